Source: an optimization exercise on an open RTL-to-GDS flow (aim: small area and a short achievable clock period). Production flows keep margins and buffers that such runs may drop. At most, simulation tests tie the RTL to the original design; equivalence was not proved. Runs are listed by start time; runs that overlapped did not see each other's results, and the first one shown may already differ from the original design. Not every run is shown, and edits may drop behaviour that the tests do not exercise. For runs 5, 6, 10, 11, 14 to 19, 22, 25 to 27, 33, 34 and 37, only the layout was checked, not whether the RTL still works. Power is estimated from default activity; no workload was simulated.

==> flow/design.v <==
`timescale 1ns/100ps
package csr_pkg;
    typedef enum logic [1:0] {
        csr_op_rw = 2'b01,
        csr_op_rs = 2'b10,
        csr_op_rc = 2'b11
    } csr_op_e;
    typedef enum logic [1:0] {
        priv_user    = 2'b00,
        priv_machine = 2'b11
    } priv_e;
    typedef enum logic [4:0] {
        csr_sel_none,
        csr_sel_mstatus,
        csr_sel_misa,
        csr_sel_mtvec,
        csr_sel_mscratch,
        csr_sel_mepc,
        csr_sel_mcause,
        csr_sel_mhartid,
        csr_sel_mcycle,
        csr_sel_mcycleh,
        csr_sel_minstret,
        csr_sel_minstreth,
        csr_sel_cycle,
        csr_sel_cycleh,
        csr_sel_instret,
        csr_sel_instreth
    } csr_sel_e;
    typedef struct packed {
        logic [18:0] zero_hi;
        logic [1:0]  mpp;
        logic [2:0]  zero_mid;
        logic        mpie;
        logic [2:0]  zero_lo2;
        logic        mie;
        logic [2:0]  zero_lo;
    } mstatus_t;
endpackage
`timescale 1ns/100ps
module csr_access_decode (
    input  logic [12-1:0]    csr_addr,
    input  logic [1:0]                csr_op,
    input  logic [32-1:0]      rs1,
    input  logic                      new_request,
    input  logic                      commit,
    input  logic [1:0]                priv,
    input  logic [32-1:0]      read_q,
    output logic                      illegal,
    output logic [4:0]                sel,
    output logic [4:0]                wr_sel,
    output logic                      wr_write_en,
    output logic [32-1:0]      wr_wdata
);
    logic priv_fail;
    logic read_only;
    logic access_ok;
    always_comb begin
        case (csr_addr)
            12'h300:   sel = csr_pkg::csr_sel_mstatus;
            12'h301:      sel = csr_pkg::csr_sel_misa;
            12'h305:     sel = csr_pkg::csr_sel_mtvec;
            12'h340:  sel = csr_pkg::csr_sel_mscratch;
            12'h341:      sel = csr_pkg::csr_sel_mepc;
            12'h342:    sel = csr_pkg::csr_sel_mcause;
            12'hF14:   sel = csr_pkg::csr_sel_mhartid;
            12'hB00:    sel = csr_pkg::csr_sel_mcycle;
            12'hB80:   sel = csr_pkg::csr_sel_mcycleh;
            12'hB02:  sel = csr_pkg::csr_sel_minstret;
            12'hB82: sel = csr_pkg::csr_sel_minstreth;
            12'hC00:     sel = csr_pkg::csr_sel_cycle;
            12'hC80:    sel = csr_pkg::csr_sel_cycleh;
            12'hC02:   sel = csr_pkg::csr_sel_instret;
            12'hC82:  sel = csr_pkg::csr_sel_instreth;
            default:             sel = csr_pkg::csr_sel_none;
        endcase
    end
    assign priv_fail = csr_addr[9:8] > priv;
    assign read_only = csr_addr[11:10] == 2'b11;
    assign access_ok = (sel != csr_pkg::csr_sel_none) && !priv_fail;
    assign illegal = new_request && !access_ok;
    always_comb begin
        case (csr_op)
            csr_pkg::csr_op_rw: wr_wdata = rs1;
            csr_pkg::csr_op_rs: wr_wdata = read_q | rs1;
            csr_pkg::csr_op_rc: wr_wdata = read_q & ~rs1;
            default:   wr_wdata = rs1;
        endcase
    end
    assign wr_sel      = sel;
    assign wr_write_en = commit && access_ok && !read_only;
endmodule
`timescale 1ns/100ps
module csr_machine_regs (
    input  logic                      clk,
    input  logic                      rst,
    input  logic [4:0]                wr_sel,
    input  logic                      wr_write_en,
    input  logic [32-1:0]      wr_wdata,
    input  logic                      exception_valid,
    input  logic [4-1:0]   exception_code,
    input  logic [32-1:0]      exception_pc,
    input  logic                      mret,
    input  logic                      instruction_complete,
    output logic [32-1:0]      st_mstatus,
    output logic [32-1:0]      st_mtvec,
    output logic [32-1:0]      st_mepc,
    output logic [32-1:0]      st_mcause,
    output logic [32-1:0]      st_mscratch,
    output logic [64-1:0] st_mcycle,
    output logic [64-1:0] st_minstret,
    output logic [1:0]                priv,
    output logic [32-1:0]      trap_pc,
    output logic [32-1:0]      mepc_out
);
    csr_pkg::mstatus_t                  mstatus;
    csr_pkg::mstatus_t                  mstatus_next;
    logic [1:0]                priv_next;
    logic [32-1:0]      mtvec;
    logic [32-1:0]      mepc;
    logic [32-1:0]      mcause;
    logic [32-1:0]      mscratch;
    logic [64-1:0] mcycle;
    logic [64-1:0] minstret;
    logic                      instret_inc;
    function automatic logic hit(logic [4:0] target);
        hit = wr_write_en && (wr_sel == target);
    endfunction
    always_comb begin
        priv_next    = priv;
        mstatus_next = mstatus;
        if (exception_valid) begin
            mstatus_next.mpie = mstatus.mie;
            mstatus_next.mie  = 1'b0;
            mstatus_next.mpp  = priv;
            priv_next         = csr_pkg::priv_machine;
        end else if (mret) begin
            priv_next = (mstatus.mpp == csr_pkg::priv_machine) ? csr_pkg::priv_machine : csr_pkg::priv_user;
            mstatus_next.mie  = mstatus.mpie;
            mstatus_next.mpie = 1'b1;
            mstatus_next.mpp  = csr_pkg::priv_user;
        end else if (hit(csr_pkg::csr_sel_mstatus)) begin
            mstatus_next = csr_pkg::mstatus_t'(wr_wdata & 32'h0000_1888);
        end
    end
    always_ff @(posedge clk) begin
        if (rst) begin
            priv        <= 2'b11;
            mstatus     <= '0;
            mstatus.mpp <= 2'b11;
        end else begin
            priv    <= priv_next;
            mstatus <= mstatus_next;
        end
    end
    always_ff @(posedge clk) begin
        if (rst) begin
            mtvec    <= '0;
            mepc     <= '0;
            mcause   <= '0;
            mscratch <= '0;
        end else begin
            if (hit(csr_pkg::csr_sel_mtvec))
                mtvec <= {wr_wdata[32-1:2], 2'b00};
            if (hit(csr_pkg::csr_sel_mscratch))
                mscratch <= wr_wdata;
            if (exception_valid) begin
                mepc   <= {exception_pc[32-1:2], 2'b00};
                mcause <= {{(32-4){1'b0}}, exception_code};
            end else begin
                if (hit(csr_pkg::csr_sel_mepc))
                    mepc <= {wr_wdata[32-1:2], 2'b00};
                if (hit(csr_pkg::csr_sel_mcause))
                    mcause <= wr_wdata;
            end
        end
    end
    always_ff @(posedge clk) begin
        if (rst) begin
            instret_inc <= 1'b0;
            mcycle      <= '0;
            minstret    <= '0;
        end else begin
            instret_inc <= instruction_complete;
            if (hit(csr_pkg::csr_sel_mcycle))
                mcycle <= {mcycle[64-1:32], wr_wdata};
            else if (hit(csr_pkg::csr_sel_mcycleh))
                mcycle <= {wr_wdata, mcycle[32-1:0]};
            else
                mcycle <= mcycle + 1'b1;
            if (hit(csr_pkg::csr_sel_minstret))
                minstret <= {minstret[64-1:32], wr_wdata};
            else if (hit(csr_pkg::csr_sel_minstreth))
                minstret <= {wr_wdata, minstret[32-1:0]};
            else
                minstret <= minstret + 64'(instret_inc);
        end
    end
    assign st_mstatus  = mstatus;
    assign st_mtvec    = mtvec;
    assign st_mepc     = mepc;
    assign st_mcause   = mcause;
    assign st_mscratch = mscratch;
    assign st_mcycle   = mcycle;
    assign st_minstret = minstret;
    assign trap_pc  = mtvec;
    assign mepc_out = mepc;
endmodule
`timescale 1ns/100ps
module csr_read_stage (
    input  logic                      clk,
    input  logic                      rst,
    input  logic                      read_regs,
    input  logic [4:0]                sel,
    input  logic [32-1:0]      st_mstatus,
    input  logic [32-1:0]      st_mtvec,
    input  logic [32-1:0]      st_mepc,
    input  logic [32-1:0]      st_mcause,
    input  logic [32-1:0]      st_mscratch,
    input  logic [64-1:0] st_mcycle,
    input  logic [64-1:0] st_minstret,
    output logic [32-1:0]      read_q
);
    logic [32-1:0] selected;
    always_comb begin
        case (sel)
            csr_pkg::csr_sel_mstatus:  selected = st_mstatus;
            csr_pkg::csr_sel_misa:     selected = 32'h4000_0100;
            csr_pkg::csr_sel_mtvec:    selected = st_mtvec;
            csr_pkg::csr_sel_mscratch: selected = st_mscratch;
            csr_pkg::csr_sel_mepc:     selected = st_mepc;
            csr_pkg::csr_sel_mcause:   selected = st_mcause;
            csr_pkg::csr_sel_mhartid:  selected = 32'h0000_0000;
            csr_pkg::csr_sel_mcycle,
            csr_pkg::csr_sel_cycle:    selected = st_mcycle[32-1:0];
            csr_pkg::csr_sel_mcycleh,
            csr_pkg::csr_sel_cycleh:   selected = st_mcycle[64-1:32];
            csr_pkg::csr_sel_minstret,
            csr_pkg::csr_sel_instret:  selected = st_minstret[32-1:0];
            csr_pkg::csr_sel_minstreth,
            csr_pkg::csr_sel_instreth: selected = st_minstret[64-1:32];
            default:          selected = '0;
        endcase
    end
    always_ff @(posedge clk) begin
        if (rst)
            read_q <= '0;
        else if (read_regs)
            read_q <= selected;
        else
            read_q <= '0;
    end
endmodule
`timescale 1ns/100ps
module csr_unit (
    input  logic                      clk,
    input  logic                      rst,
    input  logic                      new_request,
    input  logic [12-1:0]    csr_addr,
    input  logic [1:0]                csr_op,
    input  logic [32-1:0]      rs1,
    input  logic                      read_regs,
    input  logic                      commit,
    input  logic                      exception_valid,
    input  logic [4-1:0]   exception_code,
    input  logic [32-1:0]      exception_pc,
    input  logic                      mret,
    input  logic                      instruction_complete,
    output logic                      csr_exception,
    output logic [32-1:0]      wb_csr,
    output logic [32-1:0]      trap_pc,
    output logic [32-1:0]      csr_mepc,
    output logic [1:0]                current_privilege
);
    logic [4:0]           sel;
    logic [1:0]           priv;
    logic [32-1:0] read_q;
    logic [4:0]                wr_sel;
    logic                      wr_write_en;
    logic [32-1:0]      wr_wdata;
    logic [32-1:0]      st_mstatus;
    logic [32-1:0]      st_mtvec;
    logic [32-1:0]      st_mepc;
    logic [32-1:0]      st_mcause;
    logic [32-1:0]      st_mscratch;
    logic [64-1:0] st_mcycle;
    logic [64-1:0] st_minstret;
    csr_access_decode decode_i (
        .csr_addr    (csr_addr),
        .csr_op      (csr_op),
        .rs1         (rs1),
        .new_request (new_request),
        .commit      (commit),
        .priv        (priv),
        .read_q      (read_q),
        .illegal     (csr_exception),
        .sel         (sel),
        .wr_sel      (wr_sel),
        .wr_write_en (wr_write_en),
        .wr_wdata    (wr_wdata)
    );
    csr_machine_regs regs_i (
        .clk                  (clk),
        .rst                  (rst),
        .wr_sel               (wr_sel),
        .wr_write_en          (wr_write_en),
        .wr_wdata             (wr_wdata),
        .exception_valid      (exception_valid),
        .exception_code       (exception_code),
        .exception_pc         (exception_pc),
        .mret                 (mret),
        .instruction_complete (instruction_complete),
        .st_mstatus            (st_mstatus),
        .st_mtvec              (st_mtvec),
        .st_mepc               (st_mepc),
        .st_mcause             (st_mcause),
        .st_mscratch           (st_mscratch),
        .st_mcycle             (st_mcycle),
        .st_minstret           (st_minstret),
        .priv                 (priv),
        .trap_pc              (trap_pc),
        .mepc_out             (csr_mepc)
    );
    csr_read_stage read_i (
        .clk       (clk),
        .rst       (rst),
        .read_regs (read_regs),
        .sel       (sel),
        .st_mstatus (st_mstatus),
        .st_mtvec   (st_mtvec),
        .st_mepc    (st_mepc),
        .st_mcause  (st_mcause),
        .st_mscratch(st_mscratch),
        .st_mcycle  (st_mcycle),
        .st_minstret(st_minstret),
        .read_q    (read_q)
    );
    assign wb_csr            = read_q;
    assign current_privilege = priv;
endmodule
==> flow/run.sh <==
#!/bin/bash
# synth_recipe.tcl (not shown) runs the flow's synth.tcl, then flattens the netlist and writes it again
# the make line also repeats each setting of config.mk as NAME=value (left out here)
make -C /OpenROAD-flow-scripts/flow DESIGN_CONFIG=/design/flow/config.mk WORK_HOME=/design/flow/orfs CLKGATE_MAP_FILE= SYNTH_SCRIPT=/design/flow/synth_recipe.tcl finish
==> flow/config.mk <==
export PLATFORM = sky130hd
export DESIGN_NAME = csr_unit
export DESIGN_NICKNAME = csr_unit
export VERILOG_FILES = /design/flow/design.v
export SDC_FILE = /design/flow/constraint.sdc
export NUM_CORES = 4
export LEC_CHECK = 0
export CAP_MARGIN = 20
export CORE_MARGIN = 2
export CORE_UTILIZATION = 40
export SLEW_MARGIN = 20
==> flow/constraint.sdc <==
create_clock -name core_clock -period 4.2 [get_ports {clk}]
set_input_delay 0.8400 -clock core_clock [delete_from_list [all_inputs] [get_ports {clk}]]
set_output_delay 0.8400 -clock core_clock [all_outputs]
set_load 0.01 [all_outputs]
==> run notes, run 1 <==
In this run the critical register-to-register path is launched from regs_i.mcycle[0]. The initial DRC count came out at 2325. The worst endpoint required time is 3360 ps. The worst register-to-register path has a depth of 7. The number of nets with antenna violations after routing came out at 0. The share of layout cells above drive strength 1 is 9.12%.

The signed area change from the synthesized netlist to the final layout came out at 24.5%. In the final design database the tool counted 2407 nets. Synthesis handed over a netlist of 2151 instances. The worst max-slew margin expressed relative to the limit came out at between 30 and 40%.

about 190 I/O pins were placed. The clock latency on the worst-skew pair came out at 560 ps. The number of sinks driven by the clock tree came out at 290.

The number of maximum-capacitance constraint violations is 0. The sequential cell area fraction in the yosys report is 36.0%. The count of different cell masters after synthesis came out at around 80. The number of instances on the worst hold path came out at 2. In the routed design, unresolved DRC markers number 0.

The async set or reset register ratio after synthesis came out at 0%. The flow ran to the end and the layout has no timing, DRC or antenna violations. The number of hold violations in the final report is 0. The path class of the tightest hold or removal check is reg -> reg. The buffers inserted during post-CTS setup optimization is 0. The master cell of the clock root buffer is sky130_fd_sc_hd__clkbuf_16.

The reg2reg setup slack is 970 ps. The count of hold buffers inserted by post-cts repair came out at 0. The sink of the worst hold path is regs_i.mscratch[2]. The CTS buffer count came out at 35. The width of the chip is 205 um. The starting density of the core came out at between 40% and 50%. The number of global-route vias before repair was 16800. The region available for standard cell placement spans 39700 um2.

The final count of pins violating max slew came out at 0. The first global-routing pass estimated 106000 um of wire. The setup clock skew after layout is 25.7 ps.

The worst setup path is captured at an output pin. The die outline height is roughly 200 um. After layout, the worst path uses 95.7% of the clock period. The number of antenna violations at the first check in global routing is 1.

After legalization and detailed placement, the total HPWL measured 49700 um. The dominant register cell in the synthesized netlist is sky130_fd_sc_hd__dfxtp_1. The hold slack came out at 452 ps. The minimum period implied by the final worst setup slack came out at 4020 ps. Routability-driven placement finished with a final weighted congestion of 0.937. The clock transition at the register clock pins on the worst setup and hold paths after CTS is 60 ps.

The netlist area before placement is 16100 um2. The average cell area after synthesis is 7.49 um2. The routed via count came out at 18200. The total power divided by cell area is 321 nW/um2. Entering global routing, the biggest net connects 84 pins.

Post-CTS repair changed the size of 0 cells. Based on the critical path, the design can be clocked at up to roughly 0.25 GHz. The static leakage came out at 0.00670 uW. The worst vdd rail ir drop is 0.000364 V.

The actual transition at the worst max-transition pin came out at about 1000 ps. The category of the critical setup timing path is in -> out. The maximum count of clock buffers along a single path came out at 3. 0 antenna diodes ended up in the layout.

The setup TNS after final layout came out at 0 ps. The global-route congestion overflow total came out at 0. The type of origin of the critical path is an input pin. The count of flip-flops with a built-in enable after synthesis came out at 0. The sum of internal, switching and leakage power came out at 6440 uW. The die covers 41900 um2. The worst register-to-register path ends at regs_i.mcycle[61]. The number of warnings issued by yosys is 3.

Setup repair after global routing left no endpoint under its margin. The endpoint arrival time on the critical path came out at 3180 ps. The H-tree was split into 2 levels. The aggregate global-route resource usage came out at 32.9%. The placement row count is 73. The routed wire length came out at approximately 70000 um. Setup violations remaining at the end of the flow were counted as 0. The number of buffer cells added on primary ports is 182. In this run the worst path has a maximum fanout of 11. The wire length per cell is 24.6 um. The total of flip-flops plus latches after synthesis came out at 290. The count of TritonRoute iterations in the first routing pass came out at 6. The worst hold path begins at regs_i.mscratch[2]. The TritonCTS clock tree is built.

The ratio of routed vias to standard cells came out at approximately 6.4.
## per-layer routing
layer	share of wire (%)	wire length, um	GRT usage, %	up-vias
met2	43	30100	48.8	998
met4	2.6	1800	9.78	0
met1	44	31100	48.2	8855
met3	10	7300	6.05	127
li1	-	-	-	8266
met5	0	0	0	-
## stage by stage
step / utilization (%) / worst slack (ps) / cells / area [um2]
after floorplan: - / 575 / 2154 / 16100
after global placement: 47.6 / 185 / 2800 / 18900
after detailed placement: 47.6 / 205 / 2800 / 18900
after CTS: 50.5 / 197 / 2861 / 20100
after global routing: 50.5 / 29.1 / 2861 / 20100
final: 50.5 / 179 / 2861 / 20100
## power by group
| group | switching [uW] | internal, uW |
|---|---|---|
| clock network | 1290 | 1840 |
| registers | 32.4 | 2780 |
| logic | 297 | 204 |
| total | 1620 | 4820 |
## sequential cells by signal, summed over array words and instances (netlist names)
name,count
regs_i.minstret,64
regs_i.mcycle,64
regs_i.mepc,30
read_i.read_q,32
regs_i.instret_inc,1
regs_i.mtvec,30
regs_i.mstatus,4
regs_i.mcause,32
regs_i.priv,1
regs_i.mscratch,32
## logic make-up (layout without fill, tap and decap cells)
group,Yosys count,in the layout,share of synthesized area [%]
AO/OA/AOI/OAI,738,738,28.7
XOR/XNOR,2,2,0.109
adder cells (fa/ha/maj),5,5,0.388
buffers and inverters,200,382,5.21
flip-flops,290,290,36.0
multiplexers,63,63,4.04
other,1,4,0.0233
AND/OR/NAND/NOR,852,852,25.5
## synth_stat cells, types with 28 or more instances
cell                       number  share of area [%]
sky130_fd_sc_hd__a211oi_1      28                1.3
sky130_fd_sc_hd__a21oi_1      366                 11
sky130_fd_sc_hd__a31oi_1       32                1.2
sky130_fd_sc_hd__and3_1        42                1.6
sky130_fd_sc_hd__buf_2         44                1.4
sky130_fd_sc_hd__clkbuf_1     111                2.6
sky130_fd_sc_hd__dfxtp_1      290                 36
sky130_fd_sc_hd__inv_1         32               0.75
sky130_fd_sc_hd__mux2i_1       47                2.9
sky130_fd_sc_hd__nand2_1      365                8.5
sky130_fd_sc_hd__nand3_1       60                1.9
sky130_fd_sc_hd__nand4_1       45                1.7
sky130_fd_sc_hd__nor2_1       125                2.9
sky130_fd_sc_hd__nor3_1        77                2.4
sky130_fd_sc_hd__o21ai_0      104                3.2
## area by class of cell
type,instances,area (um2)
fill,3838,19700
multi-input combinational,1664,9560
sequential,290,5810
timing repair buffer,289,2770
clock buffer,49,988
tap,525,657
clock inverter,12,158
inverter,32,120
## how the worst max path moves through the flow
stage / start / to
2_1_floorplan: csr_addr[6] / csr_exception
3_3_place_gp: csr_addr[11] / regs_i.mcycle[61]
3_5_place_dp: csr_addr[11] / regs_i.mcycle[61]
4_1_cts: csr_addr[11] / csr_exception
5_1_grt: csr_addr[11] / csr_exception
6_report: csr_addr[11] / csr_exception
## layout by cell type, fill, tap and decap left out, drive strengths merged, types with 49 or more instances in the layout
cell,n
nand2,367
a21oi,366
dfxtp,290
clkdlybuf4s50,180
nor2,126
buf,109
o21ai,104
nor3,77
nand3,60
clkbuf,49
## worst max-delay path, stage by stage
cell	delay (ps)
sky130_fd_sc_hd__clkdlybuf4s50_1	610
sky130_fd_sc_hd__nor4bb_1	340
sky130_fd_sc_hd__buf_4	170
sky130_fd_sc_hd__nand2_1	60
sky130_fd_sc_hd__nor3_1	290
sky130_fd_sc_hd__nor3_1	100
sky130_fd_sc_hd__nand4_1	140
sky130_fd_sc_hd__a21boi_0	120
sky130_fd_sc_hd__clkdlybuf4s50_1	500
==> run 2: changes to the inputs <==
==> flow/design.v (replaced) <==
`timescale 1ns/100ps
package csr_pkg;
    typedef enum logic [1:0] {
        csr_op_rw = 2'b01,
        csr_op_rs = 2'b10,
        csr_op_rc = 2'b11
    } csr_op_e;
    typedef enum logic [1:0] {
        priv_user    = 2'b00,
        priv_machine = 2'b11
    } priv_e;
    typedef enum logic [4:0] {
        csr_sel_none,
        csr_sel_mstatus,
        csr_sel_misa,
        csr_sel_mtvec,
        csr_sel_mscratch,
        csr_sel_mepc,
        csr_sel_mcause,
        csr_sel_mhartid,
        csr_sel_mcycle,
        csr_sel_mcycleh,
        csr_sel_minstret,
        csr_sel_minstreth,
        csr_sel_cycle,
        csr_sel_cycleh,
        csr_sel_instret,
        csr_sel_instreth
    } csr_sel_e;
    typedef struct packed {
        logic [18:0] zero_hi;
        logic [1:0]  mpp;
        logic [2:0]  zero_mid;
        logic        mpie;
        logic [2:0]  zero_lo2;
        logic        mie;
        logic [2:0]  zero_lo;
    } mstatus_t;
endpackage
`timescale 1ns/100ps
module csr_unit (
    input  logic                      clk,
    input  logic                      rst,
    input  logic                      new_request,
    input  logic [12-1:0]    csr_addr,
    input  logic [1:0]                csr_op,
    input  logic [32-1:0]      rs1,
    input  logic                      read_regs,
    input  logic                      commit,
    input  logic                      exception_valid,
    input  logic [4-1:0]   exception_code,
    input  logic [32-1:0]      exception_pc,
    input  logic                      mret,
    input  logic                      instruction_complete,
    output logic                      csr_exception,
    output logic [32-1:0]      wb_csr,
    output logic [32-1:0]      trap_pc,
    output logic [32-1:0]      csr_mepc,
    output logic [1:0]                current_privilege
);
    logic        pm;
    logic        mie, mpie;
    logic [1:0]  mpp;
    logic [31:2] mtvec;
    logic [31:2] mepc;
    logic [31:0] mcause;
    logic [31:0] mscratch;
    logic [63:0] mcycle;
    logic [63:0] minstret;
    logic        instret_inc;
    logic [11:0] a;
    assign a = csr_addr;
    logic is_m3, is_ctr, is_ctr_m;
    logic h_mstatus, h_misa, h_mtvec, h_mscratch, h_mepc, h_mcause, h_mhartid;
    logic h_cyc_lo, h_cyc_hi, h_ins_lo, h_ins_hi;
    logic implemented, legal;
    assign is_m3      = a[11:8] == 4'h3;
    assign h_mstatus  = is_m3 && a[7:0] == 8'h00;
    assign h_misa     = is_m3 && a[7:0] == 8'h01;
    assign h_mtvec    = is_m3 && a[7:0] == 8'h05;
    assign h_mscratch = is_m3 && a[7:0] == 8'h40;
    assign h_mepc     = is_m3 && a[7:0] == 8'h41;
    assign h_mcause   = is_m3 && a[7:0] == 8'h42;
    assign h_mhartid  = a == 12'hF14;
    assign is_ctr     = (a[11:8] == 4'hB || a[11:8] == 4'hC) && a[6:2] == 5'd0 && !a[0];
    assign is_ctr_m   = is_ctr && !a[10];
    assign h_cyc_lo   = is_ctr && !a[7] && !a[1];
    assign h_cyc_hi   = is_ctr &&  a[7] && !a[1];
    assign h_ins_lo   = is_ctr && !a[7] &&  a[1];
    assign h_ins_hi   = is_ctr &&  a[7] &&  a[1];
    assign implemented = h_mstatus || h_misa || h_mtvec || h_mscratch || h_mepc ||
                         h_mcause || h_mhartid || is_ctr;
    assign legal = implemented && (pm || a[9:8] == 2'b00);
    assign csr_exception = new_request && !legal;
    logic [31:0] wd, wdr;
    always_comb begin
        case (csr_op)
            2'b10:   wd = wb_csr | rs1;
            2'b11:   wd = wb_csr & ~rs1;
            default: wd = rs1;
        endcase
    end
    assign wdr = wd & {32{!rst}};
    logic wm;
    logic we_mstatus, we_mtvec, we_mscratch, we_mepc, we_mcause;
    logic we_cyc_lo, we_cyc_hi, we_ins_lo, we_ins_hi;
    assign wm          = commit && pm;
    assign we_mstatus  = wm && h_mstatus;
    assign we_mtvec    = wm && h_mtvec;
    assign we_mscratch = wm && h_mscratch;
    assign we_mepc     = wm && h_mepc;
    assign we_mcause   = wm && h_mcause;
    assign we_cyc_lo   = wm && is_ctr_m && !a[7] && !a[1];
    assign we_cyc_hi   = wm && is_ctr_m &&  a[7] && !a[1];
    assign we_ins_lo   = wm && is_ctr_m && !a[7] &&  a[1];
    assign we_ins_hi   = wm && is_ctr_m &&  a[7] &&  a[1];
    always_ff @(posedge clk) begin
        if (rst) begin
            pm   <= 1'b1;
            mie  <= 1'b0;
            mpie <= 1'b0;
            mpp  <= 2'b11;
        end else if (exception_valid) begin
            pm   <= 1'b1;
            mpie <= mie;
            mie  <= 1'b0;
            mpp  <= {pm, pm};
        end else if (mret) begin
            pm   <= mpp == 2'b11;
            mie  <= mpie;
            mpie <= 1'b1;
            mpp  <= 2'b00;
        end else if (we_mstatus) begin
            mie  <= wd[3];
            mpie <= wd[7];
            mpp  <= wd[12:11];
        end
    end
    always_ff @(posedge clk) begin
        if (rst || we_mtvec)
            mtvec <= wdr[31:2];
        if (rst || we_mscratch)
            mscratch <= wdr;
        if (rst || exception_valid || we_mepc)
            mepc <= (exception_valid ? exception_pc[31:2] : wd[31:2]) & {30{!rst}};
        if (rst || exception_valid || we_mcause)
            mcause <= (exception_valid ? {28'd0, exception_code} : wd) & {32{!rst}};
    end
    logic [63:0] cyc_nx, ins_nx;
    assign cyc_nx = mcycle + {63'd0, !(we_cyc_lo || we_cyc_hi)};
    assign ins_nx = minstret + {63'd0, instret_inc && !(we_ins_lo || we_ins_hi)};
    always_ff @(posedge clk) begin
        instret_inc <= instruction_complete && !rst;
        mcycle[31:0]    <= (rst || we_cyc_lo) ? wdr : cyc_nx[31:0];
        mcycle[63:32]   <= (rst || we_cyc_hi) ? wdr : cyc_nx[63:32];
        minstret[31:0]  <= (rst || we_ins_lo) ? wdr : ins_nx[31:0];
        minstret[63:32] <= (rst || we_ins_hi) ? wdr : ins_nx[63:32];
    end
    logic        rd;
    logic [31:0] rdata;
    assign rd = read_regs && !rst;
    always_comb begin
        rdata = '0;
        if (rd && h_mstatus)  rdata = rdata | {19'd0, mpp, 3'd0, mpie, 3'd0, mie, 3'd0};
        if (rd && h_misa)     rdata = rdata | 32'h4000_0100;
        if (rd && h_mtvec)    rdata = rdata | {mtvec, 2'b00};
        if (rd && h_mscratch) rdata = rdata | mscratch;
        if (rd && h_mepc)     rdata = rdata | {mepc, 2'b00};
        if (rd && h_mcause)   rdata = rdata | mcause;
        if (rd && h_cyc_lo)   rdata = rdata | mcycle[31:0];
        if (rd && h_cyc_hi)   rdata = rdata | mcycle[63:32];
        if (rd && h_ins_lo)   rdata = rdata | minstret[31:0];
        if (rd && h_ins_hi)   rdata = rdata | minstret[63:32];
    end
    always_ff @(posedge clk)
        wb_csr <= rdata;
    assign trap_pc           = {mtvec, 2'b00};
    assign csr_mepc          = {mepc, 2'b00};
    assign current_privilege = {pm, pm};
endmodule
==> run 2 against run 1 <==
Compared with the run above:
- clock skew decreased by 16 ps
- combinational power increased by 8.8%
- wire length decreased by 29%
- synthesized cell count decreased by 32%
- hold slack got worse by 16 ps
- clock power decreased by 6.7%
- critical endpoint unchanged
- still clean
- sequential cell count unchanged
- non-clock buffer count decreased by 38
- critical path depth decreased by 1
- largest power group is now sequential cells
- design area decreased by 10%
==> run notes, run 2 <==
The wire length per cell came out at 23.3 um (was 24.6 um). The net count reported at finish was 1754 (was 2407). The combinational share of power came out at 8.3% (was 7.8%).

The maximum level of the CTS H-tree is 1 (was 2). The number of sinks driven by the clock tree came out at 290 (unchanged). The most frequent cell after synthesis is sky130_fd_sc_hd__nand2_1 (was sky130_fd_sc_hd__a21oi_1). The worst vdd rail ir drop was 0.000246 V (was 0.000364 V).

The number of DRC violations after detailed routing is 0 (unchanged). The fraction of power consumed by sequential logic came to 47.4% (was 43.6%). The number of buffers and inverters on the critical path came to 3 (unchanged).

The signed area change from the synthesized netlist to the final layout came out at 26.2% (was 24.5%). The net switching power figure came out at 1520 uW (was 1620 uW). The post-route clock period utilization is 96.9% (was 95.7%). Unrepaired setup endpoints after global routing: false (unchanged). The actual transition at the worst max-transition pin was 1030 ps (about the same). Crit path cell chain: clkdlybuf4s50_1 -> or3b_4 -> buf_4 -> or4_1 -> a21oi_1 -> nor4_1 -> o21a_1 -> clkdlybuf4s50_1 (was clkdlybuf4s50_1 -> nor4bb_1 -> buf_4 -> nand2_1 -> nor3_1 -> nor3_1 -> nand4_1 -> a21boi_0 -> clkdlybuf4s50_1). The setup TNS after final layout is 0 ps (unchanged). The most common cell after layout, fill and taps aside is sky130_fd_sc_hd__nand2_1.

The internal portion of total power came out at 5060 uW (was 4820 uW). The kind of capture point of the worst setup path was an output pin (unchanged). The number of maximum-capacitance constraint violations is 0 (unchanged). Among the stages of the critical path, the cell type that occurs most often is sky130_fd_sc_hd__clkdlybuf4s50_1. The number of global-route vias before repair is 12100 (was 16800). The routed via count came to 12600 (was 18200). The I/O pin count is 189 (unchanged). The clock latency on the worst-skew pair is 560 ps (about the same). The share of layout cells above drive strength 1 came to 11.6% (was 9.12%).

The count of hold buffers inserted by post-cts repair came out at 0 (unchanged). The initial DRC count was 1314 (was 2325). The footprint of the flip-flops and latches is 7050 um2 (was 5810 um2). The sum of internal, switching and leakage power is 6590 uW (was 6440 uW). The number of buffer cells added on primary ports was 182 (unchanged). The combinational family with the most area after synthesis is simple AND/OR/NAND/NOR gates (was compound AO/OA/AOI/OAI gates). The placement row count was 69 (was 73). The async set or reset register ratio after synthesis came out at 0% (unchanged).

The count of fill cells added during filler insertion was 3256 (was 3838). The share of cell area taken by muxes after synthesis is 5.27% (was 4.04%). The total of flip-flops plus latches after synthesis was 290 (unchanged). The routed wire length came to 49900 um (was 70300 um). The post-route standard cell area excluding fillers came out at 18100 um2 (was 20100 um2).

The average cell area after synthesis came out at 9.77 um2 (was 7.49 um2). The number of hold violations in the final report is 0 (unchanged). The number of nets with antenna violations after routing came to 0 (unchanged). The hold slack came to 437 ps (was 452 ps). The setup clock skew after layout came out at 9.87 ps (was 25.7 ps). The TritonCTS clock tree was built (unchanged).

The endpoint arrival time on the critical path is 3230 ps (was 3180 ps). The count of TritonRoute iterations in the first routing pass is 8 (was 6). The maximum fanout along the worst path came out at 3 (was 11). The post-cts gate resize count was 0 (unchanged). The number of antenna violations at the first check in global routing is 0 (was 1). Post-synth top cells: sky130_fd_sc_hd__nand2_1 (204), sky130_fd_sc_hd__dfxtp_1 (166), sky130_fd_sc_hd__edfxtp_1 (124) (was sky130_fd_sc_hd__a21oi_1 (366), sky130_fd_sc_hd__nand2_1 (365), sky130_fd_sc_hd__dfxtp_1 (290)).

The clock transition at the register clock pins on the worst setup and hold paths after CTS is 60 ps (about the same). The largest net degree at the start of global routing came to 45 (was 84). The routability congestion estimate from global placement came to 0.937 (about the same). The type of origin of the critical path is an input pin (unchanged). The count of flip-flops with a built-in enable after synthesis is 124 (was 0). The CTS buffer count came to 31 (was 35).

The dominant register cell in the synthesized netlist is sky130_fd_sc_hd__dfxtp_1 (unchanged). The global-route congestion overflow total is 0 (unchanged). The master of the slowest instance on the critical path is sky130_fd_sc_hd__clkdlybuf4s50_1 (unchanged). The count of inserted antenna diode cells is 0 (unchanged).

The worst max-slew margin expressed relative to the limit is 31.2% (about the same). The switching fraction of total power is 23.1% (was 25.2%). Top area cells in the synthesized netlist: sky130_fd_sc_hd__edfxtp_1 (26%), sky130_fd_sc_hd__dfxtp_1 (23%), sky130_fd_sc_hd__nand2_1 (5.4%), sky130_fd_sc_hd__mux4_2 (4.9%), sky130_fd_sc_hd__xnor2_1 (4.7%) (was sky130_fd_sc_hd__dfxtp_1 (36%), sky130_fd_sc_hd__a21oi_1 (11%), sky130_fd_sc_hd__nand2_1 (8.5%), sky130_fd_sc_hd__o21ai_0 (3.2%), sky130_fd_sc_hd__mux2i_1 (2.9%)).

The number of warnings issued by yosys came out at 1 (was 3). The category of the critical setup timing path is in -> out (unchanged). The number of failing setup endpoints in the final timing report is 0 (unchanged).

The worst endpoint required time came out at 3360 ps (about the same). The sequential cell area fraction in the yosys report came out at 49.2% (was 36.0%). The cell area after placement came out at 17000 um2 (was 18900 um2). The proportion of netlist area held by the largest area contributor was 26.0% (was 36.0%).

The width of the chip came out at 193 um (was 205 um). Result of the run: complete, no violations (unchanged). The area fraction in compound gates after synthesis came out at 13.2% (was 28.7%). The starting density of the core is 40.4% (was 40.5%). The leading area contributor after synthesis was sky130_fd_sc_hd__edfxtp_1 (was sky130_fd_sc_hd__dfxtp_1). The netlist area before placement came out at 14300 um2 (was 16100 um2). The post-synthesis share of cell area spent on and, or, nand and nor gates is 20.4% (was 25.5%). The xor/xnor share of the synthesized area is 7.41% (was 0.109%).

The HPWL after detailed placement came out at 35500 um (was 49700 um). The minimum period implied by the final worst setup slack is 4070 ps (was 4020 ps). Most used cells in the layout excluding fill and tap cells: sky130_fd_sc_hd__nand2_1 (204), sky130_fd_sc_hd__clkdlybuf4s50_1 (178), sky130_fd_sc_hd__dfxtp_1 (166) (was sky130_fd_sc_hd__nand2_1 (365), sky130_fd_sc_hd__a21oi_1 (365), sky130_fd_sc_hd__dfxtp_1 (290)). Biggest regs: mcycle: 64 flops, minstret: 64 flops (was regs_i.mcycle: 64 flops, regs_i.minstret: 64 flops).

The family of cells with the greatest summed delay on the critical path was buffers and inverters (unchanged). The clock power share is 44.3% (was 48.6%). The master cell of the clock root buffer was sky130_fd_sc_hd__clkbuf_16 (unchanged). The area of the die came out at 37300 um2 (was 41900 um2).

The ratio of routed vias to standard cells was 5.90 (was 6.38). The highest attainable clock frequency came to 0.246 GHz (was 0.249 GHz). The first-pass GRT wire length came out at 74300 um (was 106000 um). The aggregate global-route resource usage was 26.4% (was 32.9%). The total power divided by cell area was 365 nW/um2 (was 321 nW/um2). The peak per-stage delay on the critical path was 470 ps (was 610 ps).

The final count of pins violating max slew is 0 (unchanged). The post-synthesis share of cell area spent on full adders, half adders and majority gates came out at 0.350% (was 0.388%). The count of different cell masters after synthesis was 65 (was 81). The total area of multi-input combinational cells is 6770 um2 (was 9560 um2). The die outline height is 193 um (was 205 um).

The buffers inserted during post-CTS setup optimization is 0 (unchanged). The area of the core is 35400 um2 (was 39700 um2). The synthesized instance count is 1464 (was 2151). The static leakage came out at 0.00667 uW (was 0.00670 uW).

The maximum count of clock buffers along a single path came out at 3 (unchanged). The worst hold-check path type was reg -> reg (unchanged).
## run 2: cell type report
| cell class | count | area share (%) |
|---|---|---|
| sequential | 290 | 39.0 |
| tap | 461 | 3.19 |
| inverter | 46 | 0.956 |
| multi-input combinational | 1040 | 37.5 |
| clock buffer | 37 | 4.53 |
| timing repair buffer | 251 | 13.3 |
| clock inverter | 20 | 1.48 |
## run 2: stage by stage
| step | std cells | util [%] | worst slack, ps |
|---|---|---|---|
| after floorplan | 1467 | - | 162 |
| after global placement | 2088 | 47.9 | 7.28 |
| after detailed placement | 2088 | 47.9 | 1.31 |
| after CTS | 2145 | 51.0 | 13.2 |
| after global routing | 2145 | 51.0 | 31.4 |
| final | 2145 | 51.0 | 129 |
## run 2: routing by layer
metal / vias up / track usage, % / part of all wire, %
li1: 5768 / - / -
met1: 6187 / 37.0 / 43
met2: 623 / 41.4 / 45
met3: 67 / 6.15 / 10
met4: 0 / 6.47 / 2.0
met5: - / 0 / 0
## run 2: worst min-delay path, cell delays in order (launching register included)
cell                       delay (ps)
sky130_fd_sc_hd__edfxtp_1         320
sky130_fd_sc_hd__nand2_1           50
sky130_fd_sc_hd__nand2_1           40
## run 2: logic make-up (layout without fill, tap and decap cells)
| group | after synthesis | in the layout |
|---|---|---|
| muxes | 35 | 35 |
| AOI/OAI and AO/OA | 280 | 280 |
| adders and majority gates | 4 | 4 |
| buffers and inverters | 137 | 354 |
| other | 1 | 4 |
| xor gates and xnor gates | 121 | 121 |
| DFF | 290 | 290 |
| and+or+nand+nor | 596 | 596 |
## run 2: power by group through the flow
stage | Combinational (uW) | Clock (uW) | Sequential (uW)
3_5_place_dp | 540 | 0 | 3180
6_report | 545 | 2920 | 3120
3_3_place_gp | 537 | 0 | 3180
4_1_cts | 542 | 2950 | 3120
2_1_floorplan | 192 | 0 | 3190
5_1_grt | 582 | 3060 | 3130
## run 2: final timing paths
path / startpoint / to / slack [ps] / cells after the start
max reg2reg: pm / minstret[56] / 940 / 13
max: csr_addr[11] / csr_exception / 130 / 8
min reg2reg: mcause[0] / wb_csr[0] / 440 / 2
min: mcause[0] / wb_csr[0] / 440 / 2
==> run 3: changes to the inputs <==
--- a/flow/config.mk
+++ b/flow/config.mk
@@ -5,7 +5,9 @@
 export SDC_FILE = /design/flow/constraint.sdc
 export NUM_CORES = 4
 export LEC_CHECK = 0
+export ABC_CLOCK_PERIOD_IN_PS = 2400
 export CAP_MARGIN = 20
 export CORE_MARGIN = 2
 export CORE_UTILIZATION = 40
+export SETUP_SLACK_MARGIN = 1.8
 export SLEW_MARGIN = 20
==> run 3 against run 2 <==
Compared with the run above:
- global-route usage grew 2.4 points
- sequential share of layout area down 4.8 points
- total power up 0.47%
- critical path depth did not move
- worst setup slack improved by 790 ps
- fmax up 24%
- register-to-register slack improved by 180 ps
- die area is the same
- non-clock buffer count grew 87
- clock skew increased by 2.4 ps
- synthesized area unchanged
- via count rose by 6.5%
- largest cell class is now multi-input gates
==> run notes, run 3 <==
Biggest regs: mcycle: 64 flops, minstret: 64 flops (unchanged). The routability congestion estimate from global placement came out at 0.941 (was 0.937). The number of buffer cells added on primary ports came out at 182 (unchanged). The placement row count came out at 69 (unchanged).

The peak per-stage delay on the critical path came out at 550 ps (was 470 ps). The async set or reset register ratio after synthesis is 0% (unchanged). The clock transition at the register clock pins on the worst setup and hold paths after CTS was 60 ps (about the same). The master cell of the clock root buffer is sky130_fd_sc_hd__clkbuf_16 (unchanged). Most used cells in the layout excluding fill and tap cells: sky130_fd_sc_hd__nand2_1 (192), sky130_fd_sc_hd__dfxtp_1 (165), sky130_fd_sc_hd__clkdlybuf4s50_1 (163) (was sky130_fd_sc_hd__nand2_1 (204), sky130_fd_sc_hd__clkdlybuf4s50_1 (178), sky130_fd_sc_hd__dfxtp_1 (166)). The count of hold buffers inserted by post-cts repair came out at 0 (unchanged). The maximum fanout along the worst path came out at 4 (was 3). The number of maximum-capacitance constraint violations came out at 0 (unchanged).

The switching fraction of total power came out at 24.1% (was 23.1%). The starting density of the core is 40.4% (unchanged). The setup clock skew after layout is 12.2 ps (was 9.87 ps). The I/O pin count is 189 (unchanged). The number of failing setup endpoints in the final timing report came to 0 (unchanged). The count of flip-flops with a built-in enable after synthesis is 124 (unchanged). The signed area change from the synthesized netlist to the final layout is 44.0% (was 26.2%). The ratio of routed vias to standard cells is 6.03 (was 5.90). Top area cells in the synthesized netlist: sky130_fd_sc_hd__edfxtp_1 (26%), sky130_fd_sc_hd__dfxtp_1 (23%), sky130_fd_sc_hd__nand2_1 (5.4%), sky130_fd_sc_hd__mux4_2 (4.9%), sky130_fd_sc_hd__xnor2_1 (4.7%) (unchanged). The netlist area before placement came to 14300 um2 (unchanged). The post-route clock period utilization came out at 78.2% (was 96.9%). The number of warnings issued by yosys is 1 (unchanged).

The worst vdd rail ir drop came to 0.000290 V (was 0.000246 V). The sum of internal, switching and leakage power is 6620 uW (was 6590 uW). The area of the core was 35400 um2 (unchanged). The largest net degree at the start of global routing is 45 (unchanged). The number of global-route vias before repair is 12900 (was 12100). The sequential cell area fraction in the yosys report was 49.2% (unchanged). The synthesized instance count came out at 1464 (unchanged). The area of the die is 37300 um2 (unchanged). The leading area contributor after synthesis is sky130_fd_sc_hd__edfxtp_1 (unchanged). The endpoint arrival time on the critical path is 2440 ps (was 3230 ps). The worst max-slew margin expressed relative to the limit is 34.3% (was 31.2%).

The total of flip-flops plus latches after synthesis is 290 (unchanged). The HPWL after detailed placement is 35800 um (was 35500 um). The number of hold violations in the final report was 0 (unchanged). The reg2reg setup slack is 1120 ps (was 940 ps). The internal portion of total power is 5020 uW (was 5060 uW). The maximum level of the CTS H-tree is 1 (unchanged). The share of layout cells above drive strength 1 came out at 26.2% (was 11.6%). The count of different cell masters after synthesis came out at 65 (unchanged). The actual transition at the worst max-transition pin is 985 ps (was 1030 ps). The kind of capture point of the worst setup path is an output pin (unchanged). The CTS buffer count is 31 (unchanged). The width of the chip is 193 um (unchanged).

The total power divided by cell area is 321 nW/um2 (was 365 nW/um2). The combinational share of power is 9.5% (was 8.3%). The routed via count came out at 13500 (was 12600). Unrepaired setup endpoints after global routing: true (was false). The number of nets with antenna violations after routing came out at 0 (unchanged).

The first-pass GRT wire length is 80600 um (was 74300 um). The most frequent cell after synthesis is sky130_fd_sc_hd__nand2_1 (unchanged). The average cell area after synthesis is 9.77 um2 (unchanged).

The master of the slowest instance on the critical path was sky130_fd_sc_hd__or4_4 (was sky130_fd_sc_hd__clkdlybuf4s50_1). Result of the run: complete, no violations (unchanged). The dominant register cell in the synthesized netlist is sky130_fd_sc_hd__dfxtp_1 (unchanged). The worst endpoint required time is 3360 ps (about the same). The count of TritonRoute iterations in the first routing pass is 6 (was 8). The net count reported at finish came out at 1842 (was 1754). The category of the critical setup timing path is in -> out (unchanged). The setup TNS after final layout is 0 ps (unchanged). Post-synth top cells: sky130_fd_sc_hd__nand2_1 (204), sky130_fd_sc_hd__dfxtp_1 (166), sky130_fd_sc_hd__edfxtp_1 (124) (unchanged).

The number of antenna violations at the first check in global routing was 2 (was 0). The cell with the most instances on the worst path is sky130_fd_sc_hd__buf_6 (was sky130_fd_sc_hd__clkdlybuf4s50_1). Crit path cell chain: buf_6 -> or4_4 -> buf_6 -> buf_4 -> a211oi_4 -> nor4_2 -> o21a_1 -> buf_2 (was clkdlybuf4s50_1 -> or3b_4 -> buf_4 -> or4_1 -> a21oi_1 -> nor4_1 -> o21a_1 -> clkdlybuf4s50_1). The routed wire length came to 55400 um (was 49900 um). The die outline height came out at 193 um (unchanged). The global-route congestion overflow total is 0 (unchanged). The minimum period implied by the final worst setup slack came out at 3280 ps (was 4070 ps). The clock power share is 43.3% (was 44.3%).

The type of origin of the critical path is an input pin (unchanged). The highest attainable clock frequency is 0.305 GHz (was 0.246 GHz). The TritonCTS clock tree is built (unchanged). The clock latency on the worst-skew pair is 570 ps (was 560 ps).

The number of sinks driven by the clock tree came to 290 (unchanged). The fraction of power consumed by sequential logic came out at 47.2% (was 47.4%). The most common cell after layout, fill and taps aside is sky130_fd_sc_hd__nand2_1 (unchanged). The final count of pins violating max slew came to 0 (unchanged). The aggregate global-route resource usage is 28.9% (was 26.4%).

The wire length per cell was 24.8 um (was 23.3 um). The proportion of netlist area held by the largest area contributor is 26.0% (unchanged). The net switching power figure is 1590 uW (was 1520 uW). The number of DRC violations after detailed routing came out at 0 (unchanged). The initial DRC count came out at 1561 (was 1314). The static leakage came out at 0.00801 uW (was 0.00667 uW). The worst hold-check path type is reg -> reg (unchanged). The maximum count of clock buffers along a single path came out at 3 (unchanged).
[run 3: final cells by class]
type	instances	area, um2
inverters	46	173
well taps	461	577
clock inverters	19	215
repair buffers	338	3780
clock buffers	38	842
multi-input cells	1041	7980
fillers	2924	14800
diodes	1	2.50
flip-flops and latches	290	7050
[run 3: per-layer routing]
metal	part of all wire (%)	vias up	GRT usage, %
met5	0.023	-	0
met4	4.0	2	9.62
met3	10	126	6.19
met2	45	712	45.4
met1	41	6660	39.7
li1	-	5969	-
[run 3: cell families (layout without fill, tap and decap cells)]
kind of cell | after synthesis | count (layout) | synth area share [%]
compound gates | 280 | 280 | 13.2
xor+xnor | 121 | 121 | 7.41
fa+ha+maj | 4 | 4 | 0.350
buf+inv | 137 | 441 | 4.10
flops | 290 | 290 | 49.2
mux | 35 | 35 | 5.27
other cells | 1 | 5 | 0.0262
simple gates | 596 | 597 | 20.4
[run 3: path summary, 6_finish.rpt]
check / endpoint / cells after the start / start
setup / recovery: csr_exception / 8 / csr_addr[4]
hold / removal: wb_csr[1] / 2 / mcause[1]
setup reg to reg: minstret[62] / 13 / pm
hold reg to reg: wb_csr[1] / 2 / mcause[1]
[run 3: worst max-delay path: cells and delay by family]
kind | cells | cell delay [ps]
compound gates | 2 | 430
buf+inv | 4 | 520
simple gates | 2 | 640
[run 3: metrics by stage]
step	hold WS (ps)	instances	util (%)	cell area (um2)	worst slack (ps)
floorplan	408	1467	-	14900	745
global placement	414	2072	48.8	17300	75.0
detailed placement	419	2072	48.8	17300	73.6
CTS	436	2201	55.5	19600	838
global route	456	2233	58.2	20600	841
finish	435	2234	58.2	20600	917
[run 3: power by group through the flow]
stage | sequential [uW] | combinational (uW) | clock (uW)
after floorplan | 3190 | 204 | 0
after global placement | 3180 | 539 | 0
after detailed placement | 3180 | 543 | 0
after CTS | 3120 | 597 | 2880
after global routing | 3130 | 662 | 2990
final | 3120 | 628 | 2870
[run 3: timing repair]
action	CTS	global route
gates resized for setup	161	154
setup endpoints to repair	295	308
pin swaps	65	88
setup buffers	57	29
cloned	15	3
==> run 4: changes to the inputs <==
==> flow/config.mk (replaced) <==
export PLATFORM = sky130hd
export DESIGN_NAME = csr_unit
export DESIGN_NICKNAME = csr_unit
export VERILOG_FILES = /design/flow/design.v
export SDC_FILE = /design/flow/constraint.sdc
export NUM_CORES = 4
export LEC_CHECK = 0
export ABC_CLOCK_PERIOD_IN_PS = 3000
export CAP_MARGIN = 20
export CORE_MARGIN = 2
export CORE_UTILIZATION = 40
export SETUP_SLACK_MARGIN = 1.2
export SLEW_MARGIN = 20
==> run 4 against run 3 <==
Compared with the run above:
- critical path depth grew 1
- wire length shrank 6.4%
- core utilization shrank 5.1 points
- clock skew grew 1.7 ps
- final cell count shrank 2.8%
- sequential cell count is the same
- non-clock buffer count shrank 60
- largest cell class unchanged
==> run notes, run 4 <==
Result of the run: complete, no violations (unchanged). The most common cell after layout, fill and taps aside is sky130_fd_sc_hd__nand2_1 (unchanged). The I/O pin count is 189 (unchanged). The area of the core came out at 35400 um2 (unchanged).

The master cell of the clock root buffer was sky130_fd_sc_hd__clkbuf_16 (unchanged). The number of cells on the worst reg-to-reg path came to 13 (unchanged). The endpoint of the lowest-slack register-to-register path is minstret[62] (unchanged). The path length in cells of the critical path is 9 (was 8).

The final cell count without fillers is 2172 (was 2234). The peak per-stage delay on the critical path came out at 550 ps (about the same). The number of buffers and inverters on the critical path is 4 (unchanged). Post-synth top cells: sky130_fd_sc_hd__nand2_1 (204), sky130_fd_sc_hd__dfxtp_1 (166), sky130_fd_sc_hd__edfxtp_1 (124) (unchanged). The first-pass GRT wire length is 76500 um (was 80600 um). The HPWL after detailed placement came out at 36100 um (was 35800 um). The launching point of the worst reg2reg path is pm (unchanged). The global-route congestion overflow total is 0 (unchanged). The sink of the worst hold path is wb_csr[0] (was wb_csr[1]). The async set or reset register ratio after synthesis came out at 0% (unchanged).

The TritonCTS clock tree is built (unchanged). The synthesized instance count came to 1464 (unchanged). The starting density of the core was 40.4% (unchanged).

The highest attainable clock frequency is 0.307 GHz (was 0.305 GHz). The number of maximum-capacitance constraint violations came out at 0 (unchanged). The total of flip-flops plus latches after synthesis is 290 (unchanged). The endpoint arrival time on the critical path came out at 2420 ps (was 2440 ps). Most used cells in the layout excluding fill and tap cells: sky130_fd_sc_hd__nand2_1 (201), sky130_fd_sc_hd__clkdlybuf4s50_1 (166), sky130_fd_sc_hd__dfxtp_1 (166) (was sky130_fd_sc_hd__nand2_1 (192), sky130_fd_sc_hd__dfxtp_1 (165), sky130_fd_sc_hd__clkdlybuf4s50_1 (163)). The netlist area before placement came out at 14300 um2 (unchanged). The family of cells with the greatest summed delay on the critical path was simple AND/OR/NAND/NOR gates (unchanged). The setup TNS after final layout is 0 ps (unchanged). The worst max-slew margin expressed relative to the limit was 24.2% (was 34.3%). The clock power share came to 41.8% (was 43.3%). The number of antenna violations at the first check in global routing came out at 3 (was 2).

The beginning of the worst hold path was mcause[0] (was mcause[1]). The reg2reg setup slack is 1150 ps (was 1120 ps). The maximum level of the CTS H-tree was 1 (unchanged). The ratio of routed vias to standard cells came out at 5.94 (was 6.03). The master of the slowest instance on the critical path was sky130_fd_sc_hd__or4_4 (unchanged).

The setup clock skew after layout came out at 13.9 ps (was 12.2 ps). The number of failing setup endpoints in the final timing report was 0 (unchanged). The leading area contributor after synthesis is sky130_fd_sc_hd__edfxtp_1 (unchanged).

The number of buffer cells added on primary ports is 182 (unchanged). The net switching power figure came out at 1480 uW (was 1590 uW). Unrepaired setup endpoints after global routing: true (unchanged).

The net count reported at finish is 1781 (was 1842). The clock latency on the worst-skew pair came out at 560 ps (was 570 ps). The number of warnings issued by yosys is 1 (unchanged).

The sequential cell area fraction in the yosys report came to 49.2% (unchanged). The placement row count came to 69 (unchanged). The initial DRC count is 1646 (was 1561). The routability congestion estimate from global placement is 0.925 (was 0.941). The area of the die is 37300 um2 (unchanged).

Crit path cell chain: buf_6 -> or4_4 -> buf_6 -> nor4_4 -> inv_1 -> a21oi_2 -> nor4_2 -> o21a_1 -> buf_2 (was buf_6 -> or4_4 -> buf_6 -> buf_4 -> a211oi_4 -> nor4_2 -> o21a_1 -> buf_2). The number of nets with antenna violations after routing is 0 (unchanged). The width of the chip was 193 um (unchanged).

The average cell area after synthesis came out at 9.77 um2 (unchanged). The category of the critical setup timing path is in -> out (unchanged). The wire length per cell is 23.9 um (was 24.8 um). The maximum fanout along the worst path is 3 (was 4). The worst vdd rail ir drop came out at 0.000241 V (was 0.000290 V). The actual transition at the worst max-transition pin came out at 1130 ps (was 985 ps). The cell with the most instances on the worst path is sky130_fd_sc_hd__buf_6 (unchanged).

The largest net degree at the start of global routing came out at 45 (unchanged). The count of TritonRoute iterations in the first routing pass is 8 (was 6). The total power divided by cell area is 336 nW/um2 (was 321 nW/um2).

The CTS buffer count came out at 30 (was 31). The combinational share of power came out at 8.8% (was 9.5%). The number of instances on the worst hold path is 2 (unchanged). The maximum count of clock buffers along a single path came out at 3 (unchanged). The minimum period implied by the final worst setup slack came out at 3260 ps (was 3280 ps). The dominant register cell in the synthesized netlist is sky130_fd_sc_hd__dfxtp_1 (unchanged). Top area cells in the synthesized netlist: sky130_fd_sc_hd__edfxtp_1 (26%), sky130_fd_sc_hd__dfxtp_1 (23%), sky130_fd_sc_hd__nand2_1 (5.4%), sky130_fd_sc_hd__mux4_2 (4.9%), sky130_fd_sc_hd__xnor2_1 (4.7%) (unchanged). The count of different cell masters after synthesis was 65 (unchanged).

The aggregate global-route resource usage came out at 27.4% (was 28.9%). The worst endpoint required time is 3360 ps (about the same). The die outline height was 193 um (unchanged). The core occupancy in the finished layout is 53.1% (was 58.2%).

The worst hold-check path type was reg -> reg (unchanged). The final count of pins violating max slew came out at 0 (unchanged). The number of sinks driven by the clock tree is 290 (unchanged). The routed wire length came out at 51900 um (was 55400 um).

The post-route clock period utilization is 77.6% (was 78.2%). The static leakage came out at 0.00701 uW (was 0.00801 uW). The routed via count was 12900 (was 13500). The type of origin of the critical path is an input pin (unchanged).

The number of global-route vias before repair came to 12600 (was 12900). The share of layout cells above drive strength 1 is 18.7% (was 26.2%). The kind of capture point of the worst setup path was an output pin (unchanged). The internal portion of total power is 4840 uW (was 5020 uW).

The fraction of power consumed by sequential logic came out at 49.4% (was 47.2%). The switching fraction of total power is 23.4% (was 24.1%). The count of flip-flops with a built-in enable after synthesis was 124 (unchanged). Biggest regs: mcycle: 64 flops, minstret: 64 flops (unchanged). The signed area change from the synthesized netlist to the final layout came out at 31.4% (was 44.0%). The number of DRC violations after detailed routing came out at 0 (unchanged). The most frequent cell after synthesis was sky130_fd_sc_hd__nand2_1 (unchanged). The number of cells after detailed placement was 2077 (was 2072).

The number of hold violations in the final report came to 0 (unchanged). The proportion of netlist area held by the largest area contributor came out at 26.0% (unchanged). The clock transition at the register clock pins on the worst setup and hold paths after CTS is 60 ps (about the same).
==> run 4: cell counts after synthesis <==
Identical to the previous run, type by type.
==> run 4: worst reg2reg max path: cells and delay by family, from the launching register on <==
kind / cells / cell delay, ps
AO/OA/AOI/OAI: 2 / 160
XOR/XNOR: 1 / 150
adder cells (fa/ha/maj): 2 / 290
buffers and inverters: 1 / 120
flip-flops: 1 / 410
AND/OR/NAND/NOR: 7 / 1810
==> run 4: repair_timing <==
item	4_1_cts	5_1_grt
gates cloned	1	0
endpoints found under the setup margin	135	82
setup buffers	28	10
pin swaps	29	45
hold buffers	0	0
gates resized for setup	70	38
==> run 4: layout make-up <==
class | instances | area (um2)
well taps | 461 | 577
diodes | 1 | 2.50
clock buffers | 38 | 842
flip-flops and latches | 290 | 7050
inverters | 46 | 173
repair buffers | 278 | 2640
fillers | 3162 | 16600
clock inverters | 17 | 131
multi-input cells | 1041 | 7390
==> run 4: through the flow <==
step                hold WS, ps  area (um2)  setup slack, ps  total power (uW)
finish                      440       18800              942              6320
global route                471       18800              885              6510
CTS                         433       18600              831              6330
detailed placement          424       17200             53.7              3720
global placement            417       17200             80.3              3720
floorplan                   408       14800              729              3390
==> run 4: kinds of logic (layout without fill, tap and decap cells) <==
family                   Yosys count  after routing  share of synthesized area [%]
other                              1              5                         0.0262
flip-flops                       290            290                           49.2
adder cells (fa/ha/maj)            4              4                          0.350
XOR/XNOR                         121            121                           7.41
multiplexers                      35             35                           5.27
AO/OA/AOI/OAI                    280            280                           13.2
AND/OR/NAND/NOR                  596            597                           20.4
buffers and inverters            137            379                           4.10
==> run 4: power by group through the flow <==
stage	registers (uW)	clock network, uW	logic (uW)
final	3120	2640	558
after global routing	3130	2780	593
after CTS	3120	2660	549
after detailed placement	3180	0	541
after global placement	3180	0	538
after floorplan	3190	0	202
==> run 4: worst max-delay path by stage <==
stage                                to         start
final                     csr_exception   csr_addr[5]
after global routing      csr_exception   csr_addr[5]
after CTS                 csr_exception   csr_addr[2]
after detailed placement   minstret[62]  csr_addr[10]
after global placement     minstret[62]  csr_addr[10]
after floorplan            minstret[62]  csr_addr[10]
==> run 4: layer usage <==
metal	global-route usage [%]	vias to the layer above	routed length (um)
li1	-	5828	-
met1	38.9	6353	21800
met2	42.5	645	23300
met3	5.38	82	5480
met4	8.10	2	1330
met5	0	-	10
==> run 5: changes to the inputs <==
--- a/flow/design.v
+++ b/flow/design.v
@@ -38,6 +38,34 @@
     } mstatus_t;
 endpackage
 `timescale 1ns/100ps
+module csr_illegal (
+    input  logic [11:0] a,
+    input  logic        new_request,
+    input  logic        pm,
+    output logic        illegal
+);
+    logic low_m3, ctr_low, legal;
+    assign low_m3  = !a[7] && !a[5] && !a[4] && !a[3] &&
+                     (a[6] ? (!a[2] && !(a[1] && a[0])) : (!a[1] && (!a[2] || a[0])));
+    assign ctr_low = a[6:2] == 5'd0 && !a[0];
+    assign legal = (pm && a[11:8] == 4'h3 && low_m3) ||
+                   (pm && a == 12'hF14) ||
+                   (pm && a[11:8] == 4'hB && ctr_low) ||
+                   (a[11:8] == 4'hC && ctr_low);
+    assign illegal = new_request && !legal;
+endmodule
+`timescale 1ns/100ps
+module csr_ctr_prefix (
+    input  logic [63:0] q,
+    output logic [63:0] p
+);
+    always_comb begin
+        p[0] = 1'b1;
+        for (int i = 1; i < 64; i++)
+            p[i] = p[i-1] & q[i-1];
+    end
+endmodule
+`timescale 1ns/100ps
 module csr_unit (
     input  logic                      clk,
     input  logic                      rst,
@@ -73,7 +101,6 @@
     logic is_m3, is_ctr, is_ctr_m;
     logic h_mstatus, h_misa, h_mtvec, h_mscratch, h_mepc, h_mcause, h_mhartid;
     logic h_cyc_lo, h_cyc_hi, h_ins_lo, h_ins_hi;
-    logic implemented, legal;
     assign is_m3      = a[11:8] == 4'h3;
     assign h_mstatus  = is_m3 && a[7:0] == 8'h00;
     assign h_misa     = is_m3 && a[7:0] == 8'h01;
@@ -88,10 +115,12 @@
     assign h_cyc_hi   = is_ctr &&  a[7] && !a[1];
     assign h_ins_lo   = is_ctr && !a[7] &&  a[1];
     assign h_ins_hi   = is_ctr &&  a[7] &&  a[1];
-    assign implemented = h_mstatus || h_misa || h_mtvec || h_mscratch || h_mepc ||
-                         h_mcause || h_mhartid || is_ctr;
-    assign legal = implemented && (pm || a[9:8] == 2'b00);
-    assign csr_exception = new_request && !legal;
+    csr_illegal illegal_i (
+        .a           (a),
+        .new_request (new_request),
+        .pm          (pm),
+        .illegal     (csr_exception)
+    );
     logic [31:0] wd, wdr;
     always_comb begin
         case (csr_op)
@@ -146,9 +175,14 @@
         if (rst || exception_valid || we_mcause)
             mcause <= (exception_valid ? {28'd0, exception_code} : wd) & {32{!rst}};
     end
-    logic [63:0] cyc_nx, ins_nx;
-    assign cyc_nx = mcycle + {63'd0, !(we_cyc_lo || we_cyc_hi)};
-    assign ins_nx = minstret + {63'd0, instret_inc && !(we_ins_lo || we_ins_hi)};
+    logic [63:0] cyc_p, ins_p, cyc_nx, ins_nx;
+    logic        cyc_en, ins_en;
+    csr_ctr_prefix cyc_prefix_i (.q(mcycle),   .p(cyc_p));
+    csr_ctr_prefix ins_prefix_i (.q(minstret), .p(ins_p));
+    assign cyc_en = !(we_cyc_lo || we_cyc_hi);
+    assign ins_en = instret_inc && !(we_ins_lo || we_ins_hi);
+    assign cyc_nx = mcycle ^ (cyc_p & {64{cyc_en}});
+    assign ins_nx = minstret ^ (ins_p & {64{ins_en}});
     always_ff @(posedge clk) begin
         instret_inc <= instruction_complete && !rst;
         mcycle[31:0]    <= (rst || we_cyc_lo) ? wdr : cyc_nx[31:0];
==> flow/config.mk (replaced) <==
export PLATFORM = sky130hd
export DESIGN_NAME = csr_unit
export DESIGN_NICKNAME = csr_unit
export VERILOG_FILES = /design/flow/design.v
export SDC_FILE = /design/flow/constraint.sdc
export NUM_CORES = 4
export LEC_CHECK = 0
export ABC_CLOCK_PERIOD_IN_PS = 1500
export CAP_MARGIN = 20
export CORE_MARGIN = 2
export CORE_UTILIZATION = 40
export SETUP_SLACK_MARGIN = 1.7
export SLEW_MARGIN = 20
export SYNTH_HIERARCHICAL = 1
==> run 5 against run 4 <==
Compared with the run above:
- total power grew 8.5%
- combinational power grew 11%
- fmax grew 14%
- synthesized area grew 6.9%
- first-iteration DRC count shrank 21%
- design area grew 1.1%
- sequential cell count is the same
- largest power group unchanged
- wire length shrank 1.8%
- largest cell class unchanged
- still clean
==> run notes, run 5 <==
Result of the run: complete, no violations (unchanged). The count of TritonRoute iterations in the first routing pass came out at 5 (was 8). The number of global-route vias before repair came out at 12500 (was 12600). The sequential cell area fraction in the yosys report came to 46.1% (was 49.2%). The number of sinks driven by the clock tree was 290 (unchanged).

The die outline height came out at 200 um (was 193 um). The first-pass GRT wire length was 75400 um (was 76500 um). Top area cells in the synthesized netlist: sky130_fd_sc_hd__edfxtp_1 (24%), sky130_fd_sc_hd__dfxtp_1 (22%), sky130_fd_sc_hd__xor2_1 (7.3%), sky130_fd_sc_hd__o22ai_1 (6.5%), sky130_fd_sc_hd__mux2i_1 (4.4%) (was sky130_fd_sc_hd__edfxtp_1 (26%), sky130_fd_sc_hd__dfxtp_1 (23%), sky130_fd_sc_hd__nand2_1 (5.4%), sky130_fd_sc_hd__mux4_2 (4.9%), sky130_fd_sc_hd__xnor2_1 (4.7%)). The internal portion of total power was 5240 uW (was 4840 uW).

The worst max-slew margin expressed relative to the limit is 34.2% (was 24.2%). The master cell of the clock root buffer is sky130_fd_sc_hd__clkbuf_16 (unchanged). The setup TNS after final layout came out at 0 ps (unchanged). The endpoint arrival time on the critical path came out at 2030 ps (was 2420 ps). The routability congestion estimate from global placement came to 0.851 (was 0.925). The peak per-stage delay on the critical path came to 460 ps (was 550 ps).

The I/O pin count came out at 189 (unchanged). The async set or reset register ratio after synthesis came out at 0% (unchanged). The final count of pins violating max slew is 0 (unchanged). The count of fill cells added during filler insertion came out at 3480 (was 3162). The count of flip-flops with a built-in enable after synthesis is 124 (unchanged). The highest attainable clock frequency is 0.348 GHz (was 0.307 GHz). The setup clock skew after layout came to 22.8 ps (was 13.9 ps). The TritonCTS clock tree is built (unchanged). The switching fraction of total power came out at 23.6% (was 23.4%). The global-route congestion overflow total is 0 (unchanged). The combinational share of power came out at 9.0% (was 8.8%). The net switching power figure is 1620 uW (was 1480 uW). The largest net degree at the start of global routing is 65 (was 45). The number of buffer cells added on primary ports is 182 (unchanged). The starting density of the core came to 40.6% (was 40.4%). The synthesized instance count was 1623 (was 1464).

The average cell area after synthesis came out at 9.43 um2 (was 9.77 um2). The footprint of the flip-flops and latches is 7060 um2 (was 7050 um2). The sum of internal, switching and leakage power is 6860 uW (was 6320 uW). The count of different cell masters after synthesis came out at 66 (was 65). The routed wire length came out at 50900 um (was 51900 um). The HPWL after detailed placement is 33700 um (was 36100 um). The number of cells after detailed placement is 2223 (was 2077). The dominant register cell in the synthesized netlist is sky130_fd_sc_hd__dfxtp_1 (unchanged). The maximum count of clock buffers along a single path is 3 (unchanged).

The most frequent cell after synthesis is sky130_fd_sc_hd__dfxtp_1 (was sky130_fd_sc_hd__nand2_1). The total area of multi-input combinational cells came out at 7590 um2 (was 7390 um2). The CTS buffer count came to 34 (was 30). The master of the slowest instance on the critical path was sky130_fd_sc_hd__or4b_4 (was sky130_fd_sc_hd__or4_4). The initial DRC count came out at 1306 (was 1646). The worst vdd rail ir drop came out at 0.000287 V (was 0.000241 V). The worst endpoint required time came out at 3360 ps (about the same). The minimum period implied by the final worst setup slack came out at 2870 ps (was 3260 ps). The count of hold buffers inserted by post-cts repair is 0 (unchanged). The total of flip-flops plus latches after synthesis is 290 (unchanged).

The width of the chip came to 200 um (was 193 um). The placement row count came out at 71 (was 69). The number of warnings issued by yosys is 8 (was 1).

The number of nets with antenna violations after routing is 0 (unchanged). Post-synth top cells: sky130_fd_sc_hd__dfxtp_1 (166), sky130_fd_sc_hd__nand2_1 (160), sky130_fd_sc_hd__o22ai_1 (159) (was sky130_fd_sc_hd__nand2_1 (204), sky130_fd_sc_hd__dfxtp_1 (166), sky130_fd_sc_hd__edfxtp_1 (124)). The clock power share is 45.4% (was 41.8%).

The leading area contributor after synthesis is sky130_fd_sc_hd__edfxtp_1 (unchanged). The fraction of power consumed by sequential logic is 45.6% (was 49.4%). The number of failing setup endpoints in the final timing report came out at 0 (unchanged).

The share of layout cells above drive strength 1 was 11.7% (was 18.7%). The aggregate global-route resource usage was 24.6% (was 27.4%). Crit path cell chain: buf_8 -> and4bb_1 -> or4b_4 -> o22ai_2 -> a211oi_2 -> buf_2 (was buf_6 -> or4_4 -> buf_6 -> nor4_4 -> inv_1 -> a21oi_2 -> nor4_2 -> o21a_1 -> buf_2). The actual transition at the worst max-transition pin came to 984 ps (was 1130 ps). The clock latency on the worst-skew pair was 520 ps (was 560 ps). The total power divided by cell area came out at 361 nW/um2 (was 336 nW/um2). The static leakage is 0.00697 uW (was 0.00701 uW).

The most common cell after layout, fill and taps aside is sky130_fd_sc_hd__clkdlybuf4s50_1 (was sky130_fd_sc_hd__nand2_1). Biggest regs: mcycle: 64 flops, minstret: 64 flops (unchanged). The net count reported at finish is 1857 (was 1781). The maximum fanout along the worst path is 2 (was 3).

The clock transition at the register clock pins on the worst setup and hold paths after CTS is 60 ps (about the same). The routed via count is 13600 (was 12900). The worst hold-check path type is reg -> reg (unchanged).

The ratio of routed vias to standard cells is 5.89 (was 5.94). The number of hold violations in the final report came out at 0 (unchanged). The type of origin of the critical path is an input pin (unchanged). The area of the core came out at 37700 um2 (was 35400 um2). The number of maximum-capacitance constraint violations is 0 (unchanged). The final cell count without fillers came out at 2303 (was 2172). Unrepaired setup endpoints after global routing: true (unchanged). Most used cells in the layout excluding fill and tap cells: sky130_fd_sc_hd__clkdlybuf4s50_1 (167), sky130_fd_sc_hd__o22ai_1 (158), sky130_fd_sc_hd__dfxtp_1 (156) (was sky130_fd_sc_hd__nand2_1 (201), sky130_fd_sc_hd__clkdlybuf4s50_1 (166), sky130_fd_sc_hd__dfxtp_1 (166)). The post-route clock period utilization came out at 68.3% (was 77.6%). The category of the critical setup timing path is in -> out (unchanged). The number of DRC violations after detailed routing is 0 (unchanged). The netlist area before placement came out at 15300 um2 (was 14300 um2). The wire length per cell came out at 22.1 um (was 23.9 um). The kind of capture point of the worst setup path is an output pin (unchanged). The number of antenna violations at the first check in global routing came out at 1 (was 3).

The area of the die is 39800 um2 (was 37300 um2). The signed area change from the synthesized netlist to the final layout was 24.2% (was 31.4%). The maximum level of the CTS H-tree came to 2 (was 1).

The proportion of netlist area held by the largest area contributor came out at 24.3% (was 26.0%).
[run 5: area by class of cell]
cell class	count	share of cell area, %
multi-input cells	1138	39.9
flip-flops and latches	290	37.1
repair buffers	239	12.2
clock buffers	43	4.98
well taps	511	3.36
inverters	64	1.28
clock inverters	17	1.15
diodes	1	0.0132
[run 5: final timing paths]
path,startpoint,to,cells after the start,slack (ps)
worst min-delay path,mcause[16],wb_csr[16],1,450
worst max register to register,minstret[0],minstret[45],9,1810
worst min register to register,mcause[16],wb_csr[16],1,450
worst max-delay path,csr_addr[7],csr_exception,6,1330
[run 5: cells by family after synthesis]
kind of cell    after synthesis  share of synthesized area, %
flops                       290                          46.1
simple gates                463                          15.7
mux                          68                          4.45
compound gates              471                          20.2
buf+inv                     200                          6.18
xor+xnor                    128                          7.33
other cells                   3                        0.0736
[run 5: power groups by stage]
| stage | Sequential (uW) | Clock, uW | Combinational (uW) |
|---|---|---|---|
| after floorplan | 3190 | 0 | 255 |
| after global placement | 3180 | 0 | 582 |
| after detailed placement | 3190 | 0 | 586 |
| after CTS | 3130 | 3150 | 595 |
| after global routing | 3140 | 3260 | 659 |
| final | 3130 | 3110 | 618 |
[run 5: what timing repair did]
action                                  4_1_cts  5_1_grt
pin swaps                                     6       17
cloned                                        1        2
endpoints found under the setup margin      389      179
setup buffers                                 3       13
resized for setup                            59       49
[run 5: critical path, delay by kind of cell]
kind	cells	cell delay, ps
simple gates	2	720
buf+inv	2	240
compound gates	2	220
[run 5: modules after synthesis (local to each module, per instance)]
module / copies in the design / cells inside / cell area [um2] / flops+latches
csr_ctr_prefix: 2 / 130 / 703 / 0
csr_unit: 1 / 1347 / 13800 / 290
csr_illegal: 1 / 16 / 113 / 0
[run 5: per-stage QoR]
stage                     worst slack [ps]  cell area, um2  util [%]  hold slack (ps)
after floorplan                       1330           15400         -              428
after global placement                 465           17400      46.3              433
after detailed placement               475           17400      46.3              435
after CTS                             1340           18700      49.7              442
after global routing                  1290           19000      50.5              465
final                                 1330           19000      50.5              450
[run 5: per-layer routing]
layer  vias up  track usage [%]  wire length (um)
li1       6285                -                 -
met4         0             5.68               823
met1      6654             35.6             22900
met5         -                0                 0
met3        53             4.30              4450
met2       565             38.0             22700
==> run 6: changes to the inputs <==
--- a/flow/config.mk
+++ b/flow/config.mk
@@ -5,7 +5,7 @@
 export SDC_FILE = /design/flow/constraint.sdc
 export NUM_CORES = 4
 export LEC_CHECK = 0
-export ABC_CLOCK_PERIOD_IN_PS = 1500
+export ABC_CLOCK_PERIOD_IN_PS = 600
 export CAP_MARGIN = 20
 export CORE_MARGIN = 2
 export CORE_UTILIZATION = 40
==> run 6 against run 5 <==
Compared with the run above:
- global-route usage stayed put
- total power stayed put
- worst setup slack stayed put
- critical path depth stayed put
- core utilization stayed put
- fmax stayed put
- via count stayed put
- non-clock buffer count stayed put
- wire length stayed put
- final cell count stayed put
- die area stayed put
- first-iteration DRC count stayed put
==> run notes, run 6 <==
The category of the critical setup timing path is in -> out (unchanged). The number of global-route vias before repair is 12500 (unchanged). Most used cells in the layout excluding fill and tap cells: sky130_fd_sc_hd__clkdlybuf4s50_1 (167), sky130_fd_sc_hd__o22ai_1 (158), sky130_fd_sc_hd__dfxtp_1 (156) (unchanged). The netlist area before placement came out at 15300 um2 (unchanged).

Unrepaired setup endpoints after global routing: true (unchanged). The setup clock skew after layout came to 22.8 ps (unchanged). The number of cells on the worst reg-to-reg path is 9 (unchanged). The leading area contributor after synthesis was sky130_fd_sc_hd__edfxtp_1 (unchanged). The starting density of the core was 40.6% (unchanged).

The maximum fanout along the worst path came out at 2 (unchanged). The number of hold violations in the final report is 0 (unchanged). The final count of pins violating max slew was 0 (unchanged). The async set or reset register ratio after synthesis came out at 0% (unchanged). The static leakage is 0.00697 uW (unchanged). The most frequent cell after synthesis is sky130_fd_sc_hd__dfxtp_1 (unchanged). The I/O pin count is 189 (unchanged). The share of layout cells above drive strength 1 is 11.7% (unchanged). The type of origin of the critical path is an input pin (unchanged). The routed via count came out at 13600 (unchanged).

The endpoint arrival time on the critical path came out at 2030 ps (about the same). The TritonCTS clock tree is built (unchanged). The routability congestion estimate from global placement came out at 0.851 (unchanged).

The reg2reg setup slack came out at 1810 ps (about the same). The count of different cell masters after synthesis was 66 (unchanged). The highest attainable clock frequency is 0.348 GHz (unchanged). The width of the chip came out at 200 um (unchanged). The endpoint of the lowest-slack register-to-register path is minstret[45] (unchanged).

The master cell of the clock root buffer is sky130_fd_sc_hd__clkbuf_16 (unchanged). The total power divided by cell area was 361 nW/um2 (unchanged). The beginning of the worst hold path is mcause[16] (unchanged). The dominant register cell in the synthesized netlist was sky130_fd_sc_hd__dfxtp_1 (unchanged). The count of hold buffers inserted by post-cts repair came out at 0 (unchanged). The placement row count is 71 (unchanged).

Top area cells in the synthesized netlist: sky130_fd_sc_hd__edfxtp_1 (24%), sky130_fd_sc_hd__dfxtp_1 (22%), sky130_fd_sc_hd__xor2_1 (7.3%), sky130_fd_sc_hd__o22ai_1 (6.5%), sky130_fd_sc_hd__mux2i_1 (4.4%) (unchanged). The CTS buffer count is 34 (unchanged). The area of the die was 39800 um2 (unchanged). The worst vdd rail ir drop is 0.000287 V (unchanged). The synthesized instance count came to 1623 (unchanged). The average cell area after synthesis was 9.43 um2 (unchanged). The initial DRC count came out at 1306 (unchanged). The clock transition at the register clock pins on the worst setup and hold paths after CTS was 60 ps (about the same). The proportion of netlist area held by the largest area contributor is 24.3% (unchanged). The total of flip-flops plus latches after synthesis is 290 (unchanged).

The sink of the worst hold path was wb_csr[16] (unchanged). The maximum level of the CTS H-tree came out at 2 (unchanged). The number of buffer cells added on primary ports came to 182 (unchanged). The ratio of routed vias to standard cells is 5.89 (unchanged). The number of antenna violations at the first check in global routing is 1 (unchanged). The die outline height came out at 200 um (unchanged). Post-synth top cells: sky130_fd_sc_hd__dfxtp_1 (166), sky130_fd_sc_hd__nand2_1 (160), sky130_fd_sc_hd__o22ai_1 (159) (unchanged). The aggregate global-route resource usage came out at 24.6% (unchanged). The worst max-slew margin expressed relative to the limit is 34.2% (unchanged). Biggest regs: mcycle: 64 flops, minstret: 64 flops (unchanged). The clock latency on the worst-skew pair is 520 ps (about the same). The area of the core came out at 37700 um2 (unchanged). The launching point of the worst reg2reg path is minstret[0] (unchanged). The number of maximum-capacitance constraint violations is 0 (unchanged). The number of sinks driven by the clock tree is 290 (unchanged). The number of nets with antenna violations after routing is 0 (unchanged).

Result of the run: complete, no violations (unchanged). The most common cell after layout, fill and taps aside is sky130_fd_sc_hd__clkdlybuf4s50_1 (unchanged). The actual transition at the worst max-transition pin came to 984 ps (unchanged). The maximum count of clock buffers along a single path came out at 3 (unchanged). The global-route congestion overflow total came out at 0 (unchanged).

The hold slack is 450 ps (unchanged). The count of flip-flops with a built-in enable after synthesis is 124 (unchanged). The worst endpoint required time is 3360 ps (about the same). The count of TritonRoute iterations in the first routing pass is 5 (unchanged).

The wire length per cell came to 22.1 um (unchanged). The number of instances on the worst hold path came out at 1 (unchanged). The routed wire length came out at 50900 um (unchanged). The setup TNS after final layout is 0 ps (unchanged). The signed area change from the synthesized netlist to the final layout is 24.2% (unchanged).

The sequential cell area fraction in the yosys report is 46.1% (unchanged). The number of warnings issued by yosys came out at 8 (unchanged). The minimum period implied by the final worst setup slack is 2870 ps (unchanged).

The number of failing setup endpoints in the final timing report is 0 (unchanged). The kind of capture point of the worst setup path is an output pin (unchanged). The post-route clock period utilization is 68.3% (unchanged). The net count reported at finish came to 1857 (unchanged). The HPWL after detailed placement came to 33700 um (unchanged). The critical path startpoint is csr_addr[7] (unchanged). The worst hold-check path type was reg -> reg (unchanged). The largest net degree at the start of global routing is 65 (unchanged). The number of DRC violations after detailed routing is 0 (unchanged). The first-pass GRT wire length is 75400 um (unchanged).
[run 6: cell counts after synthesis]
Identical to the previous run, type by type.
[run 6: metrics by stage]
stage / worst slack, ps / instance area [um2] / power [uW] / cells / utilization (%)
after detailed placement: 475 / 17400 / 3770 / 2223 / 46.3
final: 1330 / 19000 / 6860 / 2303 / 50.5
after global routing: 1290 / 19000 / 7060 / 2302 / 50.5
after floorplan: 1330 / 15400 / 3450 / 1626 / -
after global placement: 465 / 17400 / 3770 / 2223 / 46.3
after CTS: 1340 / 18700 / 6870 / 2287 / 49.7
[run 6: routing by layer]
| layer | global-route usage, % | wire (um) | part of all wire [%] | vias to the layer above |
|---|---|---|---|---|
| li1 | - | - | - | 6285 |
| met1 | 35.6 | 22900 | 45 | 6654 |
| met2 | 38.0 | 22700 | 45 | 565 |
| met3 | 4.30 | 4450 | 8.7 | 53 |
| met4 | 5.68 | 823 | 1.6 | 0 |
| met5 | 0 | 0 | 0 | - |
[run 6: logic make-up (layout without fill, tap and decap cells)]
logic type	Yosys count	in the layout	synth area share [%]
AOI/OAI and AO/OA	471	471	20.2
and+or+nand+nor	463	465	15.7
DFF	290	290	46.1
buffers and inverters	200	363	6.18
xor gates and xnor gates	128	128	7.33
muxes	68	68	4.45
other	3	7	0.0736
[run 6: what timing repair did]
| action | CTS | global route |
|---|---|---|
| resized for setup | 59 | 49 |
| cloned | 1 | 2 |
| pin swaps | 6 | 17 |
| setup buffers | 3 | 13 |
| endpoints found under the setup margin | 389 | 179 |
[run 6: critical path: stages]
cell and delay (ps):
sky130_fd_sc_hd__buf_8 90, sky130_fd_sc_hd__and4bb_1 260, sky130_fd_sc_hd__or4b_4 460, sky130_fd_sc_hd__o22ai_2 130
sky130_fd_sc_hd__a211oi_2 90, sky130_fd_sc_hd__buf_2 150
[run 6: area by class of cell]
type,count,area (um2)
sequential,290,7060
fill,3480,18700
antenna,1,2.50
timing repair buffer,239,2310
multi-input combinational,1138,7590
clock buffer,43,947
inverter,64,244
clock inverter,17,218
tap,511,639
[run 6: per-module statistics from Yosys (local to each module, per instance)]
| module | flops+latches | times used |
|---|---|---|
| csr_illegal | 0 | 1 |
| csr_unit | 290 | 1 |
| csr_ctr_prefix | 0 | 2 |
[run 6: power breakdown]
group | leakage (uW) | switching, uW | internal (uW) | total (uW)
logic | 0.00379 | 354 | 264 | 618
registers | 0.00260 | 63.4 | 3060 | 3130
clock network | 0.000583 | 1200 | 1910 | 3110
[run 6: worst max-delay path by stage]
| stage | to | slack (ps) | cells past startpoint |
|---|---|---|---|
| floorplan | mcause[0] | 1330 | 6 |
| global placement | csr_exception | 460 | 6 |
| detailed placement | csr_exception | 480 | 6 |
| CTS | csr_exception | 1340 | 6 |
| global route | csr_exception | 1290 | 6 |
| finish | csr_exception | 1330 | 6 |
==> run 7: changes to the inputs <==
--- a/flow/design.v
+++ b/flow/design.v
@@ -38,21 +38,66 @@
     } mstatus_t;
 endpackage
 `timescale 1ns/100ps
+module csr_g_nor2 (input logic a, b, output logic y);
+    assign y = !(a || b);
+endmodule
+module csr_g_nor3 (input logic a, b, c, output logic y);
+    assign y = !(a || b || c);
+endmodule
+module csr_g_nor3b (input logic a, b, cn, output logic y);
+    assign y = !(a || b || !cn);
+endmodule
+module csr_g_nor4bb (input logic a, b, cn, dn, output logic y);
+    assign y = !(a || b || !cn || !dn);
+endmodule
+module csr_g_and3b (input logic an, b, c, output logic y);
+    assign y = !an && b && c;
+endmodule
+module csr_g_and3 (input logic a, b, c, output logic y);
+    assign y = a && b && c;
+endmodule
+module csr_g_and4bb (input logic an, bn, c, d, output logic y);
+    assign y = !an && !bn && c && d;
+endmodule
+module csr_g_nor2b (input logic a, bn, output logic y);
+    assign y = !(a || !bn);
+endmodule
+module csr_g_nand3 (input logic a, b, c, output logic y);
+    assign y = !(a && b && c);
+endmodule
+module csr_g_nand4 (input logic a, b, c, d, output logic y);
+    assign y = !(a && b && c && d);
+endmodule
 module csr_illegal (
     input  logic [11:0] a,
     input  logic        new_request,
     input  logic        pm,
     output logic        illegal
 );
-    logic low_m3, ctr_low, legal;
-    assign low_m3  = !a[7] && !a[5] && !a[4] && !a[3] &&
-                     (a[6] ? (!a[2] && !(a[1] && a[0])) : (!a[1] && (!a[2] || a[0])));
-    assign ctr_low = a[6:2] == 5'd0 && !a[0];
-    assign legal = (pm && a[11:8] == 4'h3 && low_m3) ||
-                   (pm && a == 12'hF14) ||
-                   (pm && a[11:8] == 4'hB && ctr_low) ||
-                   (a[11:8] == 4'hC && ctr_low);
-    assign illegal = new_request && !legal;
+    logic x, z543, z620, z_ab7, z21, m61, m620, h_f0, f_765, f_3142, h_b, h_c;
+    csr_g_and3   g_x     (.a(pm), .b(a[9]), .c(a[8]), .y(x));           
+    csr_g_nor3   g_z543  (.a(a[5]), .b(a[4]), .c(a[3]), .y(z543));
+    csr_g_nor3   g_z620  (.a(a[6]), .b(a[2]), .c(a[0]), .y(z620));
+    csr_g_nor3   g_zab7  (.a(a[11]), .b(a[10]), .c(a[7]), .y(z_ab7));
+    csr_g_nor2   g_z21   (.a(a[2]), .b(a[1]), .y(z21));
+    csr_g_nor3b  g_m61   (.a(a[6]), .b(a[1]), .cn(a[0]), .y(m61));      
+    csr_g_nor3b  g_m620  (.a(a[2]), .b(a[0]), .cn(a[6]), .y(m620));     
+    csr_g_and3b  g_hf0   (.an(a[0]), .b(a[11]), .c(a[10]), .y(h_f0));   
+    csr_g_nor3   g_f765  (.a(a[7]), .b(a[6]), .c(a[5]), .y(f_765));
+    csr_g_nor4bb g_f3142 (.a(a[3]), .b(a[1]), .cn(a[4]), .dn(a[2]), .y(f_3142));  
+    csr_g_nor2b  g_hb    (.a(a[10]), .bn(a[11]), .y(h_b));              
+    csr_g_and4bb g_hc    (.an(a[9]), .bn(a[8]), .c(a[11]), .d(a[10]), .y(h_c));  
+    logic n1a, n1b, n1c, n2, n3, n4;
+    csr_g_nand4 g_n1a (.a(x), .b(z_ab7), .c(z543), .d(z21),  .y(n1a));
+    csr_g_nand4 g_n1b (.a(x), .b(z_ab7), .c(z543), .d(m61),  .y(n1b));
+    csr_g_nand4 g_n1c (.a(x), .b(z_ab7), .c(z543), .d(m620), .y(n1c));
+    csr_g_nand4 g_n2  (.a(x), .b(h_f0),  .c(f_765), .d(f_3142), .y(n2));
+    csr_g_nand4 g_n3  (.a(x), .b(h_b),   .c(z543), .d(z620), .y(n3));
+    csr_g_nand3 g_n4  (.a(h_c), .b(z543), .c(z620), .y(n4));
+    logic u1, u2;
+    csr_g_nand3 g_u1 (.a(n1a), .b(n1b), .c(n1c), .y(u1));
+    csr_g_nand3 g_u2 (.a(n2),  .b(n3),  .c(n4),  .y(u2));
+    csr_g_nor3b g_ill (.a(u1), .b(u2), .cn(new_request), .y(illegal));
 endmodule
 `timescale 1ns/100ps
 module csr_ctr_prefix (
==> flow/flow/run.sh (new file) <==
#!/bin/bash
# Standard layout, with the port buffers inserted as buf_1 (the resizer sizes them up where timing needs it)
set -euo pipefail
export BUFFER_PORTS_ARGS="-buffer_cell sky130_fd_sc_hd__buf_1"
bash standard.sh finish > standard.log 2>&1
==> flow/standard.sh (new file) <==
#!/bin/bash
# synth_recipe.tcl (not shown) runs the flow's synth.tcl, then flattens the netlist and writes it again
# the make line also repeats each setting of config.mk as NAME=value (left out here)
make -C /OpenROAD-flow-scripts/flow DESIGN_CONFIG=/design/flow/config.mk WORK_HOME=/design/flow/orfs CLKGATE_MAP_FILE= SYNTH_SCRIPT=/design/flow/synth_recipe.tcl "${@:-finish}"
==> flow/config.mk (replaced) <==
export PLATFORM = sky130hd
export DESIGN_NAME = csr_unit
export DESIGN_NICKNAME = csr_unit
export VERILOG_FILES = /design/flow/design.v
export SDC_FILE = /design/flow/constraint.sdc
export NUM_CORES = 4
export LEC_CHECK = 0
export CAP_MARGIN = 20
export CORE_MARGIN = 2
export CORE_UTILIZATION = 40
export CTS_BUF_LIST = sky130_fd_sc_hd__clkbuf_4 sky130_fd_sc_hd__clkbuf_8
export SETUP_SLACK_MARGIN = 1.9
export SLEW_MARGIN = 20
export SYNTH_HIERARCHICAL = 1
removed: flow/run.sh
==> run 7 against run 6 <==
Compared with the run above:
- worst setup slack improved by 270 ps
- sequential cell count did not move
- critical endpoint unchanged
- first-iteration DRC count rose by 14%
- core utilization fell by 1.1 points
- still clean
- final cell count rose by 3.0%
- register-to-register slack barely moved
- hold slack improved by 0.53 ps
==> run notes, run 7 <==
The number of maximum-capacitance constraint violations came to 0 (unchanged). The number of global-route vias before repair is 12900 (was 12500). The static leakage came out at 0.00709 uW (was 0.00697 uW). The width of the chip is 200 um (about the same). The number of hold violations in the final report came out at 0 (unchanged). The first-pass GRT wire length came out at 76300 um (was 75400 um). The count of inserted antenna diode cells came out at 0 (was 1).

The setup TNS after final layout came out at 0 ps (unchanged). The synthesized instance count is 1628 (was 1623). The type of origin of the critical path was an input pin (unchanged).

The number of buffers and inverters on the critical path is 4 (was 2). The total of flip-flops plus latches after synthesis is 290 (unchanged). The clock transition at the register clock pins on the worst setup and hold paths after CTS came out at 60 ps (about the same). The number of buffer cells added on primary ports is 182 (unchanged).

The number of antenna violations at the first check in global routing was 1 (unchanged). Biggest regs: mcycle: 64 flops, minstret: 64 flops (unchanged). The number of nets with antenna violations after routing is 0 (unchanged). The number of DRC violations after detailed routing is 0 (unchanged). The clock latency on the worst-skew pair came out at 590 ps (was 520 ps). The share of layout cells above drive strength 1 is 17.5% (was 11.7%). The I/O pin count was 189 (unchanged). The starting density of the core is 40.7% (was 40.6%).

Result of the run: complete, no violations (unchanged). The worst hold-check path type is reg -> reg (unchanged). The netlist area before placement came out at 15400 um2 (was 15300 um2). Top area cells in the synthesized netlist: sky130_fd_sc_hd__edfxtp_1 (24%), sky130_fd_sc_hd__dfxtp_1 (22%), sky130_fd_sc_hd__xor2_1 (7.3%), sky130_fd_sc_hd__o22ai_1 (6.4%), sky130_fd_sc_hd__mux2i_1 (4.4%) (was sky130_fd_sc_hd__edfxtp_1 (24%), sky130_fd_sc_hd__dfxtp_1 (22%), sky130_fd_sc_hd__xor2_1 (7.3%), sky130_fd_sc_hd__o22ai_1 (6.5%), sky130_fd_sc_hd__mux2i_1 (4.4%)). The HPWL after detailed placement came out at 33000 um (was 33700 um). The master of the slowest instance on the critical path is sky130_fd_sc_hd__nor3b_2 (was sky130_fd_sc_hd__or4b_4).

The largest net degree at the start of global routing came out at 73 (was 65). Unrepaired setup endpoints after global routing: true (unchanged). The minimum period implied by the final worst setup slack came to 2600 ps (was 2870 ps). The count of different cell masters after synthesis came to 61 (was 66). The routability congestion estimate from global placement came to 0.833 (was 0.851).

The worst max-slew margin expressed relative to the limit came to 45.9% (was 34.2%). The count of hold buffers inserted by post-cts repair was 0 (unchanged). The final count of pins violating max slew came out at 0 (unchanged).

The number of warnings issued by yosys is 8 (unchanged). The dominant register cell in the synthesized netlist is sky130_fd_sc_hd__dfxtp_1 (unchanged). The async set or reset register ratio after synthesis is 0% (unchanged). The most common cell after layout, fill and taps aside is sky130_fd_sc_hd__buf_1 (was sky130_fd_sc_hd__clkdlybuf4s50_1). The leading area contributor after synthesis is sky130_fd_sc_hd__edfxtp_1 (unchanged). The peak per-stage delay on the critical path is 150 ps (was 460 ps). The signed area change from the synthesized netlist to the final layout came out at 21.3% (was 24.2%). The category of the critical setup timing path is in -> out (unchanged). The maximum fanout along the worst path is 5 (was 2). The endpoint arrival time on the critical path came out at 1760 ps (was 2030 ps).

Crit path cell chain: clkbuf_16 -> buf_12 -> buf_6 -> nor3b_2 -> nand4_1 -> nand3_2 -> nor3b_2 -> buf_2 (was buf_8 -> and4bb_1 -> or4b_4 -> o22ai_2 -> a211oi_2 -> buf_2). The total power divided by cell area is 338 nW/um2 (was 361 nW/um2). The number of sinks driven by the clock tree is 290 (unchanged).

The die outline height came out at 200 um (about the same). The average cell area after synthesis is 9.44 um2 (was 9.43 um2). The core occupancy in the finished layout is 49.4% (was 50.5%).

The actual transition at the worst max-transition pin came out at 812 ps (was 984 ps). The maximum count of clock buffers along a single path is 3 (unchanged). The setup clock skew after layout is 17.2 ps (was 22.8 ps). The initial DRC count is 1486 (was 1306). The CTS buffer count came out at 47 (was 34). The global-route congestion overflow total is 0 (unchanged). The worst endpoint required time is 3360 ps (about the same).

The aggregate global-route resource usage is 24.8% (was 24.6%). The ratio of routed vias to standard cells came out at 5.92 (was 5.89). The master cell of the clock root buffer is sky130_fd_sc_hd__clkbuf_8 (was sky130_fd_sc_hd__clkbuf_16). The count of fill cells added during filler insertion is 3491 (was 3480). The area of the core came to 37800 um2 (was 37700 um2). The area of the die came out at 40000 um2 (was 39800 um2). The reg2reg setup slack came out at 1800 ps (was 1810 ps). The highest attainable clock frequency is 0.384 GHz (was 0.348 GHz). The wire length per cell came to 22.1 um (about the same).

The routed wire length is 52500 um (was 50900 um). The count of flip-flops with a built-in enable after synthesis was 124 (unchanged). The proportion of netlist area held by the largest area contributor came out at 24.2% (was 24.3%). Post-synth top cells: sky130_fd_sc_hd__dfxtp_1 (166), sky130_fd_sc_hd__nand2_1 (158), sky130_fd_sc_hd__o22ai_1 (158) (was sky130_fd_sc_hd__dfxtp_1 (166), sky130_fd_sc_hd__nand2_1 (160), sky130_fd_sc_hd__o22ai_1 (159)). Counting stages on the worst path, the most repeated cell is sky130_fd_sc_hd__nor3b_2.

The number of failing setup endpoints in the final timing report came to 0 (unchanged). The placement row count came out at 71 (unchanged). The routed via count is 14000 (was 13600). The maximum level of the CTS H-tree is 2 (unchanged). The post-route clock period utilization is 62.0% (was 68.3%). The kind of capture point of the worst setup path is an output pin (unchanged).

The TritonCTS clock tree is built (unchanged). The most frequent cell after synthesis is sky130_fd_sc_hd__dfxtp_1 (unchanged). The family of cells with the greatest summed delay on the critical path is buffers and inverters (was simple AND/OR/NAND/NOR gates). The sequential cell area fraction in the yosys report came out at 45.9% (was 46.1%).

The count of TritonRoute iterations in the first routing pass came out at 8 (was 5). The worst vdd rail ir drop is 0.000206 V (was 0.000287 V). The net count reported at finish is 1913 (was 1857).

Most used cells in the layout excluding fill and tap cells: sky130_fd_sc_hd__buf_1 (169), sky130_fd_sc_hd__nand2_1 (155), sky130_fd_sc_hd__o22ai_1 (152) (was sky130_fd_sc_hd__clkdlybuf4s50_1 (167), sky130_fd_sc_hd__o22ai_1 (158), sky130_fd_sc_hd__dfxtp_1 (156)).
[run 7: cell types whose count changed after synthesis, moves of 2 or more]
cell / change
sky130_fd_sc_hd__nand3_1: +2
sky130_fd_sc_hd__and4bb_2: +2
sky130_fd_sc_hd__nor3_2: +4
sky130_fd_sc_hd__nor4_1: -2
sky130_fd_sc_hd__nor3b_2: +3
sky130_fd_sc_hd__nand2_1: -2
sky130_fd_sc_hd__nand4_1: +5
[run 7: stage by stage]
step           power (uW)  setup WS [ps]  cell area, um2  hold WS [ps]  std cells
6_report             6290           1600           18600           450       2371
5_1_grt              6490           1550           18600           456       2371
4_1_cts              6290           1590           17800           450       2334
3_5_place_dp         3650            736           16400           436       2227
3_3_place_gp         3650            805           16400           432       2227
2_1_floorplan        3450           1330           15400           428       1631
[run 7: repair_timing]
action	CTS	global route
pin swaps	14	76
gates cloned	5	6
setup endpoints to repair	250	223
resized for setup	63	107
endpoints found under the hold margin	0	0
setup buffers	16	31
[run 7: kinds of logic after synthesis]
family / synth area share (%)
AO/OA/AOI/OAI: 19.8
XOR/XNOR: 7.29
buffers and inverters: 6.15
flip-flops: 45.9
multiplexers: 4.43
other: 0.0733
AND/OR/NAND/NOR: 16.3
[run 7: path summary, 6_finish.rpt]
check	startpoint	to	cells past startpoint
max	csr_addr[0]	csr_exception	8
min	mcause[28]	wb_csr[28]	1
max reg2reg	minstret[50]	minstret[62]	8
min reg2reg	mcause[28]	wb_csr[28]	1
[run 7: routing by layer]
layer	vias to the layer above	wire length (um)	GRT usage (%)
li1	6423	-	-
met1	6871	22800	34.4
met2	645	24200	39.6
met3	90	4330	4.70
met4	2	1150	7.22
met5	-	18	0
[run 7: area by class of cell]
class,count,area [um2],share of cell area (%)
Multi-Input combinational cell,1145,7980,42.8
Sequential cell,290,7110,38.1
Timing Repair Buffer,275,1680,9.02
Clock buffer,71,852,4.57
Tap cell,511,639,3.43
Inverter,64,240,1.29
Clock inverter,15,151,0.812
[run 7: worst register-to-register path: cells and delay by family (launching register included)]
kind,cells,cell delay (ps)
simple gates,4,1310
compound gates,2,270
flops,1,370
xor+xnor,1,200
buf+inv,1,180
[run 7: per-module statistics from Yosys (local to each module, per instance), a selection]
| module | cells inside | times used | area, um2 | flops+latches |
|---|---|---|---|---|
| csr_g_nand4 | 1 | 5 | 6.26 | 0 |
| csr_g_nand3 | 1 | 3 | 5.00 | 0 |
| csr_g_and4bb | 1 | 1 | 12.5 | 0 |
| csr_g_nor3b | 1 | 3 | 12.5 | 0 |
| csr_g_nor2 | 1 | 1 | 3.75 | 0 |
| csr_g_nor4bb | 1 | 1 | 12.5 | 0 |
| csr_g_and3 | 1 | 1 | 6.26 | 0 |
| csr_unit | 1347 | 1 | 13800 | 290 |
| csr_ctr_prefix | 130 | 2 | 703 | 0 |
| csr_g_nor3 | 1 | 4 | 10.0 | 0 |
[run 7: power breakdown]
group          internal (uW)  total [uW]  switching (uW)
logic                    164         524             360
registers               3060        3120            60.2
clock network           1480        2650            1170
==> run 8: changes to the inputs <==
==> flow/run.sh (new file) <==
#!/bin/bash
# synth_recipe.tcl (not shown) runs the flow's synth.tcl, then flattens the netlist and writes it again
# the make line also repeats each setting of config.mk as NAME=value (left out here)
make -C /OpenROAD-flow-scripts/flow DESIGN_CONFIG=/design/flow/config.mk WORK_HOME=/design/flow/orfs CLKGATE_MAP_FILE= SYNTH_SCRIPT=/design/flow/synth_recipe.tcl finish
--- a/flow/config.mk
+++ b/flow/config.mk
@@ -8,7 +8,6 @@
 export CAP_MARGIN = 20
 export CORE_MARGIN = 2
 export CORE_UTILIZATION = 40
-export CTS_BUF_LIST = sky130_fd_sc_hd__clkbuf_4 sky130_fd_sc_hd__clkbuf_8
 export SETUP_SLACK_MARGIN = 1.9
 export SLEW_MARGIN = 20
 export SYNTH_HIERARCHICAL = 1
removed: flow/flow/run.sh
removed: flow/standard.sh
==> run 8 against run 7 <==
Compared with the run above:
- first-iteration DRC count fell by 9.6%
- design area increased by 3.9%
- global-route usage is 0.29 points higher
- worst setup slack improved by 110 ps
- largest power group unchanged
==> run notes, run 8 <==
Result of the run: complete, no violations (unchanged). The area of the core is 37800 um2 (unchanged). The reg2reg setup slack is 1840 ps (was 1800 ps). The worst vdd rail ir drop came out at 0.000231 V (was 0.000206 V). The worst max-slew margin expressed relative to the limit is 51.2% (was 45.9%).

The routability congestion estimate from global placement is 0.859 (was 0.833). The clock latency on the worst-skew pair came out at 550 ps (was 590 ps). The minimum period implied by the final worst setup slack came out at 2500 ps (was 2600 ps). The category of the critical setup timing path was in -> out (unchanged). The highest attainable clock frequency came out at 0.401 GHz (was 0.384 GHz). The beginning of the worst hold path is mcause[31] (was mcause[28]). The area of the die is 40000 um2 (unchanged).

The number of failing setup endpoints in the final timing report came out at 0 (unchanged). The async set or reset register ratio after synthesis is 0% (unchanged). The static leakage is 0.00776 uW (was 0.00709 uW). The count of TritonRoute iterations in the first routing pass is 6 (was 8).

The number of warnings issued by yosys is 8 (unchanged). The wire length per cell is 22.3 um (was 22.1 um). The count of flip-flops with a built-in enable after synthesis is 124 (unchanged).

The sum of internal, switching and leakage power is 6470 uW (was 6290 uW). The sequential cell area fraction in the yosys report came out at 45.9% (unchanged). The path length in cells of the critical path came out at 6 (was 8). The family of cells with the greatest summed delay on the critical path is simple AND/OR/NAND/NOR gates (was buffers and inverters). The number of global-route vias before repair came out at 13000 (was 12900). The number of DRC violations after detailed routing came out at 0 (unchanged). The routed wire length is 52100 um (was 52500 um). The dominant register cell in the synthesized netlist is sky130_fd_sc_hd__dfxtp_1 (unchanged). Post-synth top cells: sky130_fd_sc_hd__dfxtp_1 (166), sky130_fd_sc_hd__nand2_1 (158), sky130_fd_sc_hd__o22ai_1 (158) (unchanged). The net count reported at finish is 1886 (was 1913). The leading area contributor after synthesis is sky130_fd_sc_hd__edfxtp_1 (unchanged). The placement row count came out at 71 (unchanged). The number of buffer cells added on primary ports is 182 (unchanged). The total of flip-flops plus latches after synthesis is 290 (unchanged). The post-route standard cell area excluding fillers was 19400 um2 (was 18600 um2).

The actual transition at the worst max-transition pin is 732 ps (was 812 ps). Top area cells in the synthesized netlist: sky130_fd_sc_hd__edfxtp_1 (24%), sky130_fd_sc_hd__dfxtp_1 (22%), sky130_fd_sc_hd__xor2_1 (7.3%), sky130_fd_sc_hd__o22ai_1 (6.4%), sky130_fd_sc_hd__mux2i_1 (4.4%) (unchanged). The setup TNS after final layout is 0 ps (unchanged). The master cell of the clock root buffer is sky130_fd_sc_hd__clkbuf_16 (was sky130_fd_sc_hd__clkbuf_8). The post-route clock period utilization came to 59.4% (was 62.0%). The launching point of the worst reg2reg path is mcycle[41] (was minstret[50]). The master of the slowest instance on the critical path was sky130_fd_sc_hd__nor3_4 (was sky130_fd_sc_hd__nor3b_2). The worst hold-check path type is reg -> reg (unchanged). The number of nets with antenna violations after routing is 0 (unchanged). The total power divided by cell area came out at 334 nW/um2 (was 338 nW/um2).

The number of sinks driven by the clock tree came out at 290 (unchanged). The synthesized instance count came to 1628 (unchanged). The global-route congestion overflow total was 0 (unchanged). Biggest regs: mcycle: 64 flops, minstret: 64 flops (unchanged). The sink of the worst hold path was wb_csr[31] (was wb_csr[28]).

The share of layout cells above drive strength 1 came out at 15.0% (was 17.5%). The average cell area after synthesis came out at 9.44 um2 (unchanged). The worst endpoint required time was 3360 ps (about the same). The aggregate global-route resource usage came out at 25.1% (was 24.8%). The ratio of routed vias to standard cells is 5.90 (was 5.92). The starting density of the core was 40.7% (unchanged). The worst setup slack before clock tree synthesis came to 595 ps (was 736 ps).

The number of buffers and inverters on the critical path was 2 (was 4). The cell area after placement is 17500 um2 (was 16400 um2). The kind of capture point of the worst setup path was an output pin (unchanged). The endpoint arrival time on the critical path is 1660 ps (was 1760 ps). The type of origin of the critical path is an input pin (unchanged).

The HPWL after detailed placement came out at 34900 um (was 33000 um). The clock transition at the register clock pins on the worst setup and hold paths after CTS came out at 60 ps (about the same). The signed area change from the synthesized netlist to the final layout is 26.1% (was 21.3%). The most frequent cell after synthesis is sky130_fd_sc_hd__dfxtp_1 (unchanged). Most used cells in the layout excluding fill and tap cells: sky130_fd_sc_hd__o22ai_1 (153), sky130_fd_sc_hd__nand2_1 (153), sky130_fd_sc_hd__dfxtp_1 (137) (was sky130_fd_sc_hd__buf_1 (169), sky130_fd_sc_hd__nand2_1 (155), sky130_fd_sc_hd__o22ai_1 (152)). The proportion of netlist area held by the largest area contributor is 24.2% (unchanged). The peak per-stage delay on the critical path is 280 ps (was 150 ps). The largest net degree at the start of global routing came out at 65 (was 73). The die outline height came out at 200 um (unchanged). The setup clock skew after layout is 8.13 ps (was 17.2 ps).

The TritonCTS clock tree is built (unchanged). The routed via count is 13700 (was 14000). The number of cells on the worst reg-to-reg path is 8 (unchanged). The I/O pin count is 189 (unchanged). The netlist area before placement is 15400 um2 (unchanged).

The number of hold violations in the final report is 0 (unchanged). The endpoint of the lowest-slack register-to-register path is mcycle[62] (was minstret[62]). The maximum fanout along the worst path is 5 (unchanged).

The maximum level of the CTS H-tree came out at 1 (was 2). The CTS buffer count came out at 31 (was 47). The number of antenna violations at the first check in global routing is 1 (unchanged). The count of different cell masters after synthesis is 61 (unchanged). The width of the chip came out at 200 um (unchanged). The post-route worst setup slack is 1700 ps (was 1600 ps). The number of instances on the worst hold path is 1 (unchanged). Crit path cell chain: buf_12 -> nor3_4 -> nand4_1 -> nand3_2 -> nor3b_2 -> buf_2 (was clkbuf_16 -> buf_12 -> buf_6 -> nor3b_2 -> nand4_1 -> nand3_2 -> nor3b_2 -> buf_2). The final count of pins violating max slew was 0 (unchanged).

Unrepaired setup endpoints after global routing: true (unchanged). The first-pass GRT wire length came out at 77800 um (was 76300 um). The maximum count of clock buffers along a single path is 3 (unchanged). The number of maximum-capacitance constraint violations is 0 (unchanged). The initial DRC count came out at 1343 (was 1486).
run 8: cell counts after synthesis:
No cell type changed its count.
run 8: how the worst max path moves through the flow:
stage                      startpoint  slack, ps            end
after global placement    csr_addr[2]        600  csr_exception
final                     csr_addr[4]       1700  csr_exception
after global routing      csr_addr[5]       1610  csr_exception
after floorplan           csr_addr[7]       1330      mcause[0]
after CTS                 csr_addr[4]       1700  csr_exception
after detailed placement  csr_addr[2]        590  csr_exception
run 8: area by class of cell:
class                   count  area [um2]
clock buffers              38         832
flip-flops and latches    290        7110
multi-input cells        1143        7830
fillers                  3420       18400
inverters                  64         244
well taps                 511         639
diodes                      1        2.50
clock inverters            18         181
repair buffers            266        2540
run 8: logic make-up after synthesis:
group	count (synthesis)	synth area share, %
AO/OA/AOI/OAI	466	19.8
buffers and inverters	200	6.15
XOR/XNOR	128	7.29
AND/OR/NAND/NOR	473	16.3
other	3	0.0733
multiplexers	68	4.43
flip-flops	290	45.9
run 8: per-module statistics from Yosys (local to each module, per instance), a selection:
module	copies in the design	cells	area [um2]
csr_ctr_prefix	2	130	703
csr_g_and3	1	1	6.26
csr_g_and3b	1	1	8.76
csr_g_and4bb	1	1	12.5
csr_g_nand3	3	1	5.00
csr_g_nand4	5	1	6.26
csr_g_nor2	1	1	3.75
csr_g_nor2b	1	1	13.8
csr_g_nor3	4	1	10.0
csr_g_nor3b	3	1	12.5
csr_g_nor4bb	1	1	12.5
csr_unit	1	1347	13800
run 8: stage by stage:
stage                     hold slack [ps]  util (%)  std cells
final                                 447      51.3       2331
after global routing                  462      51.3       2330
after CTS                             452      49.9       2307
after detailed placement              436      46.5       2233
after global placement                434      46.5       2233
after floorplan                       428         -       1631
run 8: power breakdown:
part           internal, uW  switching, uW  total [uW]
logic                   238            365         603
clock network          1640           1120        2750
registers              3060           53.8        3110
run 8: timing repair:
| item | 4_1_cts | 5_1_grt |
|---|---|---|
| resized for setup | 200 | 104 |
| cloned | 1 | 1 |
| pin swaps | 21 | 32 |
| hold buffers | 0 | 0 |
| endpoints found under the setup margin | 452 | 173 |
| setup buffers | 17 | 22 |
run 8: routing by layer:
metal / vias up / part of all wire, % / global-route usage (%)
met3: 68 / 8.5 / 3.76
met4: 0 / 1.5 / 5.38
met5: - / 0 / 0
met1: 6737 / 45 / 36.3
li1: 6362 / - / -
met2: 580 / 45 / 39.8
run 8: worst register-to-register path: stages (launching register included):
cell and delay, ps:
sky130_fd_sc_hd__dfxtp_4 370, sky130_fd_sc_hd__nand2_2 90, sky130_fd_sc_hd__or4_4 580, sky130_fd_sc_hd__or3_4 460
sky130_fd_sc_hd__buf_12 150, sky130_fd_sc_hd__nor4_4 200, sky130_fd_sc_hd__o21ai_1 110, sky130_fd_sc_hd__xor2_1 170
sky130_fd_sc_hd__o22ai_1 90
==> run 9: changes to the inputs <==
==> flow/flow/run.sh (new file) <==
#!/bin/bash
# Standard layout, with the port buffers inserted as buf_1 (the resizer sizes them up where timing needs it)
set -euo pipefail
export BUFFER_PORTS_ARGS="-buffer_cell sky130_fd_sc_hd__buf_1"
bash standard.sh finish > standard.log 2>&1
==> flow/standard.sh (new file) <==
#!/bin/bash
# synth_recipe.tcl (not shown) runs the flow's synth.tcl, then flattens the netlist and writes it again
# the make line also repeats each setting of config.mk as NAME=value (left out here)
make -C /OpenROAD-flow-scripts/flow DESIGN_CONFIG=/design/flow/config.mk WORK_HOME=/design/flow/orfs CLKGATE_MAP_FILE= SYNTH_SCRIPT=/design/flow/synth_recipe.tcl "${@:-finish}"
--- a/flow/config.mk
+++ b/flow/config.mk
@@ -8,6 +8,8 @@
 export CAP_MARGIN = 20
 export CORE_MARGIN = 2
 export CORE_UTILIZATION = 40
-export SETUP_SLACK_MARGIN = 1.9
+export CTS_CLUSTER_DIAMETER = 100
+export CTS_CLUSTER_SIZE = 30
+export SETUP_SLACK_MARGIN = 2.0
 export SLEW_MARGIN = 20
 export SYNTH_HIERARCHICAL = 1
removed: flow/run.sh
==> run 9 against run 8 <==
Compared with the run above:
- still clean
- register-to-register slack gained 40 ps
- worst setup slack worse by 67 ps
- hold slack better by 9.9 ps
- die area unchanged
- sequential share of layout area down 0.42 points
- final cell count is 1.8% higher
- sequential cell count unchanged
- clock-buffer cell count is 17 lower
- clock skew rose by 28 ps
- clock power is 39% lower
==> run notes, run 9 <==
The count of hold buffers inserted by post-cts repair came out at 0 (unchanged). The worst vdd rail ir drop is 0.000225 V (was 0.000231 V). Result of the run: complete, no violations (unchanged). The kind of capture point of the worst setup path is an output pin (unchanged). The routed wire length is 57700 um (was 52100 um). The wire length per cell is 24.3 um (was 22.3 um). The die outline height is 200 um (unchanged). The HPWL after detailed placement came out at 33300 um (was 34900 um).

The final count of pins violating max slew is 0 (unchanged). The number of cells on the worst reg-to-reg path came to 10 (was 8). The endpoint arrival time on the critical path came out at 1720 ps (was 1660 ps). The number of antenna violations at the first check in global routing came out at 0 (was 1). The number of maximum-capacitance constraint violations is 0 (unchanged). The dominant register cell in the synthesized netlist is sky130_fd_sc_hd__dfxtp_1 (unchanged). The routability congestion estimate from global placement is 0.858 (was 0.859). The ratio of routed vias to standard cells is 6.10 (was 5.90). The number of global-route vias before repair came out at 12800 (was 13000). The post-route clock period utilization is 61.0% (was 59.4%).

The area of the die is 40000 um2 (unchanged). The library cell used most frequently in the layout, excluding fill and tap cells, is sky130_fd_sc_hd__buf_1. The area of the core is 37800 um2 (unchanged). The minimum period implied by the final worst setup slack is 2560 ps (was 2500 ps).

The setup clock skew after layout came out at 36.2 ps (was 8.13 ps). The worst setup slack before clock tree synthesis came out at 820 ps (was 595 ps). The beginning of the worst hold path is mcause[15] (was mcause[31]). The global-route congestion overflow total was 0 (unchanged). The clock transition at the register clock pins on the worst setup and hold paths after CTS came out at 120 ps (was 60 ps). The number of warnings issued by yosys came out at 8 (unchanged). Among the stages of the critical path, the cell type that occurs most often is sky130_fd_sc_hd__nor3b_2.

The average cell area after synthesis is 9.44 um2 (unchanged). The static leakage came out at 0.00750 uW (was 0.00776 uW). The count of fill cells added during filler insertion came out at 3369 (was 3420). The maximum fanout along the worst path is 5 (unchanged). The total power divided by cell area is 275 nW/um2 (was 334 nW/um2).

The async set or reset register ratio after synthesis was 0% (unchanged). The post-route worst setup slack is 1640 ps (was 1700 ps). The number of sinks driven by the clock tree came to 290 (unchanged).

The number of failing setup endpoints in the final timing report is 0 (unchanged). The number of hold violations in the final report is 0 (unchanged). Post-synth top cells: sky130_fd_sc_hd__dfxtp_1 (166), sky130_fd_sc_hd__nand2_1 (158), sky130_fd_sc_hd__o22ai_1 (158) (unchanged).

The starting density of the core came out at 40.7% (unchanged). The signed area change from the synthesized netlist to the final layout was 28.0% (was 26.1%). The initial DRC count came out at 1680 (was 1343). The maximum count of clock buffers along a single path came out at 3 (unchanged).

The net count reported at finish came out at 1944 (was 1886). The share of layout cells above drive strength 1 is 21.6% (was 15.0%). The number of DRC violations after detailed routing was 0 (unchanged). The launching point of the worst reg2reg path is mcycle[3] (was mcycle[41]). The count of inserted antenna diode cells came out at 0 (was 1).

The worst endpoint required time is 3360 ps (about the same). Most used cells in the layout excluding fill and tap cells: sky130_fd_sc_hd__buf_1 (168), sky130_fd_sc_hd__o22ai_1 (151), sky130_fd_sc_hd__nand2_1 (151) (was sky130_fd_sc_hd__o22ai_1 (153), sky130_fd_sc_hd__nand2_1 (153), sky130_fd_sc_hd__dfxtp_1 (137)). The worst hold-check path type is reg -> reg (unchanged).

The aggregate global-route resource usage came out at 25.6% (was 25.1%). The number of instances on the worst hold path is 1 (unchanged). The setup TNS after final layout came out at 0 ps (unchanged). The leading area contributor after synthesis was sky130_fd_sc_hd__edfxtp_1 (unchanged).

The synthesized instance count is 1628 (unchanged). The largest net degree at the start of global routing came to 72 (was 65). The worst max-slew margin expressed relative to the limit came out at 43.8% (was 51.2%). The placement row count is 71 (unchanged). The peak per-stage delay on the critical path is 180 ps (was 280 ps). The category of the critical setup timing path was in -> out (unchanged). The number of buffer cells added on primary ports is 182 (unchanged). Unrepaired setup endpoints after global routing: true (unchanged). Biggest regs: mcycle: 64 flops, minstret: 64 flops (unchanged). The endpoint of the lowest-slack register-to-register path is mcycle[45] (was mcycle[62]). Crit path cell chain: clkbuf_16 -> buf_12 -> nor3b_2 -> nand4_1 -> nand3_1 -> nor3b_2 -> buf_2 (was buf_12 -> nor3_4 -> nand4_1 -> nand3_2 -> nor3b_2 -> buf_2). The width of the chip was 200 um (unchanged). The TritonCTS clock tree is built (unchanged). The core occupancy in the finished layout came to 52.1% (was 51.3%). The total of flip-flops plus latches after synthesis came out at 290 (unchanged). The CTS buffer count was 14 (was 31).

The most frequent cell after synthesis was sky130_fd_sc_hd__dfxtp_1 (unchanged). The clock latency on the worst-skew pair came out at 530 ps (was 550 ps). The master cell of the clock root buffer is sky130_fd_sc_hd__clkbuf_16 (unchanged).

The number of nets with antenna violations after routing is 0 (unchanged). The maximum level of the CTS H-tree was 1 (unchanged). The number of buffers and inverters on the critical path came out at 3 (was 2). The sequential cell area fraction in the yosys report came to 45.9% (unchanged). The count of TritonRoute iterations in the first routing pass is 6 (unchanged). The count of flip-flops with a built-in enable after synthesis came out at 124 (unchanged). The I/O pin count was 189 (unchanged). Top area cells in the synthesized netlist: sky130_fd_sc_hd__edfxtp_1 (24%), sky130_fd_sc_hd__dfxtp_1 (22%), sky130_fd_sc_hd__xor2_1 (7.3%), sky130_fd_sc_hd__o22ai_1 (6.4%), sky130_fd_sc_hd__mux2i_1 (4.4%) (unchanged). The proportion of netlist area held by the largest area contributor came out at 24.2% (unchanged). The highest attainable clock frequency is 0.390 GHz (was 0.401 GHz). The actual transition at the worst max-transition pin is 841 ps (was 732 ps).

The type of origin of the critical path is an input pin (unchanged). The netlist area before placement came out at 15400 um2 (unchanged). The reg2reg setup slack is 1880 ps (was 1840 ps). The routed via count is 14500 (was 13700). The sink of the worst hold path is wb_csr[15] (was wb_csr[31]).

The master of the slowest instance on the critical path is sky130_fd_sc_hd__nor3b_2 (was sky130_fd_sc_hd__nor3_4). The count of different cell masters after synthesis came out at 61 (unchanged). The first-pass GRT wire length came out at 78300 um (was 77800 um). The family of cells with the greatest summed delay on the critical path is simple AND/OR/NAND/NOR gates (unchanged).
[run 9: worst max path at each step]
stage / from / to / depth (start not counted)
after floorplan: csr_addr[7] / mcause[0] / 6
after global placement: csr_addr[5] / mcycle[47] / 8
after detailed placement: csr_addr[5] / mcycle[57] / 8
after CTS: csr_addr[0] / csr_exception / 7
after global routing: csr_addr[1] / csr_exception / 7
final: csr_addr[0] / csr_exception / 7
[run 9: per-module statistics from Yosys (local to each module, per instance), a selection]
| module | times used | area [um2] | cells | flops+latches |
|---|---|---|---|---|
| csr_g_nand3 | 3 | 5.00 | 1 | 0 |
| csr_g_nor3 | 4 | 10.0 | 1 | 0 |
| csr_g_nor2 | 1 | 3.75 | 1 | 0 |
| csr_g_nand4 | 5 | 6.26 | 1 | 0 |
| csr_ctr_prefix | 2 | 703 | 130 | 0 |
| csr_g_nor4bb | 1 | 12.5 | 1 | 0 |
| csr_unit | 1 | 13800 | 1347 | 290 |
| csr_g_and3b | 1 | 8.76 | 1 | 0 |
| csr_g_and4bb | 1 | 12.5 | 1 | 0 |
| csr_g_nor3b | 3 | 12.5 | 1 | 0 |
| csr_g_nor2b | 1 | 13.8 | 1 | 0 |
[run 9: cells by family (layout without fill, tap and decap cells)]
group	count (synthesis)	after routing	synth area share, %
AO/OA/AOI/OAI	466	466	19.8
other	3	6	0.0733
flip-flops	290	290	45.9
AND/OR/NAND/NOR	473	479	16.3
multiplexers	68	68	4.43
XOR/XNOR	128	128	7.29
buffers and inverters	200	425	6.15
[run 9: per-stage QoR]
stage	instances	hold WS [ps]	cell area [um2]	total power (uW)
after floorplan	1631	428	15600	3450
after global placement	2222	432	16400	3640
after detailed placement	2222	440	16400	3650
after CTS	2308	466	18000	5350
after global routing	2373	470	19700	5560
final	2373	457	19700	5410
[run 9: report_power, final]
part	internal, uW	switching [uW]	leakage (uW)	total (uW)
Combinational	208	392	0.00466	600
Clock	699	988	0.000214	1690
Sequential	3050	72.8	0.00262	3130
Total	3960	1450	0.00750	5410
[run 9: layout make-up]
cell class | instances | area, um2 | area share [%]
Tap cell | 511 | 639 | 3.25
Inverter | 64 | 244 | 1.24
Multi-Input combinational cell | 1147 | 8580 | 43.6
Clock buffer | 21 | 398 | 2.02
Clock inverter | 3 | 45.0 | 0.229
Timing Repair Buffer | 337 | 2630 | 13.4
Sequential cell | 290 | 7130 | 36.3
[run 9: layer usage]
layer  wire length, um  GRT usage [%]
met1             23300           35.1
met2             26700           41.6
met3              5550           3.80
met4              2200           8.20
met5                 0              0
[run 9: repair_timing]
item                       4_1_cts  5_1_grt
setup buffers                   50       51
pin swaps                       32      142
setup endpoints to repair      350      234
gates cloned                    12       14
resized for setup              143      211
==> run 10: changes to the inputs <==
--- a/flow/design.v
+++ b/flow/design.v
@@ -74,9 +74,11 @@
     input  logic        pm,
     output logic        illegal
 );
-    logic x, z543, z620, z_ab7, z21, m61, m620, h_f0, f_765, f_3142, h_b, h_c;
+    logic x, xb, z543, z543b, z620, z_ab7, z21, m61, m620, h_f0, f_765, f_3142, h_b, h_c;
     csr_g_and3   g_x     (.a(pm), .b(a[9]), .c(a[8]), .y(x));           
+    csr_g_and3   g_xb    (.a(pm), .b(a[9]), .c(a[8]), .y(xb));
     csr_g_nor3   g_z543  (.a(a[5]), .b(a[4]), .c(a[3]), .y(z543));
+    csr_g_nor3   g_z543b (.a(a[5]), .b(a[4]), .c(a[3]), .y(z543b));
     csr_g_nor3   g_z620  (.a(a[6]), .b(a[2]), .c(a[0]), .y(z620));
     csr_g_nor3   g_zab7  (.a(a[11]), .b(a[10]), .c(a[7]), .y(z_ab7));
     csr_g_nor2   g_z21   (.a(a[2]), .b(a[1]), .y(z21));
@@ -91,13 +93,28 @@
     csr_g_nand4 g_n1a (.a(x), .b(z_ab7), .c(z543), .d(z21),  .y(n1a));
     csr_g_nand4 g_n1b (.a(x), .b(z_ab7), .c(z543), .d(m61),  .y(n1b));
     csr_g_nand4 g_n1c (.a(x), .b(z_ab7), .c(z543), .d(m620), .y(n1c));
-    csr_g_nand4 g_n2  (.a(x), .b(h_f0),  .c(f_765), .d(f_3142), .y(n2));
-    csr_g_nand4 g_n3  (.a(x), .b(h_b),   .c(z543), .d(z620), .y(n3));
-    csr_g_nand3 g_n4  (.a(h_c), .b(z543), .c(z620), .y(n4));
+    csr_g_nand4 g_n2  (.a(xb), .b(h_f0),  .c(f_765), .d(f_3142), .y(n2));
+    csr_g_nand4 g_n3  (.a(xb), .b(h_b),   .c(z543b), .d(z620), .y(n3));
+    csr_g_nand3 g_n4  (.a(h_c), .b(z543b), .c(z620), .y(n4));
     logic u1, u2;
     csr_g_nand3 g_u1 (.a(n1a), .b(n1b), .c(n1c), .y(u1));
     csr_g_nand3 g_u2 (.a(n2),  .b(n3),  .c(n4),  .y(u2));
     csr_g_nor3b g_ill (.a(u1), .b(u2), .cn(new_request), .y(illegal));
+endmodule
+module csr_g_a222oi (input logic a1, a2, b1, b2, c1, c2, output logic y);
+    assign y = !((a1 && a2) || (b1 && b2) || (c1 && c2));
+endmodule
+module csr_g_a22oi (input logic a1, a2, b1, b2, output logic y);
+    assign y = !((a1 && a2) || (b1 && b2));
+endmodule
+module csr_g_nand2 (input logic a, b, output logic y);
+    assign y = !(a && b);
+endmodule
+module csr_g_and2 (input logic a, b, output logic y);
+    assign y = a && b;
+endmodule
+module csr_g_and4 (input logic a, b, c, d, output logic y);
+    assign y = a && b && c && d;
 endmodule
 `timescale 1ns/100ps
 module csr_ctr_prefix (
@@ -108,6 +125,41 @@
         p[0] = 1'b1;
         for (int i = 1; i < 64; i++)
             p[i] = p[i-1] & q[i-1];
+    end
+endmodule
+`timescale 1ns/100ps
+module csr_read_mux (
+    input  logic        s_st, s_isa, s_tv, s_sc, s_ep, s_ca,
+    input  logic        s_cl, s_ch, s_il, s_ih,
+    input  logic [31:0] mstatus_v,
+    input  logic [31:0] mtvec_v, mscratch_v, mepc_v, mcause_v,
+    input  logic [63:0] cyc, ins,
+    output logic [31:0] rdata
+);
+    localparam logic [31:0] MSTATUS_BITS = 32'h0000_1888;
+    localparam logic [31:0] MISA_BITS    = 32'h4000_0100;
+    logic n_isa;
+    assign n_isa = !s_isa;
+    for (genvar i = 0; i < 32; i++) begin : g_bit
+        logic t1, t2, t3, t4;
+        if (i >= 2) begin : g_full
+            csr_g_a222oi g_t1 (.a1(s_sc), .a2(mscratch_v[i]), .b1(s_ep), .b2(mepc_v[i]),
+                               .c1(s_ca), .c2(mcause_v[i]), .y(t1));
+            csr_g_a22oi  g_t3 (.a1(s_ih), .a2(ins[32+i]), .b1(s_tv), .b2(mtvec_v[i]), .y(t3));
+        end else begin : g_low
+            csr_g_a22oi  g_t1 (.a1(s_sc), .a2(mscratch_v[i]), .b1(s_ca), .b2(mcause_v[i]), .y(t1));
+            csr_g_nand2  g_t3 (.a(s_ih), .b(ins[32+i]), .y(t3));
+        end
+        csr_g_a222oi g_t2 (.a1(s_cl), .a2(cyc[i]), .b1(s_ch), .b2(cyc[32+i]),
+                           .c1(s_il), .c2(ins[i]), .y(t2));
+        if (MSTATUS_BITS[i]) begin : g_st
+            csr_g_nand2 g_t4 (.a(s_st), .b(mstatus_v[i]), .y(t4));
+            csr_g_nand4 g_y  (.a(t1), .b(t2), .c(t3), .d(t4), .y(rdata[i]));
+        end else if (MISA_BITS[i]) begin : g_isa
+            csr_g_nand4 g_y  (.a(t1), .b(t2), .c(t3), .d(n_isa), .y(rdata[i]));
+        end else begin : g_plain
+            csr_g_nand3 g_y  (.a(t1), .b(t2), .c(t3), .y(rdata[i]));
+        end
     end
 endmodule
 `timescale 1ns/100ps
@@ -238,19 +290,26 @@
     logic        rd;
     logic [31:0] rdata;
     assign rd = read_regs && !rst;
-    always_comb begin
-        rdata = '0;
-        if (rd && h_mstatus)  rdata = rdata | {19'd0, mpp, 3'd0, mpie, 3'd0, mie, 3'd0};
-        if (rd && h_misa)     rdata = rdata | 32'h4000_0100;
-        if (rd && h_mtvec)    rdata = rdata | {mtvec, 2'b00};
-        if (rd && h_mscratch) rdata = rdata | mscratch;
-        if (rd && h_mepc)     rdata = rdata | {mepc, 2'b00};
-        if (rd && h_mcause)   rdata = rdata | mcause;
-        if (rd && h_cyc_lo)   rdata = rdata | mcycle[31:0];
-        if (rd && h_cyc_hi)   rdata = rdata | mcycle[63:32];
-        if (rd && h_ins_lo)   rdata = rdata | minstret[31:0];
-        if (rd && h_ins_hi)   rdata = rdata | minstret[63:32];
-    end
+    csr_read_mux read_i (
+        .s_st       (rd && h_mstatus),
+        .s_isa      (rd && h_misa),
+        .s_tv       (rd && h_mtvec),
+        .s_sc       (rd && h_mscratch),
+        .s_ep       (rd && h_mepc),
+        .s_ca       (rd && h_mcause),
+        .s_cl       (rd && h_cyc_lo),
+        .s_ch       (rd && h_cyc_hi),
+        .s_il       (rd && h_ins_lo),
+        .s_ih       (rd && h_ins_hi),
+        .mstatus_v  ({19'd0, mpp, 3'd0, mpie, 3'd0, mie, 3'd0}),
+        .mtvec_v    ({mtvec, 2'b00}),
+        .mscratch_v (mscratch),
+        .mepc_v     ({mepc, 2'b00}),
+        .mcause_v   (mcause),
+        .cyc        (mcycle),
+        .ins        (minstret),
+        .rdata      (rdata)
+    );
     always_ff @(posedge clk)
         wb_csr <= rdata;
     assign trap_pc           = {mtvec, 2'b00};
--- a/flow/config.mk
+++ b/flow/config.mk
@@ -8,8 +8,6 @@
 export CAP_MARGIN = 20
 export CORE_MARGIN = 2
 export CORE_UTILIZATION = 40
-export CTS_CLUSTER_DIAMETER = 100
-export CTS_CLUSTER_SIZE = 30
-export SETUP_SLACK_MARGIN = 2.0
+export SETUP_SLACK_MARGIN = 1.8
 export SLEW_MARGIN = 20
 export SYNTH_HIERARCHICAL = 1
==> run 10 against run 9 <==
Compared with the run above:
- fmax up 1.8%
- global-route usage down 0.33 points
- register-to-register slack worse by 30 ps
- via count down 6.2%
- synthesized cell count down 2.4%
- non-clock buffer count down 70
- sequential cell count unchanged
- clock skew down 17 ps
- wire length down 12%
- sequential share of layout area up 2.5 points
- clock-buffer cell count up 26
- sequential power about the same
==> run notes, run 10 <==
The average cell area after synthesis came out at 9.50 um2 (was 9.44 um2). The routability congestion estimate from global placement is 0.877 (was 0.858). The maximum level of the CTS H-tree came out at 2 (was 1). The netlist area before placement is 15100 um2 (was 15400 um2). The setup clock skew after layout was 19.1 ps (was 36.2 ps). The width of the chip came out at 198 um (was 200 um). The clock transition at the register clock pins on the worst setup and hold paths after CTS is 60 ps (was 120 ps). The dominant register cell in the synthesized netlist is sky130_fd_sc_hd__dfxtp_1 (unchanged). The number of warnings issued by yosys is 8 (unchanged). The maximum count of clock buffers along a single path was 3 (unchanged). The TritonCTS clock tree was built (unchanged). The I/O pin count is 189 (unchanged). The async set or reset register ratio after synthesis came out at 0% (unchanged).

The sequential cell area fraction in the yosys report was 46.7% (was 45.9%). The total power divided by cell area came out at 351 nW/um2 (was 275 nW/um2). The number of nets with antenna violations after routing is 0 (unchanged).

The highest attainable clock frequency came out at 0.397 GHz (was 0.390 GHz). The minimum period implied by the final worst setup slack came out at 2520 ps (was 2560 ps). The aggregate global-route resource usage is 25.3% (was 25.6%). The worst vdd rail ir drop is 0.000249 V (was 0.000225 V).

The count of inserted antenna diode cells is 0 (unchanged). The placement row count is 71 (unchanged). Most used cells in the layout excluding fill and tap cells: sky130_fd_sc_hd__buf_1 (166), sky130_fd_sc_hd__dfxtp_1 (133), sky130_fd_sc_hd__nand2_1 (131) (was sky130_fd_sc_hd__buf_1 (168), sky130_fd_sc_hd__o22ai_1 (151), sky130_fd_sc_hd__nand2_1 (151)). The kind of capture point of the worst setup path is an output pin (unchanged). The sum of internal, switching and leakage power came out at 6450 uW (was 5410 uW).

The final count of pins violating max slew came out at 0 (unchanged). The wire length per cell is 21.8 um (was 24.3 um). The worst hold-check path type is reg -> reg (unchanged). The signed area change from the synthesized netlist to the final layout came out at 21.6% (was 28.0%). The static leakage is 0.00640 uW (was 0.00750 uW). The worst endpoint required time is 3360 ps (about the same).

The ratio of routed vias to standard cells is 5.83 (was 6.10). The CTS buffer count is 34 (was 14). The cell area after placement is 16300 um2 (was 16400 um2). The reg2reg setup slack came out at 1850 ps (was 1880 ps).

The category of the critical setup timing path is reg -> out (was in -> out). The most frequent cell after synthesis is sky130_fd_sc_hd__dfxtp_1 (unchanged). Top area cells in the synthesized netlist: sky130_fd_sc_hd__edfxtp_1 (25%), sky130_fd_sc_hd__dfxtp_1 (22%), sky130_fd_sc_hd__a222oi_1 (4.1%), sky130_fd_sc_hd__nand3_1 (4.1%), sky130_fd_sc_hd__xnor2_1 (3.7%) (was sky130_fd_sc_hd__edfxtp_1 (24%), sky130_fd_sc_hd__dfxtp_1 (22%), sky130_fd_sc_hd__xor2_1 (7.3%), sky130_fd_sc_hd__o22ai_1 (6.4%), sky130_fd_sc_hd__mux2i_1 (4.4%)).

The area of the die is 39300 um2 (was 40000 um2). The initial DRC count is 1385 (was 1680). The type of origin of the critical path was a flip-flop (was input pin). The net count reported at finish is 1880 (was 1944). The post-route clock period utilization was 59.9% (was 61.0%). The actual transition at the worst max-transition pin came out at 878 ps (was 841 ps). The area of the core came out at 37400 um2 (was 37800 um2). The worst max-slew margin expressed relative to the limit is 41.3% (was 43.8%). The number of antenna violations at the first check in global routing was 1 (was 0). The number of failing setup endpoints in the final timing report came out at 0 (unchanged). The share of layout cells above drive strength 1 is 17.6% (was 21.6%). The number of hold violations in the final report is 0 (unchanged). The most common cell after layout, fill and taps aside was sky130_fd_sc_hd__buf_1 (unchanged).

The synthesized instance count is 1589 (was 1628). The endpoint arrival time on the critical path is 1680 ps (was 1720 ps). The routed wire length is 50800 um (was 57700 um). Unrepaired setup endpoints after global routing: true (unchanged).

The global-route congestion overflow total came out at 0 (unchanged). The leading area contributor after synthesis is sky130_fd_sc_hd__edfxtp_1 (unchanged). The routed via count was 13600 (was 14500). The die outline height came out at 198 um (was 200 um). The maximum fanout along the worst path was 12 (was 5). The largest net degree at the start of global routing is 66 (was 72). The count of TritonRoute iterations in the first routing pass came out at 6 (unchanged). The number of sinks driven by the clock tree was 290 (unchanged). The first-pass GRT wire length is 76900 um (was 78300 um). Post-synth top cells: sky130_fd_sc_hd__dfxtp_1 (166), sky130_fd_sc_hd__nand2_1 (133), sky130_fd_sc_hd__edfxtp_1 (124) (was sky130_fd_sc_hd__dfxtp_1 (166), sky130_fd_sc_hd__nand2_1 (158), sky130_fd_sc_hd__o22ai_1 (158)). The total of flip-flops plus latches after synthesis came out at 290 (unchanged).

Result of the run: complete, no violations (unchanged). The number of global-route vias before repair came out at 13100 (was 12800). The setup TNS after final layout came out at 0 ps (unchanged). The count of flip-flops with a built-in enable after synthesis came to 124 (unchanged).

The count of different cell masters after synthesis came out at 62 (was 61). The master cell of the clock root buffer is sky130_fd_sc_hd__clkbuf_16 (unchanged). The number of DRC violations after detailed routing came to 0 (unchanged). The HPWL after detailed placement was 32100 um (was 33300 um). The proportion of netlist area held by the largest area contributor is 24.7% (was 24.2%). The clock latency on the worst-skew pair came out at 510 ps (was 530 ps). Biggest regs: mcycle: 64 flops, minstret: 64 flops (unchanged). The number of buffer cells added on primary ports came to 182 (unchanged). The number of maximum-capacitance constraint violations came out at 0 (unchanged).

The post-route standard cell area excluding fillers is 18400 um2 (was 19700 um2). The starting density of the core is 40.4% (was 40.7%).
run 10: changes by cell type after synthesis, sizes merged, moves of 27 or more:
cell / delta
nand2b: +27
xnor2: +64
nor3: +62
o22ai: -94
a222oi: +62
xor2: -64
nand3: +90
mux2i: -65
o211ai: -65
a31oi: +63
run 10: per-stage QoR:
step | hold WS (ps) | utilization, % | setup slack, ps | std cells
after floorplan | 451 | - | 1330 | 1592
after detailed placement | 478 | 43.6 | 607 | 2215
after global placement | 465 | 43.6 | 624 | 2215
after global routing | 500 | 49.1 | 1610 | 2326
final | 480 | 49.1 | 1680 | 2326
after CTS | 487 | 47.7 | 1700 | 2302
run 10: area by class of cell:
class                      instances  area (um2)
fill                            3544       19000
multi-input combinational       1136        7680
sequential                       290        7120
timing repair buffer             267        1620
clock buffer                      47         941
tap                              511         639
inverter                          61         229
clock inverter                    14         129
run 10: repair_timing:
item | 4_1_cts | 5_1_grt
gates cloned | 3 | 1
pin swaps | 27 | 29
gates resized for setup | 82 | 73
endpoints found under the setup margin | 223 | 111
setup buffers | 23 | 23
endpoints found under the hold margin | 0 | 0
hold buffers | 0 | 0
run 10: power breakdown:
| part | switching (uW) | total (uW) | internal [uW] |
|---|---|---|---|
| logic | 310 | 461 | 150 |
| registers | 68.5 | 3120 | 3060 |
| clock network | 1170 | 2860 | 1700 |
| total | 1540 | 6450 | 4900 |
run 10: logic make-up (layout without fill, tap and decap cells):
logic type,Yosys count,after routing,synth area share [%]
AO/OA/AOI/OAI,373,375,17.6
XOR/XNOR,128,128,7.42
buffers and inverters,170,389,6.15
multiplexers,3,3,0.199
other,3,6,0.0746
flip-flops,290,290,46.7
AND/OR/NAND/NOR,622,624,21.9
run 10: critical path, stage by stage (launching register included):
cell                      delay, ps
sky130_fd_sc_hd__dfxtp_2        470
sky130_fd_sc_hd__and3_4         250
sky130_fd_sc_hd__nand4_1        130
sky130_fd_sc_hd__nand3_1        140
sky130_fd_sc_hd__nor3b_2         50
sky130_fd_sc_hd__buf_2          140
run 10: worst paths after layout:
check,startpoint,to,cells after the start
setup / recovery,pm,csr_exception,5
hold / removal,mpie,mpie,2
setup reg to reg,minstret[43],minstret[63],7
hold reg to reg,mpie,mpie,2
run 10: per-layer routing:
| layer | share of wire [%] | track usage (%) | wire length (um) | vias to the layer above |
|---|---|---|---|---|
| met4 | 2.6 | 8.13 | 1340 | 0 |
| met1 | 44 | 35.0 | 22600 | 6577 |
| met3 | 6.5 | 3.10 | 3280 | 82 |
| met5 | 0 | 0 | 0 | - |
| li1 | - | - | - | 6363 |
| met2 | 46 | 41.0 | 23600 | 546 |
run 10: Yosys stat by module, one instance, submodules excluded, excerpt:
module | cell area [um2] | cells inside
csr_g_nor4bb | 12.5 | 1
csr_g_a222oi | 10.0 | 1
csr_g_nor3 | 10.0 | 1
csr_g_nand3 | 5.00 | 1
csr_g_and3b | 8.76 | 1
csr_g_nor2 | 3.75 | 1
csr_g_a22oi | 12.5 | 1
csr_g_and4bb | 12.5 | 1
csr_g_nand4 | 6.26 | 1
csr_g_nor2b | 13.8 | 1
csr_ctr_prefix | 703 | 130
csr_g_nand2 | 3.75 | 1
csr_unit | 12300 | 1173
==> run 11: changes to the inputs <==
--- a/flow/config.mk
+++ b/flow/config.mk
@@ -8,6 +8,6 @@
 export CAP_MARGIN = 20
 export CORE_MARGIN = 2
 export CORE_UTILIZATION = 40
-export SETUP_SLACK_MARGIN = 1.8
+export SETUP_SLACK_MARGIN = 1.95
 export SLEW_MARGIN = 20
 export SYNTH_HIERARCHICAL = 1
==> run 11 against run 10 <==
Compared with the run above:
- worst setup slack better by 7.8 ps
- register-to-register slack better by 20 ps
- largest cell class unchanged
- synthesized cell count stayed put
- critical endpoint unchanged
- combinational power is 5.4% higher
- non-clock buffer count is 61 higher
- via count is 6.8% higher
- fmax is 0.31% higher
- core utilization is 4.6 points higher
==> run notes, run 11 <==
The width of the chip is 198 um (unchanged). The endpoint of the lowest-slack register-to-register path is minstret[62] (was minstret[63]). The netlist area before placement came out at 15100 um2 (unchanged). The synthesized instance count is 1589 (unchanged).

The number of nets with antenna violations after routing came to 0 (unchanged). The final count of pins violating max slew came out at 0 (unchanged). The hold slack is 493 ps (was 480 ps). The net switching power figure is 1620 uW (was 1540 uW). The reg2reg setup slack came out at 1870 ps (was 1850 ps). The setup TNS after final layout came out at 0 ps (unchanged).

The HPWL after detailed placement came out at 32300 um (was 32100 um). The number of maximum-capacitance constraint violations came out at 0 (unchanged). The area of the die came out at 39300 um2 (unchanged). The count of TritonRoute iterations in the first routing pass came to 7 (was 6).

The routability congestion estimate from global placement was 0.845 (was 0.877). The endpoint arrival time on the critical path came out at 1670 ps (was 1680 ps). The number of cells on the worst reg-to-reg path was 8 (was 7). The ratio of routed vias to standard cells came out at 6.05 (was 5.83). The setup clock skew after layout came to 13.5 ps (was 19.1 ps). The die outline height came out at 198 um (unchanged). The total area of multi-input combinational cells came out at 8290 um2 (was 7680 um2). The first-pass GRT wire length came out at 80400 um (was 76900 um).

The master cell of the clock root buffer is sky130_fd_sc_hd__clkbuf_16 (unchanged). The master of the slowest instance on the critical path is sky130_fd_sc_hd__nor3_4 (was sky130_fd_sc_hd__dfxtp_2). The count of different cell masters after synthesis was 62 (unchanged). The number of warnings issued by yosys came out at 8 (unchanged). The proportion of netlist area held by the largest area contributor came out at 24.7% (unchanged). The footprint of the flip-flops and latches is 7200 um2 (was 7120 um2).

The signed area change from the synthesized netlist to the final layout came out at 33.0% (was 21.6%). The type of origin of the critical path is an input pin (was flip-flop). The number of DRC violations after detailed routing came out at 0 (unchanged). Top area cells in the synthesized netlist: sky130_fd_sc_hd__edfxtp_1 (25%), sky130_fd_sc_hd__dfxtp_1 (22%), sky130_fd_sc_hd__a222oi_1 (4.1%), sky130_fd_sc_hd__nand3_1 (4.1%), sky130_fd_sc_hd__xnor2_1 (3.7%) (unchanged). The highest attainable clock frequency came out at 0.398 GHz (was 0.397 GHz). The share of layout cells above drive strength 1 came out at 25.7% (was 17.6%).

The number of global-route vias before repair is 13400 (was 13100). The dominant register cell in the synthesized netlist is sky130_fd_sc_hd__dfxtp_1 (unchanged). The average cell area after synthesis came out at 9.50 um2 (unchanged). The category of the critical setup timing path was in -> out (was reg -> out). The post-route clock period utilization is 59.7% (was 59.9%). The number of instances on the worst hold path is 2 (unchanged). The count of fill cells added during filler insertion is 3253 (was 3544). The aggregate global-route resource usage came to 26.6% (was 25.3%). Biggest regs: mcycle: 64 flops, minstret: 64 flops (unchanged).

The CTS buffer count is 34 (unchanged). The family of cells with the greatest summed delay on the critical path is simple AND/OR/NAND/NOR gates (unchanged). The starting density of the core is 40.4% (unchanged). Crit path cell chain: buf_4 -> nor3_4 -> nand4_1 -> nand3_2 -> nor3b_2 -> buf_2 (was and3_4 -> nand4_1 -> nand3_1 -> nor3b_2 -> buf_2). The most common cell after layout, fill and taps aside is sky130_fd_sc_hd__buf_1 (unchanged). The beginning of the worst hold path was mpie (unchanged).

The worst max-slew margin expressed relative to the limit is 30.7% (was 41.3%). The most frequent cell after synthesis is sky130_fd_sc_hd__dfxtp_1 (unchanged). The net count reported at finish is 1946 (was 1880). The sequential cell area fraction in the yosys report is 46.7% (unchanged). The placement row count came out at 71 (unchanged). The launching point of the worst reg2reg path was minstret[42] (was minstret[43]). The area of the core came out at 37400 um2 (unchanged). The total of flip-flops plus latches after synthesis was 290 (unchanged). Most used cells in the layout excluding fill and tap cells: sky130_fd_sc_hd__buf_1 (166), sky130_fd_sc_hd__nand2_1 (131), sky130_fd_sc_hd__edfxtp_1 (124) (was sky130_fd_sc_hd__buf_1 (166), sky130_fd_sc_hd__dfxtp_1 (133), sky130_fd_sc_hd__nand2_1 (131)).

The leading area contributor after synthesis is sky130_fd_sc_hd__edfxtp_1 (unchanged). The maximum count of clock buffers along a single path came out at 3 (unchanged). The kind of capture point of the worst setup path is an output pin (unchanged). The peak per-stage delay on the critical path came out at 200 ps (was 470 ps). The async set or reset register ratio after synthesis is 0% (unchanged). The initial DRC count came out at 1572 (was 1385). The total power divided by cell area came out at 337 nW/um2 (was 351 nW/um2). The number of buffers and inverters on the critical path is 2 (was 1).

The routed via count came to 14500 (was 13600). Post-synth top cells: sky130_fd_sc_hd__dfxtp_1 (166), sky130_fd_sc_hd__nand2_1 (133), sky130_fd_sc_hd__edfxtp_1 (124) (unchanged). The switching fraction of total power is 24.0% (was 23.9%). The number of hold violations in the final report came to 0 (unchanged). The maximum level of the CTS H-tree was 2 (unchanged). The worst hold-check path type is reg -> reg (unchanged).

The number of buffer cells added on primary ports is 182 (unchanged). The wire length per cell came out at 23.9 um (was 21.8 um). The routed wire length came out at 57100 um (was 50800 um). The count of flip-flops with a built-in enable after synthesis is 124 (unchanged). The worst vdd rail ir drop is 0.000282 V (was 0.000249 V).

The number of failing setup endpoints in the final timing report came to 0 (unchanged). Result of the run: complete, no violations (unchanged). The largest net degree at the start of global routing came to 68 (was 66). The clock transition at the register clock pins on the worst setup and hold paths after CTS was 60 ps (about the same).

The internal portion of total power is 5140 uW (was 4900 uW). The maximum fanout along the worst path is 6 (was 12). The static leakage came out at 0.00732 uW (was 0.00640 uW). The actual transition at the worst max-transition pin is 1040 ps (was 878 ps). The combinational share of power was 7.2% (was 7.1%). The global-route congestion overflow total came out at 0 (unchanged). The I/O pin count is 189 (unchanged).

The fraction of power consumed by sequential logic is 46.2% (was 48.5%). The number of sinks driven by the clock tree is 290 (unchanged). The worst endpoint required time came out at 3360 ps (about the same). The clock latency on the worst-skew pair came out at 530 ps (was 510 ps).

The TritonCTS clock tree is built (unchanged). Unrepaired setup endpoints after global routing: true (unchanged). The minimum period implied by the final worst setup slack is 2510 ps (was 2520 ps).

The sink of the worst hold path is mpie (unchanged). The clock power share is 46.6% (was 44.4%). The number of antenna violations at the first check in global routing came out at 1 (unchanged).
[run 11: logic make-up (layout without fill, tap and decap cells)]
group	count (synthesis)	count (layout)	share of synthesized area [%]
AND/OR/NAND/NOR	622	628	21.9
AO/OA/AOI/OAI	373	376	17.6
flip-flops	290	290	46.7
buffers and inverters	170	450	6.15
XOR/XNOR	128	128	7.42
other	3	7	0.0746
multiplexers	3	3	0.199
[run 11: power groups by stage]
stage	clock [uW]	sequential, uW	combinational, uW
floorplan	0	3200	218
global placement	0	3190	409
detailed placement	0	3200	417
CTS	3180	3130	469
global route	3290	3130	525
finish	3150	3120	486
[run 11: per-module statistics from Yosys (local to each module, per instance), a selection]
| module | flops+latches | cells | times used | cell area, um2 |
|---|---|---|---|---|
| csr_g_nand3 | 0 | 1 | 29 | 5.00 |
| csr_g_nor2 | 0 | 1 | 1 | 3.75 |
| csr_g_and3 | 0 | 1 | 2 | 6.26 |
| csr_g_a222oi | 0 | 1 | 62 | 10.0 |
| csr_read_mux | 0 | 1 | 1 | 3.75 |
| csr_g_nor2b | 0 | 1 | 1 | 13.8 |
[run 11: worst max path at each step]
stage,depth (start not counted),end,start,slack (ps)
after floorplan,5,wb_csr[11],csr_addr[5],1330
after global placement,7,wb_csr[18],csr_addr[10],930
after detailed placement,7,wb_csr[12],csr_addr[10],880
after CTS,6,csr_exception,csr_addr[2],1720
after global routing,6,csr_exception,csr_addr[9],1660
final,6,csr_exception,csr_addr[5],1690
[run 11: metrics by stage]
| step | instance area (um2) | instances | setup WS, ps | total power [uW] | util (%) |
|---|---|---|---|---|---|
| after floorplan | 15400 | 1592 | 1330 | 3410 | - |
| after global routing | 20100 | 2392 | 1660 | 6950 | 53.7 |
| after global placement | 16400 | 2209 | 927 | 3600 | 43.8 |
| after CTS | 18800 | 2342 | 1720 | 6780 | 50.4 |
| after detailed placement | 16400 | 2209 | 879 | 3620 | 43.8 |
| final | 20100 | 2393 | 1690 | 6760 | 53.7 |
[run 11: worst reg2reg max path, cell delays in order, from the launching register on]
cell	delay, ps
sky130_fd_sc_hd__dfxtp_2	380
sky130_fd_sc_hd__nand2_2	130
sky130_fd_sc_hd__or4_4	500
sky130_fd_sc_hd__or3_4	420
sky130_fd_sc_hd__buf_4	160
sky130_fd_sc_hd__nor4_2	210
sky130_fd_sc_hd__nand3_1	120
sky130_fd_sc_hd__xor2_1	190
sky130_fd_sc_hd__o22ai_1	80
[run 11: layer usage]
layer	vias to the layer above	track usage [%]	routed length, um
li1	6526	-	-
met5	-	0	0
met3	139	4.70	5290
met1	7077	36.2	23400
met2	746	43.5	26200
met4	0	7.18	2210
[run 11: what timing repair did]
item,CTS,global route
hold buffers,0,0
setup endpoints to repair,286,149
setup buffers,62,40
gates cloned,10,10
pin swaps,68,119
resized for setup,141,169
[run 11: cell type report]
cell class | count | share of cell area (%)
inverters | 61 | 1.14
multi-input cells | 1141 | 41.3
repair buffers | 328 | 12.6
flip-flops and latches | 290 | 35.9
well taps | 511 | 3.18
clock inverters | 20 | 1.35
diodes | 1 | 0.0125
clock buffers | 41 | 4.52
==> run 12: changes to the inputs <==
--- a/flow/design.v
+++ b/flow/design.v
@@ -116,6 +116,9 @@
 module csr_g_and4 (input logic a, b, c, d, output logic y);
     assign y = a && b && c && d;
 endmodule
+module csr_g_a21o (input logic a1, a2, b1, output logic y);
+    assign y = (a1 && a2) || b1;
+endmodule
 `timescale 1ns/100ps
 module csr_ctr_prefix (
     input  logic [63:0] q,
@@ -184,6 +187,7 @@
     output logic [1:0]                current_privilege
 );
     logic        pm;
+    logic        pm_dec;
     logic        mie, mpie;
     logic [1:0]  mpp;
     logic [31:2] mtvec;
@@ -215,7 +219,7 @@
     csr_illegal illegal_i (
         .a           (a),
         .new_request (new_request),
-        .pm          (pm),
+        .pm          (pm_dec),
         .illegal     (csr_exception)
     );
     logic [31:0] wd, wdr;
@@ -262,6 +266,14 @@
             mpp  <= wd[12:11];
         end
     end
+    logic pm_dec_nx;
+    csr_g_a21o g_pm_dec_nx (.a1(mpp[1]), .a2(mpp[0]), .b1(exception_valid), .y(pm_dec_nx));
+    always_ff @(posedge clk) begin
+        if (rst)
+            pm_dec <= 1'b1;
+        else if (exception_valid || mret)
+            pm_dec <= pm_dec_nx;
+    end
     always_ff @(posedge clk) begin
         if (rst || we_mtvec)
             mtvec <= wdr[31:2];
--- a/flow/config.mk
+++ b/flow/config.mk
@@ -8,6 +8,6 @@
 export CAP_MARGIN = 20
 export CORE_MARGIN = 2
 export CORE_UTILIZATION = 40
-export SETUP_SLACK_MARGIN = 1.95
+export SETUP_SLACK_MARGIN = 1.85
 export SLEW_MARGIN = 20
 export SYNTH_HIERARCHICAL = 1
==> run 12 against run 11 <==
Compared with the run above:
- synthesized cell count up 0.25%
- global-route usage shrank 2.2 points
- wire length decreased by 11%
- design area down 8.9%
- hold slack worse by 8.6 ps
- register-to-register slack got worse by 70 ps
- still clean on timing, DRC and antenna
- largest cell class unchanged
- critical path depth unchanged
==> run notes, run 12 <==
The maximum count of clock buffers along a single path came out at 3 (unchanged). The starting density of the core is 40.4% (about the same). The post-synthesis share of cell area spent on full adders, half adders and majority gates is 0% (unchanged).

The signed area change from the synthesized netlist to the final layout is 20.7% (was 33.0%). The number of sinks driven by the clock tree is 291 (was 290). The hold slack came out at 485 ps (was 493 ps). The routed wire length came to 51100 um (was 57100 um).

The xor/xnor share of the synthesized area came to 7.40% (was 7.42%). The highest attainable clock frequency came out at 0.391 GHz (was 0.398 GHz). The post-synthesis share of cell area spent on and, or, nand and nor gates came out at 21.9% (about the same).

The number of warnings issued by yosys is 8 (unchanged). The number of DRC violations after detailed routing is 0 (unchanged). The kind of capture point of the worst setup path is an output pin (unchanged).

The initial DRC count is 1440 (was 1572). The most frequent cell after synthesis is sky130_fd_sc_hd__dfxtp_1 (unchanged). Most used cells in the layout excluding fill and tap cells: sky130_fd_sc_hd__buf_1 (168), sky130_fd_sc_hd__dfxtp_1 (136), sky130_fd_sc_hd__nand2_1 (130) (was sky130_fd_sc_hd__buf_1 (166), sky130_fd_sc_hd__nand2_1 (131), sky130_fd_sc_hd__edfxtp_1 (124)). The worst max-slew margin expressed relative to the limit is 34.8% (was 30.7%). The cell with the most instances on the worst path is sky130_fd_sc_hd__buf_2. The number of maximum-capacitance constraint violations is 0 (unchanged). The combinational family with the most area after synthesis is simple AND/OR/NAND/NOR gates (unchanged). The number of failing setup endpoints in the final timing report came to 0 (unchanged). The TritonCTS clock tree is built (unchanged). The number of antenna violations at the first check in global routing came out at 0 (was 1).

The dominant register cell in the synthesized netlist is sky130_fd_sc_hd__dfxtp_1 (unchanged). The maximum level of the CTS H-tree is 2 (unchanged). The category of the critical setup timing path is in -> out (unchanged). The number of hold violations in the final report is 0 (unchanged).

The peak per-stage delay on the critical path came out at 260 ps (was 200 ps). Post-synth top cells: sky130_fd_sc_hd__dfxtp_1 (167), sky130_fd_sc_hd__nand2_1 (133), sky130_fd_sc_hd__edfxtp_1 (124) (was sky130_fd_sc_hd__dfxtp_1 (166), sky130_fd_sc_hd__nand2_1 (133), sky130_fd_sc_hd__edfxtp_1 (124)). The HPWL after detailed placement is 31600 um (was 32300 um). The count of TritonRoute iterations in the first routing pass is 6 (was 7). The actual transition at the worst max-transition pin was 975 ps (was 1040 ps). The first-pass GRT wire length came out at 74700 um (was 80400 um). The average cell area after synthesis is 9.51 um2 (was 9.50 um2). The setup TNS after final layout was 0 ps (unchanged). The ratio of routed vias to standard cells is 5.90 (was 6.05). The area of the die came out at 39400 um2 (was 39300 um2). The most common cell after layout, fill and taps aside is sky130_fd_sc_hd__buf_1 (unchanged). The number of buffers and inverters on the critical path was 2 (unchanged). The maximum fanout along the worst path came out at 6 (unchanged). The post-route clock period utilization is 60.9% (was 59.7%). The sum of internal, switching and leakage power is 6530 uW (was 6760 uW).

Unrepaired setup endpoints after global routing: true (unchanged). The proportion of netlist area held by the largest area contributor was 24.6% (was 24.7%). The I/O pin count is 189 (unchanged). Top area cells in the synthesized netlist: sky130_fd_sc_hd__edfxtp_1 (25%), sky130_fd_sc_hd__dfxtp_1 (22%), sky130_fd_sc_hd__a222oi_1 (4.1%), sky130_fd_sc_hd__nand3_1 (4.1%), sky130_fd_sc_hd__xnor2_1 (3.7%) (unchanged). The clock transition at the register clock pins on the worst setup and hold paths after CTS is 60 ps (about the same).

The endpoint arrival time on the critical path came out at 1720 ps (was 1670 ps). The master cell of the clock root buffer is sky130_fd_sc_hd__clkbuf_16 (unchanged). The number of nets with antenna violations after routing was 0 (unchanged).

The aggregate global-route resource usage was 24.4% (was 26.6%). The static leakage is 0.00640 uW (was 0.00732 uW). The count of flip-flops with a built-in enable after synthesis was 124 (unchanged). The leading area contributor after synthesis is sky130_fd_sc_hd__edfxtp_1 (unchanged). The net count reported at finish came out at 1865 (was 1946). The area of the core was 37500 um2 (was 37400 um2). Biggest regs: mcycle: 64 flops, minstret: 64 flops (unchanged). The total power divided by cell area is 357 nW/um2 (was 337 nW/um2).

The count of inserted antenna diode cells is 0 (was 1). The number of global-route vias before repair is 12700 (was 13400). The placement row count came out at 71 (unchanged). The master of the slowest instance on the critical path is sky130_fd_sc_hd__and4bb_2 (was sky130_fd_sc_hd__nor3_4). The type of origin of the critical path is an input pin (unchanged). The clock latency on the worst-skew pair came out at 540 ps (was 530 ps).

The share of layout cells above drive strength 1 is 17.0% (was 25.7%). The wire length per cell is 22.1 um (was 23.9 um). The async set or reset register ratio after synthesis is 0% (unchanged).

The worst endpoint required time came out at 3360 ps (about the same). The share of cell area taken by muxes after synthesis is 0.198% (was 0.199%). The die outline height is 199 um (was 198 um). The routed via count is 13600 (was 14500). The synthesized instance count came out at 1593 (was 1589). The core occupancy in the finished layout came to 48.8% (was 53.7%).

The count of different cell masters after synthesis is 62 (unchanged). The total of flip-flops plus latches after synthesis is 291 (was 290). The routability congestion estimate from global placement is 0.860 (was 0.845).

The global-route congestion overflow total is 0 (unchanged). The minimum period implied by the final worst setup slack came to 2560 ps (was 2510 ps). The family of cells with the greatest summed delay on the critical path is simple AND/OR/NAND/NOR gates (unchanged).

Result of the run: complete, no violations (unchanged). The netlist area before placement came out at 15100 um2 (about the same). The final count of pins violating max slew came out at 0 (unchanged). The setup clock skew after layout is 29.4 ps (was 13.5 ps). The width of the chip is 199 um (was 198 um). The number of buffer cells added on primary ports came out at 182 (unchanged).

The number of cells after detailed placement came out at 2214 (was 2209). The largest net degree at the start of global routing is 129 (was 68). The area fraction in compound gates after synthesis was 17.6% (about the same). The worst vdd rail ir drop came to 0.000280 V (was 0.000282 V). The final cell count without fillers is 2312 (was 2393). The CTS buffer count came to 34 (unchanged).

Crit path cell chain: buf_2 -> and4bb_2 -> nand4_1 -> nand3_1 -> nor3b_2 -> buf_2 (was buf_4 -> nor3_4 -> nand4_1 -> nand3_2 -> nor3b_2 -> buf_2). The sequential cell area fraction in the yosys report came out at 46.7% (about the same). The worst hold-check path type is reg -> reg (unchanged).
-- run 12: worst min-delay path: stages, from the launching register on --
cell	delay, ps
sky130_fd_sc_hd__dfxtp_1	320
sky130_fd_sc_hd__nand2_1	60
sky130_fd_sc_hd__a21oi_1	50
-- run 12: path summary, 6_finish.rpt --
path	startpoint	end	slack, ps	cells past startpoint
min reg2reg	mpie	mpie	480	2
min	mpie	mpie	480	2
max reg2reg	mcycle[28]	mcycle[63]	1800	9
max	csr_addr[4]	csr_exception	1640	6
-- run 12: layer usage --
| layer | global-route usage, % | part of all wire, % | vias up |
|---|---|---|---|
| met3 | 4.65 | 7.5 | 64 |
| met2 | 38.6 | 45 | 540 |
| met4 | 6.74 | 2.1 | 0 |
| li1 | - | - | 6346 |
| met1 | 34.2 | 45 | 6698 |
| met5 | 0 | 0 | - |
-- run 12: Yosys stat by module (local to each module, per instance), excerpt --
module          flops+latches  cells inside  times used  cell area (um2)
csr_g_nor4bb                0             1           1             12.5
csr_read_mux                0             1           1             3.75
csr_g_nor3b                 0             1           3             12.5
csr_g_nand2                 0             1           6             3.75
csr_g_a222oi                0             1          62             10.0
csr_ctr_prefix              0           130           2              703
csr_g_and4bb                0             1           1             12.5
csr_g_and3                  0             1           2             6.26
csr_g_a22oi                 0             1          32             12.5
csr_g_a21o                  0             1           1             7.51
csr_g_nor2                  0             1           1             3.75
csr_g_nand4                 0             1          11             6.26
csr_unit                  291          1176           1            12300
csr_g_and3b                 0             1           1             8.76
csr_g_nor3                  0             1           5             10.0
-- run 12: per-stage QoR --
stage	setup WS, ps	area, um2
floorplan	1330	15400
global placement	885	16400
detailed placement	870	16400
CTS	1630	17700
global route	1580	18300
finish	1640	18300
-- run 12: what timing repair did --
item | CTS | global route
cloned | 1 | 5
hold buffers | 0 | 0
setup buffers | 14 | 16
pin swaps | 18 | 22
setup endpoints to repair | 238 | 173
resized for setup | 43 | 66
-- run 12: logic make-up after synthesis --
group	count (synthesis)
xor+xnor	128
buf+inv	170
flops	291
other cells	3
mux	3
simple gates	623
compound gates	375
-- run 12: layout make-up --
| class | count | area (um2) |
|---|---|---|
| clock buffer | 42 | 931 |
| clock inverter | 20 | 186 |
| fill | 3604 | 19200 |
| inverter | 61 | 229 |
| multi-input combinational | 1137 | 7700 |
| sequential | 291 | 7130 |
| tap | 511 | 639 |
| timing repair buffer | 250 | 1470 |
-- run 12: power breakdown --
part           internal (uW)  leakage [uW]  total [uW]  switching, uW
clock network           1720      0.000546        2950           1230
registers               3070       0.00262        3140           69.2
logic                    135       0.00323         440            305
total                   4920       0.00640        6530           1610
==> run 13: changes to the inputs <==
--- a/flow/config.mk
+++ b/flow/config.mk
@@ -8,6 +8,6 @@
 export CAP_MARGIN = 20
 export CORE_MARGIN = 2
 export CORE_UTILIZATION = 40
-export SETUP_SLACK_MARGIN = 1.85
+export SETUP_SLACK_MARGIN = 1.75
 export SLEW_MARGIN = 20
 export SYNTH_HIERARCHICAL = 1
==> run 13 against run 12 <==
Compared with the run above:
- sequential cell count stayed put
- largest power group unchanged
- clock skew is 3.5 ps lower
- final cell count shrank 0.26%
- design area down 1.3%
- combinational power is 1% higher
- still clean
- core utilization down 0.63 points
- via count shrank 0.86%
- synthesized cell count unchanged
- non-clock buffer count is 3 lower
- critical path depth grew 1
- global-route usage about the same
- fmax is 2.8% higher
==> run notes, run 13 <==
The area of the core is 37500 um2 (unchanged). Top area cells in the synthesized netlist: sky130_fd_sc_hd__edfxtp_1 (25%), sky130_fd_sc_hd__dfxtp_1 (22%), sky130_fd_sc_hd__a222oi_1 (4.1%), sky130_fd_sc_hd__nand3_1 (4.1%), sky130_fd_sc_hd__xnor2_1 (3.7%) (unchanged). The aggregate global-route resource usage is 24.4% (about the same). The clock transition at the register clock pins on the worst setup and hold paths after CTS came out at 70 ps (was 60 ps). The minimum period implied by the final worst setup slack is 2490 ps (was 2560 ps). The synthesized instance count is 1593 (unchanged). The most common cell after layout, fill and taps aside is sky130_fd_sc_hd__buf_1 (unchanged). The count of flip-flops with a built-in enable after synthesis came out at 124 (unchanged).

The count of TritonRoute iterations in the first routing pass was 7 (was 6). The clock latency on the worst-skew pair came to 580 ps (was 540 ps). The post-route clock period utilization came out at 59.2% (was 60.9%). The met2 usage is 39.2% (was 38.6%). The kind of capture point of the worst setup path is an output pin (unchanged). The leading area contributor after synthesis was sky130_fd_sc_hd__edfxtp_1 (unchanged). The maximum fanout along the worst path is 8 (was 6). The ratio of routed vias to standard cells came to 5.87 (was 5.90).

The global-route congestion overflow total came out at 0 (unchanged). The number of failing setup endpoints in the final timing report is 0 (unchanged). Result of the run: complete, no violations (unchanged). The number of maximum-capacitance constraint violations came out at 0 (unchanged). The worst vdd rail ir drop is 0.000362 V (was 0.000280 V).

The HPWL after detailed placement was 32200 um (was 31600 um). The setup TNS after final layout came out at 0 ps (unchanged). The most frequent cell after synthesis is sky130_fd_sc_hd__dfxtp_1 (unchanged). The number of nets with antenna violations after routing is 0 (unchanged). The routed via count is 13500 (was 13600). Unrepaired setup endpoints after global routing: true (unchanged). The largest net degree at the start of global routing came out at 67 (was 129). The average cell area after synthesis came out at 9.51 um2 (unchanged). The die outline height is 199 um (unchanged). The highest attainable clock frequency is 0.402 GHz (was 0.391 GHz). The cell area after placement is 16300 um2 (was 16400 um2). The initial DRC count came out at 1411 (was 1440). The async set or reset register ratio after synthesis is 0% (unchanged). The maximum count of clock buffers along a single path is 3 (unchanged). Biggest regs: mcycle: 64 flops, minstret: 64 flops (unchanged). The worst max-slew margin expressed relative to the limit came out at 36.8% (was 34.8%). The CTS buffer count is 31 (was 34). The number of warnings issued by yosys came to 8 (unchanged). The netlist area before placement came to 15100 um2 (unchanged). The post-route standard cell area excluding fillers is 18100 um2 (was 18300 um2). The endpoint arrival time on the critical path is 1650 ps (was 1720 ps). The count of different cell masters after synthesis is 62 (unchanged).

The met3 layer usage reported by global route is 3.83% (was 4.65%). The count of inserted antenna diode cells came out at 0 (unchanged). The wire length per cell came out at 21.8 um (was 22.1 um). The net count reported at finish came out at 1860 (was 1865). The static leakage came out at 0.00624 uW (was 0.00640 uW).

The number of antenna violations at the first check in global routing is 0 (unchanged). The total power divided by cell area is 351 nW/um2 (was 357 nW/um2). The master cell of the clock root buffer is sky130_fd_sc_hd__clkbuf_16 (unchanged). Most used cells in the layout excluding fill and tap cells: sky130_fd_sc_hd__buf_1 (166), sky130_fd_sc_hd__dfxtp_1 (136), sky130_fd_sc_hd__nand2_1 (131) (was sky130_fd_sc_hd__buf_1 (168), sky130_fd_sc_hd__dfxtp_1 (136), sky130_fd_sc_hd__nand2_1 (130)). The routability congestion estimate from global placement came out at 0.859 (was 0.860). The first-pass GRT wire length is 75200 um (was 74700 um). The signed area change from the synthesized netlist to the final layout came out at 19.2% (was 20.7%). The number of DRC violations after detailed routing is 0 (unchanged). The number of sinks driven by the clock tree is 291 (unchanged). The number of hold violations in the final report is 0 (unchanged).

The proportion of netlist area held by the largest area contributor came out at 24.6% (unchanged). The sequential cell area fraction in the yosys report is 46.7% (unchanged). The dominant register cell in the synthesized netlist is sky130_fd_sc_hd__dfxtp_1 (unchanged).

The number of buffer cells added on primary ports is 182 (unchanged). The count of fill cells added during filler insertion is 3577 (was 3604). The starting density of the core is 40.4% (unchanged). The maximum level of the CTS H-tree was 1 (was 2). The total of flip-flops plus latches after synthesis is 291 (unchanged). The area of the die came to 39400 um2 (unchanged). The type of origin of the critical path is an input pin (unchanged). The actual transition at the worst max-transition pin came out at 946 ps (was 975 ps). The most congested layer reported by global routing is met2 (unchanged). The worst hold-check path type is reg -> reg (unchanged).

The worst endpoint required time is 3360 ps (about the same). The I/O pin count came to 189 (unchanged). The final count of pins violating max slew came out at 0 (unchanged). The placement row count came out at 71 (unchanged).

The routed wire length came to 50200 um (was 51100 um). Post-synth top cells: sky130_fd_sc_hd__dfxtp_1 (167), sky130_fd_sc_hd__nand2_1 (133), sky130_fd_sc_hd__edfxtp_1 (124) (unchanged). The met1 global-route usage is 34.9% (was 34.2%). The setup clock skew after layout is 25.9 ps (was 29.4 ps). The share of layout cells above drive strength 1 came out at 16.3% (was 17.0%).

The width of the chip came out at 199 um (unchanged). The TritonCTS clock tree was built (unchanged). The category of the critical setup timing path is in -> out (unchanged). The number of global-route vias before repair is 12600 (was 12700).
## run 13: cell types whose count changed in the layout (fill, tap and decap cells not counted), sizes merged
cell      change
clkinv        -5
buf           +3
bufinv        +1
o2111a        +1
clkbuf        -2
clkinvlp      -2
inv           -2
## run 13: metal layers
metal	up-vias	share of wire [%]
met5	-	0
met4	0	1.6
met1	6623	45
li1	6322	-
met3	51	6.9
met2	534	47
## run 13: final cells by class
type	instances	area (um2)	share of cell area, %
multi-input cells	1138	7650	42.4
flip-flops and latches	291	7140	39.6
repair buffers	247	1380	7.64
clock buffers	46	866	4.80
well taps	511	639	3.54
inverters	61	229	1.27
clock inverters	12	146	0.811
## run 13: Yosys stat by module, one instance, submodules excluded, a selection
module          cell area, um2  flip-flops and latches  copies in the design
csr_g_nor4bb              12.5                       0                     1
csr_g_nand4               6.26                       0                    11
csr_g_nor2                3.75                       0                     1
csr_g_nor3                10.0                       0                     5
csr_read_mux              3.75                       0                     1
csr_g_nand2               3.75                       0                     6
csr_g_a222oi              10.0                       0                    62
csr_g_and4bb              12.5                       0                     1
csr_g_nor3b               12.5                       0                     3
csr_ctr_prefix             703                       0                     2
csr_g_nor2b               13.8                       0                     1
csr_g_a22oi               12.5                       0                    32
csr_g_a21o                7.51                       0                     1
csr_g_nand3               5.00                       0                    29
csr_g_and3b               8.76                       0                     1
csr_unit                 12300                     291                     1
## run 13: power by group
group	internal, uW	total (uW)	switching [uW]
combinational	137	445	308
sequential	3070	3130	65.9
clock	1610	2750	1140
total	4810	6330	1520
## run 13: cells by family (layout without fill, tap and decap cells)
group | Yosys count | count (layout) | synth area share (%)
compound gates | 375 | 376 | 17.6
xor+xnor | 128 | 128 | 7.40
buf+inv | 170 | 366 | 6.14
flops | 291 | 291 | 46.7
mux | 3 | 3 | 0.198
other cells | 3 | 6 | 0.0743
simple gates | 623 | 625 | 21.9
## run 13: what timing repair did
| item | CTS | global route |
|---|---|---|
| resized for setup | 73 | 71 |
| pin swaps | 16 | 21 |
| endpoints found under the setup margin | 175 | 91 |
| setup buffers | 6 | 22 |
| hold buffers | 0 | 0 |
| cloned | 1 | 2 |
## run 13: critical path: stages
cell                      delay, ps
sky130_fd_sc_hd__buf_12         120
sky130_fd_sc_hd__buf_4          130
sky130_fd_sc_hd__nor3b_2        150
sky130_fd_sc_hd__nand4_1        120
sky130_fd_sc_hd__nand3_1        110
sky130_fd_sc_hd__nor3b_2         50
sky130_fd_sc_hd__buf_2          140
## run 13: stage by stage
stage / util (%) / hold slack, ps / std cells / power (uW) / worst slack (ps)
global placement: 43.4 / 459 / 2217 / 3610 / 855
CTS: 46.9 / 475 / 2282 / 6370 / 1710
floorplan: - / 442 / 1596 / 3420 / 1330
finish: 48.2 / 476 / 2306 / 6330 / 1710
detailed placement: 43.4 / 465 / 2217 / 3620 / 781
global route: 48.2 / 496 / 2306 / 6520 / 1650
## run 13: final timing paths
path	from	endpoint	slack (ps)	depth (start not counted)
min	mpie	mpie	480	2
max reg2reg	minstret[42]	minstret[63]	1810	7
max	csr_addr[2]	csr_exception	1710	7
min reg2reg	mpie	mpie	480	2
==> run 14: changes to the inputs <==
--- a/flow/design.v
+++ b/flow/design.v
@@ -120,14 +120,40 @@
     assign y = (a1 && a2) || b1;
 endmodule
 `timescale 1ns/100ps
-module csr_ctr_prefix (
+module csr_g_ha (input logic a, b, output logic s, c);
+    assign s = a ^ b;
+    assign c = a & b;
+endmodule
+module csr_g_xor2 (input logic a, b, output logic y);
+    assign y = a ^ b;
+endmodule
+module csr_ctr_blk_carry (
     input  logic [63:0] q,
-    output logic [63:0] p
+    output logic [15:0] g
 );
+    logic [15:0] all4;
     always_comb begin
-        p[0] = 1'b1;
-        for (int i = 1; i < 64; i++)
-            p[i] = p[i-1] & q[i-1];
+        for (int b = 0; b < 16; b++)
+            all4[b] = &q[4*b +: 4];
+        g[0] = 1'b1;
+        for (int b = 1; b < 16; b++)
+            g[b] = g[b-1] & all4[b-1];
+    end
+endmodule
+module csr_ctr_inc (
+    input  logic [63:0] q,
+    input  logic        en,
+    output logic [63:0] nx
+);
+    logic [15:0] g;
+    csr_ctr_blk_carry carry_i (.q(q), .g(g));
+    for (genvar b = 0; b < 16; b++) begin : g_blk
+        logic c0, c1, c2, c3;
+        csr_g_and2 g_cin (.a(g[b]), .b(en), .y(c0));
+        csr_g_ha   g_h0  (.a(q[4*b]),   .b(c0), .s(nx[4*b]),   .c(c1));
+        csr_g_ha   g_h1  (.a(q[4*b+1]), .b(c1), .s(nx[4*b+1]), .c(c2));
+        csr_g_ha   g_h2  (.a(q[4*b+2]), .b(c2), .s(nx[4*b+2]), .c(c3));
+        csr_g_xor2 g_h3  (.a(q[4*b+3]), .b(c3), .y(nx[4*b+3]));
     end
 endmodule
 `timescale 1ns/100ps
@@ -284,14 +310,12 @@
         if (rst || exception_valid || we_mcause)
             mcause <= (exception_valid ? {28'd0, exception_code} : wd) & {32{!rst}};
     end
-    logic [63:0] cyc_p, ins_p, cyc_nx, ins_nx;
+    logic [63:0] cyc_nx, ins_nx;
     logic        cyc_en, ins_en;
-    csr_ctr_prefix cyc_prefix_i (.q(mcycle),   .p(cyc_p));
-    csr_ctr_prefix ins_prefix_i (.q(minstret), .p(ins_p));
     assign cyc_en = !(we_cyc_lo || we_cyc_hi);
     assign ins_en = instret_inc && !(we_ins_lo || we_ins_hi);
-    assign cyc_nx = mcycle ^ (cyc_p & {64{cyc_en}});
-    assign ins_nx = minstret ^ (ins_p & {64{ins_en}});
+    csr_ctr_inc cyc_inc_i (.q(mcycle),   .en(cyc_en), .nx(cyc_nx));
+    csr_ctr_inc ins_inc_i (.q(minstret), .en(ins_en), .nx(ins_nx));
     always_ff @(posedge clk) begin
         instret_inc <= instruction_complete && !rst;
         mcycle[31:0]    <= (rst || we_cyc_lo) ? wdr : cyc_nx[31:0];
==> run 14 against run 13 <==
Compared with the run above:
- non-clock buffer count up 27
- design area up 8.3%
- clock skew down 8.4 ps
- core utilization up 5.4 points
- synthesized area down 2.4%
- largest cell class unchanged
==> run notes, run 14 <==
Result of the run: complete, no violations (unchanged). The number of instances on the worst hold path came to 2 (unchanged). The total power divided by cell area came out at 342 nW/um2 (was 351 nW/um2). The largest net degree at the start of global routing came out at 154 (was 67). The HPWL after detailed placement came to 31000 um (was 32200 um). Top area cells in the synthesized netlist: sky130_fd_sc_hd__edfxtp_1 (25%), sky130_fd_sc_hd__dfxtp_1 (23%), sky130_fd_sc_hd__ha_1 (8.1%), sky130_fd_sc_hd__o21ai_0 (6.8%), sky130_fd_sc_hd__nor2b_1 (4.4%) (was sky130_fd_sc_hd__edfxtp_1 (25%), sky130_fd_sc_hd__dfxtp_1 (22%), sky130_fd_sc_hd__a222oi_1 (4.1%), sky130_fd_sc_hd__nand3_1 (4.1%), sky130_fd_sc_hd__xnor2_1 (3.7%)).

The async set or reset register ratio after synthesis came out at 0% (unchanged). The clock transition at the register clock pins on the worst setup and hold paths after CTS was 60 ps (was 70 ps). The CTS buffer count came to 34 (was 31). The area of the core came to 36500 um2 (was 37500 um2). The routed wire length is 50500 um (was 50200 um).

Biggest regs: mcycle: 64 flops, minstret: 64 flops (unchanged). Post-synth top cells: sky130_fd_sc_hd__o21ai_0 (200), sky130_fd_sc_hd__dfxtp_1 (167), sky130_fd_sc_hd__edfxtp_1 (124) (was sky130_fd_sc_hd__dfxtp_1 (167), sky130_fd_sc_hd__nand2_1 (133), sky130_fd_sc_hd__edfxtp_1 (124)). The number of global-route vias before repair came to 12500 (was 12600). The proportion of netlist area held by the largest area contributor is 25.2% (was 24.6%).

The beginning of the worst hold path is mcause[0] (was mpie). The net switching power figure came out at 1560 uW (was 1520 uW). The met3 layer usage reported by global route is 3.97% (was 3.83%). The die outline height came out at 196 um (was 199 um). The routed via count is 12500 (was 13500). The worst endpoint required time came out at 4580 ps (was 3360 ps). The number of DRC violations after detailed routing came out at 0 (unchanged).

The count of hold buffers inserted by post-cts repair came out at 0 (unchanged). The number of buffer cells added on primary ports is 182 (unchanged). The ratio of routed vias to standard cells is 5.84 (was 5.87). The maximum count of clock buffers along a single path came to 3 (unchanged). The TritonCTS clock tree is built (unchanged).

The most congested layer reported by global routing is met2 (unchanged). The number of maximum-capacitance constraint violations came to 0 (unchanged). The actual transition at the worst max-transition pin is 920 ps (was 946 ps). The number of warnings issued by yosys is 8 (unchanged). The maximum level of the CTS H-tree is 2 (was 1). The minimum period implied by the final worst setup slack is 2740 ps (was 2490 ps). The placement row count is 70 (was 71). The clock latency on the worst-skew pair came out at 520 ps (was 580 ps). The number of failing setup endpoints in the final timing report came out at 0 (unchanged). The count of fill cells added during filler insertion came to 3231 (was 3577). The maximum fanout along the worst path is 8 (unchanged).

Most used cells in the layout excluding fill and tap cells: sky130_fd_sc_hd__buf_1 (166), sky130_fd_sc_hd__o21ai_1 (136), sky130_fd_sc_hd__dfxtp_1 (130) (was sky130_fd_sc_hd__buf_1 (166), sky130_fd_sc_hd__dfxtp_1 (136), sky130_fd_sc_hd__nand2_1 (131)). The most frequent cell after synthesis is sky130_fd_sc_hd__o21ai_0 (was sky130_fd_sc_hd__dfxtp_1). The switching fraction of total power is 23.4% (was 24.0%). The I/O pin count is 189 (unchanged). The synthesized instance count was 1418 (was 1593). The net count reported at finish came out at 1842 (was 1860). The first-pass GRT wire length came to 75400 um (was 75200 um). The endpoint arrival time on the critical path came to 3120 ps (was 1650 ps). The sequential cell area fraction in the yosys report was 47.8% (was 46.7%). The master cell of the clock root buffer is sky130_fd_sc_hd__clkbuf_16 (unchanged).

The met2 usage is 42.2% (was 39.2%). The type of origin of the critical path is an input pin (unchanged). The count of flip-flops with a built-in enable after synthesis came out at 124 (unchanged). The number of sinks driven by the clock tree is 291 (unchanged). The highest attainable clock frequency came out at 0.365 GHz (was 0.402 GHz). The share of layout cells above drive strength 1 was 25.5% (was 16.3%). The sink of the worst hold path is wb_csr[0] (was mpie).

The wire length per cell is 23.5 um (was 21.8 um). The worst hold-check path type is reg -> reg (unchanged). The kind of capture point of the worst setup path is a flip-flop (was output pin). The routability congestion estimate from global placement came out at 0.827 (was 0.859).

The netlist area before placement came to 14800 um2 (was 15100 um2). The count of inserted antenna diode cells came out at 0 (unchanged). The area of the die came out at 38500 um2 (was 39400 um2).

The setup clock skew after layout is 17.5 ps (was 25.9 ps). The met1 global-route usage came out at 35.8% (was 34.9%). The total of flip-flops plus latches after synthesis is 291 (unchanged).

The setup TNS after final layout is 0 ps (unchanged). The leading area contributor after synthesis is sky130_fd_sc_hd__edfxtp_1 (unchanged). The count of TritonRoute iterations in the first routing pass is 8 (was 7).

The global-route congestion overflow total is 0 (unchanged). The final count of pins violating max slew is 0 (unchanged). The starting density of the core is 40.5% (was 40.4%). The category of the critical setup timing path is in -> reg (was in -> out). The initial DRC count is 1078 (was 1411). The number of cells on the worst reg-to-reg path was 11 (was 7). The post-route clock period utilization is 65.3% (was 59.2%).

The number of antenna violations at the first check in global routing is 1 (was 0). The static leakage came to 0.00752 uW (was 0.00624 uW). The worst vdd rail ir drop is 0.000182 V (was 0.000362 V). The width of the chip is 196 um (was 199 um). The count of different cell masters after synthesis is 54 (was 62). The internal portion of total power came out at 5120 uW (was 4810 uW).

The number of hold violations in the final report came out at 0 (unchanged). The worst max-slew margin expressed relative to the limit came out at 38.6% (was 36.8%). The endpoint of the lowest-slack register-to-register path was minstret[59] (was minstret[63]). The aggregate global-route resource usage is 25.8% (was 24.4%). The number of nets with antenna violations after routing was 0 (unchanged).

The fraction of power consumed by sequential logic is 46.8% (was 49.5%). The sum of internal, switching and leakage power came out at 6680 uW (was 6330 uW). The reg2reg setup slack came out at 1490 ps (was 1810 ps). The average cell area after synthesis is 10.4 um2 (was 9.51 um2). The launching point of the worst reg2reg path is minstret[0] (was minstret[42]). The most common cell after layout, fill and taps aside is sky130_fd_sc_hd__buf_1 (unchanged). The signed area change from the synthesized netlist to the final layout came out at 32.2% (was 19.2%). The clock power share is 46.7% (was 43.5%).

The combinational share of power is 6.4% (was 7.0%). Unrepaired setup endpoints after global routing: true (unchanged). The dominant register cell in the synthesized netlist is sky130_fd_sc_hd__dfxtp_1 (unchanged).
[run 14: timing repair]
action	4_1_cts	5_1_grt
cloned	9	0
setup buffers	35	26
pin swaps	52	41
gates resized for setup	144	60
setup endpoints to repair	179	143
[run 14: kinds of logic after synthesis]
family	count (synthesis)	synth area share, %
mux	37	2.51
xor+xnor	32	1.90
simple gates	467	18.8
flops	291	47.8
compound gates	370	17.0
fa+ha+maj	96	8.13
other cells	3	0.0762
buf+inv	122	3.87
[run 14: power by group through the flow]
stage                     registers [uW]  clock network (uW)  logic [uW]
after floorplan                     3200                   0         193
after global placement              3190                   0         399
after detailed placement            3200                   0         406
after CTS                           3140                3160         425
after global routing                3140                3270         466
final                               3130                3120         429
[run 14: how the worst max path moves through the flow]
stage / from / endpoint / slack [ps] / cells past startpoint
6_report: csr_addr[4] / minstret[59] / 1460 / 13
5_1_grt: csr_addr[4] / minstret[35] / 1350 / 13
4_1_cts: csr_addr[5] / minstret[35] / 1410 / 13
3_5_place_dp: csr_addr[10] / wb_csr[21] / 480 / 7
3_3_place_gp: csr_addr[10] / wb_csr[11] / 560 / 6
2_1_floorplan: csr_addr[6] / minstret[35] / 1210 / 13
[run 14: through the flow]
step | worst slack (ps) | cells | util [%] | instance area (um2) | hold slack (ps)
2_1_floorplan | 1210 | 1421 | - | 15900 | 442
3_3_place_gp | 562 | 2018 | 46.6 | 17000 | 472
3_5_place_dp | 481 | 2018 | 46.6 | 17000 | 473
4_1_cts | 1410 | 2123 | 52.5 | 19200 | 495
5_1_grt | 1350 | 2149 | 53.5 | 19500 | 519
6_report | 1460 | 2149 | 53.5 | 19500 | 497
[run 14: area by class of cell]
cell class,instances,area (um2),share of cell area [%]
multi-input cells,1016,8850,45.3
flip-flops and latches,291,7150,36.6
repair buffers,274,1640,8.37
clock buffers,40,947,4.85
well taps,468,586,3.00
clock inverters,21,229,1.17
inverters,39,146,0.749
[run 14: worst max-delay path: stages]
cell	delay, ps
sky130_fd_sc_hd__buf_12	110
sky130_fd_sc_hd__nor4b_4	350
sky130_fd_sc_hd__nand4_4	190
sky130_fd_sc_hd__or2_4	300
sky130_fd_sc_hd__and3_4	250
sky130_fd_sc_hd__and2_4	190
sky130_fd_sc_hd__ha_4	160
sky130_fd_sc_hd__ha_4	160
sky130_fd_sc_hd__ha_4	150
sky130_fd_sc_hd__xor2_1	130
sky130_fd_sc_hd__nor2b_1	130
sky130_fd_sc_hd__o21ai_1	100
sky130_fd_sc_hd__o21ai_1	70
[run 14: modules after synthesis, one instance, submodules excluded, a selection]
module | times used | cell area [um2] | cells | flops+latches
csr_g_nor4bb | 1 | 12.5 | 1 | 0
csr_g_nand3 | 29 | 5.00 | 1 | 0
csr_unit | 1 | 11100 | 1019 | 291
csr_g_and4bb | 1 | 12.5 | 1 | 0
csr_ctr_blk_carry | 2 | 268 | 41 | 0
csr_g_nor3 | 5 | 10.0 | 1 | 0
csr_g_ha | 96 | 12.5 | 1 | 0
csr_g_and3b | 1 | 8.76 | 1 | 0
csr_g_and3 | 2 | 6.26 | 1 | 0
csr_g_nor2 | 1 | 3.75 | 1 | 0
csr_g_and2 | 32 | 6.26 | 1 | 0
csr_g_a222oi | 62 | 10.0 | 1 | 0
csr_g_nand2 | 6 | 3.75 | 1 | 0
[run 14: metal layers]
layer | part of all wire (%) | wire length [um] | up-vias
met5 | 0 | 0 | -
met4 | 2.0 | 996 | 0
met3 | 6.8 | 3440 | 69
met2 | 46 | 23400 | 476
met1 | 45 | 22600 | 6225
li1 | - | - | 5771
==> run 15: changes to the inputs <==
--- a/flow/design.v
+++ b/flow/design.v
@@ -119,41 +119,54 @@
 module csr_g_a21o (input logic a1, a2, b1, output logic y);
     assign y = (a1 && a2) || b1;
 endmodule
-`timescale 1ns/100ps
-module csr_g_ha (input logic a, b, output logic s, c);
-    assign s = a ^ b;
-    assign c = a & b;
-endmodule
-module csr_g_xor2 (input logic a, b, output logic y);
-    assign y = a ^ b;
-endmodule
-module csr_ctr_blk_carry (
-    input  logic [63:0] q,
-    output logic [15:0] g
-);
-    logic [15:0] all4;
-    always_comb begin
-        for (int b = 0; b < 16; b++)
-            all4[b] = &q[4*b +: 4];
-        g[0] = 1'b1;
-        for (int b = 1; b < 16; b++)
-            g[b] = g[b-1] & all4[b-1];
-    end
+module csr_g_inv (input logic a, output logic y);
+    assign y = !a;
 endmodule
-module csr_ctr_inc (
+`timescale 1ns/100ps
+module csr_ctr_prefix (
     input  logic [63:0] q,
-    input  logic        en,
-    output logic [63:0] nx
+    output logic [63:0] p
 );
-    logic [15:0] g;
-    csr_ctr_blk_carry carry_i (.q(q), .g(g));
-    for (genvar b = 0; b < 16; b++) begin : g_blk
-        logic c0, c1, c2, c3;
-        csr_g_and2 g_cin (.a(g[b]), .b(en), .y(c0));
-        csr_g_ha   g_h0  (.a(q[4*b]),   .b(c0), .s(nx[4*b]),   .c(c1));
-        csr_g_ha   g_h1  (.a(q[4*b+1]), .b(c1), .s(nx[4*b+1]), .c(c2));
-        csr_g_ha   g_h2  (.a(q[4*b+2]), .b(c2), .s(nx[4*b+2]), .c(c3));
-        csr_g_xor2 g_h3  (.a(q[4*b+3]), .b(c3), .y(nx[4*b+3]));
+    logic [15:0] nl1, nl2, nl3, na;
+    for (genvar g = 0; g < 16; g++) begin : g_grp
+        csr_g_inv   g_l1 (.a(q[4*g]), .y(nl1[g]));
+        csr_g_nand2 g_l2 (.a(q[4*g]), .b(q[4*g+1]), .y(nl2[g]));
+        csr_g_nand3 g_l3 (.a(q[4*g]), .b(q[4*g+1]), .c(q[4*g+2]), .y(nl3[g]));
+        csr_g_nand4 g_l4 (.a(q[4*g]), .b(q[4*g+1]), .c(q[4*g+2]), .d(q[4*g+3]), .y(na[g]));
+    end
+    logic [3:0] sl1, sl2, sl3, sh, nsa;
+    for (genvar s = 0; s < 4; s++) begin : g_sup
+        csr_g_inv   g_s1 (.a(na[4*s]), .y(sl1[s]));
+        csr_g_nor2  g_s2 (.a(na[4*s]), .b(na[4*s+1]), .y(sl2[s]));
+        csr_g_nor3  g_s3 (.a(na[4*s]), .b(na[4*s+1]), .c(na[4*s+2]), .y(sl3[s]));
+        csr_g_nor2  g_sh (.a(na[4*s+2]), .b(na[4*s+3]), .y(sh[s]));
+        csr_g_nand2 g_sa (.a(sl2[s]), .b(sh[s]), .y(nsa[s]));
+    end
+    logic [3:1] sg;
+    csr_g_inv  g_sg1 (.a(nsa[0]), .y(sg[1]));
+    csr_g_nor2 g_sg2 (.a(nsa[0]), .b(nsa[1]), .y(sg[2]));
+    csr_g_nor3 g_sg3 (.a(nsa[0]), .b(nsa[1]), .c(nsa[2]), .y(sg[3]));
+    logic [15:1] ng;
+    assign ng[1] = na[0];
+    csr_g_inv g_ng2 (.a(sl2[0]), .y(ng[2]));
+    csr_g_inv g_ng3 (.a(sl3[0]), .y(ng[3]));
+    assign ng[4] = nsa[0];
+    csr_g_inv g_ng8  (.a(sg[2]), .y(ng[8]));
+    csr_g_inv g_ng12 (.a(sg[3]), .y(ng[12]));
+    for (genvar s = 1; s < 4; s++) begin : g_ng
+        csr_g_nand2 g_j1 (.a(sg[s]), .b(sl1[s]), .y(ng[4*s+1]));
+        csr_g_nand2 g_j2 (.a(sg[s]), .b(sl2[s]), .y(ng[4*s+2]));
+        csr_g_nand2 g_j3 (.a(sg[s]), .b(sl3[s]), .y(ng[4*s+3]));
+    end
+    assign p[0] = 1'b1;
+    assign p[1] = q[0];
+    csr_g_inv g_p2 (.a(nl2[0]), .y(p[2]));
+    csr_g_inv g_p3 (.a(nl3[0]), .y(p[3]));
+    for (genvar g = 1; g < 16; g++) begin : g_p
+        csr_g_inv  g_k0 (.a(ng[g]), .y(p[4*g]));
+        csr_g_nor2 g_k1 (.a(ng[g]), .b(nl1[g]), .y(p[4*g+1]));
+        csr_g_nor2 g_k2 (.a(ng[g]), .b(nl2[g]), .y(p[4*g+2]));
+        csr_g_nor2 g_k3 (.a(ng[g]), .b(nl3[g]), .y(p[4*g+3]));
     end
 endmodule
 `timescale 1ns/100ps
@@ -310,12 +323,14 @@
         if (rst || exception_valid || we_mcause)
             mcause <= (exception_valid ? {28'd0, exception_code} : wd) & {32{!rst}};
     end
-    logic [63:0] cyc_nx, ins_nx;
+    logic [63:0] cyc_p, ins_p, cyc_nx, ins_nx;
     logic        cyc_en, ins_en;
+    csr_ctr_prefix cyc_prefix_i (.q(mcycle),   .p(cyc_p));
+    csr_ctr_prefix ins_prefix_i (.q(minstret), .p(ins_p));
     assign cyc_en = !(we_cyc_lo || we_cyc_hi);
     assign ins_en = instret_inc && !(we_ins_lo || we_ins_hi);
-    csr_ctr_inc cyc_inc_i (.q(mcycle),   .en(cyc_en), .nx(cyc_nx));
-    csr_ctr_inc ins_inc_i (.q(minstret), .en(ins_en), .nx(ins_nx));
+    assign cyc_nx = mcycle ^ (cyc_p & {64{cyc_en}});
+    assign ins_nx = minstret ^ (ins_p & {64{ins_en}});
     always_ff @(posedge clk) begin
         instret_inc <= instruction_complete && !rst;
         mcycle[31:0]    <= (rst || we_cyc_lo) ? wdr : cyc_nx[31:0];
==> run 15 against run 14 <==
Compared with the run above:
- wire length decreased by 2.3%
- register-to-register slack improved by 330 ps
- clock skew is 7.8 ps lower
- via count is 7.1% higher
- critical path depth decreased by 7
- sequential power hardly changed
- non-clock buffer count down 33
- clock power shrank 14%
- sequential cell count unchanged
- first-iteration DRC count increased by 33%
- largest cell class unchanged
==> run notes, run 15 <==
Result of the run: complete, no violations (unchanged). The number of hold violations in the final report is 0 (unchanged). The share of cell area taken by muxes after synthesis came out at 0.198% (was 2.51%). The aggregate global-route resource usage came out at 24.0% (was 25.8%). The proportion of netlist area held by the largest area contributor is 24.6% (was 25.2%). The worst endpoint required time is 3360 ps (was 4580 ps). The maximum count of clock buffers along a single path is 3 (unchanged). The post-route clock period utilization came out at 59.0% (was 65.3%). The number of instances on the worst hold path was 2 (unchanged). The share of layout cells above drive strength 1 came out at 12.8% (was 25.5%). The worst vdd rail ir drop came out at 0.000348 V (was 0.000182 V).

The maximum level of the CTS H-tree is 1 (was 2). The routed wire length is 49300 um (was 50500 um). The met1 global-route usage is 33.9% (was 35.8%). The category of the critical setup timing path is in -> out (was in -> reg). The synthesized instance count came out at 1653 (was 1418). The routability congestion estimate from global placement is 0.850 (was 0.827). The actual transition at the worst max-transition pin came to 949 ps (was 920 ps).

The highest attainable clock frequency came out at 0.403 GHz (was 0.365 GHz). The number of cells on the worst reg-to-reg path is 10 (was 11). The wire length per cell is 20.8 um (was 23.5 um). The area of the core is 37500 um2 (was 36500 um2).

The dominant register cell in the synthesized netlist is sky130_fd_sc_hd__dfxtp_1 (unchanged). The count of fill cells added during filler insertion came out at 3665 (was 3231). The sum of internal, switching and leakage power is 6280 uW (was 6680 uW).

The total power divided by cell area is 353 nW/um2 (was 342 nW/um2). The clock latency on the worst-skew pair is 560 ps (was 520 ps). The xor/xnor share of the synthesized area is 7.41% (was 1.90%). The number of buffer cells added on primary ports was 182 (unchanged). The leading area contributor after synthesis is sky130_fd_sc_hd__edfxtp_1 (unchanged). The placement row count came out at 71 (was 70).

The launching point of the worst reg2reg path is mcycle[0] (was minstret[0]). Unrepaired setup endpoints after global routing: true (unchanged). The peak per-stage delay on the critical path came out at 230 ps (was 350 ps).

The reg2reg setup slack is 1820 ps (was 1490 ps). Biggest regs: mcycle: 64 flops, minstret: 64 flops (unchanged). The endpoint of the lowest-slack register-to-register path is mcycle[63] (was minstret[59]). The post-synthesis share of cell area spent on full adders, half adders and majority gates came to 0% (was 8.13%). The count of different cell masters after synthesis is 56 (was 54).

The largest net degree at the start of global routing came out at 117 (was 154). The number of sinks driven by the clock tree came out at 291 (unchanged). The maximum fanout along the worst path was 6 (was 8).

The signed area change from the synthesized netlist to the final layout came out at 17.7% (was 32.2%). The most congested layer reported by global routing is met2 (unchanged). The endpoint arrival time on the critical path was 1640 ps (was 3120 ps). The post-synthesis share of cell area spent on and, or, nand and nor gates came out at 20.9% (was 18.8%). The worst max-slew margin expressed relative to the limit is 36.6% (was 38.6%). The cell with the most instances on the worst path is sky130_fd_sc_hd__nand3_2 (was sky130_fd_sc_hd__ha_4).

The beginning of the worst hold path is mpie (was mcause[0]). The final count of pins violating max slew is 0 (unchanged). The area fraction in compound gates after synthesis is 17.6% (was 17.0%).

The worst hold-check path type is reg -> reg (unchanged). The CTS buffer count is 31 (was 34). The met3 layer usage reported by global route came out at 2.48% (was 3.97%). The global-route congestion overflow total is 0 (unchanged). The number of nets with antenna violations after routing came out at 0 (unchanged). The count of inserted antenna diode cells is 0 (unchanged). Most used cells in the layout excluding fill and tap cells: sky130_fd_sc_hd__buf_1 (166), sky130_fd_sc_hd__dfxtp_1 (160), sky130_fd_sc_hd__nor2_1 (151) (was sky130_fd_sc_hd__buf_1 (166), sky130_fd_sc_hd__o21ai_1 (136), sky130_fd_sc_hd__dfxtp_1 (130)). The average cell area after synthesis came out at 9.16 um2 (was 10.4 um2).

The type of origin of the critical path is an input pin (unchanged). The I/O pin count came to 189 (unchanged). The routed via count came to 13400 (was 12500). The area of the die is 39400 um2 (was 38500 um2). The number of maximum-capacitance constraint violations came out at 0 (unchanged).

The sequential cell area fraction in the yosys report came out at 46.7% (was 47.8%). The count of flip-flops with a built-in enable after synthesis came out at 124 (unchanged). The async set or reset register ratio after synthesis came out at 0% (unchanged). The minimum period implied by the final worst setup slack is 2480 ps (was 2740 ps). The clock transition at the register clock pins on the worst setup and hold paths after CTS was 60 ps (about the same). The setup TNS after final layout is 0 ps (unchanged). The net count reported at finish is 1923 (was 1842). The most common cell after layout, fill and taps aside was sky130_fd_sc_hd__buf_1 (unchanged). The setup clock skew after layout is 9.70 ps (was 17.5 ps). The met2 usage was 40.5% (was 42.2%). Crit path cell chain: buf_6 -> and4bb_2 -> nand3_2 -> nand3_2 -> nor3b_2 -> buf_2 (was buf_12 -> nor4b_4 -> nand4_4 -> or2_4 -> and3_4 -> and2_4 -> ha_4 -> ha_4 -> ha_4 -> xor2_1 -> nor2b_1 -> o21ai_1 -> o21ai_1).

The combinational family with the most area after synthesis is simple AND/OR/NAND/NOR gates (unchanged). The static leakage is 0.00616 uW (was 0.00752 uW). The master cell of the clock root buffer is sky130_fd_sc_hd__clkbuf_16 (unchanged). The starting density of the core came out at 40.4% (was 40.5%). The first-pass GRT wire length came to 73800 um (was 75400 um).

The most frequent cell after synthesis is sky130_fd_sc_hd__dfxtp_1 (was sky130_fd_sc_hd__o21ai_0). The sink of the worst hold path is mpie (was wb_csr[0]). The count of TritonRoute iterations in the first routing pass came out at 6 (was 8). Post-synth top cells: sky130_fd_sc_hd__dfxtp_1 (167), sky130_fd_sc_hd__nor2_1 (159), sky130_fd_sc_hd__nand2_1 (151) (was sky130_fd_sc_hd__o21ai_0 (200), sky130_fd_sc_hd__dfxtp_1 (167), sky130_fd_sc_hd__edfxtp_1 (124)).

The number of failing setup endpoints in the final timing report came out at 0 (unchanged). The netlist area before placement was 15100 um2 (was 14800 um2). The ratio of routed vias to standard cells came out at 5.67 (was 5.84). The number of DRC violations after detailed routing came to 0 (unchanged). The total of flip-flops plus latches after synthesis is 291 (unchanged). The TritonCTS clock tree was built (unchanged). The number of antenna violations at the first check in global routing was 0 (was 1). The width of the chip came to 199 um (was 196 um).

The number of global-route vias before repair is 12500 (about the same). The HPWL after detailed placement is 31500 um (was 31000 um). The kind of capture point of the worst setup path was an output pin (was flip-flop). The number of warnings issued by yosys was 7 (was 8).

The die outline height is 199 um (was 196 um). The initial DRC count came out at 1433 (was 1078). Top area cells in the synthesized netlist: sky130_fd_sc_hd__edfxtp_1 (25%), sky130_fd_sc_hd__dfxtp_1 (22%), sky130_fd_sc_hd__nand3_1 (4.3%), sky130_fd_sc_hd__a222oi_1 (4.1%), sky130_fd_sc_hd__nor2_1 (3.9%) (was sky130_fd_sc_hd__edfxtp_1 (25%), sky130_fd_sc_hd__dfxtp_1 (23%), sky130_fd_sc_hd__ha_1 (8.1%), sky130_fd_sc_hd__o21ai_0 (6.8%), sky130_fd_sc_hd__nor2b_1 (4.4%)). The master of the slowest instance on the critical path is sky130_fd_sc_hd__and4bb_2 (was sky130_fd_sc_hd__nor4b_4).
-- run 15: cell count changes after synthesis, moves of 57 or more --
| cell | before | now |
|---|---|---|
| sky130_fd_sc_hd__nor2_1 | 50 | 159 |
| sky130_fd_sc_hd__xnor2_1 | 0 | 64 |
| sky130_fd_sc_hd__o21ai_0 | 200 | 77 |
| sky130_fd_sc_hd__nor3_1 | 9 | 66 |
| sky130_fd_sc_hd__nor2b_1 | 103 | 4 |
| sky130_fd_sc_hd__nand3_1 | 38 | 129 |
| sky130_fd_sc_hd__o22ai_1 | 0 | 63 |
| sky130_fd_sc_hd__ha_1 | 96 | 0 |
| sky130_fd_sc_hd__inv_1 | 39 | 117 |
| sky130_fd_sc_hd__a31oi_1 | 0 | 64 |
| sky130_fd_sc_hd__nand2_1 | 71 | 151 |
-- run 15: what timing repair did --
action / CTS / global route
pin swaps: 15 / 18
gates cloned: 0 / 2
hold buffers: 0 / 0
resized for setup: 59 / 16
setup buffers: 13 / 17
setup endpoints to repair: 151 / 125
-- run 15: cells by family after synthesis --
group,count (synthesis)
AND/OR/NAND/NOR,637
AO/OA/AOI/OAI,375
flip-flops,291
buffers and inverters,216
XOR/XNOR,128
multiplexers,3
other,3
-- run 15: through the flow --
| step | cells | hold slack, ps | setup slack (ps) | area, um2 | util, % |
|---|---|---|---|---|---|
| 2_1_floorplan | 1656 | 442 | 1330 | 15300 | - |
| 3_3_place_gp | 2279 | 461 | 665 | 16300 | 43.4 |
| 3_5_place_dp | 2279 | 472 | 623 | 16300 | 43.4 |
| 4_1_cts | 2349 | 479 | 1680 | 17600 | 46.9 |
| 5_1_grt | 2368 | 504 | 1660 | 17800 | 47.5 |
| 6_report | 2368 | 486 | 1720 | 17800 | 47.5 |
-- run 15: per-module statistics from Yosys (local to each module, per instance), excerpt --
module	times used	flops+latches	area (um2)
csr_g_and3b	1	0	8.76
csr_g_nor4bb	1	0	12.5
csr_g_a222oi	62	0	10.0
csr_g_nor3	15	0	10.0
csr_unit	1	291	12300
csr_g_nand4	41	0	6.26
csr_g_nand2	62	0	3.75
csr_ctr_prefix	2	0	18.8
csr_g_nor2b	1	0	13.8
-- run 15: routing by layer --
metal | up-vias | wire length (um)
li1 | 6380 | -
met1 | 6559 | 22200
met2 | 436 | 23200
met4 | 0 | 728
met3 | 51 | 3170
met5 | - | 0
-- run 15: worst max-delay path: cells and delay by family --
kind          cells  cell delay [ps]
buf+inv           2              250
simple gates      4              530
-- run 15: cell type report --
cell class	count	area, um2	share of cell area, %
multi-input cells	1151	7290	40.9
flip-flops and latches	291	7080	39.7
repair buffers	241	1390	7.80
clock buffers	41	855	4.80
well taps	511	639	3.59
inverters	117	439	2.47
clock inverters	16	126	0.710
-- run 15: how the worst max path moves through the flow --
stage,from,to,slack (ps),depth (start not counted)
global placement,csr_addr[5],wb_csr[8],670,7
CTS,csr_addr[5],mcycle[5],1680,7
finish,csr_addr[11],csr_exception,1720,6
floorplan,csr_addr[5],wb_csr[11],1330,5
detailed placement,csr_addr[5],wb_csr[6],620,7
global route,csr_addr[4],csr_exception,1660,6
-- run 15: report_power, final --
part           switching (uW)  leakage [uW]  total (uW)  internal (uW)
registers                66.0       0.00261        3140           3080
logic                     316       0.00306         459            144
clock network            1140      0.000493        2680           1540
total                    1520       0.00616        6280           4760
==> run 16: changes to the inputs <==
--- a/flow/config.mk
+++ b/flow/config.mk
@@ -7,7 +7,7 @@
 export LEC_CHECK = 0
 export CAP_MARGIN = 20
 export CORE_MARGIN = 2
-export CORE_UTILIZATION = 40
+export CORE_UTILIZATION = 60
 export SETUP_SLACK_MARGIN = 1.75
 export SLEW_MARGIN = 20
 export SYNTH_HIERARCHICAL = 1
==> run 16 against run 15 <==
Compared with the run above:
- global-route usage is 9.7 points higher
- hold slack worse by 6.2 ps
- first-iteration DRC count is 9.8% higher
- clock-buffer cell count is 2 higher
==> run notes, run 16 <==
The placement row count came to 58 (was 71). The leading area contributor after synthesis is sky130_fd_sc_hd__edfxtp_1 (unchanged). The category of the critical setup timing path is in -> out (unchanged). The minimum period implied by the final worst setup slack is 2540 ps (was 2480 ps). The clock latency on the worst-skew pair was 510 ps (was 560 ps). The amount of wire on met3 after detailed routing came out at 3960 um (was 3170 um). The number of DRC violations after detailed routing came out at 0 (unchanged).

The setup TNS after final layout came out at 0 ps (unchanged). The total of flip-flops plus latches after synthesis is 291 (unchanged). The netlist area before placement came out at 15100 um2 (unchanged). The highest attainable clock frequency came out at 0.394 GHz (was 0.403 GHz). The clock transition at the register clock pins on the worst setup and hold paths after CTS is 50 ps (was 60 ps).

The launching point of the worst reg2reg path is mcycle[32] (was mcycle[0]). The ratio of routed vias to standard cells came out at 6.27 (was 5.67). The area of the die came out at 26500 um2 (was 39400 um2). The critical path startpoint is csr_addr[8] (was csr_addr[11]).

The dominant register cell in the synthesized netlist is sky130_fd_sc_hd__dfxtp_1 (unchanged). The total length of routed met2 wires came out at 21700 um (was 23200 um). The first-pass GRT wire length is 69900 um (was 73800 um).

The global-route congestion overflow total is 0 (unchanged). The routed via count came out at 13800 (was 13400). The async set or reset register ratio after synthesis came out at 0% (unchanged).

The endpoint of the lowest-slack register-to-register path is mcycle[63] (unchanged). The number of cells on the worst reg-to-reg path is 10 (unchanged). The number of global-route vias before repair came out at 12400 (was 12500). The count of hold buffers inserted by post-cts repair came out at 0 (unchanged). The most common cell after layout, fill and taps aside is sky130_fd_sc_hd__buf_1 (unchanged).

Top area cells in the synthesized netlist: sky130_fd_sc_hd__edfxtp_1 (25%), sky130_fd_sc_hd__dfxtp_1 (22%), sky130_fd_sc_hd__nand3_1 (4.3%), sky130_fd_sc_hd__a222oi_1 (4.1%), sky130_fd_sc_hd__nor2_1 (3.9%) (unchanged). The final cell count without fillers is 2194 (was 2368). The maximum fanout along the worst path came out at 6 (unchanged). The average cell area after synthesis came to 9.16 um2 (unchanged).

The proportion of netlist area held by the largest area contributor came out at 24.6% (unchanged). The synthesized instance count came out at 1653 (unchanged). The type of origin of the critical path is an input pin (unchanged). The area of the core was 25000 um2 (was 37500 um2). Post-synth top cells: sky130_fd_sc_hd__dfxtp_1 (167), sky130_fd_sc_hd__nor2_1 (159), sky130_fd_sc_hd__nand2_1 (151) (unchanged). The endpoint arrival time on the critical path was 1700 ps (was 1640 ps).

The largest net degree at the start of global routing came out at 69 (was 117). The beginning of the worst hold path is mpie (unchanged). The count of TritonRoute iterations in the first routing pass came out at 6 (unchanged). The maximum level of the CTS H-tree came to 2 (was 1). The worst endpoint required time is 3360 ps (about the same).

The total power divided by cell area is 362 nW/um2 (was 353 nW/um2). The highest metal layer with signal wires is met4 (unchanged). Most used cells in the layout excluding fill and tap cells: sky130_fd_sc_hd__buf_1 (166), sky130_fd_sc_hd__dfxtp_1 (160), sky130_fd_sc_hd__nor2_1 (150) (was sky130_fd_sc_hd__buf_1 (166), sky130_fd_sc_hd__dfxtp_1 (160), sky130_fd_sc_hd__nor2_1 (151)).

The worst hold-check path type was reg -> reg (unchanged). The TritonCTS clock tree was built (unchanged). The die outline height is 163 um (was 199 um). The number of antenna violations at the first check in global routing is 0 (unchanged). The final count of pins violating max slew was 0 (unchanged). The actual transition at the worst max-transition pin is 937 ps (was 949 ps). Biggest regs: mcycle: 64 flops, minstret: 64 flops (unchanged). The aggregate global-route resource usage is 33.8% (was 24.0%).

The detailed-routing wirelength on met1 came out at 19700 um (was 22200 um). The master cell of the clock root buffer was sky130_fd_sc_hd__clkbuf_16 (unchanged). The number of sinks driven by the clock tree is 291 (unchanged). Result of the run: complete, no violations (unchanged). The share of layout cells above drive strength 1 came out at 13.1% (was 12.8%). The count of inserted antenna diode cells came out at 0 (unchanged). The starting density of the core came out at 60.6% (was 40.4%).

The HPWL after detailed placement came out at 28500 um (was 31500 um). The CTS buffer count came out at 34 (was 31). The wire length per cell is 21.2 um (was 20.8 um). The width of the chip came out at 163 um (was 199 um).

The reg2reg setup slack is 1850 ps (was 1820 ps). The post-route clock period utilization was 60.5% (was 59.0%). The setup clock skew after layout is 20.8 ps (was 9.70 ps). The number of failing setup endpoints in the final timing report is 0 (unchanged). The net count reported at finish is 1929 (was 1923). The number of nets with antenna violations after routing was 0 (unchanged). The count of flip-flops with a built-in enable after synthesis came to 124 (unchanged).

The routed wire length is 46500 um (was 49300 um). The maximum count of clock buffers along a single path came to 3 (unchanged). The routability congestion estimate from global placement came out at 0.912 (was 0.850). The I/O pin count came out at 189 (unchanged). The end of the critical path is csr_exception (unchanged).

The worst max-slew margin expressed relative to the limit was 37.2% (was 36.6%). The number of maximum-capacitance constraint violations is 0 (unchanged). The sequential cell area fraction in the yosys report is 46.7% (unchanged).

The number of buffer cells added on primary ports is 182 (unchanged). The initial DRC count came to 1574 (was 1433). The kind of capture point of the worst setup path is an output pin (unchanged). The signed area change from the synthesized netlist to the final layout came out at 16.9% (was 17.7%). The number of cells after detailed placement is 2099 (was 2279). The most frequent cell after synthesis is sky130_fd_sc_hd__dfxtp_1 (unchanged).

The count of different cell masters after synthesis came out at 56 (unchanged). The number of warnings issued by yosys came out at 7 (unchanged). Unrepaired setup endpoints after global routing: true (unchanged).

The core occupancy in the finished layout came out at 70.9% (was 47.5%). The number of hold violations in the final report is 0 (unchanged). The worst vdd rail ir drop came out at 0.000399 V (was 0.000348 V). The static leakage is 0.00620 uW (was 0.00616 uW).
==> run 16: worst min path at each step <==
stage,slack [ps],cells past startpoint,endpoint
after global placement,460,2,mpie
after CTS,480,2,mpie
after global routing,500,2,mpie
final,480,2,mpie
after floorplan,440,2,mpie
after detailed placement,470,2,mpie
==> run 16: power by group <==
group          switching, uW  total (uW)  internal, uW
clock network           1150        2800          1650
registers               66.2        3140          3080
logic                    310         463           153
total                   1530        6410          4880
==> run 16: area by class of cell <==
type | count | area [um2]
repair buffers | 244 | 1430
clock inverters | 18 | 115
well taps | 330 | 413
multi-input cells | 1151 | 7270
clock buffers | 43 | 946
inverters | 117 | 439
flip-flops and latches | 291 | 7080
fillers | 1987 | 7280
==> run 16: Yosys stat by module (local to each module, per instance), excerpt <==
module / times used / area [um2]
csr_ctr_prefix: 2 / 18.8
csr_g_a22oi: 32 / 12.5
csr_g_and3: 2 / 6.26
csr_g_and3b: 1 / 8.76
csr_g_nor2: 107 / 3.75
csr_g_nor2b: 1 / 13.8
csr_g_nor3b: 3 / 12.5
csr_g_nor4bb: 1 / 12.5
==> run 16: metrics by stage <==
stage | hold slack [ps] | total power [uW] | setup WS, ps | instance area (um2)
after global routing | 503 | 6580 | 1620 | 17700
after CTS | 477 | 6390 | 1640 | 17300
after floorplan | 442 | 3420 | 1330 | 15300
after global placement | 461 | 3600 | 1030 | 16100
final | 480 | 6410 | 1660 | 17700
after detailed placement | 469 | 3610 | 940 | 16100
==> run 16: repair_timing <==
| item | CTS | global route |
|---|---|---|
| endpoints found under the setup margin | 192 | 199 |
| setup buffers | 6 | 26 |
| gates resized for setup | 26 | 49 |
| cloned | 1 | 1 |
| pin swaps | 8 | 20 |
==> run 16: cells by family after synthesis <==
kind of cell    share of synthesized area, %
xor+xnor                                7.41
other cells                           0.0744
compound gates                          17.6
simple gates                            20.9
mux                                    0.198
flops                                   46.7
buf+inv                                 7.15
==> run 16: worst max-delay path, stage by stage <==
cell and delay (ps):
sky130_fd_sc_hd__buf_4 140, sky130_fd_sc_hd__and3_4 180, sky130_fd_sc_hd__nand4_1 110, sky130_fd_sc_hd__nand3_2 110, sky130_fd_sc_hd__nor3b_2 150, sky130_fd_sc_hd__buf_2 150
==> run 16: layer usage <==
layer | vias up | track usage [%]
met5 | - | 0
met4 | 0 | 8.93
met3 | 85 | 4.91
met2 | 681 | 54.6
met1 | 6584 | 47.8
li1 | 6403 | -
==> run 17: changes to the inputs <==
--- a/flow/config.mk
+++ b/flow/config.mk
@@ -7,7 +7,10 @@
 export LEC_CHECK = 0
 export CAP_MARGIN = 20
 export CORE_MARGIN = 2
-export CORE_UTILIZATION = 60
+export CORE_UTILIZATION = 40
+export CTS_BUF_LIST = sky130_fd_sc_hd__clkbuf_8
+export CTS_CLUSTER_DIAMETER = 60
+export CTS_CLUSTER_SIZE = 20
 export SETUP_SLACK_MARGIN = 1.75
 export SLEW_MARGIN = 20
 export SYNTH_HIERARCHICAL = 1
==> run 17 against run 16 <==
Compared with the run above:
- wire length is 4.9% higher
- total power is 16% lower
- highest routed layer unchanged
- synthesized area stayed put
- hold slack worse by 46 ps
- non-clock buffer count is 12 lower
- sequential cell count stayed put
- final cell count is 7.1% higher
- core utilization is 25 points lower
- still clean on timing, DRC and antenna
- design area is 2.4% lower
==> run notes, run 17 <==
The cell with the most instances on the worst path is sky130_fd_sc_hd__nand3_2. Unrepaired setup endpoints after global routing: true (unchanged). The number of buffer cells added on primary ports came out at 182 (unchanged). The sink of the worst hold path was instret_inc (was mpie). The type of origin of the critical path is an input pin (unchanged). The clock latency on the worst-skew pair is 610 ps (was 510 ps). The number of DRC violations after detailed routing is 0 (unchanged). The sequential cell area fraction in the yosys report is 46.7% (unchanged). Top area cells in the synthesized netlist: sky130_fd_sc_hd__edfxtp_1 (25%), sky130_fd_sc_hd__dfxtp_1 (22%), sky130_fd_sc_hd__nand3_1 (4.3%), sky130_fd_sc_hd__a222oi_1 (4.1%), sky130_fd_sc_hd__nor2_1 (3.9%) (unchanged). Crit path cell chain: buf_4 -> and4bb_2 -> nand3_2 -> nand3_2 -> nor3b_2 -> buf_2 (was buf_4 -> and3_4 -> nand4_1 -> nand3_2 -> nor3b_2 -> buf_2). The number of buffers and inverters on the critical path came to 2 (unchanged). The master cell of the clock root buffer is sky130_fd_sc_hd__clkbuf_8 (was sky130_fd_sc_hd__clkbuf_16). The ratio of routed vias to standard cells is 5.66 (was 6.27). Biggest regs: mcycle: 64 flops, minstret: 64 flops (unchanged).

The number of sinks driven by the clock tree came out at 291 (unchanged). The initial DRC count came out at 1305 (was 1574). The routed via count came to 13300 (was 13800). The number of hold violations in the final report came out at 0 (unchanged).

The TritonCTS clock tree is built (unchanged). The family of cells with the greatest summed delay on the critical path is simple AND/OR/NAND/NOR gates (unchanged). The I/O pin count was 189 (unchanged). The count of different cell masters after synthesis was 56 (unchanged). The worst vdd rail ir drop is 0.000186 V (was 0.000399 V).

The wire length per cell came out at 20.7 um (was 21.2 um). The HPWL after detailed placement came out at 31500 um (was 28500 um). The area of the die was 39400 um2 (was 26500 um2). Post-synth top cells: sky130_fd_sc_hd__dfxtp_1 (167), sky130_fd_sc_hd__nor2_1 (159), sky130_fd_sc_hd__nand2_1 (151) (unchanged). The aggregate global-route resource usage came out at 23.8% (was 33.8%). The reg2reg setup slack is 1800 ps (was 1850 ps). The number of cells on the worst reg-to-reg path is 10 (unchanged). The post-route clock period utilization came out at 59.8% (was 60.5%). The most frequent cell after synthesis is sky130_fd_sc_hd__dfxtp_1 (unchanged). The peak per-stage delay on the critical path is 240 ps (was 180 ps). The number of global-route vias before repair is 12400 (about the same). The netlist area before placement was 15100 um2 (unchanged).

The count of flip-flops with a built-in enable after synthesis is 124 (unchanged). The number of warnings issued by yosys was 7 (unchanged). The count of inserted antenna diode cells is 0 (unchanged).

The total power divided by cell area came out at 311 nW/um2 (was 362 nW/um2). The global-route congestion overflow total came out at 0 (unchanged). The endpoint arrival time on the critical path came out at 1670 ps (was 1700 ps). The worst endpoint required time is 3360 ps (about the same). The average cell area after synthesis came out at 9.16 um2 (unchanged). The setup TNS after final layout was 0 ps (unchanged).

The kind of capture point of the worst setup path is an output pin (unchanged). Most used cells in the layout excluding fill and tap cells: sky130_fd_sc_hd__buf_1 (166), sky130_fd_sc_hd__dfxtp_1 (155), sky130_fd_sc_hd__nor2_1 (151) (was sky130_fd_sc_hd__buf_1 (166), sky130_fd_sc_hd__dfxtp_1 (160), sky130_fd_sc_hd__nor2_1 (150)). The total of flip-flops plus latches after synthesis came out at 291 (unchanged). The number of antenna violations at the first check in global routing came to 0 (unchanged).

The final count of pins violating max slew is 0 (unchanged). The master of the slowest instance on the critical path is sky130_fd_sc_hd__and4bb_2 (was sky130_fd_sc_hd__and3_4). The clock transition at the register clock pins on the worst setup and hold paths after CTS came to 110 ps (was 50 ps). The actual transition at the worst max-transition pin is 936 ps (was 937 ps). The highest attainable clock frequency came out at 0.398 GHz (was 0.394 GHz). The count of fill cells added during filler insertion came out at 3718 (was 1987). The starting density of the core came out at 40.4% (was 60.6%). The largest net degree at the start of global routing came out at 117 (was 69).

The maximum level of the CTS H-tree came to 1 (was 2). The hold slack is 433 ps (was 480 ps). The net count reported at finish is 1908 (was 1929).

The routability congestion estimate from global placement came to 0.850 (was 0.912). The signed area change from the synthesized netlist to the final layout is 14.0% (was 16.9%). The category of the critical setup timing path was in -> out (unchanged). The number of instances on the worst hold path was 2 (unchanged). The die outline height is 199 um (was 163 um). The share of layout cells above drive strength 1 was 12.6% (was 13.1%). The beginning of the worst hold path is instruction_complete (was mpie). The maximum fanout along the worst path came out at 6 (unchanged). The number of failing setup endpoints in the final timing report came out at 0 (unchanged). The synthesized instance count is 1653 (unchanged). The first-pass GRT wire length came out at 73100 um (was 69900 um).

The count of TritonRoute iterations in the first routing pass is 6 (unchanged). The minimum period implied by the final worst setup slack is 2510 ps (was 2540 ps). The width of the chip is 199 um (was 163 um).

The routed wire length came to 48700 um (was 46500 um). The area of the core is 37500 um2 (was 25000 um2). The maximum count of clock buffers along a single path came out at 3 (unchanged).

The static leakage came to 0.00589 uW (was 0.00620 uW). The launching point of the worst reg2reg path was mcycle[3] (was mcycle[32]). The placement row count came out at 71 (was 58). The leading area contributor after synthesis is sky130_fd_sc_hd__edfxtp_1 (unchanged). The number of nets with antenna violations after routing is 0 (unchanged). The CTS buffer count was 26 (was 34). The proportion of netlist area held by the largest area contributor came out at 24.6% (unchanged).

The async set or reset register ratio after synthesis came out at 0% (unchanged). The number of maximum-capacitance constraint violations came out at 0 (unchanged). The endpoint of the lowest-slack register-to-register path is mcycle[63] (unchanged). The most common cell after layout, fill and taps aside is sky130_fd_sc_hd__buf_1 (unchanged). The setup clock skew after layout was 52.0 ps (was 20.8 ps). The worst hold-check path type is in -> reg (was reg -> reg). Result of the run: complete, no violations (unchanged). The dominant register cell in the synthesized netlist was sky130_fd_sc_hd__dfxtp_1 (unchanged). The worst max-slew margin expressed relative to the limit came out at 37.5% (was 37.2%).
[run 17: cell count changes in the layout (fill, tap and decap cells not counted), moves of 4 or more]
cell	delta
sky130_fd_sc_hd__clkbuf_1	-4
sky130_fd_sc_hd__clkbuf_8	+23
sky130_fd_sc_hd__inv_6	+4
sky130_fd_sc_hd__buf_4	-7
sky130_fd_sc_hd__dfxtp_2	+5
sky130_fd_sc_hd__inv_8	+4
sky130_fd_sc_hd__dfxtp_1	-5
sky130_fd_sc_hd__buf_12	-5
sky130_fd_sc_hd__clkinv_2	-8
sky130_fd_sc_hd__clkbuf_16	-35
[run 17: worst reg2reg max path: stages, from the launching register on]
cell and delay, ps:
sky130_fd_sc_hd__dfxtp_1 420, sky130_fd_sc_hd__nand4_1 290, sky130_fd_sc_hd__nor2_2 270, sky130_fd_sc_hd__nand2_4 130, sky130_fd_sc_hd__nor3_4 370, sky130_fd_sc_hd__nand2_2 150, sky130_fd_sc_hd__nor2_1 150, sky130_fd_sc_hd__xnor2_1 140
sky130_fd_sc_hd__nor3_1 80, sky130_fd_sc_hd__a31oi_1 180, sky130_fd_sc_hd__o21ai_0 100
[run 17: how the worst max path moves through the flow]
stage | startpoint | endpoint | slack (ps) | cells after the start
after floorplan | csr_addr[5] | wb_csr[11] | 1330 | 5
after global placement | csr_addr[5] | wb_csr[8] | 670 | 7
after detailed placement | csr_addr[5] | wb_csr[6] | 620 | 7
after CTS | csr_addr[9] | csr_exception | 1620 | 6
after global routing | csr_addr[8] | csr_exception | 1610 | 6
final | csr_addr[8] | csr_exception | 1690 | 6
[run 17: per-module statistics from Yosys (local to each module, per instance), excerpt]
module,times used,cell area (um2)
csr_unit,1,12300
csr_ctr_prefix,2,18.8
csr_g_nor2b,1,13.8
csr_g_nor3b,3,12.5
csr_g_and4bb,1,12.5
csr_g_a22oi,32,12.5
csr_g_nor4bb,1,12.5
csr_g_a222oi,62,10.0
csr_g_nand4,41,6.26
csr_g_and3,2,6.26
csr_g_nor2,107,3.75
csr_g_inv,80,3.75
csr_read_mux,1,3.75
[run 17: cells by family (layout without fill, tap and decap cells)]
| family | count (synthesis) | after routing | synth area share, % |
|---|---|---|---|
| simple gates | 637 | 637 | 20.9 |
| compound gates | 375 | 376 | 17.6 |
| flops | 291 | 291 | 46.7 |
| buf+inv | 216 | 397 | 7.15 |
| xor+xnor | 128 | 128 | 7.41 |
| other cells | 3 | 6 | 0.0744 |
| mux | 3 | 3 | 0.198 |
[run 17: report_power, final]
group | internal (uW) | switching (uW)
combinational | 135 | 311
sequential | 3070 | 66.4
clock | 670 | 1110
[run 17: cell type report]
| cell class | count | area [um2] | area share, % |
|---|---|---|---|
| clock buffer | 27 | 372 | 2.15 |
| timing repair buffer | 232 | 1280 | 7.41 |
| clock inverter | 21 | 178 | 1.03 |
| sequential | 291 | 7080 | 41.0 |
| tap | 511 | 639 | 3.70 |
| multi-input combinational | 1150 | 7270 | 42.1 |
| inverter | 117 | 439 | 2.54 |
[run 17: per-layer routing]
layer | wire [um] | track usage, % | vias to the layer above
met5 | 0 | 0 | -
met4 | 750 | 4.64 | 0
met3 | 3200 | 2.10 | 43
met2 | 22800 | 39.7 | 432
met1 | 22000 | 33.9 | 6490
li1 | - | - | 6333
[run 17: repair_timing]
action	in CTS	in global routing
hold buffers	0	0
setup buffers	9	12
setup endpoints to repair	128	111
gates resized for setup	24	52
cloned	0	1
pin swaps	6	19
[run 17: metrics by stage]
stage               instance area (um2)  util [%]  power (uW)  instances  worst slack, ps
floorplan                         15300         -        3420       1656             1330
global placement                  16300      43.4        3620       2279              665
detailed placement                16300      43.4        3630       2279              623
CTS                               17000      45.3        5400       2336             1620
global route                      17300      46.0        5580       2349             1610
finish                            17300      46.0        5370       2349             1690
==> run 18: changes to the inputs <==
--- a/flow/design.v
+++ b/flow/design.v
@@ -122,10 +122,23 @@
 module csr_g_inv (input logic a, output logic y);
     assign y = !a;
 endmodule
+module csr_g_xor2 (input logic a, b, output logic y);
+    assign y = a ^ b;
+endmodule
+module csr_g_xnor2 (input logic a, b, output logic y);
+    assign y = !(a ^ b);
+endmodule
+module csr_g_mux2i (input logic a0, a1, s, output logic y);
+    assign y = !(s ? a1 : a0);
+endmodule
 `timescale 1ns/100ps
-module csr_ctr_prefix (
+module csr_ctr_next (
     input  logic [63:0] q,
-    output logic [63:0] p
+    input  logic        ncin,      
+    input  logic        sel_lo,    
+    input  logic        sel_hi,    
+    input  logic [31:0] wdrn,      
+    output logic [63:0] d
 );
     logic [15:0] nl1, nl2, nl3, na;
     for (genvar g = 0; g < 16; g++) begin : g_grp
@@ -158,15 +171,21 @@
         csr_g_nand2 g_j2 (.a(sg[s]), .b(sl2[s]), .y(ng[4*s+2]));
         csr_g_nand2 g_j3 (.a(sg[s]), .b(sl3[s]), .y(ng[4*s+3]));
     end
-    assign p[0] = 1'b1;
-    assign p[1] = q[0];
-    csr_g_inv g_p2 (.a(nl2[0]), .y(p[2]));
-    csr_g_inv g_p3 (.a(nl3[0]), .y(p[3]));
-    for (genvar g = 1; g < 16; g++) begin : g_p
-        csr_g_inv  g_k0 (.a(ng[g]), .y(p[4*g]));
-        csr_g_nor2 g_k1 (.a(ng[g]), .b(nl1[g]), .y(p[4*g+1]));
-        csr_g_nor2 g_k2 (.a(ng[g]), .b(nl2[g]), .y(p[4*g+2]));
-        csr_g_nor2 g_k3 (.a(ng[g]), .b(nl3[g]), .y(p[4*g+3]));
+    logic [63:0] c;
+    csr_g_inv  g_c0 (.a(ncin), .y(c[0]));
+    csr_g_nor2 g_c1 (.a(nl1[0]), .b(ncin), .y(c[1]));
+    csr_g_nor2 g_c2 (.a(nl2[0]), .b(ncin), .y(c[2]));
+    csr_g_nor2 g_c3 (.a(nl3[0]), .b(ncin), .y(c[3]));
+    for (genvar g = 1; g < 16; g++) begin : g_c
+        csr_g_nor2 g_k0 (.a(ng[g]), .b(ncin), .y(c[4*g]));
+        csr_g_nor3 g_k1 (.a(ng[g]), .b(nl1[g]), .c(ncin), .y(c[4*g+1]));
+        csr_g_nor3 g_k2 (.a(ng[g]), .b(nl2[g]), .c(ncin), .y(c[4*g+2]));
+        csr_g_nor3 g_k3 (.a(ng[g]), .b(nl3[g]), .c(ncin), .y(c[4*g+3]));
+    end
+    for (genvar i = 0; i < 64; i++) begin : g_bit
+        logic nt;
+        csr_g_xnor2 g_t (.a(q[i]), .b(c[i]), .y(nt));
+        csr_g_mux2i g_d (.a0(nt), .a1(wdrn[i % 32]), .s(i < 32 ? sel_lo : sel_hi), .y(d[i]));
     end
 endmodule
 `timescale 1ns/100ps
@@ -323,20 +342,29 @@
         if (rst || exception_valid || we_mcause)
             mcause <= (exception_valid ? {28'd0, exception_code} : wd) & {32{!rst}};
     end
-    logic [63:0] cyc_p, ins_p, cyc_nx, ins_nx;
-    logic        cyc_en, ins_en;
-    csr_ctr_prefix cyc_prefix_i (.q(mcycle),   .p(cyc_p));
-    csr_ctr_prefix ins_prefix_i (.q(minstret), .p(ins_p));
-    assign cyc_en = !(we_cyc_lo || we_cyc_hi);
-    assign ins_en = instret_inc && !(we_ins_lo || we_ins_hi);
-    assign cyc_nx = mcycle ^ (cyc_p & {64{cyc_en}});
-    assign ins_nx = minstret ^ (ins_p & {64{ins_en}});
+    logic [63:0] cyc_d, ins_d;
+    logic [31:0] wdrn;
+    assign wdrn = ~wdr;
+    csr_ctr_next cyc_next_i (
+        .q      (mcycle),
+        .ncin   (we_cyc_lo || we_cyc_hi),
+        .sel_lo (rst || we_cyc_lo),
+        .sel_hi (rst || we_cyc_hi),
+        .wdrn   (wdrn),
+        .d      (cyc_d)
+    );
+    csr_ctr_next ins_next_i (
+        .q      (minstret),
+        .ncin   (!instret_inc || we_ins_lo || we_ins_hi),
+        .sel_lo (rst || we_ins_lo),
+        .sel_hi (rst || we_ins_hi),
+        .wdrn   (wdrn),
+        .d      (ins_d)
+    );
     always_ff @(posedge clk) begin
         instret_inc <= instruction_complete && !rst;
-        mcycle[31:0]    <= (rst || we_cyc_lo) ? wdr : cyc_nx[31:0];
-        mcycle[63:32]   <= (rst || we_cyc_hi) ? wdr : cyc_nx[63:32];
-        minstret[31:0]  <= (rst || we_ins_lo) ? wdr : ins_nx[31:0];
-        minstret[63:32] <= (rst || we_ins_hi) ? wdr : ins_nx[63:32];
+        mcycle      <= cyc_d;
+        minstret    <= ins_d;
     end
     logic        rd;
     logic [31:0] rdata;
--- a/flow/config.mk
+++ b/flow/config.mk
@@ -10,7 +10,7 @@
 export CORE_UTILIZATION = 40
 export CTS_BUF_LIST = sky130_fd_sc_hd__clkbuf_8
 export CTS_CLUSTER_DIAMETER = 60
-export CTS_CLUSTER_SIZE = 20
+export CTS_CLUSTER_SIZE = 12
 export SETUP_SLACK_MARGIN = 1.75
 export SLEW_MARGIN = 20
 export SYNTH_HIERARCHICAL = 1
==> run 18 against run 17 <==
Compared with the run above:
- final cell count down 9.5%
- via count down 12%
- combinational power up 47%
- register-to-register slack better by 140 ps
- sequential cell count unchanged
- worst setup slack worse by 27 ps
- sequential power up 8.3%
- fmax down 1.0%
- design area up 0.17%
- total power up 8.1%
- critical endpoint unchanged
- highest routed layer unchanged
==> run notes, run 18 <==
The routability congestion estimate from global placement is 0.827 (was 0.850). The worst setup slack before clock tree synthesis was 777 ps (was 623 ps). The count of different cell masters after synthesis came out at 50 (was 56).

The area of the core came out at 36300 um2 (was 37500 um2). The type of origin of the critical path is an input pin (unchanged). Unrepaired setup endpoints after global routing: true (unchanged). The maximum level of the CTS H-tree came out at 1 (unchanged). The worst hold-check path type is in -> reg (unchanged). The count of inserted antenna diode cells came out at 0 (unchanged). The I/O pin count is 189 (unchanged). The fraction of power consumed by sequential logic came to 58.7% (was 58.5%). The combinational share of power came out at 11.3% (was 8.3%). The async set or reset register ratio after synthesis came out at 0% (unchanged). The category of the critical setup timing path is in -> out (unchanged).

The signed area change from the synthesized netlist to the final layout came out at 17.9% (was 14.0%). The number of nets with antenna violations after routing came to 0 (unchanged). The number of failing setup endpoints in the final timing report came out at 0 (unchanged). The maximum fanout along the worst path is 5 (was 6). The post-route standard cell area excluding fillers came to 17300 um2 (about the same).

The width of the chip is 195 um (was 199 um). The average cell area after synthesis came out at 10.6 um2 (was 9.16 um2). The total of flip-flops plus latches after synthesis came out at 291 (unchanged). The routed via count came out at 11700 (was 13300).

The cell with the most instances on the worst path is sky130_fd_sc_hd__nor3b_2 (was sky130_fd_sc_hd__nand3_2). The number of buffers and inverters on the critical path came to 3 (was 2). The starting density of the core is 40.3% (was 40.4%). The proportion of netlist area held by the largest area contributor is 25.4% (was 24.6%). The largest net degree at the start of global routing is 40 (was 117).

The netlist area before placement is 14700 um2 (was 15100 um2). The count of TritonRoute iterations in the first routing pass came out at 6 (unchanged). The cell area after placement came out at 16300 um2 (about the same). The total power divided by cell area is 336 nW/um2 (was 311 nW/um2). The number of antenna violations at the first check in global routing came to 0 (unchanged).

The path length in cells of the critical path is 7 (was 6). The number of warnings issued by yosys is 7 (unchanged). The internal portion of total power came out at 4190 uW (was 3880 uW). The family of cells with the greatest summed delay on the critical path was simple AND/OR/NAND/NOR gates (unchanged). The master of the slowest instance on the critical path is sky130_fd_sc_hd__nor3b_2 (was sky130_fd_sc_hd__and4bb_2). The sink of the worst hold path is instret_inc (unchanged). The number of instances on the worst hold path is 2 (unchanged). The worst vdd rail ir drop was 0.000239 V (was 0.000186 V).

The number of maximum-capacitance constraint violations is 0 (unchanged). The clock latency on the worst-skew pair came out at 610 ps (about the same). The reg2reg setup slack came to 1940 ps (was 1800 ps).

The most frequent cell after synthesis is sky130_fd_sc_hd__dfxtp_1 (unchanged). The synthesized instance count is 1388 (was 1653). The count of hold buffers inserted by post-cts repair is 0 (unchanged). The maximum count of clock buffers along a single path is 3 (unchanged).

Post-synth top cells: sky130_fd_sc_hd__dfxtp_1 (167), sky130_fd_sc_hd__mux2i_1 (131), sky130_fd_sc_hd__nand2_1 (131) (was sky130_fd_sc_hd__dfxtp_1 (167), sky130_fd_sc_hd__nor2_1 (159), sky130_fd_sc_hd__nand2_1 (151)). The number of sinks driven by the clock tree came to 291 (unchanged). The master cell of the clock root buffer is sky130_fd_sc_hd__clkbuf_8 (unchanged). The kind of capture point of the worst setup path was an output pin (unchanged). The clock power share is 30.1% (was 33.2%). The count of flip-flops with a built-in enable after synthesis came out at 124 (unchanged). The aggregate global-route resource usage came out at 22.6% (was 23.8%). The clock transition at the register clock pins on the worst setup and hold paths after CTS came out at 70 ps (was 110 ps). The actual transition at the worst max-transition pin came out at 827 ps (was 936 ps). The peak per-stage delay on the critical path is 160 ps (was 240 ps).

The wire length per cell came to 21.0 um (was 20.7 um). The placement row count is 70 (was 71). The worst endpoint required time is 3360 ps (about the same). Crit path cell chain: buf_8 -> buf_6 -> nor3b_2 -> nand4_1 -> nand3_2 -> nor3b_2 -> buf_2 (was buf_4 -> and4bb_2 -> nand3_2 -> nand3_2 -> nor3b_2 -> buf_2). The number of global-route vias before repair is 11400 (was 12400).

The first-pass GRT wire length came out at 67100 um (was 73100 um). The routed wire length is 44700 um (was 48700 um). The beginning of the worst hold path is instruction_complete (unchanged).

The global-route congestion overflow total is 0 (unchanged). The die outline height came out at 195 um (was 199 um). The number of DRC violations after detailed routing came to 0 (unchanged). The endpoint of the lowest-slack register-to-register path is minstret[54] (was mcycle[63]).

The net count reported at finish was 1725 (was 1908). The highest attainable clock frequency is 0.394 GHz (was 0.398 GHz). The worst max-slew margin expressed relative to the limit came to 44.7% (was 37.5%). The number of cells on the worst reg-to-reg path came out at 6 (was 10). The area of the die came out at 38200 um2 (was 39400 um2). The initial DRC count came out at 839 (was 1305).

Top area cells in the synthesized netlist: sky130_fd_sc_hd__edfxtp_1 (25%), sky130_fd_sc_hd__dfxtp_1 (23%), sky130_fd_sc_hd__mux2i_1 (8.9%), sky130_fd_sc_hd__xnor2_1 (7.6%), sky130_fd_sc_hd__nor3_2 (7.2%) (was sky130_fd_sc_hd__edfxtp_1 (25%), sky130_fd_sc_hd__dfxtp_1 (22%), sky130_fd_sc_hd__nand3_1 (4.3%), sky130_fd_sc_hd__a222oi_1 (4.1%), sky130_fd_sc_hd__nor2_1 (3.9%)). The number of buffer cells added on primary ports came out at 182 (unchanged). The static leakage was 0.00612 uW (was 0.00589 uW). The sum of internal, switching and leakage power was 5800 uW (was 5370 uW). Most used cells in the layout excluding fill and tap cells: sky130_fd_sc_hd__buf_1 (167), sky130_fd_sc_hd__dfxtp_1 (167), sky130_fd_sc_hd__mux2i_1 (131) (was sky130_fd_sc_hd__buf_1 (166), sky130_fd_sc_hd__dfxtp_1 (155), sky130_fd_sc_hd__nor2_1 (151)).

The final cell count without fillers is 2125 (was 2349). The endpoint arrival time on the critical path was 1700 ps (was 1670 ps). The setup TNS after final layout came out at 0 ps (unchanged).

The TritonCTS clock tree is built (unchanged). The dominant register cell in the synthesized netlist is sky130_fd_sc_hd__dfxtp_1 (unchanged). The net switching power figure is 1620 uW (was 1490 uW). The setup clock skew after layout came out at 32.2 ps (was 52.0 ps).

The HPWL after detailed placement came out at 29600 um (was 31500 um). The ratio of routed vias to standard cells came out at 5.52 (was 5.66). The number of cells after detailed placement came out at 2048 (was 2279). The switching fraction of total power is 27.9% (was 27.8%).

Biggest regs: mcycle: 64 flops, minstret: 64 flops (unchanged). The launching point of the worst reg2reg path is pm (was mcycle[3]). The minimum period implied by the final worst setup slack is 2540 ps (was 2510 ps). The number of hold violations in the final report is 0 (unchanged). The sequential cell area fraction in the yosys report is 48.2% (was 46.7%). The post-route clock period utilization was 60.5% (was 59.8%). The CTS buffer count came out at 30 (was 26).

The post-route worst setup slack came out at 1660 ps (was 1690 ps). The leading area contributor after synthesis is sky130_fd_sc_hd__edfxtp_1 (unchanged). Result of the run: complete, no violations (unchanged). The share of layout cells above drive strength 1 came to 18.4% (was 12.6%). The final count of pins violating max slew came to 0 (unchanged).
run 18: cell types whose count changed after synthesis, moves of 35 or more:
cell / previous run / this run
sky130_fd_sc_hd__mux2i_1: 3 / 131
sky130_fd_sc_hd__xor2_1: 64 / 0
sky130_fd_sc_hd__xnor2_1: 64 / 128
sky130_fd_sc_hd__o21ai_0: 77 / 42
sky130_fd_sc_hd__nand3_1: 129 / 67
sky130_fd_sc_hd__nor3_2: 16 / 106
sky130_fd_sc_hd__a31oi_1: 64 / 0
sky130_fd_sc_hd__o22ai_1: 63 / 0
sky130_fd_sc_hd__nor3_1: 66 / 3
run 18: per-module statistics from Yosys (local to each module, per instance), a selection:
module / copies in the design / cell area [um2]
csr_g_nor2b: 1 / 13.8
csr_unit: 1 / 8900
csr_g_and3b: 1 / 8.76
csr_g_nand3: 61 / 5.00
csr_g_a222oi: 62 / 10.0
csr_g_nand4: 41 / 6.26
csr_g_nor4bb: 1 / 12.5
csr_g_nor3: 105 / 10.0
csr_g_nor3b: 3 / 12.5
csr_g_nor2: 53 / 3.75
csr_read_mux: 1 / 3.75
csr_g_a22oi: 32 / 12.5
csr_g_a21o: 1 / 7.51
csr_g_nand2: 62 / 3.75
csr_g_and3: 2 / 6.26
run 18: power by group through the flow:
| stage | clock network (uW) | logic, uW | registers [uW] |
|---|---|---|---|
| 2_1_floorplan | 0 | 398 | 3430 |
| 3_3_place_gp | 0 | 617 | 3460 |
| 3_5_place_dp | 0 | 633 | 3460 |
| 4_1_cts | 1790 | 649 | 3400 |
| 5_1_grt | 1890 | 715 | 3430 |
| 6_report | 1740 | 654 | 3400 |
run 18: worst max-delay path by stage:
stage	startpoint	to	slack, ps
6_report	csr_addr[6]	csr_exception	1660
5_1_grt	csr_addr[6]	csr_exception	1610
4_1_cts	csr_addr[1]	csr_exception	1630
3_5_place_dp	csr_addr[10]	wb_csr[12]	780
3_3_place_gp	csr_addr[10]	wb_csr[12]	800
2_1_floorplan	csr_addr[5]	mcycle[0]	-320
run 18: layout make-up:
type                       count  area [um2]
timing repair buffer         241        1380
multi-input combinational    986        7390
inverter                      85         319
fill                        3423       19100
sequential                   291        7070
clock buffer                  33         454
tap                          468         586
clock inverter                21        93.8
run 18: per-stage QoR:
step,util [%],hold slack [ps]
global route,47.6,487
detailed placement,44.9,479
finish,47.6,464
floorplan,-,446
CTS,47.0,438
global placement,44.9,474
run 18: kinds of logic after synthesis:
kind of cell	count (synthesis)	synth area share, %
mux	131	8.94
xor+xnor	128	7.65
flops	291	48.2
other cells	1	0.0256
simple gates	537	21.3
compound gates	185	10.7
buf+inv	115	3.19
run 18: repair_timing:
item / 4_1_cts / 5_1_grt
endpoints found under the hold margin: 0 / 0
setup endpoints to repair: 264 / 203
gates cloned: 2 / 4
setup buffers: 10 / 7
gates resized for setup: 34 / 25
pin swaps: 9 / 8
run 18: per-layer routing:
metal / up-vias / wire length (um) / global-route usage, %
met5: - / 0 / 0
met4: 0 / 917 / 4.16
li1: 5565 / - / -
met2: 358 / 21300 / 38.7
met3: 60 / 2480 / 2.52
met1: 5745 / 20000 / 31.0
==> run 19: changes to the inputs <==
--- a/flow/config.mk
+++ b/flow/config.mk
@@ -8,9 +8,6 @@
 export CAP_MARGIN = 20
 export CORE_MARGIN = 2
 export CORE_UTILIZATION = 40
-export CTS_BUF_LIST = sky130_fd_sc_hd__clkbuf_8
-export CTS_CLUSTER_DIAMETER = 60
-export CTS_CLUSTER_SIZE = 12
 export SETUP_SLACK_MARGIN = 1.75
 export SLEW_MARGIN = 20
 export SYNTH_HIERARCHICAL = 1
==> run 19 against run 18 <==
Compared with the run above:
- still clean
- wire length is 0.55% higher
- first-iteration DRC count shrank 8.7%
- critical path depth unchanged
- design area grew 4.7%
- clock-buffer cell count grew 7
- sequential share of layout area down 1.8 points
- synthesized area did not move
==> run notes, run 19 <==
Result of the run: complete, no violations (unchanged). The routed via count is 11900 (was 11700). The endpoint of the lowest-slack register-to-register path was minstret[3] (was minstret[54]).

The number of cells on the worst reg-to-reg path came out at 9 (was 6). The setup TNS after final layout is 0 ps (unchanged). The kind of capture point of the worst setup path was an output pin (unchanged). The count of flip-flops with a built-in enable after synthesis is 124 (unchanged). The count of TritonRoute iterations in the first routing pass came out at 6 (unchanged).

The die outline height is 195 um (unchanged). The placement row count came to 70 (unchanged). The switching fraction of total power came out at 25.7% (was 27.9%). The maximum count of clock buffers along a single path was 3 (unchanged).

The area of the die is 38200 um2 (unchanged). The number of hold violations in the final report came out at 0 (unchanged). The dominant register cell in the synthesized netlist is sky130_fd_sc_hd__dfxtp_1 (unchanged). The clock transition at the register clock pins on the worst setup and hold paths after CTS is 60 ps (was 70 ps). The number of buffer cells added on primary ports is 182 (unchanged). The clock power share came out at 42.6% (was 30.1%).

The maximum fanout along the worst path was 5 (unchanged). The wire length per cell came out at 21.0 um (about the same). The count of hold buffers inserted by post-cts repair is 0 (unchanged). The worst endpoint required time came out at 3360 ps (about the same).

The net count reported at finish came out at 1731 (was 1725). The final count of pins violating max slew came out at 0 (unchanged). The first-pass GRT wire length came to 68300 um (was 67100 um). The post-route standard cell area excluding fillers came out at 18100 um2 (was 17300 um2). The number of global-route vias before repair came to 11600 (was 11400). The count of different cell masters after synthesis is 50 (unchanged). The HPWL after detailed placement came out at 29600 um (unchanged). The type of origin of the critical path is an input pin (unchanged). The setup clock skew after layout came out at 23.5 ps (was 32.2 ps).

The netlist area before placement is 14700 um2 (unchanged). The core occupancy in the finished layout came out at 49.8% (was 47.6%). The net switching power figure came out at 1820 uW (was 1620 uW). The count of inserted antenna diode cells is 0 (unchanged). The TritonCTS clock tree is built (unchanged). The ratio of routed vias to standard cells is 5.57 (was 5.52). The total power divided by cell area is 392 nW/um2 (was 336 nW/um2).

The highest attainable clock frequency came out at 0.395 GHz (was 0.394 GHz). The count of fill cells added during filler insertion was 3336 (was 3423). The number of sinks driven by the clock tree was 291 (unchanged). The async set or reset register ratio after synthesis came out at 0% (unchanged). The average cell area after synthesis came out at 10.6 um2 (unchanged). The maximum level of the CTS H-tree came out at 2 (was 1).

Top area cells in the synthesized netlist: sky130_fd_sc_hd__edfxtp_1 (25%), sky130_fd_sc_hd__dfxtp_1 (23%), sky130_fd_sc_hd__mux2i_1 (8.9%), sky130_fd_sc_hd__xnor2_1 (7.6%), sky130_fd_sc_hd__nor3_2 (7.2%) (unchanged). The I/O pin count came to 189 (unchanged). The minimum period implied by the final worst setup slack is 2530 ps (was 2540 ps). The area of the core is 36300 um2 (unchanged). The sum of internal, switching and leakage power came to 7090 uW (was 5800 uW). The aggregate global-route resource usage came out at 23.0% (was 22.6%). The number of warnings issued by yosys is 7 (unchanged).

The routability congestion estimate from global placement is 0.827 (unchanged). The post-route clock period utilization is 60.3% (was 60.5%). The most frequent cell after synthesis was sky130_fd_sc_hd__dfxtp_1 (unchanged). The launching point of the worst reg2reg path is pm (unchanged). Biggest regs: mcycle: 64 flops, minstret: 64 flops (unchanged). The internal portion of total power was 5270 uW (was 4190 uW).

The number of instances on the worst hold path is 2 (unchanged). The number of failing setup endpoints in the final timing report is 0 (unchanged). The share of layout cells above drive strength 1 is 20.2% (was 18.4%).

The category of the critical setup timing path was in -> out (unchanged). The sink of the worst hold path is pm_dec (was instret_inc). The clock latency on the worst-skew pair came to 520 ps (was 610 ps). The number of nets with antenna violations after routing came to 0 (unchanged). The reg2reg setup slack was 1890 ps (was 1940 ps). The beginning of the worst hold path is pm_dec (was instruction_complete). The sequential cell area fraction in the yosys report is 48.2% (unchanged). The leading area contributor after synthesis is sky130_fd_sc_hd__edfxtp_1 (unchanged).

The endpoint arrival time on the critical path came to 1690 ps (was 1700 ps). The number of antenna violations at the first check in global routing came out at 0 (unchanged). The worst hold-check path type is reg -> reg (was in -> reg).

The combinational share of power came out at 9.4% (was 11.3%). The worst vdd rail ir drop is 0.000288 V (was 0.000239 V). Most used cells in the layout excluding fill and tap cells: sky130_fd_sc_hd__dfxtp_1 (167), sky130_fd_sc_hd__buf_1 (166), sky130_fd_sc_hd__mux2i_1 (131) (was sky130_fd_sc_hd__buf_1 (167), sky130_fd_sc_hd__dfxtp_1 (167), sky130_fd_sc_hd__mux2i_1 (131)).

The largest net degree at the start of global routing came out at 40 (unchanged). Unrepaired setup endpoints after global routing: true (unchanged). The CTS buffer count came out at 34 (was 30).

The number of maximum-capacitance constraint violations was 0 (unchanged). The static leakage is 0.00642 uW (was 0.00612 uW). The cell area after placement came to 16300 um2 (unchanged). The initial DRC count is 766 (was 839). The actual transition at the worst max-transition pin came out at 844 ps (was 827 ps). The global-route congestion overflow total is 0 (unchanged). The fraction of power consumed by sequential logic is 48.0% (was 58.7%). The most common cell after layout, fill and taps aside is sky130_fd_sc_hd__dfxtp_1.

The worst max-slew margin expressed relative to the limit came to 43.5% (was 44.7%). The routed wire length is 44900 um (was 44700 um). The width of the chip came out at 195 um (unchanged). The number of cells after detailed placement is 2048 (unchanged).

The master cell of the clock root buffer is sky130_fd_sc_hd__clkbuf_16 (was sky130_fd_sc_hd__clkbuf_8). Post-synth top cells: sky130_fd_sc_hd__dfxtp_1 (167), sky130_fd_sc_hd__mux2i_1 (131), sky130_fd_sc_hd__nand2_1 (131) (unchanged). The final cell count without fillers was 2135 (was 2125). The total of flip-flops plus latches after synthesis came to 291 (unchanged). The signed area change from the synthesized netlist to the final layout is 23.5% (was 17.9%). The proportion of netlist area held by the largest area contributor came to 25.4% (unchanged).

The starting density of the core came out at 40.3% (unchanged). The synthesized instance count came out at 1388 (unchanged). The number of DRC violations after detailed routing came out at 0 (unchanged).
==> run 19: cell counts after synthesis <==
No cell type changed its count.
==> run 19: Yosys stat by module, one instance, submodules excluded, a selection <==
| module | cells | cell area [um2] |
|---|---|---|
| csr_g_a222oi | 1 | 10.0 |
| csr_g_a22oi | 1 | 12.5 |
| csr_g_and3 | 1 | 6.26 |
| csr_g_and4bb | 1 | 12.5 |
| csr_g_nand2 | 1 | 3.75 |
| csr_g_nand4 | 1 | 6.26 |
| csr_g_nor2 | 1 | 3.75 |
| csr_g_nor2b | 1 | 13.8 |
| csr_g_nor3b | 1 | 12.5 |
| csr_g_nor4bb | 1 | 12.5 |
| csr_g_xnor2 | 1 | 8.76 |
| csr_unit | 655 | 8900 |
==> run 19: logic make-up after synthesis <==
logic type	after synthesis	share of synthesized area (%)
XOR/XNOR	128	7.65
other	1	0.0256
multiplexers	131	8.94
AO/OA/AOI/OAI	185	10.7
buffers and inverters	115	3.19
AND/OR/NAND/NOR	537	21.3
flip-flops	291	48.2
==> run 19: cell type report <==
| class | count | area (um2) | share of cell area [%] |
|---|---|---|---|
| Multi-Input combinational cell | 986 | 7470 | 41.3 |
| Sequential cell | 291 | 7070 | 39.0 |
| Timing Repair Buffer | 243 | 1510 | 8.35 |
| Clock buffer | 40 | 903 | 4.99 |
| Tap cell | 468 | 586 | 3.23 |
| Inverter | 85 | 319 | 1.76 |
| Clock inverter | 22 | 241 | 1.33 |
==> run 19: repair_timing <==
action                                  CTS  global route
gates resized for setup                  37            64
pin swaps                                12            17
endpoints found under the setup margin  309           212
setup buffers                            17             2
gates cloned                              4             2
hold endpoints to repair                  0             0
==> run 19: power groups by stage <==
stage                     Combinational [uW]  Sequential (uW)  Clock, uW
final                                    665             3410       3020
after global routing                     727             3440       3180
after CTS                                653             3400       3070
after detailed placement                 633             3460          0
after global placement                   617             3460          0
after floorplan                          398             3430          0
==> run 19: worst max path at each step <==
stage | start | end | slack [ps] | cells after the start
after floorplan | csr_addr[5] | mcycle[0] | -320 | 6
after global placement | csr_addr[10] | wb_csr[12] | 800 | 8
after detailed placement | csr_addr[10] | wb_csr[12] | 780 | 8
after CTS | csr_addr[1] | csr_exception | 1490 | 6
after global routing | csr_addr[6] | csr_exception | 1620 | 7
final | csr_addr[6] | csr_exception | 1670 | 7
==> run 19: worst max-delay path: stages <==
cell,delay [ps]
sky130_fd_sc_hd__buf_8,100
sky130_fd_sc_hd__buf_8,120
sky130_fd_sc_hd__nor3_2,220
sky130_fd_sc_hd__nand4_1,140
sky130_fd_sc_hd__nand3_2,100
sky130_fd_sc_hd__nor3b_2,40
sky130_fd_sc_hd__buf_2,130
==> run 19: layer usage <==
layer / GRT usage [%] / vias to the layer above / part of all wire, %
li1: - / 5599 / -
met1: 31.3 / 5840 / 45
met2: 39.5 / 392 / 48
met3: 2.87 / 53 / 5.9
met4: 4.78 / 0 / 1.4
met5: 0 / - / 0
==> run 19: stage by stage <==
stage	hold slack [ps]	setup WS, ps
finish	488	1670
global route	518	1620
CTS	486	1490
detailed placement	479	777
global placement	474	798
floorplan	446	-319
==> run 20: changes to the inputs <==
--- a/flow/design.v
+++ b/flow/design.v
@@ -131,6 +131,77 @@
 module csr_g_mux2i (input logic a0, a1, s, output logic y);
     assign y = !(s ? a1 : a0);
 endmodule
+module csr_g_nand4b (input logic an, b, c, d, output logic y);
+    assign y = !(!an && b && c && d);
+endmodule
+module csr_g_nand3b (input logic an, b, c, output logic y);
+    assign y = !(!an && b && c);
+endmodule
+module csr_g_nand2b (input logic an, b, output logic y);
+    assign y = !(!an && b);
+endmodule
+module csr_g_o31ai (input logic a1, a2, a3, b1, output logic y);
+    assign y = !((a1 || a2 || a3) && b1);
+endmodule
+module csr_wdec (
+    input  logic [11:0] a,
+    input  logic        commit,
+    input  logic        pm,
+    input  logic        rst,
+    input  logic        exc,
+    input  logic        inc,
+    output logic        en_mtvec,
+    output logic        en_mscratch,
+    output logic        en_mepc,
+    output logic        en_mcause,
+    output logic        we_mstatus,
+    output logic        sel_cyc_lo,
+    output logic        sel_cyc_hi,
+    output logic        sel_ins_lo,
+    output logic        sel_ins_hi,
+    output logic        ncin_cyc,
+    output logic        ncin_ins
+);
+    logic g1, m3a, m3b, ct1, ct2, ct3, z61, z210, z21, z20, z62, z10;
+    logic nrst, nexc, na7, na1;
+    csr_g_and4  g_g1   (.a(commit), .b(pm), .c(a[9]), .d(a[8]), .y(g1));    
+    csr_g_nor3  g_m3a  (.a(a[11]), .b(a[10]), .c(a[7]), .y(m3a));
+    csr_g_nor3  g_m3b  (.a(a[5]), .b(a[4]), .c(a[3]), .y(m3b));
+    csr_g_nor2b g_ct1  (.a(a[10]), .bn(a[11]), .y(ct1));                   
+    csr_g_nor3  g_ct2  (.a(a[6]), .b(a[5]), .c(a[4]), .y(ct2));
+    csr_g_nor3  g_ct3  (.a(a[3]), .b(a[2]), .c(a[0]), .y(ct3));
+    csr_g_nor2  g_z61  (.a(a[6]), .b(a[1]), .y(z61));
+    csr_g_nor3  g_z210 (.a(a[2]), .b(a[1]), .c(a[0]), .y(z210));
+    csr_g_nor2  g_z21  (.a(a[2]), .b(a[1]), .y(z21));
+    csr_g_nor2  g_z20  (.a(a[2]), .b(a[0]), .y(z20));
+    csr_g_nor2  g_z62  (.a(a[6]), .b(a[2]), .y(z62));
+    csr_g_nor2  g_z10  (.a(a[1]), .b(a[0]), .y(z10));
+    csr_g_inv   g_nrst (.a(rst), .y(nrst));
+    csr_g_inv   g_nexc (.a(exc), .y(nexc));
+    csr_g_inv   g_na7  (.a(a[7]), .y(na7));
+    csr_g_inv   g_na1  (.a(a[1]), .y(na1));
+    logic nm3, nwc;
+    csr_g_nand3 g_nm3 (.a(g1), .b(m3a), .c(m3b), .y(nm3));
+    csr_g_nand4 g_nwc (.a(g1), .b(ct1), .c(ct2), .d(ct3), .y(nwc));
+    logic nwe_mtvec, nwe_msc, nwe_mepc, nwe_mcause, nwe_mstatus, t_ins;
+    csr_g_nand4b g_wtv (.an(nm3), .b(z61), .c(a[2]), .d(a[0]), .y(nwe_mtvec));    
+    csr_g_nand3b g_wsc (.an(nm3), .b(a[6]), .c(z210), .y(nwe_msc));               
+    csr_g_nand4b g_wep (.an(nm3), .b(a[6]), .c(z21), .d(a[0]), .y(nwe_mepc));     
+    csr_g_nand4b g_wca (.an(nm3), .b(a[6]), .c(z20), .d(a[1]), .y(nwe_mcause));   
+    csr_g_nand3b g_wst (.an(nm3), .b(z62), .c(z10), .y(nwe_mstatus));             
+    csr_g_o31ai  g_scl (.a1(nwc), .a2(a[7]), .a3(a[1]), .b1(nrst), .y(sel_cyc_lo));
+    csr_g_o31ai  g_sch (.a1(nwc), .a2(na7),  .a3(a[1]), .b1(nrst), .y(sel_cyc_hi));
+    csr_g_o31ai  g_sil (.a1(nwc), .a2(a[7]), .a3(na1),  .b1(nrst), .y(sel_ins_lo));
+    csr_g_o31ai  g_sih (.a1(nwc), .a2(na7),  .a3(na1),  .b1(nrst), .y(sel_ins_hi));
+    csr_g_nor2   g_ncc (.a(nwc), .b(a[1]), .y(ncin_cyc));
+    csr_g_nand2b g_tin (.an(nwc), .b(a[1]), .y(t_ins));
+    csr_g_nand2  g_nci (.a(inc), .b(t_ins), .y(ncin_ins));
+    csr_g_nand2 g_etv (.a(nrst), .b(nwe_mtvec), .y(en_mtvec));
+    csr_g_nand2 g_esc (.a(nrst), .b(nwe_msc), .y(en_mscratch));
+    csr_g_nand3 g_eep (.a(nrst), .b(nexc), .c(nwe_mepc), .y(en_mepc));
+    csr_g_nand3 g_eca (.a(nrst), .b(nexc), .c(nwe_mcause), .y(en_mcause));
+    csr_g_inv   g_wms (.a(nwe_mstatus), .y(we_mstatus));
+endmodule
 `timescale 1ns/100ps
 module csr_ctr_next (
     input  logic [63:0] q,
@@ -257,7 +328,7 @@
     logic        instret_inc;
     logic [11:0] a;
     assign a = csr_addr;
-    logic is_m3, is_ctr, is_ctr_m;
+    logic is_m3, is_ctr;
     logic h_mstatus, h_misa, h_mtvec, h_mscratch, h_mepc, h_mcause, h_mhartid;
     logic h_cyc_lo, h_cyc_hi, h_ins_lo, h_ins_hi;
     assign is_m3      = a[11:8] == 4'h3;
@@ -269,7 +340,6 @@
     assign h_mcause   = is_m3 && a[7:0] == 8'h42;
     assign h_mhartid  = a == 12'hF14;
     assign is_ctr     = (a[11:8] == 4'hB || a[11:8] == 4'hC) && a[6:2] == 5'd0 && !a[0];
-    assign is_ctr_m   = is_ctr && !a[10];
     assign h_cyc_lo   = is_ctr && !a[7] && !a[1];
     assign h_cyc_hi   = is_ctr &&  a[7] && !a[1];
     assign h_ins_lo   = is_ctr && !a[7] &&  a[1];
@@ -289,19 +359,27 @@
         endcase
     end
     assign wdr = wd & {32{!rst}};
-    logic wm;
-    logic we_mstatus, we_mtvec, we_mscratch, we_mepc, we_mcause;
-    logic we_cyc_lo, we_cyc_hi, we_ins_lo, we_ins_hi;
-    assign wm          = commit && pm;
-    assign we_mstatus  = wm && h_mstatus;
-    assign we_mtvec    = wm && h_mtvec;
-    assign we_mscratch = wm && h_mscratch;
-    assign we_mepc     = wm && h_mepc;
-    assign we_mcause   = wm && h_mcause;
-    assign we_cyc_lo   = wm && is_ctr_m && !a[7] && !a[1];
-    assign we_cyc_hi   = wm && is_ctr_m &&  a[7] && !a[1];
-    assign we_ins_lo   = wm && is_ctr_m && !a[7] &&  a[1];
-    assign we_ins_hi   = wm && is_ctr_m &&  a[7] &&  a[1];
+    logic we_mstatus, en_mtvec, en_mscratch, en_mepc, en_mcause;
+    logic sel_cyc_lo, sel_cyc_hi, sel_ins_lo, sel_ins_hi, ncin_cyc, ncin_ins;
+    csr_wdec wdec_i (
+        .a           (a),
+        .commit      (commit),
+        .pm          (pm),
+        .rst         (rst),
+        .exc         (exception_valid),
+        .inc         (instret_inc),
+        .en_mtvec    (en_mtvec),
+        .en_mscratch (en_mscratch),
+        .en_mepc     (en_mepc),
+        .en_mcause   (en_mcause),
+        .we_mstatus  (we_mstatus),
+        .sel_cyc_lo  (sel_cyc_lo),
+        .sel_cyc_hi  (sel_cyc_hi),
+        .sel_ins_lo  (sel_ins_lo),
+        .sel_ins_hi  (sel_ins_hi),
+        .ncin_cyc    (ncin_cyc),
+        .ncin_ins    (ncin_ins)
+    );
     always_ff @(posedge clk) begin
         if (rst) begin
             pm   <= 1'b1;
@@ -333,13 +411,13 @@
             pm_dec <= pm_dec_nx;
     end
     always_ff @(posedge clk) begin
-        if (rst || we_mtvec)
+        if (en_mtvec)
             mtvec <= wdr[31:2];
-        if (rst || we_mscratch)
+        if (en_mscratch)
             mscratch <= wdr;
-        if (rst || exception_valid || we_mepc)
+        if (en_mepc)
             mepc <= (exception_valid ? exception_pc[31:2] : wd[31:2]) & {30{!rst}};
-        if (rst || exception_valid || we_mcause)
+        if (en_mcause)
             mcause <= (exception_valid ? {28'd0, exception_code} : wd) & {32{!rst}};
     end
     logic [63:0] cyc_d, ins_d;
@@ -347,17 +425,17 @@
     assign wdrn = ~wdr;
     csr_ctr_next cyc_next_i (
         .q      (mcycle),
-        .ncin   (we_cyc_lo || we_cyc_hi),
-        .sel_lo (rst || we_cyc_lo),
-        .sel_hi (rst || we_cyc_hi),
+        .ncin   (ncin_cyc),
+        .sel_lo (sel_cyc_lo),
+        .sel_hi (sel_cyc_hi),
         .wdrn   (wdrn),
         .d      (cyc_d)
     );
     csr_ctr_next ins_next_i (
         .q      (minstret),
-        .ncin   (!instret_inc || we_ins_lo || we_ins_hi),
-        .sel_lo (rst || we_ins_lo),
-        .sel_hi (rst || we_ins_hi),
+        .ncin   (ncin_ins),
+        .sel_lo (sel_ins_lo),
+        .sel_hi (sel_ins_hi),
         .wdrn   (wdrn),
         .d      (ins_d)
     );
==> flow/flow/run.sh (replaced) <==
#!/bin/bash
# Standard layout (standard.sh) with two changes:
# - the port buffers are inserted as buf_1 (later repair sizes them up where needed);
# - before floorplan, every combinational cell is set to the smallest drive
#   strength of its function (downsize.tcl); the floorplan, placement and CTS
#   repair steps then size up what timing, slew and capacitance need.
# ORFS writes each step's full log under orfs/logs/; make's output goes to standard.log.
set -euo pipefail
here="$(cd "$(dirname "${BASH_SOURCE[0]}")" && pwd)"
export BUFFER_PORTS_ARGS="-buffer_cell sky130_fd_sc_hd__buf_1"
export PRE_FLOORPLAN_TCL="$here/downsize.tcl"
bash standard.sh finish > standard.log 2>&1
==> flow/flow/downsize.tcl (new file) <==
# Before floorplan: set every combinational cell to the smallest drive
# strength of its function. The floorplan, placement and CTS repair steps
# then size up what timing, slew and capacitance need.
set db [ord::get_db]
set block [ord::get_db_block]
set n 0
foreach inst [$block getInsts] {
  set master [$inst getMaster]
  set name [$master getName]
  if { ![regexp {^(sky130_fd_sc_hd__[a-z0-9]+)_([0-9]+)$} $name -> base drive] } { continue }
  if { [regexp {__(df|edf|sdf|dl|sedf|conb|clk|tap|fill|decap|diode|lpflow|probe)} $base] } { continue }
  set best $master
  set best_area [expr { [$master getWidth] * [$master getHeight] }]
  foreach d {0 1 2} {
    set cand [$db findMaster "${base}_$d"]
    if { $cand == "NULL" || $cand == "" } { continue }
    set a [expr { [$cand getWidth] * [$cand getHeight] }]
    if { $a < $best_area } {
      set best $cand
      set best_area $a
    }
  }
  if { $best != $master } {
    $inst swapMaster $best
    incr n
  }
}
puts "downsize: $n cells set to a smaller drive strength"
==> run 20 against run 19 <==
Compared with the run above:
- first-iteration DRC count up 49%
- critical endpoint unchanged
- fmax down 1.3%
- total power is 1.5% lower
- still clean on timing, DRC and antenna
- die area down 5.5%
- largest cell class is now sequential cells
- register-to-register slack improved by 30 ps
- critical path type unchanged
==> run notes, run 20 <==
The count of fill cells added during filler insertion is 3203 (was 3336). The critical path startpoint was csr_addr[6] (unchanged). The switching fraction of total power is 24.8% (was 25.7%).

The post-route clock period utilization came to 61.1% (was 60.3%). The CTS buffer count was 34 (unchanged). The core occupancy in the finished layout is 49.3% (was 49.8%). The clock power share came out at 42.5% (was 42.6%). The I/O pin count is 189 (unchanged). The maximum level of the CTS H-tree came out at 2 (unchanged). The number of nets with antenna violations after routing is 0 (unchanged). The beginning of the worst hold path was mscratch[0] (was pm_dec).

The number of cells on the worst reg-to-reg path came out at 8 (was 9). The HPWL after detailed placement came out at 28700 um (was 29600 um). The ratio of routed vias to standard cells came out at 5.64 (was 5.57). The number of failing setup endpoints in the final timing report is 0 (unchanged).

The maximum count of clock buffers along a single path came to 3 (unchanged). The global-route congestion overflow total came out at 0 (unchanged). The category of the critical setup timing path is in -> out (unchanged). The final count of pins violating max slew is 0 (unchanged).

The type of origin of the critical path was an input pin (unchanged). The worst endpoint required time is 3360 ps (about the same). The fraction of power consumed by sequential logic was 48.7% (was 48.0%). The actual transition at the worst max-transition pin came to 956 ps (was 844 ps). Most used cells in the layout excluding fill and tap cells: sky130_fd_sc_hd__buf_1 (169), sky130_fd_sc_hd__dfxtp_1 (166), sky130_fd_sc_hd__mux2i_1 (128), sky130_fd_sc_hd__xnor2_1 (128), sky130_fd_sc_hd__edfxtp_1 (124) (was sky130_fd_sc_hd__dfxtp_1 (167), sky130_fd_sc_hd__buf_1 (166), sky130_fd_sc_hd__mux2i_1 (131)). The clock latency on the worst-skew pair came out at 510 ps (was 520 ps). The post-route worst setup slack is 1630 ps (was 1670 ps). The static leakage is 0.00614 uW (was 0.00642 uW). The area of the core came out at 34300 um2 (was 36300 um2). The synthesized instance count is 1350 (was 1388). The internal portion of total power came to 5260 uW (was 5270 uW). The aggregate global-route resource usage came out at 23.6% (was 23.0%).

The area of the die came out at 36100 um2 (was 38200 um2). The starting density of the core is 40.4% (was 40.3%). The largest net degree at the start of global routing came to 76 (was 40). The number of hold violations in the final report came out at 0 (unchanged). The first-pass GRT wire length came out at 65900 um (was 68300 um). The final cell count without fillers is 2073 (was 2135). The number of buffer cells added on primary ports is 182 (unchanged).

The clock transition at the register clock pins on the worst setup and hold paths after CTS came out at 50 ps (was 60 ps). The footprint of the flip-flops and latches is 7070 um2 (about the same). The number of global-route vias before repair is 11300 (was 11600).

The worst vdd rail ir drop is 0.000226 V (was 0.000288 V). The worst hold-check path type is reg -> reg (unchanged). The count of TritonRoute iterations in the first routing pass is 7 (was 6). The kind of capture point of the worst setup path is an output pin (unchanged). The minimum period implied by the final worst setup slack came out at 2570 ps (was 2530 ps). The die outline height is 190 um (was 195 um).

The count of inserted antenna diode cells is 0 (unchanged). The total power divided by cell area came out at 413 nW/um2 (was 392 nW/um2). The total area of multi-input combinational cells was 6590 um2 (was 7470 um2). The net switching power figure came out at 1730 uW (was 1820 uW). The share of layout cells above drive strength 1 came out at 9.89% (was 20.2%). The setup clock skew after layout came out at 11.3 ps (was 23.5 ps). The number of warnings issued by yosys came out at 7 (unchanged).

The maximum fanout along the worst path is 13 (was 5). The net count reported at finish came to 1683 (was 1731). The number of DRC violations after detailed routing came out at 0 (unchanged). The number of maximum-capacitance constraint violations is 0 (unchanged). Unrepaired setup endpoints after global routing: true (unchanged). The combinational share of power came out at 8.8% (was 9.4%). The routed via count came out at 11700 (was 11900). Result of the run: complete, no violations (unchanged).

The count of hold buffers inserted by post-cts repair came to 0 (unchanged). The routability congestion estimate from global placement is 0.882 (was 0.827). The routed wire length came out at 43100 um (was 44900 um). The worst max-slew margin expressed relative to the limit came out at 36.2% (was 43.5%).

The endpoint arrival time on the critical path came to 1730 ps (was 1690 ps). The TritonCTS clock tree is built (unchanged). The master cell of the clock root buffer is sky130_fd_sc_hd__clkbuf_16 (unchanged). The worst setup slack before clock tree synthesis came to 905 ps (was 777 ps).

The number of sinks driven by the clock tree is 291 (unchanged). The launching point of the worst reg2reg path was mcycle[0] (was pm). The width of the chip is 190 um (was 195 um). The wire length per cell was 20.8 um (was 21.0 um). The number of cells after detailed placement came out at 2001 (was 2048).

The most common cell after layout, fill and taps aside is sky130_fd_sc_hd__buf_1 (was sky130_fd_sc_hd__dfxtp_1). The number of instances on the worst hold path came out at 2 (unchanged). The placement row count is 68 (was 70). Biggest regs: mcycle: 64 flops, minstret: 64 flops (unchanged).

The initial DRC count is 1144 (was 766). The setup TNS after final layout came out at 0 ps (unchanged). The highest attainable clock frequency came out at 0.390 GHz (was 0.395 GHz).

The number of antenna violations at the first check in global routing is 0 (unchanged).
==> run 20: metrics by stage <==
step           power (uW)  cell area [um2]  hold WS (ps)
4_1_cts              7040            16800           503
2_1_floorplan        3790            14000           447
6_report             6990            16900           501
3_3_place_gp         4040            15500           483
3_5_place_dp         4060            15500           488
5_1_grt              7260            16900           525
==> run 20: area by class of cell <==
class                           instances  area share [%]
Tap cell                              455            3.36
Sequential cell                       291            41.8
Timing Repair Buffer                  234            7.23
Clock inverter                         12           0.710
Inverter                               88            1.95
Multi-Input combinational cell        944            38.9
Clock buffer                           49            6.03
==> run 20: worst max-delay path, cell delays in order <==
cell and delay, ps:
sky130_fd_sc_hd__buf_2 190, sky130_fd_sc_hd__nor3_1 260, sky130_fd_sc_hd__nand4_1 120, sky130_fd_sc_hd__nand3_1 130
sky130_fd_sc_hd__nor3b_2 50, sky130_fd_sc_hd__buf_2 130
==> run 20: path summary, 6_finish.rpt <==
check	to	slack (ps)
max	csr_exception	1630
min	wb_csr[0]	500
max reg2reg	mcycle[63]	1920
min reg2reg	wb_csr[0]	500
==> run 20: repair_timing <==
action	in CTS	in global routing
pin swaps	11	4
setup buffers	9	2
cloned	0	0
setup endpoints to repair	149	63
gates resized for setup	31	11
==> run 20: routing by layer <==
metal	share of wire, %	routed length (um)	GRT usage (%)	up-vias
met1	43	18300	30.9	5699
li1	-	-	-	5525
met5	0	0	0	-
met2	49	21300	40.7	406
met3	5.5	2350	2.82	67
met4	2.6	1100	7.10	0
==> run 20: power groups by stage <==
stage | registers, uW | clock network, uW | logic [uW]
after floorplan | 3420 | 0 | 366
after CTS | 3400 | 3030 | 617
final | 3400 | 2970 | 615
after detailed placement | 3460 | 0 | 605
after global routing | 3430 | 3150 | 674
after global placement | 3450 | 0 | 589
==> run 21: changes to the inputs <==
--- a/flow/config.mk
+++ b/flow/config.mk
@@ -8,6 +8,9 @@
 export CAP_MARGIN = 20
 export CORE_MARGIN = 2
 export CORE_UTILIZATION = 40
+export CTS_BUF_LIST = sky130_fd_sc_hd__clkbuf_8
+export CTS_CLUSTER_DIAMETER = 60
+export CTS_CLUSTER_SIZE = 12
 export SETUP_SLACK_MARGIN = 1.75
 export SLEW_MARGIN = 20
 export SYNTH_HIERARCHICAL = 1
==> run 21 against run 20 <==
Compared with the run above:
- fmax about the same
- first-iteration DRC count down 0.87%
- worst setup slack about the same
- synthesized cell count unchanged
- design area down 3.5%
- hold slack better by 3.5 ps
==> run notes, run 21 <==
The number of buffers and inverters on the critical path is 2 (unchanged). The endpoint of the lowest-slack register-to-register path is mcycle[63] (unchanged). The first-pass GRT wire length is 65600 um (was 65900 um).

The static leakage is 0.00594 uW (was 0.00614 uW). The beginning of the worst hold path is instruction_complete (was mscratch[0]). The maximum fanout along the worst path came out at 13 (unchanged). The largest net degree at the start of global routing is 76 (unchanged).

The routed via count came out at 11700 (about the same). The post-route clock period utilization came out at 61.1% (about the same). The peak per-stage delay on the critical path came out at 260 ps (about the same).

The hold slack came out at 504 ps (was 501 ps). The cell with the most instances on the worst path is sky130_fd_sc_hd__buf_2 (unchanged). The TritonCTS clock tree was built (unchanged). The clock latency on the worst-skew pair is 590 ps (was 510 ps). The post-route worst setup slack was 1630 ps (about the same). The width of the chip is 190 um (unchanged). The setup TNS after final layout is 0 ps (unchanged).

The master of the slowest instance on the critical path is sky130_fd_sc_hd__nor3_1 (unchanged). The number of maximum-capacitance constraint violations was 0 (unchanged). Unrepaired setup endpoints after global routing: true (unchanged). The number of global-route vias before repair came out at 11200 (was 11300). The category of the critical setup timing path is in -> out (unchanged). The master cell of the clock root buffer was sky130_fd_sc_hd__clkbuf_8 (was sky130_fd_sc_hd__clkbuf_16).

The area of the core was 34300 um2 (unchanged). The ratio of routed vias to standard cells is 5.66 (was 5.64). The number of failing setup endpoints in the final timing report is 0 (unchanged). Crit path cell chain: buf_2 -> nor3_1 -> nand4_1 -> nand3_1 -> nor3b_2 -> buf_2 (unchanged). The launching point of the worst reg2reg path is mcycle[0] (unchanged).

The highest attainable clock frequency came to 0.390 GHz (about the same). The CTS buffer count is 31 (was 34). The share of layout cells above drive strength 1 came out at 8.81% (was 9.89%). The number of cells on the worst reg-to-reg path was 8 (unchanged).

The net count reported at finish was 1678 (was 1683). The sink of the worst hold path is instret_inc (was wb_csr[0]). The worst max-slew margin expressed relative to the limit came out at 34.7% (was 36.2%).

The worst hold-check path type is in -> reg (was reg -> reg). The number of hold violations in the final report was 0 (unchanged). Most used cells in the layout excluding fill and tap cells: sky130_fd_sc_hd__buf_1 (169), sky130_fd_sc_hd__dfxtp_1 (166), sky130_fd_sc_hd__mux2i_1 (128), sky130_fd_sc_hd__xnor2_1 (128), sky130_fd_sc_hd__edfxtp_1 (124) (unchanged). The number of sinks driven by the clock tree came out at 291 (unchanged). The count of hold buffers inserted by post-cts repair came out at 0 (unchanged).

The minimum period implied by the final worst setup slack is 2570 ps (about the same). The aggregate global-route resource usage is 23.3% (was 23.6%). The synthesized instance count is 1350 (unchanged). The maximum level of the CTS H-tree is 1 (was 2). The total power divided by cell area came out at 366 nW/um2 (was 413 nW/um2).

The endpoint arrival time on the critical path is 1730 ps (about the same). The number of warnings issued by yosys is 7 (unchanged). The count of fill cells added during filler insertion is 3282 (was 3203). The routability congestion estimate from global placement came out at 0.882 (unchanged). The count of inserted antenna diode cells came out at 0 (unchanged). The final count of pins violating max slew was 0 (unchanged). The number of antenna violations at the first check in global routing is 0 (unchanged). The number of nets with antenna violations after routing came out at 0 (unchanged). The starting density of the core came to 40.4% (unchanged). The most common cell after layout, fill and taps aside is sky130_fd_sc_hd__buf_1 (unchanged). The I/O pin count is 189 (unchanged). The maximum count of clock buffers along a single path came out at 3 (unchanged). The kind of capture point of the worst setup path is an output pin (unchanged). The area of the die came out at 36100 um2 (unchanged). The clock transition at the register clock pins on the worst setup and hold paths after CTS came out at 70 ps (was 50 ps). The worst endpoint required time is 3360 ps (about the same).

The HPWL after detailed placement is 28700 um (unchanged). Result of the run: complete, no violations (unchanged). The wire length per cell is 20.7 um (was 20.8 um).

The reg2reg setup slack is 1900 ps (was 1920 ps). The count of TritonRoute iterations in the first routing pass came out at 9 (was 7). The global-route congestion overflow total came to 0 (unchanged). The worst vdd rail ir drop is 0.000216 V (was 0.000226 V). The type of origin of the critical path is an input pin (unchanged).

The number of buffer cells added on primary ports is 182 (unchanged). The routed wire length came to 42700 um (was 43100 um). The number of instances on the worst hold path came out at 2 (unchanged). The setup clock skew after layout was 20.9 ps (was 11.3 ps). The die outline height came out at 190 um (unchanged). The initial DRC count came out at 1134 (was 1144).

The worst setup slack before clock tree synthesis is 905 ps (unchanged). The actual transition at the worst max-transition pin is 979 ps (was 956 ps). The placement row count came out at 68 (unchanged). The family of cells with the greatest summed delay on the critical path was simple AND/OR/NAND/NOR gates (unchanged). Biggest regs: mcycle: 64 flops, minstret: 64 flops (unchanged). The number of DRC violations after detailed routing is 0 (unchanged).
run 21: per-layer routing:
metal / global-route usage (%) / share of wire, % / vias to the layer above / routed length (um)
li1: - / - / 5516 / -
met1: 30.9 / 42 / 5746 / 18100
met2: 41.0 / 50 / 387 / 21500
met3: 2.60 / 5.5 / 53 / 2360
met4: 5.13 / 1.9 / 0 / 807
met5: 0 / 0 / - / 0
run 21: worst reg2reg max path: stages, from the launching register on:
cell,delay (ps)
sky130_fd_sc_hd__dfxtp_1,470
sky130_fd_sc_hd__nand4_1,260
sky130_fd_sc_hd__nor2_1,190
sky130_fd_sc_hd__nand2_1,250
sky130_fd_sc_hd__nor3_4,290
sky130_fd_sc_hd__nand2_1,190
sky130_fd_sc_hd__nor3_1,280
sky130_fd_sc_hd__xnor2_1,150
sky130_fd_sc_hd__mux2i_1,80
run 21: worst max-delay path by stage:
stage	from	end	slack, ps	cells past startpoint
final	csr_addr[6]	csr_exception	1630	6
after global routing	csr_addr[1]	csr_exception	1560	7
after CTS	csr_addr[1]	csr_exception	1640	8
after detailed placement	csr_addr[2]	mcycle[19]	900	8
after global placement	csr_addr[2]	mcycle[42]	980	8
after floorplan	csr_addr[9]	mcycle[0]	1050	4
run 21: what timing repair did:
| item | in CTS | in global routing |
|---|---|---|
| cloned | 0 | 0 |
| pin swaps | 8 | 3 |
| gates resized for setup | 30 | 3 |
| endpoints found under the setup margin | 129 | 138 |
| setup buffers | 5 | 4 |
run 21: area by class of cell:
type                       count  area [um2]  share of cell area, %
inverter                      88         330                   2.02
clock inverter                23         184                   1.13
tap                          455         569                   3.49
sequential                   291        7070                   43.3
timing repair buffer         232        1150                   7.03
multi-input combinational    944        6560                   40.2
clock buffer                  34         468                   2.87
run 21: stage by stage:
step / utilization, % / instances / power [uW] / cell area [um2]
6_report: 47.6 / 2067 / 5970 / 16300
3_3_place_gp: 45.2 / 2001 / 4040 / 15500
2_1_floorplan: - / 1353 / 3790 / 14000
4_1_cts: 47.5 / 2063 / 6020 / 16300
5_1_grt: 47.6 / 2067 / 6220 / 16300
3_5_place_dp: 45.2 / 2001 / 4060 / 15500
run 21: where the power goes:
| part | switching [uW] | leakage [uW] | internal [uW] | total, uW |
|---|---|---|---|---|
| Combinational | 361 | 0.00292 | 252 | 612 |
| Sequential | 213 | 0.00264 | 3180 | 3400 |
| Clock | 1020 | 0.000390 | 938 | 1960 |
==> run 22: changes to the inputs <==
--- a/flow/design.v
+++ b/flow/design.v
@@ -145,6 +145,7 @@
 endmodule
 module csr_wdec (
     input  logic [11:0] a,
+    input  logic        read_regs,
     input  logic        commit,
     input  logic        pm,
     input  logic        rst,
@@ -160,7 +161,9 @@
     output logic        sel_ins_lo,
     output logic        sel_ins_hi,
     output logic        ncin_cyc,
-    output logic        ncin_ins
+    output logic        ncin_ins,
+    output logic        s_st, s_isa, s_tv, s_sc, s_ep, s_ca,
+    output logic        s_cl, s_ch, s_il, s_ih
 );
     logic g1, m3a, m3b, ct1, ct2, ct3, z61, z210, z21, z20, z62, z10;
     logic nrst, nexc, na7, na1;
@@ -189,13 +192,39 @@
     csr_g_nand4b g_wep (.an(nm3), .b(a[6]), .c(z21), .d(a[0]), .y(nwe_mepc));     
     csr_g_nand4b g_wca (.an(nm3), .b(a[6]), .c(z20), .d(a[1]), .y(nwe_mcause));   
     csr_g_nand3b g_wst (.an(nm3), .b(z62), .c(z10), .y(nwe_mstatus));             
-    csr_g_o31ai  g_scl (.a1(nwc), .a2(a[7]), .a3(a[1]), .b1(nrst), .y(sel_cyc_lo));
-    csr_g_o31ai  g_sch (.a1(nwc), .a2(na7),  .a3(a[1]), .b1(nrst), .y(sel_cyc_hi));
-    csr_g_o31ai  g_sil (.a1(nwc), .a2(a[7]), .a3(na1),  .b1(nrst), .y(sel_ins_lo));
-    csr_g_o31ai  g_sih (.a1(nwc), .a2(na7),  .a3(na1),  .b1(nrst), .y(sel_ins_hi));
+    csr_g_o31ai  g_xcl (.a1(nwc), .a2(a[7]), .a3(a[1]), .b1(nrst), .y(sel_cyc_lo));
+    csr_g_o31ai  g_xch (.a1(nwc), .a2(na7),  .a3(a[1]), .b1(nrst), .y(sel_cyc_hi));
+    csr_g_o31ai  g_xil (.a1(nwc), .a2(a[7]), .a3(na1),  .b1(nrst), .y(sel_ins_lo));
+    csr_g_o31ai  g_xih (.a1(nwc), .a2(na7),  .a3(na1),  .b1(nrst), .y(sel_ins_hi));
     csr_g_nor2   g_ncc (.a(nwc), .b(a[1]), .y(ncin_cyc));
     csr_g_nand2b g_tin (.an(nwc), .b(a[1]), .y(t_ins));
     csr_g_nand2  g_nci (.a(inc), .b(t_ins), .y(ncin_ins));
+    logic rd, r1, rc, hc1, nr3, nctb, nctc, nct;
+    logic np_st, np_isa, np_tv, np_sc, np_ep, np_ca;
+    csr_g_nor2b  g_rd   (.a(rst), .bn(read_regs), .y(rd));                
+    csr_g_and3   g_r1   (.a(rd), .b(a[9]), .c(a[8]), .y(r1));
+    csr_g_nor3b  g_rc   (.a(a[9]), .b(a[8]), .cn(rd), .y(rc));            
+    csr_g_and2   g_hc1  (.a(a[11]), .b(a[10]), .y(hc1));
+    csr_g_nand3  g_nr3  (.a(r1), .b(m3a), .c(m3b), .y(nr3));
+    csr_g_nand4  g_nctb (.a(r1), .b(ct1), .c(ct2), .d(ct3), .y(nctb));    
+    csr_g_nand4  g_nctc (.a(rc), .b(hc1), .c(ct2), .d(ct3), .y(nctc));    
+    csr_g_and2   g_nct  (.a(nctb), .b(nctc), .y(nct));
+    csr_g_nand2  g_pst  (.a(z62), .b(z10), .y(np_st));                    
+    csr_g_nand3  g_pisa (.a(z61), .b(z21), .c(a[0]), .y(np_isa));         
+    csr_g_nand3  g_ptv  (.a(z61), .b(a[2]), .c(a[0]), .y(np_tv));         
+    csr_g_nand2  g_psc  (.a(a[6]), .b(z210), .y(np_sc));                  
+    csr_g_nand3  g_pep  (.a(a[6]), .b(z21), .c(a[0]), .y(np_ep));         
+    csr_g_nand3  g_pca  (.a(a[6]), .b(z20), .c(a[1]), .y(np_ca));         
+    csr_g_nor2   g_sst  (.a(nr3), .b(np_st),  .y(s_st));
+    csr_g_nor2   g_sisa (.a(nr3), .b(np_isa), .y(s_isa));
+    csr_g_nor2   g_stv  (.a(nr3), .b(np_tv),  .y(s_tv));
+    csr_g_nor2   g_ssc  (.a(nr3), .b(np_sc),  .y(s_sc));
+    csr_g_nor2   g_sep  (.a(nr3), .b(np_ep),  .y(s_ep));
+    csr_g_nor2   g_sca  (.a(nr3), .b(np_ca),  .y(s_ca));
+    csr_g_nor3   g_scl  (.a(nct), .b(a[7]), .c(a[1]), .y(s_cl));
+    csr_g_nor3b  g_sch  (.a(nct), .b(a[1]), .cn(a[7]), .y(s_ch));
+    csr_g_nor3b  g_sil  (.a(nct), .b(a[7]), .cn(a[1]), .y(s_il));
+    csr_g_and3b  g_sih  (.an(nct), .b(a[7]), .c(a[1]), .y(s_ih));
     csr_g_nand2 g_etv (.a(nrst), .b(nwe_mtvec), .y(en_mtvec));
     csr_g_nand2 g_esc (.a(nrst), .b(nwe_msc), .y(en_mscratch));
     csr_g_nand3 g_eep (.a(nrst), .b(nexc), .c(nwe_mepc), .y(en_mepc));
@@ -328,22 +357,6 @@
     logic        instret_inc;
     logic [11:0] a;
     assign a = csr_addr;
-    logic is_m3, is_ctr;
-    logic h_mstatus, h_misa, h_mtvec, h_mscratch, h_mepc, h_mcause, h_mhartid;
-    logic h_cyc_lo, h_cyc_hi, h_ins_lo, h_ins_hi;
-    assign is_m3      = a[11:8] == 4'h3;
-    assign h_mstatus  = is_m3 && a[7:0] == 8'h00;
-    assign h_misa     = is_m3 && a[7:0] == 8'h01;
-    assign h_mtvec    = is_m3 && a[7:0] == 8'h05;
-    assign h_mscratch = is_m3 && a[7:0] == 8'h40;
-    assign h_mepc     = is_m3 && a[7:0] == 8'h41;
-    assign h_mcause   = is_m3 && a[7:0] == 8'h42;
-    assign h_mhartid  = a == 12'hF14;
-    assign is_ctr     = (a[11:8] == 4'hB || a[11:8] == 4'hC) && a[6:2] == 5'd0 && !a[0];
-    assign h_cyc_lo   = is_ctr && !a[7] && !a[1];
-    assign h_cyc_hi   = is_ctr &&  a[7] && !a[1];
-    assign h_ins_lo   = is_ctr && !a[7] &&  a[1];
-    assign h_ins_hi   = is_ctr &&  a[7] &&  a[1];
     csr_illegal illegal_i (
         .a           (a),
         .new_request (new_request),
@@ -361,8 +374,10 @@
     assign wdr = wd & {32{!rst}};
     logic we_mstatus, en_mtvec, en_mscratch, en_mepc, en_mcause;
     logic sel_cyc_lo, sel_cyc_hi, sel_ins_lo, sel_ins_hi, ncin_cyc, ncin_ins;
+    logic s_st, s_isa, s_tv, s_sc, s_ep, s_ca, s_cl, s_ch, s_il, s_ih;
     csr_wdec wdec_i (
         .a           (a),
+        .read_regs   (read_regs),
         .commit      (commit),
         .pm          (pm),
         .rst         (rst),
@@ -378,7 +393,17 @@
         .sel_ins_lo  (sel_ins_lo),
         .sel_ins_hi  (sel_ins_hi),
         .ncin_cyc    (ncin_cyc),
-        .ncin_ins    (ncin_ins)
+        .ncin_ins    (ncin_ins),
+        .s_st        (s_st),
+        .s_isa       (s_isa),
+        .s_tv        (s_tv),
+        .s_sc        (s_sc),
+        .s_ep        (s_ep),
+        .s_ca        (s_ca),
+        .s_cl        (s_cl),
+        .s_ch        (s_ch),
+        .s_il        (s_il),
+        .s_ih        (s_ih)
     );
     always_ff @(posedge clk) begin
         if (rst) begin
@@ -444,20 +469,18 @@
         mcycle      <= cyc_d;
         minstret    <= ins_d;
     end
-    logic        rd;
     logic [31:0] rdata;
-    assign rd = read_regs && !rst;
     csr_read_mux read_i (
-        .s_st       (rd && h_mstatus),
-        .s_isa      (rd && h_misa),
-        .s_tv       (rd && h_mtvec),
-        .s_sc       (rd && h_mscratch),
-        .s_ep       (rd && h_mepc),
-        .s_ca       (rd && h_mcause),
-        .s_cl       (rd && h_cyc_lo),
-        .s_ch       (rd && h_cyc_hi),
-        .s_il       (rd && h_ins_lo),
-        .s_ih       (rd && h_ins_hi),
+        .s_st       (s_st),
+        .s_isa      (s_isa),
+        .s_tv       (s_tv),
+        .s_sc       (s_sc),
+        .s_ep       (s_ep),
+        .s_ca       (s_ca),
+        .s_cl       (s_cl),
+        .s_ch       (s_ch),
+        .s_il       (s_il),
+        .s_ih       (s_ih),
         .mstatus_v  ({19'd0, mpp, 3'd0, mpie, 3'd0, mie, 3'd0}),
         .mtvec_v    ({mtvec, 2'b00}),
         .mscratch_v (mscratch),
==> run 22 against run 21 <==
Compared with the run above:
- largest cell class unchanged
- clock-buffer cell count fell by 2
- critical endpoint unchanged
- die area fell by 0.21%
- first-iteration DRC count fell by 26%
- register-to-register slack barely moved
- design area fell by 1.1%
- sequential share of layout area rose by 0.50 points
- global-route usage fell by 0.13 points
- clock power fell by 6%
- hold slack got worse by 34 ps
- core utilization fell by 0.54 points
- fmax rose by 0.65%
==> run notes, run 22 <==
The number of DRC violations after detailed routing was 0 (unchanged). The number of maximum-capacitance constraint violations came out at 0 (unchanged). The maximum level of the CTS H-tree came out at 1 (unchanged). The area of the core was 34300 um2 (unchanged). The placement row count was 68 (unchanged). The number of sinks driven by the clock tree came out at 291 (unchanged). The routability congestion estimate from global placement is 0.845 (was 0.882).

Crit path cell chain: buf_1 -> buf_6 -> buf_6 -> nor3b_2 -> nand4_1 -> nand3_1 -> nor3b_2 -> buf_2 (was buf_2 -> nor3_1 -> nand4_1 -> nand3_1 -> nor3b_2 -> buf_2). The post-route clock period utilization came out at 60.7% (was 61.1%). The routed wire length came out at 42700 um (about the same). The worst vdd rail ir drop came to 0.000209 V (was 0.000216 V). The kind of capture point of the worst setup path is an output pin (unchanged).

The switching fraction of total power is 27.0% (was 26.7%). The setup TNS after final layout was 0 ps (unchanged). The family of cells with the greatest summed delay on the critical path was simple AND/OR/NAND/NOR gates (unchanged). The TritonCTS clock tree is built (unchanged). The wire length per cell was 20.8 um (was 20.7 um). The aggregate global-route resource usage came out at 23.2% (was 23.3%). The core occupancy in the finished layout came out at 47.1% (was 47.6%).

The fraction of power consumed by sequential logic came out at 58.1% (was 56.9%). The number of hold violations in the final report came out at 0 (unchanged). The die outline height came out at 190 um (about the same).

The CTS buffer count is 30 (was 31). The area of the die was 36000 um2 (was 36100 um2). Biggest regs: mcycle: 64 flops, minstret: 64 flops (unchanged). The net switching power figure came out at 1580 uW (was 1590 uW).

The number of buffers and inverters on the critical path is 4 (was 2). The highest attainable clock frequency came out at 0.392 GHz (was 0.390 GHz). The master cell of the clock root buffer is sky130_fd_sc_hd__clkbuf_8 (unchanged). The first-pass GRT wire length is 65100 um (was 65600 um). The number of nets with antenna violations after routing came out at 0 (unchanged). The global-route congestion overflow total came out at 0 (unchanged). The count of TritonRoute iterations in the first routing pass came out at 6 (was 9). The largest net degree at the start of global routing was 65 (was 76). The peak per-stage delay on the critical path is 150 ps (was 260 ps). The worst max-slew margin expressed relative to the limit came out at 26.7% (was 34.7%).

The final count of pins violating max slew came out at 0 (unchanged). The endpoint arrival time on the critical path is 1710 ps (was 1730 ps). The type of origin of the critical path is an input pin (unchanged). The setup clock skew after layout came to 18.0 ps (was 20.9 ps).

The routed via count is 11500 (was 11700). The number of global-route vias before repair came out at 11200 (about the same). Unrepaired setup endpoints after global routing: true (unchanged). The static leakage was 0.00582 uW (was 0.00594 uW). The combinational share of power was 10.4% (was 10.3%). The category of the critical setup timing path is in -> out (unchanged). The number of failing setup endpoints in the final timing report is 0 (unchanged).

The starting density of the core came out at 40.3% (was 40.4%). The share of layout cells above drive strength 1 is 8.22% (was 8.81%). The clock transition at the register clock pins on the worst setup and hold paths after CTS came out at 80 ps (was 70 ps). The I/O pin count is 189 (unchanged).

The number of warnings issued by yosys is 7 (unchanged). The master of the slowest instance on the critical path is sky130_fd_sc_hd__nor3b_2 (was sky130_fd_sc_hd__nor3_1). The ratio of routed vias to standard cells came to 5.63 (was 5.66). The number of buffer cells added on primary ports came out at 182 (unchanged).

The width of the chip is 190 um (about the same). The worst endpoint required time was 3360 ps (about the same). The count of hold buffers inserted by post-cts repair is 0 (unchanged). The most common cell after layout, fill and taps aside was sky130_fd_sc_hd__buf_1 (unchanged). The actual transition at the worst max-transition pin is 1100 ps (was 979 ps). The maximum count of clock buffers along a single path came to 3 (unchanged). The clock latency on the worst-skew pair came to 590 ps (about the same).

The internal portion of total power came to 4260 uW (was 4370 uW). The HPWL after detailed placement is 28600 um (was 28700 um). The maximum fanout along the worst path is 3 (was 13). Result of the run: complete, no violations (unchanged). The net count reported at finish came out at 1659 (was 1678). The total power divided by cell area is 362 nW/um2 (was 366 nW/um2). The synthesized instance count is 1346 (was 1350). Most used cells in the layout excluding fill and tap cells: sky130_fd_sc_hd__buf_1 (169), sky130_fd_sc_hd__dfxtp_1 (166), sky130_fd_sc_hd__mux2i_1 (128), sky130_fd_sc_hd__xnor2_1 (128), sky130_fd_sc_hd__edfxtp_1 (124) (unchanged). The clock power share came to 31.5% (was 32.8%). The worst hold-check path type is in -> reg (unchanged). The minimum period implied by the final worst setup slack is 2550 ps (was 2570 ps). The initial DRC count came out at 840 (was 1134). The number of antenna violations at the first check in global routing came out at 1 (was 0).
## run 22: final cells by class
class / count / area, um2
clock inverter: 24 / 153
antenna: 1 / 2.50
multi-input combinational: 940 / 6560
tap: 455 / 569
inverter: 88 / 330
sequential: 291 / 7070
clock buffer: 32 / 440
timing repair buffer: 218 / 1010
fill: 3260 / 18200
## run 22: worst register-to-register path, stage by stage (launching register included)
cell and delay, ps:
sky130_fd_sc_hd__dfxtp_1 440, sky130_fd_sc_hd__and4_1 260, sky130_fd_sc_hd__nand3_1 170, sky130_fd_sc_hd__nand4b_1 250, sky130_fd_sc_hd__nand3_1 560, sky130_fd_sc_hd__buf_12 290
## run 22: timing repair
item / CTS / global route
resized for setup: 35 / 11
endpoints found under the setup margin: 92 / 99
pin swaps: 9 / 4
setup buffers: 4 / 3
## run 22: power groups by stage
stage / sequential [uW] / clock (uW) / combinational [uW]
4_1_cts: 3390 / 1890 / 607
3_3_place_gp: 3450 / 0 / 580
6_report: 3390 / 1840 / 605
5_1_grt: 3430 / 1990 / 663
2_1_floorplan: 3420 / 0 / 361
3_5_place_dp: 3460 / 0 / 597
## run 22: final timing paths
| kind | slack (ps) | start | to | depth (start not counted) |
|---|---|---|---|---|
| worst max-delay path | 1650 | csr_addr[1] | csr_exception | 8 |
| worst min-delay path | 470 | instruction_complete | instret_inc | 2 |
| worst max register to register | 1910 | pm | mcause[8] | 5 |
| worst min register to register | 510 | mcause[24] | wb_csr[24] | 2 |
## run 22: per-layer routing
layer	part of all wire (%)	GRT usage (%)	vias to the layer above
met1	43	29.9	5669
met5	0	0	-
li1	-	-	5457
met2	49	40.3	347
met3	4.8	2.29	71
met4	3.4	8.88	0
## run 22: through the flow
step	hold slack (ps)	instance area, um2	worst slack, ps	power, uW	cells
after floorplan	447	14000	1020	3780	1349
after global placement	485	15300	1090	4030	1985
after detailed placement	488	15300	1040	4050	1985
after CTS	447	16100	1680	5890	2045
after global routing	458	16100	1610	6080	2049
final	470	16100	1650	5840	2049
==> run 23: changes to the inputs <==
--- a/flow/design.v
+++ b/flow/design.v
@@ -140,6 +140,12 @@
 module csr_g_nand2b (input logic an, b, output logic y);
     assign y = !(!an && b);
 endmodule
+module csr_g_o21ai (input logic a1, a2, b1, output logic y);
+    assign y = !((a1 || a2) && b1);
+endmodule
+module csr_g_o211ai (input logic a1, a2, b1, c1, output logic y);
+    assign y = !((a1 || a2) && b1 && c1);
+endmodule
 module csr_g_o31ai (input logic a1, a2, a3, b1, output logic y);
     assign y = !((a1 || a2 || a3) && b1);
 endmodule
@@ -186,12 +192,7 @@
     logic nm3, nwc;
     csr_g_nand3 g_nm3 (.a(g1), .b(m3a), .c(m3b), .y(nm3));
     csr_g_nand4 g_nwc (.a(g1), .b(ct1), .c(ct2), .d(ct3), .y(nwc));
-    logic nwe_mtvec, nwe_msc, nwe_mepc, nwe_mcause, nwe_mstatus, t_ins;
-    csr_g_nand4b g_wtv (.an(nm3), .b(z61), .c(a[2]), .d(a[0]), .y(nwe_mtvec));    
-    csr_g_nand3b g_wsc (.an(nm3), .b(a[6]), .c(z210), .y(nwe_msc));               
-    csr_g_nand4b g_wep (.an(nm3), .b(a[6]), .c(z21), .d(a[0]), .y(nwe_mepc));     
-    csr_g_nand4b g_wca (.an(nm3), .b(a[6]), .c(z20), .d(a[1]), .y(nwe_mcause));   
-    csr_g_nand3b g_wst (.an(nm3), .b(z62), .c(z10), .y(nwe_mstatus));             
+    logic t_ins;
     csr_g_o31ai  g_xcl (.a1(nwc), .a2(a[7]), .a3(a[1]), .b1(nrst), .y(sel_cyc_lo));
     csr_g_o31ai  g_xch (.a1(nwc), .a2(na7),  .a3(a[1]), .b1(nrst), .y(sel_cyc_hi));
     csr_g_o31ai  g_xil (.a1(nwc), .a2(a[7]), .a3(na1),  .b1(nrst), .y(sel_ins_lo));
@@ -225,11 +226,11 @@
     csr_g_nor3b  g_sch  (.a(nct), .b(a[1]), .cn(a[7]), .y(s_ch));
     csr_g_nor3b  g_sil  (.a(nct), .b(a[7]), .cn(a[1]), .y(s_il));
     csr_g_and3b  g_sih  (.an(nct), .b(a[7]), .c(a[1]), .y(s_ih));
-    csr_g_nand2 g_etv (.a(nrst), .b(nwe_mtvec), .y(en_mtvec));
-    csr_g_nand2 g_esc (.a(nrst), .b(nwe_msc), .y(en_mscratch));
-    csr_g_nand3 g_eep (.a(nrst), .b(nexc), .c(nwe_mepc), .y(en_mepc));
-    csr_g_nand3 g_eca (.a(nrst), .b(nexc), .c(nwe_mcause), .y(en_mcause));
-    csr_g_inv   g_wms (.a(nwe_mstatus), .y(we_mstatus));
+    csr_g_o21ai  g_etv (.a1(nm3), .a2(np_tv), .b1(nrst), .y(en_mtvec));
+    csr_g_o21ai  g_esc (.a1(nm3), .a2(np_sc), .b1(nrst), .y(en_mscratch));
+    csr_g_o211ai g_eep (.a1(nm3), .a2(np_ep), .b1(nrst), .c1(nexc), .y(en_mepc));
+    csr_g_o211ai g_eca (.a1(nm3), .a2(np_ca), .b1(nrst), .c1(nexc), .y(en_mcause));
+    csr_g_nor2   g_wms (.a(nm3), .b(np_st), .y(we_mstatus));
 endmodule
 `timescale 1ns/100ps
 module csr_ctr_next (
==> flow/flow/run.sh (replaced) <==
#!/bin/bash
# Standard layout (standard.sh) with these changes:
# - the port buffers are inserted as buf_1 (later repair sizes them up where needed);
# - before floorplan, every combinational cell off the csr_exception path is set to
#   the smallest drive strength of its function (downsize.tcl); the floorplan,
#   placement and CTS repair steps then size up what timing, slew and capacitance need;
# - after global placement, the input buffers feeding the csr_exception path are
#   set to buf_8 (portbuf.tcl).
# ORFS writes each step's full log under orfs/logs/; make's output goes to standard.log.
set -euo pipefail
here="$(cd "$(dirname "${BASH_SOURCE[0]}")" && pwd)"
export BUFFER_PORTS_ARGS="-buffer_cell sky130_fd_sc_hd__buf_1"
export PRE_FLOORPLAN_TCL="$here/downsize.tcl"
export POST_GLOBAL_PLACE_TCL="$here/portbuf.tcl"
bash standard.sh finish > standard.log 2>&1
==> flow/flow/cone.tcl (new file) <==
# Instances in the combinational fan-in cone of a top-level output port,
# stopping at registers and input ports.
proc csr_cone_insts { block port } {
  set bt [$block findBTerm $port]
  set todo [list [$bt getNet]]
  set seen [dict create]
  set nets_seen [dict create]
  while { [llength $todo] > 0 } {
    set net [lindex $todo 0]
    set todo [lrange $todo 1 end]
    if { $net == "NULL" || [dict exists $nets_seen [$net getName]] } { continue }
    dict set nets_seen [$net getName] 1
    foreach it [$net getITerms] {
      if { ![$it isOutputSignal] } { continue }
      set inst [$it getInst]
      set name [$inst getName]
      if { [dict exists $seen $name] } { continue }
      if { [regexp {__(df|edf|sdf|dl)} [[$inst getMaster] getName]] } { continue }
      dict set seen $name $inst
      foreach in [$inst getITerms] {
        if { [$in isInputSignal] && [$in getNet] != "NULL" } {
          lappend todo [$in getNet]
        }
      }
    }
  }
  return [dict values $seen]
}
--- a/flow/flow/downsize.tcl
+++ b/flow/flow/downsize.tcl
@@ -1,10 +1,15 @@
 # Before floorplan: set every combinational cell to the smallest drive
-# strength of its function. The floorplan, placement and CTS repair steps
-# then size up what timing, slew and capacitance need.
+# strength of its function, except those on the combinational
+# input-to-output path of csr_exception. The floorplan, placement and CTS
+# repair steps then size up what timing, slew and capacitance need.
+source [file join [file dirname [info script]] cone.tcl]
 set db [ord::get_db]
 set block [ord::get_db_block]
+set keep [dict create]
+foreach inst [csr_cone_insts $block csr_exception] { dict set keep [$inst getName] 1 }
 set n 0
 foreach inst [$block getInsts] {
+  if { [dict exists $keep [$inst getName]] } { continue }
   set master [$inst getMaster]
   set name [$master getName]
   if { ![regexp {^(sky130_fd_sc_hd__[a-z0-9]+)_([0-9]+)$} $name -> base drive] } { continue }
@@ -25,4 +30,4 @@
     incr n
   }
 }
-puts "downsize: $n cells set to a smaller drive strength"
+puts "downsize: $n cells set to a smaller drive strength, [dict size $keep] kept on the csr_exception path"
==> flow/flow/portbuf.tcl (new file) <==
# After global placement (the port buffers are in): the input port buffers
# that feed the combinational csr_exception path get a strong drive, since
# each address bit also feeds the rest of the decode.
source [file join [file dirname [info script]] cone.tcl]
set db [ord::get_db]
set block [ord::get_db_block]
set strong [$db findMaster sky130_fd_sc_hd__buf_8]
set n 0
foreach inst [csr_cone_insts $block csr_exception] {
  set m [[$inst getMaster] getName]
  if { ![regexp {^sky130_fd_sc_hd__(buf|clkbuf|clkdlybuf4s50|dlygate4sd[0-9]|dlymetal6s2s)_[0-9]+$} $m] } { continue }
  # a port buffer: its input is a top-level port
  set is_port 0
  foreach it [$inst getITerms] {
    if { [$it isInputSignal] && [$it getNet] != "NULL" && [llength [[$it getNet] getBTerms]] > 0 } { set is_port 1 }
  }
  if { $is_port } {
    $inst swapMaster $strong
    incr n
  }
}
puts "portbuf: $n input buffers on the csr_exception path set to buf_8"
==> run 23 against run 22 <==
Compared with the run above:
- clock power shrank 9%
- largest power group unchanged
- sequential cell count is the same
- clock skew rose by 21 ps
- sequential share of layout area down 0.62 points
- synthesized cell count shrank 0.37%
- register-to-register slack gained 30 ps
- combinational power up 4.8%
- fmax hardly changed
- total power is 2.3% lower
- worst setup slack lost 0.87 ps
- still clean
- global-route usage decreased by 0.093 points
==> run notes, run 23 <==
The TritonCTS clock tree is built (unchanged). The maximum count of clock buffers along a single path is 3 (unchanged). The net count reported at finish came out at 1658 (was 1659). The number of global-route vias before repair is 11300 (was 11200).

The initial DRC count came to 1007 (was 840). The worst endpoint required time was 3360 ps (about the same). The synthesized instance count came out at 1341 (was 1346).

The area of the die came out at 36100 um2 (was 36000 um2). The area of the core came to 34300 um2 (unchanged). The maximum level of the CTS H-tree is 1 (unchanged).

The global-route congestion overflow total was 0 (unchanged). The minimum period implied by the final worst setup slack is 2550 ps (about the same). Crit path cell chain: buf_8 -> buf_12 -> and4bb_2 -> nand4_1 -> nand3_2 -> nor3b_2 -> buf_2 (was buf_1 -> buf_6 -> buf_6 -> nor3b_2 -> nand4_1 -> nand3_1 -> nor3b_2 -> buf_2). The number of warnings issued by yosys is 7 (unchanged). The final count of pins violating max slew is 0 (unchanged). The I/O pin count is 189 (unchanged). The count of TritonRoute iterations in the first routing pass came out at 7 (was 6). The placement row count came out at 68 (unchanged). Biggest regs: mcycle: 64 flops, minstret: 64 flops (unchanged). The width of the chip came out at 190 um (about the same). The number of nets with antenna violations after routing came out at 0 (unchanged).

The number of failing setup endpoints in the final timing report was 0 (unchanged). The category of the critical setup timing path was in -> out (unchanged). The total power divided by cell area came to 349 nW/um2 (was 362 nW/um2). The post-route clock period utilization came to 60.7% (about the same).

The number of DRC violations after detailed routing was 0 (unchanged). The count of hold buffers inserted by post-cts repair came out at 0 (unchanged). The family of cells with the greatest summed delay on the critical path is simple AND/OR/NAND/NOR gates (unchanged). The wire length per cell was 20.8 um (about the same).

The sum of internal, switching and leakage power came out at 5710 uW (was 5840 uW). The highest attainable clock frequency was 0.392 GHz (about the same). The worst max-slew margin expressed relative to the limit is 33.6% (was 26.7%). The die outline height is 190 um (about the same).

The actual transition at the worst max-transition pin came out at 995 ps (was 1100 ps). The maximum fanout along the worst path is 3 (unchanged). The master of the slowest instance on the critical path was sky130_fd_sc_hd__and4bb_2 (was sky130_fd_sc_hd__nor3b_2).

Most used cells in the layout excluding fill and tap cells: sky130_fd_sc_hd__buf_1 (167), sky130_fd_sc_hd__dfxtp_1 (166), sky130_fd_sc_hd__mux2i_1 (128), sky130_fd_sc_hd__xnor2_1 (128), sky130_fd_sc_hd__edfxtp_1 (124) (was sky130_fd_sc_hd__buf_1 (169), sky130_fd_sc_hd__dfxtp_1 (166), sky130_fd_sc_hd__mux2i_1 (128), sky130_fd_sc_hd__xnor2_1 (128), sky130_fd_sc_hd__edfxtp_1 (124)). The clock latency on the worst-skew pair came to 610 ps (was 590 ps). The worst hold-check path type is reg -> reg (was in -> reg). The type of origin of the critical path is an input pin (unchanged). The worst vdd rail ir drop is 0.000203 V (was 0.000209 V). The static leakage came out at 0.00591 uW (was 0.00582 uW).

The aggregate global-route resource usage is 23.1% (was 23.2%). The setup clock skew after layout came out at 39.1 ps (was 18.0 ps). The number of maximum-capacitance constraint violations came to 0 (unchanged). The number of sinks driven by the clock tree came to 291 (unchanged).

The number of buffers and inverters on the critical path came out at 3 (was 4). The most common cell after layout, fill and taps aside was sky130_fd_sc_hd__buf_1 (unchanged). The number of buffer cells added on primary ports came to 182 (unchanged).

The starting density of the core came out at 40.3% (about the same). Unrepaired setup endpoints after global routing: true (unchanged). The CTS buffer count came out at 29 (was 30).

The count of inserted antenna diode cells is 0 (was 1). The master cell of the clock root buffer is sky130_fd_sc_hd__clkbuf_8 (unchanged). The post-route worst setup slack came out at 1650 ps (about the same).

The routed wire length came out at 42500 um (was 42700 um). The HPWL after detailed placement came out at 28600 um (about the same). The routed via count came out at 11500 (about the same). The largest net degree at the start of global routing is 65 (unchanged). The number of hold violations in the final report is 0 (unchanged). The ratio of routed vias to standard cells was 5.63 (about the same). The worst setup slack before clock tree synthesis is 1070 ps (was 1040 ps).

The kind of capture point of the worst setup path is an output pin (unchanged). The peak per-stage delay on the critical path is 270 ps (was 150 ps). The clock transition at the register clock pins on the worst setup and hold paths after CTS came to 80 ps (about the same).

The first-pass GRT wire length is 64800 um (was 65100 um). The setup TNS after final layout came out at 0 ps (unchanged). The number of antenna violations at the first check in global routing came out at 0 (was 1).

The endpoint arrival time on the critical path is 1710 ps (about the same). Result of the run: complete, no violations (unchanged). The share of layout cells above drive strength 1 came to 9.74% (was 8.22%).
-- run 23: report_power, final --
group          switching (uW)  internal, uW
combinational             366           268
clock                     994           686
sequential                212          3180
total                    1570          4140
-- run 23: final timing paths --
check	start	endpoint	slack (ps)	depth (start not counted)
worst min-delay path	mcause[0]	wb_csr[0]	500	2
worst max register to register	pm	minstret[32]	1940	9
worst min register to register	mcause[0]	wb_csr[0]	500	2
worst max-delay path	csr_addr[1]	csr_exception	1650	7
-- run 23: what timing repair did --
action,in CTS,in global routing
setup buffers,3,3
endpoints found under the setup margin,56,160
gates resized for setup,14,26
pin swaps,7,4
-- run 23: metal layers --
metal	GRT usage, %	wire length [um]
met2	39.7	20800
met5	0	0
met1	29.8	18100
met4	8.23	1370
met3	3.08	2310
-- run 23: metrics by stage --
step           hold WS (ps)  cells  instance area [um2]  utilization, %
2_1_floorplan           447   1344                14000               -
3_3_place_gp            478   1986                15400            45.0
3_5_place_dp            470   1986                15600            45.5
4_1_cts                 464   2043                16200            47.2
5_1_grt                 485   2046                16400            47.7
6_report                496   2046                16400            47.7
-- run 23: layout make-up --
class | count | area (um2)
Fill cell | 3262 | 17900
Tap cell | 455 | 569
Clock buffer | 31 | 427
Timing Repair Buffer | 223 | 1190
Multi-Input combinational cell | 936 | 6690
Inverter | 87 | 327
Clock inverter | 23 | 98.8
Sequential cell | 291 | 7070
-- run 23: worst min-delay path, delay by kind of cell (launching register included) --
kind             cells  cell delay, ps
AND/OR/NAND/NOR      1              70
AO/OA/AOI/OAI        1              60
flip-flops           1             330
==> run 24: changes to the inputs <==
--- a/flow/config.mk
+++ b/flow/config.mk
@@ -11,6 +11,6 @@
 export CTS_BUF_LIST = sky130_fd_sc_hd__clkbuf_8
 export CTS_CLUSTER_DIAMETER = 60
 export CTS_CLUSTER_SIZE = 12
-export SETUP_SLACK_MARGIN = 1.75
+export SETUP_SLACK_MARGIN = 1.85
 export SLEW_MARGIN = 20
 export SYNTH_HIERARCHICAL = 1
==> run 24 against run 23 <==
Compared with the run above:
- total power is 5.3% higher
- design area grew 1.2%
- clock-buffer cell count is 3 higher
- wire length grew 0.69%
- core utilization is 0.58 points higher
- sequential share of layout area down 0.49 points
- die area is the same
- clock power is 18% higher
- highest routed layer unchanged
==> run notes, run 24 <==
The count of TritonRoute iterations in the first routing pass came out at 7 (unchanged). The number of buffers and inverters on the critical path came out at 2 (was 3). The post-route clock period utilization came out at 58.8% (was 60.7%). Result of the run: complete, no violations (unchanged). The master cell of the clock root buffer was sky130_fd_sc_hd__clkbuf_8 (unchanged). The setup clock skew after layout came out at 30.9 ps (was 39.1 ps). The actual transition at the worst max-transition pin was 1040 ps (was 995 ps). The worst hold-check path type was reg -> reg (unchanged).

The highest attainable clock frequency is 0.405 GHz (was 0.392 GHz). The number of sinks driven by the clock tree is 291 (unchanged). The routed wire length came out at 42800 um (was 42500 um).

The sink of the worst hold path is wb_csr[0] (unchanged). The area of the core is 34300 um2 (unchanged). Crit path cell chain: buf_8 -> nor3_2 -> nand4_1 -> nand3_1 -> nor3b_2 -> buf_2 (was buf_8 -> buf_12 -> and4bb_2 -> nand4_1 -> nand3_2 -> nor3b_2 -> buf_2). The type of origin of the critical path is an input pin (unchanged). Most used cells in the layout excluding fill and tap cells: sky130_fd_sc_hd__buf_1 (167), sky130_fd_sc_hd__dfxtp_1 (165), sky130_fd_sc_hd__mux2i_1 (128), sky130_fd_sc_hd__xnor2_1 (128), sky130_fd_sc_hd__edfxtp_1 (124) (was sky130_fd_sc_hd__buf_1 (167), sky130_fd_sc_hd__dfxtp_1 (166), sky130_fd_sc_hd__mux2i_1 (128), sky130_fd_sc_hd__xnor2_1 (128), sky130_fd_sc_hd__edfxtp_1 (124)).

The maximum level of the CTS H-tree is 1 (unchanged). The first-pass GRT wire length is 65600 um (was 64800 um). The count of fill cells added during filler insertion is 3242 (was 3262). The number of maximum-capacitance constraint violations came out at 0 (unchanged).

The most common cell after layout, fill and taps aside is sky130_fd_sc_hd__buf_1 (unchanged). The area of the die is 36100 um2 (unchanged). The reg2reg setup slack is 1980 ps (was 1940 ps). The count of inserted antenna diode cells came out at 0 (unchanged). The critical path startpoint is csr_addr[10] (was csr_addr[1]). The number of hold violations in the final report came to 0 (unchanged).

The path length in cells of the critical path is 6 (was 7). The number of instances on the worst hold path came to 2 (unchanged). The number of buffer cells added on primary ports was 182 (unchanged). The maximum fanout along the worst path is 7 (was 3). The share of layout cells above drive strength 1 is 10.8% (was 9.74%).

The TritonCTS clock tree is built (unchanged). The kind of capture point of the worst setup path is an output pin (unchanged). The clock latency on the worst-skew pair is 620 ps (was 610 ps). The count of hold buffers inserted by post-cts repair was 0 (unchanged). The setup TNS after final layout is 0 ps (unchanged). The family of cells with the greatest summed delay on the critical path is simple AND/OR/NAND/NOR gates (unchanged). The maximum count of clock buffers along a single path is 3 (unchanged). The sum of internal, switching and leakage power came out at 6010 uW (was 5710 uW). Biggest regs: mcycle: 64 flops, minstret: 64 flops (unchanged). The total area of multi-input combinational cells came out at 6760 um2 (was 6690 um2).

The launching point of the worst reg2reg path is minstret[1] (was pm). The synthesized instance count is 1341 (unchanged). The number of failing setup endpoints in the final timing report is 0 (unchanged). The HPWL after detailed placement came out at 28800 um (was 28600 um). The net count reported at finish was 1656 (was 1658). The number of nets with antenna violations after routing came to 0 (unchanged). The aggregate global-route resource usage is 23.3% (was 23.1%).

The routed via count is 11600 (was 11500). The endpoint arrival time on the critical path is 1630 ps (was 1710 ps). The clock transition at the register clock pins on the worst setup and hold paths after CTS came out at 90 ps (was 80 ps).

The peak per-stage delay on the critical path came out at 250 ps (was 270 ps). The worst endpoint required time came to 3360 ps (about the same). The beginning of the worst hold path is mcause[0] (unchanged). The placement row count is 68 (unchanged). The total power divided by cell area is 363 nW/um2 (was 349 nW/um2). The CTS buffer count is 31 (was 29). The I/O pin count came out at 189 (unchanged). The footprint of the flip-flops and latches came to 7070 um2 (about the same).

The number of warnings issued by yosys came to 7 (unchanged). Unrepaired setup endpoints after global routing: true (unchanged). The initial DRC count is 965 (was 1007). The category of the critical setup timing path is in -> out (unchanged). The endpoint of the lowest-slack register-to-register path is minstret[63] (was minstret[32]).

The minimum period implied by the final worst setup slack came to 2470 ps (was 2550 ps). The number of global-route vias before repair was 11100 (was 11300). The number of DRC violations after detailed routing came out at 0 (unchanged).

The worst max-slew margin expressed relative to the limit is 30.7% (was 33.6%). The final count of pins violating max slew is 0 (unchanged). The die outline height came out at 190 um (unchanged). The global-route congestion overflow total came to 0 (unchanged). The number of antenna violations at the first check in global routing is 0 (unchanged). The worst vdd rail ir drop is 0.000222 V (was 0.000203 V). The largest net degree at the start of global routing came out at 65 (unchanged). The static leakage is 0.00593 uW (was 0.00591 uW). The width of the chip came out at 190 um (unchanged).

The wire length per cell was 20.9 um (was 20.8 um). The ratio of routed vias to standard cells came out at 5.66 (was 5.63). The number of cells on the worst reg-to-reg path is 9 (unchanged). The starting density of the core came out at 40.3% (unchanged). The master of the slowest instance on the critical path is sky130_fd_sc_hd__nor3_2 (was sky130_fd_sc_hd__and4bb_2).
run 24: timing repair:
item,CTS,global route
endpoints found under the hold margin,0,0
endpoints found under the setup margin,156,173
setup buffers,4,3
cloned,0,0
pin swaps,7,6
gates resized for setup,16,34
run 24: tightest hold or removal path, stage by stage (launching register included):
cell	delay [ps]
sky130_fd_sc_hd__edfxtp_1	320
sky130_fd_sc_hd__a22oi_1	60
sky130_fd_sc_hd__nand3_1	70
run 24: how the worst max path moves through the flow:
stage	to	slack [ps]
after floorplan	mcause[0]	980
after global placement	wb_csr[12]	830
after detailed placement	wb_csr[12]	880
after CTS	csr_exception	1720
after global routing	csr_exception	1650
final	csr_exception	1730
run 24: report_power, final:
group          internal (uW)  switching, uW  leakage (uW)
clock network            939           1040      0.000383
logic                    270            369       0.00291
registers               3180            212       0.00264
total                   4390           1620       0.00593
run 24: stage by stage:
step	util, %	cells	setup slack [ps]	hold slack, ps	instance area [um2]
after floorplan	-	1344	980	447	14000
after global placement	45.0	1981	826	465	15400
after detailed placement	45.4	1981	884	468	15600
after CTS	47.6	2042	1720	457	16300
after global routing	48.3	2045	1650	467	16600
final	48.3	2045	1730	463	16600
run 24: layout make-up:
| cell class | count | share of cell area (%) |
|---|---|---|
| flip-flops and latches | 291 | 42.7 |
| multi-input cells | 936 | 40.8 |
| well taps | 455 | 3.44 |
| clock buffers | 34 | 2.82 |
| inverters | 87 | 1.97 |
| repair buffers | 219 | 7.17 |
| clock inverters | 23 | 1.13 |
run 24: routing by layer:
metal / routed length (um) / GRT usage, % / vias up
met3: 2270 / 2.60 / 65
met2: 21100 / 41.2 / 400
met5: 0 / 0 / -
met1: 18500 / 30.7 / 5663
met4: 924 / 5.19 / 0
li1: - / - / 5448
==> run 25: changes to the inputs <==
--- a/flow/design.v
+++ b/flow/design.v
@@ -74,31 +74,35 @@
     input  logic        pm,
     output logic        illegal
 );
-    logic x, xb, z543, z543b, z620, z_ab7, z21, m61, m620, h_f0, f_765, f_3142, h_b, h_c;
-    csr_g_and3   g_x     (.a(pm), .b(a[9]), .c(a[8]), .y(x));           
-    csr_g_and3   g_xb    (.a(pm), .b(a[9]), .c(a[8]), .y(xb));
-    csr_g_nor3   g_z543  (.a(a[5]), .b(a[4]), .c(a[3]), .y(z543));
-    csr_g_nor3   g_z543b (.a(a[5]), .b(a[4]), .c(a[3]), .y(z543b));
-    csr_g_nor3   g_z620  (.a(a[6]), .b(a[2]), .c(a[0]), .y(z620));
-    csr_g_nor3   g_zab7  (.a(a[11]), .b(a[10]), .c(a[7]), .y(z_ab7));
-    csr_g_nor2   g_z21   (.a(a[2]), .b(a[1]), .y(z21));
-    csr_g_nor3b  g_m61   (.a(a[6]), .b(a[1]), .cn(a[0]), .y(m61));      
-    csr_g_nor3b  g_m620  (.a(a[2]), .b(a[0]), .cn(a[6]), .y(m620));     
-    csr_g_and3b  g_hf0   (.an(a[0]), .b(a[11]), .c(a[10]), .y(h_f0));   
-    csr_g_nor3   g_f765  (.a(a[7]), .b(a[6]), .c(a[5]), .y(f_765));
-    csr_g_nor4bb g_f3142 (.a(a[3]), .b(a[1]), .cn(a[4]), .dn(a[2]), .y(f_3142));  
-    csr_g_nor2b  g_hb    (.a(a[10]), .bn(a[11]), .y(h_b));              
-    csr_g_and4bb g_hc    (.an(a[9]), .bn(a[8]), .c(a[11]), .d(a[10]), .y(h_c));  
-    logic n1a, n1b, n1c, n2, n3, n4;
-    csr_g_nand4 g_n1a (.a(x), .b(z_ab7), .c(z543), .d(z21),  .y(n1a));
-    csr_g_nand4 g_n1b (.a(x), .b(z_ab7), .c(z543), .d(m61),  .y(n1b));
-    csr_g_nand4 g_n1c (.a(x), .b(z_ab7), .c(z543), .d(m620), .y(n1c));
-    csr_g_nand4 g_n2  (.a(xb), .b(h_f0),  .c(f_765), .d(f_3142), .y(n2));
-    csr_g_nand4 g_n3  (.a(xb), .b(h_b),   .c(z543b), .d(z620), .y(n3));
-    csr_g_nand3 g_n4  (.a(h_c), .b(z543b), .c(z620), .y(n4));
+    logic x, x0, x6, x11, n_ab7, n_543a, n_543b, n_21, n_61, n_20a, n_20b;
+    logic f_pos, n_765, n_310, n_106, h_c, n_986;
+    csr_g_and3 g_x     (.a(pm), .b(a[9]), .c(a[8]), .y(x));
+    csr_g_and4 g_x0    (.a(pm), .b(a[9]), .c(a[8]), .d(a[0]), .y(x0));
+    csr_g_and4 g_x6    (.a(pm), .b(a[9]), .c(a[8]), .d(a[6]), .y(x6));
+    csr_g_and4 g_x11   (.a(pm), .b(a[9]), .c(a[8]), .d(a[11]), .y(x11));
+    csr_g_nor3 g_ab7   (.a(a[11]), .b(a[10]), .c(a[7]), .y(n_ab7));
+    csr_g_nor3 g_543a  (.a(a[5]), .b(a[4]), .c(a[3]), .y(n_543a));
+    csr_g_nor3 g_543b  (.a(a[5]), .b(a[4]), .c(a[3]), .y(n_543b));
+    csr_g_nor2 g_21    (.a(a[2]), .b(a[1]), .y(n_21));
+    csr_g_nor2 g_61    (.a(a[6]), .b(a[1]), .y(n_61));
+    csr_g_nor2 g_20a   (.a(a[2]), .b(a[0]), .y(n_20a));
+    csr_g_nor2 g_20b   (.a(a[2]), .b(a[0]), .y(n_20b));
+    csr_g_and4 g_fpos  (.a(a[11]), .b(a[10]), .c(a[4]), .d(a[2]), .y(f_pos));
+    csr_g_nor3 g_765   (.a(a[7]), .b(a[6]), .c(a[5]), .y(n_765));
+    csr_g_nor3 g_310   (.a(a[3]), .b(a[1]), .c(a[0]), .y(n_310));
+    csr_g_nor2 g_106   (.a(a[10]), .b(a[6]), .y(n_106));
+    csr_g_and2 g_hc    (.a(a[11]), .b(a[10]), .y(h_c));
+    csr_g_nor3 g_986   (.a(a[9]), .b(a[8]), .c(a[6]), .y(n_986));
+    logic n1, n2, n3, n4, n5, n6;
+    csr_g_nand4 g_n1 (.a(x),     .b(n_ab7), .c(n_543a), .d(n_21),  .y(n1));
+    csr_g_nand4 g_n2 (.a(x0),    .b(n_ab7), .c(n_543a), .d(n_61),  .y(n2));
+    csr_g_nand4 g_n3 (.a(x6),    .b(n_ab7), .c(n_543a), .d(n_20a), .y(n3));
+    csr_g_nand4 g_n4 (.a(x),     .b(f_pos), .c(n_765),  .d(n_310), .y(n4));
+    csr_g_nand4 g_n5 (.a(x11),   .b(n_106), .c(n_543b), .d(n_20b), .y(n5));
+    csr_g_nand4 g_n6 (.a(h_c),   .b(n_986), .c(n_543b), .d(n_20b), .y(n6));
     logic u1, u2;
-    csr_g_nand3 g_u1 (.a(n1a), .b(n1b), .c(n1c), .y(u1));
-    csr_g_nand3 g_u2 (.a(n2),  .b(n3),  .c(n4),  .y(u2));
+    csr_g_nand3 g_u1 (.a(n1), .b(n2), .c(n3), .y(u1));
+    csr_g_nand3 g_u2 (.a(n4), .b(n5), .c(n6), .y(u2));
     csr_g_nor3b g_ill (.a(u1), .b(u2), .cn(new_request), .y(illegal));
 endmodule
 module csr_g_a222oi (input logic a1, a2, b1, b2, c1, c2, output logic y);
==> run 25 against run 24 <==
Compared with the run above:
- still clean
- register-to-register slack improved by 20 ps
- fmax rose by 0.26%
- critical path depth did not move
- largest power group unchanged
- highest routed layer unchanged
==> run notes, run 25 <==
The routed wire length came out at 43000 um (was 42800 um). The CTS buffer count came out at 30 (was 31). Crit path cell chain: buf_8 -> and4_1 -> nand4_1 -> nand3_1 -> nor3b_2 -> buf_2 (was buf_8 -> nor3_2 -> nand4_1 -> nand3_1 -> nor3b_2 -> buf_2). The most congested layer reported by global routing is met2 (unchanged). The count of TritonRoute iterations in the first routing pass is 9 (was 7). The number of failing setup endpoints in the final timing report came out at 0 (unchanged).

The routed via count came to 11600 (about the same). The highest attainable clock frequency is 0.406 GHz (was 0.405 GHz). The endpoint arrival time on the critical path came out at 1620 ps (was 1630 ps). The total power divided by cell area is 355 nW/um2 (was 363 nW/um2). The peak per-stage delay on the critical path came out at 180 ps (was 250 ps). The sum of internal, switching and leakage power is 5880 uW (was 6010 uW). The net count reported at finish is 1663 (was 1656).

The starting density of the core came out at 40.3% (about the same). The count of hold buffers inserted by post-cts repair is 0 (unchanged). The worst endpoint required time came out at 3360 ps (about the same).

The master of the slowest instance on the critical path is sky130_fd_sc_hd__and4_1 (was sky130_fd_sc_hd__nor3_2). The number of global-route vias before repair is 11200 (was 11100). The number of maximum-capacitance constraint violations is 0 (unchanged).

The reg2reg setup slack is 2000 ps (was 1980 ps). The post-route clock period utilization is 58.6% (was 58.8%). The most common cell after layout, fill and taps aside was sky130_fd_sc_hd__buf_1 (unchanged). The synthesized instance count is 1344 (was 1341). The actual transition at the worst max-transition pin came out at 1020 ps (was 1040 ps).

The ratio of routed vias to standard cells came out at 5.67 (was 5.66). The met1 global-route usage came out at 29.8% (was 30.7%). The type of origin of the critical path is an input pin (unchanged). The TritonCTS clock tree is built (unchanged). The setup TNS after final layout came to 0 ps (unchanged). Result of the run: complete, no violations (unchanged).

The kind of capture point of the worst setup path was an output pin (unchanged). The initial DRC count came out at 1075 (was 965). The met2 usage is 40.1% (was 41.2%).

The setup clock skew after layout came out at 21.4 ps (was 30.9 ps). Most used cells in the layout excluding fill and tap cells: sky130_fd_sc_hd__buf_1 (167), sky130_fd_sc_hd__dfxtp_1 (156), sky130_fd_sc_hd__mux2i_1 (128), sky130_fd_sc_hd__xnor2_1 (128), sky130_fd_sc_hd__edfxtp_1 (124) (was sky130_fd_sc_hd__buf_1 (167), sky130_fd_sc_hd__dfxtp_1 (165), sky130_fd_sc_hd__mux2i_1 (128), sky130_fd_sc_hd__xnor2_1 (128), sky130_fd_sc_hd__edfxtp_1 (124)). The minimum period implied by the final worst setup slack is 2460 ps (was 2470 ps). The family of cells with the greatest summed delay on the critical path is simple AND/OR/NAND/NOR gates (unchanged).

The aggregate global-route resource usage is 23.3% (about the same). The die outline height was 190 um (about the same). The met3 layer usage reported by global route came out at 3.23% (was 2.60%). The share of layout cells above drive strength 1 was 11.5% (was 10.8%).

The width of the chip came out at 190 um (about the same). The category of the critical setup timing path is in -> out (unchanged). The largest net degree at the start of global routing came to 76 (was 65). The I/O pin count came to 189 (unchanged).

The static leakage came out at 0.00598 uW (was 0.00593 uW). The maximum level of the CTS H-tree is 1 (unchanged). The number of hold violations in the final report is 0 (unchanged).

The global-route congestion overflow total came out at 0 (unchanged). Unrepaired setup endpoints after global routing: true (unchanged). The wire length per cell came to 21.0 um (was 20.9 um). The first-pass GRT wire length came out at 65300 um (was 65600 um). The worst vdd rail ir drop is 0.000234 V (was 0.000222 V). The clock transition at the register clock pins on the worst setup and hold paths after CTS is 90 ps (about the same). The number of nets with antenna violations after routing came out at 0 (unchanged).

The maximum fanout along the worst path came out at 11 (was 7). The placement row count was 68 (unchanged). The number of antenna violations at the first check in global routing came out at 0 (unchanged). The number of buffers and inverters on the critical path was 2 (unchanged). The worst hold-check path type is in -> reg (was reg -> reg).

The clock latency on the worst-skew pair came to 590 ps (was 620 ps). The number of sinks driven by the clock tree is 291 (unchanged). The area of the core came out at 34300 um2 (unchanged). The count of inserted antenna diode cells is 0 (unchanged). The number of buffer cells added on primary ports came out at 182 (unchanged). The number of warnings issued by yosys is 7 (unchanged). The final count of pins violating max slew is 0 (unchanged). Biggest regs: mcycle: 64 flops, minstret: 64 flops (unchanged). The number of DRC violations after detailed routing is 0 (unchanged). The master cell of the clock root buffer is sky130_fd_sc_hd__clkbuf_8 (unchanged).

The maximum count of clock buffers along a single path is 3 (unchanged). The area of the die was 36000 um2 (was 36100 um2). The worst max-slew margin expressed relative to the limit is 31.6% (was 30.7%).

The HPWL after detailed placement came to 28800 um (about the same).
-- run 25: worst paths after layout --
kind	start	to	depth (start not counted)
max	csr_addr[6]	csr_exception	6
min	instruction_complete	instret_inc	2
max reg2reg	minstret[3]	minstret[53]	10
min reg2reg	pm_dec	pm_dec	2
-- run 25: cell type report --
class                      count  area (um2)
fill                        3237       17700
sequential                   291        7080
multi-input combinational    939        6800
timing repair buffer         224        1200
tap                          455         569
clock buffer                  35         482
inverter                      87         327
clock inverter                21         116
-- run 25: timing repair --
item,in CTS,in global routing
setup buffers,7,4
pin swaps,9,6
gates resized for setup,16,52
setup endpoints to repair,243,178
-- run 25: stage by stage --
step	cell area (um2)	util (%)	worst slack, ps	cells	hold WS, ps
6_report	16600	48.3	1740	2052	465
5_1_grt	16600	48.3	1660	2052	456
4_1_cts	16300	47.5	1730	2048	434
3_5_place_dp	15500	45.3	808	1985	492
3_3_place_gp	15400	44.9	839	1985	487
2_1_floorplan	14000	-	980	1347	452
-- run 25: worst register-to-register path, delay by kind of cell (launching register included) --
kind | cells | cell delay (ps)
xor+xnor | 1 | 140
simple gates | 6 | 1170
flops | 1 | 390
buf+inv | 2 | 310
mux | 1 | 80
-- run 25: routing by layer --
metal	part of all wire [%]	up-vias
li1	-	5465
met2	49	389
met1	42	5692
met5	0	-
met4	3.4	0
met3	5.1	84
-- run 25: report_power, final --
| part | total (uW) | switching [uW] | internal, uW |
|---|---|---|---|
| combinational | 637 | 369 | 267 |
| sequential | 3400 | 214 | 3180 |
| clock | 1850 | 1020 | 827 |
==> run 26: changes to the inputs <==
--- a/flow/design.v
+++ b/flow/design.v
@@ -102,8 +102,8 @@
     csr_g_nand4 g_n6 (.a(h_c),   .b(n_986), .c(n_543b), .d(n_20b), .y(n6));
     logic u1, u2;
     csr_g_nand3 g_u1 (.a(n1), .b(n2), .c(n3), .y(u1));
-    csr_g_nand3 g_u2 (.a(n4), .b(n5), .c(n6), .y(u2));
-    csr_g_nor3b g_ill (.a(u1), .b(u2), .cn(new_request), .y(illegal));
+    csr_g_nand4 g_u2 (.a(n4), .b(n5), .c(n6), .d(new_request), .y(u2));
+    csr_g_nor2 g_ill (.a(u1), .b(u2), .y(illegal));
 endmodule
 module csr_g_a222oi (input logic a1, a2, b1, b2, c1, c2, output logic y);
     assign y = !((a1 && a2) || (b1 && b2) || (c1 && c2));
==> run 26 against run 25 <==
Compared with the run above:
- first-iteration DRC count decreased by 3.3%
- via count about the same
- global-route usage decreased by 0.31 points
- design area about the same
- register-to-register slack got worse by 40 ps
- sequential cell count unchanged
- total power decreased by 0.83%
- clock-buffer cell count decreased by 2
- core utilization about the same
- combinational power about the same
- critical path depth unchanged
- sequential power about the same
==> run notes, run 26 <==
Result of the run: complete, no violations (unchanged). The internal portion of total power came to 4250 uW (was 4280 uW). The net switching power figure came to 1580 uW (was 1600 uW). The width of the chip is 190 um (about the same).

The launching point of the worst reg2reg path was pm (was minstret[3]). The maximum fanout along the worst path came out at 5 (was 11). The endpoint arrival time on the critical path is 1610 ps (was 1620 ps). The wire length per cell is 20.8 um (was 21.0 um).

The worst hold-check path type is reg -> reg (was in -> reg). The CTS buffer count is 30 (unchanged). The number of warnings issued by yosys came out at 7 (unchanged). The setup clock skew after layout came out at 25.0 ps (was 21.4 ps). The routed wire length was 42800 um (was 43000 um). The aggregate global-route resource usage came out at 23.0% (was 23.3%). The global-route congestion overflow total is 0 (unchanged). The clock latency on the worst-skew pair is 590 ps (about the same). The static leakage was 0.00595 uW (was 0.00598 uW). The first-pass GRT wire length was 64600 um (was 65300 um). The worst vdd rail ir drop is 0.000256 V (was 0.000234 V). The final count of pins violating max slew is 0 (unchanged). Biggest regs: mcycle: 64 flops, minstret: 64 flops (unchanged). The number of sinks driven by the clock tree came out at 291 (unchanged).

The number of nets with antenna violations after routing was 0 (unchanged). The worst setup slack before clock tree synthesis is 872 ps (was 808 ps). The core occupancy in the finished layout is 48.3% (about the same). The number of cells after detailed placement was 1988 (was 1985). The starting density of the core came out at 40.3% (about the same). The minimum period implied by the final worst setup slack is 2450 ps (was 2460 ps). The worst max-slew margin expressed relative to the limit was 35.0% (was 31.6%). The synthesized instance count came out at 1344 (unchanged). The switching fraction of total power is 27.2% (was 27.3%). The beginning of the worst hold path is mcause[12] (was instruction_complete). The count of hold buffers inserted by post-cts repair came out at 0 (unchanged). The HPWL after detailed placement came to 28700 um (was 28800 um). The endpoint of the lowest-slack register-to-register path is minstret[42] (was minstret[53]).

The clock transition at the register clock pins on the worst setup and hold paths after CTS is 90 ps (about the same). The initial DRC count is 1040 (was 1075). The count of inserted antenna diode cells came out at 0 (unchanged).

The number of antenna violations at the first check in global routing is 0 (unchanged). The number of instances on the worst hold path came to 2 (unchanged). The maximum level of the CTS H-tree is 1 (unchanged). The net count reported at finish is 1666 (was 1663).

The combinational share of power came out at 11.0% (was 10.8%). The routed via count is 11600 (about the same). Unrepaired setup endpoints after global routing: true (unchanged). The number of hold violations in the final report came out at 0 (unchanged). The ratio of routed vias to standard cells is 5.66 (was 5.67). The master cell of the clock root buffer is sky130_fd_sc_hd__clkbuf_8 (unchanged).

The most common cell after layout, fill and taps aside is sky130_fd_sc_hd__buf_1 (unchanged). The worst endpoint required time came out at 3360 ps (about the same). The number of maximum-capacitance constraint violations was 0 (unchanged). The reg2reg setup slack came out at 1960 ps (was 2000 ps). Most used cells in the layout excluding fill and tap cells: sky130_fd_sc_hd__buf_1 (167), sky130_fd_sc_hd__dfxtp_1 (162), sky130_fd_sc_hd__mux2i_1 (128), sky130_fd_sc_hd__xnor2_1 (128), sky130_fd_sc_hd__edfxtp_1 (124) (was sky130_fd_sc_hd__buf_1 (167), sky130_fd_sc_hd__dfxtp_1 (156), sky130_fd_sc_hd__mux2i_1 (128), sky130_fd_sc_hd__xnor2_1 (128), sky130_fd_sc_hd__edfxtp_1 (124)).

The number of cells on the worst reg-to-reg path was 9 (was 10). The clock power share came out at 30.8% (was 31.4%). The largest net degree at the start of global routing came to 65 (was 76). The count of TritonRoute iterations in the first routing pass is 8 (was 9). The total power divided by cell area is 352 nW/um2 (was 355 nW/um2). The I/O pin count is 189 (unchanged).

The die outline height is 190 um (about the same). The setup TNS after final layout is 0 ps (unchanged). The number of global-route vias before repair is 11100 (was 11200).

The total area of multi-input combinational cells came to 6760 um2 (was 6800 um2). The count of fill cells added during filler insertion came out at 3224 (was 3237). The area of the core came to 34300 um2 (unchanged).

The actual transition at the worst max-transition pin came to 974 ps (was 1020 ps). The placement row count was 68 (unchanged). The maximum count of clock buffers along a single path is 3 (unchanged). The post-route worst setup slack is 1750 ps (was 1740 ps). The TritonCTS clock tree is built (unchanged).

The type of origin of the critical path was an input pin (unchanged). The sink of the worst hold path is wb_csr[12] (was instret_inc). The kind of capture point of the worst setup path is an output pin (unchanged). The area of the die is 36000 um2 (about the same). The final cell count without fillers is 2055 (was 2052). The fraction of power consumed by sequential logic came out at 58.3% (was 57.8%).

The footprint of the flip-flops and latches is 7070 um2 (was 7080 um2). The highest attainable clock frequency is 0.408 GHz (was 0.406 GHz). The post-route clock period utilization came out at 58.4% (was 58.6%). The number of buffer cells added on primary ports came to 182 (unchanged). The number of failing setup endpoints in the final timing report was 0 (unchanged).

The category of the critical setup timing path is in -> out (unchanged). The share of layout cells above drive strength 1 came out at 10.8% (was 11.5%). The number of DRC violations after detailed routing came out at 0 (unchanged).
## run 26: repair_timing
item | CTS | global route
gates resized for setup | 16 | 43
setup buffers | 2 | 7
cloned | 0 | 2
setup endpoints to repair | 110 | 167
pin swaps | 5 | 9
## run 26: stage by stage
step / hold slack (ps) / power [uW] / area [um2]
finish: 491 / 5830 / 16600
detailed placement: 487 / 4070 / 15600
CTS: 485 / 5860 / 16200
global route: 490 / 6080 / 16600
global placement: 478 / 4040 / 15400
floorplan: 452 / 3780 / 14000
## run 26: per-layer routing
layer / part of all wire (%) / up-vias / GRT usage (%)
met4: 3.5 / 0 / 8.11
met3: 4.6 / 82 / 2.45
met2: 50 / 355 / 40.6
li1: - / 5468 / -
met1: 42 / 5720 / 29.2
met5: 0 / - / 0
## run 26: power groups by stage
stage | sequential, uW | combinational [uW] | clock [uW]
2_1_floorplan | 3420 | 362 | 0
3_3_place_gp | 3450 | 588 | 0
3_5_place_dp | 3460 | 617 | 0
4_1_cts | 3390 | 624 | 1840
5_1_grt | 3430 | 699 | 1950
6_report | 3400 | 640 | 1790
## run 26: layout make-up
type | instances | share of cell area [%]
inverter | 87 | 1.97
clock buffer | 33 | 2.74
tap | 455 | 3.44
timing repair buffer | 226 | 7.56
multi-input combinational | 940 | 40.8
clock inverter | 23 | 0.763
sequential | 291 | 42.7
## run 26: worst max-delay path by stage
stage | from | to | slack (ps) | cells after the start
2_1_floorplan | csr_addr[9] | mcause[0] | 980 | 3
3_3_place_gp | csr_addr[6] | wb_csr[8] | 770 | 8
3_5_place_dp | rst | wb_csr[10] | 870 | 9
4_1_cts | csr_addr[7] | csr_exception | 1760 | 7
5_1_grt | csr_addr[4] | csr_exception | 1730 | 6
6_report | csr_addr[4] | csr_exception | 1750 | 6
## run 26: worst max-delay path: stages
cell and delay, ps:
sky130_fd_sc_hd__buf_12 110, sky130_fd_sc_hd__and4_1 200, sky130_fd_sc_hd__nand4_1 110, sky130_fd_sc_hd__nand4_1 100, sky130_fd_sc_hd__nor2_1 120, sky130_fd_sc_hd__buf_2 140
==> run 27: changes to the inputs <==
--- a/flow/config.mk
+++ b/flow/config.mk
@@ -11,6 +11,6 @@
 export CTS_BUF_LIST = sky130_fd_sc_hd__clkbuf_8
 export CTS_CLUSTER_DIAMETER = 60
 export CTS_CLUSTER_SIZE = 12
-export SETUP_SLACK_MARGIN = 1.85
+export SETUP_SLACK_MARGIN = 1.7
 export SLEW_MARGIN = 20
 export SYNTH_HIERARCHICAL = 1
==> run 27 against run 26 <==
Compared with the run above:
- core utilization down 0.64 points
- still clean
- first-iteration DRC count fell by 3.8%
- non-clock buffer count fell by 8
- clock power increased by 8%
- clock skew is 8.2 ps lower
- critical path type unchanged
- final cell count is 0.44% lower
- sequential share of layout area is 0.55 points higher
- hold slack worse by 4.8 ps
- synthesized cell count stayed put
- design area is 1.3% lower
- wire length fell by 1.3%
- sequential power is essentially flat
==> run notes, run 27 <==
The CTS buffer count came out at 31 (was 30). The minimum period implied by the final worst setup slack came out at 2470 ps (was 2450 ps). The worst hold-check path type is reg -> reg (unchanged). The synthesized instance count is 1344 (unchanged). The type of origin of the critical path is an input pin (unchanged). The worst max-slew margin expressed relative to the limit is 36.5% (was 35.0%).

The kind of capture point of the worst setup path is an output pin (unchanged). The width of the chip is 190 um (unchanged). The maximum level of the CTS H-tree was 1 (unchanged). The number of cells on the worst reg-to-reg path came to 9 (unchanged). The reg2reg setup slack came out at 1890 ps (was 1960 ps). The initial DRC count is 1001 (was 1040). The number of warnings issued by yosys is 7 (unchanged). The number of hold violations in the final report came out at 0 (unchanged). The total power divided by cell area was 364 nW/um2 (was 352 nW/um2). The detailed-routing wirelength on met1 came out at 17600 um (was 18000 um). The largest net degree at the start of global routing came out at 76 (was 65).

The total length of routed met2 wires came out at 21000 um (was 21300 um). The highest attainable clock frequency came to 0.405 GHz (was 0.408 GHz). The sink of the worst hold path is wb_csr[2] (was wb_csr[12]).

The TritonCTS clock tree is built (unchanged). Unrepaired setup endpoints after global routing: false (was true). The endpoint of the lowest-slack register-to-register path is minstret[51] (was minstret[42]).

The beginning of the worst hold path is mcause[2] (was mcause[12]). The category of the critical setup timing path is in -> out (unchanged). The first-pass GRT wire length is 63800 um (was 64600 um). The post-route clock period utilization is 58.8% (was 58.4%). The worst vdd rail ir drop is 0.000277 V (was 0.000256 V). The worst endpoint required time is 3360 ps (about the same). Crit path cell chain: buf_8 -> buf_12 -> nor3_4 -> nand4_1 -> nand3_1 -> nor2_1 -> buf_2 (was buf_12 -> and4_1 -> nand4_1 -> nand4_1 -> nor2_1 -> buf_2). The number of cells after detailed placement is 1988 (unchanged). The master of the slowest instance on the critical path is sky130_fd_sc_hd__nor3_4 (was sky130_fd_sc_hd__and4_1). The highest metal layer with signal wires is met4 (unchanged). The count of fill cells added during filler insertion is 3211 (was 3224). The count of hold buffers inserted by post-cts repair was 0 (unchanged).

Biggest regs: mcycle: 64 flops, minstret: 64 flops (unchanged). The number of global-route vias before repair came out at 11100 (about the same). The ratio of routed vias to standard cells came out at 5.65 (was 5.66). The HPWL after detailed placement came out at 29000 um (was 28700 um). The die outline height came to 190 um (unchanged).

Result of the run: complete, no violations (unchanged). Most used cells in the layout excluding fill and tap cells: sky130_fd_sc_hd__buf_1 (167), sky130_fd_sc_hd__dfxtp_1 (165), sky130_fd_sc_hd__mux2i_1 (128), sky130_fd_sc_hd__xnor2_1 (128), sky130_fd_sc_hd__edfxtp_1 (124) (was sky130_fd_sc_hd__buf_1 (167), sky130_fd_sc_hd__dfxtp_1 (162), sky130_fd_sc_hd__mux2i_1 (128), sky130_fd_sc_hd__xnor2_1 (128), sky130_fd_sc_hd__edfxtp_1 (124)). The endpoint arrival time on the critical path came out at 1630 ps (was 1610 ps). The global-route congestion overflow total is 0 (unchanged). The footprint of the flip-flops and latches came out at 7070 um2 (about the same). The count of TritonRoute iterations in the first routing pass is 8 (unchanged).

The number of nets with antenna violations after routing came to 0 (unchanged). The hold slack came out at 486 ps (was 491 ps). The number of sinks driven by the clock tree is 291 (unchanged).

The maximum count of clock buffers along a single path is 3 (unchanged). The number of maximum-capacitance constraint violations is 0 (unchanged). The amount of wire on met3 after detailed routing is 2030 um (was 1960 um).

The placement row count was 68 (unchanged). The wire length per cell came out at 20.7 um (was 20.8 um). The number of instances on the worst hold path came out at 2 (unchanged). The peak per-stage delay on the critical path was 150 ps (was 200 ps). The static leakage came out at 0.00584 uW (was 0.00595 uW).

The routed wire length was 42300 um (was 42800 um). The count of inserted antenna diode cells is 0 (unchanged). The number of failing setup endpoints in the final timing report came to 0 (unchanged). The maximum fanout along the worst path came out at 9 (was 5). The final cell count without fillers is 2046 (was 2055). The area of the die is 36000 um2 (unchanged). The actual transition at the worst max-transition pin is 952 ps (was 974 ps). The starting density of the core came to 40.3% (unchanged). The I/O pin count came out at 189 (unchanged). The final count of pins violating max slew came to 0 (unchanged). The setup clock skew after layout was 16.7 ps (was 25.0 ps). The routed via count came out at 11600 (about the same). The post-route worst setup slack came out at 1730 ps (was 1750 ps). The clock latency on the worst-skew pair is 590 ps (about the same). The area of the core came out at 34300 um2 (unchanged). The number of DRC violations after detailed routing is 0 (unchanged). The number of buffer cells added on primary ports is 182 (unchanged). The most common cell after layout, fill and taps aside is sky130_fd_sc_hd__buf_1 (unchanged).

The worst setup slack before clock tree synthesis was 1100 ps (was 872 ps). The number of antenna violations at the first check in global routing came to 0 (unchanged). The net count reported at finish is 1659 (was 1666). The share of layout cells above drive strength 1 came out at 8.49% (was 10.8%).

The core occupancy in the finished layout was 47.6% (was 48.3%). The aggregate global-route resource usage came out at 22.7% (was 23.0%). The clock transition at the register clock pins on the worst setup and hold paths after CTS came out at 80 ps (was 90 ps). The total area of multi-input combinational cells is 6570 um2 (was 6760 um2).

The setup TNS after final layout came to 0 ps (unchanged). The master cell of the clock root buffer is sky130_fd_sc_hd__clkbuf_8 (unchanged). The launching point of the worst reg2reg path is pm (unchanged).
[run 27: worst max-delay path by stage]
stage / startpoint / endpoint / slack, ps / cells past startpoint
2_1_floorplan: csr_addr[9] / mcause[0] / 980 / 3
3_3_place_gp: csr_addr[6] / minstret[63] / 970 / 10
3_5_place_dp: rst / wb_csr[29] / 1100 / 9
4_1_cts: rst / wb_csr[5] / 1710 / 9
5_1_grt: pm / minstret[61] / 1700 / 9
6_report: csr_addr[7] / csr_exception / 1730 / 7
[run 27: layer usage]
layer  up-vias  global-route usage, %
met4         0                   8.32
met3        85                   3.08
met2       357                   40.4
li1       5470                      -
met5         -                      0
met1      5639                   28.2
[run 27: power breakdown]
part           total, uW  switching (uW)  leakage (uW)  internal (uW)
Sequential          3390             213       0.00264           3180
Clock               1930            1030      0.000371            900
Combinational        624             360       0.00284            264
Total               5950            1600       0.00584           4350
[run 27: cell type report]
type                    instances  area share, %
inverters                      87           2.00
repair buffers                218           7.21
clock inverters                23           1.13
clock buffers                  32           2.70
multi-input cells             940           40.2
well taps                     455           3.48
flip-flops and latches        291           43.3
[run 27: metrics by stage]
step | cell area (um2) | total power [uW]
6_report | 16300 | 5950
5_1_grt | 16300 | 6200
2_1_floorplan | 14000 | 3780
4_1_cts | 16200 | 5990
3_3_place_gp | 15400 | 4040
3_5_place_dp | 15600 | 4080
[run 27: worst max-delay path: cells and delay by family]
family / cells / cell delay [ps]
buf+inv: 3 / 370
simple gates: 4 / 420
[run 27: timing repair]
| item | 4_1_cts | 5_1_grt |
|---|---|---|
| setup buffers | 1 | 1 |
| gates cloned | 0 | 1 |
| endpoints found under the setup margin | 34 | 105 |
| resized for setup | 6 | 20 |
| pin swaps | 2 | 5 |
==> run 28: changes to the inputs <==
--- a/flow/design.v
+++ b/flow/design.v
@@ -47,18 +47,12 @@
 module csr_g_nor3b (input logic a, b, cn, output logic y);
     assign y = !(a || b || !cn);
 endmodule
-module csr_g_nor4bb (input logic a, b, cn, dn, output logic y);
-    assign y = !(a || b || !cn || !dn);
-endmodule
 module csr_g_and3b (input logic an, b, c, output logic y);
     assign y = !an && b && c;
 endmodule
 module csr_g_and3 (input logic a, b, c, output logic y);
     assign y = a && b && c;
 endmodule
-module csr_g_and4bb (input logic an, bn, c, d, output logic y);
-    assign y = !an && !bn && c && d;
-endmodule
 module csr_g_nor2b (input logic a, bn, output logic y);
     assign y = !(a || !bn);
 endmodule
@@ -126,21 +120,12 @@
 module csr_g_inv (input logic a, output logic y);
     assign y = !a;
 endmodule
-module csr_g_xor2 (input logic a, b, output logic y);
-    assign y = a ^ b;
-endmodule
 module csr_g_xnor2 (input logic a, b, output logic y);
     assign y = !(a ^ b);
 endmodule
 module csr_g_mux2i (input logic a0, a1, s, output logic y);
     assign y = !(s ? a1 : a0);
 endmodule
-module csr_g_nand4b (input logic an, b, c, d, output logic y);
-    assign y = !(!an && b && c && d);
-endmodule
-module csr_g_nand3b (input logic an, b, c, output logic y);
-    assign y = !(!an && b && c);
-endmodule
 module csr_g_nand2b (input logic an, b, output logic y);
     assign y = !(!an && b);
 endmodule
==> run 28 against run 27 <==
Compared with the run above:
- wire length did not move
- critical path type unchanged
- sequential power about the same
- total power unchanged
- clock-buffer cell count is the same
- largest cell class unchanged
- still clean on timing, DRC and antenna
- hold slack stayed put
- register-to-register slack is essentially flat
- highest routed layer unchanged
- critical path depth did not move
- combinational power about the same
==> run notes, run 28 <==
The worst endpoint required time is 3360 ps (about the same). The number of hold violations in the final report is 0 (unchanged). The die outline height came out at 190 um (unchanged). The peak per-stage delay on the critical path came out at 150 ps (about the same). The count of hold buffers inserted by post-cts repair is 0 (unchanged).

The area of the core was 34300 um2 (unchanged). The master cell of the clock root buffer is sky130_fd_sc_hd__clkbuf_8 (unchanged). The worst max-slew margin expressed relative to the limit came out at 36.5% (unchanged). The maximum level of the CTS H-tree is 1 (unchanged). The maximum fanout along the worst path was 9 (unchanged). The post-route clock period utilization was 58.8% (unchanged). The number of antenna violations at the first check in global routing was 0 (unchanged). The clock transition at the register clock pins on the worst setup and hold paths after CTS is 80 ps (about the same). The first-pass GRT wire length is 63800 um (unchanged). The cell area after placement is 15600 um2 (unchanged). The HPWL after detailed placement came out at 29000 um (unchanged). The kind of capture point of the worst setup path was an output pin (unchanged). The final count of pins violating max slew was 0 (unchanged). The number of DRC violations after detailed routing came out at 0 (unchanged). The setup clock skew after layout was 16.7 ps (unchanged). The routed wire length came out at 42300 um (unchanged). The number of buffer cells added on primary ports is 182 (unchanged). The worst hold-check path type is reg -> reg (unchanged).

The number of maximum-capacitance constraint violations is 0 (unchanged). The starting density of the core is 40.3% (unchanged). The area of the die is 36000 um2 (unchanged). The largest net degree at the start of global routing is 76 (unchanged). The most common cell after layout, fill and taps aside is sky130_fd_sc_hd__buf_1 (unchanged). The endpoint arrival time on the critical path came out at 1630 ps (about the same). The highest attainable clock frequency is 0.405 GHz (unchanged). The actual transition at the worst max-transition pin came out at 952 ps (unchanged). The aggregate global-route resource usage came out at 22.7% (unchanged). The total power divided by cell area is 364 nW/um2 (unchanged).

The category of the critical setup timing path is in -> out (unchanged). The count of inserted antenna diode cells is 0 (unchanged). The number of global-route vias before repair came out at 11100 (unchanged).

The TritonCTS clock tree is built (unchanged). The global-route congestion overflow total came out at 0 (unchanged). The maximum count of clock buffers along a single path is 3 (unchanged). The post-route standard cell area excluding fillers is 16300 um2 (unchanged).

The clock latency on the worst-skew pair came out at 590 ps (about the same). The net count reported at finish is 1659 (unchanged). The share of layout cells above drive strength 1 came to 8.49% (unchanged).

The routed via count is 11600 (unchanged). The post-route worst setup slack is 1730 ps (unchanged). Most used cells in the layout excluding fill and tap cells: sky130_fd_sc_hd__buf_1 (167), sky130_fd_sc_hd__dfxtp_1 (165), sky130_fd_sc_hd__mux2i_1 (128), sky130_fd_sc_hd__xnor2_1 (128), sky130_fd_sc_hd__edfxtp_1 (124) (unchanged). Crit path cell chain: buf_8 -> buf_12 -> nor3_4 -> nand4_1 -> nand3_1 -> nor2_1 -> buf_2 (unchanged). The master of the slowest instance on the critical path is sky130_fd_sc_hd__nor3_4 (unchanged). Biggest regs: mcycle: 64 flops, minstret: 64 flops (unchanged). Unrepaired setup endpoints after global routing: false (unchanged). The minimum period implied by the final worst setup slack is 2470 ps (unchanged). The number of failing setup endpoints in the final timing report was 0 (unchanged). The setup TNS after final layout came out at 0 ps (unchanged). The number of warnings issued by yosys came out at 7 (unchanged). The initial DRC count was 1001 (unchanged).

The width of the chip is 190 um (unchanged). The wire length per cell came out at 20.7 um (unchanged). The worst vdd rail ir drop is 0.000277 V (unchanged). The worst setup slack before clock tree synthesis came to 1100 ps (unchanged). The static leakage came to 0.00584 uW (unchanged).

Result of the run: complete, no violations (unchanged). The placement row count is 68 (unchanged). The CTS buffer count came out at 31 (unchanged). The family of cells with the greatest summed delay on the critical path was simple AND/OR/NAND/NOR gates (unchanged).

The synthesized instance count is 1344 (unchanged). The ratio of routed vias to standard cells came out at 5.65 (unchanged). The count of TritonRoute iterations in the first routing pass came out at 8 (unchanged). The number of buffers and inverters on the critical path came out at 3 (unchanged).

The I/O pin count came out at 189 (unchanged). The type of origin of the critical path is an input pin (unchanged). The number of nets with antenna violations after routing came out at 0 (unchanged).

The number of sinks driven by the clock tree is 291 (unchanged).
run 28: cell counts in the layout (fill, tap and decap cells not counted):
Identical to the previous run, type by type.
run 28: metrics by stage:
stage / power [uW] / hold slack, ps / instances / util, %
final: 5950 / 486 / 2046 / 47.6
after global routing: 6200 / 483 / 2046 / 47.6
after CTS: 5990 / 481 / 2044 / 47.4
after detailed placement: 4080 / 488 / 1988 / 45.5
after global placement: 4040 / 479 / 1988 / 45.0
after floorplan: 3780 / 452 / 1347 / -
run 28: worst paths after layout:
| path | start | cells after the start | slack, ps | to |
|---|---|---|---|---|
| hold / removal | mcause[2] | 2 | 490 | wb_csr[2] |
| hold reg to reg | mcause[2] | 2 | 490 | wb_csr[2] |
| setup / recovery | csr_addr[7] | 7 | 1730 | csr_exception |
| setup reg to reg | pm | 9 | 1890 | minstret[51] |
run 28: tightest hold or removal path: cells and delay by family, from the launching register on:
kind	cells	cell delay (ps)
simple gates	1	80
flops	1	320
compound gates	1	70
run 28: report_power, final:
part / leakage (uW) / internal [uW] / switching, uW
sequential: 0.00264 / 3180 / 213
combinational: 0.00284 / 264 / 360
clock: 0.000371 / 900 / 1030
run 28: cell type report:
class                      instances  area (um2)
sequential                       291        7070
clock inverter                    23         184
clock buffer                      32         440
tap                              455         569
fill                            3211       18000
timing repair buffer             218        1180
multi-input combinational        940        6570
inverter                          87         327
run 28: timing repair:
| action | CTS | global route |
|---|---|---|
| pin swaps | 2 | 5 |
| setup endpoints to repair | 34 | 105 |
| setup buffers | 1 | 1 |
| cloned | 0 | 1 |
| resized for setup | 6 | 20 |
run 28: metal layers:
layer | up-vias | routed length, um | global-route usage, % | part of all wire, %
met3 | 85 | 2030 | 3.08 | 4.8
met2 | 357 | 21000 | 40.4 | 50
li1 | 5470 | - | - | -
met5 | - | 0 | 0 | 0
met1 | 5639 | 17600 | 28.2 | 42
met4 | 0 | 1590 | 8.32 | 3.8
==> run 29: changes to the inputs <==
--- a/flow/config.mk
+++ b/flow/config.mk
@@ -11,6 +11,7 @@
 export CTS_BUF_LIST = sky130_fd_sc_hd__clkbuf_8
 export CTS_CLUSTER_DIAMETER = 60
 export CTS_CLUSTER_SIZE = 12
-export SETUP_SLACK_MARGIN = 1.7
+export SETUP_SLACK_MARGIN = 1.8
 export SLEW_MARGIN = 20
 export SYNTH_HIERARCHICAL = 1
+export TNS_END_PERCENT = 10
==> run 29 against run 28 <==
Compared with the run above:
- combinational power rose by 1%
- sequential share of layout area about the same
- worst setup slack worse by 43 ps
- die area unchanged
- sequential cell count unchanged
- hold slack worse by 28 ps
- final cell count hardly changed
- fmax shrank 1.7%
- core utilization about the same
- total power down 2.3%
- design area about the same
- clock skew increased by 3.4 ps
- still clean
==> run notes, run 29 <==
Result of the run: complete, no violations (unchanged). The cell area after placement came out at 15600 um2 (about the same). The setup TNS after final layout is 0 ps (unchanged).

The actual transition at the worst max-transition pin came out at 1040 ps (was 952 ps). The number of warnings issued by yosys came out at 7 (unchanged). The maximum count of clock buffers along a single path came out at 3 (unchanged). The minimum period implied by the final worst setup slack is 2510 ps (was 2470 ps). The clock latency on the worst-skew pair came to 610 ps (was 590 ps). The first-pass GRT wire length came out at 65400 um (was 63800 um). The synthesized instance count is 1344 (unchanged). Unrepaired setup endpoints after global routing: true (was false). The ratio of routed vias to standard cells is 5.67 (was 5.65). The number of hold violations in the final report came to 0 (unchanged). The placement row count is 68 (unchanged).

The count of TritonRoute iterations in the first routing pass is 7 (was 8). The hold slack came to 457 ps (was 486 ps). The die outline height came to 190 um (unchanged). The net switching power figure is 1600 uW (about the same).

The wire length per cell came out at 20.9 um (was 20.7 um). The post-route worst setup slack came out at 1690 ps (was 1730 ps). The number of DRC violations after detailed routing is 0 (unchanged). The fraction of power consumed by sequential logic is 58.4% (was 57.1%).

The routed via count was 11600 (about the same). The combinational share of power came out at 10.8% (was 10.5%). The worst setup slack before clock tree synthesis came out at 790 ps (was 1100 ps). The TritonCTS clock tree is built (unchanged). The count of hold buffers inserted by post-cts repair was 0 (unchanged). The largest net degree at the start of global routing is 65 (was 76).

The worst hold-check path type is in -> reg (was reg -> reg). The number of antenna violations at the first check in global routing came out at 0 (unchanged). The worst max-slew margin expressed relative to the limit came out at 30.3% (was 36.5%). The setup clock skew after layout came to 20.1 ps (was 16.7 ps). The switching fraction of total power came out at 27.6% (was 26.9%). The internal portion of total power came out at 4210 uW (was 4350 uW). The number of sinks driven by the clock tree came out at 291 (unchanged). The number of maximum-capacitance constraint violations came out at 0 (unchanged). The maximum fanout along the worst path came out at 29 (was 9). Biggest regs: mcycle: 64 flops, minstret: 64 flops (unchanged). The HPWL after detailed placement is 29100 um (was 29000 um).

The net count reported at finish came to 1658 (was 1659). The number of nets with antenna violations after routing came out at 0 (unchanged). The aggregate global-route resource usage is 23.3% (was 22.7%). The clock transition at the register clock pins on the worst setup and hold paths after CTS came to 80 ps (about the same).

The final count of pins violating max slew is 0 (unchanged). The worst endpoint required time came to 4530 ps (was 3360 ps). The category of the critical setup timing path is in -> reg (was in -> out).

The master cell of the clock root buffer is sky130_fd_sc_hd__clkbuf_8 (unchanged). The global-route congestion overflow total came out at 0 (unchanged). The post-route clock period utilization came to 59.8% (was 58.8%). The endpoint arrival time on the critical path is 2840 ps (was 1630 ps). The type of origin of the critical path is an input pin (unchanged). The worst vdd rail ir drop came out at 0.000208 V (was 0.000277 V).

The count of fill cells added during filler insertion is 3238 (was 3211). The area of the core came out at 34300 um2 (unchanged). The number of failing setup endpoints in the final timing report is 0 (unchanged). The starting density of the core came out at 40.3% (unchanged).

Most used cells in the layout excluding fill and tap cells: sky130_fd_sc_hd__buf_1 (167), sky130_fd_sc_hd__dfxtp_1 (166), sky130_fd_sc_hd__mux2i_1 (128), sky130_fd_sc_hd__xnor2_1 (128), sky130_fd_sc_hd__edfxtp_1 (124) (was sky130_fd_sc_hd__buf_1 (167), sky130_fd_sc_hd__dfxtp_1 (165), sky130_fd_sc_hd__mux2i_1 (128), sky130_fd_sc_hd__xnor2_1 (128), sky130_fd_sc_hd__edfxtp_1 (124)). The kind of capture point of the worst setup path is a flip-flop (was output pin). The count of inserted antenna diode cells came out at 0 (unchanged). The maximum level of the CTS H-tree was 1 (unchanged). The post-route standard cell area excluding fillers is 16300 um2 (about the same).

The static leakage is 0.00585 uW (was 0.00584 uW). The number of buffer cells added on primary ports is 182 (unchanged). The total power divided by cell area is 356 nW/um2 (was 364 nW/um2). The I/O pin count is 189 (unchanged). The most common cell after layout, fill and taps aside is sky130_fd_sc_hd__buf_1 (unchanged). The area of the die is 36000 um2 (unchanged). The clock power share is 30.7% (was 32.4%). The width of the chip was 190 um (unchanged). The routed wire length came out at 42800 um (was 42300 um). The CTS buffer count is 31 (unchanged). The share of layout cells above drive strength 1 came to 9.04% (was 8.49%).

The highest attainable clock frequency is 0.398 GHz (was 0.405 GHz). The number of global-route vias before repair is 11400 (was 11100). The initial DRC count is 945 (was 1001).
==> run 29: final cells by class <==
class                      instances  area, um2  area share [%]
clock buffer                      31        427            2.61
clock inverter                    27        153           0.934
inverter                          87        327            2.00
multi-input combinational        939       6630            40.6
sequential                       291       7070            43.3
tap                              455        569            3.48
timing repair buffer             218       1160            7.13
==> run 29: layer usage <==
layer  GRT usage [%]  up-vias  wire length [um]
li1                -     5453                 -
met1            30.3     5673             18100
met2            40.6      390             21000
met3            2.32       89              2150
met4            8.05        0              1500
met5               0        -                 0
==> run 29: power groups by stage <==
stage                     registers (uW)  clock network (uW)  logic (uW)
final                               3400                1790         630
after global routing                3430                1930         689
after CTS                           3390                1820         623
after detailed placement            3460                   0         617
after global placement              3450                   0         587
after floorplan                     3420                   0         362
==> run 29: timing repair <==
item	in CTS	in global routing
setup buffers	2	2
pin swaps	3	0
gates cloned	0	0
setup endpoints to repair	206	228
resized for setup	12	15
==> run 29: worst paths after layout <==
path | from | cells after the start | endpoint | slack [ps]
hold reg to reg | mcause[0] | 2 | wb_csr[0] | 500
setup / recovery | rst | 5 | mepc[5] | 1690
setup reg to reg | mcycle[0] | 9 | mcycle[55] | 1890
hold / removal | instruction_complete | 2 | instret_inc | 460
==> run 29: worst max-delay path, cell delays in order <==
cell and delay [ps]:
sky130_fd_sc_hd__buf_1 90, sky130_fd_sc_hd__buf_4 350, sky130_fd_sc_hd__inv_2 490, sky130_fd_sc_hd__a32oi_1 860, sky130_fd_sc_hd__o21ai_0 170
==> run 29: stage by stage <==
step,cells,power (uW),utilization [%]
after global routing,2048,6050,47.7
after CTS,2046,5840,47.3
final,2048,5810,47.7
after floorplan,1347,3780,-
after detailed placement,1986,4070,45.4
after global placement,1986,4040,45.0
==> run 30: changes to the inputs <==
--- a/flow/flow/downsize.tcl
+++ b/flow/flow/downsize.tcl
@@ -1,13 +1,26 @@
 # Before floorplan: set every combinational cell to the smallest drive
 # strength of its function, except those on the combinational
-# input-to-output path of csr_exception. The floorplan, placement and CTS
-# repair steps then size up what timing, slew and capacitance need.
+# input-to-output path of csr_exception, which get drive strength 2. The
+# floorplan, placement and CTS repair steps then size up what timing, slew
+# and capacitance need.
 source [file join [file dirname [info script]] cone.tcl]
 set db [ord::get_db]
 set block [ord::get_db_block]
 set keep [dict create]
 foreach inst [csr_cone_insts $block csr_exception] { dict set keep [$inst getName] 1 }
 set n 0
+set up 0
+foreach inst [csr_cone_insts $block csr_exception] {
+  set name [[$inst getMaster] getName]
+  if { [regexp {^(sky130_fd_sc_hd__[a-z0-9]+)_([0-9]+)$} $name -> base drive] && $drive < 2 } {
+    set cand [$db findMaster "${base}_2"]
+    if { $cand != "NULL" && $cand != "" } {
+      $inst swapMaster $cand
+      incr up
+    }
+  }
+}
+puts "downsize: $up cells on the csr_exception path set to drive strength 2"
 foreach inst [$block getInsts] {
   if { [dict exists $keep [$inst getName]] } { continue }
   set master [$inst getMaster]
--- a/flow/flow/portbuf.tcl
+++ b/flow/flow/portbuf.tcl
@@ -20,3 +20,11 @@
   }
 }
 puts "portbuf: $n input buffers on the csr_exception path set to buf_8"
+# and the csr_exception output buffer to buf_4
+set net [[$block findBTerm csr_exception] getNet]
+foreach it [$net getITerms] {
+  if { [$it isOutputSignal] } {
+    [$it getInst] swapMaster [$db findMaster sky130_fd_sc_hd__buf_4]
+    puts "portbuf: csr_exception output buffer set to buf_4"
+  }
+}
--- a/flow/config.mk
+++ b/flow/config.mk
@@ -11,7 +11,6 @@
 export CTS_BUF_LIST = sky130_fd_sc_hd__clkbuf_8
 export CTS_CLUSTER_DIAMETER = 60
 export CTS_CLUSTER_SIZE = 12
-export SETUP_SLACK_MARGIN = 1.8
+export SETUP_SLACK_MARGIN = 1.7
 export SLEW_MARGIN = 20
 export SYNTH_HIERARCHICAL = 1
-export TNS_END_PERCENT = 10
==> run 30 against run 29 <==
Compared with the run above:
- synthesized cell count is the same
- global-route usage up 0.15 points
- worst setup slack got worse by 25 ps
- final cell count is the same
==> run notes, run 30 <==
Biggest regs: mcycle: 64 flops, minstret: 64 flops (unchanged). The largest net degree at the start of global routing came out at 65 (unchanged). The footprint of the flip-flops and latches came out at 7070 um2 (about the same). The post-route clock period utilization came out at 60.4% (was 59.8%). The static leakage came out at 0.00594 uW (was 0.00585 uW). The endpoint of the lowest-slack register-to-register path is minstret[63] (was mcycle[55]). The number of instances on the worst hold path is 2 (unchanged). The most common cell after layout, fill and taps aside is sky130_fd_sc_hd__buf_1 (unchanged). The total area of multi-input combinational cells was 6670 um2 (was 6630 um2). The share of layout cells above drive strength 1 came out at 9.98% (was 9.04%). The cell area after placement came out at 15700 um2 (was 15600 um2).

The post-route standard cell area excluding fillers is 16500 um2 (was 16300 um2). The area of the core is 34400 um2 (was 34300 um2). The launching point of the worst reg2reg path is minstret[0] (was mcycle[0]). Unrepaired setup endpoints after global routing: true (unchanged). The number of DRC violations after detailed routing is 0 (unchanged). The wire length per cell is 21.2 um (was 20.9 um). The net switching power figure came out at 1610 uW (was 1600 uW). The width of the chip is 190 um (about the same).

The count of TritonRoute iterations in the first routing pass was 6 (was 7). The setup TNS after final layout is 0 ps (unchanged). The net count reported at finish came out at 1660 (was 1658). The placement row count came out at 68 (unchanged). The number of nets with antenna violations after routing came to 0 (unchanged). The number of failing setup endpoints in the final timing report came out at 0 (unchanged). The starting density of the core is 40.4% (was 40.3%). The worst max-slew margin expressed relative to the limit is 32.3% (was 30.3%). The number of global-route vias before repair is 11300 (was 11400). The category of the critical setup timing path is in -> reg (unchanged). The type of origin of the critical path is an input pin (unchanged). The maximum level of the CTS H-tree came out at 1 (unchanged).

The minimum period implied by the final worst setup slack is 2540 ps (was 2510 ps). The count of hold buffers inserted by post-cts repair came out at 0 (unchanged). The worst vdd rail ir drop is 0.000258 V (was 0.000208 V).

The master cell of the clock root buffer was sky130_fd_sc_hd__clkbuf_8 (unchanged). The worst hold-check path type was reg -> reg (was in -> reg). The number of antenna violations at the first check in global routing is 0 (unchanged).

The synthesized instance count came to 1344 (unchanged). The count of inserted antenna diode cells is 0 (unchanged). The fraction of power consumed by sequential logic is 57.0% (was 58.4%). The CTS buffer count is 30 (was 31). The clock latency on the worst-skew pair came out at 590 ps (was 610 ps). The sum of internal, switching and leakage power is 5950 uW (was 5810 uW). The total power divided by cell area came out at 361 nW/um2 (was 356 nW/um2). The global-route congestion overflow total was 0 (unchanged).

The final cell count without fillers is 2048 (unchanged). The number of warnings issued by yosys is 7 (unchanged). The I/O pin count came to 189 (unchanged). The count of fill cells added during filler insertion came to 3309 (was 3238). The maximum count of clock buffers along a single path is 3 (unchanged). The worst setup slack before clock tree synthesis came out at 1040 ps (was 790 ps).

The first-pass GRT wire length is 65800 um (was 65400 um). Most used cells in the layout excluding fill and tap cells: sky130_fd_sc_hd__buf_1 (167), sky130_fd_sc_hd__dfxtp_1 (166), sky130_fd_sc_hd__mux2i_1 (128), sky130_fd_sc_hd__xnor2_1 (128), sky130_fd_sc_hd__edfxtp_1 (124) (unchanged). The clock power share is 32.2% (was 30.7%).

The maximum fanout along the worst path is 29 (unchanged). Result of the run: complete, no violations (unchanged). The setup clock skew after layout is 14.2 ps (was 20.1 ps).

The kind of capture point of the worst setup path was a flip-flop (unchanged). The worst endpoint required time came out at 4500 ps (was 4530 ps). The combinational share of power is 10.8% (about the same). The number of buffer cells added on primary ports was 182 (unchanged). The ratio of routed vias to standard cells was 5.67 (about the same). The sink of the worst hold path is wb_csr[0] (was instret_inc). The beginning of the worst hold path is mcause[0] (was instruction_complete). The post-route worst setup slack came to 1660 ps (was 1690 ps). The switching fraction of total power is 27.0% (was 27.6%). The actual transition at the worst max-transition pin is 1010 ps (was 1040 ps).

The internal portion of total power came out at 4340 uW (was 4210 uW). The reg2reg setup slack came out at 1830 ps (was 1890 ps). The die outline height came out at 190 um (about the same). The endpoint arrival time on the critical path is 2840 ps (about the same).

The number of cells on the worst reg-to-reg path came to 9 (unchanged). The number of sinks driven by the clock tree is 291 (unchanged). The HPWL after detailed placement came to 28900 um (was 29100 um). The final count of pins violating max slew was 0 (unchanged). The number of hold violations in the final report came to 0 (unchanged). The aggregate global-route resource usage came out at 23.4% (was 23.3%). The clock transition at the register clock pins on the worst setup and hold paths after CTS is 90 ps (was 80 ps). The number of cells after detailed placement is 1984 (was 1986).

The routed wire length came out at 43400 um (was 42800 um). The number of maximum-capacitance constraint violations is 0 (unchanged). The area of the die is 36200 um2 (was 36000 um2).

The highest attainable clock frequency is 0.394 GHz (was 0.398 GHz). The TritonCTS clock tree was built (unchanged). The initial DRC count was 892 (was 945). The routed via count came out at 11600 (about the same).
run 30: worst max-delay path by stage:
stage | cells after the start | slack [ps] | end | startpoint
floorplan | 3 | 980 | mcause[0] | csr_addr[9]
global placement | 8 | 890 | mcycle[35] | csr_addr[6]
detailed placement | 5 | 1040 | mepc[6] | rst
CTS | 5 | 1700 | mscratch[14] | rst
global route | 5 | 1570 | mepc[5] | rst
finish | 5 | 1660 | mscratch[26] | rst
run 30: per-stage QoR:
stage	hold slack (ps)	util, %
2_1_floorplan	452	-
3_3_place_gp	487	45.1
3_5_place_dp	486	45.5
4_1_cts	474	47.5
5_1_grt	477	47.9
6_report	497	47.9
run 30: metal layers:
metal | GRT usage (%) | wire length, um
met5 | 0 | 0
met3 | 2.82 | 2290
met2 | 41.2 | 21500
met4 | 7.04 | 1170
met1 | 30.2 | 18400
run 30: power groups by stage:
stage	sequential [uW]	combinational, uW	clock (uW)
finish	3390	641	1920
floorplan	3420	365	0
global route	3420	699	2080
detailed placement	3450	628	0
global placement	3450	598	0
CTS	3390	636	1960
run 30: area by class of cell:
type,instances,area share (%)
clock inverter,23,1.07
tap,455,3.46
inverter,87,1.98
timing repair buffer,221,7.40
clock buffer,32,2.67
multi-input combinational,939,40.5
sequential,291,42.9
run 30: what timing repair did:
item / 4_1_cts / 5_1_grt
pin swaps: 3 / 6
endpoints found under the setup margin: 98 / 234
cloned: 0 / 0
setup buffers: 2 / 7
gates resized for setup: 11 / 15
run 30: worst max-delay path: stages:
cell                      delay, ps
sky130_fd_sc_hd__buf_1          190
sky130_fd_sc_hd__buf_4          380
sky130_fd_sc_hd__inv_2          470
sky130_fd_sc_hd__a32oi_1        810
sky130_fd_sc_hd__inv_1          140
==> run 31: changes to the inputs <==
--- a/flow/config.mk
+++ b/flow/config.mk
@@ -11,6 +11,6 @@
 export CTS_BUF_LIST = sky130_fd_sc_hd__clkbuf_8
 export CTS_CLUSTER_DIAMETER = 60
 export CTS_CLUSTER_SIZE = 12
-export SETUP_SLACK_MARGIN = 1.7
+export SETUP_SLACK_MARGIN = 1.85
 export SLEW_MARGIN = 20
 export SYNTH_HIERARCHICAL = 1
==> run 31 against run 30 <==
Compared with the run above:
- final cell count is 0.34% higher
- sequential cell count did not move
- critical path depth grew 2
- global-route usage up 0.16 points
- sequential share of layout area about the same
- critical path type is now in -> out
- critical endpoint is now csr_exception
==> run notes, run 31 <==
The area of the core came to 34400 um2 (unchanged). The actual transition at the worst max-transition pin is 951 ps (was 1010 ps). The clock latency on the worst-skew pair was 610 ps (was 590 ps).

The width of the chip came to 190 um (unchanged). The clock transition at the register clock pins on the worst setup and hold paths after CTS is 90 ps (about the same). The final count of pins violating max slew came to 0 (unchanged). The most common cell after layout, fill and taps aside is sky130_fd_sc_hd__buf_1 (unchanged). The master cell of the clock root buffer was sky130_fd_sc_hd__clkbuf_8 (unchanged). The synthesized instance count is 1344 (unchanged). The number of cells after detailed placement came out at 1988 (was 1984). The share of layout cells above drive strength 1 is 10.3% (was 9.98%). The maximum fanout along the worst path came out at 3 (was 29). The critical path startpoint is csr_addr[7] (was rst). The maximum count of clock buffers along a single path came out at 3 (unchanged).

The category of the critical setup timing path is in -> out (was in -> reg). The number of failing setup endpoints in the final timing report came out at 0 (unchanged). The largest net degree at the start of global routing came out at 76 (was 65). The routed wire length is 43500 um (was 43400 um). The worst vdd rail ir drop is 0.000223 V (was 0.000258 V). The placement row count came out at 68 (unchanged).

The static leakage is 0.00594 uW (about the same). The number of global-route vias before repair is 11200 (was 11300). The count of TritonRoute iterations in the first routing pass was 6 (unchanged).

Most used cells in the layout excluding fill and tap cells: sky130_fd_sc_hd__buf_1 (167), sky130_fd_sc_hd__dfxtp_1 (166), sky130_fd_sc_hd__mux2i_1 (128), sky130_fd_sc_hd__xnor2_1 (128), sky130_fd_sc_hd__edfxtp_1 (124) (unchanged). The I/O pin count is 189 (unchanged). The number of maximum-capacitance constraint violations came out at 0 (unchanged). The hold slack is 471 ps (was 497 ps). The post-route standard cell area excluding fillers was 16500 um2 (about the same). Biggest regs: mcycle: 64 flops, minstret: 64 flops (unchanged).

The number of cells on the worst reg-to-reg path came out at 9 (unchanged). The cell area after placement is 15600 um2 (was 15700 um2). The starting density of the core is 40.4% (unchanged). The global-route congestion overflow total came out at 0 (unchanged). The routed via count came out at 11700 (was 11600). The minimum period implied by the final worst setup slack is 2520 ps (was 2540 ps). The maximum level of the CTS H-tree came out at 1 (unchanged). Result of the run: complete, no violations (unchanged). The launching point of the worst reg2reg path is minstret[0] (unchanged).

The number of instances on the worst hold path was 2 (unchanged). The number of nets with antenna violations after routing came out at 0 (unchanged). The wire length per cell came to 21.1 um (was 21.2 um). The number of hold violations in the final report came out at 0 (unchanged).

The total length of routed met2 wires is 21900 um (was 21500 um). Unrepaired setup endpoints after global routing: true (unchanged). The worst endpoint required time came out at 3360 ps (was 4500 ps). The initial DRC count came out at 948 (was 892).

The sum of internal, switching and leakage power came out at 5860 uW (was 5950 uW). The ratio of routed vias to standard cells was 5.69 (was 5.67). The number of DRC violations after detailed routing is 0 (unchanged). The HPWL after detailed placement is 29100 um (was 28900 um).

The worst hold-check path type was in -> reg (was reg -> reg). The number of antenna violations at the first check in global routing came out at 2 (was 0). The kind of capture point of the worst setup path was an output pin (was flip-flop). The area of the die is 36200 um2 (unchanged).

The endpoint arrival time on the critical path is 1680 ps (was 2840 ps). The number of sinks driven by the clock tree came out at 291 (unchanged). The total power divided by cell area came out at 356 nW/um2 (was 361 nW/um2). The amount of wire on met3 after detailed routing is 2470 um (was 2290 um). The setup clock skew after layout came out at 20.9 ps (was 14.2 ps). The type of origin of the critical path is an input pin (unchanged). The worst max-slew margin expressed relative to the limit came out at 36.6% (was 32.3%).

The TritonCTS clock tree is built (unchanged). The highest attainable clock frequency was 0.397 GHz (was 0.394 GHz). The beginning of the worst hold path is instruction_complete (was mcause[0]). The highest metal layer with signal wires is met4 (unchanged). The die outline height came out at 190 um (unchanged). The number of buffer cells added on primary ports came out at 182 (unchanged). The detailed-routing wirelength on met1 came out at 18200 um (was 18400 um). The net count reported at finish is 1666 (was 1660). The CTS buffer count is 30 (unchanged). The final cell count without fillers came out at 2055 (was 2048). The first-pass GRT wire length is 66200 um (was 65800 um). The number of warnings issued by yosys was 7 (unchanged). The aggregate global-route resource usage is 23.6% (was 23.4%). The post-route clock period utilization came out at 59.9% (was 60.4%).

The setup TNS after final layout was 0 ps (unchanged). The count of fill cells added during filler insertion is 3298 (was 3309).
==> run 31: routing by layer <==
metal	vias up	global-route usage, %
met2	359	41.9
met5	-	0
met1	5812	30.6
li1	5473	-
met3	44	2.65
met4	0	6.08
==> run 31: worst paths after layout <==
kind	to	slack, ps
worst min-delay path	instret_inc	470
worst max register to register	minstret[63]	1910
worst min register to register	wb_csr[1]	490
worst max-delay path	csr_exception	1680
==> run 31: what timing repair did <==
item                                    in CTS  in global routing
hold buffers                                 0                  0
setup buffers                                6                  5
gates cloned                                 0                  0
endpoints found under the setup margin     185                215
pin swaps                                    7                  2
resized for setup                           21                  8
==> run 31: per-stage QoR <==
step           setup slack [ps]  utilization [%]
2_1_floorplan               980                -
3_3_place_gp                901             45.1
3_5_place_dp                990             45.5
4_1_cts                    1680             47.7
5_1_grt                    1630             47.9
6_report                   1680             47.9
==> run 31: worst max-delay path: stages <==
cell and delay, ps:
sky130_fd_sc_hd__buf_8 100, sky130_fd_sc_hd__buf_12 120, sky130_fd_sc_hd__nor3_4 230, sky130_fd_sc_hd__nand4_2 140, sky130_fd_sc_hd__nand3_2 100, sky130_fd_sc_hd__nor2_2 40, sky130_fd_sc_hd__buf_6 110
==> run 31: where the power goes <==
| part | internal [uW] | switching [uW] | total, uW |
|---|---|---|---|
| logic | 266 | 369 | 635 |
| clock network | 807 | 1020 | 1830 |
| registers | 3180 | 211 | 3390 |
| total | 4250 | 1600 | 5860 |
==> run 31: cell type report <==
class                      count  area, um2  area share (%)
timing repair buffer         227       1240            7.54
inverter                      87        327            1.98
antenna                        2       5.00          0.0304
clock inverter                20        119           0.722
sequential                   291       7070            43.0
clock buffer                  34        468            2.84
multi-input combinational    939       6660            40.5
tap                          455        569            3.46
==> run 32: changes to the inputs <==
--- a/flow/design.v
+++ b/flow/design.v
@@ -126,6 +126,12 @@
 module csr_g_mux2i (input logic a0, a1, s, output logic y);
     assign y = !(s ? a1 : a0);
 endmodule
+module csr_g_nand3b (input logic an, b, c, output logic y);
+    assign y = !(!an && b && c);
+endmodule
+module csr_g_a21oi (input logic a1, a2, b1, output logic y);
+    assign y = !((a1 && a2) || b1);
+endmodule
 module csr_g_nand2b (input logic an, b, output logic y);
     assign y = !(!an && b);
 endmodule
@@ -189,32 +195,42 @@
     csr_g_nor2   g_ncc (.a(nwc), .b(a[1]), .y(ncin_cyc));
     csr_g_nand2b g_tin (.an(nwc), .b(a[1]), .y(t_ins));
     csr_g_nand2  g_nci (.a(inc), .b(t_ins), .y(ncin_ins));
-    logic rd, r1, rc, hc1, nr3, nctb, nctc, nct;
-    logic np_st, np_isa, np_tv, np_sc, np_ep, np_ca;
+    logic rd, a98, n98, hc1, nr3, nctb, nctc, n_cl_p, n_cl, n_ch, n_il, n_ih;
+    logic nq_st, nq_isa, nq_tv, nq_sc, nq_ep, nq_ca;
     csr_g_nor2b  g_rd   (.a(rst), .bn(read_regs), .y(rd));                
-    csr_g_and3   g_r1   (.a(rd), .b(a[9]), .c(a[8]), .y(r1));
-    csr_g_nor3b  g_rc   (.a(a[9]), .b(a[8]), .cn(rd), .y(rc));            
+    csr_g_and2   g_a98  (.a(a[9]), .b(a[8]), .y(a98));
+    csr_g_nor2   g_n98  (.a(a[9]), .b(a[8]), .y(n98));
     csr_g_and2   g_hc1  (.a(a[11]), .b(a[10]), .y(hc1));
-    csr_g_nand3  g_nr3  (.a(r1), .b(m3a), .c(m3b), .y(nr3));
-    csr_g_nand4  g_nctb (.a(r1), .b(ct1), .c(ct2), .d(ct3), .y(nctb));    
-    csr_g_nand4  g_nctc (.a(rc), .b(hc1), .c(ct2), .d(ct3), .y(nctc));    
-    csr_g_and2   g_nct  (.a(nctb), .b(nctc), .y(nct));
+    csr_g_nand3  g_nr3  (.a(a98), .b(m3a), .c(m3b), .y(nr3));             
+    csr_g_nand4  g_nctb (.a(a98), .b(ct1), .c(ct2), .d(ct3), .y(nctb));   
+    csr_g_nand4  g_nctc (.a(n98), .b(hc1), .c(ct2), .d(ct3), .y(nctc));   
+    csr_g_nand3  g_qst  (.a(z62), .b(z10), .c(rd), .y(nq_st));            
+    csr_g_nand4  g_qisa (.a(z61), .b(z21), .c(a[0]), .d(rd), .y(nq_isa));  
+    csr_g_nand4  g_qtv  (.a(z61), .b(a[2]), .c(a[0]), .d(rd), .y(nq_tv));  
+    csr_g_nand3  g_qsc  (.a(a[6]), .b(z210), .c(rd), .y(nq_sc));          
+    csr_g_nand4  g_qep  (.a(a[6]), .b(z21), .c(a[0]), .d(rd), .y(nq_ep));  
+    csr_g_nand4  g_qca  (.a(a[6]), .b(z20), .c(a[1]), .d(rd), .y(nq_ca));  
+    csr_g_nor2   g_sst  (.a(nr3), .b(nq_st),  .y(s_st));
+    csr_g_nor2   g_sisa (.a(nr3), .b(nq_isa), .y(s_isa));
+    csr_g_nor2   g_stv  (.a(nr3), .b(nq_tv),  .y(s_tv));
+    csr_g_nor2   g_ssc  (.a(nr3), .b(nq_sc),  .y(s_sc));
+    csr_g_nor2   g_sep  (.a(nr3), .b(nq_ep),  .y(s_ep));
+    csr_g_nor2   g_sca  (.a(nr3), .b(nq_ca),  .y(s_ca));
+    csr_g_nor3b  g_ncl  (.a(a[7]), .b(a[1]), .cn(rd), .y(n_cl_p));       
+    csr_g_inv    g_ncli (.a(n_cl_p), .y(n_cl));
+    csr_g_nand3b g_nch  (.an(a[1]), .b(a[7]), .c(rd), .y(n_ch));          
+    csr_g_nand3b g_nil  (.an(a[7]), .b(a[1]), .c(rd), .y(n_il));          
+    csr_g_nand3  g_nih  (.a(a[7]), .b(a[1]), .c(rd), .y(n_ih));           
+    csr_g_a21oi  g_scl  (.a1(nctb), .a2(nctc), .b1(n_cl), .y(s_cl));
+    csr_g_a21oi  g_sch  (.a1(nctb), .a2(nctc), .b1(n_ch), .y(s_ch));
+    csr_g_a21oi  g_sil  (.a1(nctb), .a2(nctc), .b1(n_il), .y(s_il));
+    csr_g_a21oi  g_sih  (.a1(nctb), .a2(nctc), .b1(n_ih), .y(s_ih));
+    logic np_st, np_tv, np_sc, np_ep, np_ca;
     csr_g_nand2  g_pst  (.a(z62), .b(z10), .y(np_st));                    
-    csr_g_nand3  g_pisa (.a(z61), .b(z21), .c(a[0]), .y(np_isa));         
     csr_g_nand3  g_ptv  (.a(z61), .b(a[2]), .c(a[0]), .y(np_tv));         
     csr_g_nand2  g_psc  (.a(a[6]), .b(z210), .y(np_sc));                  
     csr_g_nand3  g_pep  (.a(a[6]), .b(z21), .c(a[0]), .y(np_ep));         
     csr_g_nand3  g_pca  (.a(a[6]), .b(z20), .c(a[1]), .y(np_ca));         
-    csr_g_nor2   g_sst  (.a(nr3), .b(np_st),  .y(s_st));
-    csr_g_nor2   g_sisa (.a(nr3), .b(np_isa), .y(s_isa));
-    csr_g_nor2   g_stv  (.a(nr3), .b(np_tv),  .y(s_tv));
-    csr_g_nor2   g_ssc  (.a(nr3), .b(np_sc),  .y(s_sc));
-    csr_g_nor2   g_sep  (.a(nr3), .b(np_ep),  .y(s_ep));
-    csr_g_nor2   g_sca  (.a(nr3), .b(np_ca),  .y(s_ca));
-    csr_g_nor3   g_scl  (.a(nct), .b(a[7]), .c(a[1]), .y(s_cl));
-    csr_g_nor3b  g_sch  (.a(nct), .b(a[1]), .cn(a[7]), .y(s_ch));
-    csr_g_nor3b  g_sil  (.a(nct), .b(a[7]), .cn(a[1]), .y(s_il));
-    csr_g_and3b  g_sih  (.an(nct), .b(a[7]), .c(a[1]), .y(s_ih));
     csr_g_o21ai  g_etv (.a1(nm3), .a2(np_tv), .b1(nrst), .y(en_mtvec));
     csr_g_o21ai  g_esc (.a1(nm3), .a2(np_sc), .b1(nrst), .y(en_mscratch));
     csr_g_o211ai g_eep (.a1(nm3), .a2(np_ep), .b1(nrst), .c1(nexc), .y(en_mepc));
--- a/flow/flow/downsize.tcl
+++ b/flow/flow/downsize.tcl
@@ -1,26 +1,13 @@
 # Before floorplan: set every combinational cell to the smallest drive
 # strength of its function, except those on the combinational
-# input-to-output path of csr_exception, which get drive strength 2. The
-# floorplan, placement and CTS repair steps then size up what timing, slew
-# and capacitance need.
+# input-to-output path of csr_exception. The floorplan, placement and CTS
+# repair steps then size up what timing, slew and capacitance need.
 source [file join [file dirname [info script]] cone.tcl]
 set db [ord::get_db]
 set block [ord::get_db_block]
 set keep [dict create]
 foreach inst [csr_cone_insts $block csr_exception] { dict set keep [$inst getName] 1 }
 set n 0
-set up 0
-foreach inst [csr_cone_insts $block csr_exception] {
-  set name [[$inst getMaster] getName]
-  if { [regexp {^(sky130_fd_sc_hd__[a-z0-9]+)_([0-9]+)$} $name -> base drive] && $drive < 2 } {
-    set cand [$db findMaster "${base}_2"]
-    if { $cand != "NULL" && $cand != "" } {
-      $inst swapMaster $cand
-      incr up
-    }
-  }
-}
-puts "downsize: $up cells on the csr_exception path set to drive strength 2"
 foreach inst [$block getInsts] {
   if { [dict exists $keep [$inst getName]] } { continue }
   set master [$inst getMaster]
--- a/flow/flow/portbuf.tcl
+++ b/flow/flow/portbuf.tcl
@@ -20,11 +20,3 @@
   }
 }
 puts "portbuf: $n input buffers on the csr_exception path set to buf_8"
-# and the csr_exception output buffer to buf_4
-set net [[$block findBTerm csr_exception] getNet]
-foreach it [$net getITerms] {
-  if { [$it isOutputSignal] } {
-    [$it getInst] swapMaster [$db findMaster sky130_fd_sc_hd__buf_4]
-    puts "portbuf: csr_exception output buffer set to buf_4"
-  }
-}
--- a/flow/config.mk
+++ b/flow/config.mk
@@ -11,6 +11,6 @@
 export CTS_BUF_LIST = sky130_fd_sc_hd__clkbuf_8
 export CTS_CLUSTER_DIAMETER = 60
 export CTS_CLUSTER_SIZE = 12
-export SETUP_SLACK_MARGIN = 1.85
+export SETUP_SLACK_MARGIN = 1.7
 export SLEW_MARGIN = 20
 export SYNTH_HIERARCHICAL = 1
==> run 32 against run 31 <==
Compared with the run above:
- sequential power about the same
- combinational power shrank 0.8%
- synthesized cell count up 0.67%
- still clean
- sequential share of layout area increased by 0.35 points
- register-to-register slack got worse by 60 ps
- core utilization is 0.26 points lower
- clock-buffer cell count fell by 2
==> run notes, run 32 <==
Result of the run: complete, no violations (unchanged). The global-route congestion overflow total is 0 (unchanged). The master cell of the clock root buffer is sky130_fd_sc_hd__clkbuf_8 (unchanged). The clock transition at the register clock pins on the worst setup and hold paths after CTS came out at 80 ps (was 90 ps). The count of hold buffers inserted by post-cts repair came to 0 (unchanged). The worst vdd rail ir drop came out at 0.000226 V (was 0.000223 V). The minimum period implied by the final worst setup slack is 2530 ps (was 2520 ps). The number of maximum-capacitance constraint violations came to 0 (unchanged). The initial DRC count is 1180 (was 948).

The master of the slowest instance on the critical path is sky130_fd_sc_hd__nor2b_1 (was sky130_fd_sc_hd__nor3_4). The static leakage came out at 0.00580 uW (was 0.00594 uW). Biggest regs: mcycle: 64 flops, minstret: 64 flops (unchanged).

The count of fill cells added during filler insertion came out at 3251 (was 3298). The sink of the worst hold path is instret_inc (unchanged). The family of cells with the greatest summed delay on the critical path is simple AND/OR/NAND/NOR gates (unchanged). The TritonCTS clock tree was built (unchanged). The aggregate global-route resource usage is 23.3% (was 23.6%). The placement row count came out at 68 (unchanged). The number of buffer cells added on primary ports was 182 (unchanged). The kind of capture point of the worst setup path is a flip-flop (was output pin). The number of failing setup endpoints in the final timing report was 0 (unchanged). The wire length per cell is 21.2 um (was 21.1 um).

The net count reported at finish is 1668 (was 1666). The largest net degree at the start of global routing is 65 (was 76). The number of cells on the worst reg-to-reg path is 9 (unchanged). The count of TritonRoute iterations in the first routing pass is 8 (was 6). The number of cells after detailed placement came out at 1995 (was 1988). The post-route clock period utilization is 60.2% (was 59.9%).

The final count of pins violating max slew came out at 0 (unchanged). The internal portion of total power came out at 4290 uW (was 4250 uW). The maximum level of the CTS H-tree is 1 (unchanged). The hold slack came out at 465 ps (was 471 ps). The routed via count was 11700 (about the same). The worst max-slew margin expressed relative to the limit came out at 41.4% (was 36.6%).

The sum of internal, switching and leakage power is 5910 uW (was 5860 uW). The worst endpoint required time came out at 4730 ps (was 3360 ps). The number of antenna violations at the first check in global routing is 0 (was 2). The clock latency on the worst-skew pair came out at 610 ps (about the same). The synthesized instance count came out at 1353 (was 1344). The switching fraction of total power is 27.5% (was 27.4%). The die outline height is 190 um (about the same).

The endpoint of the lowest-slack register-to-register path is minstret[62] (was minstret[63]). The clock power share came out at 31.8% (was 31.2%). Unrepaired setup endpoints after global routing: true (unchanged).

The maximum count of clock buffers along a single path is 3 (unchanged). The number of global-route vias before repair came out at 11200 (about the same). The width of the chip came out at 190 um (about the same). The post-route standard cell area excluding fillers was 16300 um2 (was 16500 um2).

The number of nets with antenna violations after routing came out at 0 (unchanged). The setup clock skew after layout is 25.0 ps (was 20.9 ps). The fraction of power consumed by sequential logic is 57.5% (was 57.9%). The final cell count without fillers came out at 2057 (was 2055). The worst hold-check path type is in -> reg (unchanged). The total power divided by cell area came out at 362 nW/um2 (was 356 nW/um2). The most common cell after layout, fill and taps aside is sky130_fd_sc_hd__buf_1 (unchanged).

The critical path startpoint is rst (was csr_addr[7]). The ratio of routed vias to standard cells is 5.68 (was 5.69). The routed wire length came out at 43600 um (was 43500 um).

The share of layout cells above drive strength 1 is 8.74% (was 10.3%). Crit path cell chain: buf_1 -> nor2b_1 -> nor3b_1 -> inv_1 -> a21oi_4 -> buf_4 -> a222oi_1 -> nand3_1 (was buf_8 -> buf_12 -> nor3_4 -> nand4_2 -> nand3_2 -> nor2_2 -> buf_6). The starting density of the core is 40.4% (about the same). The total area of multi-input combinational cells came out at 6610 um2 (was 6660 um2).

The area of the die was 36100 um2 (was 36200 um2). The highest attainable clock frequency is 0.396 GHz (was 0.397 GHz). The number of instances on the worst hold path came to 2 (unchanged). The cell area after placement came out at 15600 um2 (about the same). The first-pass GRT wire length was 65500 um (was 66200 um). The CTS buffer count is 31 (was 30). The category of the critical setup timing path is in -> reg (was in -> out). The number of hold violations in the final report is 0 (unchanged). The peak per-stage delay on the critical path came out at 570 ps (was 230 ps). The endpoint arrival time on the critical path is 3060 ps (was 1680 ps).

The maximum fanout along the worst path came to 17 (was 3). The type of origin of the critical path is an input pin (unchanged). The beginning of the worst hold path was instruction_complete (unchanged).

The net switching power figure is 1630 uW (was 1600 uW). The reg2reg setup slack is 1850 ps (was 1910 ps). The count of inserted antenna diode cells came to 0 (was 2). The footprint of the flip-flops and latches is 7070 um2 (about the same). The number of buffers and inverters on the critical path is 3 (unchanged). The combinational share of power came out at 10.7% (was 10.8%). The area of the core was 34300 um2 (was 34400 um2). The I/O pin count came out at 189 (unchanged). The actual transition at the worst max-transition pin came out at 879 ps (was 951 ps). Most used cells in the layout excluding fill and tap cells: sky130_fd_sc_hd__buf_1 (167), sky130_fd_sc_hd__dfxtp_1 (165), sky130_fd_sc_hd__mux2i_1 (128), sky130_fd_sc_hd__xnor2_1 (128), sky130_fd_sc_hd__edfxtp_1 (124) (was sky130_fd_sc_hd__buf_1 (167), sky130_fd_sc_hd__dfxtp_1 (166), sky130_fd_sc_hd__mux2i_1 (128), sky130_fd_sc_hd__xnor2_1 (128), sky130_fd_sc_hd__edfxtp_1 (124)).

The number of sinks driven by the clock tree is 291 (unchanged). The setup TNS after final layout came out at 0 ps (unchanged). The launching point of the worst reg2reg path is minstret[1] (was minstret[0]). The number of DRC violations after detailed routing came to 0 (unchanged).

The HPWL after detailed placement is 29600 um (was 29100 um). The number of warnings issued by yosys is 7 (unchanged).
==> run 32: per-stage QoR <==
stage          utilization [%]  setup slack (ps)
6_report                  47.6              1670
5_1_grt                   47.6              1630
4_1_cts                   47.2              1710
3_5_place_dp              45.4               988
3_3_place_gp              45.0               943
2_1_floorplan                -               980
==> run 32: final cells by class <==
| type | instances | share of cell area (%) |
|---|---|---|
| tap | 455 | 3.49 |
| timing repair buffer | 219 | 6.95 |
| sequential | 291 | 43.3 |
| clock buffer | 32 | 2.70 |
| inverter | 88 | 2.02 |
| clock inverter | 25 | 1.04 |
| multi-input combinational | 947 | 40.5 |
==> run 32: worst max-delay path by stage <==
stage,endpoint,depth (start not counted),slack (ps)
6_report,wb_csr[31],8,1670
5_1_grt,csr_exception,6,1630
4_1_cts,wb_csr[4],7,1710
3_5_place_dp,wb_csr[31],7,990
3_3_place_gp,wb_csr[31],7,940
2_1_floorplan,mcause[0],3,980
==> run 32: repair_timing <==
action | in CTS | in global routing
gates resized for setup | 4 | 17
pin swaps | 1 | 4
setup endpoints to repair | 46 | 121
setup buffers | 1 | 4
gates cloned | 0 | 0
endpoints found under the hold margin | 0 | 0
==> run 32: power by group through the flow <==
stage          combinational [uW]  clock [uW]  sequential [uW]
4_1_cts                       622        1930             3400
6_report                      630        1880             3400
3_5_place_dp                  621           0             3460
3_3_place_gp                  591           0             3450
2_1_floorplan                 364           0             3420
5_1_grt                       687        2020             3430
==> run 32: routing by layer <==
metal | part of all wire (%) | routed length, um | global-route usage (%)
met5 | 0 | 0 | 0
met2 | 48 | 21100 | 40.3
met3 | 6.0 | 2620 | 2.51
met1 | 43 | 18500 | 30.8
met4 | 3.0 | 1290 | 6.65
==> run 33: changes to the inputs <==
--- a/flow/design.v
+++ b/flow/design.v
@@ -126,12 +126,12 @@
 module csr_g_mux2i (input logic a0, a1, s, output logic y);
     assign y = !(s ? a1 : a0);
 endmodule
-module csr_g_nand3b (input logic an, b, c, output logic y);
-    assign y = !(!an && b && c);
-endmodule
 module csr_g_a21oi (input logic a1, a2, b1, output logic y);
     assign y = !((a1 && a2) || b1);
 endmodule
+module csr_g_or2 (input logic a, b, output logic y);
+    assign y = a || b;
+endmodule
 module csr_g_nand2b (input logic an, b, output logic y);
     assign y = !(!an && b);
 endmodule
@@ -195,42 +195,36 @@
     csr_g_nor2   g_ncc (.a(nwc), .b(a[1]), .y(ncin_cyc));
     csr_g_nand2b g_tin (.an(nwc), .b(a[1]), .y(t_ins));
     csr_g_nand2  g_nci (.a(inc), .b(t_ins), .y(ncin_ins));
-    logic rd, a98, n98, hc1, nr3, nctb, nctc, n_cl_p, n_cl, n_ch, n_il, n_ih;
-    logic nq_st, nq_isa, nq_tv, nq_sc, nq_ep, nq_ca;
+    logic rd, r1, rc, hc1, nr3, nctb, nctc;
+    logic np_st, np_isa, np_tv, np_sc, np_ep, np_ca;
     csr_g_nor2b  g_rd   (.a(rst), .bn(read_regs), .y(rd));                
-    csr_g_and2   g_a98  (.a(a[9]), .b(a[8]), .y(a98));
-    csr_g_nor2   g_n98  (.a(a[9]), .b(a[8]), .y(n98));
+    csr_g_and3   g_r1   (.a(rd), .b(a[9]), .c(a[8]), .y(r1));
+    csr_g_nor3b  g_rc   (.a(a[9]), .b(a[8]), .cn(rd), .y(rc));            
     csr_g_and2   g_hc1  (.a(a[11]), .b(a[10]), .y(hc1));
-    csr_g_nand3  g_nr3  (.a(a98), .b(m3a), .c(m3b), .y(nr3));             
-    csr_g_nand4  g_nctb (.a(a98), .b(ct1), .c(ct2), .d(ct3), .y(nctb));   
-    csr_g_nand4  g_nctc (.a(n98), .b(hc1), .c(ct2), .d(ct3), .y(nctc));   
-    csr_g_nand3  g_qst  (.a(z62), .b(z10), .c(rd), .y(nq_st));            
-    csr_g_nand4  g_qisa (.a(z61), .b(z21), .c(a[0]), .d(rd), .y(nq_isa));  
-    csr_g_nand4  g_qtv  (.a(z61), .b(a[2]), .c(a[0]), .d(rd), .y(nq_tv));  
-    csr_g_nand3  g_qsc  (.a(a[6]), .b(z210), .c(rd), .y(nq_sc));          
-    csr_g_nand4  g_qep  (.a(a[6]), .b(z21), .c(a[0]), .d(rd), .y(nq_ep));  
-    csr_g_nand4  g_qca  (.a(a[6]), .b(z20), .c(a[1]), .d(rd), .y(nq_ca));  
-    csr_g_nor2   g_sst  (.a(nr3), .b(nq_st),  .y(s_st));
-    csr_g_nor2   g_sisa (.a(nr3), .b(nq_isa), .y(s_isa));
-    csr_g_nor2   g_stv  (.a(nr3), .b(nq_tv),  .y(s_tv));
-    csr_g_nor2   g_ssc  (.a(nr3), .b(nq_sc),  .y(s_sc));
-    csr_g_nor2   g_sep  (.a(nr3), .b(nq_ep),  .y(s_ep));
-    csr_g_nor2   g_sca  (.a(nr3), .b(nq_ca),  .y(s_ca));
-    csr_g_nor3b  g_ncl  (.a(a[7]), .b(a[1]), .cn(rd), .y(n_cl_p));       
-    csr_g_inv    g_ncli (.a(n_cl_p), .y(n_cl));
-    csr_g_nand3b g_nch  (.an(a[1]), .b(a[7]), .c(rd), .y(n_ch));          
-    csr_g_nand3b g_nil  (.an(a[7]), .b(a[1]), .c(rd), .y(n_il));          
-    csr_g_nand3  g_nih  (.a(a[7]), .b(a[1]), .c(rd), .y(n_ih));           
-    csr_g_a21oi  g_scl  (.a1(nctb), .a2(nctc), .b1(n_cl), .y(s_cl));
-    csr_g_a21oi  g_sch  (.a1(nctb), .a2(nctc), .b1(n_ch), .y(s_ch));
-    csr_g_a21oi  g_sil  (.a1(nctb), .a2(nctc), .b1(n_il), .y(s_il));
-    csr_g_a21oi  g_sih  (.a1(nctb), .a2(nctc), .b1(n_ih), .y(s_ih));
-    logic np_st, np_tv, np_sc, np_ep, np_ca;
+    csr_g_nand3  g_nr3  (.a(r1), .b(m3a), .c(m3b), .y(nr3));
+    csr_g_nand4  g_nctb (.a(r1), .b(ct1), .c(ct2), .d(ct3), .y(nctb));    
+    csr_g_nand4  g_nctc (.a(rc), .b(hc1), .c(ct2), .d(ct3), .y(nctc));    
     csr_g_nand2  g_pst  (.a(z62), .b(z10), .y(np_st));                    
+    csr_g_nand3  g_pisa (.a(z61), .b(z21), .c(a[0]), .y(np_isa));         
     csr_g_nand3  g_ptv  (.a(z61), .b(a[2]), .c(a[0]), .y(np_tv));         
     csr_g_nand2  g_psc  (.a(a[6]), .b(z210), .y(np_sc));                  
     csr_g_nand3  g_pep  (.a(a[6]), .b(z21), .c(a[0]), .y(np_ep));         
     csr_g_nand3  g_pca  (.a(a[6]), .b(z20), .c(a[1]), .y(np_ca));         
+    csr_g_nor2   g_sst  (.a(nr3), .b(np_st),  .y(s_st));
+    csr_g_nor2   g_sisa (.a(nr3), .b(np_isa), .y(s_isa));
+    csr_g_nor2   g_stv  (.a(nr3), .b(np_tv),  .y(s_tv));
+    csr_g_nor2   g_ssc  (.a(nr3), .b(np_sc),  .y(s_sc));
+    csr_g_nor2   g_sep  (.a(nr3), .b(np_ep),  .y(s_ep));
+    csr_g_nor2   g_sca  (.a(nr3), .b(np_ca),  .y(s_ca));
+    logic n_cl, n_ch, n_il, n_ih;
+    csr_g_or2    g_ncl (.a(a[7]), .b(a[1]), .y(n_cl));                    
+    csr_g_nand2b g_nch (.an(a[1]), .b(a[7]), .y(n_ch));                   
+    csr_g_nand2b g_nil (.an(a[7]), .b(a[1]), .y(n_il));                   
+    csr_g_nand2  g_nih (.a(a[7]), .b(a[1]), .y(n_ih));                    
+    csr_g_a21oi  g_scl (.a1(nctb), .a2(nctc), .b1(n_cl), .y(s_cl));
+    csr_g_a21oi  g_sch (.a1(nctb), .a2(nctc), .b1(n_ch), .y(s_ch));
+    csr_g_a21oi  g_sil (.a1(nctb), .a2(nctc), .b1(n_il), .y(s_il));
+    csr_g_a21oi  g_sih (.a1(nctb), .a2(nctc), .b1(n_ih), .y(s_ih));
     csr_g_o21ai  g_etv (.a1(nm3), .a2(np_tv), .b1(nrst), .y(en_mtvec));
     csr_g_o21ai  g_esc (.a1(nm3), .a2(np_sc), .b1(nrst), .y(en_mscratch));
     csr_g_o211ai g_eep (.a1(nm3), .a2(np_ep), .b1(nrst), .c1(nexc), .y(en_mepc));
==> run 33 against run 32 <==
Compared with the run above:
- clock skew is 1.2 ps lower
- total power is essentially flat
- fmax rose by 1.3%
- non-clock buffer count increased by 1
- critical path type unchanged
- highest routed layer unchanged
==> run notes, run 33 <==
The number of DRC violations after detailed routing is 0 (unchanged). The fraction of power consumed by sequential logic is 57.4% (was 57.5%). The actual transition at the worst max-transition pin came out at 957 ps (was 879 ps). The clock power share came out at 32.1% (was 31.8%).

The count of inserted antenna diode cells came out at 0 (unchanged). The kind of capture point of the worst setup path is a flip-flop (unchanged). The maximum fanout along the worst path came out at 29 (was 17). The total area of multi-input combinational cells is 6550 um2 (was 6610 um2). The switching fraction of total power came out at 27.1% (was 27.5%). The number of failing setup endpoints in the final timing report is 0 (unchanged). The number of hold violations in the final report came out at 0 (unchanged). The aggregate global-route resource usage is 23.3% (about the same). The share of layout cells above drive strength 1 is 8.70% (was 8.74%). The static leakage came to 0.00583 uW (was 0.00580 uW). The starting density of the core is 40.3% (was 40.4%). The endpoint arrival time on the critical path came out at 2820 ps (was 3060 ps).

The final count of pins violating max slew came out at 0 (unchanged). The most common cell after layout, fill and taps aside is sky130_fd_sc_hd__buf_1 (unchanged). The maximum level of the CTS H-tree came out at 1 (unchanged). The maximum count of clock buffers along a single path came out at 3 (unchanged). The setup clock skew after layout came to 23.8 ps (was 25.0 ps).

The width of the chip came out at 190 um (about the same). The CTS buffer count was 30 (was 31). The launching point of the worst reg2reg path is pm (was minstret[1]). The I/O pin count came out at 189 (unchanged). The highest attainable clock frequency came out at 0.401 GHz (was 0.396 GHz). The initial DRC count was 1219 (was 1180). The routed wire length came out at 43500 um (was 43600 um). The placement row count is 68 (unchanged). Unrepaired setup endpoints after global routing: true (unchanged). The die outline height came out at 190 um (about the same). The net switching power figure came out at 1600 uW (was 1630 uW). The reg2reg setup slack is 1790 ps (was 1850 ps).

The worst endpoint required time came out at 4520 ps (was 4730 ps). The critical path startpoint is rst (unchanged). The footprint of the flip-flops and latches is 7070 um2 (about the same). The clock latency on the worst-skew pair was 610 ps (about the same). The number of buffer cells added on primary ports is 182 (unchanged).

The number of antenna violations at the first check in global routing came out at 0 (unchanged). Crit path cell chain: buf_1 -> buf_4 -> inv_2 -> a32oi_1 -> o21ai_0 (was buf_1 -> nor2b_1 -> nor3b_1 -> inv_1 -> a21oi_4 -> buf_4 -> a222oi_1 -> nand3_1). The master of the slowest instance on the critical path was sky130_fd_sc_hd__a32oi_1 (was sky130_fd_sc_hd__nor2b_1). The total power divided by cell area is 363 nW/um2 (was 362 nW/um2). The area of the die is 36000 um2 (was 36100 um2).

The setup TNS after final layout is 0 ps (unchanged). The largest net degree at the start of global routing was 76 (was 65). The number of cells on the worst reg-to-reg path came out at 4 (was 9). The minimum period implied by the final worst setup slack came out at 2490 ps (was 2530 ps). The peak per-stage delay on the critical path is 860 ps (was 570 ps). The synthesized instance count is 1347 (was 1353). The TritonCTS clock tree is built (unchanged). The post-route worst setup slack came out at 1710 ps (was 1670 ps).

The count of TritonRoute iterations in the first routing pass is 9 (was 8). The global-route congestion overflow total is 0 (unchanged). The worst setup slack before clock tree synthesis came out at 948 ps (was 988 ps). The type of origin of the critical path is an input pin (unchanged). The master cell of the clock root buffer is sky130_fd_sc_hd__clkbuf_8 (unchanged). The worst vdd rail ir drop came to 0.000215 V (was 0.000226 V). The worst hold-check path type is in -> reg (unchanged). Most used cells in the layout excluding fill and tap cells: sky130_fd_sc_hd__buf_1 (167), sky130_fd_sc_hd__dfxtp_1 (166), sky130_fd_sc_hd__mux2i_1 (128), sky130_fd_sc_hd__xnor2_1 (128), sky130_fd_sc_hd__edfxtp_1 (124) (was sky130_fd_sc_hd__buf_1 (167), sky130_fd_sc_hd__dfxtp_1 (165), sky130_fd_sc_hd__mux2i_1 (128), sky130_fd_sc_hd__xnor2_1 (128), sky130_fd_sc_hd__edfxtp_1 (124)). The number of sinks driven by the clock tree is 291 (unchanged). The number of global-route vias before repair came out at 11100 (was 11200). The wire length per cell is 21.2 um (about the same).

The number of maximum-capacitance constraint violations is 0 (unchanged). The area of the core came out at 34300 um2 (unchanged). The count of hold buffers inserted by post-cts repair came out at 0 (unchanged).

The category of the critical setup timing path is in -> reg (unchanged). The routed via count is 11800 (was 11700). The internal portion of total power came out at 4310 uW (was 4290 uW). The number of nets with antenna violations after routing is 0 (unchanged). The endpoint of the lowest-slack register-to-register path is mepc[20] (was minstret[62]). Result of the run: complete, no violations (unchanged).

The number of instances on the worst hold path is 2 (unchanged). The worst max-slew margin expressed relative to the limit was 35.9% (was 41.4%). The end of the critical path is mepc[31] (was wb_csr[31]). The post-route clock period utilization came to 59.4% (was 60.2%). The net count reported at finish is 1663 (was 1668).

The combinational share of power came to 10.5% (was 10.7%). The first-pass GRT wire length came out at 65000 um (was 65500 um). Biggest regs: mcycle: 64 flops, minstret: 64 flops (unchanged). The number of warnings issued by yosys is 7 (unchanged). The ratio of routed vias to standard cells is 5.73 (was 5.68). The clock transition at the register clock pins on the worst setup and hold paths after CTS is 80 ps (about the same). The HPWL after detailed placement is 28700 um (was 29600 um).

The count of fill cells added during filler insertion was 3275 (was 3251).
[run 33: area by class of cell]
| class | instances | share of cell area (%) |
|---|---|---|
| Multi-Input combinational cell | 943 | 40.2 |
| Sequential cell | 291 | 43.4 |
| Inverter | 87 | 2.00 |
| Tap cell | 455 | 3.49 |
| Clock buffer | 34 | 2.87 |
| Timing Repair Buffer | 220 | 7.16 |
| Clock inverter | 22 | 0.883 |
[run 33: metrics by stage]
step                total power (uW)  hold slack, ps  area [um2]  cells  utilization (%)
detailed placement              4070             485       15600   1988             45.4
CTS                             5940             436       16200   2048             47.3
floorplan                       3780             452       13900   1350                -
global route                    6140             436       16300   2052             47.5
finish                          5910             451       16300   2052             47.5
global placement                4040             485       15400   1988             44.9
[run 33: power by group through the flow]
stage,clock (uW),combinational (uW),sequential [uW]
final,1900,622,3390
after global routing,2030,678,3420
after CTS,1930,620,3390
after detailed placement,0,617,3460
after global placement,0,586,3450
after floorplan,0,363,3420
[run 33: how the worst min path moves through the flow]
stage	slack, ps	end	startpoint
2_1_floorplan	450	wb_csr[1]	mcause[1]
3_3_place_gp	490	wb_csr[23]	mcause[23]
3_5_place_dp	490	wb_csr[25]	mcause[25]
4_1_cts	440	instret_inc	instruction_complete
5_1_grt	440	instret_inc	instruction_complete
6_report	450	instret_inc	instruction_complete
[run 33: what timing repair did]
action,CTS,global route
endpoints found under the setup margin,112,91
gates resized for setup,5,11
setup buffers,3,4
pin swaps,3,7
gates cloned,1,0
[run 33: per-layer routing]
layer / global-route usage (%) / share of wire (%) / wire (um)
met1: 29.9 / 42 / 18300
met2: 40.8 / 49 / 21400
met3: 3.43 / 5.9 / 2570
met4: 6.80 / 2.8 / 1200
met5: 0 / 0 / 0
[run 33: critical path, delay by kind of cell]
kind	cells	cell delay, ps
buffers and inverters	3	950
AO/OA/AOI/OAI	2	1010
==> run 34: changes to the inputs <==
--- a/flow/config.mk
+++ b/flow/config.mk
@@ -11,6 +11,6 @@
 export CTS_BUF_LIST = sky130_fd_sc_hd__clkbuf_8
 export CTS_CLUSTER_DIAMETER = 60
 export CTS_CLUSTER_SIZE = 12
-export SETUP_SLACK_MARGIN = 1.7
+export SETUP_SLACK_MARGIN = 1.85
 export SLEW_MARGIN = 20
 export SYNTH_HIERARCHICAL = 1
==> run 34 against run 33 <==
Compared with the run above:
- clock-buffer cell count shrank 1
- global-route usage about the same
- total power shrank 0.50%
- worst setup slack better by 35 ps
- fmax up 1.4%
- still clean
- wire length fell by 0.66%
- register-to-register slack better by 210 ps
- sequential share of layout area fell by 0.29 points
==> run notes, run 34 <==
Result of the run: complete, no violations (unchanged). The final count of pins violating max slew was 0 (unchanged). The number of hold violations in the final report came out at 0 (unchanged). The maximum level of the CTS H-tree is 1 (unchanged). The actual transition at the worst max-transition pin came to 961 ps (was 957 ps). The post-route standard cell area excluding fillers is 16400 um2 (was 16300 um2). The starting density of the core came to 40.3% (unchanged).

The total power divided by cell area came to 358 nW/um2 (was 363 nW/um2). Most used cells in the layout excluding fill and tap cells: sky130_fd_sc_hd__buf_1 (167), sky130_fd_sc_hd__dfxtp_1 (157), sky130_fd_sc_hd__mux2i_1 (128), sky130_fd_sc_hd__xnor2_1 (128), sky130_fd_sc_hd__edfxtp_1 (124) (was sky130_fd_sc_hd__buf_1 (167), sky130_fd_sc_hd__dfxtp_1 (166), sky130_fd_sc_hd__mux2i_1 (128), sky130_fd_sc_hd__xnor2_1 (128), sky130_fd_sc_hd__edfxtp_1 (124)). The I/O pin count is 189 (unchanged). The aggregate global-route resource usage came out at 23.3% (about the same). The number of failing setup endpoints in the final timing report is 0 (unchanged). The maximum count of clock buffers along a single path was 3 (unchanged).

The worst hold-check path type is in -> reg (unchanged). The routed via count came out at 11700 (was 11800). The CTS buffer count is 30 (unchanged). The clock power share is 31.5% (was 32.1%). The wire length per cell came to 20.9 um (was 21.2 um). The most common cell after layout, fill and taps aside was sky130_fd_sc_hd__buf_1 (unchanged). The net switching power figure is 1580 uW (was 1600 uW).

Unrepaired setup endpoints after global routing: true (unchanged). The area of the core came out at 34300 um2 (unchanged). The clock latency on the worst-skew pair came out at 610 ps (about the same).

The number of antenna violations at the first check in global routing was 0 (unchanged). The HPWL after detailed placement came to 28700 um (about the same). The placement row count came to 68 (unchanged). The global-route congestion overflow total was 0 (unchanged). The fraction of power consumed by sequential logic came out at 57.8% (was 57.4%). The worst max-slew margin expressed relative to the limit came out at 35.9% (about the same). The number of nets with antenna violations after routing came out at 0 (unchanged). The share of layout cells above drive strength 1 is 10.0% (was 8.70%). The number of global-route vias before repair is 11200 (was 11100). The core occupancy in the finished layout came to 47.9% (was 47.5%). The internal portion of total power came out at 4300 uW (was 4310 uW). The number of cells on the worst reg-to-reg path is 9 (was 4).

The setup TNS after final layout is 0 ps (unchanged). The number of instances on the worst hold path is 2 (unchanged). The ratio of routed vias to standard cells is 5.67 (was 5.73). The cell area after placement came out at 15600 um2 (unchanged).

The synthesized instance count is 1347 (unchanged). The count of inserted antenna diode cells is 0 (unchanged). The TritonCTS clock tree is built (unchanged). The endpoint arrival time on the critical path came out at 2760 ps (was 2820 ps). The worst vdd rail ir drop is 0.000227 V (was 0.000215 V). The clock transition at the register clock pins on the worst setup and hold paths after CTS came out at 80 ps (about the same). The net count reported at finish is 1673 (was 1663). The switching fraction of total power was 26.9% (was 27.1%). The worst endpoint required time is 4500 ps (was 4520 ps). The number of sinks driven by the clock tree is 291 (unchanged).

The first-pass GRT wire length is 65200 um (was 65000 um). The area of the die was 36000 um2 (unchanged). The number of buffer cells added on primary ports is 182 (unchanged). The highest attainable clock frequency came to 0.407 GHz (was 0.401 GHz). The routed wire length was 43200 um (was 43500 um). The number of warnings issued by yosys is 7 (unchanged).

The post-route clock period utilization is 58.5% (was 59.4%). Biggest regs: mcycle: 64 flops, minstret: 64 flops (unchanged). The initial DRC count came out at 1030 (was 1219). The setup clock skew after layout is 32.2 ps (was 23.8 ps). The category of the critical setup timing path was in -> reg (unchanged).

The type of origin of the critical path is an input pin (unchanged). The minimum period implied by the final worst setup slack came out at 2460 ps (was 2490 ps). The maximum fanout along the worst path came to 29 (unchanged).

The number of maximum-capacitance constraint violations is 0 (unchanged). The count of TritonRoute iterations in the first routing pass is 8 (was 9). The die outline height is 190 um (unchanged).

The master cell of the clock root buffer is sky130_fd_sc_hd__clkbuf_8 (unchanged). The width of the chip was 190 um (unchanged). The kind of capture point of the worst setup path is a flip-flop (unchanged). The static leakage came to 0.00590 uW (was 0.00583 uW). The number of DRC violations after detailed routing came out at 0 (unchanged). The combinational share of power came to 10.7% (was 10.5%). The largest net degree at the start of global routing came to 76 (unchanged). The count of hold buffers inserted by post-cts repair is 0 (unchanged).
==> run 34: cell count changes in the layout (fill, tap and decap cells not counted), moves of 3 or more <==
cell | before | now
sky130_fd_sc_hd__buf_12 | 4 | 7
sky130_fd_sc_hd__dfxtp_2 | 0 | 9
sky130_fd_sc_hd__buf_4 | 34 | 44
sky130_fd_sc_hd__nor2_4 | 1 | 4
sky130_fd_sc_hd__nor3_4 | 5 | 8
sky130_fd_sc_hd__buf_8 | 13 | 10
sky130_fd_sc_hd__dfxtp_1 | 166 | 157
==> run 34: final cells by class <==
type                    count  area, um2
fillers                  3241      17900
inverters                  87        327
clock inverters            23        148
repair buffers            230       1260
flip-flops and latches    291       7080
well taps                 455        569
clock buffers              33        454
multi-input cells         943       6600
==> run 34: critical path, stage by stage <==
cell and delay, ps:
sky130_fd_sc_hd__buf_1 90, sky130_fd_sc_hd__buf_4 360, sky130_fd_sc_hd__inv_2 460, sky130_fd_sc_hd__a32oi_1 820
sky130_fd_sc_hd__o21ai_0 160
==> run 34: final timing paths <==
path	start	endpoint	slack [ps]
worst max-delay path	rst	mepc[5]	1740
worst max register to register	pm	minstret[43]	2000
worst min register to register	mcause[15]	wb_csr[15]	510
worst min-delay path	instruction_complete	instret_inc	460
==> run 34: power by group through the flow <==
stage | registers (uW) | logic [uW] | clock network (uW)
floorplan | 3420 | 363 | 0
global placement | 3450 | 587 | 0
detailed placement | 3460 | 617 | 0
CTS | 3390 | 627 | 1900
global route | 3430 | 688 | 2000
finish | 3400 | 629 | 1850
==> run 34: what timing repair did <==
| action | 4_1_cts | 5_1_grt |
|---|---|---|
| resized for setup | 16 | 22 |
| hold endpoints to repair | 0 | 0 |
| gates cloned | 1 | 0 |
| pin swaps | 9 | 15 |
| setup buffers | 8 | 9 |
| setup endpoints to repair | 196 | 198 |
==> run 34: layer usage <==
metal | up-vias | wire length (um) | track usage [%]
li1 | 5493 | - | -
met1 | 5762 | 18500 | 30.7
met5 | - | 0 | 0
met2 | 385 | 21400 | 40.9
met4 | 0 | 985 | 6.20
met3 | 53 | 2250 | 2.32
==> run 34: through the flow <==
stage	power (uW)	setup WS [ps]	std cells	hold slack [ps]
2_1_floorplan	3780	980	1350	452
3_3_place_gp	4040	809	1988	483
3_5_place_dp	4070	991	1988	487
4_1_cts	5920	1780	2053	439
5_1_grt	6110	1640	2062	458
6_report	5880	1740	2062	460
==> run 35: changes to the inputs <==
==> flow/design.v: back to that of run 32 <==
==> run 35 against run 34 <==
Compared with the run above:
- wire length rose by 2.1%
- largest power group unchanged
- largest cell class unchanged
- sequential share of layout area shrank 0.23 points
- non-clock buffer count fell by 7
- global-route usage grew 0.51 points
- combinational power is 2% higher
- design area grew 0.44%
- highest routed layer unchanged
- still clean
==> run notes, run 35 <==
The most common cell after layout, fill and taps aside is sky130_fd_sc_hd__buf_1 (unchanged). The die outline height came out at 190 um (about the same). The total area of multi-input combinational cells came out at 6670 um2 (was 6600 um2). The starting density of the core was 40.4% (was 40.3%). The clock transition at the register clock pins on the worst setup and hold paths after CTS is 80 ps (about the same). The global-route congestion overflow total is 0 (unchanged). The number of instances on the worst hold path is 2 (unchanged). The amount of wire on met3 after detailed routing came out at 2550 um (was 2250 um). The master cell of the clock root buffer is sky130_fd_sc_hd__clkbuf_8 (unchanged). The ratio of routed vias to standard cells came out at 5.70 (was 5.67).

The number of antenna violations at the first check in global routing came out at 0 (unchanged). The critical path startpoint is csr_addr[4] (was rst). The wire length per cell was 21.4 um (was 20.9 um). The static leakage is 0.00587 uW (was 0.00590 uW).

The net count reported at finish came out at 1672 (was 1673). The number of maximum-capacitance constraint violations is 0 (unchanged). The largest net degree at the start of global routing came out at 65 (was 76).

The net switching power figure is 1620 uW (was 1580 uW). The worst endpoint required time came to 3360 ps (was 4500 ps). The master of the slowest instance on the critical path was sky130_fd_sc_hd__nor3_4 (was sky130_fd_sc_hd__a32oi_1). The combinational share of power is 10.6% (was 10.7%). The detailed-routing wirelength on met1 came out at 18400 um (was 18500 um). The total power divided by cell area is 366 nW/um2 (was 358 nW/um2). The worst setup slack before clock tree synthesis is 1260 ps (was 991 ps).

The aggregate global-route resource usage was 23.8% (was 23.3%). The switching fraction of total power came out at 26.9% (about the same). The final count of pins violating max slew came to 0 (unchanged).

The synthesized instance count came out at 1353 (was 1347). The maximum level of the CTS H-tree came out at 1 (unchanged). The count of hold buffers inserted by post-cts repair came out at 0 (unchanged). The first-pass GRT wire length came out at 66700 um (was 65200 um). The count of fill cells added during filler insertion was 3291 (was 3241). The kind of capture point of the worst setup path is an output pin (was flip-flop).

The area of the core came to 34300 um2 (unchanged). The fraction of power consumed by sequential logic is 56.2% (was 57.8%). The number of buffer cells added on primary ports is 182 (unchanged).

The routed via count was 11700 (about the same). The launching point of the worst reg2reg path is minstret[16] (was pm). The HPWL after detailed placement was 29600 um (was 28700 um). The post-route worst setup slack came out at 1770 ps (was 1740 ps). The actual transition at the worst max-transition pin is 888 ps (was 961 ps). The initial DRC count is 1173 (was 1030). Crit path cell chain: buf_8 -> nor3_4 -> nand4_1 -> nand4_1 -> nor2_1 -> buf_2 (was buf_1 -> buf_4 -> inv_2 -> a32oi_1 -> o21ai_0). The sum of internal, switching and leakage power was 6030 uW (was 5880 uW). The type of origin of the critical path was an input pin (unchanged). The setup TNS after final layout came to 0 ps (unchanged). The number of cells on the worst reg-to-reg path was 9 (unchanged).

The TritonCTS clock tree is built (unchanged). The number of warnings issued by yosys is 7 (unchanged). The number of sinks driven by the clock tree was 291 (unchanged).

The worst vdd rail ir drop is 0.000219 V (was 0.000227 V). The number of DRC violations after detailed routing came out at 0 (unchanged). The maximum fanout along the worst path came out at 5 (was 29). The number of nets with antenna violations after routing came out at 0 (unchanged). The reg2reg setup slack came out at 1950 ps (was 2000 ps). The internal portion of total power was 4410 uW (was 4300 uW).

The setup clock skew after layout came out at 25.4 ps (was 32.2 ps). The clock power share came to 33.1% (was 31.5%). The number of failing setup endpoints in the final timing report came out at 0 (unchanged).

The worst hold-check path type is in -> reg (unchanged). The routed wire length came out at 44100 um (was 43200 um). The core occupancy in the finished layout is 48.1% (was 47.9%). The minimum period implied by the final worst setup slack came out at 2430 ps (was 2460 ps). Biggest regs: mcycle: 64 flops, minstret: 64 flops (unchanged). The highest metal layer with signal wires is met4 (unchanged). The placement row count is 68 (unchanged). The beginning of the worst hold path was instruction_complete (unchanged). The clock latency on the worst-skew pair came out at 620 ps (was 610 ps). The I/O pin count came to 189 (unchanged). The highest attainable clock frequency is 0.412 GHz (was 0.407 GHz). The number of hold violations in the final report is 0 (unchanged). The endpoint of the lowest-slack register-to-register path is minstret[63] (was minstret[43]).

The width of the chip is 190 um (about the same). The footprint of the flip-flops and latches is 7080 um2 (about the same). The endpoint arrival time on the critical path came out at 1590 ps (was 2760 ps). The worst max-slew margin expressed relative to the limit was 40.8% (was 35.9%). The area of the die is 36100 um2 (was 36000 um2). The total length of routed met2 wires came out at 21800 um (was 21400 um). The count of inserted antenna diode cells is 0 (unchanged). The most numerous cell type found on the critical path is sky130_fd_sc_hd__nand4_1. The number of global-route vias before repair is 11500 (was 11200). The post-route clock period utilization is 57.8% (was 58.5%).

The hold slack came out at 454 ps (was 460 ps). The peak per-stage delay on the critical path came out at 210 ps (was 820 ps). The category of the critical setup timing path is in -> out (was in -> reg). The count of TritonRoute iterations in the first routing pass is 10 (was 8). Unrepaired setup endpoints after global routing: true (unchanged). The share of layout cells above drive strength 1 came out at 9.53% (was 10.0%).

Most used cells in the layout excluding fill and tap cells: sky130_fd_sc_hd__buf_1 (167), sky130_fd_sc_hd__dfxtp_1 (162), sky130_fd_sc_hd__mux2i_1 (128), sky130_fd_sc_hd__xnor2_1 (128), sky130_fd_sc_hd__edfxtp_1 (124) (was sky130_fd_sc_hd__buf_1 (167), sky130_fd_sc_hd__dfxtp_1 (157), sky130_fd_sc_hd__mux2i_1 (128), sky130_fd_sc_hd__xnor2_1 (128), sky130_fd_sc_hd__edfxtp_1 (124)). Result of the run: complete, no violations (unchanged). The CTS buffer count is 31 (was 30). The maximum count of clock buffers along a single path came out at 3 (unchanged). The sink of the worst hold path is instret_inc (unchanged).
run 35: worst max path at each step:
stage / end / slack, ps / cells after the start
after floorplan: mcause[0] / 980 / 3
final: csr_exception / 1770 / 6
after global routing: csr_exception / 1710 / 5
after detailed placement: wb_csr[30] / 1260 / 7
after global placement: wb_csr[19] / 1090 / 7
after CTS: csr_exception / 1800 / 5
run 35: cell type report:
cell class	count	share of cell area, %
flip-flops and latches	291	42.9
multi-input cells	947	40.4
repair buffers	223	7.24
well taps	455	3.45
clock buffers	32	2.67
inverters	88	2.00
clock inverters	25	1.34
run 35: power groups by stage:
stage	registers, uW	clock network [uW]	logic, uW
floorplan	3420	0	364
global placement	3450	0	597
detailed placement	3450	0	627
CTS	3390	2050	635
global route	3430	2150	703
finish	3390	2000	641
run 35: routing by layer:
metal	track usage (%)	vias up
li1	-	5506
met1	30.7	5718
met2	41.2	428
met3	3.27	87
met4	7.87	0
met5	0	-
run 35: metrics by stage:
step / instance area (um2) / std cells
4_1_cts: 16400 / 2058
5_1_grt: 16500 / 2061
2_1_floorplan: 14000 / 1356
3_5_place_dp: 15600 / 1998
6_report: 16500 / 2061
3_3_place_gp: 15500 / 1998
run 35: critical path: cells and delay by family:
family | cells | cell delay, ps
buf+inv | 2 | 250
simple gates | 4 | 500
run 35: repair_timing:
action | CTS | global route
setup endpoints to repair | 51 | 118
gates cloned | 0 | 1
setup buffers | 3 | 2
gates resized for setup | 13 | 21
pin swaps | 10 | 4
==> run 36: changes to the inputs <==
--- a/flow/config.mk
+++ b/flow/config.mk
@@ -11,6 +11,6 @@
 export CTS_BUF_LIST = sky130_fd_sc_hd__clkbuf_8
 export CTS_CLUSTER_DIAMETER = 60
 export CTS_CLUSTER_SIZE = 12
-export SETUP_SLACK_MARGIN = 1.85
+export SETUP_SLACK_MARGIN = 1.95
 export SLEW_MARGIN = 20
 export SYNTH_HIERARCHICAL = 1
==> run 36 against run 35 <==
Compared with the run above:
- still clean
- fmax decreased by 0.12%
- critical path depth increased by 1
- die area unchanged
- worst setup slack got worse by 3.0 ps
- core utilization increased by 0.99 points
- clock-buffer cell count increased by 1
- design area increased by 2.0%
- clock skew increased by 5.1 ps
- clock power decreased by 7%
- hold slack got worse by 4.3 ps
==> run notes, run 36 <==
The worst max-slew margin expressed relative to the limit was 47.7% (was 40.8%). The endpoint arrival time on the critical path is 1590 ps (about the same). The wire length per cell came out at 21.2 um (was 21.4 um). The number of hold violations in the final report is 0 (unchanged). The number of warnings issued by yosys came out at 7 (unchanged). The share of layout cells above drive strength 1 came to 12.9% (was 9.53%). The number of maximum-capacitance constraint violations was 0 (unchanged). The I/O pin count is 189 (unchanged).

The type of origin of the critical path is an input pin (unchanged). The final cell count without fillers is 2071 (was 2061). The number of nets with antenna violations after routing is 0 (unchanged). The initial DRC count came out at 1084 (was 1173).

The die outline height is 190 um (unchanged). The count of inserted antenna diode cells came out at 0 (unchanged). The final count of pins violating max slew is 0 (unchanged). The number of failing setup endpoints in the final timing report is 0 (unchanged). Unrepaired setup endpoints after global routing: true (unchanged). The routed via count is 11800 (was 11700). The minimum period implied by the final worst setup slack was 2430 ps (about the same).

The maximum count of clock buffers along a single path is 3 (unchanged). The net count reported at finish was 1682 (was 1672). The beginning of the worst hold path is instruction_complete (unchanged). The number of DRC violations after detailed routing is 0 (unchanged). The number of cells after detailed placement was 1998 (unchanged).

The kind of capture point of the worst setup path is an output pin (unchanged). The static leakage came out at 0.00601 uW (was 0.00587 uW). The synthesized instance count came out at 1353 (unchanged).

The area of the core came out at 34300 um2 (unchanged). Most used cells in the layout excluding fill and tap cells: sky130_fd_sc_hd__buf_1 (167), sky130_fd_sc_hd__dfxtp_1 (146), sky130_fd_sc_hd__mux2i_1 (128), sky130_fd_sc_hd__xnor2_1 (128), sky130_fd_sc_hd__edfxtp_1 (124) (was sky130_fd_sc_hd__buf_1 (167), sky130_fd_sc_hd__dfxtp_1 (162), sky130_fd_sc_hd__mux2i_1 (128), sky130_fd_sc_hd__xnor2_1 (128), sky130_fd_sc_hd__edfxtp_1 (124)). The number of antenna violations at the first check in global routing came out at 0 (unchanged). The reg2reg setup slack is 2060 ps (was 1950 ps). The area of the die came out at 36100 um2 (unchanged).

The number of global-route vias before repair is 11200 (was 11500). The width of the chip came out at 190 um (unchanged). The clock latency on the worst-skew pair came out at 620 ps (about the same). The global-route congestion overflow total came to 0 (unchanged). The hold slack is 450 ps (was 454 ps). The endpoint of the lowest-slack register-to-register path is minstret[59] (was minstret[63]). The ratio of routed vias to standard cells is 5.69 (was 5.70). The launching point of the worst reg2reg path is minstret[0] (was minstret[16]). The aggregate global-route resource usage is 23.4% (was 23.8%). The total area of multi-input combinational cells was 6930 um2 (was 6670 um2). The maximum fanout along the worst path is 6 (was 5). The TritonCTS clock tree is built (unchanged).

The number of sinks driven by the clock tree is 291 (unchanged). The most common cell after layout, fill and taps aside is sky130_fd_sc_hd__buf_1 (unchanged). The worst vdd rail ir drop is 0.000223 V (was 0.000219 V). The worst hold-check path type is in -> reg (unchanged).

The placement row count came to 68 (unchanged). The first-pass GRT wire length came to 65700 um (was 66700 um). The end of the critical path was csr_exception (unchanged). The post-route clock period utilization is 57.9% (was 57.8%). The setup TNS after final layout is 0 ps (unchanged). The category of the critical setup timing path was in -> out (unchanged).

The master cell of the clock root buffer is sky130_fd_sc_hd__clkbuf_8 (unchanged). The CTS buffer count came out at 30 (was 31). The setup clock skew after layout is 30.4 ps (was 25.4 ps). The HPWL after detailed placement came out at 29200 um (was 29600 um). The count of fill cells added during filler insertion is 3234 (was 3291). The maximum level of the CTS H-tree was 1 (unchanged). The count of TritonRoute iterations in the first routing pass is 6 (was 10). The footprint of the flip-flops and latches is 7090 um2 (was 7080 um2). The count of hold buffers inserted by post-cts repair is 0 (unchanged). The routed wire length came out at 43800 um (was 44100 um). The highest attainable clock frequency is 0.411 GHz (was 0.412 GHz).

The largest net degree at the start of global routing is 65 (unchanged). The number of buffer cells added on primary ports is 182 (unchanged). Biggest regs: mcycle: 64 flops, minstret: 64 flops (unchanged).

The starting density of the core is 40.4% (unchanged). The critical path startpoint is csr_addr[6] (was csr_addr[4]). The total power divided by cell area is 351 nW/um2 (was 366 nW/um2). Result of the run: complete, no violations (unchanged). The actual transition at the worst max-transition pin came out at 785 ps (was 888 ps). The worst endpoint required time is 3360 ps (about the same). The clock transition at the register clock pins on the worst setup and hold paths after CTS came out at 80 ps (about the same).

The number of cells on the worst reg-to-reg path is 9 (unchanged).
==> run 36: cell type report <==
type	instances	area share, %
Clock buffer	33	2.70
Clock inverter	23	0.773
Inverter	88	2.00
Multi-Input combinational cell	947	41.1
Sequential cell	291	42.1
Tap cell	455	3.38
Timing Repair Buffer	234	7.91
==> run 36: worst min path at each step <==
stage,depth (start not counted),endpoint,slack (ps)
after global placement,2,wb_csr[18],490
final,2,instret_inc,450
after floorplan,2,wb_csr[1],450
after global routing,2,instret_inc,460
after detailed placement,2,wb_csr[24],490
after CTS,2,instret_inc,430
==> run 36: metrics by stage <==
step	util, %	total power [uW]	cell area, um2	setup slack (ps)
5_1_grt	49.1	6140	16800	1730
4_1_cts	48.3	5920	16600	1770
3_5_place_dp	46.1	4090	15800	988
2_1_floorplan	-	3800	14200	980
6_report	49.1	5910	16800	1770
3_3_place_gp	45.7	4060	15700	920
==> run 36: critical path, stage by stage <==
cell	delay (ps)
sky130_fd_sc_hd__buf_8	100
sky130_fd_sc_hd__buf_12	120
sky130_fd_sc_hd__and4_1	140
sky130_fd_sc_hd__nand4_1	80
sky130_fd_sc_hd__nand3_1	70
sky130_fd_sc_hd__nor2_1	100
sky130_fd_sc_hd__buf_2	130
==> run 36: metal layers <==
metal  GRT usage (%)  vias to the layer above  routed length [um]
met5               0                        -                   0
met4            6.56                        0                1170
met3            3.03                       76                2660
met2            40.3                      387               21400
met1            30.9                     5793               18600
li1                -                     5523                   -
==> run 36: where the power goes <==
group	total [uW]	internal, uW	switching, uW
combinational	665	280	385
clock	1850	794	1060
sequential	3400	3190	211
==> run 36: timing repair <==
item / 4_1_cts / 5_1_grt
endpoints found under the setup margin: 173 / 209
pin swaps: 15 / 13
endpoints found under the hold margin: 0 / 0
resized for setup: 28 / 54
setup buffers: 7 / 10
==> run 37: changes to the inputs <==
--- a/flow/design.v
+++ b/flow/design.v
@@ -68,15 +68,21 @@
     input  logic        pm,
     output logic        illegal
 );
-    logic x, x0, x6, x11, n_ab7, n_543a, n_543b, n_21, n_61, n_20a, n_20b;
+    logic x, x0, x6, x11, n_ab7a, n_ab7b, n_ab7c, n_543a, n_543b, n_543c, n_543d, n_543e;
+    logic n_21, n_61, n_20a, n_20b;
     logic f_pos, n_765, n_310, n_106, h_c, n_986;
     csr_g_and3 g_x     (.a(pm), .b(a[9]), .c(a[8]), .y(x));
     csr_g_and4 g_x0    (.a(pm), .b(a[9]), .c(a[8]), .d(a[0]), .y(x0));
     csr_g_and4 g_x6    (.a(pm), .b(a[9]), .c(a[8]), .d(a[6]), .y(x6));
     csr_g_and4 g_x11   (.a(pm), .b(a[9]), .c(a[8]), .d(a[11]), .y(x11));
-    csr_g_nor3 g_ab7   (.a(a[11]), .b(a[10]), .c(a[7]), .y(n_ab7));
+    csr_g_nor3 g_ab7a  (.a(a[11]), .b(a[10]), .c(a[7]), .y(n_ab7a));
+    csr_g_nor3 g_ab7b  (.a(a[11]), .b(a[10]), .c(a[7]), .y(n_ab7b));
+    csr_g_nor3 g_ab7c  (.a(a[11]), .b(a[10]), .c(a[7]), .y(n_ab7c));
     csr_g_nor3 g_543a  (.a(a[5]), .b(a[4]), .c(a[3]), .y(n_543a));
     csr_g_nor3 g_543b  (.a(a[5]), .b(a[4]), .c(a[3]), .y(n_543b));
+    csr_g_nor3 g_543c  (.a(a[5]), .b(a[4]), .c(a[3]), .y(n_543c));
+    csr_g_nor3 g_543d  (.a(a[5]), .b(a[4]), .c(a[3]), .y(n_543d));
+    csr_g_nor3 g_543e  (.a(a[5]), .b(a[4]), .c(a[3]), .y(n_543e));
     csr_g_nor2 g_21    (.a(a[2]), .b(a[1]), .y(n_21));
     csr_g_nor2 g_61    (.a(a[6]), .b(a[1]), .y(n_61));
     csr_g_nor2 g_20a   (.a(a[2]), .b(a[0]), .y(n_20a));
@@ -88,12 +94,12 @@
     csr_g_and2 g_hc    (.a(a[11]), .b(a[10]), .y(h_c));
     csr_g_nor3 g_986   (.a(a[9]), .b(a[8]), .c(a[6]), .y(n_986));
     logic n1, n2, n3, n4, n5, n6;
-    csr_g_nand4 g_n1 (.a(x),     .b(n_ab7), .c(n_543a), .d(n_21),  .y(n1));
-    csr_g_nand4 g_n2 (.a(x0),    .b(n_ab7), .c(n_543a), .d(n_61),  .y(n2));
-    csr_g_nand4 g_n3 (.a(x6),    .b(n_ab7), .c(n_543a), .d(n_20a), .y(n3));
+    csr_g_nand4 g_n1 (.a(x),     .b(n_ab7a), .c(n_543a), .d(n_21),  .y(n1));
+    csr_g_nand4 g_n2 (.a(x0),    .b(n_ab7b), .c(n_543b), .d(n_61),  .y(n2));
+    csr_g_nand4 g_n3 (.a(x6),    .b(n_ab7c), .c(n_543c), .d(n_20a), .y(n3));
     csr_g_nand4 g_n4 (.a(x),     .b(f_pos), .c(n_765),  .d(n_310), .y(n4));
-    csr_g_nand4 g_n5 (.a(x11),   .b(n_106), .c(n_543b), .d(n_20b), .y(n5));
-    csr_g_nand4 g_n6 (.a(h_c),   .b(n_986), .c(n_543b), .d(n_20b), .y(n6));
+    csr_g_nand4 g_n5 (.a(x11),   .b(n_106), .c(n_543d), .d(n_20b), .y(n5));
+    csr_g_nand4 g_n6 (.a(h_c),   .b(n_986), .c(n_543e), .d(n_20b), .y(n6));
     logic u1, u2;
     csr_g_nand3 g_u1 (.a(n1), .b(n2), .c(n3), .y(u1));
     csr_g_nand4 g_u2 (.a(n4), .b(n5), .c(n6), .d(new_request), .y(u2));
--- a/flow/config.mk
+++ b/flow/config.mk
@@ -11,6 +11,6 @@
 export CTS_BUF_LIST = sky130_fd_sc_hd__clkbuf_8
 export CTS_CLUSTER_DIAMETER = 60
 export CTS_CLUSTER_SIZE = 12
-export SETUP_SLACK_MARGIN = 1.95
+export SETUP_SLACK_MARGIN = 1.85
 export SLEW_MARGIN = 20
 export SYNTH_HIERARCHICAL = 1
==> run 37 against run 36 <==
Compared with the run above:
- global-route usage down 0.27 points
- clock power up 4%
- worst setup slack worse by 7.8 ps
- final cell count fell by 0.68%
- register-to-register slack lost 100 ps
- sequential cell count stayed put
- clock-buffer cell count did not move
- sequential share of layout area is 0.96 points higher
- clock skew decreased by 8.6 ps
- critical path depth decreased by 1
- largest cell class unchanged
==> run notes, run 37 <==
Result of the run: complete, no violations (unchanged). The net count reported at finish came out at 1669 (was 1682). The post-route clock period utilization is 58.0% (was 57.9%). The CTS buffer count is 30 (unchanged). The maximum level of the CTS H-tree is 1 (unchanged). The total power divided by cell area is 362 nW/um2 (was 351 nW/um2). The number of global-route vias before repair is 11100 (was 11200). The reg2reg setup slack is 1960 ps (was 2060 ps). The launching point of the worst reg2reg path is minstret[1] (was minstret[0]). The total area of multi-input combinational cells is 6700 um2 (was 6930 um2).

The clock latency on the worst-skew pair is 600 ps (was 620 ps). The area of the core is 34400 um2 (was 34300 um2). The number of hold violations in the final report came out at 0 (unchanged).

The endpoint of the lowest-slack register-to-register path was minstret[61] (was minstret[59]). The most common cell after layout, fill and taps aside is sky130_fd_sc_hd__buf_1 (unchanged). The worst max-slew margin expressed relative to the limit was 27.8% (was 47.7%). Unrepaired setup endpoints after global routing: true (unchanged). The number of sinks driven by the clock tree is 291 (unchanged). Most used cells in the layout excluding fill and tap cells: sky130_fd_sc_hd__buf_1 (167), sky130_fd_sc_hd__dfxtp_1 (161), sky130_fd_sc_hd__mux2i_1 (128), sky130_fd_sc_hd__xnor2_1 (128), sky130_fd_sc_hd__edfxtp_1 (124) (was sky130_fd_sc_hd__buf_1 (167), sky130_fd_sc_hd__dfxtp_1 (146), sky130_fd_sc_hd__mux2i_1 (128), sky130_fd_sc_hd__xnor2_1 (128), sky130_fd_sc_hd__edfxtp_1 (124)). The maximum fanout along the worst path is 14 (was 6).

The aggregate global-route resource usage was 23.1% (was 23.4%). The initial DRC count is 1031 (was 1084). The worst vdd rail ir drop was 0.000202 V (was 0.000223 V). The count of TritonRoute iterations in the first routing pass came out at 9 (was 6). The minimum period implied by the final worst setup slack was 2440 ps (was 2430 ps).

The first-pass GRT wire length came out at 64900 um (was 65700 um). The wire length per cell came out at 20.9 um (was 21.2 um). The sink of the worst hold path is instret_inc (unchanged). The worst setup slack before clock tree synthesis came to 990 ps (was 988 ps). The HPWL after detailed placement is 29100 um (was 29200 um). The count of hold buffers inserted by post-cts repair came out at 0 (unchanged). The number of failing setup endpoints in the final timing report came to 0 (unchanged).

The number of cells on the worst reg-to-reg path was 10 (was 9). The ratio of routed vias to standard cells came out at 5.68 (was 5.69). The number of DRC violations after detailed routing came out at 0 (unchanged). The master cell of the clock root buffer is sky130_fd_sc_hd__clkbuf_8 (unchanged). The starting density of the core is 40.4% (about the same). The final count of pins violating max slew came out at 0 (unchanged). The number of antenna violations at the first check in global routing came out at 0 (unchanged). The die outline height was 190 um (about the same). The sum of internal, switching and leakage power is 5950 uW (was 5910 uW).

The core occupancy in the finished layout is 47.8% (was 49.1%). The setup clock skew after layout came to 21.8 ps (was 30.4 ps). The number of buffer cells added on primary ports came out at 182 (unchanged). Biggest regs: mcycle: 64 flops, minstret: 64 flops (unchanged).

The highest attainable clock frequency is 0.410 GHz (was 0.411 GHz). The cell area after placement came out at 15700 um2 (was 15800 um2). The global-route congestion overflow total is 0 (unchanged). The static leakage came out at 0.00582 uW (was 0.00601 uW). The routed via count is 11700 (was 11800). The endpoint arrival time on the critical path came to 2880 ps (was 1590 ps).

The type of origin of the critical path was an input pin (unchanged). The share of layout cells above drive strength 1 is 9.36% (was 12.9%). The worst hold-check path type is in -> reg (unchanged). The routed wire length came to 43000 um (was 43800 um). The category of the critical setup timing path is in -> reg (was in -> out). The TritonCTS clock tree is built (unchanged). The placement row count is 68 (unchanged). The clock transition at the register clock pins on the worst setup and hold paths after CTS is 90 ps (was 80 ps). The footprint of the flip-flops and latches was 7070 um2 (was 7090 um2). The count of fill cells added during filler insertion came out at 3253 (was 3234). The kind of capture point of the worst setup path is a flip-flop (was output pin).

The post-route worst setup slack is 1760 ps (was 1770 ps). The number of instances on the worst hold path is 2 (unchanged). The largest net degree at the start of global routing is 65 (unchanged). The width of the chip came out at 190 um (about the same).

The setup TNS after final layout is 0 ps (unchanged). The area of the die came out at 36200 um2 (was 36100 um2). The worst endpoint required time is 4640 ps (was 3360 ps).

The post-route standard cell area excluding fillers was 16400 um2 (was 16800 um2). The count of inserted antenna diode cells is 0 (unchanged). The I/O pin count came out at 189 (unchanged). The number of maximum-capacitance constraint violations came to 0 (unchanged). The synthesized instance count is 1358 (was 1353). The actual transition at the worst max-transition pin came out at 1080 ps (was 785 ps). The number of warnings issued by yosys is 7 (unchanged). The number of nets with antenna violations after routing is 0 (unchanged). The beginning of the worst hold path is instruction_complete (unchanged). The maximum count of clock buffers along a single path came out at 3 (unchanged).
-- run 37: timing repair --
action,CTS,global route
setup buffers,3,0
endpoints found under the setup margin,82,230
gates cloned,0,0
pin swaps,4,7
resized for setup,10,19
-- run 37: where the power goes --
part	switching [uW]	leakage, uW	internal [uW]
combinational	371	0.00280	263
clock	1010	0.000377	910
sequential	211	0.00264	3180
total	1590	0.00582	4350
-- run 37: stage by stage --
stage | instances | hold slack, ps
floorplan | 1361 | 452
global placement | 1999 | 480
detailed placement | 1999 | 491
CTS | 2057 | 433
global route | 2057 | 441
finish | 2057 | 452
-- run 37: how the worst max path moves through the flow --
stage | start | endpoint | slack [ps] | cells past startpoint
2_1_floorplan | csr_addr[9] | mcause[0] | 980 | 3
3_3_place_gp | csr_addr[6] | mcycle[25] | 730 | 7
3_5_place_dp | csr_addr[5] | mcycle[30] | 990 | 7
4_1_cts | csr_op[1] | mepc[31] | 1780 | 6
5_1_grt | rst | mscratch[13] | 1600 | 5
6_report | csr_op[1] | mepc[4] | 1760 | 6
-- run 37: layout make-up --
class / instances / share of cell area, %
Multi-Input combinational cell: 952 / 40.8
Tap cell: 455 / 3.47
Clock buffer: 33 / 2.77
Clock inverter: 22 / 1.04
Sequential cell: 291 / 43.1
Timing Repair Buffer: 216 / 6.87
Inverter: 88 / 2.01
-- run 37: critical path, stage by stage --
cell	delay, ps
sky130_fd_sc_hd__buf_1	70
sky130_fd_sc_hd__buf_4	180
sky130_fd_sc_hd__nor2b_2	810
sky130_fd_sc_hd__buf_4	430
sky130_fd_sc_hd__a32oi_1	270
sky130_fd_sc_hd__o21ai_0	270
-- run 37: metal layers --
metal / track usage (%) / vias to the layer above / routed length (um)
met5: 0 / - / 0
met3: 2.28 / 88 / 2170
met1: 30.0 / 5714 / 18000
li1: - / 5500 / -
met2: 40.1 / 383 / 21200
met4: 8.50 / 0 / 1650
==> run 38: changes to the inputs <==
==> flow/design.v: back to that of run 32 <==
--- a/flow/config.mk
+++ b/flow/config.mk
@@ -10,7 +10,7 @@
 export CORE_UTILIZATION = 40
 export CTS_BUF_LIST = sky130_fd_sc_hd__clkbuf_8
 export CTS_CLUSTER_DIAMETER = 60
-export CTS_CLUSTER_SIZE = 12
+export CTS_CLUSTER_SIZE = 16
 export SETUP_SLACK_MARGIN = 1.85
 export SLEW_MARGIN = 20
 export SYNTH_HIERARCHICAL = 1
==> run 38 against run 37 <==
Compared with the run above:
- wire length is 2.3% higher
- largest cell class unchanged
- register-to-register slack hardly changed
- critical endpoint is now csr_exception
- sequential share of layout area decreased by 0.20 points
- clock power increased by 6%
- critical path type is now in -> out
==> run notes, run 38 <==
The clock transition at the register clock pins on the worst setup and hold paths after CTS came out at 100 ps (was 90 ps). The worst hold-check path type is in -> reg (unchanged). The number of buffer cells added on primary ports was 182 (unchanged). The area of the core came out at 34300 um2 (was 34400 um2). Result of the run: complete, no violations (unchanged).

The setup TNS after final layout is 0 ps (unchanged). The largest net degree at the start of global routing came out at 65 (unchanged). The setup clock skew after layout is 25.5 ps (was 21.8 ps).

The type of origin of the critical path is an input pin (unchanged). The post-route worst setup slack was 1730 ps (was 1760 ps). The number of nets with antenna violations after routing came out at 0 (unchanged). The kind of capture point of the worst setup path is an output pin (was flip-flop). The cell area after placement came out at 15600 um2 (was 15700 um2). The worst setup slack before clock tree synthesis came out at 1260 ps (was 990 ps).

Biggest regs: mcycle: 64 flops, minstret: 64 flops (unchanged). Unrepaired setup endpoints after global routing: true (unchanged). The clock latency on the worst-skew pair was 600 ps (about the same). The final count of pins violating max slew is 0 (unchanged). The ratio of routed vias to standard cells is 5.69 (was 5.68). The endpoint arrival time on the critical path came out at 1630 ps (was 2880 ps). The starting density of the core came to 40.4% (about the same). The worst vdd rail ir drop came out at 0.000192 V (was 0.000202 V). The first-pass GRT wire length is 66500 um (was 64900 um).

The placement row count is 68 (unchanged). The TritonCTS clock tree is built (unchanged). The HPWL after detailed placement came to 29600 um (was 29100 um). The aggregate global-route resource usage is 23.8% (was 23.1%). The wire length per cell is 21.5 um (was 20.9 um). The die outline height was 190 um (about the same). The number of DRC violations after detailed routing is 0 (unchanged).

The worst max-slew margin expressed relative to the limit came out at 43.0% (was 27.8%). The global-route congestion overflow total is 0 (unchanged). The number of hold violations in the final report is 0 (unchanged).

The number of maximum-capacitance constraint violations was 0 (unchanged). The highest attainable clock frequency was 0.405 GHz (was 0.410 GHz). The category of the critical setup timing path is in -> out (was in -> reg).

The synthesized instance count came to 1353 (was 1358). The number of antenna violations at the first check in global routing was 0 (unchanged). The share of layout cells above drive strength 1 came to 9.77% (was 9.36%).

The hold slack came out at 465 ps (was 452 ps). The total power divided by cell area came out at 367 nW/um2 (was 362 nW/um2). The most common cell after layout, fill and taps aside is sky130_fd_sc_hd__buf_1 (unchanged). The post-route standard cell area excluding fillers is 16500 um2 (was 16400 um2). The minimum period implied by the final worst setup slack came out at 2470 ps (was 2440 ps).

The maximum fanout along the worst path came to 5 (was 14). The maximum count of clock buffers along a single path came out at 3 (unchanged). The width of the chip came to 190 um (about the same). The number of sinks driven by the clock tree is 291 (unchanged). The net count reported at finish is 1666 (was 1669). The count of inserted antenna diode cells came out at 0 (unchanged). The area of the die is 36100 um2 (was 36200 um2). The number of global-route vias before repair is 11400 (was 11100). The routed via count came out at 11700 (about the same). The worst endpoint required time was 3360 ps (was 4640 ps). The initial DRC count is 1157 (was 1031). The static leakage is 0.00582 uW (about the same). Most used cells in the layout excluding fill and tap cells: sky130_fd_sc_hd__buf_1 (167), sky130_fd_sc_hd__dfxtp_1 (162), sky130_fd_sc_hd__mux2i_1 (128), sky130_fd_sc_hd__xnor2_1 (128), sky130_fd_sc_hd__edfxtp_1 (124) (was sky130_fd_sc_hd__buf_1 (167), sky130_fd_sc_hd__dfxtp_1 (161), sky130_fd_sc_hd__mux2i_1 (128), sky130_fd_sc_hd__xnor2_1 (128), sky130_fd_sc_hd__edfxtp_1 (124)).

The routed wire length is 44000 um (was 43000 um). The actual transition at the worst max-transition pin came to 855 ps (was 1080 ps). The core occupancy in the finished layout came to 48.1% (was 47.8%). The post-route clock period utilization is 58.8% (was 58.0%). The number of failing setup endpoints in the final timing report is 0 (unchanged). The CTS buffer count came out at 27 (was 30). The master cell of the clock root buffer is sky130_fd_sc_hd__clkbuf_8 (unchanged).

The count of TritonRoute iterations in the first routing pass was 8 (was 9). The number of warnings issued by yosys is 7 (unchanged). The maximum level of the CTS H-tree was 1 (unchanged). The I/O pin count was 189 (unchanged).
[run 38: per-stage QoR]
stage               power, uW  std cells
floorplan                3790       1356
CTS                      6100       2050
finish                   6060       2052
global route             6310       2052
global placement         4050       1998
detailed placement       4080       1998
[run 38: layer usage]
metal	global-route usage [%]	wire length (um)	vias to the layer above
li1	-	-	5498
met1	30.9	18600	5731
met2	41.3	21900	386
met3	3.04	2280	71
met4	7.04	1190	0
met5	0	0	-
[run 38: area by class of cell]
cell class	count	area (um2)
repair buffers	221	1180
inverters	88	330
fillers	3285	17800
clock buffers	28	385
clock inverters	22	277
multi-input cells	947	6690
well taps	455	569
flip-flops and latches	291	7080
[run 38: final timing paths]
check,startpoint,cells past startpoint,endpoint,slack (ps)
max,csr_addr[4],6,csr_exception,1730
min,instruction_complete,2,instret_inc,470
max reg2reg,minstret[20],9,minstret[63],1960
min reg2reg,mcause[9],2,wb_csr[9],510
[run 38: worst max-delay path, stage by stage]
cell and delay, ps:
sky130_fd_sc_hd__buf_8 110, sky130_fd_sc_hd__nor3_2 240, sky130_fd_sc_hd__nand4_1 150, sky130_fd_sc_hd__nand4_1 110, sky130_fd_sc_hd__nor2_1 40, sky130_fd_sc_hd__buf_2 130
[run 38: power by group]
part / internal, uW / switching, uW / leakage (uW)
clock network: 964 / 1070 / 0.000332
logic: 266 / 375 / 0.00285
registers: 3180 / 212 / 0.00264
[run 38: what timing repair did]
| item | 4_1_cts | 5_1_grt |
|---|---|---|
| setup buffers | 2 | 1 |
| endpoints found under the setup margin | 48 | 140 |
| pin swaps | 10 | 3 |
| gates resized for setup | 13 | 23 |
| hold buffers | 0 | 0 |
| gates cloned | 0 | 1 |

separate check: timing with driven ports:
Ports are ideal in the flow. The routed layouts listed here were re-timed in OpenROAD.
Step 1 assumes that a clkbuf_16 drives the clock port and a buf_2 every other input.
Step 2 also shifts input and output timing later by t, the mid clock arrival at the registers, as if the neighbouring blocks saw the same clock.
Slacks: no drivers / after step 1 / after step 2; pairs: no drivers / after step 1.
| run | t (ns) | slack for setup (ns) | slew at the worst register clock pin (ns) |
|---|---|---|---|
| run 1 | 0.607 | 0.179 / 0.154 / 0.115 | 0.06 / 0.06 |
| run 2 | 0.609 | 0.129 / 0.103 / -0.032 | 0.07 / 0.07 |
| run 3 | 0.613 | 0.917 / 0.885 / 0.334 | 0.07 / 0.07 |
| run 4 | 0.601 | 0.942 / 0.911 / 0.445 | 0.07 / 0.07 |
| run 5 | 0.559 | 1.329 / 1.289 / 1.145 | 0.06 / 0.06 |
| run 6 | 0.559 | 1.329 / 1.289 / 1.145 | 0.06 / 0.06 |
| run 7 | 0.633 | 1.597 / 1.552 / 1.275 | 0.07 / 0.07 |
| run 8 | 0.599 | 1.705 / 1.653 / 1.319 | 0.06 / 0.06 |
| run 9 | 0.566 | 1.638 / 1.597 / 1.284 | 0.12 / 0.12 |
| run 10 | 0.553 | 1.683 / 1.632 / 1.259 | 0.07 / 0.07 |
| run 11 | 0.574 | 1.691 / 1.646 / 1.229 | 0.07 / 0.07 |
| run 12 | 0.573 | 1.643 / 1.610 / 1.295 | 0.06 / 0.06 |
| run 13 | 0.619 | 1.714 / 1.659 / 1.266 | 0.07 / 0.07 |
| run 14 | 0.567 | 1.457 / 1.459 / 0.893 | 0.07 / 0.07 |
| run 15 | 0.605 | 1.721 / 1.675 / 1.251 | 0.06 / 0.06 |
| run 16 | 0.551 | 1.660 / 1.601 / 1.253 | 0.06 / 0.06 |
| run 17 | 0.635 | 1.687 / 1.626 / 1.222 | 0.12 / 0.12 |
| run 18 | 0.631 | 1.660 / 1.600 / 1.091 | 0.09 / 0.09 |
| run 19 | 0.555 | 1.668 / 1.614 / 1.241 | 0.07 / 0.07 |
| run 20 | 0.552 | 1.634 / 1.611 / 1.330 | 0.06 / 0.06 |
| run 21 | 0.630 | 1.635 / 1.614 / 1.244 | 0.09 / 0.09 |
| run 22 | 0.632 | 1.651 / 1.628 / 1.143 | 0.09 / 0.09 |
| run 23 | 0.637 | 1.650 / 1.593 / 1.152 | 0.10 / 0.10 |
| run 24 | 0.655 | 1.730 / 1.676 / 1.291 | 0.09 / 0.09 |
| run 25 | 0.629 | 1.737 / 1.699 / 1.258 | 0.09 / 0.09 |
| run 26 | 0.623 | 1.748 / 1.686 / 1.223 | 0.09 / 0.09 |
| run 27 | 0.635 | 1.729 / 1.684 / 1.164 | 0.09 / 0.09 |
| run 28 | 0.635 | 1.729 / 1.684 / 1.164 | 0.09 / 0.09 |
| run 29 | 0.642 | 1.686 / 1.688 / 1.062 | 0.09 / 0.09 |
| run 30 | 0.631 | 1.662 / 1.680 / 1.050 | 0.09 / 0.09 |
| run 31 | 0.641 | 1.683 / 1.644 / 1.126 | 0.09 / 0.09 |
| run 32 | 0.649 | 1.673 / 1.655 / 1.050 | 0.09 / 0.09 |
| run 33 | 0.641 | 1.706 / 1.695 / 1.086 | 0.09 / 0.09 |
| run 34 | 0.639 | 1.741 / 1.752 / 1.125 | 0.10 / 0.10 |
| run 35 | 0.655 | 1.773 / 1.720 / 1.251 | 0.09 / 0.09 |
| run 36 | 0.649 | 1.770 / 1.727 / 1.371 | 0.10 / 0.10 |
| run 37 | 0.635 | 1.762 / 1.732 / 1.150 | 0.09 / 0.09 |
| run 38 | 0.631 | 1.731 / 1.686 / 1.256 | 0.11 / 0.11 |
Met with ideal ports but missed after step 2: setup timing in run 2. For run 29, which loses most, drivers alone change the setup slack by +0.002 ns; drivers and shift together by -0.624 ns.
